From an optimization exercise on the open Yosys and OpenROAD flow, aimed at small area, a short achievable clock period and few clock cycles; shortcuts taken in it are not production practice. Where RTL was checked, it was by simulation tests only, not by an equivalence proof against the original. Order is by start time. A run may have started before the one above it ended, and the first run may already hold edits. Not every run is shown, and edits may drop behaviour that the tests do not exercise. For runs 3 to 6, 11, 13 to 15, 18, 21 to 26, 28, 38 and 39, only the layout was checked, not whether the RTL still works. The flow treats the clock pin as an ideal source, which a real chip does not have. No activity file was given, so power comes from the tool's default toggle rates.

### flow/design.v
`default_nettype none
package rrts_pkg;
  typedef enum logic [2:0] {
    MODE_TICK   = 3'd0,
    MODE_SPAWN  = 3'd1,
    MODE_TERM   = 3'd2,
    MODE_BLOCK  = 3'd3,
    MODE_RESUME = 3'd4,
    MODE_SLEEP  = 3'd5,
    MODE_QUERY  = 3'd6,
    MODE_NOP    = 3'd7
  } mode_e;
  typedef enum logic [1:0] {
    STAT_OK       = 2'd0,
    STAT_NO_FREE  = 2'd1,
    STAT_NO_THR   = 2'd2,
    STAT_MAIN_SLP = 2'd3
  } status_e;
  typedef enum logic [1:0] {
    RS_READY   = 2'd0,
    RS_RUNNING = 2'd1,
    RS_BLOCKED = 2'd2
  } run_state_e;
  localparam logic [31:0] QuantaMax = 32'hFFFF_FFFF;
endpackage
`default_nettype wire
`default_nettype none
module rrts_sat_inc
(
  input  wire logic [31:0] a_i,
  input  wire logic [31:0] b_i,
  output logic      [31:0] sum_o,
  output logic             le_o
);
  logic [32:0] sum_w;
  assign sum_w = {1'b0, a_i} + {1'b0, b_i};
  assign sum_o = sum_w[32] ? rrts_pkg::QuantaMax : sum_w[31:0];
  assign le_o  = (a_i <= b_i);
endmodule
`default_nettype wire
`default_nettype none
module round_robin_thread_scheduler
#(
  parameter int MAX_THREADS = 16
) (
  input  wire logic        clk_i,
  input  wire logic        rst_ni,
  input  wire logic        in_valid_i,
  output logic             in_stall_o,
  input  wire logic [2:0]  mode_i,
  input  wire logic [3:0]  thread_id_i,
  input  wire logic [15:0] sleep_quanta_i,
  output logic             out_valid_o,
  input  wire logic        out_stall_i,
  output logic [1:0]       status_o,
  output logic [31:0]      result_value_o,
  output logic [3:0]       running_thread_o,
  output logic             running_valid_o,
  output logic [31:0]      total_quanta_o
);
  localparam int IW = $clog2(MAX_THREADS);
  localparam int CW = $clog2(MAX_THREADS + 1);
  localparam logic [CW-1:0] CntMax = CW'(MAX_THREADS);
  localparam logic [IW-1:0] IdxLast = IW'(MAX_THREADS - 1);
  localparam logic [CW:0]   SlotWrap = (CW+1)'(MAX_THREADS);
  localparam logic [2:0] S_IDLE = 3'd0;
  localparam logic [2:0] S_DEC  = 3'd1;
  localparam logic [2:0] S_SRCH = 3'd2;
  localparam logic [2:0] S_RMV  = 3'd3;
  localparam logic [2:0] S_SW   = 3'd4;
  localparam logic [2:0] S_WAKE = 3'd5;
  localparam logic [2:0] S_DONE = 3'd6;
  logic [2:0] state_q, state_d;
  logic [MAX_THREADS-1:0] used_q, blk_q, slp_q;
  logic [1:0]             rs_q [MAX_THREADS];
  logic [31:0]            dl_q [MAX_THREADS];
  logic [31:0]            ptq_q [MAX_THREADS];
  logic [IW-1:0]          fifo_q [MAX_THREADS];
  logic [IW-1:0]          head_q;
  logic [CW-1:0]          cnt_q;
  logic [IW-1:0]          cur_q;
  logic                   curv_q;
  logic [31:0]            gq_q;
  logic [2:0]    mode_q;
  logic [IW-1:0] tid_q;
  logic          tid_ok_q;
  logic [15:0]   slpq_q;
  logic [CW-1:0] k_q;
  logic [CW-1:0] kept_q;
  logic [IW-1:0] rm_q;
  logic          ov_q;
  logic [1:0]    st_q;
  logic [31:0]   val_q;
  logic [31:0] alu_a, alu_b, alu_s;
  logic        alu_le;
  rrts_sat_inc u_alu (.a_i(alu_a), .b_i(alu_b), .sum_o(alu_s), .le_o(alu_le));
  logic [IW-1:0] k_idx;
  assign k_idx = k_q[IW-1:0];
  function automatic logic [IW-1:0] fidx(input logic [IW-1:0] h, input logic [CW-1:0] o);
    logic [CW:0] s;
    s = {{(CW+1-IW){1'b0}}, h} + {1'b0, o};
    if (s >= SlotWrap) s = s - SlotWrap;
    fidx = s[IW-1:0];
  endfunction
  logic accept;
  assign in_stall_o = (state_q != S_IDLE) || ov_q;
  assign accept = in_valid_i && !in_stall_o;
  always_comb begin
    alu_a = 32'd1;
    alu_b = gq_q;
    unique case (state_q)
      S_DEC: begin
        alu_a = {16'd0, slpq_q};
        alu_b = gq_q;
      end
      S_SW: begin
        alu_a = 32'd1;
        alu_b = (cnt_q != '0) ? ptq_q[fifo_q[head_q]] : ptq_q[cur_q];
      end
      S_WAKE: begin
        alu_a = dl_q[k_idx];
        alu_b = gq_q;
      end
      default: ;
    endcase
  end
  logic [31:0] gq_inc;
  assign gq_inc = (gq_q == rrts_pkg::QuantaMax) ? gq_q : gq_q + 32'd1;
  always_ff @(posedge clk_i or negedge rst_ni) begin
    if (!rst_ni) begin
      state_q  <= S_IDLE;
      used_q   <= MAX_THREADS'(1);
      blk_q    <= '0;
      slp_q    <= '0;
      for (int i = 0; i < MAX_THREADS; i++) rs_q[i] <= rrts_pkg::RS_READY;
      rs_q[0]  <= rrts_pkg::RS_RUNNING;
      ptq_q[0] <= 32'd1;
      head_q   <= '0;
      cnt_q    <= '0;
      cur_q    <= '0;
      curv_q   <= 1'b1;
      gq_q     <= 32'd1;
      ov_q     <= 1'b0;
    end else begin
      if (ov_q && !out_stall_i) ov_q <= 1'b0;
      unique case (state_q)
        S_IDLE: begin
          if (accept) begin
            mode_q   <= mode_i;
            tid_q    <= IW'(thread_id_i);
            tid_ok_q <= (32'(thread_id_i) < 32'(MAX_THREADS));
            slpq_q   <= sleep_quanta_i;
            st_q     <= rrts_pkg::STAT_OK;
            val_q    <= '0;
            k_q      <= '0;
            kept_q   <= '0;
            state_q  <= S_DEC;
          end
        end
        S_DEC: begin
          state_q <= S_DONE;
          unique case (mode_q)
            rrts_pkg::MODE_TICK: state_q <= S_SW;
            rrts_pkg::MODE_SPAWN: begin
              st_q    <= rrts_pkg::STAT_NO_FREE;
              state_q <= S_SRCH;
            end
            rrts_pkg::MODE_TERM, rrts_pkg::MODE_BLOCK, rrts_pkg::MODE_RESUME, rrts_pkg::MODE_QUERY: begin
              if (!tid_ok_q || !used_q[tid_q]) begin
                st_q <= rrts_pkg::STAT_NO_THR;
              end else if (mode_q == rrts_pkg::MODE_QUERY) begin
                val_q <= ptq_q[tid_q];
              end else if (mode_q == rrts_pkg::MODE_RESUME) begin
                blk_q[tid_q] <= 1'b0;
                if (rs_q[tid_q] == rrts_pkg::RS_BLOCKED && !slp_q[tid_q]) begin
                  rs_q[tid_q] <= rrts_pkg::RS_READY;
                  if (cnt_q < CntMax) begin
                    fifo_q[fidx(head_q, cnt_q)] <= tid_q;
                    cnt_q <= cnt_q + 1'b1;
                  end
                end
              end else if (mode_q == rrts_pkg::MODE_BLOCK) begin
                blk_q[tid_q] <= 1'b1;
                if (rs_q[tid_q] == rrts_pkg::RS_RUNNING) begin
                  rs_q[tid_q] <= rrts_pkg::RS_BLOCKED;
                  state_q <= S_SW;
                end else if (rs_q[tid_q] == rrts_pkg::RS_READY) begin
                  rs_q[tid_q] <= rrts_pkg::RS_BLOCKED;
                  rm_q    <= tid_q;
                  state_q <= S_RMV;
                end
              end else begin
                used_q[tid_q] <= 1'b0;
                blk_q[tid_q]  <= 1'b0;
                slp_q[tid_q]  <= 1'b0;
                rs_q[tid_q]   <= rrts_pkg::RS_READY;
                if (rs_q[tid_q] == rrts_pkg::RS_RUNNING) begin
                  curv_q  <= 1'b0;
                  cur_q   <= '0;
                  state_q <= S_SW;
                end else if (rs_q[tid_q] == rrts_pkg::RS_READY) begin
                  rm_q    <= tid_q;
                  state_q <= S_RMV;
                end
              end
            end
            rrts_pkg::MODE_SLEEP: begin
              if (!curv_q) begin
                st_q <= rrts_pkg::STAT_NO_THR;
              end else if (cur_q == '0) begin
                st_q <= rrts_pkg::STAT_MAIN_SLP;
              end else begin
                slp_q[cur_q] <= 1'b1;
                dl_q[cur_q]  <= alu_s;
                rs_q[cur_q]  <= rrts_pkg::RS_BLOCKED;
                state_q      <= S_SW;
              end
            end
            default: ;
          endcase
        end
        S_SRCH: begin
          if (!used_q[k_idx]) begin
            used_q[k_idx] <= 1'b1;
            rs_q[k_idx]   <= rrts_pkg::RS_READY;
            blk_q[k_idx]  <= 1'b0;
            slp_q[k_idx]  <= 1'b0;
            ptq_q[k_idx]  <= '0;
            if (cnt_q < CntMax) begin
              fifo_q[fidx(head_q, cnt_q)] <= k_idx;
              cnt_q <= cnt_q + 1'b1;
            end
            st_q    <= rrts_pkg::STAT_OK;
            val_q   <= 32'(k_idx);
            state_q <= S_DONE;
          end else if (k_idx == IdxLast) begin
            state_q <= S_DONE;
          end
          k_q <= k_q + 1'b1;
        end
        S_RMV: begin
          if (k_q == cnt_q) begin
            cnt_q   <= kept_q;
            state_q <= S_DONE;
          end else begin
            if (fifo_q[fidx(head_q, k_q)] != rm_q) begin
              fifo_q[fidx(head_q, kept_q)] <= fifo_q[fidx(head_q, k_q)];
              kept_q <= kept_q + 1'b1;
            end
            k_q <= k_q + 1'b1;
          end
        end
        S_SW: begin
          if (curv_q && rs_q[cur_q] == rrts_pkg::RS_RUNNING) begin
            rs_q[cur_q] <= rrts_pkg::RS_READY;
            if (cnt_q == '0) begin
              ptq_q[cur_q] <= alu_s;
              rs_q[cur_q]  <= rrts_pkg::RS_RUNNING;
            end else begin
              fifo_q[fidx(head_q, cnt_q)] <= cur_q;
              cur_q <= fifo_q[head_q];
              rs_q[fifo_q[head_q]]  <= rrts_pkg::RS_RUNNING;
              ptq_q[fifo_q[head_q]] <= alu_s;
              head_q <= fidx(head_q, CW'(1));
            end
          end else if (cnt_q != '0) begin
            cur_q  <= fifo_q[head_q];
            curv_q <= 1'b1;
            rs_q[fifo_q[head_q]]  <= rrts_pkg::RS_RUNNING;
            ptq_q[fifo_q[head_q]] <= alu_s;
            head_q <= fidx(head_q, CW'(1));
            cnt_q  <= cnt_q - 1'b1;
          end else begin
            curv_q <= 1'b0;
            cur_q  <= '0;
          end
          gq_q    <= gq_inc;
          k_q     <= '0;
          state_q <= S_WAKE;
        end
        S_WAKE: begin
          if (used_q[k_idx] && slp_q[k_idx] && alu_le) begin
            slp_q[k_idx] <= 1'b0;
            if (!blk_q[k_idx] && rs_q[k_idx] == rrts_pkg::RS_BLOCKED) begin
              rs_q[k_idx] <= rrts_pkg::RS_READY;
              if (cnt_q < CntMax) begin
                fifo_q[fidx(head_q, cnt_q)] <= k_idx;
                cnt_q <= cnt_q + 1'b1;
              end
            end
          end
          k_q <= k_q + 1'b1;
          if (k_idx == IdxLast) state_q <= S_DONE;
        end
        S_DONE: begin
          ov_q    <= 1'b1;
          state_q <= S_IDLE;
        end
        default: state_q <= S_IDLE;
      endcase
    end
  end
  assign out_valid_o      = ov_q;
  assign status_o         = st_q;
  assign result_value_o   = val_q;
  assign running_thread_o = curv_q ? 4'(cur_q) : 4'd0;
  assign running_valid_o  = curv_q;
  assign total_quanta_o   = gq_q;
endmodule
`default_nettype wire
### flow/run.sh
#!/bin/bash
# synth_recipe.tcl (not shown) runs the flow's synth.tcl, then flattens the netlist and writes it again
# the make line also repeats each setting of config.mk as NAME=value (left out here)
make -C /OpenROAD-flow-scripts/flow DESIGN_CONFIG=/design/flow/config.mk WORK_HOME=/design/flow/orfs CLKGATE_MAP_FILE= SYNTH_SCRIPT=/design/flow/synth_recipe.tcl finish
### flow/config.mk
export PLATFORM = sky130hd
export DESIGN_NAME = round_robin_thread_scheduler
export DESIGN_NICKNAME = round_robin_thread_scheduler
export VERILOG_FILES = /design/flow/design.v
export SDC_FILE = /design/flow/constraint.sdc
export NUM_CORES = 8
export LEC_CHECK = 0
export CAP_MARGIN = 20
export CORE_MARGIN = 2
export CORE_UTILIZATION = 40
export SLEW_MARGIN = 20
### flow/constraint.sdc
create_clock -name core_clock -period 12.0 [get_ports {clk_i}]
set_input_delay 2.4000 -clock core_clock [delete_from_list [all_inputs] [get_ports {clk_i}]]
set_output_delay 2.4000 -clock core_clock [all_outputs]
set_load 0.01 [all_outputs]
==> results of run 1 <==
## Yosys cell counts, types with 61 or more instances
| cell type | number |
|---|---|
| o21ai_0 | 276 |
| nor2_1 | 293 |
| inv_1 | 61 |
| a31oi_1 | 95 |
| clkbuf_1 | 319 |
| nor3_1 | 70 |
| nand3_1 | 182 |
| dfrtp_1 | 157 |
| nand4_1 | 133 |
| a22oi_1 | 524 |
| xnor2_1 | 69 |
| nand2_1 | 400 |
| a22o_1 | 128 |
| ha_1 | 101 |
| edfxtp_1 | 1095 |
| a21oi_1 | 293 |
| a221oi_1 | 120 |
| mux2i_1 | 76 |
## layer usage
metal  wire (µm)  track usage (%)  up-vias
li1            -                -    21852
met1      113000             47.6    28065
met2      126000             51.9     5582
met3       50100             16.8     1565
met4       25900             23.9       26
met5         453             1.67        -
## registers in the layout (all words and copies together), names as in the netlist, 5 cells and up, named ones only
name    flops
ptq_q     512
dl_q      480
fifo_q     64
gq_q       32
rs_q       32
val_q      32
slp_q      16
slpq_q     16
used_q     16
cnt_q       5
k_q         5
kept_q      5
## how the worst max path moves through the flow
stage / startpoint / endpoint / slack (ns) / cells after the start
2_1_floorplan: head_q[1]$_DFFE_PN0P_ / ptq_q[10][0]$_DFFE_PP_ / 3.43 / 12
3_3_place_gp: head_q[1]$_DFFE_PN0P_ / dl_q[5][27]$_DFFE_PP_ / 3.10 / 23
3_5_place_dp: head_q[1]$_DFFE_PN0P_ / ptq_q[0][1]$_DFFE_PN0P_ / 2.91 / 24
4_1_cts: head_q[1]$_DFFE_PN0P_ / ptq_q[0][1]$_DFFE_PN0P_ / 2.83 / 24
5_1_grt: head_q[1]$_DFFE_PN0P_ / ptq_q[6][17]$_DFFE_PP_ / 2.22 / 23
6_report: head_q[1]$_DFFE_PN0P_ / dl_q[14][27]$_DFFE_PP_ / 2.43 / 23
## final cells by class
type                    instances  area share (%)
clock buffers                 190            5.24
clock inverters                70            1.05
flip-flops and latches       1257            51.0
diodes                         11          0.0380
repair buffers                310            3.61
multi-input cells            3652            35.2
well taps                    2072            3.58
inverters                      64           0.331
## stage by stage
| step | util [%] | area, µm² |
|---|---|---|
| finish | 45.7 | 72500 |
| CTS | 45.7 | 72400 |
| detailed placement | 42.8 | 67900 |
| global placement | 42.8 | 67900 |
| floorplan | - | 64000 |
| global route | 45.7 | 72500 |
## cell families after synthesis
group | count (synthesis) | synth area share (%)
AO/OA/AOI/OAI | 1965 | 22.3
AND/OR/NAND/NOR | 1348 | 10.5
flip-flops | 1257 | 57.7
buffers and inverters | 500 | 3.24
multiplexers | 135 | 2.72
adder cells (fa/ha/maj) | 106 | 2.13
XOR/XNOR | 98 | 1.35
## tightest hold or removal path, delay by kind of cell, from the launching register on
kind / cells / cell delay [ns]
flip-flops: 1 / 0.38
AND/OR/NAND/NOR: 1 / 0.05
AO/OA/AOI/OAI: 1 / 0.06
==> impl_results.md, run 1 <==
* Status: complete, no violations
* Setup bufs post-CTS at 0
* Share of layout cells above drive strength 1 at 12.3%
* Clock transition at path regs at 0.06 ns
* Final wirelength at 316,000 µm
* Fillers at 14,324
* Sink Count at 1,257
* # setup viols final at 0
* EDFF count, synth at 1,095
* CTS tree: done
* Register-to-register setup slack at 2.43 ns
* Fin. Hold Viols at 0
* Drt drc at 0
* Setup crit end kind: flip-flop
* Crit Reg-Reg Endpoint: dl_q[14][27]$_DFFE_PP_
* FF-to-FF Start: head_q[1]$_DFFE_PN0P_
* Hold buffer count at cts at 0
* Overflow after GRT at 0
* Most common cell after layout, fill and taps aside: edfxtp_1
* Die span in y at 404 µm
* Ports at 100
* CP Launch Type: flip-flop
* Overall routing resource usage at 37.6%
* Ys async rst share at 12.9%
* # resized after CTS at 0
* Core box area at 159,000 µm²
* Most common cell on crit path: buf_4
* Inst Count DP at 7,353
* Post-synthesis cell count at 5,409
* Final worst path period share at 79.8%
* Die area at 163,000 µm²
* Ys flop type: edfxtp_1
* Setup_tns at 0 ns
* CTS H-Tree Depth at 4
* Hold Path Class: reg2reg
* CP required at 12.40 ns
* Final worst setup slack at 2.43 ns
* CTS max path bufs at 3
* Min Tclk post-route at 9.57 ns
* Mapped Avg Cell Area at 11.8 µm²
* Slowest cell delay on critical path at 0.80 ns
* Worst Max-Slew Pin Slew at 1.26 ns
* # rows at 146
* Commonest cells after routing, fill and taps aside: edfxtp_1, a22oi_1, nand2_1
* Clock Skews at 0.0506 ns
* Post-route ant nets at 0
* Crit-path slowest cell: nor2_1
* Pre-Repair DR Iteration Count at 16
* RSZ-0062 raised after global routing: false
* Nets at 5,560
* Vias per inst at 7.49
* CTS root buf: clkbuf_16
* Post-DP HPWL at 198,000 µm
* Max_cap viols at 0
* Routability cong. at 1.08
* TritonCTS Buffers at 142
* Wire per inst at 41.4 µm
* Netlist Area Pre-Place at 64,000 µm²
* Pre-CTS setup slack at 2.91 ns
* Initial antenna violation count at 26
* Synthesis-to-finish area growth at 13.3%
* CP delay by family, top: compound AO/OA/AOI/OAI gates
* Ranking of synthesized cells by area: edfxtp_1, a22oi_1, dfrtp_1
* Insertion delay to the later sink of the worst-skew pair at 0.84 ns
* First-pass GRT wire length at 432,000 µm
* Die Span X at 404 µm
* Post-synthesis sequential area ratio at 57.7%
* Worst r2r path cells at 23
* WHS at 0.496 ns
* CP Buf/Inv Count at 4
* Finished Layout Cells at 7,626
* CP arrival at 9.98 ns
* Synth area leader: edfxtp_1
* Vias in the first global route at 53,479
* Yosys warns at 5
* #FFs+latches synth at 1,257
* CP cell instances: ha_1 > or3_1 > nor3_4 > or4_4 > o21ai_4 > buf_4 > nor4_4 > buf_4 > a22o_1 > a221oi_1 > nand4_1 > o41a_1 > ha_1 > or2_2 > o221ai_1 > a211oi_1 > o31ai_1 > a31oi_1 > a31oi_1 > nor2_2 > buf_4 > nor2_1 > inv_1
* Port Buf Inserts at 99
* Initial core utilization at 40.3%
* Setup Crit Path Kind: reg2reg
* FF/Latch Area at 36,900 µm²
* Post-synth top area share at 51.4%
* Hold Path Depth at 2
* Cell variety after synth at 109
* Worst hold start: ptq_q[0][0]$_DFFE_PN1P_
* Worst-path fanout max at 19
* Fin. max-slew vios at 0
* Routed vias at 57,090
* Fmax at 104 MHz
* DRT iter0 DRCs at 11,463
* WHS Endpoint: ptq_q[0][0]$_DFFE_PN1P_
* Multi-input gate area at 25,500 µm²
* Slew Limit Headroom at 15.7%
* Largest net degree at the start of global routing at 65
Testbench counts, summed over its fixed seeds: cycles 325,311.
Power of run 1 is not shown: the default activity estimate is doubtful for this run.
==> inputs of run 2 (changes only) <==
==> flow/design.v (replaced) <==
`default_nettype none
package rrts_pkg;
  typedef enum logic [2:0] {
    MODE_TICK   = 3'd0,
    MODE_SPAWN  = 3'd1,
    MODE_TERM   = 3'd2,
    MODE_BLOCK  = 3'd3,
    MODE_RESUME = 3'd4,
    MODE_SLEEP  = 3'd5,
    MODE_QUERY  = 3'd6,
    MODE_NOP    = 3'd7
  } mode_e;
  typedef enum logic [1:0] {
    STAT_OK       = 2'd0,
    STAT_NO_FREE  = 2'd1,
    STAT_NO_THR   = 2'd2,
    STAT_MAIN_SLP = 2'd3
  } status_e;
  typedef enum logic [1:0] {
    RS_READY   = 2'd0,
    RS_RUNNING = 2'd1,
    RS_BLOCKED = 2'd2
  } run_state_e;
  localparam logic [31:0] QuantaMax = 32'hFFFF_FFFF;
endpackage
`default_nettype wire
`default_nettype none
module rrts_sat_inc
(
  input  wire logic [31:0] a_i,
  output logic      [31:0] inc_o
);
  assign inc_o = (a_i == rrts_pkg::QuantaMax) ? a_i : a_i + 32'd1;
endmodule
`default_nettype wire
`default_nettype none
module round_robin_thread_scheduler
#(
  parameter int MAX_THREADS = 16
) (
  input  wire logic        clk_i,
  input  wire logic        rst_ni,
  input  wire logic        in_valid_i,
  output logic             in_stall_o,
  input  wire logic [2:0]  mode_i,
  input  wire logic [3:0]  thread_id_i,
  input  wire logic [15:0] sleep_quanta_i,
  output logic             out_valid_o,
  input  wire logic        out_stall_i,
  output logic [1:0]       status_o,
  output logic [31:0]      result_value_o,
  output logic [3:0]       running_thread_o,
  output logic             running_valid_o,
  output logic [31:0]      total_quanta_o
);
  localparam int N = 16;
  logic [N-1:0]  used_q, rdy_q, held_q, slp_q;
  logic [31:0]   ptq_q [N];
  logic [15:0]   dl_q  [N];
  logic [N*N-1:0] ob_q;
  logic [3:0]    cur_q;
  logic          curv_q;
  logic [31:0]   gq_q;
  logic          ov_q;
  logic [1:0]    st_q;
  logic [31:0]   val_q;
  logic          upd_q;
  logic          sw_q, pop_q, rq_q, fw_q;
  logic          spawn_q, term_q, blk_q, res_q, slpc_q;
  logic [3:0]    tgt_q;
  assign in_stall_o = ov_q | upd_q;
  logic accept;
  assign accept = in_valid_i & ~in_stall_o;
  function automatic logic older(input logic [N*N-1:0] m, input int i, input int j);
    older = (i < j) ? m[i*N+j] : ~m[j*N+i];
  endfunction
  logic [N-1:0] head_oh;
  always_comb begin
    for (int i = 0; i < N; i++) begin
      head_oh[i] = rdy_q[i];
      for (int j = 0; j < N; j++)
        if (j != i) head_oh[i] = head_oh[i] & (~rdy_q[j] | older(ob_q, i, j));
    end
  end
  logic [3:0] head;
  always_comb begin
    head = '0;
    for (int i = 0; i < N; i++) if (head_oh[i]) head = head | 4'(i);
  end
  logic qne;
  assign qne = |rdy_q;
  logic [3:0] fid;
  logic       anyfree;
  always_comb begin
    fid = '0;
    for (int i = N-1; i >= 0; i--) if (!used_q[i]) fid = 4'(i);
  end
  assign anyfree = ~&used_q;
  logic [3:0]  rsel;
  logic [31:0] rdat, rinc;
  assign rsel = in_stall_o ? cur_q : thread_id_i;
  assign rdat = ptq_q[rsel];
  rrts_sat_inc u_inc (.a_i(rdat), .inc_o(rinc));
  logic [31:0] gq_inc;
  rrts_sat_inc u_ginc (.a_i(gq_q), .inc_o(gq_inc));
  logic is_tick, is_spawn, is_term, is_blk, is_res, is_slp, is_qry;
  assign is_tick  = mode_i == rrts_pkg::MODE_TICK;
  assign is_spawn = mode_i == rrts_pkg::MODE_SPAWN;
  assign is_term  = mode_i == rrts_pkg::MODE_TERM;
  assign is_blk   = mode_i == rrts_pkg::MODE_BLOCK;
  assign is_res   = mode_i == rrts_pkg::MODE_RESUME;
  assign is_slp   = mode_i == rrts_pkg::MODE_SLEEP;
  assign is_qry   = mode_i == rrts_pkg::MODE_QUERY;
  logic usedt, runt, slp_ok, swx, sw;
  assign usedt  = used_q[thread_id_i];
  assign runt   = curv_q & (cur_q == thread_id_i);
  assign slp_ok = curv_q & (cur_q != 4'd0);
  assign swx    = ((is_term | is_blk) & usedt & runt) | (is_slp & slp_ok);
  assign sw     = is_tick | swx;
  logic [1:0] st_d;
  always_comb begin
    st_d = rrts_pkg::STAT_OK;
    if (is_spawn && !anyfree) st_d = rrts_pkg::STAT_NO_FREE;
    if ((is_term || is_blk || is_res || is_qry) && !usedt) st_d = rrts_pkg::STAT_NO_THR;
    if (is_slp && !curv_q) st_d = rrts_pkg::STAT_NO_THR;
    if (is_slp && curv_q && cur_q == 4'd0) st_d = rrts_pkg::STAT_MAIN_SLP;
  end
  logic [31:0] val_d;
  always_comb begin
    val_d = '0;
    if (is_spawn && anyfree) val_d = 32'(fid);
    if (is_qry && usedt) val_d = rdat;
  end
  logic [3:0] cur_d;
  logic       curv_d;
  always_comb begin
    cur_d  = cur_q;
    curv_d = curv_q;
    if (is_tick) begin
      if (qne) begin
        cur_d  = head;
        curv_d = 1'b1;
      end
    end else if (swx) begin
      cur_d  = qne ? head : 4'd0;
      curv_d = qne;
    end
  end
  logic [16:0] dsum;
  logic        dsat, fw_d;
  logic [15:0] dl_d;
  assign dsum = {1'b0, gq_q[15:0]} + {1'b0, sleep_quanta_i};
  assign dsat = dsum[16] & (&gq_q[31:16]);
  assign dl_d = dsat ? 16'hFFFF : dsum[15:0];
  assign fw_d = (sleep_quanta_i[15:1] == 15'd0) | (&gq_q[31:1]);
  always_ff @(posedge clk_i or negedge rst_ni) begin
    if (!rst_ni) begin
      ov_q   <= 1'b0;
      upd_q  <= 1'b0;
      cur_q  <= 4'd0;
      curv_q <= 1'b1;
      gq_q   <= 32'd1;
    end else begin
      upd_q <= accept;
      if (ov_q && !out_stall_i) ov_q <= 1'b0;
      if (accept) begin
        ov_q   <= 1'b1;
        cur_q  <= cur_d;
        curv_q <= curv_d;
        if (sw) gq_q <= gq_inc;
      end
    end
  end
  always_ff @(posedge clk_i) begin
    if (accept) begin
      st_q  <= st_d;
      val_q <= val_d;
    end
  end
  always_ff @(posedge clk_i) begin
    sw_q    <= accept & sw;
    pop_q   <= accept & sw & qne;
    rq_q    <= accept & is_tick & curv_q & qne;
    fw_q    <= accept & is_slp & slp_ok & fw_d;
    spawn_q <= accept & is_spawn & anyfree;
    term_q  <= accept & is_term & usedt;
    blk_q   <= accept & is_blk & usedt;
    res_q   <= accept & is_res & usedt;
    slpc_q  <= accept & is_slp & slp_ok;
    tgt_q   <= is_spawn ? fid : ((is_tick | is_slp) ? cur_q : thread_id_i);
  end
  always_ff @(posedge clk_i) begin
    for (int i = 1; i < N; i++)
      if (accept && is_slp && slp_ok && cur_q == 4'(i)) dl_q[i] <= dl_d;
  end
  logic [N-1:0] tsel, wake, push, rqsel;
  always_comb begin
    for (int i = 0; i < N; i++) begin
      tsel[i]  = tgt_q == 4'(i);
      rqsel[i] = rq_q & tsel[i];
      if (i == 0) wake[i] = 1'b0;
      else wake[i] = sw_q & used_q[i] & slp_q[i] & (dl_q[i] == gq_q[15:0]);
      push[i] = rqsel[i] | (wake[i] & ~held_q[i]) | ((fw_q | spawn_q) & tsel[i])
              | (res_q & tsel[i] & used_q[i] & ~rdy_q[i] & ~slp_q[i]
                 & ~(curv_q & cur_q == 4'(i)));
    end
  end
  always_ff @(posedge clk_i or negedge rst_ni) begin
    if (!rst_ni) begin
      used_q <= N'(1);
      rdy_q  <= '0;
      held_q <= '0;
      slp_q  <= '0;
    end else begin
      for (int i = 0; i < N; i++) begin
        if (tsel[i] && spawn_q) begin
          used_q[i] <= 1'b1;
          held_q[i] <= 1'b0;
          slp_q[i]  <= 1'b0;
        end
        if (tsel[i] && term_q) begin
          used_q[i] <= 1'b0;
          held_q[i] <= 1'b0;
          slp_q[i]  <= 1'b0;
        end
        if (tsel[i] && blk_q) held_q[i] <= 1'b1;
        if (tsel[i] && res_q) held_q[i] <= 1'b0;
        if (i != 0 && tsel[i] && slpc_q && !fw_q) slp_q[i] <= 1'b1;
        if (wake[i]) slp_q[i] <= 1'b0;
        if ((pop_q && cur_q == 4'(i)) || (tsel[i] && (term_q || blk_q))) rdy_q[i] <= 1'b0;
        if (push[i]) rdy_q[i] <= 1'b1;
      end
    end
  end
  always_ff @(posedge clk_i) begin
    for (int i = 0; i < N; i++)
      for (int j = i + 1; j < N; j++)
        if (push[i] || push[j]) ob_q[i*N+j] <= push[j] & ~(push[i] & rqsel[j]);
  end
  always_ff @(posedge clk_i or negedge rst_ni) begin
    if (!rst_ni) begin
      ptq_q[0] <= 32'd1;
    end else begin
      if (tsel[0] && spawn_q) ptq_q[0] <= '0;
      else if (sw_q && curv_q && cur_q == 4'd0) ptq_q[0] <= rinc;
    end
  end
  always_ff @(posedge clk_i) begin
    for (int i = 1; i < N; i++) begin
      if (tsel[i] && spawn_q) ptq_q[i] <= '0;
      else if (sw_q && curv_q && cur_q == 4'(i)) ptq_q[i] <= rinc;
    end
  end
  assign out_valid_o      = ov_q;
  assign status_o         = st_q;
  assign result_value_o   = val_q;
  assign running_thread_o = cur_q;
  assign running_valid_o  = curv_q;
  assign total_quanta_o   = gq_q;
endmodule
`default_nettype wire
==> impl_results.md, run 2 <==
* FF-to-FF Start: ov_q$_DFFE_PN0P_
* Final worst setup slack at 3.42 ns
* Pre-Repair DR Iteration Count at 7
* Post-synthesis sequential area ratio at 54.2%
* Core box area at 115,000 µm²
* Top-count cell post-synth: a21oi_1
* Leakage power at 20.1 nW
* Netlist Area Pre-Place at 46,200 µm²
* Sink Count at 1,020
* Crit-path slowest cell: clkdlybuf4s50_1
* Worst-path fanout max at 56
* Yosys warns at 3
* #FFs+latches synth at 1,020
* Overall routing resource usage at 29.6%
* Wire per inst at 29.0 µm
* EDFF count, synth at 394
* Die span in y at 344 µm
* Most common cell on crit path: o22ai_1
* RSZ-0062 raised after global routing: false
* Hold Path Class: reg2reg
* CTS H-Tree Depth at 3
* Share of layout cells above drive strength 1 at 9.51%
* Worst Max-Slew Pin Slew at 1.18 ns
* Mapped Avg Cell Area at 9.97 µm²
* CP Launch Point: thread_id_i[1]
* Largest registers: ptq_q x512, dl_q x240, ob_q x120
* Setup Crit Path Kind: in2reg
* Largest net degree at the start of global routing at 69
* CTS max path bufs at 3
* Initial core utilization at 40.4%
* Die Span X at 344 µm
* Commonest cells after routing, fill and taps aside: a21oi_1, dfxtp_1, o21ai_0
* Finished Layout Cells at 6,192
* Post-DP HPWL at 107,000 µm
* Final worst path period share at 71.5%
* Die area at 118,000 µm²
* Nets at 4,631
* Final wirelength at 179,000 µm
* Max_cap viols at 0
* Maximum vdd drop at 0.000160 V
* Post-route ant nets at 0
* Synthesis-to-finish area growth at 13.3%
* Worst hold start: ptq_q[7][14]$_SDFFE_PP0P_
* Max reg flops at 512
* Total Power at 11.2 mW
* First-pass GRT wire length at 257,000 µm
* Setup_tns at 0 ns
* # resized after CTS at 0
* Ranking of synthesized cells by area: edfxtp_1, dfxtp_1, dfrtp_1
* Vias per inst at 6.44
* Clock transition at path regs at 0.06 ns
* Register-to-register setup slack at 4.97 ns
* Post-synthesis cell count at 4,635
* Slew Limit Headroom at 21.0%
* Status: complete, no violations
* WHS at 0.459 ns
* Clock Skews at 0.0321 ns
* Overflow after GRT at 0
* Hold buffer count at cts at 0
* CP arrival at 9.14 ns
* CP delay by family, top: simple AND/OR/NAND/NOR gates
* Most common cell after layout, fill and taps aside: a21oi_1
* Fin. Hold Viols at 0
* Ys async rst share at 13.0%
* DRT iter0 DRCs at 6,612
* Synth area leader: edfxtp_1
* Port Buf Inserts at 99
* CP Launch Type: input port
* CP required at 12.56 ns
* Largest Register: ptq_q
* Cell variety after synth at 104
* Min Tclk post-route at 8.58 ns
* Ports at 100
* Setup crit end kind: flip-flop
* Vias in the first global route at 36,546
* CTS root buf: clkbuf_16
* Routed vias at 39,895
* Slowest cell delay on critical path at 0.92 ns
* Routability cong. at 0.973
* Initial antenna violation count at 11
* CP Buf/Inv Count at 2
* # setup viols final at 0
* Fin. max-slew vios at 0
* # rows at 124
* Synth top cells by count: a21oi_1, dfxtp_1, o21ai_0
* Insertion delay to the later sink of the worst-skew pair at 0.72 ns
* CP cell instances: clkdlybuf4s50_1 > nor4b_2 > a31o_4 > buf_4 > a222oi_1 > o22ai_1 > o22ai_1 > nor3_1 > nand4b_1 > or4_4 > a2111oi_2 > xor2_2 > o21ai_0
* Post-synth top area share at 25.6%
* Pwr dens at 214 nW/µm²
* TritonCTS Buffers at 109
* Pre-CTS setup slack at 2.88 ns
* Setup bufs post-CTS at 0
* Drt drc at 0
* Ys flop type: dfxtp_1
* Inst Count DP at 5,986
* Fmax at 117 MHz
* CTS tree: done
run 2: cell count changes in the layout (fill, tap and decap cells not counted), sizes merged, moves of 78 or more:
cell / delta
a21oi: +228
a221oi: -91
a22oi: -349
buf: -78
dfxtp: +493
edfxtp: -701
ha: -83
nand3: -91
o21ai: +159
xor2: +177
run 2: path summary, 6_finish.rpt:
kind | to | cells past startpoint
setup / recovery | ptq_q[0][29]$_DFFE_PN0P_ | 13
hold / removal | ptq_q[7][14]$_SDFFE_PP0P_ | 2
setup reg to reg | ptq_q[0][29]$_DFFE_PN0P_ | 13
hold reg to reg | ptq_q[7][14]$_SDFFE_PP0P_ | 2
max in group asynchronous | used_q[7]$_DFFE_PN0P_ | 2
min in group asynchronous | ov_q$_DFFE_PN0P_ | 1
run 2: worst register-to-register path: stages (launching register included):
cell and delay [ns]:
dfrtp_1 0.82, nor2_1 0.16, buf_4 0.24, o21ai_4 0.90
buf_4 0.71, a222oi_1 0.35, o22ai_1 0.23, o22ai_1 0.18
nor3_1 0.49, nand4b_1 0.64, or4_4 0.70, a2111oi_2 0.44
xor2_2 0.82, o21ai_0 0.21
run 2: metal layers:
| metal | routed length [µm] | global-route usage [%] | vias up |
|---|---|---|---|
| li1 | - | - | 17025 |
| met1 | 73700 | 42.4 | 19467 |
| met2 | 75900 | 43.3 | 2889 |
| met3 | 22400 | 6.64 | 504 |
| met4 | 7300 | 11.6 | 10 |
| met5 | 62 | 0 | - |
run 2: cell type report:
class                   count  area (µm²)
diodes                      3        7.51
clock buffers             148        3080
clock inverters            55         602
fillers                 10765       62100
inverters                  89         334
multi-input cells        3134       19400
flip-flops and latches   1020       25000
well taps                1512        1890
repair buffers            231        1980
run 2: through the flow:
stage	area, µm²	utilization [%]
2_1_floorplan	46200	-
3_3_place_gp	48600	42.4
3_5_place_dp	48600	42.5
4_1_cts	52300	45.7
5_1_grt	52300	45.7
6_report	52400	45.7
run 2: cell families (layout without fill, tap and decap cells):
group	count (synthesis)	after routing	share of synthesized area, %
multiplexers	16	16	0.490
AO/OA/AOI/OAI	1657	1657	22.9
AND/OR/NAND/NOR	1134	1134	11.5
XOR/XNOR	308	308	5.94
adder cells (fa/ha/maj)	19	19	0.531
other	0	3	0
buffers and inverters	481	523	4.47
flip-flops	1020	1020	54.2
run 2: power by group:
group / internal, mW / total (mW) / leakage, nW / switching (mW)
sequential: 3.97 / 4.27 / 9.26 / 0.297
clock: 2.02 / 3.50 / 1.81 / 1.48
combinational: 1.04 / 3.45 / 9.07 / 2.40
total: 7.03 / 11.2 / 20.1 / 4.18
Testbench counts for the RTL of run 2, summed over its fixed seeds: cycles 48,000.
==> inputs of run 3 (changes only) <==
--- a/flow/design.v
+++ b/flow/design.v
@@ -64,7 +64,7 @@
   logic          ov_q;
   logic [1:0]    st_q;
   logic [31:0]   val_q;
-  logic          upd_q;
+  logic          upd_q, qry_q, qv_q;
   logic          sw_q, pop_q, rq_q, fw_q;
   logic          spawn_q, term_q, blk_q, res_q, slpc_q;
   logic [3:0]    tgt_q;
@@ -96,10 +96,9 @@
     for (int i = N-1; i >= 0; i--) if (!used_q[i]) fid = 4'(i);
   end
   assign anyfree = ~&used_q;
-  logic [3:0]  rsel;
+  logic [3:0]  rsel_q;
   logic [31:0] rdat, rinc;
-  assign rsel = in_stall_o ? cur_q : thread_id_i;
-  assign rdat = ptq_q[rsel];
+  assign rdat = ptq_q[rsel_q];
   rrts_sat_inc u_inc (.a_i(rdat), .inc_o(rinc));
   logic [31:0] gq_inc;
   rrts_sat_inc u_ginc (.a_i(gq_q), .inc_o(gq_inc));
@@ -125,12 +124,6 @@
     if (is_slp && !curv_q) st_d = rrts_pkg::STAT_NO_THR;
     if (is_slp && curv_q && cur_q == 4'd0) st_d = rrts_pkg::STAT_MAIN_SLP;
   end
-  logic [31:0] val_d;
-  always_comb begin
-    val_d = '0;
-    if (is_spawn && anyfree) val_d = 32'(fid);
-    if (is_qry && usedt) val_d = rdat;
-  end
   logic [3:0] cur_d;
   logic       curv_d;
   always_comb begin
@@ -157,16 +150,21 @@
     if (!rst_ni) begin
       ov_q   <= 1'b0;
       upd_q  <= 1'b0;
+      qry_q  <= 1'b0;
       cur_q  <= 4'd0;
       curv_q <= 1'b1;
+      rsel_q <= 4'd0;
       gq_q   <= 32'd1;
     end else begin
       upd_q <= accept;
+      qry_q <= accept & is_qry;
       if (ov_q && !out_stall_i) ov_q <= 1'b0;
+      if (qry_q) ov_q <= 1'b1;
       if (accept) begin
-        ov_q   <= 1'b1;
+        ov_q   <= ~is_qry;
         cur_q  <= cur_d;
         curv_q <= curv_d;
+        rsel_q <= is_qry ? thread_id_i : cur_d;
         if (sw) gq_q <= gq_inc;
       end
     end
@@ -174,11 +172,13 @@
   always_ff @(posedge clk_i) begin
     if (accept) begin
       st_q  <= st_d;
-      val_q <= val_d;
-    end
+      val_q <= (is_spawn && anyfree) ? 32'(fid) : 32'd0;
+    end
+    if (qv_q) val_q <= rdat;
   end
   always_ff @(posedge clk_i) begin
     sw_q    <= accept & sw;
+    qv_q    <= accept & is_qry & usedt;
     pop_q   <= accept & sw & qne;
     rq_q    <= accept & is_tick & curv_q & qne;
     fw_q    <= accept & is_slp & slp_ok & fw_d;
@@ -242,13 +242,13 @@
       ptq_q[0] <= 32'd1;
     end else begin
       if (tsel[0] && spawn_q) ptq_q[0] <= '0;
-      else if (sw_q && curv_q && cur_q == 4'd0) ptq_q[0] <= rinc;
+      else if (sw_q && curv_q && rsel_q == 4'd0) ptq_q[0] <= rinc;
     end
   end
   always_ff @(posedge clk_i) begin
     for (int i = 1; i < N; i++) begin
       if (tsel[i] && spawn_q) ptq_q[i] <= '0;
-      else if (sw_q && curv_q && cur_q == 4'(i)) ptq_q[i] <= rinc;
+      else if (sw_q && curv_q && rsel_q == 4'(i)) ptq_q[i] <= rinc;
     end
   end
   assign out_valid_o      = ov_q;
--- a/flow/config.mk
+++ b/flow/config.mk
@@ -8,4 +8,5 @@
 export CAP_MARGIN = 20
 export CORE_MARGIN = 2
 export CORE_UTILIZATION = 40
+export SETUP_SLACK_MARGIN = 5
 export SLEW_MARGIN = 20
==> impl_results.md, run 3 <==
* Netlist Area Pre-Place at 47,300 µm²
* Leakage power at 20.3 nW
* Die area at 121,000 µm²
* Fin. max-slew vios at 0
* RSZ-0062 raised after global routing: false
* Pre-CTS setup slack at 5.79 ns
* Final worst path period share at 53.4%
* Final wirelength at 185,000 µm
* Post-DP HPWL at 118,000 µm
* Crit path to: ptq_q[0][23]$_DFFE_PN0P_
* CP required at 12.59 ns
* Share of layout cells above drive strength 1 at 10.1%
* Sw Ratio at 41.6%
* Overflow after GRT at 0
* CP Launch Type: flip-flop
* Final worst setup slack at 5.59 ns
* Overall routing resource usage at 29.9%
* Commonest cells after routing, fill and taps aside: a21oi_1, o21ai_0, dfxtp_1
* Fin. Hold Viols at 0
* EDFF count, synth at 394
* Maximum vdd drop at 0.000160 V
* Largest registers: ptq_q x512, dl_q x240, ob_q x120
* TritonCTS Buffers at 111
* Routability cong. at 0.970
* Net Switching at 4.87 mW
* CP arrival at 7.00 ns
* Port Buf Inserts at 99
* Post-synthesis cell count at 4,679
* Synthesis-to-finish area growth at 12.8%
* Setup crit end kind: flip-flop
* CTS root buf: clkbuf_16
* Core box area at 118,000 µm²
* Most common cell after layout, fill and taps aside: a21oi_1
* Initial core utilization at 40.2%
* CTS max path bufs at 3
* CP Launch Point: rsel_q[2]$_DFFE_PN0P_
* Insertion delay to the later sink of the worst-skew pair at 0.76 ns
* Clock transition at path regs at 0.06 ns
* Cell variety after synth at 108
* Ports at 100
* Clock Skews at 0.0465 ns
* #FFs+latches synth at 1,026
* Ranking of synthesized cells by area: edfxtp_1, dfxtp_1, dfrtp_1
* # resized after CTS at 0
* Ys async rst share at 13.5%
* Setup_tns at 0 ns
* Crit Reg-Reg Endpoint: ptq_q[0][23]$_DFFE_PN0P_
* Post-layout utilization of the core at 45.3%
* Seq pwr share at 35.5%
* Max_cap viols at 0
* Nets at 4,680
* Combinational Power Share at 35.1%
* Worst-path fanout max at 39
* Int Pwr at 6.84 mW
* Synth area leader: edfxtp_1
* Clock network fraction of total power at 29.4%
* Die Span X at 348 µm
* Initial antenna violation count at 10
* Drt drc at 0
* Ys flop type: dfxtp_1
* Hold Path Class: reg2reg
* First-pass GRT wire length at 268,000 µm
* Post-synth top area share at 25.0%
* Vias in the first global route at 37,653
* Total Power at 11.7 mW
* Post-synthesis sequential area ratio at 53.2%
* Mapped Avg Cell Area at 10.1 µm²
* Fillers at 10,956
* Pwr dens at 219 nW/µm²
* Largest net degree at the start of global routing at 79
* Sink Count at 1,026
* CTS H-Tree Depth at 3
* Fmax at 156 MHz
* Wire per inst at 29.6 µm
* Die span in y at 348 µm
* Post-route ant nets at 0
* Worst r2r path cells at 18
* Register-to-register setup slack at 5.59 ns
* Hold buffer count at cts at 0
* Min Tclk post-route at 6.41 ns
* Slew Limit Headroom at 22.2%
* DRT iter0 DRCs at 5,618
* Yosys warns at 3
* Worst hold start: ptq_q[6][2]$_SDFFE_PP0P_
* Setup bufs post-CTS at 0
* CTS tree: done
* WHS at 0.482 ns
* Largest Register: ptq_q
* Max reg flops at 512
* Synth top cells by count: a21oi_1, o21ai_0, dfxtp_1
* # setup viols final at 0
* Pre-Repair DR Iteration Count at 6
* Setup Crit Path Kind: reg2reg
* Status: complete, no violations
* Worst Max-Slew Pin Slew at 1.14 ns
* FF-to-FF Start: rsel_q[2]$_DFFE_PN0P_
* Vias per inst at 6.36
* Routed vias at 39,822
* # rows at 126
[run 3: cell count changes in the layout (fill, tap and decap cells not counted), moves of 42 or more]
cell      previous run  this run
a22oi_1            174        60
nor3_1              65       122
a22o_1              84       143
a211oi_1            64        22
nand3b_1             4        55
o21ai_0            433       512
nor2_1             318       156
[run 3: power by group through the flow]
stage	Sequential, mW	Combinational [mW]	Clock, mW
2_1_floorplan	3.99	2.61	0
3_3_place_gp	4.20	3.92	0
3_5_place_dp	4.20	3.96	0
4_1_cts	4.13	3.97	3.46
5_1_grt	4.16	4.24	3.60
6_report	4.15	4.11	3.44
[run 3: per-stage QoR]
stage	cell area, µm²	instances
detailed placement	49700	6057
floorplan	47300	4679
global route	53400	6264
global placement	49700	6057
finish	53400	6266
CTS	53300	6264
[run 3: metal layers]
metal | vias to the layer above | routed length [µm] | GRT usage [%] | share of wire [%]
met4 | 14 | 9980 | 14.1 | 5.4
met1 | 19602 | 73300 | 39.5 | 40
met5 | - | 88 | 0 | 0.047
met3 | 562 | 18900 | 6.73 | 10
li1 | 17226 | - | - | -
met2 | 2418 | 83000 | 46.6 | 45
[run 3: critical path, stage by stage (launching register included)]
cell and delay [ns]:
dfrtp_4 0.58, buf_4 0.47, buf_4 0.52, nor2b_2 0.58, buf_4 0.35, a22oi_1 0.12
o211ai_1 0.19, o21ai_1 0.09, a21oi_1 0.42, ha_1 0.28, o21ai_0 0.10, a31oi_1 0.22
and2_1 0.19, nand4_2 0.28, nor4_4 0.36, buf_4 0.32, nor3_1 0.15, xnor2_2 0.77
o21ai_0 0.21
[run 3: logic make-up after synthesis]
group | synth area share [%]
adders and majority gates | 0.518
xor gates and xnor gates | 5.91
and+or+nand+nor | 12.3
AOI/OAI and AO/OA | 21.6
DFF | 53.2
buffers and inverters | 4.36
muxes | 2.18
[run 3: worst min-delay path by stage]
stage	to	slack (ns)	cells after the start
after global placement	ptq_q[13][24]$_SDFFE_PP0P_	0.45	1
after global routing	ptq_q[4][0]$_SDFFE_PP0P_	0.49	1
after floorplan	ptq_q[13][24]$_SDFFE_PP0P_	0.44	1
after CTS	ptq_q[2][14]$_SDFFE_PP0P_	0.48	1
after detailed placement	ptq_q[13][24]$_SDFFE_PP0P_	0.46	1
final	ptq_q[6][2]$_SDFFE_PP0P_	0.48	1
[run 3: cell type report]
cell class | count | area [µm²] | area share (%)
inverters | 63 | 236 | 0.443
multi-input cells | 3193 | 20400 | 38.2
repair buffers | 239 | 2040 | 3.83
well taps | 1536 | 1920 | 3.60
diodes | 2 | 5.00 | 0.00938
flip-flops and latches | 1026 | 25200 | 47.2
clock inverters | 58 | 524 | 0.982
clock buffers | 149 | 3070 | 5.76
==> inputs of run 4 (changes only) <==
==> flow/flow/run.sh (new file) <==
#!/bin/bash
# Standard layout with a tighter setup repair target (the clock stays at the design's period).
cp standard.sh standard_copy.txt
export SETUP_SLACK_MARGIN=${SETUP_SLACK_MARGIN_OVERRIDE:-7.5}
bash standard.sh > standard.log 2>&1
==> flow/standard.sh (new file) <==
#!/bin/bash
# synth_recipe.tcl (not shown) runs the flow's synth.tcl, then flattens the netlist and writes it again
# the make line also repeats each setting of config.mk as NAME=value (left out here)
make -C /OpenROAD-flow-scripts/flow DESIGN_CONFIG=/design/flow/config.mk WORK_HOME=/design/flow/orfs CLKGATE_MAP_FILE= SYNTH_SCRIPT=/design/flow/synth_recipe.tcl "${@:-finish}"
--- a/flow/config.mk
+++ b/flow/config.mk
@@ -8,5 +8,4 @@
 export CAP_MARGIN = 20
 export CORE_MARGIN = 2
 export CORE_UTILIZATION = 40
-export SETUP_SLACK_MARGIN = 5
 export SLEW_MARGIN = 20
removed: flow/run.sh
==> impl_results.md, run 4 <==
* Status: complete, no violations
* FF/Latch Area at 25,200 µm²
* Post-layout utilization of the core at 47.3%
* Core box area at 118,000 µm²
* Yosys warns at 3
* Slowest cell delay on critical path at 0.28 ns
* Largest net degree at the start of global routing at 73
* Share of layout cells above drive strength 1 at 14.3%
* Post-synthesis cell count at 4,679
* CP Launch Type: input port
* CP cell instances: buf_6 > ha_4 > inv_2 > fa_2 > nor2b_4 > o21ai_1 > nand2b_1 > a21o_1 > a31o_4 > a31oi_4 > a211oi_2 > o31a_1 > o21ai_4 > buf_12 > buf_12 > buf_12 > nand3_4 > buf_12
* Mapped Avg Cell Area at 10.1 µm²
* Multi-input gate area at 21,200 µm²
* Min Tclk post-route at 4.51 ns
* CP required at 12.49 ns
* Synth top cells by count: a21oi_1, o21ai_0, dfxtp_1
* Most common cell on crit path: buf_12
* Die Span X at 348 µm
* Largest Register: ptq_q
* Most common cell after layout, fill and taps aside: o21ai_0
* Drt drc at 0
* Setup_tns at 0 ns
* Max_cap viols at 0
* Vias in the first global route at 38,362
* Routability cong. at 0.965
* Total Power at 12.7 mW
* Largest registers: ptq_q x512, dl_q x240, ob_q x120
* Overall routing resource usage at 30.5%
* Pre-Repair DR Iteration Count at 7
* Crit path to: dl_q[15][15]$_DFFE_PP_
* #FFs+latches synth at 1,026
* Crit-path slowest cell: o31a_1
* CTS tree: done
* Final wirelength at 191,000 µm
* Crit Reg-Reg Endpoint: ptq_q[9][7]$_SDFFE_PP0P_
* Post-DP HPWL at 113,000 µm
* Wire per inst at 29.9 µm
* # rows at 126
* CTS max path bufs at 3
* FF-to-FF Start: rsel_q[1]$_DFFE_PN0P_
* Ports at 100
* # setup viols final at 0
* Clock transition at path regs at 0.06 ns
* Nets at 4,804
* First-pass GRT wire length at 272,000 µm
* Fmax at 222 MHz
* Hold Path Class: reg2reg
* Maximum vdd drop at 0.000214 V
* Fin. Hold Viols at 0
* Fin. max-slew vios at 0
* RSZ-0062 raised after global routing: true
* Worst Max-Slew Pin Slew at 1.15 ns
* Sink Count at 1,026
* Synthesis-to-finish area growth at 17.8%
* Die area at 121,000 µm²
* CTS H-Tree Depth at 3
* Port Buf Inserts at 99
* TritonCTS Buffers at 109
* Ys flop type: dfxtp_1
* Post-synth top area share at 25.0%
* Fillers at 10,705
* Commonest cells after routing, fill and taps aside: o21ai_0, a21oi_1, dfxtp_1
* Synth area leader: edfxtp_1
* Setup Crit Path Kind: in2reg
* Fin area at 55,700 µm²
* Pwr dens at 228 nW/µm²
* Ys async rst share at 13.5%
* Final worst path period share at 37.6%
* Leakage power at 21.3 nW
* Worst r2r path cells at 12
* Post-synthesis sequential area ratio at 53.2%
* EDFF count, synth at 394
* Worst-path fanout max at 8
* Routed vias at 40,621
* Post-route ant nets at 0
* Max reg flops at 512
* Cell variety after synth at 108
* Die span in y at 348 µm
* Insertion delay to the later sink of the worst-skew pair at 0.76 ns
* Overflow after GRT at 0
* Vias per inst at 6.36
* Netlist Area Pre-Place at 47,300 µm²
* Initial core utilization at 40.2%
* Clock Skews at 0.0426 ns
* Slew Limit Headroom at 22.5%
* CTS root buf: clkbuf_16
* Hold buffer count at cts at 0
* Setup crit end kind: flip-flop
* Initial antenna violation count at 5
* CP Launch Point: sleep_quanta_i[0]
* WHS at 0.474 ns
* CP arrival at 5.01 ns
* DRT iter0 DRCs at 5,829
* Placed Area at 50,000 µm²
* Ranking of synthesized cells by area: edfxtp_1, dfxtp_1, dfrtp_1
* Register-to-register setup slack at 7.51 ns
## run 4: worst max-delay path: cells and delay by family
kind	cells	cell delay [ns]
adder cells (fa/ha/maj)	2	0.38
AND/OR/NAND/NOR	3	0.26
buffers and inverters	6	0.70
AO/OA/AOI/OAI	7	1.27
## run 4: power by group
| part | switching (mW) | leakage, nW | total, mW | internal, mW |
|---|---|---|---|---|
| clock network | 1.50 | 1.75 | 3.39 | 1.89 |
| logic | 3.56 | 10.2 | 5.27 | 1.71 |
| registers | 0.229 | 9.33 | 4.07 | 3.84 |
## run 4: what timing repair did
action / CTS / global route
setup buffers: 65 / 42
pin swaps: 27 / 24
setup endpoints to repair: 982 / 649
cloned: 13 / 3
gates resized for setup: 148 / 52
## run 4: worst min-delay path by stage
stage / to / cells past startpoint / slack, ns / from
after detailed placement: ptq_q[13][24]$_SDFFE_PP0P_ / 1 / 0.45 / ptq_q[13][24]$_SDFFE_PP0P_
after global routing: ptq_q[15][24]$_SDFFE_PP0P_ / 1 / 0.48 / ptq_q[15][24]$_SDFFE_PP0P_
after CTS: ptq_q[15][24]$_SDFFE_PP0P_ / 1 / 0.47 / ptq_q[15][24]$_SDFFE_PP0P_
final: ptq_q[3][14]$_SDFFE_PP0P_ / 1 / 0.47 / ptq_q[3][14]$_SDFFE_PP0P_
after global placement: ptq_q[13][24]$_SDFFE_PP0P_ / 1 / 0.45 / ptq_q[13][24]$_SDFFE_PP0P_
after floorplan: ptq_q[13][24]$_SDFFE_PP0P_ / 1 / 0.44 / ptq_q[13][24]$_SDFFE_PP0P_
## run 4: stage by stage
| stage | std cells | worst slack, ns |
|---|---|---|
| after CTS | 6343 | 7.50 |
| after global routing | 6388 | 7.44 |
| after global placement | 6059 | 5.61 |
| after detailed placement | 6060 | 5.63 |
| final | 6390 | 7.49 |
| after floorplan | 4679 | 7.06 |
## run 4: cell families (layout without fill, tap and decap cells)
logic type                 count (synthesis)  after routing  synth area share (%)
muxes                                     90             90                  2.18
other                                      0              2                     0
buffers and inverters                    460            623                  4.36
AOI/OAI and AO/OA                       1637           1639                  21.6
xor gates and xnor gates                 311            311                  5.91
DFF                                     1026           1026                  53.2
adders and majority gates                 19             19                 0.518
and+or+nand+nor                         1136           1144                  12.3
## run 4: per-layer routing
metal  wire (µm)  vias to the layer above  GRT usage (%)
met5          27                        -              0
met4       11800                        4           16.0
met3       21300                      645           7.54
met2       84000                     2659           46.8
met1       73900                    19834           39.6
li1            -                    17479              -
## run 4: cell type report
class                           instances  area share (%)
Antenna cell                            2         0.00898
Sequential cell                      1026            45.2
Timing Repair Buffer                  355            6.54
Tap cell                             1536            3.45
Multi-Input combinational cell       3203            38.0
Clock buffer                          148            5.48
Clock inverter                         57           0.869
Inverter                               63           0.429
==> inputs of run 5 (changes only) <==
--- a/flow/design.v
+++ b/flow/design.v
@@ -65,7 +65,7 @@
   logic [1:0]    st_q;
   logic [31:0]   val_q;
   logic          upd_q, qry_q, qv_q;
-  logic          sw_q, pop_q, rq_q, fw_q;
+  logic          sw_q, pop_q, rq_q;
   logic          spawn_q, term_q, blk_q, res_q, slpc_q;
   logic [3:0]    tgt_q;
   assign in_stall_o = ov_q | upd_q;
@@ -96,9 +96,12 @@
     for (int i = N-1; i >= 0; i--) if (!used_q[i]) fid = 4'(i);
   end
   assign anyfree = ~&used_q;
-  logic [3:0]  rsel_q;
-  logic [31:0] rdat, rinc;
-  assign rdat = ptq_q[rsel_q];
+  logic [N-1:0] rsel_q, rsel_d;
+  logic [31:0]  rdat, rinc;
+  always_comb begin
+    rdat = '0;
+    for (int i = 0; i < N; i++) rdat = rdat | (ptq_q[i] & {32{rsel_q[i]}});
+  end
   rrts_sat_inc u_inc (.a_i(rdat), .inc_o(rinc));
   logic [31:0] gq_inc;
   rrts_sat_inc u_ginc (.a_i(gq_q), .inc_o(gq_inc));
@@ -139,13 +142,24 @@
       curv_d = qne;
     end
   end
-  logic [16:0] dsum;
-  logic        dsat, fw_d;
-  logic [15:0] dl_d;
-  assign dsum = {1'b0, gq_q[15:0]} + {1'b0, sleep_quanta_i};
-  assign dsat = dsum[16] & (&gq_q[31:16]);
-  assign dl_d = dsat ? 16'hFFFF : dsum[15:0];
-  assign fw_d = (sleep_quanta_i[15:1] == 15'd0) | (&gq_q[31:1]);
+  always_comb begin
+    rsel_d = '0;
+    if (is_qry) rsel_d[thread_id_i] = 1'b1;
+    else if ((is_tick || swx) && qne) rsel_d = head_oh;
+    else if (!swx && curv_q) rsel_d[cur_q] = 1'b1;
+  end
+  logic [16:0] dsum_q;
+  logic        dovf_q, fwq_q;
+  always_ff @(posedge clk_i) begin
+    dsum_q <= {1'b0, gq_q[15:0]} + {1'b0, sleep_quanta_i};
+    dovf_q <= &gq_q[31:16];
+    fwq_q  <= (sleep_quanta_i[15:1] == 15'd0) | (&gq_q[31:1]);
+  end
+  logic [N-1:0] dhit_q;
+  always_ff @(posedge clk_i) begin
+    dhit_q[0] <= 1'b0;
+    for (int i = 1; i < N; i++) dhit_q[i] <= dl_q[i] == gq_inc[15:0];
+  end
   always_ff @(posedge clk_i or negedge rst_ni) begin
     if (!rst_ni) begin
       ov_q   <= 1'b0;
@@ -153,7 +167,7 @@
       qry_q  <= 1'b0;
       cur_q  <= 4'd0;
       curv_q <= 1'b1;
-      rsel_q <= 4'd0;
+      rsel_q <= N'(1);
       gq_q   <= 32'd1;
     end else begin
       upd_q <= accept;
@@ -164,7 +178,7 @@
         ov_q   <= ~is_qry;
         cur_q  <= cur_d;
         curv_q <= curv_d;
-        rsel_q <= is_qry ? thread_id_i : cur_d;
+        rsel_q <= rsel_d;
         if (sw) gq_q <= gq_inc;
       end
     end
@@ -181,7 +195,6 @@
     qv_q    <= accept & is_qry & usedt;
     pop_q   <= accept & sw & qne;
     rq_q    <= accept & is_tick & curv_q & qne;
-    fw_q    <= accept & is_slp & slp_ok & fw_d;
     spawn_q <= accept & is_spawn & anyfree;
     term_q  <= accept & is_term & usedt;
     blk_q   <= accept & is_blk & usedt;
@@ -189,9 +202,13 @@
     slpc_q  <= accept & is_slp & slp_ok;
     tgt_q   <= is_spawn ? fid : ((is_tick | is_slp) ? cur_q : thread_id_i);
   end
+  logic        fw;
+  logic [15:0] dl_d;
+  assign dl_d = dsum_q[15:0] | {16{dsum_q[16] & dovf_q}};
+  assign fw   = slpc_q & fwq_q;
   always_ff @(posedge clk_i) begin
     for (int i = 1; i < N; i++)
-      if (accept && is_slp && slp_ok && cur_q == 4'(i)) dl_q[i] <= dl_d;
+      if (slpc_q && tgt_q == 4'(i)) dl_q[i] <= dl_d;
   end
   logic [N-1:0] tsel, wake, push, rqsel;
   always_comb begin
@@ -199,8 +216,8 @@
       tsel[i]  = tgt_q == 4'(i);
       rqsel[i] = rq_q & tsel[i];
       if (i == 0) wake[i] = 1'b0;
-      else wake[i] = sw_q & used_q[i] & slp_q[i] & (dl_q[i] == gq_q[15:0]);
-      push[i] = rqsel[i] | (wake[i] & ~held_q[i]) | ((fw_q | spawn_q) & tsel[i])
+      else wake[i] = sw_q & used_q[i] & slp_q[i] & dhit_q[i];
+      push[i] = rqsel[i] | (wake[i] & ~held_q[i]) | ((fw | spawn_q) & tsel[i])
               | (res_q & tsel[i] & used_q[i] & ~rdy_q[i] & ~slp_q[i]
                  & ~(curv_q & cur_q == 4'(i)));
     end
@@ -225,7 +242,7 @@
         end
         if (tsel[i] && blk_q) held_q[i] <= 1'b1;
         if (tsel[i] && res_q) held_q[i] <= 1'b0;
-        if (i != 0 && tsel[i] && slpc_q && !fw_q) slp_q[i] <= 1'b1;
+        if (i != 0 && tsel[i] && slpc_q && !fw) slp_q[i] <= 1'b1;
         if (wake[i]) slp_q[i] <= 1'b0;
         if ((pop_q && cur_q == 4'(i)) || (tsel[i] && (term_q || blk_q))) rdy_q[i] <= 1'b0;
         if (push[i]) rdy_q[i] <= 1'b1;
@@ -237,19 +254,17 @@
       for (int j = i + 1; j < N; j++)
         if (push[i] || push[j]) ob_q[i*N+j] <= push[j] & ~(push[i] & rqsel[j]);
   end
+  logic [31:0]  pwd;
+  logic [N-1:0] pwe;
+  assign pwd = rinc & {32{~spawn_q}};
+  assign pwe = ({N{spawn_q}} & tsel) | ({N{sw_q}} & rsel_q);
   always_ff @(posedge clk_i or negedge rst_ni) begin
-    if (!rst_ni) begin
-      ptq_q[0] <= 32'd1;
-    end else begin
-      if (tsel[0] && spawn_q) ptq_q[0] <= '0;
-      else if (sw_q && curv_q && rsel_q == 4'd0) ptq_q[0] <= rinc;
-    end
-  end
-  always_ff @(posedge clk_i) begin
-    for (int i = 1; i < N; i++) begin
-      if (tsel[i] && spawn_q) ptq_q[i] <= '0;
-      else if (sw_q && curv_q && rsel_q == 4'(i)) ptq_q[i] <= rinc;
-    end
+    if (!rst_ni) ptq_q[0] <= 32'd1;
+    else if (pwe[0]) ptq_q[0] <= pwd;
+  end
+  always_ff @(posedge clk_i) begin
+    for (int i = 1; i < N; i++)
+      if (pwe[i]) ptq_q[i] <= pwd;
   end
   assign out_valid_o      = ov_q;
   assign status_o         = st_q;
==> flow/flow/run.sh (replaced) <==
#!/bin/bash
# Standard layout with a tighter setup repair target (the clock stays at the design's period),
# a clock tree of smaller buffers, larger sink clusters and no dummy loads, and port buffers
# sized up before clock tree synthesis.
cp standard.sh standard_copy.txt
export SETUP_SLACK_MARGIN=${SETUP_SLACK_MARGIN_OVERRIDE:-7.5}
export CTS_ARGS="-sink_clustering_enable -repair_clock_nets -dont_use_dummy_load -sink_clustering_size 24 -sink_clustering_max_diameter 80 -buf_list {sky130_fd_sc_hd__clkbuf_16}"
export PRE_CTS_TCL=$PWD/flow/iobuf.tcl
bash standard.sh > standard.log 2>&1
==> flow/flow/iobuf.tcl (new file) <==
# Size up the port buffers: the standard flow leaves slow delay cells or small buffers on the
# ports whose paths already meet the repair target.
proc iobuf_fix { inst } {
  set cell [get_property $inst ref_name]
  if { [string match "*dly*" $cell] || [string match "*__buf_1" $cell] || [string match "*__buf_2" $cell] } {
    puts "iobuf: [get_full_name $inst] $cell -> sky130_fd_sc_hd__buf_4"
    replace_cell [get_full_name $inst] sky130_fd_sc_hd__buf_4
  }
}
foreach port [all_outputs] {
  set net [get_nets -quiet [get_full_name $port]]
  if { $net == "" } { continue }
  foreach pin [get_pins -quiet -of_objects $net -filter "direction == output"] {
    iobuf_fix [get_cells -of_objects $pin]
  }
}
foreach port [all_inputs] {
  set name [get_full_name $port]
  if { $name == "clk_i" } { continue }
  set net [get_nets -quiet $name]
  if { $net == "" } { continue }
  foreach pin [get_pins -quiet -of_objects $net -filter "direction == input"] {
    iobuf_fix [get_cells -of_objects $pin]
  }
}
==> impl_results.md, run 5 <==
* Fin. Hold Viols at 0
* CP Buf/Inv Count at 5
* Post-synthesis cell count at 3,921
* Yosys warns at 3
* CP cell instances: buf_4 > ha_2 > buf_6 > nand2_2 > nor4_4 > buf_4 > buf_4 > nand4_1 > buf_4 > and2_1 > xnor2_4 > xnor2_1 > nor4_1 > and4_1
* Most common cell after layout, fill and taps aside: edfxtp_1
* Fin area at 53,200 µm²
* Mapped Avg Cell Area at 12.5 µm²
* Min Tclk post-route at 4.42 ns
* Fmax at 226 MHz
* CP delay by family, top: simple AND/OR/NAND/NOR gates
* Largest Register: ptq_q
* Vias in the first global route at 34,097
* Wire per inst at 30.2 µm
* Core box area at 122,000 µm²
* Slowest cell delay on critical path at 0.58 ns
* Setup_tns at 0 ns
* Ys flop type: edfxtp_1
* Finished Layout Cells at 5,542
* Die span in y at 353 µm
* Total Power at 9.68 mW
* CTS tree: done
* Most common cell on crit path: buf_4
* Post-route ant nets at 0
* Pre-Repair DR Iteration Count at 7
* CP arrival at 5.04 ns
* # rows at 128
* Synth area leader: edfxtp_1
* Vias per inst at 6.43
* Hold buffer count at cts at 0
* Nets at 3,973
* Slew Limit Headroom at 19.1%
* Initial core utilization at 40.2%
* DRT iter0 DRCs at 4,771
* Max reg flops at 512
* Sink Count at 1,071
* Post-DP HPWL at 103,000 µm
* Largest net degree at the start of global routing at 71
* Die Span X at 353 µm
* Overflow after GRT at 0
* Ports at 100
* Inst Count DP at 5,469
* Commonest cells after routing, fill and taps aside: edfxtp_1, nand2_1, buf_4
* Worst-path fanout max at 20
* Overall routing resource usage at 26.0%
* Fin. max-slew vios at 0
* Hold Path Class: reg2reg
* Post-synthesis sequential area ratio at 63.4%
* Setup Crit Path Kind: reg2reg
* Routed vias at 35,660
* Maximum vdd drop at 0.000144 V
* Die area at 125,000 µm²
* Post-synth top area share at 53.7%
* Cell variety after synth at 93
* Final worst path period share at 36.9%
* First-pass GRT wire length at 241,000 µm
* Share of layout cells above drive strength 1 at 10.4%
* TritonCTS Buffers at 59
* Port Buf Inserts at 99
* EDFF count, synth at 874
* Max_cap viols at 0
* Setup crit end kind: flip-flop
* Final wirelength at 167,000 µm
* Top-count cell post-synth: edfxtp_1
* Worst Max-Slew Pin Slew at 1.20 ns
* Largest registers: ptq_q x512, dl_q x240, ob_q x120
* Netlist Area Pre-Place at 48,800 µm²
* Pwr dens at 182 nW/µm²
* Ranking of synthesized cells by area: edfxtp_1, dfrtp_1, xnor2_1
* #FFs+latches synth at 1,071
* Insertion delay to the later sink of the worst-skew pair at 0.72 ns
* CP required at 12.62 ns
* Clock Skews at 0.0818 ns
* Routability cong. at 0.983
* # setup viols final at 0
* Post-layout utilization of the core at 43.8%
* Synthesis-to-finish area growth at 8.89%
* Clock transition at path regs at 0.09 ns
* Initial antenna violation count at 6
* Crit-path slowest cell: nor4_1
* RSZ-0062 raised after global routing: true
* CP Launch Type: flip-flop
* Status: complete, no violations
* Leakage power at 18.7 nW
* Ys async rst share at 14.0%
* Drt drc at 0
* Synth top cells by count: edfxtp_1, nand2_1, a21oi_1
* Placed Area at 51,600 µm²
-- run 5: logic make-up (layout without fill, tap and decap cells) --
logic type / after synthesis / after routing / share of synthesized area, %
AOI/OAI and AO/OA: 1082 / 1082 / 15.9
muxes: 12 / 12 / 0.377
adders and majority gates: 29 / 29 / 0.753
other: 0 / 1 / 0
and+or+nand+nor: 1068 / 1068 / 11.1
buffers and inverters: 367 / 362 / 3.11
DFF: 1071 / 1071 / 63.4
xor gates and xnor gates: 292 / 292 / 5.40
-- run 5: path summary, 6_finish.rpt --
check                      slack [ns]                    start                      end  cells past startpoint
max reg2reg                      7.58      gq_q[1]$_DFFE_PN0P_       dhit_q[15]$_DFF_P_                     14
max                              7.58      gq_q[1]$_DFFE_PN0P_       dhit_q[15]$_DFF_P_                     14
max in group asynchronous        8.46                   rst_ni    rsel_q[2]$_DFFE_PN0P_                      3
min reg2reg                      0.49  ptq_q[0][0]$_DFFE_PN1P_  ptq_q[0][0]$_DFFE_PN1P_                      2
min in group asynchronous        1.63                   rst_ni      gq_q[7]$_DFFE_PN0P_                      1
min                              0.49  ptq_q[0][0]$_DFFE_PN1P_  ptq_q[0][0]$_DFFE_PN1P_                      2
-- run 5: tightest hold or removal path, stage by stage, from the launching register on --
cell and delay [ns]:
dfstp_2 0.38, nand2_1 0.04, o21ai_0 0.07
-- run 5: final cells by class --
cell class	count	area, µm²
Clock buffer	59	1480
Inverter	79	297
Timing Repair Buffer	224	1730
Fill cell	11168	68400
Sequential cell	1071	31000
Multi-Input combinational cell	2483	16700
Antenna cell	1	2.50
Tap cell	1625	2030
-- run 5: what timing repair did --
item / 4_1_cts / 5_1_grt
resized for setup: 18 / 19
endpoints found under the setup margin: 275 / 337
gates cloned: 0 / 0
endpoints found under the hold margin: 0 / 0
pin swaps: 1 / 3
setup buffers: 4 / 5
-- run 5: layer usage --
layer | track usage, % | vias to the layer above | routed length, µm
li1 | - | 15111 | -
met1 | 36.7 | 18133 | 69300
met2 | 40.6 | 2036 | 75700
met3 | 4.58 | 374 | 15900
met4 | 8.88 | 6 | 6220
met5 | 0 | - | 44
-- run 5: where the power goes --
group | switching, mW | leakage, nW | internal (mW)
Sequential | 0.236 | 10.2 | 4.69
Clock | 1.18 | 0.727 | 0.869
Combinational | 1.89 | 7.72 | 0.803
-- run 5: metrics by stage --
stage               setup WS [ns]  hold slack [ns]
floorplan                    7.41            0.444
global placement             6.03            0.467
detailed placement           6.03            0.470
CTS                          7.51            0.489
global route                 7.46            0.511
finish                       7.58            0.490
==> inputs of run 6 (changes only) <==
==> flow/flow/run.sh (replaced) <==
#!/bin/bash
# Standard layout with a tighter setup repair target (the clock stays at the design's period),
# a clock tree of smaller buffers, larger sink clusters and no dummy loads, and port buffers
# sized up before clock tree synthesis.
cp standard.sh standard_copy.txt
export SETUP_SLACK_MARGIN=${SETUP_SLACK_MARGIN_OVERRIDE:-8.0}
export CTS_ARGS="-sink_clustering_enable -repair_clock_nets -dont_use_dummy_load -sink_clustering_size 22 -sink_clustering_max_diameter 100 -buf_list {sky130_fd_sc_hd__clkbuf_16}"
export PRE_CTS_TCL=$PWD/flow/iobuf.tcl
bash standard.sh > standard.log 2>&1
==> impl_results.md, run 6 <==
* CTS tree: done
* Inst Count DP at 5,488
* Ys async rst share at 14.0%
* Largest Register: ptq_q
* EDFF count, synth at 874
* Final wirelength at 173,000 µm
* Top-count cell post-synth: edfxtp_1
* Crit Reg-Reg Endpoint: dhit_q[5]$_DFF_P_
* Crit-path slowest cell: mux4_2
* Met2 usage at 42.5%
* Die Span X at 353 µm
* CP delay by family, top: multiplexers
* Vias in the first global route at 34,409
* Ports at 100
* # rows at 128
* RSZ-0062 raised after global routing: true
* Ranking of synthesized cells by area: edfxtp_1, dfrtp_1, xnor2_1
* Mapped Avg Cell Area at 12.5 µm²
* Synthesis-to-finish area growth at 11.1%
* Total Power at 9.92 mW
* Most common cell after layout, fill and taps aside: edfxtp_1
* Worst r2r path cells at 7
* Hold buffer count at cts at 0
* First-pass GRT wire length at 247,000 µm
* Netlist Area Pre-Place at 48,800 µm²
* Leakage power at 19.1 nW
* Die span in y at 353 µm
* Sink Count at 1,071
* Maximum vdd drop at 0.000126 V
* Hold Path Class: reg2reg
* WHS Endpoint: ptq_q[0][0]$_DFFE_PN1P_
* Wire per inst at 30.9 µm
* #FFs+latches synth at 1,071
* GR Util met1 at 37.1%
* Cell variety after synth at 93
* Die area at 125,000 µm²
* Post-DP HPWL at 105,000 µm
* Fmax at 246 MHz
* Worst Max-Slew Pin Slew at 1.21 ns
* CP arrival at 4.65 ns
* Core box area at 122,000 µm²
* Largest registers: ptq_q x512, dl_q x240, ob_q x120
* Pre-Repair DR Iteration Count at 9
* DRT iter0 DRCs at 4,627
* Insertion delay to the later sink of the worst-skew pair at 0.74 ns
* Fin. max-slew vios at 0
* Overflow after GRT at 0
* Routability cong. at 0.972
* Finished Layout Cells at 5,603
* Post-synthesis cell count at 3,921
* Overall routing resource usage at 26.9%
* Slowest cell delay on critical path at 0.50 ns
* Share of layout cells above drive strength 1 at 13.4%
* Clock Skews at 0.119 ns
* Max_cap viols at 0
* Yosys warns at 3
* Hold Path Depth at 2
* Commonest cells after routing, fill and taps aside: edfxtp_1, nand2_1, buf_4
* CP Buf/Inv Count at 3
* Register-to-register setup slack at 8.08 ns
* Synth area leader: edfxtp_1
* Setup crit end kind: flip-flop
* Gr busiest metal: met2
* Setup_tns at 0 ns
* Port Buf Inserts at 99
* Clock transition at path regs at 0.09 ns
* Post-synthesis sequential area ratio at 63.4%
* Slew Limit Headroom at 18.9%
* Initial antenna violation count at 4
* Worst-path fanout max at 5
* Post-synth top area share at 53.7%
* Setup Crit Path Kind: in2reg
* Final worst path period share at 33.9%
* CP cell instances: buf_8 > buf_12 > mux4_2 > mux4_2 > nand4_1 > o21a_1 > nand2b_4 > buf_12 > nor3_4 > and4_1 > xor2_1
* Ys flop type: edfxtp_1
* # setup viols final at 0
* TritonCTS Buffers at 57
* Met3 usage at 5.02%
* CP Launch Type: input port
* Worst hold start: ptq_q[0][0]$_DFFE_PN1P_
* Pwr dens at 183 nW/µm²
* Post-route ant nets at 0
* Synth top cells by count: edfxtp_1, nand2_1, a21oi_1
* CP required at 12.58 ns
* Largest net degree at the start of global routing at 92
* Status: complete, no violations
* Nets at 4,033
* Max reg flops at 512
* Initial core utilization at 40.2%
* Routed vias at 36,134
* FF-to-FF Start: gq_q[7]$_DFFE_PN0P_
* Fin. Hold Viols at 0
* Drt drc at 0
* Min Tclk post-route at 4.07 ns
* Vias per inst at 6.45
==> run 6: worst reg2reg max path: cells and delay by family, from the launching register on <==
| family | cells | cell delay (ns) |
|---|---|---|
| XOR/XNOR | 1 | 0.30 |
| flip-flops | 1 | 0.67 |
| AO/OA/AOI/OAI | 2 | 0.87 |
| AND/OR/NAND/NOR | 4 | 2.00 |
==> run 6: metal layers <==
metal,share of wire (%),up-vias
met2,46,2067
met4,3.9,8
met5,0.028,-
li1,-,15233
met1,40,18427
met3,10,399
==> run 6: what timing repair did <==
action	in CTS	in global routing
setup endpoints to repair	565	488
gates cloned	2	0
gates resized for setup	99	67
setup buffers	37	16
pin swaps	13	30
==> run 6: worst max-delay path by stage <==
stage                        start                    end  slack (ns)  cells past startpoint
CTS                 thread_id_i[0]   gq_q[28]$_DFFE_PN0P_        7.98                     12
floorplan           thread_id_i[0]  rsel_q[4]$_DFFE_PN0P_        7.41                     10
global route        thread_id_i[0]   gq_q[28]$_DFFE_PN0P_        7.83                     12
global placement    thread_id_i[0]   gq_q[28]$_DFFE_PN0P_        6.23                     12
finish              thread_id_i[0]   gq_q[23]$_DFFE_PN0P_        7.93                     11
detailed placement  thread_id_i[0]   gq_q[28]$_DFFE_PN0P_        6.21                     12
==> run 6: area by class of cell <==
type	instances	area, µm²
multi-input combinational	2483	17100
timing repair buffer	286	2470
tap	1625	2030
clock buffer	57	1430
sequential	1071	31000
inverter	79	300
antenna	2	5.00
fill	11031	67300
==> run 6: cell families (layout without fill, tap and decap cells) <==
logic type	count (synthesis)	count (layout)	synth area share, %
buffers and inverters	367	422	3.11
DFF	1071	1071	63.4
and+or+nand+nor	1068	1068	11.1
other	0	2	0
adders and majority gates	29	29	0.753
xor gates and xnor gates	292	292	5.40
AOI/OAI and AO/OA	1082	1082	15.9
muxes	12	12	0.377
==> run 6: metrics by stage <==
step / worst slack, ns / util, % / cell area, µm² / hold WS, ns
2_1_floorplan: 7.41 / - / 49000 / 0.444
3_3_place_gp: 6.23 / 42.7 / 51900 / 0.465
3_5_place_dp: 6.21 / 42.7 / 51900 / 0.472
4_1_cts: 7.98 / 44.3 / 53800 / 0.492
5_1_grt: 7.83 / 44.7 / 54300 / 0.512
6_report: 7.93 / 44.7 / 54300 / 0.493
==> run 6: power breakdown <==
group	switching, mW	leakage [nW]	total, mW	internal (mW)
Clock	1.19	0.702	2.04	0.842
Sequential	0.209	10.2	4.90	4.69
Combinational	2.06	8.22	2.98	0.918
==> inputs of run 7 (changes only) <==
--- a/flow/design.v
+++ b/flow/design.v
@@ -64,11 +64,11 @@
   logic          ov_q;
   logic [1:0]    st_q;
   logic [31:0]   val_q;
-  logic          upd_q, qry_q, qv_q;
+  logic          stall_q, qry_q, qv_q;
   logic          sw_q, pop_q, rq_q;
   logic          spawn_q, term_q, blk_q, res_q, slpc_q;
   logic [3:0]    tgt_q;
-  assign in_stall_o = ov_q | upd_q;
+  assign in_stall_o = stall_q;
   logic accept;
   assign accept = in_valid_i & ~in_stall_o;
   function automatic logic older(input logic [N*N-1:0] m, input int i, input int j);
@@ -163,14 +163,14 @@
   always_ff @(posedge clk_i or negedge rst_ni) begin
     if (!rst_ni) begin
       ov_q   <= 1'b0;
-      upd_q  <= 1'b0;
+      stall_q <= 1'b0;
       qry_q  <= 1'b0;
       cur_q  <= 4'd0;
       curv_q <= 1'b1;
       rsel_q <= N'(1);
       gq_q   <= 32'd1;
     end else begin
-      upd_q <= accept;
+      stall_q <= accept | qry_q | (ov_q & out_stall_i);
       qry_q <= accept & is_qry;
       if (ov_q && !out_stall_i) ov_q <= 1'b0;
       if (qry_q) ov_q <= 1'b1;
==> flow/flow/run.sh (replaced) <==
#!/bin/bash
# Standard layout with a tighter setup repair target (the clock stays at the design's period),
# a clock tree of smaller buffers, larger sink clusters and no dummy loads, and port buffers
# sized up before clock tree synthesis.
cp standard.sh standard_copy.txt
export SETUP_SLACK_MARGIN=${SETUP_SLACK_MARGIN_OVERRIDE:-8.4}
export CTS_ARGS="-sink_clustering_enable -repair_clock_nets -dont_use_dummy_load -sink_clustering_size 22 -sink_clustering_max_diameter 100 -buf_list {sky130_fd_sc_hd__clkbuf_16}"
export PRE_CTS_TCL=$PWD/flow/iobuf.tcl
bash standard.sh > standard.log 2>&1
==> impl_results.md, run 7 <==
* Worst-path fanout max at 4
* Worst r2r path cells at 10
* Fin. Hold Viols at 0
* Vias per inst at 6.39
* Clock Skews at 0.0987 ns
* # setup viols final at 0
* Wire per inst at 30.7 µm
* Overflow after GRT at 0
* Drt drc at 0
* CP Buf/Inv Count at 1
* Fillers at 10,564
* First-pass GRT wire length at 244,000 µm
* Overall routing resource usage at 27.2%
* Yosys warns at 3
* Slowest cell delay on critical path at 0.67 ns
* Setup crit end kind: output pin
* CTS tree: done
* Post-route ant nets at 0
* CP delay by family, top: flip-flops
* Post-synthesis cell count at 3,823
* Synth area leader: edfxtp_1
* CP Launch Type: flip-flop
* Post-layout utilization of the core at 47.1%
* #FFs+latches synth at 1,071
* Port Buf Inserts at 99
* RSZ-0062 raised after global routing: true
* # rows at 127
* Mapped Avg Cell Area at 12.6 µm²
* Post-DP HPWL at 97,400 µm
* CP required at 9.60 ns
* Top-count cell post-synth: edfxtp_1
* Sink Count at 1,071
* Ys flop type: edfxtp_1
* Hold Path Class: reg2reg
* Post-synth top area share at 54.5%
* Slew Limit Headroom at 14.3%
* CP arrival at 1.45 ns
* WHS Endpoint: stall_q$_DFF_PN0_
* Leakage power at 20.3 nW
* EDFF count, synth at 874
* Die area at 123,000 µm²
* Largest net degree at the start of global routing at 63
* Final worst path period share at 32.1%
* Ys async rst share at 14.0%
* Commonest cells after routing, fill and taps aside: edfxtp_1, nand2_1, buf_4
* Die span in y at 351 µm
* Inserted Diodes at 0
* Ranking of synthesized cells by area: edfxtp_1, dfrtp_1, xnor2_1
* Setup_tns at 0 ns
* Synthesis-to-finish area growth at 17.0%
* Fmax at 260 MHz
* Initial antenna violation count at 4
* Final wirelength at 172,000 µm
* Vias in the first global route at 34,112
* Min Tclk post-route at 3.85 ns
* Most common cell after layout, fill and taps aside: edfxtp_1
* Largest registers: ptq_q x512, dl_q x240, ob_q x120
* Routed vias at 35,959
* Core box area at 120,000 µm²
* Post-synthesis sequential area ratio at 64.2%
* Crit Reg-Reg Endpoint: ptq_q[10][25]$_DFFE_PP_
* Insertion delay to the later sink of the worst-skew pair at 0.71 ns
* Fin. max-slew vios at 0
* Register-to-register setup slack at 8.21 ns
* Synth top cells by count: edfxtp_1, nand2_1, a21oi_1
* Ports at 100
* Maximum vdd drop at 0.000113 V
* Hold Path Depth at 2
* Worst Max-Slew Pin Slew at 1.29 ns
* Pre-Repair DR Iteration Count at 6
* Nets at 4,068
* Clock transition at path regs at 0.09 ns
* Setup Crit Path Kind: reg2out
* Routability cong. at 0.945
* Status: complete, no violations
* Pwr dens at 168 nW/µm²
* Die Span X at 351 µm
* Worst hold start: qry_q$_DFF_PN0_
* TritonCTS Buffers at 56
* DRT iter0 DRCs at 4,826
* Initial core utilization at 40.3%
* Share of layout cells above drive strength 1 at 19.6%
* Max reg flops at 512
* FF-to-FF Start: rsel_q[0]$_DFFE_PN1P_
* CP cell instances: buf_6
* Crit-path slowest cell: dfstp_4
* Cell variety after synth at 87
* Netlist Area Pre-Place at 48,200 µm²
* Max_cap viols at 0
* Largest Register: ptq_q
## run 7: changes by cell type after synthesis, sizes merged, moves of 9 or more
cell	previous run	this run
o31ai	15	26
a31oi	33	13
nor4	62	53
or3	15	28
or4	9	22
nand2	365	349
a221oi	159	148
xnor2	184	157
xor2	108	125
nor2	161	150
nor3	85	67
## run 7: worst min-delay path: cells and delay by family (launching register included)
kind	cells	cell delay, ns
flops	1	0.34
simple gates	1	0.06
compound gates	1	0.05
## run 7: what timing repair did
action	CTS	global route
setup buffers	147	36
pin swaps	54	69
gates resized for setup	361	159
hold endpoints to repair	0	0
hold buffers	0	0
gates cloned	20	10
endpoints found under the setup margin	660	546
## run 7: worst max-delay path by stage
stage | startpoint | to | cells past startpoint
3_5_place_dp | thread_id_i[0] | gq_q[10]$_DFFE_PN0P_ | 11
3_3_place_gp | thread_id_i[0] | gq_q[25]$_DFFE_PN0P_ | 10
5_1_grt | thread_id_i[0] | gq_q[11]$_DFFE_PN0P_ | 11
6_report | gq_q[0]$_DFFE_PN1P_ | total_quanta_o[0] | 1
4_1_cts | gq_q[0]$_DFFE_PN1P_ | total_quanta_o[0] | 1
2_1_floorplan | thread_id_i[0] | gq_q[18]$_DFFE_PN0P_ | 10
## run 7: layer usage
metal  global-route usage, %  up-vias  part of all wire (%)  wire length (µm)
li1                        -    15156                     -                 -
met1                    36.0    18160                    39             67000
met2                    44.3     2141                    47             80900
met3                    3.85      500                   9.0             15600
met4                    12.6        2                   5.2              9000
met5                       0        -                0.0081                14
## run 7: final cells by class
class / instances / area (µm²) / share of cell area, %
clock buffers: 56 / 1400 / 2.49
inverters: 69 / 279 / 0.495
multi-input cells: 2405 / 17200 / 30.5
flip-flops and latches: 1071 / 31000 / 55.0
well taps: 1612 / 2020 / 3.58
repair buffers: 409 / 4450 / 7.88
repair inverters: 1 / 11.3 / 0.0200
## run 7: where the power goes
part           internal (mW)  leakage, nW  switching, mW  total [mW]
registers               4.56         10.4          0.146        4.71
clock network          0.829        0.690           1.17        2.00
logic                  0.992         9.24           1.79        2.78
total                   6.38         20.3           3.11        9.49
## run 7: stage by stage
stage | instance area (µm²) | hold slack [ns] | cells | power [mW] | setup slack, ns
CTS | 55200 | 0.487 | 5576 | 9.28 | 8.13
floorplan | 48400 | 0.427 | 3823 | 6.04 | 7.65
detailed placement | 51000 | 0.470 | 5353 | 6.89 | 6.16
finish | 56400 | 0.476 | 5623 | 9.49 | 8.15
global route | 56400 | 0.504 | 5623 | 9.77 | 8.11
global placement | 51000 | 0.437 | 5353 | 6.87 | 6.22
## run 7: logic make-up (layout without fill, tap and decap cells)
family                     Yosys count  after routing  share of synthesized area, %
DFF                               1071           1071                          64.2
and+or+nand+nor                   1048           1059                          11.0
AOI/OAI and AO/OA                 1021           1021                          15.3
buffers and inverters              358            535                          3.16
xor gates and xnor gates           282            282                          5.18
adders and majority gates           28             28                         0.743
muxes                               15             15                         0.371
Testbench counts for the RTL of run 7, summed over its fixed seeds: cycles 49,907.
==> inputs of run 8 (changes only) <==
==> flow/flow/run.sh (replaced) <==
#!/bin/bash
# Standard layout with a tighter setup repair target (the clock stays at the design's period),
# a clock tree of smaller buffers, larger sink clusters and no dummy loads, and port buffers
# sized up before clock tree synthesis.
cp standard.sh standard_copy.txt
export SETUP_SLACK_MARGIN=${SETUP_SLACK_MARGIN_OVERRIDE:-8.7}
export CTS_ARGS="-sink_clustering_enable -repair_clock_nets -dont_use_dummy_load -sink_clustering_size 22 -sink_clustering_max_diameter 100 -buf_list {sky130_fd_sc_hd__clkbuf_16}"
export PRE_CTS_TCL=$PWD/flow/iobuf.tcl
bash standard.sh > standard.log 2>&1
==> impl_results.md, run 8 <==
* Status: complete, no violations
* Worst r2r path cells at 14
* Vias in the first global route at 35,428
* Insertion delay to the later sink of the worst-skew pair at 0.71 ns
* CP arrival at 4.44 ns
* Slowest cell delay on critical path at 0.37 ns
* Worst-path fanout max at 8
* Setup_tns at 0 ns
* Sink Count at 1,071
* Yosys warns at 3
* CP required at 12.54 ns
* FF/Latch Area at 31,000 µm²
* Sw Ratio at 32.9%
* Min Tclk post-route at 3.90 ns
* CTS tree: done
* Routability cong. at 0.948
* WHS Endpoint: ptq_q[0][30]$_DFFE_PN0P_
* Initial antenna violation count at 2
* Fillers at 10,228
* CP cell instances: buf_12 > mux2i_1 > a221oi_2 > nor2_2 > o21ai_4 > and3_4 > o21ai_4 > buf_12 > buf_16 > o21a_4 > a22o_1
* Most common cell after layout, fill and taps aside: edfxtp_1
* Routed vias at 36,985
* Seq pwr share at 47.0%
* DRT iter0 DRCs at 5,166
* RSZ-0062 raised after global routing: true
* Pwr dens at 169 nW/µm²
* Int Pwr at 6.71 mW
* Compound-Gate Fraction of Synth Area at 15.3%
* Post-synth top area share at 54.5%
* Pre-Repair DR Iteration Count at 9
* Max reg flops at 512
* Cell variety after synth at 87
* Slew Limit Headroom at 17.8%
* WHS at 0.490 ns
* Post-layout utilization of the core at 49.3%
* FF-to-FF Start: rsel_q[0]$_DFFE_PN1P_
* Share of layout cells above drive strength 1 at 25.1%
* Pre-CTS setup slack at 6.18 ns
* Overflow after GRT at 0
* Post-synthesis simple-gate area fraction at 11.0%
* WP depth at 11
* Synth top cells by count: edfxtp_1, nand2_1, a21oi_1
* Maximum vdd drop at 0.000101 V
* #FFs+latches synth at 1,071
* Die area at 123,000 µm²
* Post-synthesis sequential area ratio at 64.2%
* Port Buf Inserts at 99
* # rows at 127
* CP delay by family, top: compound AO/OA/AOI/OAI gates
* Largest net degree at the start of global routing at 56
* EDFF count, synth at 874
* Adder-Cell Fraction of Synth Area at 0.743%
* Synthesis-to-finish area growth at 22.5%
* Worst hold start: ptq_q[0][30]$_DFFE_PN0P_
* Register-to-register setup slack at 8.11 ns
* Fin area at 59,000 µm²
* Hold Path Depth at 2
* Top-count cell post-synth: edfxtp_1
* Vias per inst at 6.43
* Overall routing resource usage at 27.6%
* Mux cell area share after synthesis at 0.371%
* Fin. max-slew vios at 0
* Leakage power at 21.4 nW
* Core box area at 120,000 µm²
* Setup Crit Path Kind: in2reg
* Crit-path slowest cell: a221oi_2
* Die Span X at 351 µm
* Netlist Area Pre-Place at 48,200 µm²
* CP Buf/Inv Count at 3
* Commonest cells after routing, fill and taps aside: edfxtp_1, nand2_1, buf_4
* Final worst setup slack at 8.10 ns
* Max_cap viols at 0
* Synth area leader: edfxtp_1
* Hold Path Class: reg2reg
* # setup viols final at 0
* CP Launch Type: input port
* Post-synthesis xor/xnor area fraction at 5.18%
* Inserted Diodes at 0
* TritonCTS Buffers at 55
* Hold buffer count at cts at 0
* Wire per inst at 30.5 µm
* Fmax at 256 MHz
* Final wirelength at 175,000 µm
* Combinational Power Share at 33.2%
* Final worst path period share at 32.5%
* First-pass GRT wire length at 249,000 µm
* Largest family of logic cells by synthesized area: compound AO/OA/AOI/OAI gates
* Placed Area at 51,000 µm²
* Net Switching at 3.29 mW
* Largest registers: ptq_q x512, dl_q x240, ob_q x120
* Post-synthesis cell count at 3,823
* Fin. Hold Viols at 0
* Mapped Avg Cell Area at 12.6 µm²
* Post-route ant nets at 0
* Ranking of synthesized cells by area: edfxtp_1, dfrtp_1, xnor2_1
* Nets at 4,195
* Setup crit end kind: flip-flop
* Largest Register: ptq_q
* Ports at 100
* Drt drc at 0
* Ys async rst share at 14.0%
* Initial core utilization at 40.3%
* Multi-input gate area at 18,300 µm²
* Ys flop type: edfxtp_1
* Post-DP HPWL at 96,100 µm
* Clock Skews at 0.0712 ns
* Worst Max-Slew Pin Slew at 1.23 ns
* Crit Reg-Reg Endpoint: ptq_q[10][21]$_DFFE_PP_
* Clock network fraction of total power at 19.9%
* Clock transition at path regs at 0.09 ns
* Die span in y at 351 µm
run 8: cell types whose count changed in the layout (fill, tap and decap cells not counted), sizes merged, moves of 2 or more:
cell    change
and3b       +4
nor2        +2
buf       +117
bufbuf      +2
run 8: repair_timing:
item,4_1_cts,5_1_grt
setup buffers,235,70
pin swaps,173,138
gates resized for setup,595,188
endpoints found under the setup margin,736,783
gates cloned,39,6
run 8: cells by family (layout without fill, tap and decap cells):
kind of cell	count (synthesis)	in the layout
adder cells (fa/ha/maj)	28	28
buffers and inverters	358	656
XOR/XNOR	282	282
AO/OA/AOI/OAI	1021	1022
flip-flops	1071	1071
multiplexers	15	15
AND/OR/NAND/NOR	1048	1064
run 8: how the worst max path moves through the flow:
stage / slack (ns) / end / from
2_1_floorplan: 7.65 / gq_q[18]$_DFFE_PN0P_ / thread_id_i[0]
3_3_place_gp: 6.23 / gq_q[10]$_DFFE_PN0P_ / thread_id_i[0]
3_5_place_dp: 6.18 / gq_q[10]$_DFFE_PN0P_ / thread_id_i[0]
4_1_cts: 8.10 / total_quanta_o[0] / gq_q[0]$_DFFE_PN1P_
5_1_grt: 8.05 / ptq_q[13][21]$_DFFE_PP_ / rsel_q[0]$_DFFE_PN1P_
6_report: 8.10 / cur_q[1]$_DFFE_PN0P_ / thread_id_i[0]
run 8: cell type report:
class	instances	share of cell area (%)
repair buffers	530	10.3
multi-input cells	2411	30.9
inverters	69	0.492
well taps	1612	3.42
clock buffers	55	2.33
repair inverters	2	0.0382
flip-flops and latches	1071	52.5
run 8: stage by stage:
stage	std cells	power, mW
after floorplan	3823	6.06
after global placement	5344	6.87
after detailed placement	5344	6.90
after CTS	5673	9.62
after global routing	5750	10.3
final	5750	10.0
run 8: worst reg2reg max path: cells and delay by family (launching register included):
kind / cells / cell delay (ns)
simple gates: 6 / 1.83
buf+inv: 6 / 0.86
flops: 1 / 0.72
compound gates: 2 / 0.19
run 8: per-layer routing:
layer	up-vias	share of wire, %	track usage (%)
li1	15411	-	-
met3	487	10	4.71
met1	18710	38	36.1
met5	-	0	0
met4	0	4.7	12.1
met2	2377	47	45.2
run 8: power by group through the flow:
stage	logic (mW)	clock network (mW)	registers (mW)
after floorplan	1.37	0	4.70
after global placement	2.05	0	4.82
after detailed placement	2.08	0	4.82
after CTS	2.93	2.00	4.69
after global routing	3.46	2.11	4.70
final	3.32	1.99	4.70
==> inputs of run 9 (changes only) <==
==> flow/flow/run.sh (replaced) <==
#!/bin/bash
# Standard layout with a tighter setup repair target (the clock stays at the design's period),
# a clock tree of smaller buffers, larger sink clusters and no dummy loads, and port buffers
# sized up before clock tree synthesis.
cp standard.sh standard_copy.txt
export SETUP_SLACK_MARGIN=${SETUP_SLACK_MARGIN_OVERRIDE:-8.4}
export CTS_ARGS="-sink_clustering_enable -repair_clock_nets -dont_use_dummy_load -sink_clustering_size 22 -sink_clustering_max_diameter 100 -buf_list {sky130_fd_sc_hd__clkbuf_16}"
export PRE_CTS_TCL=$PWD/flow/iobuf.tcl
bash standard.sh > standard.log 2>&1
--- a/flow/config.mk
+++ b/flow/config.mk
@@ -7,5 +7,6 @@
 export LEC_CHECK = 0
 export CAP_MARGIN = 20
 export CORE_MARGIN = 2
-export CORE_UTILIZATION = 40
+export CORE_UTILIZATION = 55
+export PLACE_DENSITY = 0.65
 export SLEW_MARGIN = 20
==> impl_results.md, run 9 <==
* Setup_tns at 0 ns
* Ports at 100
* Hold Path Class: reg2reg
* Slowest cell delay on critical path at 0.35 ns
* Vias per inst at 7.11
* Clock transition at path regs at 0.09 ns
* Top-count cell post-synth: edfxtp_1
* Most common cell after layout, fill and taps aside: edfxtp_1
* CP arrival at 4.49 ns
* Synth top cells by count: edfxtp_1, nand2_1, a21oi_1
* Die area at 90,000 µm²
* Cell variety after synth at 87
* Share of layout cells above drive strength 1 at 20.3%
* Yosys warns at 3
* Fin. max-slew vios at 0
* Wire per inst at 33.6 µm
* Final worst path period share at 32.6%
* Initial antenna violation count at 0
* RSZ-0062 raised after global routing: true
* Ys async rst share at 14.0%
* Overall routing resource usage at 37.7%
* Largest Register: ptq_q
* Maximum vdd drop at 0.000147 V
* First-pass GRT wire length at 246,000 µm
* Slew Limit Headroom at 18.9%
* # rows at 108
* Nets at 4,095
* Insertion delay to the later sink of the worst-skew pair at 0.67 ns
* EDFF count, synth at 874
* Core box area at 86,800 µm²
* WHS at 0.459 ns
* Fin. Hold Viols at 0
* Die Span X at 300 µm
* Initial core utilization at 55.5%
* Ys flop type: edfxtp_1
* Drt drc at 0
* Ranking of synthesized cells by area: edfxtp_1, dfrtp_1, xnor2_1
* Final wirelength at 175,000 µm
* Post-route ant nets at 0
* Worst r2r path cells at 10
* CP delay by family, top: compound AO/OA/AOI/OAI gates
* Routability cong. at 0.986
* Max reg flops at 512
* #FFs+latches synth at 1,071
* CTS tree: done
* Sink Count at 1,071
* Crit-path slowest cell: a221oi_4
* CP Launch Type: input port
* Worst hold start: qry_q$_DFF_PN0_
* Routed vias at 36,920
* CP Buf/Inv Count at 4
* Post-synthesis sequential area ratio at 64.2%
* Pwr dens at 170 nW/µm²
* Die span in y at 300 µm
* DRT iter0 DRCs at 5,175
* Commonest cells after routing, fill and taps aside: edfxtp_1, nand2_1, buf_4
* Netlist Area Pre-Place at 48,200 µm²
* Worst-path fanout max at 5
* WP depth at 12
* Post-DP HPWL at 102,000 µm
* Setup Crit Path Kind: in2reg
* Vias in the first global route at 35,250
* CP required at 12.58 ns
* Max_cap viols at 0
* Overflow after GRT at 0
* Min Tclk post-route at 3.91 ns
* FF-to-FF Start: gq_q[0]$_DFFE_PN1P_
* WHS Endpoint: stall_q$_DFF_PN0_
* Hold Path Depth at 2
* Most common cell on crit path: buf_12
* Post-synth top area share at 54.5%
* Clock Skews at 0.0667 ns
* Leakage power at 20.5 nW
* Status: complete, no violations
* Synthesis-to-finish area growth at 16.5%
* # setup viols final at 0
* Setup crit end kind: flip-flop
* Largest net degree at the start of global routing at 82
* Post-synthesis cell count at 3,823
* Register-to-register setup slack at 8.28 ns
* Pre-Repair DR Iteration Count at 6
* Port Buf Inserts at 99
* TritonCTS Buffers at 55
* Mapped Avg Cell Area at 12.6 µm²
* Largest registers: ptq_q x512, dl_q x240, ob_q x120
* Worst Max-Slew Pin Slew at 1.22 ns
* Synth area leader: edfxtp_1
* CP cell instances: buf_12 > mux2i_4 > a221oi_4 > nor2_2 > o21ai_4 > and3_4 > buf_12 > o21ai_4 > buf_12 > buf_12 > nor3_2 > xor2_1
* Fmax at 256 MHz
* Crit Reg-Reg Endpoint: dhit_q[14]$_DFF_P_
==> run 9: cell counts after synthesis <==
No cell type changed its count.
==> run 9: logic make-up (layout without fill, tap and decap cells) <==
family	Yosys count	in the layout	synth area share [%]
buffers and inverters	358	563	3.16
AND/OR/NAND/NOR	1048	1057	11.0
flip-flops	1071	1071	64.2
XOR/XNOR	282	282	5.18
AO/OA/AOI/OAI	1021	1022	15.3
multiplexers	15	15	0.371
adder cells (fa/ha/maj)	28	28	0.743
other	0	2	0
==> run 9: timing repair <==
item                                    4_1_cts  5_1_grt
hold endpoints to repair                      0        0
gates cloned                                 21        7
pin swaps                                    79       78
setup buffers                               154       67
endpoints found under the setup margin      642      601
gates resized for setup                     370      168
hold buffers                                  0        0
==> run 9: per-layer routing <==
metal  track usage, %  routed length [µm]
met5                0                   0
met4             15.5                8480
met3             7.59               19500
met2             60.6               81800
met1             50.5               64800
==> run 9: where the power goes <==
part           internal, mW  switching, mW
Sequential             4.57          0.154
Clock                 0.814           1.14
Combinational          1.06           1.82
Total                  6.44           3.11
==> run 9: cell type report <==
cell class,instances,area (µm²)
inverter,69,279
timing repair inverter,1,16.3
antenna,2,5.00
sequential,1071,31000
timing repair buffer,438,4740
fill,6413,30600
multi-input combinational,2404,17300
clock buffer,55,1380
tap,1155,1450
==> run 9: stage by stage <==
step / setup WS, ns / std cells / util [%] / cell area (µm²) / power (mW)
final: 8.09 / 5195 / 64.7 / 56100 / 9.55
after global routing: 8.07 / 5193 / 64.7 / 56100 / 9.82
after CTS: 8.15 / 5118 / 63.1 / 54700 / 9.19
after detailed placement: 5.88 / 4888 / 58.1 / 50400 / 6.88
after global placement: 5.95 / 4888 / 58.1 / 50400 / 6.83
after floorplan: 7.65 / 3823 / - / 48400 / 6.04
==> run 9: worst reg2reg max path: stages, from the launching register on <==
cell and delay (ns):
dfstp_4 0.66, buf_4 0.14, ha_4 0.27, and4_4 0.37
nand2_1 0.46, nor2_1 0.26, a21oi_1 0.06, a221oi_1 0.49
nand3_1 0.17, or4_1 0.52, nor4_1 0.23
==> run 9: worst max path at each step <==
stage,to,startpoint,slack (ns)
after global routing,gq_q[28]$_DFFE_PN0P_,thread_id_i[0],8.07
after CTS,total_quanta_o[0],gq_q[0]$_DFFE_PN1P_,8.15
after detailed placement,gq_q[31]$_DFFE_PN0P_,thread_id_i[0],5.88
after global placement,gq_q[2]$_DFFE_PN0P_,thread_id_i[0],5.95
final,gq_q[28]$_DFFE_PN0P_,thread_id_i[0],8.09
after floorplan,gq_q[18]$_DFFE_PN0P_,thread_id_i[0],7.65
==> inputs of run 10 (changes only) <==
--- a/flow/config.mk
+++ b/flow/config.mk
@@ -7,6 +7,6 @@
 export LEC_CHECK = 0
 export CAP_MARGIN = 20
 export CORE_MARGIN = 2
-export CORE_UTILIZATION = 55
-export PLACE_DENSITY = 0.65
+export CORE_UTILIZATION = 60
+export PLACE_DENSITY = 0.7
 export SLEW_MARGIN = 20
==> impl_results.md, run 10 <==
* Pwr dens at 168 nW/µm²
* Post-DP HPWL at 97,500 µm
* Hold Path Class: reg2reg
* Ranking of synthesized cells by area: edfxtp_1, dfrtp_1, xnor2_1
* Total Power at 9.43 mW
* Wire per inst at 34.3 µm
* Final worst path period share at 31.9%
* Worst Max-Slew Pin Slew at 1.23 ns
* Largest net degree at the start of global routing at 84
* FF-to-FF Start: rsel_q[5]$_DFFE_PN0P_
* Largest Register: ptq_q
* Combinational Power Share at 29.6%
* CP Buf/Inv Count at 4
* Pre-CTS setup slack at 5.87 ns
* Largest registers: ptq_q x512, dl_q x240, ob_q x120
* Slew Limit Headroom at 18.3%
* Clock transition at path regs at 0.10 ns
* Maximum vdd drop at 0.000165 V
* Register-to-register setup slack at 8.22 ns
* Clock network fraction of total power at 20.5%
* Post-route ant nets at 0
* Vias per inst at 7.38
* Most common cell after layout, fill and taps aside: edfxtp_1
* Setup crit end kind: flip-flop
* Fmax at 261 MHz
* CP arrival at 4.39 ns
* Int Pwr at 6.34 mW
* Ys async rst share at 14.0%
* Top-count cell post-synth: edfxtp_1
* Hold buffer count at cts at 0
* DRT iter0 DRCs at 6,047
* CP required at 12.56 ns
* Overall routing resource usage at 40.9%
* Worst-path fanout max at 6
* Net Switching at 3.09 mW
* Max_cap viols at 0
* EDFF count, synth at 874
* Min Tclk post-route at 3.83 ns
* Hold Path Depth at 2
* Ports at 100
* Max reg flops at 512
* Fillers at 5,328
* CP Launch Type: input port
* Cell variety after synth at 87
* WHS at 0.469 ns
* Seq pwr share at 49.9%
* Mapped Avg Cell Area at 12.6 µm²
* Die area at 82,600 µm²
* Sink Count at 1,071
* #FFs+latches synth at 1,071
* Post-synthesis sequential area ratio at 64.2%
* Ys flop type: edfxtp_1
* Synth area leader: edfxtp_1
* Multi-input gate area at 17,300 µm²
* Synth top cells by count: edfxtp_1, nand2_1, a21oi_1
* Final wirelength at 175,000 µm
* Final worst setup slack at 8.17 ns
* Nets at 4,103
* Die Span X at 287 µm
* FF/Latch Area at 31,000 µm²
* # rows at 103
* Initial antenna violation count at 4
* WHS Endpoint: stall_q$_DFF_PN0_
* Insertion delay to the later sink of the worst-skew pair at 0.67 ns
* Leakage power at 20.5 nW
* Drt drc at 0
* # setup viols final at 0
* Clock Skews at 0.0616 ns
* Routability cong. at 0.995
* Crit Reg-Reg Endpoint: ptq_q[12][31]$_DFFE_PP_
* Sw Ratio at 32.8%
* Synthesis-to-finish area growth at 16.2%
* Post-layout utilization of the core at 70.7%
* CP cell instances: buf_12 > mux2i_4 > a221oi_4 > nor2_2 > o21ai_4 > and3_4 > o21ai_4 > buf_12 > buf_6 > buf_8 > nor2_4 > xor2_1
* Slowest cell delay on critical path at 0.33 ns
* CTS tree: done
* Core box area at 79,300 µm²
* Die span in y at 287 µm
* CP delay by family, top: compound AO/OA/AOI/OAI gates
* Fin. Hold Viols at 0
* First-pass GRT wire length at 244,000 µm
* Overflow after GRT at 0
* Status: complete, no violations
* Routed vias at 37,618
* Setup Crit Path Kind: in2reg
* Post-synthesis cell count at 3,823
* Worst hold start: qry_q$_DFF_PN0_
* Initial core utilization at 60.8%
* Share of layout cells above drive strength 1 at 20.4%
* Pre-Repair DR Iteration Count at 9
* Setup_tns at 0 ns
* Post-synth top area share at 54.5%
* Netlist Area Pre-Place at 48,200 µm²
* Worst r2r path cells at 12
* Commonest cells after routing, fill and taps aside: edfxtp_1, nand2_1, buf_4
* Inserted Diodes at 0
* Port Buf Inserts at 99
* Fin. max-slew vios at 0
* Vias in the first global route at 35,741
* RSZ-0062 raised after global routing: true
* TritonCTS Buffers at 54
* Crit-path slowest cell: a221oi_4
* CP Launch Point: thread_id_i[0]
* Yosys warns at 3
==> run 10: metal layers <==
layer / routed length [µm] / part of all wire, % / global-route usage, % / up-vias
met2: 79500 / 46 / 64.0 / 3123
met4: 12200 / 7.0 / 21.6 / 4
met5: 27 / 0.015 / 0 / -
li1: - / - / - / 15198
met1: 61000 / 35 / 54.0 / 18539
met3: 21900 / 13 / 8.52 / 754
==> run 10: how the worst max path moves through the flow <==
| stage | to | slack, ns | depth (start not counted) |
|---|---|---|---|
| finish | gq_q[5]$_DFFE_PN0P_ | 8.17 | 12 |
| global route | gq_q[4]$_DFFE_PN0P_ | 8.14 | 12 |
| CTS | gq_q[20]$_DFFE_PN0P_ | 8.15 | 11 |
| detailed placement | gq_q[25]$_DFFE_PN0P_ | 5.87 | 9 |
| global placement | gq_q[25]$_DFFE_PN0P_ | 5.98 | 9 |
| floorplan | gq_q[18]$_DFFE_PN0P_ | 7.65 | 10 |
==> run 10: worst min-delay path: cells and delay by family, from the launching register on <==
| kind | cells | cell delay, ns |
|---|---|---|
| AO/OA/AOI/OAI | 1 | 0.05 |
| AND/OR/NAND/NOR | 1 | 0.05 |
| flip-flops | 1 | 0.34 |
==> run 10: kinds of logic (layout without fill, tap and decap cells) <==
| kind of cell | count (synthesis) | count (layout) | synth area share (%) |
|---|---|---|---|
| muxes | 15 | 15 | 0.371 |
| and+or+nand+nor | 1048 | 1059 | 11.0 |
| adders and majority gates | 28 | 28 | 0.743 |
| buffers and inverters | 358 | 568 | 3.16 |
| AOI/OAI and AO/OA | 1021 | 1023 | 15.3 |
| xor gates and xnor gates | 282 | 282 | 5.18 |
| DFF | 1071 | 1071 | 64.2 |
==> run 10: power groups by stage <==
stage	Clock, mW	Combinational [mW]	Sequential [mW]
global placement	0	1.99	4.82
detailed placement	0	2.06	4.82
global route	2.04	2.91	4.71
finish	1.93	2.79	4.71
floorplan	0	1.34	4.70
CTS	1.91	2.46	4.69
==> run 10: area by class of cell <==
type | count | share of cell area, %
flip-flops and latches | 1071 | 55.4
multi-input cells | 2407 | 30.8
repair buffers | 443 | 8.50
clock buffers | 54 | 2.41
well taps | 1050 | 2.35
inverters | 69 | 0.509
repair inverters | 2 | 0.0447
==> run 10: repair_timing <==
action | CTS | global route
resized for setup | 323 | 188
gates cloned | 24 | 11
pin swaps | 66 | 60
setup buffers | 145 | 85
endpoints found under the setup margin | 639 | 638
hold endpoints to repair | 0 | 0
==> run 10: metrics by stage <==
stage / std cells / instance area (µm²)
2_1_floorplan: 3823 / 48400
3_3_place_gp: 4776 / 50200
3_5_place_dp: 4776 / 50200
4_1_cts: 4999 / 54400
5_1_grt: 5096 / 56000
6_report: 5096 / 56000
==> inputs of run 11 (changes only) <==
--- a/flow/design.v
+++ b/flow/design.v
@@ -64,7 +64,7 @@
   logic          ov_q;
   logic [1:0]    st_q;
   logic [31:0]   val_q;
-  logic          stall_q, qry_q, qv_q;
+  logic          stall_q;
   logic          sw_q, pop_q, rq_q;
   logic          spawn_q, term_q, blk_q, res_q, slpc_q;
   logic [3:0]    tgt_q;
@@ -96,13 +96,21 @@
     for (int i = N-1; i >= 0; i--) if (!used_q[i]) fid = 4'(i);
   end
   assign anyfree = ~&used_q;
-  logic [N-1:0] rsel_q, rsel_d;
-  logic [31:0]  rdat, rinc;
+  logic [N-1:0] rsel_q, rsel_d, tid_oh, msel;
+  logic [31:0]  rdat, rdq_q, rinc, qval;
+  logic         pend_q, fwd;
+  always_comb begin
+    for (int i = 0; i < N; i++) tid_oh[i] = thread_id_i == 4'(i);
+  end
+  assign fwd  = pend_q & |(tid_oh & rsel_q);
+  assign msel = in_stall_o ? rsel_q : (tid_oh & ~({N{pend_q}} & rsel_q));
   always_comb begin
     rdat = '0;
-    for (int i = 0; i < N; i++) rdat = rdat | (ptq_q[i] & {32{rsel_q[i]}});
-  end
-  rrts_sat_inc u_inc (.a_i(rdat), .inc_o(rinc));
+    for (int i = 0; i < N; i++) rdat = rdat | (ptq_q[i] & {32{msel[i]}});
+  end
+  always_ff @(posedge clk_i) rdq_q <= rdat;
+  rrts_sat_inc u_inc (.a_i(rdq_q), .inc_o(rinc));
+  assign qval = rdat | (rinc & {32{fwd}});
   logic [31:0] gq_inc;
   rrts_sat_inc u_ginc (.a_i(gq_q), .inc_o(gq_inc));
   logic is_tick, is_spawn, is_term, is_blk, is_res, is_slp, is_qry;
@@ -114,7 +122,7 @@
   assign is_slp   = mode_i == rrts_pkg::MODE_SLEEP;
   assign is_qry   = mode_i == rrts_pkg::MODE_QUERY;
   logic usedt, runt, slp_ok, swx, sw;
-  assign usedt  = used_q[thread_id_i];
+  assign usedt  = |(used_q & tid_oh);
   assign runt   = curv_q & (cur_q == thread_id_i);
   assign slp_ok = curv_q & (cur_q != 4'd0);
   assign swx    = ((is_term | is_blk) & usedt & runt) | (is_slp & slp_ok);
@@ -144,8 +152,7 @@
   end
   always_comb begin
     rsel_d = '0;
-    if (is_qry) rsel_d[thread_id_i] = 1'b1;
-    else if ((is_tick || swx) && qne) rsel_d = head_oh;
+    if ((is_tick || swx) && qne) rsel_d = head_oh;
     else if (!swx && curv_q) rsel_d[cur_q] = 1'b1;
   end
   logic [16:0] dsum_q;
@@ -164,18 +171,15 @@
     if (!rst_ni) begin
       ov_q   <= 1'b0;
       stall_q <= 1'b0;
-      qry_q  <= 1'b0;
       cur_q  <= 4'd0;
       curv_q <= 1'b1;
       rsel_q <= N'(1);
       gq_q   <= 32'd1;
     end else begin
-      stall_q <= accept | qry_q | (ov_q & out_stall_i);
-      qry_q <= accept & is_qry;
+      stall_q <= accept | (ov_q & out_stall_i);
       if (ov_q && !out_stall_i) ov_q <= 1'b0;
-      if (qry_q) ov_q <= 1'b1;
       if (accept) begin
-        ov_q   <= ~is_qry;
+        ov_q   <= 1'b1;
         cur_q  <= cur_d;
         curv_q <= curv_d;
         rsel_q <= rsel_d;
@@ -186,13 +190,12 @@
   always_ff @(posedge clk_i) begin
     if (accept) begin
       st_q  <= st_d;
-      val_q <= (is_spawn && anyfree) ? 32'(fid) : 32'd0;
-    end
-    if (qv_q) val_q <= rdat;
+      if (is_qry && usedt) val_q <= qval;
+      else val_q <= (is_spawn && anyfree) ? 32'(fid) : 32'd0;
+    end
   end
   always_ff @(posedge clk_i) begin
     sw_q    <= accept & sw;
-    qv_q    <= accept & is_qry & usedt;
     pop_q   <= accept & sw & qne;
     rq_q    <= accept & is_tick & curv_q & qne;
     spawn_q <= accept & is_spawn & anyfree;
@@ -257,7 +260,11 @@
   logic [31:0]  pwd;
   logic [N-1:0] pwe;
   assign pwd = rinc & {32{~spawn_q}};
-  assign pwe = ({N{spawn_q}} & tsel) | ({N{sw_q}} & rsel_q);
+  assign pwe = ({N{spawn_q}} & tsel) | ({N{pend_q}} & rsel_q);
+  always_ff @(posedge clk_i or negedge rst_ni) begin
+    if (!rst_ni) pend_q <= 1'b0;
+    else pend_q <= sw_q;
+  end
   always_ff @(posedge clk_i or negedge rst_ni) begin
     if (!rst_ni) ptq_q[0] <= 32'd1;
     else if (pwe[0]) ptq_q[0] <= pwd;
--- a/flow/config.mk
+++ b/flow/config.mk
@@ -7,6 +7,6 @@
 export LEC_CHECK = 0
 export CAP_MARGIN = 20
 export CORE_MARGIN = 2
-export CORE_UTILIZATION = 60
-export PLACE_DENSITY = 0.7
+export CORE_UTILIZATION = 55
+export PLACE_DENSITY = 0.65
 export SLEW_MARGIN = 20
==> impl_results.md, run 11 <==
* Insertion delay to the later sink of the worst-skew pair at 0.69 ns
* Int Pwr at 6.26 mW
* Hold Path Depth at 2
* Largest registers: ptq_q x512, dl_q x240, ob_q x120
* Wire per inst at 33.6 µm
* Synth area leader: edfxtp_1
* Final wirelength at 174,000 µm
* Share of layout cells above drive strength 1 at 21.7%
* Worst Max-Slew Pin Slew at 1.25 ns
* Post-synthesis cell count at 3,724
* Hold buffer count at cts at 0
* Top-count cell post-synth: edfxtp_1
* Nets at 4,090
* Post-synth top area share at 55.0%
* Fin. max-slew vios at 0
* Ys async rst share at 13.6%
* Clock transition at path regs at 0.09 ns
* Ys flop type: edfxtp_1
* Netlist Area Pre-Place at 47,700 µm²
* Hold Path Class: reg2reg
* Worst-path fanout max at 8
* Crit-path slowest cell: a32o_2
* Total Power at 9.15 mW
* Crit Reg-Reg Endpoint: dhit_q[9]$_DFF_P_
* Drt drc at 0
* Die area at 89,100 µm²
* Routed vias at 36,160
* Pwr dens at 161 nW/µm²
* Fmax at 249 MHz
* Ranking of synthesized cells by area: edfxtp_1, dfrtp_1, dfxtp_1
* Post-DP HPWL at 96,000 µm
* #FFs+latches synth at 1,102
* Overflow after GRT at 0
* CP required at 12.45 ns
* CP delay by family, top: compound AO/OA/AOI/OAI gates
* Synthesis-to-finish area growth at 19.5%
* Routability cong. at 0.948
* CTS tree: done
* Ports at 100
* Initial antenna violation count at 2
* Largest Register: ptq_q
* Slowest cell delay on critical path at 0.32 ns
* Clock Skews at 0.0960 ns
* Leakage power at 21.0 nW
* Final worst path period share at 33.5%
* Overall routing resource usage at 38.2%
* CP arrival at 4.47 ns
* Fillers at 6,192
* Cell variety after synth at 88
* Port Buf Inserts at 99
* Die Span X at 299 µm
* FF-to-FF Start: gq_q[0]$_DFFE_PN1P_
* Maximum vdd drop at 0.000183 V
* Fin. Hold Viols at 0
* CP Launch Type: input port
* Clock network fraction of total power at 22.1%
* Setup Crit Path Kind: in2reg
* Max reg flops at 512
* Status: complete, no violations
* Net Switching at 2.89 mW
* TritonCTS Buffers at 57
* Min Tclk post-route at 4.02 ns
* Largest net degree at the start of global routing at 59
* Max_cap viols at 0
* Seq pwr share at 52.3%
* RSZ-0062 raised after global routing: true
* Vias per inst at 6.96
* Register-to-register setup slack at 8.42 ns
* Setup_tns at 0 ns
* Yosys warns at 3
* Worst r2r path cells at 13
* Die span in y at 299 µm
* Post-synthesis sequential area ratio at 66.1%
* CP Buf/Inv Count at 4
* Worst hold start: ptq_q[0][1]$_DFFE_PN0P_
* Setup crit end kind: flip-flop
* DRT iter0 DRCs at 5,848
* Commonest cells after routing, fill and taps aside: edfxtp_1, nand2_1, buf_4
* Combinational Power Share at 25.6%
* Core box area at 86,300 µm²
* Slew Limit Headroom at 15.7%
* Vias in the first global route at 34,604
* Sink Count at 1,102
* EDFF count, synth at 874
* WHS Endpoint: ptq_q[0][1]$_DFFE_PN0P_
* Most common cell after layout, fill and taps aside: edfxtp_1
* CP cell instances: buf_16 > nor2b_4 > buf_4 > buf_6 > a32o_2 > buf_12 > a22o_1 > a221oi_2 > and3_1 > nand4_1 > o21a_1
* Synth top cells by count: edfxtp_1, nand2_1, clkbuf_1
* First-pass GRT wire length at 247,000 µm
* Post-route ant nets at 0
* # rows at 108
* Mapped Avg Cell Area at 12.8 µm²
* # setup viols final at 0
* Initial core utilization at 55.3%
* Pre-Repair DR Iteration Count at 6
* Sw Ratio at 31.6%
## run 11: changes by cell type after synthesis, sizes merged, moves of 23 or more
cell / previous run / this run
a22oi: 50 / 186
dfxtp: 47 / 78
o31ai: 26 / 0
a22o: 150 / 86
o21ai: 162 / 139
nor2: 150 / 181
buf: 94 / 47
and3: 32 / 63
nand4: 79 / 114
a221oi: 148 / 78
and4: 43 / 13
## run 11: power by group through the flow
stage,Sequential [mW],Clock (mW),Combinational [mW]
floorplan,4.75,0,1.10
global placement,4.88,0,1.67
detailed placement,4.88,0,1.72
CTS,4.76,2.02,2.14
global route,4.79,2.15,2.44
finish,4.79,2.03,2.34
## run 11: cell type report
cell class	count	area [µm²]	share of cell area, %
multi-input cells	2308	16600	29.1
diodes	3	7.51	0.0132
repair buffers	494	5610	9.84
flip-flops and latches	1102	31600	55.4
inverters	76	297	0.520
clock buffers	57	1430	2.50
well taps	1155	1450	2.54
## run 11: what timing repair did
action                                  4_1_cts  5_1_grt
cloned                                       33        1
resized for setup                           402      126
hold endpoints to repair                      0        0
setup buffers                               215       59
endpoints found under the setup margin      324      331
pin swaps                                   187      130
## run 11: cell families after synthesis
| group | share of synthesized area [%] |
|---|---|
| and+or+nand+nor | 10.8 |
| AOI/OAI and AO/OA | 13.4 |
| adders and majority gates | 0.645 |
| muxes | 0.249 |
| buffers and inverters | 2.56 |
| DFF | 66.1 |
| xor gates and xnor gates | 6.18 |
## run 11: metrics by stage
step	instances	area (µm²)	setup slack [ns]	utilization [%]	hold slack, ns
floorplan	3724	48400	7.49	-	0.394
global placement	4826	50300	5.84	58.3	0.465
detailed placement	4826	50300	5.75	58.3	0.471
CTS	5131	55900	8.05	64.7	0.491
global route	5192	57000	7.98	66.0	0.513
finish	5195	57000	7.98	66.0	0.491
## run 11: worst min-delay path: cells and delay by family, from the launching register on
family          cells  cell delay [ns]
compound gates      1             0.06
flops               1             0.35
simple gates        1             0.04
## run 11: worst max path at each step
stage / endpoint / cells past startpoint / start
floorplan: gq_q[30]$_DFFE_PN0P_ / 11 / thread_id_i[2]
global route: rsel_q[1]$_DFFE_PN0P_ / 12 / thread_id_i[2]
CTS: gq_q[30]$_DFFE_PN0P_ / 10 / thread_id_i[2]
finish: val_q[27]$_SDFFCE_PN0P_ / 11 / thread_id_i[2]
detailed placement: rsel_q[10]$_DFFE_PN0P_ / 9 / thread_id_i[2]
global placement: rsel_q[11]$_DFFE_PN0P_ / 9 / thread_id_i[1]
## run 11: layer usage
| metal | wire, µm | part of all wire [%] | up-vias | GRT usage (%) |
|---|---|---|---|---|
| met2 | 76400 | 44 | 2682 | 57.0 |
| met4 | 7990 | 4.6 | 0 | 14.4 |
| met5 | 0 | 0 | - | 0 |
| met1 | 67100 | 38 | 18179 | 54.4 |
| met3 | 22900 | 13 | 508 | 9.56 |
| li1 | - | - | 14791 | - |
==> inputs of run 12 (changes only) <==
==> flow/design.v: back to that of run 7 <==
--- a/flow/config.mk
+++ b/flow/config.mk
@@ -7,6 +7,7 @@
 export LEC_CHECK = 0
 export CAP_MARGIN = 20
 export CORE_MARGIN = 2
-export CORE_UTILIZATION = 55
-export PLACE_DENSITY = 0.65
+export CORE_UTILIZATION = 60
+export PLACE_DENSITY = 0.7
 export SLEW_MARGIN = 20
+export TNS_END_PERCENT = 0
==> impl_results.md, run 12 <==
* Crit Reg-Reg Endpoint: ptq_q[13][25]$_DFFE_PP_
* First-pass GRT wire length at 231,000 µm
* Overall routing resource usage at 38.3%
* Setup Crit Path Kind: reg2reg
* # rows at 103
* EDFF count, synth at 874
* Worst r2r path cells at 9
* Wire per inst at 32.8 µm
* Setup_tns at 0 ns
* Sink Count at 1,071
* Worst Max-Slew Pin Slew at 1.25 ns
* Inserted Diodes at 0
* Fmax at 253 MHz
* Setup crit end kind: flip-flop
* Port Buf Inserts at 99
* Share of layout cells above drive strength 1 at 12.5%
* Die area at 82,600 µm²
* Synth top cells by count: edfxtp_1, nand2_1, a21oi_1
* CP required at 12.40 ns
* Yosys warns at 3
* Final worst path period share at 32.9%
* Fin. Hold Viols at 0
* Clock transition at path regs at 0.09 ns
* Hold Path Class: reg2reg
* FF-to-FF Start: rsel_q[14]$_DFFE_PN0P_
* Ports at 100
* Commonest cells after routing, fill and taps aside: edfxtp_1, nand2_1, buf_4
* Max reg flops at 512
* Register-to-register setup slack at 8.05 ns
* Largest registers: ptq_q x512, dl_q x240, ob_q x120
* Post-synthesis cell count at 3,823
* Max_cap viols at 0
* Max Used Layer: met5
* CP arrival at 4.35 ns
* Vias in the first global route at 34,291
* Overflow after GRT at 0
* Cell variety after synth at 87
* Most common cell after layout, fill and taps aside: edfxtp_1
* Initial antenna violation count at 3
* Die Span X at 287 µm
* Insertion delay to the later sink of the worst-skew pair at 0.67 ns
* Leakage power at 18.7 nW
* Fin. max-slew vios at 0
* #FFs+latches synth at 1,071
* RSZ-0062 raised after global routing: true
* Vias per inst at 7.30
* Slew Limit Headroom at 16.4%
* Routed vias at 35,719
* Min Tclk post-route at 3.95 ns
* Initial core utilization at 60.8%
* CTS tree: done
* DRT iter0 DRCs at 5,748
* Hold Path Depth at 2
* Met3 Routed Length at 18,500 µm
* Ys flop type: edfxtp_1
* Met2 Routed Length at 73,700 µm
* Nets at 3,902
* Maximum vdd drop at 0.000154 V
* Post-synth top area share at 54.5%
* Largest net degree at the start of global routing at 79
* Post-synthesis sequential area ratio at 64.2%
* Post-DP HPWL at 97,200 µm
* Synthesis-to-finish area growth at 9.18%
* Clock Skews at 0.0482 ns
* Synth area leader: edfxtp_1
* Netlist Area Pre-Place at 48,200 µm²
* Status: complete, no violations
* Largest Register: ptq_q
* Pwr dens at 171 nW/µm²
* Total Power at 9.01 mW
* # setup viols final at 0
* CP Launch Type: flip-flop
* Drt drc at 0
* Post-route ant nets at 0
* Routability cong. at 0.987
* Worst-path fanout max at 33
* WHS Endpoint: stall_q$_DFF_PN0_
* TritonCTS Buffers at 55
* Hold buffer count at cts at 0
* Die span in y at 287 µm
* Worst hold start: qry_q$_DFF_PN0_
* Top-count cell post-synth: edfxtp_1
* Core box area at 79,300 µm²
* Mapped Avg Cell Area at 12.6 µm²
* Met1 Wirelength at 59,300 µm
* Ranking of synthesized cells by area: edfxtp_1, dfrtp_1, xnor2_1
* Pre-Repair DR Iteration Count at 9
* Final wirelength at 160,000 µm
* Ys async rst share at 14.0%
run 12: per-stage QoR:
stage | instances | cell area (µm²) | utilization (%) | setup WS, ns | hold slack, ns
2_1_floorplan | 3823 | 48300 | - | 7.65 | 0.427
3_3_place_gp | 4775 | 50100 | 63.2 | 5.95 | 0.436
3_5_place_dp | 4775 | 50100 | 63.2 | 5.90 | 0.447
4_1_cts | 4878 | 52200 | 65.9 | 8.10 | 0.468
5_1_grt | 4895 | 52600 | 66.4 | 8.03 | 0.509
6_report | 4895 | 52600 | 66.4 | 8.05 | 0.463
run 12: how the worst max path moves through the flow:
stage | to | startpoint | cells after the start
after floorplan | gq_q[18]$_DFFE_PN0P_ | thread_id_i[0] | 10
after global placement | gq_q[2]$_DFFE_PN0P_ | thread_id_i[0] | 9
after detailed placement | gq_q[2]$_DFFE_PN0P_ | thread_id_i[0] | 9
after CTS | total_quanta_o[0] | gq_q[0]$_DFFE_PN1P_ | 1
after global routing | gq_q[11]$_DFFE_PN0P_ | thread_id_i[0] | 10
final | ptq_q[13][25]$_DFFE_PP_ | rsel_q[14]$_DFFE_PN0P_ | 9
run 12: kinds of logic (layout without fill, tap and decap cells):
group                    Yosys count  in the layout  share of synthesized area, %
flip-flops                      1071           1071                          64.2
AND/OR/NAND/NOR                 1048           1049                          11.0
AO/OA/AOI/OAI                   1021           1023                          15.3
buffers and inverters            358            377                          3.16
XOR/XNOR                         282            282                          5.18
adder cells (fa/ha/maj)           28             28                         0.743
multiplexers                      15             15                         0.371
run 12: worst max-delay path, stage by stage (launching register included):
cell and delay, ns:
dfrtp_2 0.40, buf_8 0.34, a22o_1 0.20, a221oi_1 0.05
and4_1 0.29, or3_1 0.41, or4_4 0.53, or4_4 0.61
or4_1 0.54, and3b_2 0.33
run 12: final cells by class:
type / count / area [µm²]
Timing Repair Buffer: 252 / 2310
Clock buffer: 55 / 1380
Sequential cell: 1071 / 31000
Timing Repair inverter: 1 / 7.51
Fill cell: 5884 / 26600
Tap cell: 1050 / 1310
Inverter: 69 / 264
Multi-Input combinational cell: 2397 / 16300
run 12: what timing repair did:
action,CTS,global route
setup buffers,44,15
resized for setup,113,46
pin swaps,20,13
gates cloned,4,1
setup endpoints to repair,640,718
run 12: layer usage:
| layer | up-vias | GRT usage, % |
|---|---|---|
| met1 | 17722 | 52.0 |
| met5 | - | 0 |
| met2 | 2698 | 60.1 |
| li1 | 14772 | - |
| met3 | 525 | 7.02 |
| met4 | 2 | 18.5 |
run 12: report_power, final:
group,total (mW),switching (mW),internal [mW]
registers,4.74,0.172,4.57
clock network,1.94,1.12,0.814
logic,2.34,1.62,0.716
total,9.01,2.92,6.09
Testbench counts for the RTL of run 12, summed over its fixed seeds: cycles 49,907.
==> inputs of run 13 (changes only) <==
--- a/flow/design.v
+++ b/flow/design.v
@@ -117,7 +117,7 @@
   assign usedt  = used_q[thread_id_i];
   assign runt   = curv_q & (cur_q == thread_id_i);
   assign slp_ok = curv_q & (cur_q != 4'd0);
-  assign swx    = ((is_term | is_blk) & usedt & runt) | (is_slp & slp_ok);
+  assign swx    = ((is_term | is_blk) & runt) | (is_slp & slp_ok);
   assign sw     = is_tick | swx;
   logic [1:0] st_d;
   always_comb begin
@@ -148,12 +148,11 @@
     else if ((is_tick || swx) && qne) rsel_d = head_oh;
     else if (!swx && curv_q) rsel_d[cur_q] = 1'b1;
   end
-  logic [16:0] dsum_q;
-  logic        dovf_q, fwq_q;
-  always_ff @(posedge clk_i) begin
-    dsum_q <= {1'b0, gq_q[15:0]} + {1'b0, sleep_quanta_i};
-    dovf_q <= &gq_q[31:16];
-    fwq_q  <= (sleep_quanta_i[15:1] == 15'd0) | (&gq_q[31:1]);
+  logic [15:0] qm1_q;
+  logic        fwq_q;
+  always_ff @(posedge clk_i) begin
+    qm1_q <= sleep_quanta_i - 16'd1;
+    fwq_q <= (sleep_quanta_i[15:1] == 15'd0) | (&gq_q[31:1]);
   end
   logic [N-1:0] dhit_q;
   always_ff @(posedge clk_i) begin
@@ -203,8 +202,10 @@
     tgt_q   <= is_spawn ? fid : ((is_tick | is_slp) ? cur_q : thread_id_i);
   end
   logic        fw;
+  logic [16:0] dsum;
   logic [15:0] dl_d;
-  assign dl_d = dsum_q[15:0] | {16{dsum_q[16] & dovf_q}};
+  assign dsum = {1'b0, gq_q[15:0]} + {1'b0, qm1_q};
+  assign dl_d = dsum[15:0] | {16{dsum[16] & (&gq_q[31:16])}};
   assign fw   = slpc_q & fwq_q;
   always_ff @(posedge clk_i) begin
     for (int i = 1; i < N; i++)
@@ -269,8 +270,16 @@
   assign out_valid_o      = ov_q;
   assign status_o         = st_q;
   assign result_value_o   = val_q;
-  assign running_thread_o = cur_q;
-  assign running_valid_o  = curv_q;
-  assign total_quanta_o   = gq_q;
+  logic [3:0]  curo_q;
+  logic        curvo_q;
+  logic [31:0] gqo_q;
+  always_ff @(posedge clk_i) begin
+    curo_q  <= accept ? cur_d : cur_q;
+    curvo_q <= accept ? curv_d : curv_q;
+    gqo_q   <= (accept && sw) ? gq_inc : gq_q;
+  end
+  assign running_thread_o = curo_q;
+  assign running_valid_o  = curvo_q;
+  assign total_quanta_o   = gqo_q;
 endmodule
 `default_nettype wire
==> flow/flow/run.sh (replaced) <==
#!/bin/bash
# Standard layout with a tighter setup repair target (the clock stays at the design's period),
# a clock tree of smaller buffers, larger sink clusters and no dummy loads, and port buffers
# sized up before clock tree synthesis.
cp standard.sh standard_copy.txt
export SETUP_SLACK_MARGIN=${SETUP_SLACK_MARGIN_OVERRIDE:-8.6}
export CTS_ARGS="-sink_clustering_enable -repair_clock_nets -dont_use_dummy_load -sink_clustering_size 22 -sink_clustering_max_diameter 100 -buf_list {sky130_fd_sc_hd__clkbuf_16}"
export PRE_CTS_TCL=$PWD/flow/iobuf.tcl
bash standard.sh > standard.log 2>&1
==> impl_results.md, run 13 <==
* Setup_tns at 0 ns
* Worst Max-Slew Pin Slew at 1.22 ns
* Fin. Hold Viols at 0
* Post-synthesis cell count at 3,806
* DRT iter0 DRCs at 5,337
* EDFF count, synth at 874
* Netlist Area Pre-Place at 48,800 µm²
* Slowest cell delay on critical path at 0.74 ns
* Fillers at 5,738
* Ranking of synthesized cells by area: edfxtp_1, dfrtp_1, dfxtp_1
* # rows at 104
* Overall routing resource usage at 37.7%
* RSZ-0062 raised after global routing: true
* Crit-path slowest cell: dfstp_4
* Yosys warns at 3
* CTS tree: done
* Port Buf Inserts at 99
* Routed vias at 35,386
* Nets at 3,911
* Multi-input gate area at 16,700 µm²
* Max reg flops at 512
* Largest registers: ptq_q x512, dl_q x240, ob_q x120
* First-pass GRT wire length at 230,000 µm
* Vias in the first global route at 34,003
* Setup crit end kind: flip-flop
* Post-synth top area share at 53.8%
* Overflow after GRT at 0
* Clock transition at path regs at 0.09 ns
* Die Span X at 289 µm
* Synth area leader: edfxtp_1
* CP Launch Type: flip-flop
* Initial core utilization at 60.6%
* #FFs+latches synth at 1,106
* Clock network fraction of total power at 23.1%
* Most common cell on crit path: nor2_1
* FF/Latch Area at 31,700 µm²
* Clock Skews at 0.0855 ns
* CP cell instances: inv_1 > nor2_1 > buf_4 > nand3_1 > nor2_1 > o22ai_1 > a211oi_1 > nand4_1 > nor4_1
* Fin. max-slew vios at 0
* CP required at 12.46 ns
* Status: complete, no violations
* Sink Count at 1,106
* Fmax at 261 MHz
* Inst Count DP at 4,781
* Total Power at 8.58 mW
* Finished Layout Cells at 4,913
* Hold buffer count at cts at 0
* Int Pwr at 5.97 mW
* Post-route ant nets at 0
* Largest Register: ptq_q
* Wire per inst at 32.5 µm
* Top-count cell post-synth: edfxtp_1
* Fin area at 53,800 µm²
* Die span in y at 289 µm
* CP arrival at 4.30 ns
* Insertion delay to the later sink of the worst-skew pair at 0.69 ns
* Most common cell after layout, fill and taps aside: edfxtp_1
* Initial antenna violation count at 1
* Post-synthesis sequential area ratio at 64.8%
* Routability cong. at 0.977
* Pre-CTS setup slack at 6.28 ns
* Sw Ratio at 30.4%
* Die area at 83,700 µm²
* Combinational Power Share at 22.0%
* Worst-path fanout max at 9
* Largest net degree at the start of global routing at 87
* Placed Area at 50,900 µm²
* Pre-Repair DR Iteration Count at 6
* Net Switching at 2.60 mW
* Max_cap viols at 0
* Final worst setup slack at 8.16 ns
* Synth top cells by count: edfxtp_1, nand2_1, clkbuf_1
* TritonCTS Buffers at 56
* Ports at 100
* Pwr dens at 159 nW/µm²
* Seq pwr share at 54.8%
* Slew Limit Headroom at 18.1%
* Ys flop type: edfxtp_1
* Hold Path Class: reg2reg
* Setup Crit Path Kind: reg2reg
* Min Tclk post-route at 3.84 ns
* Final wirelength at 160,000 µm
* Commonest cells after routing, fill and taps aside: edfxtp_1, nand2_1, buf_4
* Synthesis-to-finish area growth at 10.2%
* Drt drc at 0
* Post-DP HPWL at 99,700 µm
* Core box area at 80,500 µm²
* Maximum vdd drop at 0.000121 V
* Final worst path period share at 32.0%
* # setup viols final at 0
* Inserted Diodes at 0
* Cell variety after synth at 93
* Ys async rst share at 13.6%
* Share of layout cells above drive strength 1 at 13.8%
* Mapped Avg Cell Area at 12.8 µm²
* Vias per inst at 7.20
* Leakage power at 19.3 nW
run 13: cell count changes after synthesis, sizes merged, moves of 15 or more:
cell	before	now
a21oi	200	185
buf	94	69
dfxtp	47	82
nand2	349	370
nand3	91	73
nor2	150	182
nor2b	42	22
o21ai	162	142
xnor2	157	187
xnor3	0	23
xor2	125	105
run 13: kinds of logic (layout without fill, tap and decap cells):
logic type | Yosys count | after routing | share of synthesized area (%)
compound gates | 971 | 972 | 14.3
xor+xnor | 316 | 316 | 6.40
fa+ha+maj | 29 | 29 | 0.759
buf+inv | 349 | 394 | 2.83
flops | 1106 | 1106 | 64.8
mux | 17 | 17 | 0.479
simple gates | 1018 | 1019 | 10.4
run 13: stage by stage:
| step | utilization, % | hold WS, ns |
|---|---|---|
| 2_1_floorplan | - | 0.427 |
| 3_3_place_gp | 63.2 | 0.439 |
| 3_5_place_dp | 63.2 | 0.441 |
| 4_1_cts | 66.1 | 0.469 |
| 5_1_grt | 66.8 | 0.518 |
| 6_report | 66.8 | 0.473 |
run 13: layout make-up:
cell class | instances | share of cell area [%]
Clock buffer | 56 | 2.60
Inverter | 71 | 0.502
Multi-Input combinational cell | 2353 | 31.1
Sequential cell | 1106 | 58.9
Tap cell | 1060 | 2.46
Timing Repair Buffer | 267 | 4.45
run 13: worst max-delay path: cells and delay by family (launching register included):
kind            cells  cell delay (ns)
compound gates      2             0.46
buf+inv             2             0.34
flops               1             0.74
simple gates        5             2.09
run 13: worst paths after layout:
kind	startpoint	to	slack [ns]	cells past startpoint
hold reg to reg	qry_q$_DFF_PN0_	stall_q$_DFF_PN0_	0.47	2
min in group asynchronous	rst_ni	gq_q[4]$_DFFE_PN0P_	1.87	1
hold / removal	qry_q$_DFF_PN0_	stall_q$_DFF_PN0_	0.47	2
max in group asynchronous	rst_ni	rsel_q[8]$_DFFE_PN0P_	8.76	2
setup reg to reg	gq_q[0]$_DFFE_PN1P_	dhit_q[5]$_DFF_P_	8.16	9
setup / recovery	gq_q[0]$_DFFE_PN1P_	dhit_q[5]$_DFF_P_	8.16	9
run 13: what timing repair did:
item | CTS | global route
cloned | 2 | 3
pin swaps | 17 | 17
setup endpoints to repair | 992 | 1024
resized for setup | 181 | 61
setup buffers | 45 | 26
run 13: power groups by stage:
stage / combinational, mW / sequential (mW) / clock (mW)
final: 1.89 / 4.70 / 1.98
after detailed placement: 1.61 / 4.80 / 0
after global routing: 1.99 / 4.71 / 2.11
after global placement: 1.56 / 4.80 / 0
after floorplan: 1.06 / 4.67 / 0
after CTS: 1.77 / 4.70 / 1.99
run 13: metal layers:
metal | global-route usage [%] | vias to the layer above | part of all wire (%)
li1 | - | 14666 | -
met1 | 51.9 | 17566 | 37
met2 | 59.6 | 2648 | 46
met3 | 6.41 | 504 | 12
met4 | 16.6 | 2 | 5.0
met5 | 0 | - | 0.0075
==> inputs of run 14 (changes only) <==
--- a/flow/design.v
+++ b/flow/design.v
@@ -148,16 +148,16 @@
     else if ((is_tick || swx) && qne) rsel_d = head_oh;
     else if (!swx && curv_q) rsel_d[cur_q] = 1'b1;
   end
-  logic [15:0] qm1_q;
+  logic [15:0] qm2_q;
   logic        fwq_q;
   always_ff @(posedge clk_i) begin
-    qm1_q <= sleep_quanta_i - 16'd1;
+    qm2_q <= sleep_quanta_i - 16'd2;
     fwq_q <= (sleep_quanta_i[15:1] == 15'd0) | (&gq_q[31:1]);
   end
   logic [N-1:0] dhit_q;
   always_ff @(posedge clk_i) begin
     dhit_q[0] <= 1'b0;
-    for (int i = 1; i < N; i++) dhit_q[i] <= dl_q[i] == gq_inc[15:0];
+    for (int i = 1; i < N; i++) dhit_q[i] <= dl_q[i] == gq_q[15:0];
   end
   always_ff @(posedge clk_i or negedge rst_ni) begin
     if (!rst_ni) begin
@@ -201,11 +201,12 @@
     slpc_q  <= accept & is_slp & slp_ok;
     tgt_q   <= is_spawn ? fid : ((is_tick | is_slp) ? cur_q : thread_id_i);
   end
-  logic        fw;
+  logic        fw, dsat;
   logic [16:0] dsum;
   logic [15:0] dl_d;
-  assign dsum = {1'b0, gq_q[15:0]} + {1'b0, qm1_q};
-  assign dl_d = dsum[15:0] | {16{dsum[16] & (&gq_q[31:16])}};
+  assign dsum = {1'b0, gq_q[15:0]} + {1'b0, qm2_q};
+  assign dsat = (dsum[16] | (&dsum[15:0])) & (&gq_q[31:16]);
+  assign dl_d = dsat ? 16'hFFFE : dsum[15:0];
   assign fw   = slpc_q & fwq_q;
   always_ff @(posedge clk_i) begin
     for (int i = 1; i < N; i++)
==> flow/flow/run.sh (replaced) <==
#!/bin/bash
# Standard layout with a tighter setup repair target (the clock stays at the design's period),
# a clock tree of smaller buffers, larger sink clusters and no dummy loads, and port buffers
# sized up before clock tree synthesis.
cp standard.sh standard_copy.txt
export SETUP_SLACK_MARGIN=${SETUP_SLACK_MARGIN_OVERRIDE:-8.4}
export CTS_ARGS="-sink_clustering_enable -repair_clock_nets -dont_use_dummy_load -sink_clustering_size 22 -sink_clustering_max_diameter 100 -buf_list {sky130_fd_sc_hd__clkbuf_16}"
export PRE_CTS_TCL=$PWD/flow/iobuf.tcl
bash standard.sh > standard.log 2>&1
==> impl_results.md, run 14 <==
* Initial core utilization at 60.5%
* Crit-path slowest cell: or4_1
* Final worst path period share at 33.6%
* Max_cap viols at 0
* #FFs+latches synth at 1,106
* Insertion delay to the later sink of the worst-skew pair at 0.68 ns
* Min Tclk post-route at 4.03 ns
* Most common cell after layout, fill and taps aside: edfxtp_1
* Synthesis-to-finish area growth at 8.07%
* Port Buf Inserts at 99
* Routed vias at 31,437
* Vias in the first global route at 30,797
* Max reg flops at 512
* # rows at 102
* Top-count cell post-synth: edfxtp_1
* Fin. max-slew vios at 0
* Largest registers: ptq_q x512, dl_q x240, ob_q x120
* Crit Reg-Reg Endpoint: ptq_q[11][4]$_DFFE_PP_
* # setup viols final at 0
* First-pass GRT wire length at 203,000 µm
* Finished Layout Cells at 4,526
* Yosys warns at 3
* Clock Skews at 0.0780 ns
* Pre-Repair DR Iteration Count at 7
* WP depth at 12
* Setup crit end kind: flip-flop
* Fin. Hold Viols at 0
* Worst hold start: qry_q$_DFF_PN0_
* Worst Max-Slew Pin Slew at 1.23 ns
* Pre-CTS setup slack at 6.06 ns
* RSZ-0062 raised after global routing: true
* Synth area leader: edfxtp_1
* Share of layout cells above drive strength 1 at 11.7%
* Post-synthesis sequential area ratio at 67.7%
* WHS Endpoint: stall_q$_DFF_PN0_
* Ys async rst share at 13.6%
* Total Power at 7.76 mW
* Overall routing resource usage at 34.2%
* Sink Count at 1,106
* CP cell instances: buf_12 > a22o_1 > a221oi_1 > and4_1 > or4_1 > nor3b_4 > buf_4 > nor4b_4 > buf_4 > nor3_2 > xor2_1 > nor2_4
* Final worst setup slack at 7.97 ns
* Largest Register: ptq_q
* Vias per inst at 6.95
* Die span in y at 283 µm
* Synth top cells by count: edfxtp_1, nand2_1, xnor2_1
* Slowest cell delay on critical path at 0.68 ns
* Die area at 80,200 µm²
* FF/Latch Area at 31,700 µm²
* CP delay by family, top: simple AND/OR/NAND/NOR gates
* Inst Count DP at 4,436
* Die Span X at 283 µm
* Final wirelength at 140,000 µm
* Multi-input gate area at 14,200 µm²
* Largest net degree at the start of global routing at 91
* CP Launch Type: flip-flop
* CP arrival at 4.37 ns
* Post-synthesis cell count at 3,466
* Leakage power at 17.7 nW
* Ranking of synthesized cells by area: edfxtp_1, dfrtp_1, xnor2_1
* Most common cell on crit path: buf_4
* Ports at 100
* Post-route ant nets at 0
* Hold Path Depth at 2
* CP required at 12.33 ns
* Worst-path fanout max at 27
* Initial antenna violation count at 2
* Fillers at 5,755
* Worst r2r path cells at 12
* Overflow after GRT at 0
* Hold buffer count at cts at 0
* Register-to-register setup slack at 7.97 ns
* Mapped Avg Cell Area at 13.5 µm²
* Ys flop type: edfxtp_1
* CTS tree: done
* Cell variety after synth at 78
* Fmax at 248 MHz
* Hold Path Class: reg2reg
* Setup_tns at 0 ns
* Routability cong. at 0.949
* EDFF count, synth at 874
* Pwr dens at 154 nW/µm²
* Core box area at 77,300 µm²
* CP Buf/Inv Count at 3
* Setup Crit Path Kind: reg2reg
* Drt drc at 0
* Status: complete, no violations
* Maximum vdd drop at 0.000130 V
* FF-to-FF Start: rsel_q[1]$_DFFE_PN0P_
* Post-synth top area share at 56.1%
* Netlist Area Pre-Place at 46,800 µm²
* TritonCTS Buffers at 56
* Nets at 3,543
* Clock transition at path regs at 0.09 ns
* Post-DP HPWL at 80,900 µm
* Commonest cells after routing, fill and taps aside: edfxtp_1, nand2_1, xnor2_1
* DRT iter0 DRCs at 4,253
* Slew Limit Headroom at 17.3%
* Wire per inst at 30.9 µm
run 14: metal layers:
layer | GRT usage (%) | part of all wire, % | vias up
li1 | - | - | 13203
met4 | 12.9 | 4.4 | 2
met1 | 46.4 | 38 | 15875
met5 | 0 | 0.0079 | -
met3 | 4.94 | 9.9 | 408
met2 | 56.6 | 48 | 1949
run 14: repair_timing:
action / CTS / global route
setup buffers: 15 / 17
endpoints found under the setup margin: 846 / 907
gates resized for setup: 114 / 22
pin swaps: 12 / 9
gates cloned: 1 / 0
run 14: stage by stage:
| stage | hold slack (ns) | utilization (%) | cell area [µm²] |
|---|---|---|---|
| 2_1_floorplan | 0.427 | - | 46800 |
| 3_3_place_gp | 0.436 | 62.8 | 48500 |
| 3_5_place_dp | 0.450 | 62.8 | 48500 |
| 4_1_cts | 0.470 | 65.0 | 50300 |
| 5_1_grt | 0.487 | 65.3 | 50500 |
| 6_report | 0.466 | 65.3 | 50500 |
run 14: worst max-delay path by stage:
stage / slack, ns / startpoint / end
final: 7.97 / rsel_q[1]$_DFFE_PN0P_ / ptq_q[11][4]$_DFFE_PP_
after global routing: 7.89 / rsel_q[1]$_DFFE_PN0P_ / ptq_q[0][6]$_DFFE_PN0P_
after detailed placement: 6.06 / thread_id_i[1] / gq_q[31]$_DFFE_PN0P_
after floorplan: 7.39 / thread_id_i[1] / gq_q[29]$_DFFE_PN0P_
after CTS: 8.05 / thread_id_i[0] / gq_q[31]$_DFFE_PN0P_
after global placement: 6.22 / thread_id_i[1] / gq_q[31]$_DFFE_PN0P_
run 14: layout make-up:
cell class	count	share of cell area, %
Multi-Input combinational cell	2054	28.1
Inverter	60	0.446
Tap cell	1040	2.57
Clock buffer	56	2.77
Timing Repair Buffer	209	3.46
Sequential cell	1106	62.7
Antenna cell	1	0.00495
run 14: power breakdown:
part	internal, mW	total [mW]	switching, mW
Combinational	0.381	1.24	0.859
Sequential	4.42	4.55	0.134
Clock	0.828	1.97	1.14
Total	5.63	7.76	2.13
run 14: cell families after synthesis:
| logic type | after synthesis | share of synthesized area [%] |
|---|---|---|
| fa+ha+maj | 29 | 0.792 |
| flops | 1106 | 67.7 |
| compound gates | 804 | 12.5 |
| buf+inv | 307 | 2.99 |
| mux | 11 | 0.377 |
| simple gates | 876 | 9.48 |
| xor+xnor | 333 | 6.24 |
run 14: tightest hold or removal path, cell delays in order, from the launching register on:
cell	delay [ns]
dfrtp_1	0.33
a21oi_1	0.05
nand2_1	0.06
==> inputs of run 15 (changes only) <==
==> flow/flow/run.sh (replaced) <==
#!/bin/bash
# Standard layout with a tighter setup repair target (the clock stays at the design's period),
# a clock tree of fewer buffers and no dummy loads, port buffers sized up before clock tree
# synthesis, and cells stepped down in size after it wherever the worst slack allows.
cp standard.sh standard_copy.txt
export SETUP_SLACK_MARGIN=${SETUP_SLACK_MARGIN_OVERRIDE:-8.4}
export CTS_ARGS="-sink_clustering_enable -repair_clock_nets -dont_use_dummy_load -sink_clustering_size 22 -sink_clustering_max_diameter 100 -buf_list {sky130_fd_sc_hd__clkbuf_16}"
export PRE_CTS_TCL=$PWD/flow/iobuf.tcl
export POST_CTS_TCL=$PWD/flow/downsize.tcl
bash standard.sh > standard.log 2>&1
==> flow/flow/downsize.tcl (new file) <==
estimate_parasitics -placement
# Area recovery: step each cell down to the next smaller drive of the same function while the
# worst setup slack stays at or above what it was, and no max slew / capacitance violation appears.
proc ds_smaller { master } {
  # sky130_fd_sc_hd__<func>_<n> -> list of smaller sizes of the same function, largest first
  if { ![regexp {^(sky130_fd_sc_hd__[a-z0-9]+)_([0-9]+)$} $master -> base n] } { return {} }
  set out {}
  foreach lc [get_lib_cells ${base}_*] {
    set name [get_name $lc]
    if { [regexp "^${base}_(\[0-9\]+)\$" $name -> m] && $m < $n } { lappend out [list $m $name] }
  }
  set out [lsort -integer -decreasing -index 0 $out]
  return [lmap x $out { lindex $x 1 }]
}
set ds_dont_use [list]
foreach p $::env(DONT_USE_CELLS) { foreach lc [get_lib_cells -quiet $p] { lappend ds_dont_use [get_name $lc] } }
proc ds_violations {} {
  return [expr { [sta::max_slew_violation_count] + [sta::max_capacitance_violation_count] }]
}
set ds_target [expr { [sta::worst_slack -max] - 0.001 }]
set ds_viol [ds_violations]
puts "downsize: start wns [sta::worst_slack -max] viol $ds_viol"
set insts {}
foreach inst [get_cells *] {
  set m [get_property $inst ref_name]
  if { [string match "*clkbuf*" $m] || [string match "*tap*" $m] || [string match "*fill*" $m] || [string match "*decap*" $m] } { continue }
  if { [regexp {_([0-9]+)$} $m -> n] && $n > 1 } { lappend insts $inst }
}
set changed 0
foreach inst $insts {
  set name [get_full_name $inst]
  set orig [get_property $inst ref_name]
  foreach cand [ds_smaller $orig] {
    if { [lsearch -exact $ds_dont_use $cand] >= 0 } { continue }
    set cur [get_property [get_cells $name] ref_name]
    replace_cell $name $cand
    if { [sta::worst_slack -max] < $ds_target || [ds_violations] > $ds_viol } {
      replace_cell $name $cur
      break
    }
    incr changed
  }
}
puts "downsize: end wns [sta::worst_slack -max] changes $changed"
==> impl_results.md, run 15 <==
* Status: complete, no violations
* Port Buf Inserts at 99
* Die Span X at 283 µm
* Cell variety after synth at 78
* Drt drc at 0
* DRT iter0 DRCs at 4,451
* Overall routing resource usage at 34.3%
* Inserted Diodes at 0
* Netlist Area Pre-Place at 46,800 µm²
* Share of layout cells above drive strength 1 at 6.97%
* CTS tree: done
* Setup crit end kind: flip-flop
* Synth area leader: edfxtp_1
* Die span in y at 283 µm
* Mapped Avg Cell Area at 13.5 µm²
* Vias per inst at 6.93
* Post-DP HPWL at 80,900 µm
* Fmax at 244 MHz
* Synth top cells by count: edfxtp_1, nand2_1, xnor2_1
* CP required at 12.54 ns
* #FFs+latches synth at 1,106
* Worst r2r path cells at 10
* Routability cong. at 0.949
* Worst-path fanout max at 8
* Top-count cell post-synth: edfxtp_1
* Hold Path Class: reg2reg
* Ys async rst share at 13.6%
* Post-route ant nets at 0
* Crit-path slowest cell: nor3_2
* Maximum vdd drop at 0.000128 V
* Wire per inst at 30.9 µm
* Ports at 100
* Finished Layout Cells at 4,528
* Routed vias at 31,373
* # rows at 102
* Core box area at 77,300 µm²
* Sink Count at 1,106
* Final worst path period share at 34.1%
* Min Tclk post-route at 4.10 ns
* Post-synthesis sequential area ratio at 67.7%
* Yosys warns at 3
* Setup Crit Path Kind: in2reg
* Slowest cell delay on critical path at 0.29 ns
* Commonest cells after routing, fill and taps aside: edfxtp_1, nand2_1, xnor2_1
* Post-synthesis cell count at 3,466
* WP depth at 11
* Nets at 3,546
* Fin. max-slew vios at 0
* Max reg flops at 512
* RSZ-0062 raised after global routing: true
* Initial core utilization at 60.5%
* Die area at 80,200 µm²
* Insertion delay to the later sink of the worst-skew pair at 0.68 ns
* Max_cap viols at 0
* Largest Register: ptq_q
* Post-layout utilization of the core at 64.5%
* Largest net degree at the start of global routing at 91
* Fillers at 5,887
* Ys flop type: edfxtp_1
* Inst Count DP at 4,436
* CP arrival at 4.63 ns
* EDFF count, synth at 874
* Hold Path Depth at 2
* Pre-Repair DR Iteration Count at 7
* Overflow after GRT at 0
* Fin. Hold Viols at 0
* Slew Limit Headroom at 4.69%
* CP Buf/Inv Count at 2
* CP cell instances: buf_8 > xor2_2 > nor3_2 > a311oi_2 > a211oi_1 > buf_4 > and4_1 > nor2b_4 > nor2b_4 > nand4_1 > xnor2_2
* Clock transition at path regs at 0.09 ns
* Setup_tns at 0 ns
* Synthesis-to-finish area growth at 6.72%
* Ranking of synthesized cells by area: edfxtp_1, dfrtp_1, xnor2_1
* Most common cell on crit path: nor2b_4
* Clock Skews at 0.0785 ns
* CP Launch Type: input port
* First-pass GRT wire length at 204,000 µm
* Worst Max-Slew Pin Slew at 1.43 ns
* Leakage power at 17.3 nW
* Largest registers: ptq_q x512, dl_q x240, ob_q x120
* Final wirelength at 140,000 µm
* CP delay by family, top: simple AND/OR/NAND/NOR gates
* # setup viols final at 0
* Vias in the first global route at 30,767
* Most common cell after layout, fill and taps aside: edfxtp_1
* Initial antenna violation count at 3
* Post-synth top area share at 56.1%
* Pwr dens at 155 nW/µm²
==> run 15: final cells by class <==
cell class	count	area [µm²]	area share, %
flip-flops and latches	1106	31700	63.4
clock buffers	56	1400	2.81
well taps	1040	1300	2.61
inverters	60	225	0.451
repair buffers	212	1270	2.54
multi-input cells	2054	14100	28.2
==> run 15: power by group <==
group | total (mW) | switching, mW | internal [mW] | leakage (nW)
Combinational | 1.20 | 0.852 | 0.352 | 6.00
Sequential | 4.55 | 0.134 | 4.42 | 10.6
Clock | 1.97 | 1.14 | 0.828 | 0.690
Total | 7.72 | 2.13 | 5.60 | 17.3
==> run 15: metal layers <==
| layer | wire length [µm] | GRT usage (%) |
|---|---|---|
| met1 | 53500 | 46.6 |
| met2 | 66600 | 56.5 |
| met3 | 13500 | 4.84 |
| met4 | 6390 | 13.3 |
| met5 | 34 | 0 |
==> run 15: cell families after synthesis <==
kind of cell	Yosys count	share of synthesized area [%]
xor gates and xnor gates	333	6.24
muxes	11	0.377
DFF	1106	67.7
buffers and inverters	307	2.99
adders and majority gates	29	0.792
AOI/OAI and AO/OA	804	12.5
and+or+nand+nor	876	9.48
==> run 15: path summary, 6_finish.rpt <==
| check | from | end | slack [ns] |
|---|---|---|---|
| setup reg to reg | rsel_q[0]$_DFFE_PN1P_ | ptq_q[15][16]$_DFFE_PP_ | 7.98 |
| max in group asynchronous | rst_ni | rsel_q[3]$_DFFE_PN0P_ | 8.58 |
| hold reg to reg | qry_q$_DFF_PN0_ | stall_q$_DFF_PN0_ | 0.46 |
| setup / recovery | thread_id_i[0] | gq_q[29]$_DFFE_PN0P_ | 7.90 |
| min in group asynchronous | rst_ni | gq_q[10]$_DFFE_PN0P_ | 1.67 |
| hold / removal | qry_q$_DFF_PN0_ | stall_q$_DFF_PN0_ | 0.46 |
==> run 15: through the flow <==
step | instance area (µm²) | hold slack, ns | power, mW | setup WS [ns]
floorplan | 46800 | 0.427 | 5.29 | 7.39
global placement | 48500 | 0.436 | 5.74 | 6.22
detailed placement | 48500 | 0.450 | 5.77 | 6.06
global route | 49900 | 0.487 | 7.95 | 7.80
finish | 49900 | 0.462 | 7.72 | 7.90
==> run 15: worst min-delay path: cells and delay by family, from the launching register on <==
kind / cells / cell delay (ns)
AO/OA/AOI/OAI: 1 / 0.05
flip-flops: 1 / 0.33
AND/OR/NAND/NOR: 1 / 0.06
==> inputs of run 16 (changes only) <==
--- a/flow/design.v
+++ b/flow/design.v
@@ -273,11 +273,15 @@
   assign result_value_o   = val_q;
   logic [3:0]  curo_q;
   logic        curvo_q;
-  logic [31:0] gqo_q;
+  logic [31:0] gqo_q, gqo_inc;
   always_ff @(posedge clk_i) begin
     curo_q  <= accept ? cur_d : cur_q;
     curvo_q <= accept ? curv_d : curv_q;
-    gqo_q   <= (accept && sw) ? gq_inc : gq_q;
+  end
+  rrts_sat_inc u_goinc (.a_i(gqo_q), .inc_o(gqo_inc));
+  always_ff @(posedge clk_i or negedge rst_ni) begin
+    if (!rst_ni) gqo_q <= 32'd1;
+    else if (accept && sw) gqo_q <= gqo_inc;
   end
   assign running_thread_o = curo_q;
   assign running_valid_o  = curvo_q;
==> flow/flow/run.sh (replaced) <==
#!/bin/bash
# Standard layout with a tighter setup repair target (the clock stays at the design's period),
# a clock tree of smaller buffers, larger sink clusters and no dummy loads, and port buffers
# sized up before clock tree synthesis.
cp standard.sh standard_copy.txt
export SETUP_SLACK_MARGIN=${SETUP_SLACK_MARGIN_OVERRIDE:-8.4}
export CTS_ARGS="-sink_clustering_enable -repair_clock_nets -dont_use_dummy_load -sink_clustering_size 22 -sink_clustering_max_diameter 100 -buf_list {sky130_fd_sc_hd__clkbuf_16}"
export PRE_CTS_TCL=$PWD/flow/iobuf.tcl
bash standard.sh > standard.log 2>&1
removed: flow/flow/downsize.tcl
==> impl_results.md, run 16 <==
* #FFs+latches synth at 1,106
* Placed Area at 49,600 µm²
* Fin. max-slew vios at 0
* Most common cell on crit path: xnor2_2
* Largest Register: ptq_q
* CP required at 12.53 ns
* Crit-path slowest cell: o311a_4
* Pwr dens at 154 nW/µm²
* Mux cell area share after synthesis at 0.371%
* Hold buffer count at cts at 0
* Worst hold start: qry_q$_DFF_PN0_
* Post-synth top area share at 54.8%
* Largest registers: ptq_q x512, dl_q x240, ob_q x120
* Post-synthesis cell count at 3,565
* Max reg flops at 512
* Inst Count DP at 4,541
* Sink Count at 1,106
* Largest net degree at the start of global routing at 92
* Min Tclk post-route at 3.88 ns
* CTS tree: done
* CP Launch Point: thread_id_i[2]
* Largest family of logic cells by synthesized area: compound AO/OA/AOI/OAI gates
* Setup crit end kind: flip-flop
* Setup_tns at 0 ns
* Cell variety after synth at 101
* Overflow after GRT at 0
* Post-layout utilization of the core at 65.3%
* Initial antenna violation count at 2
* Most common cell after layout, fill and taps aside: edfxtp_1
* Fmax at 258 MHz
* Finished Layout Cells at 4,630
* Share of layout cells above drive strength 1 at 12.2%
* RSZ-0062 raised after global routing: true
* Overall routing resource usage at 34.7%
* Nets at 3,639
* Max_cap viols at 0
* DRT iter0 DRCs at 4,052
* Compound-Gate Fraction of Synth Area at 12.5%
* Port Buf Inserts at 99
* Leakage power at 18.2 nW
* Vias in the first global route at 31,585
* Worst-path fanout max at 7
* Wire per inst at 31.1 µm
* CP cell instances: buf_6 > xnor2_2 > nand3_2 > o311a_4 > buf_12 > a211oi_4 > and4_4 > and2b_2 > nand2_2 > xnor2_2
* Post-synthesis simple-gate area fraction at 10.2%
* Insertion delay to the later sink of the worst-skew pair at 0.69 ns
* Synthesis-to-finish area growth at 7.76%
* Drt drc at 0
* Core box area at 79,000 µm²
* FF-to-FF Start: rsel_q[13]$_DFFE_PN0P_
* CP arrival at 4.40 ns
* Initial core utilization at 60.6%
* Clock Skews at 0.0916 ns
* Post-synthesis xor/xnor area fraction at 6.57%
* Top-count cell post-synth: edfxtp_1
* Fin area at 51,600 µm²
* EDFF count, synth at 874
* Post-synthesis sequential area ratio at 66.4%
* Maximum vdd drop at 0.000165 V
* TritonCTS Buffers at 56
* Adder-Cell Fraction of Synth Area at 0.800%
* Routability cong. at 0.965
* Setup Crit Path Kind: in2reg
* Fin. Hold Viols at 0
* Die area at 82,100 µm²
* Synth top cells by count: edfxtp_1, nand2_1, xnor2_1
* CP Launch Type: input port
* CP Buf/Inv Count at 2
* Slowest cell delay on critical path at 0.41 ns
* Hold Path Class: reg2reg
* Synth area leader: edfxtp_1
* Post-route ant nets at 0
* Ys flop type: edfxtp_1
* Clock transition at path regs at 0.10 ns
* First-pass GRT wire length at 209,000 µm
* CP delay by family, top: simple AND/OR/NAND/NOR gates
* Inserted Diodes at 0
* # rows at 103
* Die span in y at 286 µm
* Yosys warns at 3
* Status: complete, no violations
* Slew Limit Headroom at 19.7%
* Netlist Area Pre-Place at 47,900 µm²
* Routed vias at 32,224
* Commonest cells after routing, fill and taps aside: edfxtp_1, xnor2_1, nand2_1
* Vias per inst at 6.96
* Die Span X at 286 µm
* Post-DP HPWL at 84,000 µm
* Final worst path period share at 32.3%
* Mapped Avg Cell Area at 13.4 µm²
* Ys async rst share at 16.5%
* Worst Max-Slew Pin Slew at 1.20 ns
* Ranking of synthesized cells by area: edfxtp_1, dfrtp_1, xnor2_1
* Final wirelength at 144,000 µm
* Pre-Repair DR Iteration Count at 7
* Total Power at 7.96 mW
* # setup viols final at 0
* Ports at 100
==> run 16: cell count changes after synthesis, sizes merged, moves of 12 or more <==
| cell | before | now |
|---|---|---|
| xnor2 | 287 | 323 |
| dfxtp | 82 | 50 |
| dfrtp | 145 | 176 |
| nor2b | 39 | 16 |
| a22oi | 58 | 43 |
| and3 | 23 | 38 |
| nor2 | 136 | 149 |
| o31ai | 32 | 20 |
==> run 16: cell families after synthesis <==
logic type | Yosys count
buf+inv | 313
mux | 11
compound gates | 811
xor+xnor | 359
flops | 1106
simple gates | 935
fa+ha+maj | 30
==> run 16: routing by layer <==
metal	global-route usage, %	wire (µm)	up-vias
met2	56.5	69300	1919
li1	-	-	13590
met4	13.7	6070	4
met5	0	26	-
met3	5.60	14000	417
met1	47.3	54500	16294
==> run 16: path summary, 6_finish.rpt <==
| path | endpoint | slack, ns | depth (start not counted) |
|---|---|---|---|
| worst max-delay path | gqo_q[27]$_DFFE_PN0P_ | 8.12 | 10 |
| worst min-delay path | stall_q$_DFF_PN0_ | 0.46 | 2 |
| worst max register to register | ptq_q[4][19]$_DFFE_PP_ | 8.23 | 10 |
| worst min register to register | stall_q$_DFF_PN0_ | 0.46 | 2 |
| max in group asynchronous | rsel_q[8]$_DFFE_PN0P_ | 8.37 | 3 |
| min in group asynchronous | gq_q[1]$_DFFE_PN0P_ | 1.86 | 1 |
==> run 16: what timing repair did <==
item,in CTS,in global routing
setup buffers,16,17
resized for setup,58,73
endpoints found under the hold margin,0,0
endpoints found under the setup margin,938,919
pin swaps,13,20
==> run 16: per-stage QoR <==
stage               hold WS, ns  setup slack (ns)
floorplan                 0.427              7.47
global placement          0.437              5.83
detailed placement        0.444              5.71
CTS                       0.466              7.99
global route              0.496              8.06
finish                    0.463              8.12
==> run 16: report_power, final <==
group | internal, mW | switching [mW]
logic | 0.428 | 0.964
clock network | 0.828 | 1.14
registers | 4.45 | 0.149
==> run 16: layout make-up <==
| cell class | count | area, µm² |
|---|---|---|
| Inverter | 56 | 210 |
| Sequential cell | 1106 | 31800 |
| Timing Repair Buffer | 216 | 1800 |
| Tap cell | 1050 | 1310 |
| Clock buffer | 56 | 1400 |
| Fill cell | 5753 | 27400 |
| Multi-Input combinational cell | 2146 | 15000 |
==> run 16: worst reg2reg max path, stage by stage (launching register included) <==
cell	delay (ns)
dfrtp_2	0.35
buf_4	0.55
a22o_1	0.27
a221oi_1	0.05
and4_1	0.36
nor4_4	0.48
and4_4	0.34
o31ai_4	0.09
buf_12	0.15
or4_1	0.42
and3b_1	0.35
Testbench counts for the RTL of run 16, summed over its fixed seeds: cycles 49,907.
==> inputs of run 17 (changes only) <==
==> flow/flow/run.sh (replaced) <==
#!/bin/bash
# Standard layout with a tighter setup repair target (the clock stays at the design's period),
# a clock tree of fewer buffers and no dummy loads, port buffers sized up before clock tree
# synthesis, and cells stepped down in size after it wherever the worst slack allows.
cp standard.sh standard_copy.txt
export SETUP_SLACK_MARGIN=${SETUP_SLACK_MARGIN_OVERRIDE:-8.4}
export CTS_ARGS="-sink_clustering_enable -repair_clock_nets -dont_use_dummy_load -sink_clustering_size 22 -sink_clustering_max_diameter 100 -buf_list {sky130_fd_sc_hd__clkbuf_16}"
export PRE_CTS_TCL=$PWD/flow/iobuf.tcl
export POST_CTS_TCL=$PWD/flow/downsize.tcl
bash standard.sh > standard.log 2>&1
==> flow/flow/downsize.tcl (new file) <==
estimate_parasitics -placement
# Area recovery: step each cell down to the next smaller drive of the same function while the
# worst setup slack stays at or above what it was, and no max slew / capacitance violation appears.
proc ds_smaller { master } {
  # sky130_fd_sc_hd__<func>_<n> -> list of smaller sizes of the same function, largest first
  if { ![regexp {^(sky130_fd_sc_hd__[a-z0-9]+)_([0-9]+)$} $master -> base n] } { return {} }
  set out {}
  foreach lc [get_lib_cells ${base}_*] {
    set name [get_name $lc]
    if { [regexp "^${base}_(\[0-9\]+)\$" $name -> m] && $m < $n } { lappend out [list $m $name] }
  }
  set out [lsort -integer -decreasing -index 0 $out]
  return [lmap x $out { lindex $x 1 }]
}
set ds_dont_use [list]
foreach p $::env(DONT_USE_CELLS) { foreach lc [get_lib_cells -quiet $p] { lappend ds_dont_use [get_name $lc] } }
proc ds_violations {} {
  return [expr { [sta::max_slew_violation_count] + [sta::max_capacitance_violation_count] }]
}
set ds_target [expr { [sta::worst_slack -max] - 0.001 }]
set ds_viol [ds_violations]
puts "downsize: start wns [sta::worst_slack -max] viol $ds_viol"
set insts {}
foreach inst [get_cells *] {
  set m [get_property $inst ref_name]
  if { [string match "*clkbuf*" $m] || [string match "*tap*" $m] || [string match "*fill*" $m] || [string match "*decap*" $m] } { continue }
  if { [regexp {_([0-9]+)$} $m -> n] && $n > 1 } { lappend insts $inst }
}
set changed 0
foreach inst $insts {
  set name [get_full_name $inst]
  set orig [get_property $inst ref_name]
  foreach cand [ds_smaller $orig] {
    if { [lsearch -exact $ds_dont_use $cand] >= 0 } { continue }
    set cur [get_property [get_cells $name] ref_name]
    replace_cell $name $cand
    if { [sta::worst_slack -max] < $ds_target || [ds_violations] > $ds_viol } {
      replace_cell $name $cur
      break
    }
    incr changed
  }
}
puts "downsize: end wns [sta::worst_slack -max] changes $changed"
==> impl_results.md, run 17 <==
* Pwr dens at 155 nW/µm²
* Pre-Repair DR Iteration Count at 6
* Fin. max-slew vios at 0
* Wire per inst at 30.9 µm
* Register-to-register setup slack at 8.14 ns
* Largest Register: ptq_q
* Status: complete, no violations
* Ranking of synthesized cells by area: edfxtp_1, dfrtp_1, xnor2_1
* Met2 Routed Length at 68,300 µm
* Overall routing resource usage at 34.7%
* Routability cong. at 0.965
* Maximum vdd drop at 0.000165 V
* First-pass GRT wire length at 209,000 µm
* Max reg flops at 512
* Ys async rst share at 16.5%
* Vias in the first global route at 31,614
* Slew Limit Headroom at 15.8%
* Initial core utilization at 60.6%
* Setup Crit Path Kind: in2reg
* Die area at 82,100 µm²
* Cell variety after synth at 101
* Top-count cell post-synth: edfxtp_1
* Inst Count DP at 4,541
* Share of layout cells above drive strength 1 at 7.20%
* Largest net degree at the start of global routing at 92
* Core box area at 79,000 µm²
* Finished Layout Cells at 4,635
* Ports at 100
* Post-route ant nets at 0
* DRT iter0 DRCs at 4,159
* Post-DP HPWL at 84,000 µm
* Pre-CTS setup slack at 5.71 ns
* Commonest cells after routing, fill and taps aside: edfxtp_1, xnor2_1, nand2_1
* #FFs+latches synth at 1,106
* Largest registers: ptq_q x512, dl_q x240, ob_q x120
* Setup_tns at 0 ns
* # setup viols final at 0
* Initial antenna violation count at 2
* Total Power at 7.91 mW
* EDFF count, synth at 874
* CP Launch Type: input port
* Synthesis-to-finish area growth at 6.42%
* Overflow after GRT at 0
* WHS at 0.459 ns
* Synth top cells by count: edfxtp_1, nand2_1, xnor2_1
* Most common cell after layout, fill and taps aside: edfxtp_1
* Min Tclk post-route at 3.90 ns
* Routed vias at 32,180
* Insertion delay to the later sink of the worst-skew pair at 0.69 ns
* CP required at 12.53 ns
* Worst Max-Slew Pin Slew at 1.25 ns
* # rows at 103
* CTS tree: done
* Worst-path fanout max at 8
* Post-synthesis cell count at 3,565
* RSZ-0062 raised after global routing: true
* Post-synthesis sequential area ratio at 66.4%
* Nets at 3,644
* Yosys warns at 3
* Clock Skews at 0.0824 ns
* Final worst setup slack at 8.10 ns
* Drt drc at 0
* Die Span X at 286 µm
* Max_cap viols at 0
* Hold Path Class: reg2reg
* Die span in y at 286 µm
* Fin. Hold Viols at 0
* Max Used Layer: met5
* Clock transition at path regs at 0.10 ns
* Leakage power at 17.8 nW
* Synth area leader: edfxtp_1
* Port Buf Inserts at 99
* Final worst path period share at 32.5%
* Inserted Diodes at 0
* Mapped Avg Cell Area at 13.4 µm²
* CP arrival at 4.42 ns
* Ys flop type: edfxtp_1
* Final wirelength at 143,000 µm
* Setup crit end kind: flip-flop
* Met1 Wirelength at 53,900 µm
* Fmax at 256 MHz
* Met3 Routed Length at 14,600 µm
* Vias per inst at 6.94
* Netlist Area Pre-Place at 47,900 µm²
* Post-synth top area share at 54.8%
* Sink Count at 1,106
-- run 17: stage by stage --
| stage | cell area [µm²] | utilization (%) |
|---|---|---|
| after floorplan | 47900 | - |
| after global placement | 49600 | 62.8 |
| after detailed placement | 49600 | 62.8 |
| after global routing | 51000 | 64.5 |
| final | 51000 | 64.5 |
-- run 17: critical path, cell delays in order --
cell	delay [ns]
buf_1	0.08
buf_6	0.14
xor2_1	0.17
o311a_1	0.39
buf_6	0.17
a211oi_4	0.32
and4_4	0.34
and2b_2	0.19
nand2_2	0.08
xnor2_2	0.14
-- run 17: cell type report --
class                   instances  area [µm²]
flip-flops and latches       1106       31800
fillers                      5907       28000
clock buffers                  56        1400
multi-input cells            2147       14900
inverters                      56         210
repair buffers                220        1310
well taps                    1050        1310
-- run 17: final timing paths --
| check | from | to | cells past startpoint |
|---|---|---|---|
| worst min-delay path | qry_q$_DFF_PN0_ | stall_q$_DFF_PN0_ | 2 |
| worst max-delay path | thread_id_i[0] | gqo_q[27]$_DFFE_PN0P_ | 10 |
| worst max register to register | rsel_q[0]$_DFFE_PN1P_ | ptq_q[15][21]$_DFFE_PP_ | 9 |
| worst min register to register | qry_q$_DFF_PN0_ | stall_q$_DFF_PN0_ | 2 |
| min in group asynchronous | rst_ni | gq_q[1]$_DFFE_PN0P_ | 1 |
| max in group asynchronous | rst_ni | rsel_q[8]$_DFFE_PN0P_ | 3 |
-- run 17: report_power, final --
| group | switching [mW] | internal, mW |
|---|---|---|
| Combinational | 0.948 | 0.396 |
| Clock | 1.14 | 0.829 |
| Sequential | 0.154 | 4.44 |
-- run 17: cell families (layout without fill, tap and decap cells) --
group                      after synthesis  count (layout)  synth area share, %
buffers and inverters                  313             332                 3.18
muxes                                   11              11                0.371
adders and majority gates               30              30                0.800
xor gates and xnor gates               359             359                 6.57
and+or+nand+nor                        935             935                 10.2
DFF                                   1106            1106                 66.4
AOI/OAI and AO/OA                      811             812                 12.5
-- run 17: routing by layer --
| metal | track usage [%] | vias to the layer above |
|---|---|---|
| met2 | 56.4 | 1969 |
| met5 | 0 | - |
| met4 | 13.8 | 4 |
| met3 | 5.56 | 432 |
| li1 | - | 13596 |
| met1 | 47.3 | 16179 |
==> inputs of run 18 (changes only) <==
--- a/flow/design.v
+++ b/flow/design.v
@@ -64,7 +64,7 @@
   logic          ov_q;
   logic [1:0]    st_q;
   logic [31:0]   val_q;
-  logic          stall_q, qry_q, qv_q;
+  logic          stall_q;
   logic          sw_q, pop_q, rq_q;
   logic          spawn_q, term_q, blk_q, res_q, slpc_q;
   logic [3:0]    tgt_q;
@@ -96,13 +96,21 @@
     for (int i = N-1; i >= 0; i--) if (!used_q[i]) fid = 4'(i);
   end
   assign anyfree = ~&used_q;
-  logic [N-1:0] rsel_q, rsel_d;
-  logic [31:0]  rdat, rinc;
+  logic [N-1:0] rsel_q, rsel_d, tid_oh, msel;
+  logic [31:0]  rdat, rdq_q, rinc, qval;
+  logic         pend_q, fwd;
+  always_comb begin
+    for (int i = 0; i < N; i++) tid_oh[i] = thread_id_i == 4'(i);
+  end
+  assign fwd  = pend_q & |(tid_oh & rsel_q);
+  assign msel = in_stall_o ? rsel_q : (tid_oh & ~({N{pend_q}} & rsel_q));
   always_comb begin
     rdat = '0;
-    for (int i = 0; i < N; i++) rdat = rdat | (ptq_q[i] & {32{rsel_q[i]}});
-  end
-  rrts_sat_inc u_inc (.a_i(rdat), .inc_o(rinc));
+    for (int i = 0; i < N; i++) rdat = rdat | (ptq_q[i] & {32{msel[i]}});
+  end
+  always_ff @(posedge clk_i) rdq_q <= rdat;
+  rrts_sat_inc u_inc (.a_i(rdq_q), .inc_o(rinc));
+  assign qval = rdat | (rinc & {32{fwd}});
   logic [31:0] gq_inc;
   rrts_sat_inc u_ginc (.a_i(gq_q), .inc_o(gq_inc));
   logic is_tick, is_spawn, is_term, is_blk, is_res, is_slp, is_qry;
@@ -114,7 +122,7 @@
   assign is_slp   = mode_i == rrts_pkg::MODE_SLEEP;
   assign is_qry   = mode_i == rrts_pkg::MODE_QUERY;
   logic usedt, runt, slp_ok, swx, sw;
-  assign usedt  = used_q[thread_id_i];
+  assign usedt  = |(used_q & tid_oh);
   assign runt   = curv_q & (cur_q == thread_id_i);
   assign slp_ok = curv_q & (cur_q != 4'd0);
   assign swx    = ((is_term | is_blk) & runt) | (is_slp & slp_ok);
@@ -144,8 +152,7 @@
   end
   always_comb begin
     rsel_d = '0;
-    if (is_qry) rsel_d[thread_id_i] = 1'b1;
-    else if ((is_tick || swx) && qne) rsel_d = head_oh;
+    if ((is_tick || swx) && qne) rsel_d = head_oh;
     else if (!swx && curv_q) rsel_d[cur_q] = 1'b1;
   end
   logic [15:0] qm2_q;
@@ -163,18 +170,15 @@
     if (!rst_ni) begin
       ov_q   <= 1'b0;
       stall_q <= 1'b0;
-      qry_q  <= 1'b0;
       cur_q  <= 4'd0;
       curv_q <= 1'b1;
       rsel_q <= N'(1);
       gq_q   <= 32'd1;
     end else begin
-      stall_q <= accept | qry_q | (ov_q & out_stall_i);
-      qry_q <= accept & is_qry;
+      stall_q <= accept | (ov_q & out_stall_i);
       if (ov_q && !out_stall_i) ov_q <= 1'b0;
-      if (qry_q) ov_q <= 1'b1;
       if (accept) begin
-        ov_q   <= ~is_qry;
+        ov_q   <= 1'b1;
         cur_q  <= cur_d;
         curv_q <= curv_d;
         rsel_q <= rsel_d;
@@ -185,13 +189,12 @@
   always_ff @(posedge clk_i) begin
     if (accept) begin
       st_q  <= st_d;
-      val_q <= (is_spawn && anyfree) ? 32'(fid) : 32'd0;
-    end
-    if (qv_q) val_q <= rdat;
+      if (is_qry && usedt) val_q <= qval;
+      else val_q <= (is_spawn && anyfree) ? 32'(fid) : 32'd0;
+    end
   end
   always_ff @(posedge clk_i) begin
     sw_q    <= accept & sw;
-    qv_q    <= accept & is_qry & usedt;
     pop_q   <= accept & sw & qne;
     rq_q    <= accept & is_tick & curv_q & qne;
     spawn_q <= accept & is_spawn & anyfree;
@@ -259,7 +262,11 @@
   logic [31:0]  pwd;
   logic [N-1:0] pwe;
   assign pwd = rinc & {32{~spawn_q}};
-  assign pwe = ({N{spawn_q}} & tsel) | ({N{sw_q}} & rsel_q);
+  assign pwe = ({N{spawn_q}} & tsel) | ({N{pend_q}} & rsel_q);
+  always_ff @(posedge clk_i or negedge rst_ni) begin
+    if (!rst_ni) pend_q <= 1'b0;
+    else pend_q <= sw_q;
+  end
   always_ff @(posedge clk_i or negedge rst_ni) begin
     if (!rst_ni) ptq_q[0] <= 32'd1;
     else if (pwe[0]) ptq_q[0] <= pwd;
==> impl_results.md, run 18 <==
* Status: complete, no violations
* Clock Skews at 0.117 ns
* CP delay by family, top: buffers and inverters
* Drt drc at 0
* Port Buf Inserts at 99
* # setup viols final at 0
* Core box area at 79,100 µm²
* Placed Area at 50,200 µm²
* Hold Path Class: reg2reg
* Max_cap viols at 0
* # rows at 103
* Netlist Area Pre-Place at 48,100 µm²
* Insertion delay to the later sink of the worst-skew pair at 0.69 ns
* First-pass GRT wire length at 222,000 µm
* Most common cell on crit path: inv_1
* CTS tree: done
* Synthesis-to-finish area growth at 8.88%
* Wire per inst at 32.3 µm
* #FFs+latches synth at 1,137
* Vias in the first global route at 32,706
* CP arrival at 4.42 ns
* Fin area at 52,400 µm²
* Top-count cell post-synth: edfxtp_1
* Vias per inst at 7.00
* Post-route ant nets at 0
* Leakage power at 18.9 nW
* Nets at 3,801
* Ys async rst share at 16.0%
* Largest registers: ptq_q x512, dl_q x240, ob_q x120
* Die area at 82,400 µm²
* Post-synthesis sequential area ratio at 67.4%
* WHS at 0.465 ns
* EDFF count, synth at 874
* Final wirelength at 155,000 µm
* Largest Register: ptq_q
* Worst-path fanout max at 17
* Clock transition at path regs at 0.10 ns
* Routability cong. at 0.954
* Fmax at 249 MHz
* Yosys warns at 3
* Ys flop type: edfxtp_1
* Inserted Diodes at 0
* Post-DP HPWL at 88,500 µm
* CP cell instances: inv_1 > ha_1 > nand3_1 > a41oi_1 > o22a_1 > buf_1 > inv_1 > a21oi_1
* Slowest cell delay on critical path at 0.91 ns
* Min Tclk post-route at 4.01 ns
* Pre-Repair DR Iteration Count at 9
* Pre-CTS setup slack at 5.95 ns
* RSZ-0062 raised after global routing: true
* Initial antenna violation count at 3
* Sink Count at 1,137
* Overall routing resource usage at 37.0%
* Setup_tns at 0 ns
* Fin. max-slew vios at 0
* Mapped Avg Cell Area at 13.2 µm²
* CP Launch Type: flip-flop
* CP required at 12.41 ns
* Synth top cells by count: edfxtp_1, nand2_1, xnor2_1
* Pwr dens at 146 nW/µm²
* Ranking of synthesized cells by area: edfxtp_1, dfrtp_1, xnor2_1
* Commonest cells after routing, fill and taps aside: edfxtp_1, nand2_1, xnor2_1
* Initial core utilization at 60.8%
* Worst Max-Slew Pin Slew at 1.26 ns
* Finished Layout Cells at 4,796
* Final worst path period share at 33.5%
* Ports at 100
* Crit-path slowest cell: buf_1
* Overflow after GRT at 0
* Inst Count DP at 4,640
* Fin. Hold Viols at 0
* Fillers at 5,866
* Post-synthesis cell count at 3,640
* Largest net degree at the start of global routing at 68
* Synth area leader: edfxtp_1
* Max reg flops at 512
* DRT iter0 DRCs at 4,821
* Die Span X at 287 µm
* Maximum vdd drop at 0.000176 V
* Die span in y at 287 µm
* Routed vias at 33,568
* Final worst setup slack at 7.99 ns
* CP Buf/Inv Count at 3
* Cell variety after synth at 86
* Share of layout cells above drive strength 1 at 8.14%
* Setup Crit Path Kind: reg2reg
* Most common cell after layout, fill and taps aside: edfxtp_1
* Post-synth top area share at 54.6%
* Slew Limit Headroom at 16.2%
* Setup crit end kind: flip-flop
-- run 18: kinds of logic after synthesis --
| group | count (synthesis) | synth area share, % |
|---|---|---|
| xor gates and xnor gates | 360 | 6.56 |
| buffers and inverters | 296 | 2.45 |
| and+or+nand+nor | 953 | 9.78 |
| muxes | 14 | 0.328 |
| adders and majority gates | 26 | 0.692 |
| AOI/OAI and AO/OA | 854 | 12.8 |
| DFF | 1137 | 67.4 |
-- run 18: where the power goes --
group	switching, mW	internal (mW)	total (mW)
logic	0.704	0.301	1.01
clock network	1.18	0.857	2.04
registers	0.155	4.44	4.60
total	2.04	5.60	7.64
-- run 18: metrics by stage --
| step | utilization (%) | power [mW] |
|---|---|---|
| 2_1_floorplan | - | 5.16 |
| 3_3_place_gp | 63.4 | 5.58 |
| 3_5_place_dp | 63.4 | 5.61 |
| 5_1_grt | 66.2 | 7.85 |
| 6_report | 66.2 | 7.64 |
-- run 18: path summary, 6_finish.rpt --
path / start / to / slack, ns / depth (start not counted)
max: cur_q[1]$_DFF_PN0_ / ob_q[27]$_DFFE_PP_ / 7.99 / 8
min: ptq_q[5][31]$_DFFE_PP_ / rdq_q[31]$_DFF_P_ / 0.46 / 2
max reg2reg: cur_q[1]$_DFF_PN0_ / ob_q[27]$_DFFE_PP_ / 7.99 / 8
min reg2reg: ptq_q[5][31]$_DFFE_PP_ / rdq_q[31]$_DFF_P_ / 0.46 / 2
max in group asynchronous: rst_ni / stall_q$_DFF_PN0_ / 8.84 / 2
min in group asynchronous: rst_ni / gqo_q[26]$_DFFE_PN0P_ / 1.74 / 1
-- run 18: routing by layer --
layer  track usage (%)  vias to the layer above  routed length [µm]
li1                  -                    14005                   -
met1              49.3                    16771               56700
met2              60.5                     2328               74300
met3              6.75                      458               16100
met4              15.5                        6                7510
met5                 0                        -                  36
-- run 18: tightest hold or removal path: stages (launching register included) --
cell	delay [ns]
edfxtp_1	0.33
a221oi_1	0.08
nand4_1	0.08
-- run 18: final cells by class --
cell class                      instances  area (µm²)  share of cell area, %
Inverter                               67         262                  0.499
Multi-Input combinational cell       2208       14900                   28.5
Tap cell                             1050        1310                   2.51
Sequential cell                      1137       32400                   61.9
Clock buffer                           58        1450                   2.77
Timing Repair Buffer                  276        1960                   3.73
==> inputs of run 19 (changes only) <==
--- a/flow/design.v
+++ b/flow/design.v
@@ -64,7 +64,7 @@
   logic          ov_q;
   logic [1:0]    st_q;
   logic [31:0]   val_q;
-  logic          stall_q;
+  logic          stall_q, qry_q, qv_q;
   logic          sw_q, pop_q, rq_q;
   logic          spawn_q, term_q, blk_q, res_q, slpc_q;
   logic [3:0]    tgt_q;
@@ -96,21 +96,13 @@
     for (int i = N-1; i >= 0; i--) if (!used_q[i]) fid = 4'(i);
   end
   assign anyfree = ~&used_q;
-  logic [N-1:0] rsel_q, rsel_d, tid_oh, msel;
-  logic [31:0]  rdat, rdq_q, rinc, qval;
-  logic         pend_q, fwd;
-  always_comb begin
-    for (int i = 0; i < N; i++) tid_oh[i] = thread_id_i == 4'(i);
-  end
-  assign fwd  = pend_q & |(tid_oh & rsel_q);
-  assign msel = in_stall_o ? rsel_q : (tid_oh & ~({N{pend_q}} & rsel_q));
+  logic [N-1:0] rsel_q, rsel_d;
+  logic [31:0]  rdat, rinc;
   always_comb begin
     rdat = '0;
-    for (int i = 0; i < N; i++) rdat = rdat | (ptq_q[i] & {32{msel[i]}});
-  end
-  always_ff @(posedge clk_i) rdq_q <= rdat;
-  rrts_sat_inc u_inc (.a_i(rdq_q), .inc_o(rinc));
-  assign qval = rdat | (rinc & {32{fwd}});
+    for (int i = 0; i < N; i++) rdat = rdat | (ptq_q[i] & {32{rsel_q[i]}});
+  end
+  rrts_sat_inc u_inc (.a_i(rdat), .inc_o(rinc));
   logic [31:0] gq_inc;
   rrts_sat_inc u_ginc (.a_i(gq_q), .inc_o(gq_inc));
   logic is_tick, is_spawn, is_term, is_blk, is_res, is_slp, is_qry;
@@ -122,7 +114,7 @@
   assign is_slp   = mode_i == rrts_pkg::MODE_SLEEP;
   assign is_qry   = mode_i == rrts_pkg::MODE_QUERY;
   logic usedt, runt, slp_ok, swx, sw;
-  assign usedt  = |(used_q & tid_oh);
+  assign usedt  = used_q[thread_id_i];
   assign runt   = curv_q & (cur_q == thread_id_i);
   assign slp_ok = curv_q & (cur_q != 4'd0);
   assign swx    = ((is_term | is_blk) & runt) | (is_slp & slp_ok);
@@ -152,7 +144,8 @@
   end
   always_comb begin
     rsel_d = '0;
-    if ((is_tick || swx) && qne) rsel_d = head_oh;
+    if (is_qry) rsel_d[thread_id_i] = 1'b1;
+    else if ((is_tick || swx) && qne) rsel_d = head_oh;
     else if (!swx && curv_q) rsel_d[cur_q] = 1'b1;
   end
   logic [15:0] qm2_q;
@@ -170,15 +163,18 @@
     if (!rst_ni) begin
       ov_q   <= 1'b0;
       stall_q <= 1'b0;
+      qry_q  <= 1'b0;
       cur_q  <= 4'd0;
       curv_q <= 1'b1;
       rsel_q <= N'(1);
       gq_q   <= 32'd1;
     end else begin
-      stall_q <= accept | (ov_q & out_stall_i);
+      stall_q <= accept | qry_q | (ov_q & out_stall_i);
+      qry_q <= accept & is_qry;
       if (ov_q && !out_stall_i) ov_q <= 1'b0;
+      if (qry_q) ov_q <= 1'b1;
       if (accept) begin
-        ov_q   <= 1'b1;
+        ov_q   <= ~is_qry;
         cur_q  <= cur_d;
         curv_q <= curv_d;
         rsel_q <= rsel_d;
@@ -189,12 +185,13 @@
   always_ff @(posedge clk_i) begin
     if (accept) begin
       st_q  <= st_d;
-      if (is_qry && usedt) val_q <= qval;
-      else val_q <= (is_spawn && anyfree) ? 32'(fid) : 32'd0;
-    end
+      val_q <= (is_spawn && anyfree) ? 32'(fid) : 32'd0;
+    end
+    if (qv_q) val_q <= rdat;
   end
   always_ff @(posedge clk_i) begin
     sw_q    <= accept & sw;
+    qv_q    <= accept & is_qry & usedt;
     pop_q   <= accept & sw & qne;
     rq_q    <= accept & is_tick & curv_q & qne;
     spawn_q <= accept & is_spawn & anyfree;
@@ -262,11 +259,7 @@
   logic [31:0]  pwd;
   logic [N-1:0] pwe;
   assign pwd = rinc & {32{~spawn_q}};
-  assign pwe = ({N{spawn_q}} & tsel) | ({N{pend_q}} & rsel_q);
-  always_ff @(posedge clk_i or negedge rst_ni) begin
-    if (!rst_ni) pend_q <= 1'b0;
-    else pend_q <= sw_q;
-  end
+  assign pwe = ({N{spawn_q}} & tsel) | ({N{sw_q}} & rsel_q);
   always_ff @(posedge clk_i or negedge rst_ni) begin
     if (!rst_ni) ptq_q[0] <= 32'd1;
     else if (pwe[0]) ptq_q[0] <= pwd;
@@ -280,15 +273,14 @@
   assign result_value_o   = val_q;
   logic [3:0]  curo_q;
   logic        curvo_q;
-  logic [31:0] gqo_q, gqo_inc;
-  always_ff @(posedge clk_i) begin
-    curo_q  <= accept ? cur_d : cur_q;
-    curvo_q <= accept ? curv_d : curv_q;
-  end
-  rrts_sat_inc u_goinc (.a_i(gqo_q), .inc_o(gqo_inc));
-  always_ff @(posedge clk_i or negedge rst_ni) begin
-    if (!rst_ni) gqo_q <= 32'd1;
-    else if (accept && sw) gqo_q <= gqo_inc;
+  logic [31:0] gqo_q;
+  always_ff @(posedge clk_i) begin
+    if (accept) begin
+      curo_q  <= cur_d;
+      curvo_q <= curv_d;
+    end
+    if (!rst_ni) gqo_q <= gq_q;
+    else if (accept && sw) gqo_q <= gq_inc;
   end
   assign running_thread_o = curo_q;
   assign running_valid_o  = curvo_q;
==> impl_results.md, run 19 <==
* Synth area leader: edfxtp_1
* CP Launch Type: flip-flop
* Largest registers: ptq_q x512, dl_q x240, ob_q x120
* Clock Skews at 0.0761 ns
* Synthesis-to-finish area growth at 6.63%
* Ys async rst share at 13.6%
* Fin. max-slew vios at 0
* Setup_tns at 0 ns
* # rows at 103
* Post-synthesis sequential area ratio at 66.6%
* Slowest cell delay on critical path at 1.01 ns
* Maximum vdd drop at 0.000156 V
* Largest Register: ptq_q
* Min Tclk post-route at 3.86 ns
* Multi-input gate area at 14,900 µm²
* Worst-path fanout max at 19
* Crit-path slowest cell: a22o_1
* Drt drc at 0
* FF/Latch Area at 32,000 µm²
* Ys flop type: edfxtp_1
* CTS tree: done
* Finished Layout Cells at 4,684
* Vias per inst at 7.00
* Insertion delay to the later sink of the worst-skew pair at 0.67 ns
* Nets at 3,692
* RSZ-0062 raised after global routing: true
* Pre-CTS setup slack at 6.38 ns
* Die Span X at 287 µm
* Port Buf Inserts at 99
* CP arrival at 4.15 ns
* Netlist Area Pre-Place at 48,100 µm²
* Commonest cells after routing, fill and taps aside: edfxtp_1, nand2_1, xnor2_1
* Mapped Avg Cell Area at 13.3 µm²
* Largest net degree at the start of global routing at 69
* First-pass GRT wire length at 212,000 µm
* Cell variety after synth at 90
* Yosys warns at 3
* DRT iter0 DRCs at 4,222
* Setup Crit Path Kind: reg2reg
* Wire per inst at 31.2 µm
* Synth top cells by count: edfxtp_1, nand2_1, xnor2_1
* Initial antenna violation count at 1
* Post-synthesis cell count at 3,609
* Routed vias at 32,768
* Max reg flops at 512
* Share of layout cells above drive strength 1 at 7.37%
* Overall routing resource usage at 35.1%
* Pre-Repair DR Iteration Count at 6
* Hold Path Class: reg2reg
* Sink Count at 1,106
* Worst Max-Slew Pin Slew at 1.18 ns
* Overflow after GRT at 0
* Routability cong. at 0.976
* Ranking of synthesized cells by area: edfxtp_1, dfrtp_1, xnor2_1
* Final wirelength at 146,000 µm
* # setup viols final at 0
* Status: complete, no violations
* Fin. Hold Viols at 0
* Post-layout utilization of the core at 64.8%
* Clock transition at path regs at 0.09 ns
* Post-route ant nets at 0
* Post-synth top area share at 56.9%
* Leakage power at 17.9 nW
* CP cell instances: nand2_1 > nor2_1 > a22o_1 > buf_2
* Die span in y at 287 µm
* Pwr dens at 192 nW/µm²
* Max_cap viols at 0
* Inserted Diodes at 0
* EDFF count, synth at 911
* Die area at 82,400 µm²
* Vias in the first global route at 31,952
* Final worst path period share at 32.2%
* Post-DP HPWL at 86,700 µm
* #FFs+latches synth at 1,106
* Fillers at 5,995
* Top-count cell post-synth: edfxtp_1
* Slew Limit Headroom at 20.3%
* Most common cell after layout, fill and taps aside: edfxtp_1
* CP required at 12.29 ns
* Initial core utilization at 60.8%
* Ports at 100
* Final worst setup slack at 8.14 ns
* Inst Count DP at 4,584
* Fmax at 259 MHz
* Setup crit end kind: flip-flop
* Core box area at 79,100 µm²
-- run 19: cell types whose count changed after synthesis, moves of 36 or more --
cell	delta
a22oi_1	-101
a221oi_1	+51
a22o_1	+45
buf_6	+42
edfxtp_1	+37
dfxtp_1	-36
-- run 19: power breakdown --
group          leakage (nW)  internal (mW)  total (mW)  switching, mW
Clock                 0.690          0.828        1.97           1.14
Sequential             10.5           4.92        5.11          0.188
Combinational          6.80          0.805        2.75           1.95
Total                  17.9           6.56        9.83           3.27
-- run 19: final timing paths --
path                                  startpoint                      end  slack [ns]  cells after the start
max in group asynchronous                 rst_ni    rsel_q[6]$_DFFE_PN0P_        8.78                      3
min in group asynchronous                 rst_ni     gq_q[15]$_DFFE_PN0P_        1.57                      1
worst min register to register   qry_q$_DFF_PN0_        stall_q$_DFF_PN0_        0.47                      2
worst max-delay path            tgt_q[0]$_DFF_P_  ptq_q[11][29]$_DFFE_PP_        8.14                      4
worst min-delay path             qry_q$_DFF_PN0_        stall_q$_DFF_PN0_        0.47                      2
worst max register to register  tgt_q[0]$_DFF_P_  ptq_q[11][29]$_DFFE_PP_        8.14                      4
-- run 19: kinds of logic (layout without fill, tap and decap cells) --
group,count (synthesis),count (layout),share of synthesized area (%)
buffers and inverters,328,351,3.38
xor gates and xnor gates,346,346,6.30
AOI/OAI and AO/OA,828,828,12.5
adders and majority gates,29,29,0.770
muxes,18,18,0.533
and+or+nand+nor,954,956,9.99
DFF,1106,1106,66.6
-- run 19: critical path, delay by kind of cell, from the launching register on --
| kind | cells | cell delay (ns) |
|---|---|---|
| AOI/OAI and AO/OA | 1 | 1.01 |
| and+or+nand+nor | 2 | 0.88 |
| buffers and inverters | 1 | 0.80 |
| DFF | 1 | 0.76 |
-- run 19: final cells by class --
type / instances / share of cell area (%)
timing repair buffer: 232 / 2.75
tap: 1050 / 2.56
sequential: 1106 / 62.4
inverter: 63 / 0.461
multi-input combinational: 2177 / 29.0
clock buffer: 56 / 2.73
-- run 19: metrics by stage --
stage / area, µm² / hold slack [ns] / power, mW
6_report: 51300 / 0.469 / 9.83
5_1_grt: 51300 / 0.513 / 10.1
3_5_place_dp: 49800 / 0.443 / 7.68
3_3_place_gp: 49800 / 0.441 / 7.59
2_1_floorplan: 48200 / 0.427 / 6.75
-- run 19: routing by layer --
| metal | up-vias | share of wire (%) | track usage (%) | routed length, µm |
|---|---|---|---|---|
| li1 | 13799 | - | - | - |
| met1 | 16658 | 38 | 47.6 | 55300 |
| met2 | 1948 | 49 | 59.0 | 71300 |
| met3 | 363 | 9.3 | 4.63 | 13500 |
| met4 | 0 | 4.0 | 11.9 | 5840 |
| met5 | - | 0 | 0 | 0 |
Testbench counts for the RTL of run 19, summed over its fixed seeds: cycles 49,907.
==> inputs of run 20 (changes only) <==
--- a/flow/flow/run.sh
+++ b/flow/flow/run.sh
@@ -3,7 +3,7 @@
 # a clock tree of fewer buffers and no dummy loads, port buffers sized up before clock tree
 # synthesis, and cells stepped down in size after it wherever the worst slack allows.
 cp standard.sh standard_copy.txt
-export SETUP_SLACK_MARGIN=${SETUP_SLACK_MARGIN_OVERRIDE:-8.4}
+export SETUP_SLACK_MARGIN=${SETUP_SLACK_MARGIN_OVERRIDE:-8.6}
 export CTS_ARGS="-sink_clustering_enable -repair_clock_nets -dont_use_dummy_load -sink_clustering_size 22 -sink_clustering_max_diameter 100 -buf_list {sky130_fd_sc_hd__clkbuf_16}"
 export PRE_CTS_TCL=$PWD/flow/iobuf.tcl
 export POST_CTS_TCL=$PWD/flow/downsize.tcl
==> impl_results.md, run 20 <==
* Fin. Hold Viols at 0
* Pre-Repair DR Iteration Count at 6
* Clock transition at path regs at 0.09 ns
* Min Tclk post-route at 3.78 ns
* Largest registers: ptq_q x512, dl_q x240, ob_q x120
* Leakage power at 18.0 nW
* DRT iter0 DRCs at 4,496
* Slowest cell delay on critical path at 0.94 ns
* Synth top cells by count: edfxtp_1, nand2_1, xnor2_1
* CP cell instances: buf_4 > a22o_1 > buf_2
* Cell variety after synth at 90
* Share of layout cells above drive strength 1 at 7.81%
* First-pass GRT wire length at 213,000 µm
* Mapped Avg Cell Area at 13.3 µm²
* # setup viols final at 0
* Vias in the first global route at 31,957
* Overflow after GRT at 0
* Worst-path fanout max at 48
* Netlist Area Pre-Place at 48,100 µm²
* EDFF count, synth at 911
* Post-DP HPWL at 86,700 µm
* Sink Count at 1,106
* Worst Max-Slew Pin Slew at 1.19 ns
* Hold Path Depth at 2
* Largest Register: ptq_q
* Fin. max-slew vios at 0
* Die Span X at 287 µm
* Placed Area at 49,800 µm²
* Maximum vdd drop at 0.000159 V
* Yosys warns at 3
* Pwr dens at 193 nW/µm²
* Slew Limit Headroom at 20.8%
* Setup crit end kind: flip-flop
* # rows at 103
* Die area at 82,400 µm²
* Initial core utilization at 60.8%
* Ranking of synthesized cells by area: edfxtp_1, dfrtp_1, xnor2_1
* CP arrival at 4.08 ns
* Setup Crit Path Kind: reg2reg
* Post-route ant nets at 0
* Fmax at 264 MHz
* Post-synthesis cell count at 3,609
* Commonest cells after routing, fill and taps aside: edfxtp_1, nand2_1, xnor2_1
* Ys flop type: edfxtp_1
* Inserted Diodes at 0
* Initial antenna violation count at 0
* Overall routing resource usage at 35.3%
* Post-synth top area share at 56.9%
* CP required at 12.29 ns
* Max_cap viols at 0
* CTS tree: done
* Largest net degree at the start of global routing at 69
* Crit-path slowest cell: dfxtp_2
* #FFs+latches synth at 1,106
* Ys async rst share at 13.6%
* Hold Path Class: reg2reg
* Most common cell after layout, fill and taps aside: edfxtp_1
* Synth area leader: edfxtp_1
* Status: complete, no violations
* Die span in y at 287 µm
* Core box area at 79,100 µm²
* Port Buf Inserts at 99
* RSZ-0062 raised after global routing: true
* Vias per inst at 7.03
* Max reg flops at 512
* Final wirelength at 147,000 µm
* Clock Skews at 0.0691 ns
* CP Launch Type: flip-flop
* Final worst path period share at 31.5%
* Fin area at 51,500 µm²
* Drt drc at 0
* Top-count cell post-synth: edfxtp_1
* Post-synthesis sequential area ratio at 66.6%
* Wire per inst at 31.3 µm
* Setup_tns at 0 ns
* Synthesis-to-finish area growth at 7.01%
* Fillers at 5,974
* Insertion delay to the later sink of the worst-skew pair at 0.67 ns
* Worst r2r path cells at 3
* Routed vias at 33,036
* Nets at 3,709
* Ports at 100
* Routability cong. at 0.976
==> run 20: critical path: cells and delay by family (launching register included) <==
kind | cells | cell delay (ns)
buffers and inverters | 2 | 1.53
DFF | 1 | 0.94
AOI/OAI and AO/OA | 1 | 0.91
==> run 20: logic make-up after synthesis <==
| group | after synthesis | synth area share [%] |
|---|---|---|
| AND/OR/NAND/NOR | 954 | 9.99 |
| XOR/XNOR | 346 | 6.30 |
| adder cells (fa/ha/maj) | 29 | 0.770 |
| AO/OA/AOI/OAI | 828 | 12.5 |
| flip-flops | 1106 | 66.6 |
| buffers and inverters | 328 | 3.38 |
| multiplexers | 18 | 0.533 |
==> run 20: area by class of cell <==
cell class | instances | area, µm² | area share (%)
clock buffer | 56 | 1400 | 2.72
sequential | 1106 | 32000 | 62.2
multi-input combinational | 2177 | 15000 | 29.0
timing repair buffer | 249 | 1540 | 2.99
inverter | 63 | 244 | 0.474
tap | 1050 | 1310 | 2.55
==> run 20: where the power goes <==
part | switching, mW | internal [mW]
logic | 1.99 | 0.852
registers | 0.190 | 4.92
clock network | 1.14 | 0.828
total | 3.32 | 6.60
==> run 20: stage by stage <==
stage | power (mW) | hold slack, ns | std cells | util (%) | setup WS, ns
finish | 9.92 | 0.470 | 4701 | 65.0 | 8.22
global route | 10.2 | 0.513 | 4701 | 65.0 | 8.18
detailed placement | 7.68 | 0.443 | 4584 | 62.9 | 6.38
global placement | 7.59 | 0.441 | 4583 | 62.9 | 6.37
floorplan | 6.75 | 0.427 | 3609 | - | 7.84
==> run 20: path summary, 6_finish.rpt <==
path | slack, ns | startpoint | end
max reg2reg | 8.22 | spawn_q$_DFF_P_ | ptq_q[7][10]$_DFFE_PP_
min | 0.47 | qry_q$_DFF_PN0_ | stall_q$_DFF_PN0_
max in group asynchronous | 8.78 | rst_ni | rsel_q[15]$_DFFE_PN0P_
max | 8.22 | spawn_q$_DFF_P_ | ptq_q[7][10]$_DFFE_PP_
min reg2reg | 0.47 | qry_q$_DFF_PN0_ | stall_q$_DFF_PN0_
min in group asynchronous | 1.58 | rst_ni | gq_q[15]$_DFFE_PN0P_
==> run 20: per-layer routing <==
metal / global-route usage, % / vias to the layer above / wire length (µm)
li1: - / 13833 / -
met1: 47.8 / 16806 / 55100
met2: 59.4 / 2050 / 72200
met3: 4.82 / 347 / 14100
met4: 11.7 / 0 / 5920
met5: 0 / - / 0
==> inputs of run 21 (changes only) <==
--- a/flow/design.v
+++ b/flow/design.v
@@ -257,9 +257,12 @@
         if (push[i] || push[j]) ob_q[i*N+j] <= push[j] & ~(push[i] & rqsel[j]);
   end
   logic [31:0]  pwd;
-  logic [N-1:0] pwe;
+  logic [N-1:0] pwe, fid_oh;
+  always_comb begin
+    for (int i = 0; i < N; i++) fid_oh[i] = ~used_q[i] & (&(used_q | ~((N'(1) << i) - N'(1))));
+  end
+  always_ff @(posedge clk_i) pwe <= {N{accept}} & (({N{is_spawn}} & fid_oh) | ({N{sw}} & rsel_d));
   assign pwd = rinc & {32{~spawn_q}};
-  assign pwe = ({N{spawn_q}} & tsel) | ({N{sw_q}} & rsel_q);
   always_ff @(posedge clk_i or negedge rst_ni) begin
     if (!rst_ni) ptq_q[0] <= 32'd1;
     else if (pwe[0]) ptq_q[0] <= pwd;
--- a/flow/flow/run.sh
+++ b/flow/flow/run.sh
@@ -3,7 +3,7 @@
 # a clock tree of fewer buffers and no dummy loads, port buffers sized up before clock tree
 # synthesis, and cells stepped down in size after it wherever the worst slack allows.
 cp standard.sh standard_copy.txt
-export SETUP_SLACK_MARGIN=${SETUP_SLACK_MARGIN_OVERRIDE:-8.6}
+export SETUP_SLACK_MARGIN=${SETUP_SLACK_MARGIN_OVERRIDE:-8.8}
 export CTS_ARGS="-sink_clustering_enable -repair_clock_nets -dont_use_dummy_load -sink_clustering_size 22 -sink_clustering_max_diameter 100 -buf_list {sky130_fd_sc_hd__clkbuf_16}"
 export PRE_CTS_TCL=$PWD/flow/iobuf.tcl
 export POST_CTS_TCL=$PWD/flow/downsize.tcl
==> impl_results.md, run 21 <==
* Status: complete, no violations
* Pwr dens at 185 nW/µm²
* Fin area at 52,200 µm²
* #FFs+latches synth at 1,122
* Final worst path period share at 31.5%
* Die span in y at 287 µm
* Initial core utilization at 60.8%
* Insertion delay to the later sink of the worst-skew pair at 0.67 ns
* Netlist Area Pre-Place at 48,200 µm²
* Overall routing resource usage at 36.1%
* Setup Crit Path Kind: reg2reg
* Setup crit end kind: flip-flop
* Sink Count at 1,122
* Hold Path Class: reg2reg
* Leakage power at 17.9 nW
* Slowest cell delay on critical path at 0.56 ns
* Post-DP HPWL at 87,300 µm
* Vias per inst at 7.07
* First-pass GRT wire length at 218,000 µm
* Share of layout cells above drive strength 1 at 8.89%
* Worst-path fanout max at 16
* Port Buf Inserts at 99
* # setup viols final at 0
* Cell variety after synth at 83
* Clock transition at path regs at 0.08 ns
* Routed vias at 33,528
* Min Tclk post-route at 3.78 ns
* Core box area at 79,300 µm²
* CP Launch Type: flip-flop
* CP delay by family, top: simple AND/OR/NAND/NOR gates
* Routability cong. at 0.987
* Maximum vdd drop at 0.000118 V
* Placed Area at 50,100 µm²
* Largest net degree at the start of global routing at 65
* CP cell instances: buf_1 > bufbuf_8 > a221oi_1 > and4_1 > nor2_1 > nand2_2 > nor4_2 > xor2_1 > nor2_4
* Pre-Repair DR Iteration Count at 8
* CTS tree: done
* DRT iter0 DRCs at 4,574
* Final wirelength at 150,000 µm
* Worst Max-Slew Pin Slew at 1.23 ns
* Slew Limit Headroom at 18.1%
* EDFF count, synth at 911
* Post-route ant nets at 0
* Nets at 3,748
* Overflow after GRT at 0
* CP arrival at 4.09 ns
* Clock Skews at 0.0724 ns
* Ranking of synthesized cells by area: edfxtp_1, dfrtp_1, xnor2_1
* Yosys warns at 3
* WHS at 0.459 ns
* Synth top cells by count: edfxtp_1, nand2_1, xnor2_1
* CP required at 12.32 ns
* Drt drc at 0
* Setup_tns at 0 ns
* Synthesis-to-finish area growth at 8.34%
* Mapped Avg Cell Area at 13.2 µm²
* Max_cap viols at 0
* Ports at 100
* Most common cell after layout, fill and taps aside: edfxtp_1
* Crit-path slowest cell: nor2_1
* Wire per inst at 31.7 µm
* RSZ-0062 raised after global routing: true
* Post-synthesis cell count at 3,643
* Die area at 82,600 µm²
* CP Buf/Inv Count at 2
* Ys flop type: edfxtp_1
* Largest Register: ptq_q
* Post-synth top area share at 56.7%
* Top-count cell post-synth: edfxtp_1
* Max reg flops at 512
* Vias in the first global route at 32,772
* Die Span X at 287 µm
* Fmax at 265 MHz
* Fin. Hold Viols at 0
* Post-synthesis sequential area ratio at 67.1%
* Commonest cells after routing, fill and taps aside: edfxtp_1, nand2_1, xnor2_1
* # rows at 103
* Ys async rst share at 13.4%
* Synth area leader: edfxtp_1
* Largest registers: ptq_q x512, dl_q x240, ob_q x120
* Fin. max-slew vios at 0
* Initial antenna violation count at 3
==> run 21: changes by cell type after synthesis, sizes merged, moves of 12 or more <==
cell     delta
a221oi     +20
a22oi      -22
buf        -24
clkbuf     +19
dfxtp      +16
nor2       +40
nor2b      -25
o22ai      +15
o2bb2ai    +13
o32ai      +18
xor2       -12
==> run 21: kinds of logic after synthesis <==
group,share of synthesized area (%)
simple gates,9.79
fa+ha+maj,0.768
mux,0.480
flops,67.1
xor+xnor,6.25
compound gates,12.6
buf+inv,2.99
==> run 21: path summary, 6_finish.rpt <==
kind	start	end	slack (ns)	cells after the start
max	rsel_q[13]$_DFFE_PN0P_	ptq_q[10][26]$_DFFE_PP_	8.22	9
min	qry_q$_DFF_PN0_	stall_q$_DFF_PN0_	0.46	2
max reg2reg	rsel_q[13]$_DFFE_PN0P_	ptq_q[10][26]$_DFFE_PP_	8.22	9
min reg2reg	qry_q$_DFF_PN0_	stall_q$_DFF_PN0_	0.46	2
min in group asynchronous	rst_ni	gq_q[14]$_DFFE_PN0P_	1.68	1
max in group asynchronous	rst_ni	rdy_q[2]$_DFFE_PN0P_	8.68	3
==> run 21: stage by stage <==
| stage | util [%] | std cells | power, mW | setup WS [ns] |
|---|---|---|---|---|
| after global routing | 65.9 | 4740 | 9.93 | 8.18 |
| after floorplan | - | 3643 | 6.43 | 8.05 |
| after detailed placement | 63.2 | 4608 | 7.26 | 6.44 |
| final | 65.9 | 4744 | 9.64 | 8.22 |
| after global placement | 63.2 | 4608 | 7.19 | 6.52 |
==> run 21: where the power goes <==
group	total (mW)	leakage [nW]	switching (mW)	internal, mW
clock	2.00	0.702	1.16	0.843
sequential	5.06	10.8	0.191	4.87
combinational	2.58	6.37	1.75	0.832
==> run 21: cell type report <==
cell class	count	area (µm²)
Tap cell	1050	1310
Fill cell	5859	27000
Antenna cell	4	10.0
Timing Repair Buffer	247	1630
Inverter	75	297
Clock buffer	57	1430
Multi-Input combinational cell	2189	15200
Sequential cell	1122	32300
==> run 21: per-layer routing <==
metal / share of wire [%] / track usage [%] / routed length (µm) / vias up
li1: - / - / - / 13981
met1: 37 / 48.3 / 55600 / 16856
met2: 48 / 58.7 / 71800 / 2189
met3: 10 / 6.07 / 15500 / 500
met4: 5.0 / 15.5 / 7570 / 2
met5: 0.011 / 0 / 16 / -
==> run 21: worst min-delay path, delay by kind of cell (launching register included) <==
family / cells / cell delay, ns
and+or+nand+nor: 1 / 0.06
AOI/OAI and AO/OA: 1 / 0.05
DFF: 1 / 0.32
==> inputs of run 22 (changes only) <==
--- a/flow/flow/run.sh
+++ b/flow/flow/run.sh
@@ -3,7 +3,7 @@
 # a clock tree of fewer buffers and no dummy loads, port buffers sized up before clock tree
 # synthesis, and cells stepped down in size after it wherever the worst slack allows.
 cp standard.sh standard_copy.txt
-export SETUP_SLACK_MARGIN=${SETUP_SLACK_MARGIN_OVERRIDE:-8.8}
+export SETUP_SLACK_MARGIN=${SETUP_SLACK_MARGIN_OVERRIDE:-8.6}
 export CTS_ARGS="-sink_clustering_enable -repair_clock_nets -dont_use_dummy_load -sink_clustering_size 22 -sink_clustering_max_diameter 100 -buf_list {sky130_fd_sc_hd__clkbuf_16}"
 export PRE_CTS_TCL=$PWD/flow/iobuf.tcl
 export POST_CTS_TCL=$PWD/flow/downsize.tcl
==> impl_results.md, run 22 <==
* Fillers at 5,876
* Fin. Hold Viols at 0
* RSZ-0062 raised after global routing: true
* CP required at 12.42 ns
* Sw Ratio at 32.2%
* Die span in y at 287 µm
* Met3 usage at 6.07%
* Routability cong. at 0.987
* CP Launch Type: flip-flop
* Top-count cell post-synth: edfxtp_1
* Post-synthesis sequential area ratio at 67.1%
* CTS tree: done
* FF-to-FF Start: rsel_q[14]$_DFFE_PN0P_
* Clock transition at path regs at 0.08 ns
* First-pass GRT wire length at 218,000 µm
* Hold Path Class: reg2reg
* Final worst path period share at 31.6%
* Vias in the first global route at 32,772
* Die area at 82,600 µm²
* Net Switching at 3.09 mW
* Synth top cells by count: edfxtp_1, nand2_1, xnor2_1
* Worst hold start: qry_q$_DFF_PN0_
* Met2 usage at 58.7%
* Gr busiest metal: met2
* # setup viols final at 0
* Slew Limit Headroom at 15.4%
* Mapped Avg Cell Area at 13.2 µm²
* Slowest cell delay on critical path at 0.49 ns
* Register-to-register setup slack at 8.20 ns
* Worst r2r path cells at 11
* Largest registers: ptq_q x512, dl_q x240, ob_q x120
* FF/Latch Area at 32,300 µm²
* Total Power at 9.61 mW
* Synthesis-to-finish area growth at 8.16%
* Synth area leader: edfxtp_1
* Drt drc at 0
* Sink Count at 1,122
* Post-synthesis cell count at 3,643
* Core box area at 79,300 µm²
* Vias per inst at 7.07
* Setup_tns at 0 ns
* Clock network fraction of total power at 20.8%
* EDFF count, synth at 911
* Post-route ant nets at 0
* Fin. max-slew vios at 0
* Share of layout cells above drive strength 1 at 8.41%
* Port Buf Inserts at 99
* Fmax at 263 MHz
* Int Pwr at 6.51 mW
* Cell variety after synth at 83
* Combinational Power Share at 26.5%
* CP cell instances: buf_2 > a221oi_1 > and4_1 > or4_4 > or4_4 > a311oi_4 > buf_2 > clkbuf_2 > nand3b_1 > nor3b_2 > buf_4
* Max reg flops at 512
* CP Buf/Inv Count at 4
* Worst Max-Slew Pin Slew at 1.27 ns
* Largest net degree at the start of global routing at 65
* Final wirelength at 150,000 µm
* Clock Skews at 0.0685 ns
* Ranking of synthesized cells by area: edfxtp_1, dfrtp_1, xnor2_1
* CP delay by family, top: simple AND/OR/NAND/NOR gates
* Min Tclk post-route at 3.80 ns
* Post-synth top area share at 56.7%
* Ys async rst share at 13.4%
* #FFs+latches synth at 1,122
* Setup crit end kind: flip-flop
* Status: complete, no violations
* Insertion delay to the later sink of the worst-skew pair at 0.67 ns
* Max_cap viols at 0
* Largest Register: ptq_q
* Ys flop type: edfxtp_1
* Maximum vdd drop at 0.000117 V
* Setup Crit Path Kind: reg2reg
* # rows at 103
* Pwr dens at 184 nW/µm²
* Worst-path fanout max at 13
* Hold Path Depth at 2
* Overflow after GRT at 0
* Commonest cells after routing, fill and taps aside: edfxtp_1, nand2_1, xnor2_1
* DRT iter0 DRCs at 4,594
* Initial core utilization at 60.8%
* Post-DP HPWL at 87,300 µm
* Pre-Repair DR Iteration Count at 6
* CP arrival at 4.21 ns
* Leakage power at 17.8 nW
* Wire per inst at 31.7 µm
* Multi-input gate area at 15,200 µm²
* Seq pwr share at 52.7%
* Netlist Area Pre-Place at 48,200 µm²
* Ports at 100
* Die Span X at 287 µm
* Initial antenna violation count at 2
* Crit-path slowest cell: or4_4
* Yosys warns at 3
* Crit Reg-Reg Endpoint: ptq_q[9][16]$_DFFE_PP_
* Most common cell after layout, fill and taps aside: edfxtp_1
* Nets at 3,742
* WHS Endpoint: stall_q$_DFF_PN0_
* Routed vias at 33,528
* Overall routing resource usage at 36.1%
* GR Util met1 at 48.3%
## run 22: cell types whose count changed in the layout (fill, tap and decap cells not counted), moves of 2 or more
cell | before | now
and4_1 | 19 | 22
and4_4 | 14 | 10
buf_1 | 117 | 120
buf_4 | 42 | 34
nor2_1 | 139 | 141
## run 22: final cells by class
cell class                      instances  share of cell area [%]
Sequential cell                      1122                    62.0
Multi-Input combinational cell       2189                    29.1
Timing Repair Buffer                  241                    3.00
Inverter                               75                   0.569
Tap cell                             1050                    2.52
Antenna cell                            5                  0.0240
Clock buffer                           57                    2.74
## run 22: cell families (layout without fill, tap and decap cells)
group,Yosys count,after routing,synth area share [%]
flip-flops,1122,1122,67.1
AND/OR/NAND/NOR,956,958,9.79
AO/OA/AOI/OAI,841,842,12.6
XOR/XNOR,344,344,6.25
buffers and inverters,335,373,2.99
adder cells (fa/ha/maj),29,29,0.768
multiplexers,16,16,0.480
other,0,5,0
## run 22: through the flow
step	instance area, µm²	std cells	worst slack, ns	hold WS [ns]	util [%]
5_1_grt	52100	4734	8.17	0.493	65.8
2_1_floorplan	48400	3643	8.05	0.427	-
3_3_place_gp	50100	4608	6.52	0.444	63.2
6_report	52100	4739	8.20	0.459	65.8
3_5_place_dp	50100	4608	6.44	0.447	63.2
## run 22: per-layer routing
metal	part of all wire, %	up-vias	routed length (µm)
li1	-	13962	-
met1	37	16839	55300
met2	48	2241	72100
met3	10	484	15500
met4	4.9	2	7370
met5	0.057	-	85
## run 22: tightest hold or removal path: stages, from the launching register on
cell and delay [ns]:
dfrtp_1 0.32, a21oi_1 0.05, nand2_1 0.06
## run 22: how the worst max path moves through the flow
stage	cells past startpoint	start	end	slack, ns
floorplan	9	thread_id_i[1]	gqo_q[0]$_DFFE_PP_	8.05
global placement	11	mode_i[0]	gq_q[28]$_DFFE_PN0P_	6.52
detailed placement	11	mode_i[0]	gq_q[28]$_DFFE_PN0P_	6.44
global route	13	rsel_q[13]$_DFFE_PN0P_	ptq_q[9][28]$_DFFE_PP_	8.17
finish	11	rsel_q[14]$_DFFE_PN0P_	ptq_q[9][16]$_DFFE_PP_	8.20
## run 22: power by group through the flow
stage	clock [mW]	combinational, mW	sequential (mW)
after floorplan	0	1.40	5.03
after global placement	0	2.05	5.14
after detailed placement	0	2.12	5.15
after global routing	2.15	2.67	5.07
final	2.00	2.54	5.06
==> inputs of run 23 (changes only) <==
--- a/flow/flow/run.sh
+++ b/flow/flow/run.sh
@@ -3,7 +3,7 @@
 # a clock tree of fewer buffers and no dummy loads, port buffers sized up before clock tree
 # synthesis, and cells stepped down in size after it wherever the worst slack allows.
 cp standard.sh standard_copy.txt
-export SETUP_SLACK_MARGIN=${SETUP_SLACK_MARGIN_OVERRIDE:-8.6}
+export SETUP_SLACK_MARGIN=${SETUP_SLACK_MARGIN_OVERRIDE:-9.0}
 export CTS_ARGS="-sink_clustering_enable -repair_clock_nets -dont_use_dummy_load -sink_clustering_size 22 -sink_clustering_max_diameter 100 -buf_list {sky130_fd_sc_hd__clkbuf_16}"
 export PRE_CTS_TCL=$PWD/flow/iobuf.tcl
 export POST_CTS_TCL=$PWD/flow/downsize.tcl
==> impl_results.md, run 23 <==
* Inst Count DP at 4,608
* Worst-path fanout max at 16
* Synth top cells by count: edfxtp_1, nand2_1, xnor2_1
* Synth area leader: edfxtp_1
* Die span in y at 287 µm
* Overflow after GRT at 0
* Commonest cells after routing, fill and taps aside: edfxtp_1, nand2_1, xnor2_1
* Total Power at 9.64 mW
* Placed Area at 50,100 µm²
* Vias per inst at 7.07
* Post-layout utilization of the core at 65.9%
* Port Buf Inserts at 99
* Finished Layout Cells at 4,744
* Met3 Routed Length at 15,500 µm
* Routed vias at 33,528
* Min Tclk post-route at 3.78 ns
* Setup crit end kind: flip-flop
* Core box area at 79,300 µm²
* WHS at 0.459 ns
* Post-synth top area share at 56.7%
* Netlist Area Pre-Place at 48,200 µm²
* # rows at 103
* Largest registers: ptq_q x512, dl_q x240, ob_q x120
* Drt drc at 0
* Register-to-register setup slack at 8.22 ns
* Ports at 100
* FF-to-FF Start: rsel_q[13]$_DFFE_PN0P_
* Final wirelength at 150,000 µm
* Max Used Layer: met5
* Post-route ant nets at 0
* RSZ-0062 raised after global routing: true
* Final worst path period share at 31.5%
* Routability cong. at 0.987
* Ys flop type: edfxtp_1
* CP arrival at 4.09 ns
* Ranking of synthesized cells by area: edfxtp_1, dfrtp_1, xnor2_1
* Fmax at 265 MHz
* Post-synthesis cell count at 3,643
* Overall routing resource usage at 36.1%
* Cell variety after synth at 83
* Max_cap viols at 0
* CP Launch Point: rsel_q[13]$_DFFE_PN0P_
* EDFF count, synth at 911
* Top-count cell post-synth: edfxtp_1
* DRT iter0 DRCs at 4,574
* Die Span X at 287 µm
* Crit path to: ptq_q[10][26]$_DFFE_PP_
* Post-DP HPWL at 87,300 µm
* Wire per inst at 31.7 µm
* Final worst setup slack at 8.22 ns
* Largest net degree at the start of global routing at 65
* Maximum vdd drop at 0.000118 V
* Insertion delay to the later sink of the worst-skew pair at 0.67 ns
* Max reg flops at 512
* Worst r2r path cells at 9
* Ys async rst share at 13.4%
* First-pass GRT wire length at 218,000 µm
* Leakage power at 17.9 nW
* Slew Limit Headroom at 18.1%
* Crit Reg-Reg Endpoint: ptq_q[10][26]$_DFFE_PP_
* CTS tree: done
* Fillers at 5,859
* Post-synthesis sequential area ratio at 67.1%
* Initial core utilization at 60.8%
* Clock transition at path regs at 0.08 ns
* Status: complete, no violations
* #FFs+latches synth at 1,122
* Setup_tns at 0 ns
* Worst Max-Slew Pin Slew at 1.23 ns
* Met1 Wirelength at 55,600 µm
* Die area at 82,600 µm²
* Pre-CTS setup slack at 6.44 ns
* Fin area at 52,200 µm²
* Initial antenna violation count at 3
* Synthesis-to-finish area growth at 8.34%
* Pwr dens at 185 nW/µm²
* Hold Path Class: reg2reg
* # setup viols final at 0
* Mapped Avg Cell Area at 13.2 µm²
* Clock Skews at 0.0724 ns
* Largest Register: ptq_q
* Nets at 3,748
* Fin. Hold Viols at 0
* Met2 Routed Length at 71,800 µm
* Most common cell after layout, fill and taps aside: edfxtp_1
* CP required at 12.32 ns
* Yosys warns at 3
* Vias in the first global route at 32,772
* Setup Crit Path Kind: reg2reg
* Share of layout cells above drive strength 1 at 8.89%
* Pre-Repair DR Iteration Count at 8
* CP Launch Type: flip-flop
* Fin. max-slew vios at 0
* Sink Count at 1,122
==> run 23: cell types whose count changed in the layout (fill, tap and decap cells not counted), sizes merged <==
cell / delta
bufbuf: -1
diode: -1
clkdlybuf4s15: +1
buf: +6
==> run 23: how the worst min path moves through the flow <==
stage / cells past startpoint / to / startpoint / slack [ns]
6_report: 2 / stall_q$_DFF_PN0_ / qry_q$_DFF_PN0_ / 0.46
5_1_grt: 2 / stall_q$_DFF_PN0_ / qry_q$_DFF_PN0_ / 0.49
3_5_place_dp: 2 / stall_q$_DFF_PN0_ / qry_q$_DFF_PN0_ / 0.45
3_3_place_gp: 2 / stall_q$_DFF_PN0_ / qry_q$_DFF_PN0_ / 0.44
2_1_floorplan: 2 / stall_q$_DFF_PN0_ / qry_q$_DFF_PN0_ / 0.43
==> run 23: kinds of logic after synthesis <==
kind of cell | share of synthesized area, %
and+or+nand+nor | 9.79
muxes | 0.480
DFF | 67.1
adders and majority gates | 0.768
buffers and inverters | 2.99
xor gates and xnor gates | 6.25
AOI/OAI and AO/OA | 12.6
==> run 23: final cells by class <==
class | count | area, µm² | share of cell area, %
Antenna cell | 4 | 10.0 | 0.0192
Clock buffer | 57 | 1430 | 2.73
Inverter | 75 | 297 | 0.568
Multi-Input combinational cell | 2189 | 15200 | 29.1
Sequential cell | 1122 | 32300 | 61.9
Tap cell | 1050 | 1310 | 2.52
Timing Repair Buffer | 247 | 1630 | 3.12
==> run 23: metal layers <==
metal  vias to the layer above  track usage [%]
met1                     16856             48.3
met3                       500             6.07
li1                      13981                -
met5                         -                0
met2                      2189             58.7
met4                         2             15.5
==> run 23: report_power, final <==
group / internal [mW] / leakage (nW) / switching, mW / total (mW)
sequential: 4.87 / 10.8 / 0.191 / 5.06
combinational: 0.832 / 6.37 / 1.75 / 2.58
clock: 0.843 / 0.702 / 1.16 / 2.00
==> run 23: worst max-delay path: stages (launching register included) <==
cell and delay, ns:
dfrtp_1 0.40, buf_1 0.27, bufbuf_8 0.45, a221oi_1 0.11
and4_1 0.33, nor2_1 0.56, nand2_2 0.34, nor4_2 0.49
xor2_1 0.33, nor2_4 0.13
==> inputs of run 24 (changes only) <==
--- a/flow/flow/run.sh
+++ b/flow/flow/run.sh
@@ -3,7 +3,7 @@
 # a clock tree of fewer buffers and no dummy loads, port buffers sized up before clock tree
 # synthesis, and cells stepped down in size after it wherever the worst slack allows.
 cp standard.sh standard_copy.txt
-export SETUP_SLACK_MARGIN=${SETUP_SLACK_MARGIN_OVERRIDE:-9.0}
+export SETUP_SLACK_MARGIN=${SETUP_SLACK_MARGIN_OVERRIDE:-9.3}
 export CTS_ARGS="-sink_clustering_enable -repair_clock_nets -dont_use_dummy_load -sink_clustering_size 22 -sink_clustering_max_diameter 100 -buf_list {sky130_fd_sc_hd__clkbuf_16}"
 export PRE_CTS_TCL=$PWD/flow/iobuf.tcl
 export POST_CTS_TCL=$PWD/flow/downsize.tcl
==> impl_results.md, run 24 <==
* EDFF count, synth at 911
* CTS tree: done
* CP Launch Type: flip-flop
* Share of layout cells above drive strength 1 at 8.89%
* Status: complete, no violations
* Die Span X at 287 µm
* Vias per inst at 7.07
* Setup crit end kind: flip-flop
* # setup viols final at 0
* # rows at 103
* Vias in the first global route at 32,772
* Post-DP HPWL at 87,300 µm
* Hold Path Class: reg2reg
* Placed Area at 50,100 µm²
* RSZ-0062 raised after global routing: true
* Final worst setup slack at 8.22 ns
* Synthesis-to-finish area growth at 8.34%
* Min Tclk post-route at 3.78 ns
* Setup_tns at 0 ns
* Die span in y at 287 µm
* Sink Count at 1,122
* Post-route ant nets at 0
* #FFs+latches synth at 1,122
* Routed vias at 33,528
* Fmax at 265 MHz
* Maximum vdd drop at 0.000118 V
* Fin area at 52,200 µm²
* Commonest cells after routing, fill and taps aside: edfxtp_1, nand2_1, xnor2_1
* DRT iter0 DRCs at 4,574
* Worst-path fanout max at 16
* Fin. max-slew vios at 0
* Initial antenna violation count at 3
* Largest Register: ptq_q
* Post-synthesis cell count at 3,643
* Worst Max-Slew Pin Slew at 1.23 ns
* Pre-CTS setup slack at 6.44 ns
* Die area at 82,600 µm²
* Post-synth top area share at 56.7%
* Clock transition at path regs at 0.08 ns
* Max reg flops at 512
* Synth area leader: edfxtp_1
* Pwr dens at 185 nW/µm²
* Wire per inst at 31.7 µm
* Overflow after GRT at 0
* Synth top cells by count: edfxtp_1, nand2_1, xnor2_1
* Mapped Avg Cell Area at 13.2 µm²
* CP required at 12.32 ns
* Total Power at 9.64 mW
* Fin. Hold Viols at 0
* Ranking of synthesized cells by area: edfxtp_1, dfrtp_1, xnor2_1
* First-pass GRT wire length at 218,000 µm
* Ys async rst share at 13.4%
* Yosys warns at 3
* Final wirelength at 150,000 µm
* Ports at 100
* Leakage power at 17.9 nW
* Ys flop type: edfxtp_1
* Cell variety after synth at 83
* Overall routing resource usage at 36.1%
* Core box area at 79,300 µm²
* Top-count cell post-synth: edfxtp_1
* Max_cap viols at 0
* Fillers at 5,859
* Most common cell after layout, fill and taps aside: edfxtp_1
* Netlist Area Pre-Place at 48,200 µm²
* Largest registers: ptq_q x512, dl_q x240, ob_q x120
* Final worst path period share at 31.5%
* Setup Crit Path Kind: reg2reg
* Pre-Repair DR Iteration Count at 8
* Drt drc at 0
* Port Buf Inserts at 99
* CP arrival at 4.09 ns
* Nets at 3,748
* Clock Skews at 0.0724 ns
* Slew Limit Headroom at 18.1%
* Post-synthesis sequential area ratio at 67.1%
* Insertion delay to the later sink of the worst-skew pair at 0.67 ns
* Routability cong. at 0.987
* Initial core utilization at 60.8%
* Largest net degree at the start of global routing at 65
run 24: cell counts after synthesis:
No cell type changed its count.
run 24: final timing paths:
kind	endpoint	startpoint	depth (start not counted)	slack, ns
min in group asynchronous	gq_q[14]$_DFFE_PN0P_	rst_ni	1	1.68
setup / recovery	ptq_q[10][26]$_DFFE_PP_	rsel_q[13]$_DFFE_PN0P_	9	8.22
hold reg to reg	stall_q$_DFF_PN0_	qry_q$_DFF_PN0_	2	0.46
hold / removal	stall_q$_DFF_PN0_	qry_q$_DFF_PN0_	2	0.46
setup reg to reg	ptq_q[10][26]$_DFFE_PP_	rsel_q[13]$_DFFE_PN0P_	9	8.22
max in group asynchronous	rdy_q[2]$_DFFE_PN0P_	rst_ni	3	8.68
run 24: logic make-up after synthesis:
family	Yosys count	share of synthesized area (%)
adders and majority gates	29	0.768
and+or+nand+nor	956	9.79
DFF	1122	67.1
xor gates and xnor gates	344	6.25
muxes	16	0.480
AOI/OAI and AO/OA	841	12.6
buffers and inverters	335	2.99
run 24: worst max-delay path, cell delays in order, from the launching register on:
cell      delay, ns
dfrtp_1        0.40
buf_1          0.27
bufbuf_8       0.45
a221oi_1       0.11
and4_1         0.33
nor2_1         0.56
nand2_2        0.34
nor4_2         0.49
xor2_1         0.33
nor2_4         0.13
run 24: per-layer routing:
metal	track usage, %	vias to the layer above	part of all wire (%)
met2	58.7	2189	48
met5	0	-	0.011
met4	15.5	2	5.0
met3	6.07	500	10
li1	-	13981	-
met1	48.3	16856	37
run 24: power by group:
part           internal [mW]  total [mW]  switching [mW]
registers               4.87        5.06           0.191
logic                  0.832        2.58            1.75
clock network          0.843        2.00            1.16
total                   6.55        9.64            3.10
run 24: through the flow:
| stage | util (%) | hold slack [ns] | std cells |
|---|---|---|---|
| after floorplan | - | 0.427 | 3643 |
| after global placement | 63.2 | 0.444 | 4608 |
| after detailed placement | 63.2 | 0.447 | 4608 |
| after global routing | 65.9 | 0.493 | 4740 |
| final | 65.9 | 0.459 | 4744 |
run 24: final cells by class:
cell class | count | area, µm² | share of cell area, %
diodes | 4 | 10.0 | 0.0192
repair buffers | 247 | 1630 | 3.12
multi-input cells | 2189 | 15200 | 29.1
clock buffers | 57 | 1430 | 2.73
inverters | 75 | 297 | 0.568
well taps | 1050 | 1310 | 2.52
flip-flops and latches | 1122 | 32300 | 61.9
==> inputs of run 25 (changes only) <==
--- a/flow/design.v
+++ b/flow/design.v
@@ -67,7 +67,7 @@
   logic          stall_q, qry_q, qv_q;
   logic          sw_q, pop_q, rq_q;
   logic          spawn_q, term_q, blk_q, res_q, slpc_q;
-  logic [3:0]    tgt_q;
+  logic [N-1:0]  tsel;
   assign in_stall_o = stall_q;
   logic accept;
   assign accept = in_valid_i & ~in_stall_o;
@@ -89,6 +89,13 @@
   end
   logic qne;
   assign qne = |rdy_q;
+  logic [N-1:0] tid_oh, cur_oh;
+  always_comb begin
+    for (int i = 0; i < N; i++) begin
+      tid_oh[i] = thread_id_i == 4'(i);
+      cur_oh[i] = cur_q == 4'(i);
+    end
+  end
   logic [3:0] fid;
   logic       anyfree;
   always_comb begin
@@ -96,6 +103,10 @@
     for (int i = N-1; i >= 0; i--) if (!used_q[i]) fid = 4'(i);
   end
   assign anyfree = ~&used_q;
+  logic [N-1:0] fid_oh;
+  always_comb begin
+    for (int i = 0; i < N; i++) fid_oh[i] = ~used_q[i] & (&(used_q | ~((N'(1) << i) - N'(1))));
+  end
   logic [N-1:0] rsel_q, rsel_d;
   logic [31:0]  rdat, rinc;
   always_comb begin
@@ -199,7 +210,7 @@
     blk_q   <= accept & is_blk & usedt;
     res_q   <= accept & is_res & usedt;
     slpc_q  <= accept & is_slp & slp_ok;
-    tgt_q   <= is_spawn ? fid : ((is_tick | is_slp) ? cur_q : thread_id_i);
+    tsel    <= is_spawn ? fid_oh : ((is_tick | is_slp) ? cur_oh : tid_oh);
   end
   logic        fw, dsat;
   logic [16:0] dsum;
@@ -210,18 +221,17 @@
   assign fw   = slpc_q & fwq_q;
   always_ff @(posedge clk_i) begin
     for (int i = 1; i < N; i++)
-      if (slpc_q && tgt_q == 4'(i)) dl_q[i] <= dl_d;
-  end
-  logic [N-1:0] tsel, wake, push, rqsel;
+      if (slpc_q && tsel[i]) dl_q[i] <= dl_d;
+  end
+  logic [N-1:0] wake, push, rqsel;
   always_comb begin
     for (int i = 0; i < N; i++) begin
-      tsel[i]  = tgt_q == 4'(i);
       rqsel[i] = rq_q & tsel[i];
       if (i == 0) wake[i] = 1'b0;
       else wake[i] = sw_q & used_q[i] & slp_q[i] & dhit_q[i];
       push[i] = rqsel[i] | (wake[i] & ~held_q[i]) | ((fw | spawn_q) & tsel[i])
               | (res_q & tsel[i] & used_q[i] & ~rdy_q[i] & ~slp_q[i]
-                 & ~(curv_q & cur_q == 4'(i)));
+                 & ~rsel_q[i]);
     end
   end
   always_ff @(posedge clk_i or negedge rst_ni) begin
@@ -246,7 +256,7 @@
         if (tsel[i] && res_q) held_q[i] <= 1'b0;
         if (i != 0 && tsel[i] && slpc_q && !fw) slp_q[i] <= 1'b1;
         if (wake[i]) slp_q[i] <= 1'b0;
-        if ((pop_q && cur_q == 4'(i)) || (tsel[i] && (term_q || blk_q))) rdy_q[i] <= 1'b0;
+        if ((pop_q && rsel_q[i]) || (tsel[i] && (term_q || blk_q))) rdy_q[i] <= 1'b0;
         if (push[i]) rdy_q[i] <= 1'b1;
       end
     end
@@ -257,10 +267,7 @@
         if (push[i] || push[j]) ob_q[i*N+j] <= push[j] & ~(push[i] & rqsel[j]);
   end
   logic [31:0]  pwd;
-  logic [N-1:0] pwe, fid_oh;
-  always_comb begin
-    for (int i = 0; i < N; i++) fid_oh[i] = ~used_q[i] & (&(used_q | ~((N'(1) << i) - N'(1))));
-  end
+  logic [N-1:0] pwe;
   always_ff @(posedge clk_i) pwe <= {N{accept}} & (({N{is_spawn}} & fid_oh) | ({N{sw}} & rsel_d));
   assign pwd = rinc & {32{~spawn_q}};
   always_ff @(posedge clk_i or negedge rst_ni) begin
--- a/flow/flow/run.sh
+++ b/flow/flow/run.sh
@@ -3,7 +3,7 @@
 # a clock tree of fewer buffers and no dummy loads, port buffers sized up before clock tree
 # synthesis, and cells stepped down in size after it wherever the worst slack allows.
 cp standard.sh standard_copy.txt
-export SETUP_SLACK_MARGIN=${SETUP_SLACK_MARGIN_OVERRIDE:-9.3}
+export SETUP_SLACK_MARGIN=${SETUP_SLACK_MARGIN_OVERRIDE:-8.8}
 export CTS_ARGS="-sink_clustering_enable -repair_clock_nets -dont_use_dummy_load -sink_clustering_size 22 -sink_clustering_max_diameter 100 -buf_list {sky130_fd_sc_hd__clkbuf_16}"
 export PRE_CTS_TCL=$PWD/flow/iobuf.tcl
 export POST_CTS_TCL=$PWD/flow/downsize.tcl
==> impl_results.md, run 25 <==
* Share of layout cells above drive strength 1 at 7.92%
* Crit-path slowest cell: or4_4
* Final worst path period share at 32.4%
* Pwr dens at 198 nW/µm²
* Clock Skews at 0.0634 ns
* Sw Ratio at 34.2%
* Total Power at 10.3 mW
* # setup viols final at 0
* Fin. max-slew vios at 0
* Nets at 3,730
* Fin area at 52,100 µm²
* CTS tree: done
* Vias in the first global route at 32,340
* EDFF count, synth at 911
* Insertion delay to the later sink of the worst-skew pair at 0.67 ns
* Initial antenna violation count at 1
* Slew Limit Headroom at 17.6%
* DRT iter0 DRCs at 4,759
* Worst-path fanout max at 8
* Largest registers: ptq_q x512, dl_q x240, ob_q x120
* Clock network fraction of total power at 19.6%
* Ranking of synthesized cells by area: edfxtp_1, dfrtp_1, xnor2_1
* Final worst setup slack at 8.11 ns
* CP cell instances: ha_4 > fa_2 > a211oi_2 > o21ai_1 > a21oi_1 > xor2_1 > or4b_1 > or4_1 > or4_4 > o311a_4
* Inserted Diodes at 0
* Post-route ant nets at 0
* WHS at 0.475 ns
* CP required at 12.38 ns
* Finished Layout Cells at 4,732
* Hold Path Class: reg2reg
* Synthesis-to-finish area growth at 7.51%
* Post-synthesis sequential area ratio at 67.2%
* Overall routing resource usage at 36.4%
* Seq pwr share at 51.6%
* Post-synthesis cell count at 3,681
* Final wirelength at 153,000 µm
* Clock transition at path regs at 0.09 ns
* Largest net degree at the start of global routing at 114
* # rows at 104
* #FFs+latches synth at 1,134
* Placed Area at 50,300 µm²
* Die span in y at 288 µm
* Net Switching at 3.52 mW
* Initial core utilization at 60.4%
* Largest Register: ptq_q
* Core box area at 80,300 µm²
* Int Pwr at 6.78 mW
* Wire per inst at 32.3 µm
* Cell variety after synth at 75
* Mapped Avg Cell Area at 13.2 µm²
* Pre-Repair DR Iteration Count at 6
* Post-DP HPWL at 91,600 µm
* Synth top cells by count: edfxtp_1, nand2_1, xnor2_1
* Post-synth top area share at 56.4%
* First-pass GRT wire length at 219,000 µm
* Setup_tns at 0 ns
* CP Launch Type: flip-flop
* Vias per inst at 7.02
* Overflow after GRT at 0
* Commonest cells after routing, fill and taps aside: edfxtp_1, nand2_1, xnor2_1
* Slowest cell delay on critical path at 0.54 ns
* Fillers at 5,948
* Worst Max-Slew Pin Slew at 1.22 ns
* Max_cap viols at 0
* Ys async rst share at 13.2%
* Die area at 83,100 µm²
* Sink Count at 1,134
* Post-layout utilization of the core at 64.9%
* Pre-CTS setup slack at 6.15 ns
* Status: complete, no violations
* Top-count cell post-synth: edfxtp_1
* Setup crit end kind: flip-flop
* Ports at 100
* Inst Count DP at 4,634
* Leakage power at 18.0 nW
* RSZ-0062 raised after global routing: true
* Die Span X at 288 µm
* Ys flop type: edfxtp_1
* Fmax at 257 MHz
* Routed vias at 33,235
* Drt drc at 0
* Routability cong. at 0.974
* Maximum vdd drop at 0.000167 V
* Combinational Power Share at 28.8%
* Most common cell after layout, fill and taps aside: edfxtp_1
* Yosys warns at 3
* CP arrival at 4.27 ns
* Netlist Area Pre-Place at 48,500 µm²
* Synth area leader: edfxtp_1
* Setup Crit Path Kind: reg2reg
* Port Buf Inserts at 99
* Fin. Hold Viols at 0
* Min Tclk post-route at 3.89 ns
* Max reg flops at 512
[run 25: logic make-up (layout without fill, tap and decap cells)]
kind of cell | Yosys count | in the layout | synth area share [%]
compound gates | 842 | 843 | 12.6
xor+xnor | 358 | 358 | 6.46
fa+ha+maj | 29 | 29 | 0.764
buf+inv | 347 | 336 | 2.89
flops | 1134 | 1134 | 67.2
mux | 18 | 18 | 0.521
simple gates | 953 | 954 | 9.58
[run 25: cell type report]
| class | instances | area, µm² | share of cell area [%] |
|---|---|---|---|
| well taps | 1060 | 1330 | 2.54 |
| clock buffers | 57 | 1430 | 2.74 |
| flip-flops and latches | 1134 | 32600 | 62.5 |
| repair buffers | 210 | 1360 | 2.61 |
| multi-input cells | 2202 | 15200 | 29.1 |
| inverters | 69 | 268 | 0.513 |
[run 25: final timing paths]
check / end / startpoint / cells after the start / slack, ns
worst min-delay path: stall_q$_DFF_PN0_ / qry_q$_DFF_PN0_ / 2 / 0.47
worst max register to register: dl_q[4][0]$_DFFE_PP_ / gq_q[0]$_DFFE_PN1P_ / 10 / 8.11
max in group asynchronous: rsel_q[1]$_DFFE_PN0P_ / rst_ni / 1 / 9.52
worst min register to register: stall_q$_DFF_PN0_ / qry_q$_DFF_PN0_ / 2 / 0.47
min in group asynchronous: gq_q[10]$_DFFE_PN0P_ / rst_ni / 1 / 1.65
worst max-delay path: dl_q[4][0]$_DFFE_PP_ / gq_q[0]$_DFFE_PN1P_ / 10 / 8.11
[run 25: routing by layer]
metal / GRT usage [%] / vias to the layer above / share of wire, %
met3: 5.70 / 396 / 11
met2: 60.3 / 2201 / 48
met1: 49.4 / 16731 / 37
met4: 13.0 / 0 / 4.3
li1: - / 13907 / -
met5: 0 / - / 0
[run 25: critical path, delay by kind of cell, from the launching register on]
family          cells  cell delay (ns)
compound gates      4             1.05
xor+xnor            1             0.11
fa+ha+maj           2             0.56
flops               1             0.40
simple gates        3             1.47
[run 25: power groups by stage]
stage	combinational [mW]	sequential [mW]	clock [mW]
6_report	2.97	5.32	2.02
2_1_floorplan	1.73	5.24	0
5_1_grt	3.12	5.33	2.15
3_5_place_dp	2.58	5.46	0
3_3_place_gp	2.50	5.45	0
==> inputs of run 26 (changes only) <==
--- a/flow/design.v
+++ b/flow/design.v
@@ -62,9 +62,11 @@
   logic          curv_q;
   logic [31:0]   gq_q;
   logic          ov_q;
-  logic [1:0]    st_q;
-  logic [31:0]   val_q;
-  logic          stall_q, qry_q, qv_q;
+  logic [1:0]    st_q, sto_q;
+  logic [3:0]    sid_q;
+  logic          qres_q;
+  logic [31:0]   valo_q;
+  logic          stall_q, qry_q;
   logic          sw_q, pop_q, rq_q;
   logic          spawn_q, term_q, blk_q, res_q, slpc_q;
   logic [N-1:0]  tsel;
@@ -195,14 +197,18 @@
   end
   always_ff @(posedge clk_i) begin
     if (accept) begin
-      st_q  <= st_d;
-      val_q <= (is_spawn && anyfree) ? 32'(fid) : 32'd0;
+      st_q   <= st_d;
+      sid_q  <= (is_spawn && anyfree) ? fid : 4'd0;
+      qres_q <= is_qry & usedt;
     end
-    if (qv_q) val_q <= rdat;
+  end
+  always_ff @(posedge clk_i) begin
+    sto_q <= accept ? st_d : st_q;
+    if (accept) valo_q <= (is_spawn && anyfree) ? 32'(fid) : 32'd0;
+    else valo_q <= qres_q ? rdat : 32'(sid_q);
   end
   always_ff @(posedge clk_i) begin
     sw_q    <= accept & sw;
-    qv_q    <= accept & is_qry & usedt;
     pop_q   <= accept & sw & qne;
     rq_q    <= accept & is_tick & curv_q & qne;
     spawn_q <= accept & is_spawn & anyfree;
@@ -279,16 +285,14 @@
       if (pwe[i]) ptq_q[i] <= pwd;
   end
   assign out_valid_o      = ov_q;
-  assign status_o         = st_q;
-  assign result_value_o   = val_q;
+  assign status_o         = sto_q;
+  assign result_value_o   = valo_q;
   logic [3:0]  curo_q;
   logic        curvo_q;
   logic [31:0] gqo_q;
   always_ff @(posedge clk_i) begin
-    if (accept) begin
-      curo_q  <= cur_d;
-      curvo_q <= curv_d;
-    end
+    curo_q  <= accept ? cur_d : cur_q;
+    curvo_q <= accept ? curv_d : curv_q;
     if (!rst_ni) gqo_q <= gq_q;
     else if (accept && sw) gqo_q <= gq_inc;
   end
==> impl_results.md, run 26 <==
* Status: complete, no violations
* Most common cell after layout, fill and taps aside: edfxtp_1
* Slew Limit Headroom at 10.6%
* Fillers at 6,097
* Post-synthesis sequential area ratio at 66.1%
* Wire per inst at 31.8 µm
* Clock transition at path regs at 0.09 ns
* RSZ-0062 raised after global routing: true
* Fin. Hold Viols at 0
* Inserted Diodes at 0
* WHS at 0.476 ns
* Commonest cells after routing, fill and taps aside: edfxtp_1, nand2_1, xnor2_1
* Routed vias at 33,877
* Initial antenna violation count at 1
* CP required at 12.38 ns
* Net Switching at 3.66 mW
* Vias per inst at 7.03
* Die area at 83,800 µm²
* Pre-Repair DR Iteration Count at 6
* Clock Skews at 0.0444 ns
* Setup crit end kind: flip-flop
* CP arrival at 4.19 ns
* Ys async rst share at 13.2%
* Synth area leader: edfxtp_1
* Die span in y at 290 µm
* Core box area at 80,700 µm²
* Post-layout utilization of the core at 65.1%
* Fmax at 263 MHz
* Share of layout cells above drive strength 1 at 9.78%
* Maximum vdd drop at 0.000153 V
* Die Span X at 290 µm
* Drt drc at 0
* Setup_tns at 0 ns
* Overall routing resource usage at 36.4%
* Largest registers: ptq_q x512, dl_q x240, ob_q x120
* Nets at 3,820
* # rows at 104
* Finished Layout Cells at 4,822
* Synth top cells by count: edfxtp_1, nand2_1, xnor2_1
* Fin. max-slew vios at 0
* Pwr dens at 202 nW/µm²
* Final wirelength at 153,000 µm
* Leakage power at 18.2 nW
* Ranking of synthesized cells by area: edfxtp_1, dfrtp_1, xnor2_1
* CTS tree: done
* Worst Max-Slew Pin Slew at 1.33 ns
* Hold Path Class: reg2reg
* Routability cong. at 0.972
* Insertion delay to the later sink of the worst-skew pair at 0.67 ns
* Overflow after GRT at 0
* Sink Count at 1,138
* Cell variety after synth at 94
* Min Tclk post-route at 3.81 ns
* Post-route ant nets at 0
* Seq pwr share at 51.1%
* Max_cap viols at 0
* Int Pwr at 6.97 mW
* Post-DP HPWL at 92,500 µm
* Post-synth top area share at 54.0%
* Setup Crit Path Kind: reg2reg
* Clock network fraction of total power at 19.1%
* Netlist Area Pre-Place at 48,900 µm²
* DRT iter0 DRCs at 4,514
* Inst Count DP at 4,692
* Combinational Power Share at 29.8%
* CP Launch Type: flip-flop
* Final worst setup slack at 8.19 ns
* Yosys warns at 3
* Worst-path fanout max at 15
* Top-count cell post-synth: edfxtp_1
* Sw Ratio at 34.5%
* EDFF count, synth at 879
* Pre-CTS setup slack at 6.26 ns
* Initial core utilization at 60.6%
* Max reg flops at 512
* Ports at 100
* Synthesis-to-finish area growth at 7.41%
* # setup viols final at 0
* Largest net degree at the start of global routing at 72
* Post-synthesis cell count at 3,737
* Ys flop type: edfxtp_1
* Final worst path period share at 31.7%
* Port Buf Inserts at 99
* Mapped Avg Cell Area at 13.1 µm²
* #FFs+latches synth at 1,138
* Largest Register: ptq_q
* First-pass GRT wire length at 221,000 µm
* Vias in the first global route at 33,100
run 26: changes by cell type after synthesis, moves of 32 or more:
cell	delta
xor2_1	-34
nor2_1	-39
dfxtp_1	+36
buf_2	-53
edfxtp_1	-32
a22oi_1	+62
nand2_1	+40
run 26: area by class of cell:
class                           count  area, µm²  share of cell area [%]
Clock buffer                       57       1430                    2.71
Inverter                           84        320                   0.610
Multi-Input combinational cell   2238      15500                    29.5
Sequential cell                  1138      32400                    61.7
Tap cell                         1060       1330                    2.52
Timing Repair Buffer              245       1600                    3.05
run 26: routing by layer:
| metal | global-route usage (%) | vias up | routed length [µm] | share of wire, % |
|---|---|---|---|---|
| li1 | - | 14137 | - | - |
| met1 | 48.8 | 17061 | 56900 | 37 |
| met2 | 60.0 | 2177 | 73400 | 48 |
| met3 | 5.48 | 502 | 15100 | 9.8 |
| met4 | 15.6 | 0 | 8140 | 5.3 |
| met5 | 0 | - | 0 | 0 |
run 26: cell families (layout without fill, tap and decap cells):
family	after synthesis	count (layout)	synth area share, %
adders and majority gates	29	29	0.757
AOI/OAI and AO/OA	858	858	12.7
DFF	1138	1138	66.1
and+or+nand+nor	983	985	10.0
xor gates and xnor gates	348	348	6.23
buffers and inverters	363	386	3.73
muxes	18	18	0.522
run 26: path summary, 6_finish.rpt:
check	from	end	slack [ns]	cells after the start
min	qry_q$_DFF_PN0_	stall_q$_DFF_PN0_	0.48	2
max	rsel_q[5]$_DFFE_PN0P_	ptq_q[12][29]$_DFFE_PP_	8.19	13
min in group asynchronous	rst_ni	gq_q[4]$_DFFE_PN0P_	1.62	1
max reg2reg	rsel_q[5]$_DFFE_PN0P_	ptq_q[12][29]$_DFFE_PP_	8.19	13
max in group asynchronous	rst_ni	rsel_q[3]$_DFFE_PN0P_	8.64	3
min reg2reg	qry_q$_DFF_PN0_	stall_q$_DFF_PN0_	0.48	2
run 26: power groups by stage:
stage / sequential, mW / clock [mW] / combinational (mW)
final: 5.43 / 2.03 / 3.17
after floorplan: 5.37 / 0 / 1.91
after global routing: 5.44 / 2.17 / 3.36
after global placement: 5.56 / 0 / 2.72
after detailed placement: 5.57 / 0 / 2.80
run 26: per-stage QoR:
stage	cell area (µm²)	power, mW
2_1_floorplan	49100	7.27
3_3_place_gp	50500	8.27
3_5_place_dp	50500	8.37
5_1_grt	52500	11.0
6_report	52500	10.6
run 26: worst max-delay path: stages (launching register included):
cell and delay, ns:
dfrtp_4 0.45, buf_2 0.28, buf_2 0.29, a22o_1 0.19, a221oi_1 0.05, and4_1 0.33, nor4_4 0.40, clkbuf_2 0.25
and3_1 0.27, nor4_2 0.08, buf_4 0.17, a21boi_0 0.37, nor3_1 0.15, buf_4 0.25
==> inputs of run 27 (changes only) <==
==> flow/design.v: back to that of run 19 <==
--- a/flow/flow/run.sh
+++ b/flow/flow/run.sh
@@ -3,7 +3,7 @@
 # a clock tree of fewer buffers and no dummy loads, port buffers sized up before clock tree
 # synthesis, and cells stepped down in size after it wherever the worst slack allows.
 cp standard.sh standard_copy.txt
-export SETUP_SLACK_MARGIN=${SETUP_SLACK_MARGIN_OVERRIDE:-8.8}
+export SETUP_SLACK_MARGIN=${SETUP_SLACK_MARGIN_OVERRIDE:-8.6}
 export CTS_ARGS="-sink_clustering_enable -repair_clock_nets -dont_use_dummy_load -sink_clustering_size 22 -sink_clustering_max_diameter 100 -buf_list {sky130_fd_sc_hd__clkbuf_16}"
 export PRE_CTS_TCL=$PWD/flow/iobuf.tcl
 export POST_CTS_TCL=$PWD/flow/downsize.tcl
--- a/flow/config.mk
+++ b/flow/config.mk
@@ -7,7 +7,7 @@
 export LEC_CHECK = 0
 export CAP_MARGIN = 20
 export CORE_MARGIN = 2
-export CORE_UTILIZATION = 60
-export PLACE_DENSITY = 0.7
+export CORE_UTILIZATION = 65
+export PLACE_DENSITY = 0.75
 export SLEW_MARGIN = 20
 export TNS_END_PERCENT = 0
==> impl_results.md, run 27 <==
* Status: complete, no violations
* Mapped Avg Cell Area at 13.3 µm²
* Post-synthesis cell count at 3,609
* # rows at 99
* Largest net degree at the start of global routing at 63
* Initial core utilization at 65.8%
* Setup Crit Path Kind: reg2reg
* Fin. max-slew vios at 0
* Largest registers: ptq_q x512, dl_q x240, ob_q x120
* Setup crit end kind: flip-flop
* Port Buf Inserts at 99
* First-pass GRT wire length at 211,000 µm
* Cell variety after synth at 90
* Post-layout utilization of the core at 70.2%
* Clock Skews at 0.0429 ns
* Die area at 76,200 µm²
* Ranking of synthesized cells by area: edfxtp_1, dfrtp_1, xnor2_1
* # setup viols final at 0
* Max_cap viols at 0
* Nets at 3,701
* Ys flop type: edfxtp_1
* EDFF count, synth at 911
* Worst-path fanout max at 17
* Wire per inst at 31.4 µm
* Maximum vdd drop at 0.000174 V
* Total Power at 9.88 mW
* Leakage power at 18.0 nW
* Placed Area at 49,700 µm²
* Fmax at 264 MHz
* Vias per inst at 7.21
* Synth area leader: edfxtp_1
* Die span in y at 276 µm
* Slew Limit Headroom at 15.9%
* Synthesis-to-finish area growth at 6.72%
* Inst Count DP at 4,491
* Final worst setup slack at 8.21 ns
* Slowest cell delay on critical path at 0.93 ns
* Min Tclk post-route at 3.79 ns
* Core box area at 73,100 µm²
* Post-synthesis sequential area ratio at 66.6%
* Hold Path Class: reg2reg
* Drt drc at 0
* Finished Layout Cells at 4,603
* Worst r2r path cells at 6
* Yosys warns at 3
* Hold Path Depth at 2
* Share of layout cells above drive strength 1 at 8.34%
* Post-synth top area share at 56.9%
* Sink Count at 1,106
* Netlist Area Pre-Place at 48,100 µm²
* Initial antenna violation count at 3
* #FFs+latches synth at 1,106
* Worst Max-Slew Pin Slew at 1.26 ns
* Die Span X at 276 µm
* Ports at 100
* Routed vias at 33,193
* Final worst path period share at 31.6%
* Routability cong. at 1.03
* CP cell instances: nor2b_1 > nand2_1 > o22a_1 > buf_1 > inv_1 > a31oi_1
* Final wirelength at 144,000 µm
* Insertion delay to the later sink of the worst-skew pair at 0.67 ns
* Fin. Hold Viols at 0
* Max reg flops at 512
* RSZ-0062 raised after global routing: true
* Synth top cells by count: edfxtp_1, nand2_1, xnor2_1
* Overall routing resource usage at 37.3%
* Top-count cell post-synth: edfxtp_1
* Overflow after GRT at 0
* Most common cell after layout, fill and taps aside: edfxtp_1
* Post-DP HPWL at 86,100 µm
* Crit-path slowest cell: nor2b_1
* Fillers at 5,049
* CP Launch Type: flip-flop
* Pre-Repair DR Iteration Count at 19
* WHS at 0.480 ns
* DRT iter0 DRCs at 4,513
* Fin area at 51,300 µm²
* Commonest cells after routing, fill and taps aside: edfxtp_1, nand2_1, xnor2_1
* CTS tree: done
* CP arrival at 4.14 ns
* Vias in the first global route at 32,744
* Largest Register: ptq_q
* Clock transition at path regs at 0.10 ns
* CP required at 12.35 ns
* Pre-CTS setup slack at 6.26 ns
* Pwr dens at 193 nW/µm²
* Post-route ant nets at 0
* Ys async rst share at 13.6%
* Setup_tns at 0 ns
## run 27: cell count changes after synthesis, moves of 18 or more
cell      previous run  this run
nor2b_1              6        38
o22ai_1             59        25
inv_1               81        57
a31oi_1             37        19
o221ai_1             2        24
edfxtp_1           879       911
nor2_1             142       118
a22oi_1            100        66
and3_1              14        38
nand2_1            403       363
dfxtp_1            109        45
o22a_1               0        28
## run 27: cells by family after synthesis
group / synth area share, %
compound gates: 12.5
fa+ha+maj: 0.770
simple gates: 9.99
buf+inv: 3.38
flops: 66.6
mux: 0.533
xor+xnor: 6.30
## run 27: area by class of cell
type                    count  area (µm²)  share of cell area [%]
flip-flops and latches   1106       32100                    62.4
multi-input cells        2177       15000                    29.2
repair buffers            240        1460                    2.85
clock buffers              56        1400                    2.73
well taps                 959        1200                    2.34
inverters                  63         240                   0.468
repair inverters            1        7.51                  0.0146
diodes                      1        2.50                 0.00488
## run 27: worst paths after layout
kind / from / to / slack [ns]
setup / recovery: tgt_q[0]$_DFF_P_ / ob_q[18]$_DFFE_PP_ / 8.21
hold / removal: qry_q$_DFF_PN0_ / stall_q$_DFF_PN0_ / 0.48
setup reg to reg: tgt_q[0]$_DFF_P_ / ob_q[18]$_DFFE_PP_ / 8.21
hold reg to reg: qry_q$_DFF_PN0_ / stall_q$_DFF_PN0_ / 0.48
max in group asynchronous: rst_ni / rsel_q[14]$_DFFE_PN0P_ / 8.58
min in group asynchronous: rst_ni / gq_q[4]$_DFFE_PN0P_ / 1.76
## run 27: power by group
part           internal (mW)  switching [mW]
Combinational          0.837            1.94
Sequential              4.93           0.213
Clock                  0.828            1.14
## run 27: metal layers
layer | global-route usage [%] | up-vias | wire, µm
li1 | - | 13827 | -
met1 | 49.7 | 16561 | 52400
met2 | 61.3 | 2332 | 69100
met3 | 6.32 | 471 | 15900
met4 | 15.7 | 2 | 7030
met5 | 0 | - | 13
## run 27: critical path, delay by kind of cell (launching register included)
kind,cells,cell delay [ns]
buffers and inverters,2,1.12
DFF,1,0.77
and+or+nand+nor,2,1.20
AOI/OAI and AO/OA,2,0.40
Testbench counts for the RTL of run 27, summed over its fixed seeds: cycles 49,907.
==> inputs of run 28 (changes only) <==
--- a/flow/design.v
+++ b/flow/design.v
@@ -63,8 +63,10 @@
   logic [31:0]   gq_q;
   logic          ov_q;
   logic [1:0]    st_q;
-  logic [31:0]   val_q;
-  logic          stall_q, qry_q, qv_q;
+  logic [31:0]   valo_q;
+  logic [3:0]    sid_q;
+  logic          qres_q;
+  logic          stall_q;
   logic          sw_q, pop_q, rq_q;
   logic          spawn_q, term_q, blk_q, res_q, slpc_q;
   logic [3:0]    tgt_q;
@@ -96,13 +98,21 @@
     for (int i = N-1; i >= 0; i--) if (!used_q[i]) fid = 4'(i);
   end
   assign anyfree = ~&used_q;
-  logic [N-1:0] rsel_q, rsel_d;
-  logic [31:0]  rdat, rinc;
+  logic [N-1:0] rsel_q, rsel_d, tid_oh, msel, pwe;
+  logic [31:0]  rdat, rdq_q, rinc, qval;
+  logic         fwd;
+  always_comb begin
+    for (int i = 0; i < N; i++) tid_oh[i] = thread_id_i == 4'(i);
+  end
+  assign fwd  = |(tid_oh & pwe);
+  assign msel = in_stall_o ? rsel_q : (tid_oh & ~pwe);
   always_comb begin
     rdat = '0;
-    for (int i = 0; i < N; i++) rdat = rdat | (ptq_q[i] & {32{rsel_q[i]}});
-  end
-  rrts_sat_inc u_inc (.a_i(rdat), .inc_o(rinc));
+    for (int i = 0; i < N; i++) rdat = rdat | (ptq_q[i] & {32{msel[i]}});
+  end
+  always_ff @(posedge clk_i) rdq_q <= rdat;
+  rrts_sat_inc u_inc (.a_i(rdq_q), .inc_o(rinc));
+  assign qval = rdat | (rinc & {32{fwd}});
   logic [31:0] gq_inc;
   rrts_sat_inc u_ginc (.a_i(gq_q), .inc_o(gq_inc));
   logic is_tick, is_spawn, is_term, is_blk, is_res, is_slp, is_qry;
@@ -163,18 +173,15 @@
     if (!rst_ni) begin
       ov_q   <= 1'b0;
       stall_q <= 1'b0;
-      qry_q  <= 1'b0;
       cur_q  <= 4'd0;
       curv_q <= 1'b1;
       rsel_q <= N'(1);
       gq_q   <= 32'd1;
     end else begin
-      stall_q <= accept | qry_q | (ov_q & out_stall_i);
-      qry_q <= accept & is_qry;
+      stall_q <= accept | (ov_q & out_stall_i);
       if (ov_q && !out_stall_i) ov_q <= 1'b0;
-      if (qry_q) ov_q <= 1'b1;
       if (accept) begin
-        ov_q   <= ~is_qry;
+        ov_q   <= 1'b1;
         cur_q  <= cur_d;
         curv_q <= curv_d;
         rsel_q <= rsel_d;
@@ -185,13 +192,16 @@
   always_ff @(posedge clk_i) begin
     if (accept) begin
       st_q  <= st_d;
-      val_q <= (is_spawn && anyfree) ? 32'(fid) : 32'd0;
-    end
-    if (qv_q) val_q <= rdat;
+      sid_q  <= (is_spawn && anyfree) ? fid : 4'd0;
+      qres_q <= is_qry & usedt;
+    end
+  end
+  always_ff @(posedge clk_i) begin
+    if (accept) valo_q <= (is_qry && usedt) ? qval : ((is_spawn && anyfree) ? 32'(fid) : 32'd0);
+    else valo_q <= qres_q ? rdat : 32'(sid_q);
   end
   always_ff @(posedge clk_i) begin
     sw_q    <= accept & sw;
-    qv_q    <= accept & is_qry & usedt;
     pop_q   <= accept & sw & qne;
     rq_q    <= accept & is_tick & curv_q & qne;
     spawn_q <= accept & is_spawn & anyfree;
@@ -257,9 +267,15 @@
         if (push[i] || push[j]) ob_q[i*N+j] <= push[j] & ~(push[i] & rqsel[j]);
   end
   logic [31:0]  pwd;
-  logic [N-1:0] pwe;
+  logic [N-1:0] fid_oh;
+  always_comb begin
+    for (int i = 0; i < N; i++) fid_oh[i] = ~used_q[i] & (&(used_q | ~((N'(1) << i) - N'(1))));
+  end
+  always_ff @(posedge clk_i or negedge rst_ni) begin
+    if (!rst_ni) pwe <= '0;
+    else pwe <= (accept && is_spawn) ? fid_oh : ({N{sw_q}} & rsel_q);
+  end
   assign pwd = rinc & {32{~spawn_q}};
-  assign pwe = ({N{spawn_q}} & tsel) | ({N{sw_q}} & rsel_q);
   always_ff @(posedge clk_i or negedge rst_ni) begin
     if (!rst_ni) ptq_q[0] <= 32'd1;
     else if (pwe[0]) ptq_q[0] <= pwd;
@@ -270,7 +286,7 @@
   end
   assign out_valid_o      = ov_q;
   assign status_o         = st_q;
-  assign result_value_o   = val_q;
+  assign result_value_o   = valo_q;
   logic [3:0]  curo_q;
   logic        curvo_q;
   logic [31:0] gqo_q;
--- a/flow/config.mk
+++ b/flow/config.mk
@@ -7,7 +7,7 @@
 export LEC_CHECK = 0
 export CAP_MARGIN = 20
 export CORE_MARGIN = 2
-export CORE_UTILIZATION = 65
-export PLACE_DENSITY = 0.75
+export CORE_UTILIZATION = 60
+export PLACE_DENSITY = 0.7
 export SLEW_MARGIN = 20
 export TNS_END_PERCENT = 0
==> impl_results.md, run 28 <==
* Adder-Cell Fraction of Synth Area at 0.777%
* # setup viols final at 0
* Post-DP HPWL at 90,000 µm
* Post-synth top area share at 53.9%
* Net Switching at 2.66 mW
* Register-to-register setup slack at 7.97 ns
* Ports at 100
* Top-count cell post-synth: edfxtp_1
* Max reg flops at 512
* FF/Latch Area at 32,900 µm²
* Clock Skews at 0.0446 ns
* Vias in the first global route at 33,428
* Mux cell area share after synthesis at 1.04%
* Ys async rst share at 14.3%
* Synth top cells by count: edfxtp_1, nand2_1, xnor2_1
* Leakage power at 18.7 nW
* Nets at 3,921
* Hold Path Class: reg2reg
* Ranking of synthesized cells by area: edfxtp_1, dfrtp_1, xnor2_1
* Routed vias at 34,060
* Yosys warns at 3
* DRT iter0 DRCs at 4,593
* Mapped Avg Cell Area at 13.0 µm²
* Post-synthesis xor/xnor area fraction at 6.36%
* Synth area leader: edfxtp_1
* Fin. Hold Viols at 0
* Initial core utilization at 60.3%
* Die area at 84,400 µm²
* # rows at 105
* Cell variety after synth at 88
* Post-synthesis simple-gate area fraction at 10.5%
* Largest Register: ptq_q
* Largest net degree at the start of global routing at 64
* Wire per inst at 30.8 µm
* Worst-path fanout max at 15
* Compound-Gate Fraction of Synth Area at 12.1%
* Post-synthesis cell count at 3,799
* #FFs+latches synth at 1,157
* Fmax at 248 MHz
* CP Launch Type: flip-flop
* Fin area at 53,300 µm²
* Largest family of logic cells by synthesized area: compound AO/OA/AOI/OAI gates
* Setup crit end kind: flip-flop
* CTS tree: done
* Post-route ant nets at 0
* RSZ-0062 raised after global routing: true
* Max_cap viols at 0
* Placed Area at 51,400 µm²
* Clock transition at path regs at 0.10 ns
* Final wirelength at 152,000 µm
* Total Power at 8.81 mW
* Final worst path period share at 33.6%
* Fin. max-slew vios at 0
* Setup_tns at 0 ns
* Post-synthesis sequential area ratio at 66.7%
* Sw Ratio at 30.2%
* Maximum vdd drop at 0.000114 V
* Post-layout utilization of the core at 65.2%
* Setup Crit Path Kind: reg2reg
* Pwr dens at 165 nW/µm²
* Multi-input gate area at 15,300 µm²
* Clock network fraction of total power at 23.5%
* Commonest cells after routing, fill and taps aside: edfxtp_1, nand2_1, xnor2_1
* First-pass GRT wire length at 221,000 µm
* Combinational Power Share at 19.2%
* Ys flop type: edfxtp_1
* Min Tclk post-route at 4.03 ns
* CP arrival at 4.33 ns
* Synthesis-to-finish area growth at 8.13%
* Overall routing resource usage at 35.5%
* Insertion delay to the later sink of the worst-skew pair at 0.67 ns
* Status: complete, no violations
* Initial antenna violation count at 4
* Sink Count at 1,157
* Largest registers: ptq_q x512, dl_q x240, ob_q x120
* Share of layout cells above drive strength 1 at 6.89%
* EDFF count, synth at 884
* Drt drc at 0
* Slew Limit Headroom at 14.7%
* Vias per inst at 6.90
* Die Span X at 291 µm
* CP required at 12.30 ns
* Seq pwr share at 57.4%
* Worst Max-Slew Pin Slew at 1.27 ns
* Routability cong. at 0.976
* Core box area at 81,700 µm²
* Netlist Area Pre-Place at 49,300 µm²
* Port Buf Inserts at 99
* Most common cell after layout, fill and taps aside: edfxtp_1
* Pre-Repair DR Iteration Count at 7
* Overflow after GRT at 0
* Int Pwr at 6.15 mW
* Die span in y at 291 µm
* Fillers at 6,144
## run 28: changes by cell type after synthesis, sizes merged, moves of 17 or more
cell	before	now
a22oi	68	186
a22o	137	73
dfxtp	45	108
nand3	57	116
a221oi	123	66
nand2	363	408
nor2	118	156
and4	38	6
edfxtp	911	884
o21ai	105	129
nor2b	38	15
mux2	11	31
clkbuf	169	151
nand2b	14	31
## run 28: path summary, 6_finish.rpt
check                                  from  cells past startpoint                endpoint
setup / recovery           rdq_q[3]$_DFF_P_                      7  ptq_q[3][11]$_DFFE_PP_
hold / removal             ov_q$_DFFE_PN0P_                      2       stall_q$_DFF_PN0_
setup reg to reg           rdq_q[3]$_DFF_P_                      7  ptq_q[3][11]$_DFFE_PP_
hold reg to reg            ov_q$_DFFE_PN0P_                      2       stall_q$_DFF_PN0_
max in group asynchronous            rst_ni                      3   rdy_q[12]$_DFFE_PN0P_
min in group asynchronous            rst_ni                      1     gq_q[2]$_DFFE_PN0P_
## run 28: layer usage
metal	vias to the layer above	GRT usage, %	share of wire [%]
met1	16971	47.5	38
met3	456	6.23	10
met2	2249	58.2	48
met4	8	14.2	4.5
met5	-	0	0.033
li1	14376	-	-
## run 28: metrics by stage
step / std cells / hold WS, ns / worst slack, ns
final: 4933 / 0.455 / 7.97
after global routing: 4932 / 0.502 / 7.86
after detailed placement: 4803 / 0.485 / 6.27
after global placement: 4803 / 0.474 / 6.35
after floorplan: 3799 / 0.463 / 7.68
## run 28: cell type report
type                    count  area share [%]
inverters                  73           0.519
clock buffers              58            2.72
multi-input cells        2327            28.8
repair buffers            247            3.76
diodes                      1         0.00470
flip-flops and latches   1157            61.7
well taps                1070            2.51
## run 28: cell families after synthesis
family,count (synthesis)
compound gates,851
xor+xnor,358
simple gates,1046
buf+inv,316
flops,1157
fa+ha+maj,30
mux,41
## run 28: power by group through the flow
stage | Clock [mW] | Sequential, mW | Combinational, mW
final | 2.07 | 5.05 | 1.69
after global routing | 2.21 | 5.07 | 1.79
after detailed placement | 0 | 5.13 | 1.62
after global placement | 0 | 5.13 | 1.58
after floorplan | 0 | 4.99 | 1.01
## run 28: worst max-delay path, stage by stage, from the launching register on
cell and delay (ns):
dfxtp_1 0.49, nand3_1 0.28, nor4_2 0.83, a31oi_1 0.41, nor2b_1 0.30, and3_1 0.22, xnor2_1 0.20, nor2_1 0.92
==> inputs of run 29 (changes only) <==
==> flow/design.v: back to that of run 19 <==
--- a/flow/config.mk
+++ b/flow/config.mk
@@ -7,7 +7,7 @@
 export LEC_CHECK = 0
 export CAP_MARGIN = 20
 export CORE_MARGIN = 2
-export CORE_UTILIZATION = 60
-export PLACE_DENSITY = 0.7
+export CORE_UTILIZATION = 52
+export PLACE_DENSITY = 0.62
 export SLEW_MARGIN = 20
 export TNS_END_PERCENT = 0
==> impl_results.md, run 29 <==
* Synthesis-to-finish area growth at 6.87%
* Setup crit end kind: flip-flop
* Crit path to: ptq_q[14][14]$_DFFE_PP_
* Largest net degree at the start of global routing at 80
* First-pass GRT wire length at 217,000 µm
* Post-synthesis sequential area ratio at 66.6%
* Fin. Hold Viols at 0
* Sink Count at 1,106
* Ys async rst share at 13.6%
* Post-route ant nets at 0
* Ys flop type: edfxtp_1
* RSZ-0062 raised after global routing: true
* WP depth at 4
* Maximum vdd drop at 0.000112 V
* Post-DP HPWL at 88,000 µm
* Die span in y at 308 µm
* CP required at 12.28 ns
* Synth top cells by count: edfxtp_1, nand2_1, xnor2_1
* Insertion delay to the later sink of the worst-skew pair at 0.67 ns
* Routed vias at 32,445
* Total Power at 9.86 mW
* CTS tree: done
* Leakage power at 17.8 nW
* CP arrival at 4.08 ns
* Core box area at 91,700 µm²
* Setup_tns at 0 ns
* Worst r2r path cells at 4
* Initial core utilization at 52.5%
* Yosys warns at 3
* Worst-path fanout max at 23
* Die Span X at 308 µm
* Crit Reg-Reg Endpoint: ptq_q[14][14]$_DFFE_PP_
* Crit-path slowest cell: buf_2
* Status: complete, no violations
* Largest Register: ptq_q
* Fillers at 7,550
* # rows at 111
* CP Launch Point: tgt_q[3]$_DFF_P_
* Drt drc at 0
* Final worst path period share at 31.7%
* Vias in the first global route at 32,082
* Largest registers: ptq_q x512, dl_q x240, ob_q x120
* Initial antenna violation count at 5
* CP Launch Type: flip-flop
* Slowest cell delay on critical path at 0.86 ns
* Slew Limit Headroom at 16.2%
* Min Tclk post-route at 3.80 ns
* Vias per inst at 6.74
* # setup viols final at 0
* Fmax at 263 MHz
* FF-to-FF Start: tgt_q[3]$_DFF_P_
* Post-synth top area share at 56.9%
* #FFs+latches synth at 1,106
* Synth area leader: edfxtp_1
* Worst Max-Slew Pin Slew at 1.25 ns
* CP delay by family, top: simple AND/OR/NAND/NOR gates
* Routability cong. at 0.926
* Cell variety after synth at 90
* Max reg flops at 512
* Netlist Area Pre-Place at 48,100 µm²
* CP Buf/Inv Count at 1
* Final worst setup slack at 8.20 ns
* Commonest cells after routing, fill and taps aside: edfxtp_1, nand2_1, xnor2_1
* Ports at 100
* CP cell instances: nand2_1 > nor2_1 > a22o_1 > buf_2
* Port Buf Inserts at 99
* Max_cap viols at 0
* Wire per inst at 31.1 µm
* Top-count cell post-synth: edfxtp_1
* Post-synthesis cell count at 3,609
* Overflow after GRT at 0
* Share of layout cells above drive strength 1 at 7.84%
* Overall routing resource usage at 31.2%
* DRT iter0 DRCs at 4,030
* Nets at 3,682
* Die area at 94,900 µm²
* Hold Path Class: reg2reg
* Setup Crit Path Kind: reg2reg
* Pwr dens at 192 nW/µm²
* Clock transition at path regs at 0.10 ns
* Register-to-register setup slack at 8.20 ns
* Clock Skews at 0.0635 ns
* EDFF count, synth at 911
* Mapped Avg Cell Area at 13.3 µm²
* Fin. max-slew vios at 0
* Ranking of synthesized cells by area: edfxtp_1, dfrtp_1, xnor2_1
* Pre-CTS setup slack at 6.27 ns
* Final wirelength at 150,000 µm
* Pre-Repair DR Iteration Count at 6
* Most common cell after layout, fill and taps aside: edfxtp_1
run 29: changes by cell type in the layout (fill, tap and decap cells not counted), sizes merged, moves of 27 or more:
| cell | before | now |
|---|---|---|
| a221oi | 66 | 123 |
| and4 | 6 | 38 |
| a22oi | 186 | 68 |
| dfxtp | 108 | 45 |
| a22o | 73 | 137 |
| nand2 | 409 | 363 |
| nor2 | 156 | 118 |
| edfxtp | 884 | 911 |
| nand3 | 116 | 57 |
run 29: layout make-up:
class / count / area (µm²) / share of cell area, %
antenna: 4 / 10.0 / 0.0195
sequential: 1106 / 32000 / 62.3
tap: 1186 / 1480 / 2.89
multi-input combinational: 2177 / 15000 / 29.1
clock buffer: 56 / 1400 / 2.73
timing repair buffer: 222 / 1250 / 2.44
inverter: 63 / 240 / 0.467
run 29: worst min path at each step:
stage	from	slack, ns	cells after the start	endpoint
floorplan	qry_q$_DFF_PN0_	0.43	2	stall_q$_DFF_PN0_
global placement	qry_q$_DFF_PN0_	0.44	2	stall_q$_DFF_PN0_
detailed placement	qry_q$_DFF_PN0_	0.45	2	stall_q$_DFF_PN0_
global route	qry_q$_DFF_PN0_	0.52	2	stall_q$_DFF_PN0_
finish	qry_q$_DFF_PN0_	0.47	2	stall_q$_DFF_PN0_
run 29: worst register-to-register path: cells and delay by family (launching register included):
kind | cells | cell delay (ns)
flip-flops | 1 | 0.73
AO/OA/AOI/OAI | 1 | 0.80
AND/OR/NAND/NOR | 2 | 0.99
buffers and inverters | 1 | 0.87
run 29: layer usage:
metal	part of all wire [%]	track usage, %	up-vias
li1	-	-	13756
met4	3.8	10.5	2
met2	48	51.7	1710
met5	0.0080	0	-
met1	40	42.3	16635
met3	8.4	4.47	342
run 29: power by group:
part,switching [mW],leakage (nW),internal (mW)
logic,1.95,6.71,0.795
registers,0.190,10.4,4.93
clock network,1.16,0.690,0.830
run 29: kinds of logic after synthesis:
kind of cell | share of synthesized area (%)
flip-flops | 66.6
AND/OR/NAND/NOR | 9.99
AO/OA/AOI/OAI | 12.5
XOR/XNOR | 6.30
buffers and inverters | 3.38
adder cells (fa/ha/maj) | 0.770
multiplexers | 0.533
run 29: through the flow:
step	utilization [%]	cells	area, µm²	hold slack, ns
2_1_floorplan	-	3609	48200	0.427
3_3_place_gp	54.5	4720	50000	0.443
3_5_place_dp	54.5	4721	50000	0.448
5_1_grt	56.1	4811	51400	0.517
6_report	56.1	4814	51400	0.470
Testbench counts for the RTL of run 29, summed over its fixed seeds: cycles 49,907.
==> inputs of run 30 (changes only) <==
--- a/flow/flow/run.sh
+++ b/flow/flow/run.sh
@@ -7,4 +7,5 @@
 export CTS_ARGS="-sink_clustering_enable -repair_clock_nets -dont_use_dummy_load -sink_clustering_size 22 -sink_clustering_max_diameter 100 -buf_list {sky130_fd_sc_hd__clkbuf_16}"
 export PRE_CTS_TCL=$PWD/flow/iobuf.tcl
 export POST_CTS_TCL=$PWD/flow/downsize.tcl
+export REMOVE_ABC_BUFFERS=1
 bash standard.sh > standard.log 2>&1
==> impl_results.md, run 30 <==
* Vias per inst at 6.70
* Die span in y at 308 µm
* Commonest cells after routing, fill and taps aside: edfxtp_1, nand2_1, xnor2_1
* Worst-path fanout max at 18
* Setup_tns at 0 ns
* Inst Count DP at 4,723
* Adder-Cell Fraction of Synth Area at 0.770%
* Die area at 94,900 µm²
* Status: complete, no violations
* Max_cap viols at 0
* Overall routing resource usage at 31.1%
* Cell variety after synth at 90
* Die Span X at 308 µm
* Ys async rst share at 13.6%
* Yosys warns at 3
* Top-count cell post-synth: edfxtp_1
* Hold Path Class: reg2reg
* Post-synthesis cell count at 3,609
* Finished Layout Cells at 4,830
* Port Buf Inserts at 99
* Final worst path period share at 31.4%
* Leakage power at 18.0 nW
* Compound-Gate Fraction of Synth Area at 12.5%
* Final wirelength at 150,000 µm
* Largest registers: ptq_q x512, dl_q x240, ob_q x120
* Insertion delay to the later sink of the worst-skew pair at 0.69 ns
* Initial core utilization at 52.5%
* Post-synthesis xor/xnor area fraction at 6.30%
* Sink Count at 1,106
* Fin area at 51,700 µm²
* Worst Max-Slew Pin Slew at 1.19 ns
* First-pass GRT wire length at 216,000 µm
* Drt drc at 0
* Min Tclk post-route at 3.77 ns
* Fmax at 265 MHz
* Routability cong. at 0.970
* Post-synth top area share at 56.9%
* #FFs+latches synth at 1,106
* Fillers at 7,584
* Total Power at 9.98 mW
* EDFF count, synth at 911
* Vias in the first global route at 31,600
* Initial antenna violation count at 0
* Largest family of logic cells by synthesized area: compound AO/OA/AOI/OAI gates
* Pre-CTS setup slack at 6.77 ns
* Synth area leader: edfxtp_1
* Post-route ant nets at 0
* Overflow after GRT at 0
* Fin. Hold Viols at 0
* Pwr dens at 193 nW/µm²
* CP arrival at 4.09 ns
* Clock transition at path regs at 0.09 ns
* Synthesis-to-finish area growth at 7.48%
* CP Launch Type: flip-flop
* Max reg flops at 512
* RSZ-0062 raised after global routing: true
* Fin. max-slew vios at 0
* DRT iter0 DRCs at 4,245
* Wire per inst at 31.1 µm
* Ranking of synthesized cells by area: edfxtp_1, dfrtp_1, xnor2_1
* CP required at 12.31 ns
* Placed Area at 50,000 µm²
* Largest Register: ptq_q
* # rows at 111
* Largest net degree at the start of global routing at 68
* Mapped Avg Cell Area at 13.3 µm²
* Mux cell area share after synthesis at 0.533%
* Final worst setup slack at 8.23 ns
* Synth top cells by count: edfxtp_1, nand2_1, xnor2_1
* CTS tree: done
* Ports at 100
* Post-DP HPWL at 90,300 µm
* Maximum vdd drop at 0.000148 V
* # setup viols final at 0
* Setup Crit Path Kind: reg2reg
* Post-synthesis simple-gate area fraction at 9.99%
* Netlist Area Pre-Place at 48,100 µm²
* Slew Limit Headroom at 20.5%
* Ys flop type: edfxtp_1
* Post-synthesis sequential area ratio at 66.6%
* Setup crit end kind: flip-flop
* Core box area at 91,700 µm²
* Clock Skews at 0.0782 ns
* Routed vias at 32,347
* Most common cell after layout, fill and taps aside: edfxtp_1
* WHS at 0.483 ns
* Share of layout cells above drive strength 1 at 8.05%
* Nets at 3,700
* Post-layout utilization of the core at 56.4%
* Pre-Repair DR Iteration Count at 6
-- run 30: area by class of cell --
| cell class | instances | area (µm²) | area share [%] |
|---|---|---|---|
| diodes | 2 | 5.00 | 0.00968 |
| clock buffers | 57 | 1430 | 2.76 |
| inverters | 63 | 240 | 0.465 |
| multi-input cells | 2176 | 15000 | 29.0 |
| flip-flops and latches | 1106 | 32000 | 62.0 |
| well taps | 1186 | 1480 | 2.87 |
| repair buffers | 239 | 1490 | 2.89 |
| repair inverters | 1 | 7.51 | 0.0145 |
-- run 30: kinds of logic after synthesis --
group,Yosys count
buffers and inverters,328
adder cells (fa/ha/maj),29
XOR/XNOR,346
flip-flops,1106
AO/OA/AOI/OAI,828
multiplexers,18
AND/OR/NAND/NOR,954
-- run 30: worst max-delay path: stages (launching register included) --
cell and delay [ns]:
dfxtp_1 0.77, nand2b_1 0.24, nor3_1 0.94, a22o_2 0.76, buf_2 0.67
-- run 30: power by group --
| part | internal [mW] | total, mW | switching [mW] | leakage (nW) |
|---|---|---|---|---|
| clock | 0.842 | 2.02 | 1.18 | 0.702 |
| combinational | 0.855 | 2.80 | 1.95 | 6.86 |
| sequential | 4.92 | 5.15 | 0.231 | 10.5 |
| total | 6.62 | 9.98 | 3.36 | 18.0 |
-- run 30: worst paths after layout --
check,end,cells after the start,start,slack [ns]
worst max-delay path,ptq_q[2][10]$_DFFE_PP_,4,tgt_q[1]$_DFF_P_,8.23
worst min-delay path,stall_q$_DFF_PN0_,2,qry_q$_DFF_PN0_,0.48
worst max register to register,ptq_q[2][10]$_DFFE_PP_,4,tgt_q[1]$_DFF_P_,8.23
worst min register to register,stall_q$_DFF_PN0_,2,qry_q$_DFF_PN0_,0.48
max in group asynchronous,ptq_q[0][0]$_DFFE_PN1P_,3,rst_ni,9.08
min in group asynchronous,gq_q[12]$_DFFE_PN0P_,1,rst_ni,1.71
-- run 30: per-layer routing --
layer / up-vias / wire, µm / share of wire, % / track usage, %
met1: 16467 / 59500 / 40 / 41.5
li1: 13799 / - / - / -
met3: 365 / 12000 / 8.0 / 4.03
met5: - / 0 / 0 / 0
met4: 0 / 6290 / 4.2 / 11.1
met2: 1716 / 72200 / 48 / 52.5
==> inputs of run 31 (changes only) <==
--- a/flow/flow/run.sh
+++ b/flow/flow/run.sh
@@ -7,5 +7,4 @@
 export CTS_ARGS="-sink_clustering_enable -repair_clock_nets -dont_use_dummy_load -sink_clustering_size 22 -sink_clustering_max_diameter 100 -buf_list {sky130_fd_sc_hd__clkbuf_16}"
 export PRE_CTS_TCL=$PWD/flow/iobuf.tcl
 export POST_CTS_TCL=$PWD/flow/downsize.tcl
-export REMOVE_ABC_BUFFERS=1
 bash standard.sh > standard.log 2>&1
--- a/flow/config.mk
+++ b/flow/config.mk
@@ -10,4 +10,4 @@
 export CORE_UTILIZATION = 52
 export PLACE_DENSITY = 0.62
 export SLEW_MARGIN = 20
-export TNS_END_PERCENT = 0
+export TNS_END_PERCENT = 20
==> impl_results.md, run 31 <==
* Core box area at 91,700 µm²
* Vias per inst at 6.77
* Max reg flops at 512
* WP depth at 6
* Synthesis-to-finish area growth at 10.8%
* FF-to-FF Start: spawn_q$_DFF_P_
* Final worst path period share at 31.8%
* Hold Path Class: reg2reg
* Finished Layout Cells at 4,923
* Clock network fraction of total power at 19.3%
* CP cell instances: clkbuf_4 > buf_4 > a22oi_1 > buf_2 > or2_1 > o21ai_0
* Largest Register: ptq_q
* Crit path to: ptq_q[0][20]$_DFFE_PN0P_
* WHS at 0.393 ns
* Sink Count at 1,106
* Die Span X at 308 µm
* Post-synthesis sequential area ratio at 66.6%
* Fin area at 53,300 µm²
* Insertion delay to the later sink of the worst-skew pair at 0.70 ns
* First-pass GRT wire length at 216,000 µm
* Register-to-register setup slack at 8.19 ns
* Ys async rst share at 13.6%
* Top-count cell post-synth: edfxtp_1
* Ranking of synthesized cells by area: edfxtp_1, dfrtp_1, xnor2_1
* Post-DP HPWL at 87,500 µm
* Final wirelength at 155,000 µm
* CP required at 12.52 ns
* Synth area leader: edfxtp_1
* Inst Count DP at 4,716
* EDFF count, synth at 911
* Worst r2r path cells at 6
* Clock Skews at 0.0900 ns
* Min Tclk post-route at 3.81 ns
* Largest registers: ptq_q x512, dl_q x240, ob_q x120
* Slew Limit Headroom at 20.6%
* RSZ-0062 raised after global routing: true
* Yosys warns at 3
* Die area at 94,900 µm²
* Multi-input gate area at 15,400 µm²
* Max_cap viols at 0
* Leakage power at 18.7 nW
* CTS tree: done
* Fmax at 262 MHz
* Pwr dens at 195 nW/µm²
* Slowest cell delay on critical path at 0.99 ns
* Wire per inst at 31.6 µm
* Fillers at 7,395
* Netlist Area Pre-Place at 48,100 µm²
* Cell variety after synth at 90
* # rows at 111
* FF/Latch Area at 32,000 µm²
* Final worst setup slack at 8.19 ns
* CP Launch Point: spawn_q$_DFF_P_
* Fin. max-slew vios at 0
* Drt drc at 0
* Crit-path slowest cell: or2_1
* # setup viols final at 0
* Placed Area at 50,000 µm²
* Initial antenna violation count at 2
* Crit Reg-Reg Endpoint: ptq_q[0][20]$_DFFE_PN0P_
* Post-route ant nets at 0
* Share of layout cells above drive strength 1 at 12.2%
* Worst hold start: qry_q$_DFF_PN0_
* Setup_tns at 0 ns
* Clock transition at path regs at 0.10 ns
* Vias in the first global route at 31,817
* Post-synth top area share at 56.9%
* CP arrival at 4.33 ns
* Net Switching at 3.51 mW
* Setup Crit Path Kind: reg2reg
* Sw Ratio at 33.8%
* Port Buf Inserts at 99
* Int Pwr at 6.86 mW
* Initial core utilization at 52.5%
* Synth top cells by count: edfxtp_1, nand2_1, xnor2_1
* Pre-Repair DR Iteration Count at 5
* Nets at 3,793
* Overall routing resource usage at 31.2%
* Mapped Avg Cell Area at 13.3 µm²
* Routed vias at 33,310
* Most common cell after layout, fill and taps aside: edfxtp_1
* Status: complete, no violations
* CP Buf/Inv Count at 3
* Setup crit end kind: flip-flop
* Die span in y at 308 µm
* Commonest cells after routing, fill and taps aside: edfxtp_1, nand2_1, xnor2_1
* #FFs+latches synth at 1,106
* Seq pwr share at 49.7%
* Combinational Power Share at 31.0%
* Ys flop type: edfxtp_1
* Ports at 100
* DRT iter0 DRCs at 4,303
* Fin. Hold Viols at 0
* Routability cong. at 0.945
* Worst Max-Slew Pin Slew at 1.19 ns
* CP delay by family, top: buffers and inverters
* CP Launch Type: flip-flop
* Worst-path fanout max at 45
* Overflow after GRT at 0
* Post-synthesis cell count at 3,609
* Largest net degree at the start of global routing at 98
* Pre-CTS setup slack at 6.73 ns
* Maximum vdd drop at 0.000159 V
run 31: cell counts after synthesis:
Identical to the previous run, type by type.
run 31: area by class of cell:
type                       count  share of cell area [%]
timing repair inverter         1                 0.00939
multi-input combinational   2181                    28.9
clock buffer                  56                    2.63
tap                         1186                    2.79
antenna                        2                 0.00939
timing repair buffer         328                    5.09
sequential                  1106                    60.2
inverter                      63                   0.465
run 31: cell families (layout without fill, tap and decap cells):
| logic type | Yosys count | in the layout | share of synthesized area, % |
|---|---|---|---|
| multiplexers | 18 | 18 | 0.533 |
| buffers and inverters | 328 | 448 | 3.38 |
| adder cells (fa/ha/maj) | 29 | 29 | 0.770 |
| AND/OR/NAND/NOR | 954 | 960 | 9.99 |
| flip-flops | 1106 | 1106 | 66.6 |
| other | 0 | 2 | 0 |
| XOR/XNOR | 346 | 346 | 6.30 |
| AO/OA/AOI/OAI | 828 | 828 | 12.5 |
run 31: power by group through the flow:
stage / Sequential [mW] / Combinational (mW) / Clock (mW)
2_1_floorplan: 5.09 / 1.67 / 0
3_3_place_gp: 5.24 / 2.37 / 0
3_5_place_dp: 5.25 / 2.45 / 0
5_1_grt: 5.16 / 3.38 / 2.14
6_report: 5.15 / 3.21 / 2.00
run 31: per-stage QoR:
stage	util [%]	total power [mW]
2_1_floorplan	-	6.76
3_3_place_gp	54.5	7.61
3_5_place_dp	54.6	7.69
5_1_grt	58.1	10.7
6_report	58.1	10.4
run 31: worst reg2reg max path, cell delays in order, from the launching register on:
cell	delay [ns]
dfxtp_2	0.36
clkbuf_4	0.41
buf_4	0.47
a22oi_1	0.26
buf_2	0.84
or2_1	1.02
o21ai_0	0.27
run 31: worst min path at each step:
stage	end	slack (ns)	cells past startpoint
6_report	stall_q$_DFF_PN0_	0.39	2
5_1_grt	stall_q$_DFF_PN0_	0.42	2
3_5_place_dp	stall_q$_DFF_PN0_	0.45	2
3_3_place_gp	stall_q$_DFF_PN0_	0.43	2
2_1_floorplan	stall_q$_DFF_PN0_	0.43	2
run 31: per-layer routing:
layer  part of all wire (%)  global-route usage [%]  vias up
met5                 0.0071                       0        -
met2                     48                    51.4     1912
met4                    4.0                    10.8        2
met3                    9.3                    4.89      378
li1                       -                       -    13991
met1                     39                    42.4    17027
==> inputs of run 32 (changes only) <==
--- a/flow/config.mk
+++ b/flow/config.mk
@@ -10,4 +10,4 @@
 export CORE_UTILIZATION = 52
 export PLACE_DENSITY = 0.62
 export SLEW_MARGIN = 20
-export TNS_END_PERCENT = 20
+export TNS_END_PERCENT = 5
==> impl_results.md, run 32 <==
* Routability cong. at 0.926
* Synth top cells by count: edfxtp_1, nand2_1, xnor2_1
* Leakage power at 18.2 nW
* Ys flop type: edfxtp_1
* Fmax at 262 MHz
* Initial antenna violation count at 5
* Setup_tns at 0 ns
* Worst Max-Slew Pin Slew at 1.23 ns
* Final worst path period share at 31.8%
* Pre-Repair DR Iteration Count at 6
* Net Switching at 3.43 mW
* Drt drc at 0
* Combinational Power Share at 30.5%
* Sink Count at 1,106
* Ports at 100
* Nets at 3,738
* Max_cap viols at 0
* # setup viols final at 0
* Worst-path fanout max at 23
* Clock transition at path regs at 0.10 ns
* Clock Skews at 0.0685 ns
* Vias per inst at 6.75
* CP required at 12.28 ns
* Core box area at 91,700 µm²
* Total Power at 10.2 mW
* Multi-input gate area at 15,100 µm²
* Share of layout cells above drive strength 1 at 9.81%
* Overall routing resource usage at 31.5%
* Maximum vdd drop at 0.000121 V
* Cell variety after synth at 90
* WHS at 0.468 ns
* Largest Register: ptq_q
* EDFF count, synth at 911
* First-pass GRT wire length at 219,000 µm
* DRT iter0 DRCs at 4,055
* Yosys warns at 3
* Routed vias at 32,857
* Finished Layout Cells at 4,869
* Setup Crit Path Kind: reg2reg
* FF/Latch Area at 32,000 µm²
* Post-synthesis sequential area ratio at 66.6%
* Die span in y at 308 µm
* Pwr dens at 196 nW/µm²
* Wire per inst at 31.2 µm
* Post-synthesis cell count at 3,609
* CTS tree: done
* CP arrival at 4.10 ns
* Most common cell after layout, fill and taps aside: edfxtp_1
* Min Tclk post-route at 3.82 ns
* Ys async rst share at 13.6%
* Post-DP HPWL at 88,000 µm
* Int Pwr at 6.81 mW
* Overflow after GRT at 0
* Initial core utilization at 52.5%
* Seq pwr share at 50.0%
* Synth area leader: edfxtp_1
* Final wirelength at 152,000 µm
* Fin. max-slew vios at 0
* Clock network fraction of total power at 19.5%
* Insertion delay to the later sink of the worst-skew pair at 0.68 ns
* Hold Path Class: reg2reg
* Setup crit end kind: flip-flop
* RSZ-0062 raised after global routing: true
* Die area at 94,900 µm²
* Vias in the first global route at 32,407
* Largest registers: ptq_q x512, dl_q x240, ob_q x120
* Status: complete, no violations
* Top-count cell post-synth: edfxtp_1
* Die Span X at 308 µm
* Largest net degree at the start of global routing at 80
* Slew Limit Headroom at 17.5%
* Post-route ant nets at 0
* # rows at 111
* Ranking of synthesized cells by area: edfxtp_1, dfrtp_1, xnor2_1
* #FFs+latches synth at 1,106
* Netlist Area Pre-Place at 48,100 µm²
* CP Launch Type: flip-flop
* Post-synth top area share at 56.9%
* Max reg flops at 512
* Fillers at 7,487
* Port Buf Inserts at 99
* Commonest cells after routing, fill and taps aside: edfxtp_1, nand2_1, xnor2_1
* Synthesis-to-finish area growth at 8.52%
* Sw Ratio at 33.5%
* Inst Count DP at 4,721
* Fin. Hold Viols at 0
* Mapped Avg Cell Area at 13.3 µm²
==> run 32: cell counts after synthesis <==
No cell type changed its count.
==> run 32: cells by family (layout without fill, tap and decap cells) <==
logic type                 after synthesis  count (layout)  share of synthesized area, %
and+or+nand+nor                        954             958                          9.99
other                                    0               3                             0
buffers and inverters                  328             395                          3.38
muxes                                   18              18                         0.533
DFF                                   1106            1106                          66.6
xor gates and xnor gates               346             346                          6.30
adders and majority gates               29              29                         0.770
AOI/OAI and AO/OA                      828             828                          12.5
==> run 32: routing by layer <==
layer  vias to the layer above  share of wire (%)  global-route usage, %
met5                         -              0.022                      0
met4                         6                3.9                   11.1
met3                       356                8.6                   4.64
met2                      1833                 48                   52.2
met1                     16778                 40                   42.7
li1                      13884                  -                      -
==> run 32: power groups by stage <==
| stage | clock, mW | sequential, mW | combinational [mW] |
|---|---|---|---|
| 2_1_floorplan | 0 | 5.09 | 1.66 |
| 3_3_place_gp | 0 | 5.21 | 2.40 |
| 6_report | 2.00 | 5.12 | 3.13 |
| 5_1_grt | 2.14 | 5.13 | 3.30 |
| 3_5_place_dp | 0 | 5.22 | 2.49 |
==> run 32: worst paths after layout <==
check,startpoint,endpoint,slack [ns],cells past startpoint
max,tgt_q[3]$_DFF_P_,ptq_q[14][14]$_DFFE_PP_,8.18,4
min,qry_q$_DFF_PN0_,stall_q$_DFF_PN0_,0.47,2
max reg2reg,tgt_q[3]$_DFF_P_,ptq_q[14][14]$_DFFE_PP_,8.18,4
min reg2reg,qry_q$_DFF_PN0_,stall_q$_DFF_PN0_,0.47,2
max in group asynchronous,rst_ni,rdy_q[13]$_DFFE_PN0P_,8.45,3
min in group asynchronous,rst_ni,gq_q[4]$_DFFE_PN0P_,1.78,1
==> run 32: layout make-up <==
type	instances	share of cell area (%)
multi-input combinational	2179	29.0
timing repair buffer	276	3.61
inverter	63	0.460
clock buffer	56	2.68
sequential	1106	61.4
antenna	3	0.0144
tap	1186	2.84
==> run 32: critical path, cell delays in order, from the launching register on <==
cell and delay, ns:
dfxtp_1 0.74, nand2_1 0.25, nor2_1 0.76, a22o_1 0.79, buf_2 0.87
==> run 32: stage by stage <==
step | utilization [%] | cell area (µm²) | worst slack, ns
floorplan | - | 48200 | 7.84
global placement | 54.5 | 50000 | 6.28
detailed placement | 54.5 | 50000 | 6.27
global route | 56.9 | 52200 | 8.15
finish | 56.9 | 52200 | 8.18
==> inputs of run 33 (changes only) <==
--- a/flow/config.mk
+++ b/flow/config.mk
@@ -9,5 +9,5 @@
 export CORE_MARGIN = 2
 export CORE_UTILIZATION = 52
 export PLACE_DENSITY = 0.62
-export SLEW_MARGIN = 20
-export TNS_END_PERCENT = 5
+export SLEW_MARGIN = 65
+export TNS_END_PERCENT = 0
==> impl_results.md, run 33 <==
* Synth area leader: edfxtp_1
* Vias in the first global route at 32,174
* Fin area at 52,500 µm²
* Mapped Avg Cell Area at 13.3 µm²
* Leakage power at 18.3 nW
* Setup crit end kind: output pin
* CP Launch Type: flip-flop
* Post-synthesis xor/xnor area fraction at 6.30%
* Wire per inst at 31.1 µm
* Pre-Repair DR Iteration Count at 7
* Fin. max-slew vios at 0
* Commonest cells after routing, fill and taps aside: edfxtp_1, nand2_1, xnor2_1
* Netlist Area Pre-Place at 48,100 µm²
* Port Buf Inserts at 99
* CP cell instances: buf_1
* Die Span X at 308 µm
* Mux cell area share after synthesis at 0.533%
* RSZ-0062 raised after global routing: true
* CP arrival at 1.31 ns
* Fillers at 7,450
* Largest registers: ptq_q x512, dl_q x240, ob_q x120
* DRT iter0 DRCs at 4,047
* Share of layout cells above drive strength 1 at 11.9%
* Final worst setup slack at 8.29 ns
* Setup Crit Path Kind: reg2out
* Ys flop type: edfxtp_1
* Met2 usage at 52.4%
* CP Buf/Inv Count at 1
* Ports at 100
* Fmax at 270 MHz
* Die area at 94,900 µm²
* Initial antenna violation count at 5
* Status: complete, no violations
* Ranking of synthesized cells by area: edfxtp_1, dfrtp_1, xnor2_1
* Routed vias at 32,777
* Compound-Gate Fraction of Synth Area at 12.5%
* Initial core utilization at 52.5%
* Synthesis-to-finish area growth at 9.17%
* Post-route ant nets at 0
* Most common cell after layout, fill and taps aside: edfxtp_1
* FF/Latch Area at 32,100 µm²
* Sink Count at 1,106
* Worst-path fanout max at 1
* Overflow after GRT at 0
* CTS tree: done
* Vias per inst at 6.74
* Pre-CTS setup slack at 6.98 ns
* Post-synthesis sequential area ratio at 66.6%
* Post-synthesis cell count at 3,609
* Max reg flops at 512
* Gr busiest metal: met2
* Slowest cell delay on critical path at 0.48 ns
* Clock Skews at 0.0613 ns
* Nets at 3,730
* Final worst path period share at 30.9%
* Largest Register: ptq_q
* Fin. Hold Viols at 0
* Largest net degree at the start of global routing at 80
* Synth top cells by count: edfxtp_1, nand2_1, xnor2_1
* Cell variety after synth at 90
* Worst r2r path cells at 12
* Placed Area at 50,800 µm²
* Multi-input gate area at 15,400 µm²
* Total Power at 10.1 mW
* Overall routing resource usage at 31.4%
* CP required at 9.60 ns
* Insertion delay to the later sink of the worst-skew pair at 0.67 ns
* Routability cong. at 0.926
* Adder-Cell Fraction of Synth Area at 0.770%
* Max_cap viols at 0
* Drt drc at 0
* Top-count cell post-synth: edfxtp_1
* # setup viols final at 0
* First-pass GRT wire length at 218,000 µm
* Met3 usage at 4.55%
* # rows at 111
* Die span in y at 308 µm
* Crit-path slowest cell: edfxtp_1
* Maximum vdd drop at 0.000108 V
* CP delay by family, top: flip-flops
* Clock transition at path regs at 0.09 ns
* Final wirelength at 151,000 µm
* Core box area at 91,700 µm²
* EDFF count, synth at 911
* WP depth at 1
* Hold Path Class: reg2reg
* Ys async rst share at 13.6%
* WHS at 0.467 ns
* Yosys warns at 3
* #FFs+latches synth at 1,106
* Largest family of logic cells by synthesized area: compound AO/OA/AOI/OAI gates
* Pwr dens at 192 nW/µm²
* Post-synthesis simple-gate area fraction at 9.99%
* Post-synth top area share at 56.9%
* Post-DP HPWL at 88,700 µm
* Slew Limit Headroom at 62.9%
* Hold Path Depth at 2
* Worst Max-Slew Pin Slew at 0.551 ns
* Min Tclk post-route at 3.71 ns
* Setup_tns at 0 ns
* GR Util met1 at 42.3%
[run 33: area by class of cell]
type | instances | share of cell area, %
tap | 1186 | 2.83
antenna | 3 | 0.0143
clock buffer | 56 | 2.67
timing repair buffer | 269 | 3.69
sequential | 1106 | 61.1
multi-input combinational | 2178 | 29.3
inverter | 63 | 0.453
[run 33: worst paths after layout]
path / startpoint / slack, ns / endpoint
max in group asynchronous: rst_ni / 8.75 / rdy_q[9]$_DFFE_PN0P_
setup / recovery: val_q[1]$_DFFE_PP_ / 8.29 / result_value_o[1]
hold / removal: qry_q$_DFF_PN0_ / 0.47 / stall_q$_DFF_PN0_
hold reg to reg: qry_q$_DFF_PN0_ / 0.47 / stall_q$_DFF_PN0_
min in group asynchronous: rst_ni / 1.59 / gq_q[11]$_DFFE_PN0P_
setup reg to reg: rsel_q[0]$_DFFE_PN1P_ / 8.32 / ptq_q[3][29]$_DFFE_PP_
[run 33: kinds of logic after synthesis]
logic type               after synthesis
adder cells (fa/ha/maj)               29
XOR/XNOR                             346
multiplexers                          18
AND/OR/NAND/NOR                      954
AO/OA/AOI/OAI                        828
flip-flops                          1106
buffers and inverters                328
[run 33: report_power, final]
group	switching (mW)	internal [mW]	leakage, nW
clock	1.16	0.829	0.690
sequential	0.199	4.93	10.4
combinational	2.02	0.915	7.15
[run 33: metal layers]
layer	part of all wire (%)	up-vias
li1	-	13875
met1	40	16829
met2	48	1725
met3	8.3	344
met4	4.0	4
met5	0.018	-
[run 33: through the flow]
stage	std cells	util (%)
2_1_floorplan	3609	-
3_3_place_gp	4720	54.5
3_5_place_dp	4742	55.4
5_1_grt	4859	57.3
6_report	4861	57.3
==> inputs of run 34 (changes only) <==
--- a/flow/config.mk
+++ b/flow/config.mk
@@ -9,5 +9,5 @@
 export CORE_MARGIN = 2
 export CORE_UTILIZATION = 52
 export PLACE_DENSITY = 0.62
-export SLEW_MARGIN = 65
+export SLEW_MARGIN = 50
 export TNS_END_PERCENT = 0
==> impl_results.md, run 34 <==
* WHS at 0.463 ns
* Die Span X at 308 µm
* CTS tree: done
* Yosys warns at 3
* Largest registers: ptq_q x512, dl_q x240, ob_q x120
* Leakage power at 18.1 nW
* Pre-Repair DR Iteration Count at 6
* Overall routing resource usage at 31.5%
* Max_cap viols at 0
* Wire per inst at 31.2 µm
* Worst hold start: qry_q$_DFF_PN0_
* Die area at 94,900 µm²
* Hold Path Class: reg2reg
* Post-synth top area share at 56.9%
* Routability cong. at 0.926
* # setup viols final at 0
* Share of layout cells above drive strength 1 at 9.23%
* Vias in the first global route at 32,172
* Sink Count at 1,106
* Register-to-register setup slack at 8.30 ns
* Ys flop type: edfxtp_1
* Nets at 3,698
* Crit-path slowest cell: edfxtp_1
* Most common cell after layout, fill and taps aside: edfxtp_1
* Setup_tns at 0 ns
* Die span in y at 308 µm
* FF-to-FF Start: rsel_q[14]$_DFFE_PN0P_
* Worst Max-Slew Pin Slew at 0.821 ns
* Synth top cells by count: edfxtp_1, nand2_1, xnor2_1
* First-pass GRT wire length at 219,000 µm
* Ranking of synthesized cells by area: edfxtp_1, dfrtp_1, xnor2_1
* Fmax at 267 MHz
* EDFF count, synth at 911
* Largest net degree at the start of global routing at 80
* Clock Skews at 0.0636 ns
* Core box area at 91,700 µm²
* Mapped Avg Cell Area at 13.3 µm²
* # rows at 111
* Min Tclk post-route at 3.75 ns
* Fin. max-slew vios at 0
* CP Buf/Inv Count at 1
* Vias per inst at 6.77
* Post-synthesis sequential area ratio at 66.6%
* Setup crit end kind: output pin
* Pwr dens at 191 nW/µm²
* Netlist Area Pre-Place at 48,100 µm²
* Slew Limit Headroom at 45.3%
* Worst r2r path cells at 11
* CP cell instances: buf_1
* CP Launch Type: flip-flop
* Commonest cells after routing, fill and taps aside: edfxtp_1, nand2_1, xnor2_1
* Initial antenna violation count at 6
* Final wirelength at 151,000 µm
* Post-route ant nets at 0
* Maximum vdd drop at 0.000140 V
* Setup Crit Path Kind: reg2out
* Crit Reg-Reg Endpoint: ptq_q[7][25]$_DFFE_PP_
* Fillers at 7,555
* Post-DP HPWL at 88,400 µm
* Top-count cell post-synth: edfxtp_1
* Port Buf Inserts at 99
* Routed vias at 32,656
* WP depth at 1
* Largest Register: ptq_q
* Ports at 100
* Fin. Hold Viols at 0
* Final worst path period share at 31.3%
* Multi-input gate area at 15,100 µm²
* Drt drc at 0
* CP required at 9.60 ns
* Overflow after GRT at 0
* CP arrival at 1.35 ns
* Cell variety after synth at 90
* Synth area leader: edfxtp_1
* #FFs+latches synth at 1,106
* FF/Latch Area at 32,000 µm²
* Initial core utilization at 52.5%
* DRT iter0 DRCs at 4,528
* CP delay by family, top: flip-flops
* Max reg flops at 512
* Post-synthesis cell count at 3,609
* Synthesis-to-finish area growth at 7.75%
* Clock transition at path regs at 0.09 ns
* RSZ-0062 raised after global routing: true
* Status: complete, no violations
* Ys async rst share at 13.6%
* CP Launch Point: val_q[1]$_DFFE_PP_
* Worst-path fanout max at 1
* Insertion delay to the later sink of the worst-skew pair at 0.70 ns
* Slowest cell delay on critical path at 0.48 ns
* Crit path to: result_value_o[1]
[run 34: cell counts after synthesis]
No cell type changed its count.
[run 34: how the worst min path moves through the flow]
| stage | endpoint | slack [ns] | cells past startpoint |
|---|---|---|---|
| floorplan | stall_q$_DFF_PN0_ | 0.43 | 2 |
| global placement | stall_q$_DFF_PN0_ | 0.44 | 2 |
| detailed placement | stall_q$_DFF_PN0_ | 0.45 | 2 |
| global route | stall_q$_DFF_PN0_ | 0.51 | 2 |
| finish | stall_q$_DFF_PN0_ | 0.46 | 2 |
[run 34: cells by family (layout without fill, tap and decap cells)]
kind of cell    after synthesis  after routing  share of synthesized area (%)
xor+xnor                    346            346                           6.30
compound gates              828            828                           12.5
other cells                   0              1                              0
buf+inv                     328            357                           3.38
fa+ha+maj                    29             29                          0.770
simple gates                954            956                           9.99
flops                      1106           1106                           66.6
mux                          18             18                          0.533
[run 34: cell type report]
type / instances / area share [%]
Antenna cell: 1 / 0.00483
Clock buffer: 57 / 2.75
Inverter: 63 / 0.456
Multi-Input combinational cell: 2177 / 29.2
Sequential cell: 1106 / 61.8
Tap cell: 1186 / 2.86
Timing Repair Buffer: 237 / 2.94
[run 34: layer usage]
metal	vias to the layer above	share of wire, %	GRT usage (%)
li1	13799	-	-
met1	16775	40	43.1
met2	1737	48	51.9
met3	335	8.4	4.63
met4	10	3.4	10.2
met5	-	0.044	0
[run 34: report_power, final]
part / total, mW / switching [mW] / internal, mW
Clock: 2.02 / 1.18 / 0.843
Sequential: 5.12 / 0.195 / 4.92
Combinational: 2.78 / 1.95 / 0.824
[run 34: per-stage QoR]
stage	instance area [µm²]	instances	util [%]	setup WS [ns]	power, mW
floorplan	48200	3609	-	7.84	6.75
global placement	50000	4720	54.5	6.28	7.61
detailed placement	50200	4722	54.8	6.58	7.73
global route	51800	4827	56.5	8.22	10.3
finish	51800	4827	56.5	8.25	9.92
[run 34: worst min-delay path, cell delays in order, from the launching register on]
cell	delay (ns)
dfrtp_1	0.33
a21oi_1	0.05
nand2_1	0.06
==> inputs of run 35 (changes only) <==
--- a/flow/config.mk
+++ b/flow/config.mk
@@ -5,7 +5,7 @@
 export SDC_FILE = /design/flow/constraint.sdc
 export NUM_CORES = 8
 export LEC_CHECK = 0
-export CAP_MARGIN = 20
+export CAP_MARGIN = 40
 export CORE_MARGIN = 2
 export CORE_UTILIZATION = 52
 export PLACE_DENSITY = 0.62
==> impl_results.md, run 35 <==
* Nets at 3,698
* Synth area leader: edfxtp_1
* Fmax at 267 MHz
* Clock Skews at 0.0636 ns
* Fin. max-slew vios at 0
* Mapped Avg Cell Area at 13.3 µm²
* Initial antenna violation count at 6
* Status: complete, no violations
* Cell variety after synth at 90
* WHS Endpoint: stall_q$_DFF_PN0_
* Vias in the first global route at 32,172
* First-pass GRT wire length at 219,000 µm
* #FFs+latches synth at 1,106
* Port Buf Inserts at 99
* Final worst path period share at 31.3%
* Crit Reg-Reg Endpoint: ptq_q[7][25]$_DFFE_PP_
* Slowest cell delay on critical path at 0.48 ns
* Post-synth top area share at 56.9%
* Overflow after GRT at 0
* Final wirelength at 151,000 µm
* Most common cell after layout, fill and taps aside: edfxtp_1
* CTS tree: done
* CP Buf/Inv Count at 1
* # rows at 111
* Ys async rst share at 13.6%
* Ys flop type: edfxtp_1
* # setup viols final at 0
* Met3 usage at 4.63%
* Die span in y at 308 µm
* Met2 usage at 51.9%
* CP cell instances: buf_1
* Setup_tns at 0 ns
* Top-count cell post-synth: edfxtp_1
* CP required at 9.60 ns
* Routability cong. at 0.926
* CP arrival at 1.35 ns
* Sink Count at 1,106
* Largest net degree at the start of global routing at 80
* Worst-path fanout max at 1
* Ranking of synthesized cells by area: edfxtp_1, dfrtp_1, xnor2_1
* Post-synthesis sequential area ratio at 66.6%
* CP delay by family, top: flip-flops
* Vias per inst at 6.77
* Maximum vdd drop at 0.000140 V
* WHS at 0.463 ns
* Overall routing resource usage at 31.5%
* Fillers at 7,555
* Pre-Repair DR Iteration Count at 6
* Crit-path slowest cell: edfxtp_1
* Netlist Area Pre-Place at 48,100 µm²
* Slew Limit Headroom at 45.3%
* RSZ-0062 raised after global routing: true
* Worst r2r path cells at 11
* EDFF count, synth at 911
* Largest registers: ptq_q x512, dl_q x240, ob_q x120
* Post-layout utilization of the core at 56.5%
* Setup Crit Path Kind: reg2out
* Hold Path Depth at 2
* Max_cap viols at 0
* FF-to-FF Start: rsel_q[14]$_DFFE_PN0P_
* Max reg flops at 512
* Worst hold start: qry_q$_DFF_PN0_
* Pwr dens at 191 nW/µm²
* Wire per inst at 31.2 µm
* Setup crit end kind: output pin
* DRT iter0 DRCs at 4,528
* Routed vias at 32,656
* Initial core utilization at 52.5%
* Yosys warns at 3
* Register-to-register setup slack at 8.30 ns
* Insertion delay to the later sink of the worst-skew pair at 0.70 ns
* Fin. Hold Viols at 0
* Synth top cells by count: edfxtp_1, nand2_1, xnor2_1
* Die Span X at 308 µm
* Hold Path Class: reg2reg
* Die area at 94,900 µm²
* Worst Max-Slew Pin Slew at 0.821 ns
* GR Util met1 at 43.1%
* Largest Register: ptq_q
* Post-synthesis cell count at 3,609
* Clock transition at path regs at 0.09 ns
* Leakage power at 18.1 nW
* Gr busiest metal: met2
* Ports at 100
* Synthesis-to-finish area growth at 7.75%
* Core box area at 91,700 µm²
* CP Launch Type: flip-flop
* Share of layout cells above drive strength 1 at 9.23%
* Drt drc at 0
* Post-DP HPWL at 88,400 µm
* Min Tclk post-route at 3.75 ns
* Commonest cells after routing, fill and taps aside: edfxtp_1, nand2_1, xnor2_1
* Post-route ant nets at 0
## run 35: final cells by class
| cell class | instances | area [µm²] | share of cell area [%] |
|---|---|---|---|
| flip-flops and latches | 1106 | 32000 | 61.8 |
| multi-input cells | 2177 | 15100 | 29.2 |
| repair buffers | 237 | 1520 | 2.94 |
| well taps | 1186 | 1480 | 2.86 |
| clock buffers | 57 | 1430 | 2.75 |
| inverters | 63 | 236 | 0.456 |
| diodes | 1 | 2.50 | 0.00483 |
## run 35: power breakdown
group | internal [mW] | switching [mW]
sequential | 4.92 | 0.195
clock | 0.843 | 1.18
combinational | 0.824 | 1.95
## run 35: worst max path at each step
stage / from / to / slack [ns] / cells past startpoint
after floorplan: thread_id_i[1] / gqo_q[0]$_DFFE_PP_ / 7.84 / 7
after global placement: thread_id_i[1] / rsel_q[0]$_DFFE_PN1P_ / 6.28 / 9
after detailed placement: thread_id_i[1] / rsel_q[0]$_DFFE_PN1P_ / 6.58 / 9
after global routing: rsel_q[13]$_DFFE_PN0P_ / ptq_q[15][25]$_DFFE_PP_ / 8.22 / 11
final: val_q[1]$_DFFE_PP_ / result_value_o[1] / 8.25 / 1
## run 35: metal layers
metal | wire [µm] | part of all wire, % | up-vias
met5 | 66 | 0.044 | -
met4 | 5170 | 3.4 | 10
met3 | 12700 | 8.4 | 335
met2 | 72600 | 48 | 1737
met1 | 60200 | 40 | 16775
li1 | - | - | 13799
## run 35: stage by stage
stage / worst slack, ns / area, µm² / instances / power [mW]
6_report: 8.25 / 51800 / 4827 / 9.92
5_1_grt: 8.22 / 51800 / 4827 / 10.3
3_5_place_dp: 6.58 / 50200 / 4722 / 7.73
3_3_place_gp: 6.28 / 50000 / 4720 / 7.61
2_1_floorplan: 7.84 / 48200 / 3609 / 6.75
## run 35: cells by family after synthesis
logic type / after synthesis / share of synthesized area (%)
AO/OA/AOI/OAI: 828 / 12.5
XOR/XNOR: 346 / 6.30
adder cells (fa/ha/maj): 29 / 0.770
buffers and inverters: 328 / 3.38
flip-flops: 1106 / 66.6
multiplexers: 18 / 0.533
AND/OR/NAND/NOR: 954 / 9.99
==> inputs of run 36 (changes only) <==
--- a/flow/config.mk
+++ b/flow/config.mk
@@ -5,9 +5,9 @@
 export SDC_FILE = /design/flow/constraint.sdc
 export NUM_CORES = 8
 export LEC_CHECK = 0
-export CAP_MARGIN = 40
+export CAP_MARGIN = 20
 export CORE_MARGIN = 2
 export CORE_UTILIZATION = 52
 export PLACE_DENSITY = 0.62
-export SLEW_MARGIN = 50
+export SLEW_MARGIN = 30
 export TNS_END_PERCENT = 0
==> impl_results.md, run 36 <==
* Met3 usage at 4.27%
* Fmax at 269 MHz
* FF/Latch Area at 32,000 µm²
* Yosys warns at 3
* #FFs+latches synth at 1,106
* Crit-path slowest cell: edfxtp_1
* WP depth at 1
* Insertion delay to the later sink of the worst-skew pair at 0.69 ns
* Synth top cells by count: edfxtp_1, nand2_1, xnor2_1
* Ys async rst share at 13.6%
* Fillers at 7,617
* Initial core utilization at 52.5%
* GR Util met1 at 42.9%
* Largest registers: ptq_q x512, dl_q x240, ob_q x120
* Setup Crit Path Kind: reg2out
* Fin area at 51,600 µm²
* Multi-input gate area at 15,100 µm²
* Ranking of synthesized cells by area: edfxtp_1, dfrtp_1, xnor2_1
* Share of layout cells above drive strength 1 at 8.08%
* Pwr dens at 192 nW/µm²
* Drt drc at 0
* Post-DP HPWL at 88,000 µm
* Cell variety after synth at 90
* Max_cap viols at 0
* Commonest cells after routing, fill and taps aside: edfxtp_1, nand2_1, xnor2_1
* Sink Count at 1,106
* Final wirelength at 150,000 µm
* Setup_tns at 0 ns
* Post-synthesis cell count at 3,609
* Hold Path Class: reg2reg
* Placed Area at 50,000 µm²
* Fin. max-slew vios at 0
* Largest Register: ptq_q
* CP required at 9.60 ns
* Overall routing resource usage at 31.4%
* CP Buf/Inv Count at 1
* Slew Limit Headroom at 31.5%
* Gr busiest metal: met2
* CP arrival at 1.32 ns
* Top-count cell post-synth: edfxtp_1
* Maximum vdd drop at 0.000139 V
* Vias per inst at 6.77
* Worst-path fanout max at 1
* Wire per inst at 31.1 µm
* RSZ-0062 raised after global routing: true
* Mapped Avg Cell Area at 13.3 µm²
* Leakage power at 18.0 nW
* Initial antenna violation count at 5
* First-pass GRT wire length at 218,000 µm
* DRT iter0 DRCs at 4,094
* Met2 usage at 52.0%
* Nets at 3,695
* Worst Max-Slew Pin Slew at 1.03 ns
* Total Power at 9.93 mW
* Worst r2r path cells at 4
* Post-synthesis sequential area ratio at 66.6%
* Routed vias at 32,658
* Synthesis-to-finish area growth at 7.37%
* # rows at 111
* Die Span X at 308 µm
* Status: complete, no violations
* Setup crit end kind: output pin
* Post-route ant nets at 0
* Clock Skews at 0.0739 ns
* Vias in the first global route at 32,256
* Die span in y at 308 µm
* Clock transition at path regs at 0.09 ns
* Hold Path Depth at 2
* Routability cong. at 0.926
* Synth area leader: edfxtp_1
* Pre-Repair DR Iteration Count at 6
* Final worst path period share at 31.0%
* CP delay by family, top: flip-flops
* Max reg flops at 512
* Die area at 94,900 µm²
* CTS tree: done
* Core box area at 91,700 µm²
* EDFF count, synth at 911
* Ports at 100
* Slowest cell delay on critical path at 0.46 ns
* Largest net degree at the start of global routing at 80
* Most common cell after layout, fill and taps aside: edfxtp_1
* Netlist Area Pre-Place at 48,100 µm²
* # setup viols final at 0
* Overflow after GRT at 0
* CP cell instances: clkbuf_2
* Post-synth top area share at 56.9%
* Min Tclk post-route at 3.72 ns
* Ys flop type: edfxtp_1
* CP Launch Type: flip-flop
* Port Buf Inserts at 99
* Fin. Hold Viols at 0
-- run 36: changes by cell type in the layout (fill, tap and decap cells not counted), sizes merged --
cell	previous run	this run
buf	209	203
clkbuf	85	88
diode	1	2
-- run 36: report_power, final --
group | leakage [nW] | internal, mW | switching [mW]
Clock | 0.702 | 0.843 | 1.17
Combinational | 6.84 | 0.832 | 1.97
Sequential | 10.5 | 4.92 | 0.191
Total | 18.0 | 6.60 | 3.33
-- run 36: worst paths after layout --
check	end	slack (ns)	from
hold / removal	stall_q$_DFF_PN0_	0.48	qry_q$_DFF_PN0_
min in group asynchronous	gq_q[4]$_DFFE_PN0P_	1.76	rst_ni
hold reg to reg	stall_q$_DFF_PN0_	0.48	qry_q$_DFF_PN0_
setup / recovery	result_value_o[1]	8.28	val_q[1]$_DFFE_PP_
max in group asynchronous	held_q[12]$_DFFE_PN0P_	8.50	rst_ni
setup reg to reg	ptq_q[14][14]$_DFFE_PP_	8.32	tgt_q[3]$_DFF_P_
-- run 36: kinds of logic (layout without fill, tap and decap cells) --
logic type	after synthesis	in the layout	share of synthesized area, %
flip-flops	1106	1106	66.6
AND/OR/NAND/NOR	954	956	9.99
AO/OA/AOI/OAI	828	828	12.5
XOR/XNOR	346	346	6.30
buffers and inverters	328	354	3.38
adder cells (fa/ha/maj)	29	29	0.770
multiplexers	18	18	0.533
other	0	2	0
-- run 36: final cells by class --
type	count	share of cell area, %
Multi-Input combinational cell	2177	29.2
Clock buffer	57	2.76
Inverter	63	0.458
Sequential cell	1106	62.0
Timing Repair Buffer	234	2.74
Tap cell	1186	2.87
Antenna cell	2	0.00969
-- run 36: routing by layer --
metal	wire length (µm)	vias up
met5	47	-
met1	59800	16740
li1	-	13822
met2	71500	1727
met3	12900	361
met4	5570	8
-- run 36: stage by stage --
step | hold slack, ns | std cells | setup WS, ns | util, %
floorplan | 0.427 | 3609 | 7.84 | -
global placement | 0.443 | 4720 | 6.28 | 54.5
detailed placement | 0.448 | 4720 | 6.62 | 54.6
global route | 0.517 | 4823 | 8.24 | 56.3
finish | 0.476 | 4825 | 8.28 | 56.3
==> inputs of run 37 (changes only) <==
--- a/flow/config.mk
+++ b/flow/config.mk
@@ -9,5 +9,5 @@
 export CORE_MARGIN = 2
 export CORE_UTILIZATION = 52
 export PLACE_DENSITY = 0.62
-export SLEW_MARGIN = 30
+export SLEW_MARGIN = 35
 export TNS_END_PERCENT = 0
==> impl_results.md, run 37 <==
* Nets at 3,703
* Synth area leader: edfxtp_1
* Combinational Power Share at 28.1%
* Vias in the first global route at 31,874
* Fin. max-slew vios at 0
* #FFs+latches synth at 1,106
* Routed vias at 32,646
* Worst Max-Slew Pin Slew at 0.996 ns
* Pre-CTS setup slack at 6.62 ns
* CP required at 9.60 ns
* RSZ-0062 raised after global routing: true
* Final worst path period share at 31.0%
* Ranking of synthesized cells by area: edfxtp_1, dfrtp_1, xnor2_1
* Most common cell after layout, fill and taps aside: edfxtp_1
* Largest registers: ptq_q x512, dl_q x240, ob_q x120
* CP arrival at 1.32 ns
* Placed Area at 50,100 µm²
* Core box area at 91,700 µm²
* Clock transition at path regs at 0.09 ns
* Commonest cells after routing, fill and taps aside: edfxtp_1, nand2_1, xnor2_1
* Setup Crit Path Kind: reg2out
* Drt drc at 0
* Wire per inst at 31.1 µm
* Int Pwr at 6.58 mW
* Leakage power at 18.0 nW
* Fillers at 7,517
* # rows at 111
* Yosys warns at 3
* Clock Skews at 0.0776 ns
* CP delay by family, top: flip-flops
* Final worst setup slack at 8.28 ns
* CP Buf/Inv Count at 1
* Die Span X at 308 µm
* # setup viols final at 0
* CP Launch Type: flip-flop
* Clock network fraction of total power at 20.1%
* Die span in y at 308 µm
* Sink Count at 1,106
* Fmax at 269 MHz
* Overall routing resource usage at 31.2%
* Post-DP HPWL at 88,100 µm
* Pre-Repair DR Iteration Count at 6
* Worst-path fanout max at 1
* Max reg flops at 512
* Share of layout cells above drive strength 1 at 9.03%
* Synthesis-to-finish area growth at 7.65%
* Routability cong. at 0.926
* Ports at 100
* Hold Path Class: reg2reg
* Net Switching at 3.31 mW
* Seq pwr share at 51.8%
* Vias per inst at 6.75
* Fin area at 51,800 µm²
* DRT iter0 DRCs at 3,980
* Min Tclk post-route at 3.72 ns
* Ys flop type: edfxtp_1
* Insertion delay to the later sink of the worst-skew pair at 0.68 ns
* Status: complete, no violations
* Initial antenna violation count at 4
* Port Buf Inserts at 99
* Post-layout utilization of the core at 56.5%
* Slew Limit Headroom at 33.4%
* Sw Ratio at 33.4%
* Largest net degree at the start of global routing at 80
* Final wirelength at 150,000 µm
* FF/Latch Area at 32,000 µm²
* Post-synthesis cell count at 3,609
* Post-synth top area share at 56.9%
* Setup crit end kind: output pin
* Overflow after GRT at 0
* Crit-path slowest cell: edfxtp_1
* Maximum vdd drop at 0.000144 V
* Max_cap viols at 0
* Synth top cells by count: edfxtp_1, nand2_1, xnor2_1
* Initial core utilization at 52.5%
* Post-route ant nets at 0
* Die area at 94,900 µm²
* CP cell instances: clkbuf_2
* WHS at 0.492 ns
* Pwr dens at 191 nW/µm²
* Fin. Hold Viols at 0
* Slowest cell delay on critical path at 0.48 ns
* Largest Register: ptq_q
* Multi-input gate area at 15,100 µm²
* Netlist Area Pre-Place at 48,100 µm²
* Post-synthesis sequential area ratio at 66.6%
* Mapped Avg Cell Area at 13.3 µm²
* Cell variety after synth at 90
* First-pass GRT wire length at 217,000 µm
* CTS tree: done
* Setup_tns at 0 ns
* Top-count cell post-synth: edfxtp_1
* EDFF count, synth at 911
* Ys async rst share at 13.6%
==> run 37: cell counts after synthesis <==
No cell type changed its count.
==> run 37: logic make-up after synthesis <==
logic type / Yosys count / synth area share (%)
compound gates: 828 / 12.5
xor+xnor: 346 / 6.30
fa+ha+maj: 29 / 0.770
buf+inv: 328 / 3.38
flops: 1106 / 66.6
mux: 18 / 0.533
simple gates: 954 / 9.99
==> run 37: layer usage <==
layer	track usage (%)	wire length [µm]	part of all wire, %
met5	0	0	0
met4	10.3	5450	3.6
met3	4.92	13300	8.8
met2	51.5	72100	48
met1	42.5	59400	40
==> run 37: cell type report <==
class | count | area share, %
well taps | 1186 | 2.87
repair buffers | 243 | 2.93
flip-flops and latches | 1106 | 61.9
diodes | 5 | 0.0242
inverters | 63 | 0.464
clock buffers | 56 | 2.71
multi-input cells | 2177 | 29.1
==> run 37: per-stage QoR <==
stage / instances / total power, mW
after floorplan: 3609 / 6.75
final: 4836 / 9.89
after global routing: 4832 / 10.2
after global placement: 4720 / 7.61
after detailed placement: 4721 / 7.72
==> run 37: final timing paths <==
| path | startpoint | to | slack [ns] | cells after the start |
|---|---|---|---|---|
| worst min-delay path | ptq_q[0][12]$_DFFE_PN0P_ | ptq_q[0][12]$_DFFE_PN0P_ | 0.49 | 2 |
| worst max register to register | rsel_q[0]$_DFFE_PN1P_ | ptq_q[15][25]$_DFFE_PP_ | 8.30 | 9 |
| min in group asynchronous | rst_ni | gq_q[4]$_DFFE_PN0P_ | 1.78 | 1 |
| worst max-delay path | val_q[1]$_DFFE_PP_ | result_value_o[1] | 8.28 | 1 |
| max in group asynchronous | rst_ni | held_q[14]$_DFFE_PN0P_ | 8.45 | 3 |
| worst min register to register | ptq_q[0][12]$_DFFE_PN0P_ | ptq_q[0][12]$_DFFE_PN0P_ | 0.49 | 2 |
==> run 37: power groups by stage <==
stage               combinational, mW  sequential [mW]  clock (mW)
finish                           2.78             5.12        1.99
global route                     2.95             5.13        2.14
detailed placement               2.50             5.22           0
global placement                 2.40             5.21           0
floorplan                        1.66             5.09           0
==> inputs of run 38 (changes only) <==
--- a/flow/design.v
+++ b/flow/design.v
@@ -114,7 +114,11 @@
   assign is_slp   = mode_i == rrts_pkg::MODE_SLEEP;
   assign is_qry   = mode_i == rrts_pkg::MODE_QUERY;
   logic usedt, runt, slp_ok, swx, sw;
-  assign usedt  = used_q[thread_id_i];
+  logic [N-1:0] tid_oh;
+  always_comb begin
+    for (int i = 0; i < N; i++) tid_oh[i] = thread_id_i == 4'(i);
+  end
+  assign usedt  = |(used_q & tid_oh);
   assign runt   = curv_q & (cur_q == thread_id_i);
   assign slp_ok = curv_q & (cur_q != 4'd0);
   assign swx    = ((is_term | is_blk) & runt) | (is_slp & slp_ok);
@@ -153,6 +157,11 @@
   always_ff @(posedge clk_i) begin
     qm2_q <= sleep_quanta_i - 16'd2;
     fwq_q <= (sleep_quanta_i[15:1] == 15'd0) | (&gq_q[31:1]);
+  end
+  logic [15:0] gqa_q;
+  always_ff @(posedge clk_i) begin
+    if (!rst_ni) gqa_q <= gq_q[15:0];
+    else if (accept && sw) gqa_q <= gq_inc[15:0];
   end
   logic [N-1:0] dhit_q;
   always_ff @(posedge clk_i) begin
@@ -204,7 +213,7 @@
   logic        fw, dsat;
   logic [16:0] dsum;
   logic [15:0] dl_d;
-  assign dsum = {1'b0, gq_q[15:0]} + {1'b0, qm2_q};
+  assign dsum = {1'b0, gqa_q} + {1'b0, qm2_q};
   assign dsat = (dsum[16] | (&dsum[15:0])) & (&gq_q[31:16]);
   assign dl_d = dsat ? 16'hFFFE : dsum[15:0];
   assign fw   = slpc_q & fwq_q;
--- a/flow/config.mk
+++ b/flow/config.mk
@@ -9,5 +9,5 @@
 export CORE_MARGIN = 2
 export CORE_UTILIZATION = 52
 export PLACE_DENSITY = 0.62
-export SLEW_MARGIN = 35
+export SLEW_MARGIN = 40
 export TNS_END_PERCENT = 0
==> impl_results.md, run 38 <==
* Die span in y at 307 µm
* Post-route ant nets at 0
* Largest Register: ptq_q
* Drt drc at 0
* Initial core utilization at 52.3%
* Crit Reg-Reg Endpoint: ptq_q[9][13]$_DFFE_PP_
* Max_cap viols at 0
* CP required at 12.54 ns
* Share of layout cells above drive strength 1 at 7.96%
* Overall routing resource usage at 30.7%
* Largest net degree at the start of global routing at 75
* Final worst setup slack at 8.14 ns
* Ys async rst share at 13.6%
* Yosys warns at 3
* Setup Crit Path Kind: in2reg
* Hold Path Class: reg2reg
* Netlist Area Pre-Place at 47,800 µm²
* Post-synth top area share at 57.2%
* Clock transition at path regs at 0.09 ns
* Port Buf Inserts at 99
* Setup_tns at 0 ns
* Ranking of synthesized cells by area: edfxtp_1, dfrtp_1, xnor2_1
* Fin. max-slew vios at 0
* Min Tclk post-route at 3.86 ns
* Vias in the first global route at 31,669
* Synthesis-to-finish area growth at 6.92%
* CP Launch Point: thread_id_i[0]
* Post-DP HPWL at 86,700 µm
* Ports at 100
* Crit path to: gq_q[23]$_DFFE_PN0P_
* Post-synthesis cell count at 3,575
* Worst Max-Slew Pin Slew at 0.984 ns
* Post-layout utilization of the core at 55.9%
* Mapped Avg Cell Area at 13.4 µm²
* Sink Count at 1,106
* Maximum vdd drop at 0.000137 V
* Synth area leader: edfxtp_1
* Pwr dens at 182 nW/µm²
* Initial antenna violation count at 7
* WHS at 0.455 ns
* Overflow after GRT at 0
* Setup crit end kind: flip-flop
* Worst r2r path cells at 11
* Die area at 94,400 µm²
* CP cell instances: buf_2 > xor2_1 > nor3_2 > a41o_4 > o21a_4 > o21a_2 > and3_2 > nand3_1 > xnor2_1
* Commonest cells after routing, fill and taps aside: edfxtp_1, nand2_1, xnor2_1
* Largest registers: ptq_q x512, dl_q x240, ob_q x120
* CP Launch Type: input port
* DRT iter0 DRCs at 3,686
* Post-synthesis sequential area ratio at 67.0%
* # setup viols final at 0
* Final worst path period share at 32.2%
* RSZ-0062 raised after global routing: true
* Crit-path slowest cell: a41o_4
* Synth top cells by count: edfxtp_1, nand2_1, xnor2_1
* EDFF count, synth at 911
* Register-to-register setup slack at 8.17 ns
* Cell variety after synth at 84
* Routed vias at 32,109
* Core box area at 91,400 µm²
* Worst-path fanout max at 8
* Fmax at 259 MHz
* Top-count cell post-synth: edfxtp_1
* Nets at 3,639
* #FFs+latches synth at 1,106
* Pre-Repair DR Iteration Count at 6
* Routability cong. at 0.912
* CTS tree: done
* Max reg flops at 512
* Ys flop type: edfxtp_1
* Insertion delay to the later sink of the worst-skew pair at 0.67 ns
* Pre-CTS setup slack at 6.63 ns
* First-pass GRT wire length at 213,000 µm
* CP arrival at 4.40 ns
* # rows at 111
* Die Span X at 307 µm
* Fillers at 7,554
* Wire per inst at 30.9 µm
* Most common cell after layout, fill and taps aside: edfxtp_1
* Slowest cell delay on critical path at 0.35 ns
* Fin. Hold Viols at 0
* Clock Skews at 0.0432 ns
* Leakage power at 17.8 nW
* Final wirelength at 147,000 µm
* Slew Limit Headroom at 33.8%
* Vias per inst at 6.73
* Status: complete, no violations
* FF-to-FF Start: rsel_q[0]$_DFFE_PN1P_
[run 38: cell types whose count changed after synthesis, moves of 18 or more]
cell,previous run,this run
a221oi_1,123,144
nor2_1,118,155
a21oi_1,172,153
nand2_1,363,344
nand4_1,118,94
buf_6,43,25
[run 38: through the flow]
stage	cells	power [mW]	cell area [µm²]
final	4768	9.28	51100
after global routing	4767	9.59	51100
after detailed placement	4679	7.17	49700
after global placement	4679	7.10	49600
after floorplan	3575	6.36	47900
[run 38: worst max-delay path, delay by kind of cell]
family                 cells  cell delay (ns)
AO/OA/AOI/OAI              3             0.83
AND/OR/NAND/NOR            3             0.66
buffers and inverters      1             0.16
XOR/XNOR                   2             0.33
[run 38: layout make-up]
cell class	instances	area, µm²	share of cell area, %
diodes	2	5.00	0.00979
well taps	1186	1480	2.90
repair buffers	208	1320	2.58
inverters	58	220	0.431
flip-flops and latches	1106	32000	62.7
multi-input cells	2152	14600	28.7
clock buffers	56	1400	2.74
[run 38: routing by layer]
metal / track usage [%] / routed length, µm / vias up
met5: 0 / 69 / -
li1: - / - / 13555
met3: 4.98 / 13200 / 334
met2: 51.2 / 70900 / 1745
met4: 9.42 / 4860 / 12
met1: 41.6 / 58500 / 16463
[run 38: worst min-delay path by stage]
stage,from,to,slack [ns],cells past startpoint
after floorplan,qry_q$_DFF_PN0_,stall_q$_DFF_PN0_,0.43,2
after global placement,qry_q$_DFF_PN0_,stall_q$_DFF_PN0_,0.44,2
after detailed placement,qry_q$_DFF_PN0_,stall_q$_DFF_PN0_,0.44,2
after global routing,qry_q$_DFF_PN0_,stall_q$_DFF_PN0_,0.48,2
final,qry_q$_DFF_PN0_,stall_q$_DFF_PN0_,0.45,2
[run 38: cell families (layout without fill, tap and decap cells)]
kind of cell	count (synthesis)	count (layout)	synth area share, %
DFF	1106	1106	67.0
and+or+nand+nor	928	929	9.78
AOI/OAI and AO/OA	820	821	12.3
xor gates and xnor gates	359	359	6.58
buffers and inverters	319	322	3.28
adders and majority gates	30	30	0.801
muxes	13	13	0.298
other	0	2	0
[run 38: report_power, final]
| part | internal, mW | leakage [nW] | total, mW | switching, mW |
|---|---|---|---|---|
| registers | 4.79 | 10.6 | 5.00 | 0.208 |
| clock network | 0.828 | 0.690 | 2.00 | 1.17 |
| logic | 0.689 | 6.45 | 2.29 | 1.60 |
| total | 6.31 | 17.8 | 9.28 | 2.98 |
==> inputs of run 39 (changes only) <==
--- a/flow/config.mk
+++ b/flow/config.mk
@@ -9,5 +9,5 @@
 export CORE_MARGIN = 2
 export CORE_UTILIZATION = 52
 export PLACE_DENSITY = 0.62
-export SLEW_MARGIN = 40
+export SLEW_MARGIN = 50
 export TNS_END_PERCENT = 0
==> impl_results.md, run 39 <==
* Status: complete, no violations
* Final worst setup slack at 8.13 ns
* Synthesis-to-finish area growth at 7.22%
* Met1 Wirelength at 58,800 µm
* Multi-input gate area at 14,700 µm²
* Most common cell after layout, fill and taps aside: edfxtp_1
* # setup viols final at 0
* Worst Max-Slew Pin Slew at 0.764 ns
* Met3 Routed Length at 12,700 µm
* Sink Count at 1,106
* Ys flop type: edfxtp_1
* Total Power at 9.27 mW
* Post-layout utilization of the core at 56.1%
* Routability cong. at 0.912
* First-pass GRT wire length at 213,000 µm
* Maximum vdd drop at 0.000133 V
* Die span in y at 307 µm
* Port Buf Inserts at 99
* Post-DP HPWL at 86,800 µm
* FF/Latch Area at 32,100 µm²
* Commonest cells after routing, fill and taps aside: edfxtp_1, nand2_1, xnor2_1
* Slew Limit Headroom at 48.6%
* CP required at 12.51 ns
* Clock transition at path regs at 0.09 ns
* DRT iter0 DRCs at 3,953
* Overflow after GRT at 0
* Max_cap viols at 0
* Post-synthesis sequential area ratio at 67.0%
* Final wirelength at 148,000 µm
* Pre-CTS setup slack at 6.65 ns
* Top-count cell post-synth: edfxtp_1
* Ports at 100
* Min Tclk post-route at 3.87 ns
* Post-synth top area share at 57.2%
* Inst Count DP at 4,681
* Yosys warns at 3
* Routed vias at 31,967
* Overall routing resource usage at 30.7%
* Fmax at 258 MHz
* Max reg flops at 512
* Share of layout cells above drive strength 1 at 8.91%
* CP arrival at 4.38 ns
* Setup crit end kind: flip-flop
* Post-route ant nets at 0
* Nets at 3,639
* Leakage power at 17.8 nW
* Fin area at 51,300 µm²
* Post-synthesis cell count at 3,575
* Initial antenna violation count at 6
* WHS at 0.455 ns
* Final worst path period share at 32.3%
* Hold Path Class: reg2reg
* Setup Crit Path Kind: in2reg
* CP Launch Type: input port
* Pre-Repair DR Iteration Count at 6
* Clock Skews at 0.0680 ns
* Synth area leader: edfxtp_1
* Fillers at 7,483
* Insertion delay to the later sink of the worst-skew pair at 0.67 ns
* Ranking of synthesized cells by area: edfxtp_1, dfrtp_1, xnor2_1
* Largest Register: ptq_q
* Setup_tns at 0 ns
* Cell variety after synth at 84
* Max Used Layer: met5
* Core box area at 91,400 µm²
* Worst-path fanout max at 8
* # rows at 111
* Largest net degree at the start of global routing at 75
* Fin. Hold Viols at 0
* Largest registers: ptq_q x512, dl_q x240, ob_q x120
* Drt drc at 0
* Die Span X at 307 µm
* Netlist Area Pre-Place at 47,800 µm²
* Pwr dens at 181 nW/µm²
* Placed Area at 49,800 µm²
* Vias per inst at 6.70
* RSZ-0062 raised after global routing: true
* Wire per inst at 30.9 µm
* Ys async rst share at 13.6%
* Met2 Routed Length at 71,300 µm
* EDFF count, synth at 911
* Synth top cells by count: edfxtp_1, nand2_1, xnor2_1
* Initial core utilization at 52.3%
* Die area at 94,400 µm²
* Fin. max-slew vios at 0
* CTS tree: done
* Finished Layout Cells at 4,769
* Vias in the first global route at 31,656
* #FFs+latches synth at 1,106
* Mapped Avg Cell Area at 13.4 µm²
[run 39: cell counts after synthesis]
Identical to the previous run, type by type.
[run 39: logic make-up after synthesis]
| family | count (synthesis) | synth area share, % |
|---|---|---|
| flops | 1106 | 67.0 |
| simple gates | 928 | 9.78 |
| compound gates | 820 | 12.3 |
| xor+xnor | 359 | 6.58 |
| buf+inv | 319 | 3.28 |
| fa+ha+maj | 30 | 0.801 |
| mux | 13 | 0.298 |
[run 39: final cells by class]
cell class              instances  share of cell area, %
inverters                      58                  0.427
multi-input cells            2153                   28.7
well taps                    1186                   2.89
repair buffers                207                   2.69
flip-flops and latches       1106                   62.5
clock buffers                  56                   2.73
diodes                          3                 0.0146
[run 39: worst max-delay path, cell delays in order]
cell	delay, ns
buf_2	0.16
xor2_1	0.17
nor3_1	0.32
a41o_4	0.37
o21a_4	0.24
o21a_4	0.20
and3_2	0.27
nand3_1	0.11
xnor2_1	0.14
[run 39: worst paths after layout]
| check | start | endpoint | slack (ns) | cells past startpoint |
|---|---|---|---|---|
| hold / removal | qry_q$_DFF_PN0_ | stall_q$_DFF_PN0_ | 0.45 | 2 |
| setup reg to reg | gqa_q[4]$_DFFE_PP_ | dl_q[3][0]$_DFFE_PP_ | 8.17 | 10 |
| hold reg to reg | qry_q$_DFF_PN0_ | stall_q$_DFF_PN0_ | 0.45 | 2 |
| setup / recovery | thread_id_i[0] | gq_q[23]$_DFFE_PN0P_ | 8.13 | 9 |
| min in group asynchronous | rst_ni | gq_q[17]$_DFFE_PN0P_ | 1.64 | 1 |
| max in group asynchronous | rst_ni | rdy_q[0]$_DFFE_PN0P_ | 9.31 | 2 |
[run 39: power breakdown]
part / switching, mW / internal (mW) / leakage, nW
sequential: 0.220 / 4.79 / 10.6
clock: 1.16 / 0.830 / 0.690
combinational: 1.58 / 0.683 / 6.47
[run 39: per-layer routing]
metal | up-vias | global-route usage [%]
li1 | 13548 | -
met1 | 16439 | 41.3
met2 | 1650 | 51.4
met3 | 322 | 5.36
met4 | 8 | 9.15
met5 | - | 0
==> inputs of run 40 (changes only) <==
--- a/flow/design.v
+++ b/flow/design.v
@@ -114,11 +114,7 @@
   assign is_slp   = mode_i == rrts_pkg::MODE_SLEEP;
   assign is_qry   = mode_i == rrts_pkg::MODE_QUERY;
   logic usedt, runt, slp_ok, swx, sw;
-  logic [N-1:0] tid_oh;
-  always_comb begin
-    for (int i = 0; i < N; i++) tid_oh[i] = thread_id_i == 4'(i);
-  end
-  assign usedt  = |(used_q & tid_oh);
+  assign usedt  = used_q[thread_id_i];
   assign runt   = curv_q & (cur_q == thread_id_i);
   assign slp_ok = curv_q & (cur_q != 4'd0);
   assign swx    = ((is_term | is_blk) & runt) | (is_slp & slp_ok);
@@ -157,11 +153,6 @@
   always_ff @(posedge clk_i) begin
     qm2_q <= sleep_quanta_i - 16'd2;
     fwq_q <= (sleep_quanta_i[15:1] == 15'd0) | (&gq_q[31:1]);
-  end
-  logic [15:0] gqa_q;
-  always_ff @(posedge clk_i) begin
-    if (!rst_ni) gqa_q <= gq_q[15:0];
-    else if (accept && sw) gqa_q <= gq_inc[15:0];
   end
   logic [N-1:0] dhit_q;
   always_ff @(posedge clk_i) begin
@@ -213,7 +204,7 @@
   logic        fw, dsat;
   logic [16:0] dsum;
   logic [15:0] dl_d;
-  assign dsum = {1'b0, gqa_q} + {1'b0, qm2_q};
+  assign dsum = {1'b0, gq_q[15:0]} + {1'b0, qm2_q};
   assign dsat = (dsum[16] | (&dsum[15:0])) & (&gq_q[31:16]);
   assign dl_d = dsat ? 16'hFFFE : dsum[15:0];
   assign fw   = slpc_q & fwq_q;
--- a/flow/config.mk
+++ b/flow/config.mk
@@ -9,5 +9,5 @@
 export CORE_MARGIN = 2
 export CORE_UTILIZATION = 52
 export PLACE_DENSITY = 0.62
-export SLEW_MARGIN = 50
+export SLEW_MARGIN = 40
 export TNS_END_PERCENT = 0
==> impl_results.md, run 40 <==
* Max reg flops at 512
* Compound-Gate Fraction of Synth Area at 12.5%
* Die area at 94,900 µm²
* DRT iter0 DRCs at 3,999
* Worst Max-Slew Pin Slew at 1.01 ns
* Fin. max-slew vios at 0
* Finished Layout Cells at 4,834
* Ports at 100
* Slew Limit Headroom at 31.1%
* First-pass GRT wire length at 217,000 µm
* Int Pwr at 6.59 mW
* Overall routing resource usage at 31.3%
* Synthesis-to-finish area growth at 7.68%
* Hold Path Class: reg2reg
* EDFF count, synth at 911
* Nets at 3,705
* Setup_tns at 0 ns
* Clock transition at path regs at 0.11 ns
* Final worst path period share at 30.6%
* Crit-path slowest cell: edfxtp_1
* CP Buf/Inv Count at 1
* Commonest cells after routing, fill and taps aside: edfxtp_1, nand2_1, xnor2_1
* Ranking of synthesized cells by area: edfxtp_1, dfrtp_1, xnor2_1
* Mux cell area share after synthesis at 0.533%
* Vias in the first global route at 32,077
* Initial core utilization at 52.5%
* Pwr dens at 191 nW/µm²
* CP arrival at 1.27 ns
* Pre-Repair DR Iteration Count at 7
* Initial antenna violation count at 3
* Sw Ratio at 33.5%
* Min Tclk post-route at 3.67 ns
* Share of layout cells above drive strength 1 at 8.64%
* Post-synthesis cell count at 3,609
* Seq pwr share at 51.7%
* CTS tree: done
* Clock network fraction of total power at 20.1%
* Largest net degree at the start of global routing at 80
* Setup crit end kind: output pin
* CP required at 9.60 ns
* Synth area leader: edfxtp_1
* Maximum vdd drop at 0.000118 V
* Yosys warns at 3
* Routed vias at 32,733
* #FFs+latches synth at 1,106
* Core box area at 91,700 µm²
* Setup Crit Path Kind: reg2out
* Wire per inst at 31.2 µm
* Synth top cells by count: edfxtp_1, nand2_1, xnor2_1
* Post-synthesis xor/xnor area fraction at 6.30%
* Netlist Area Pre-Place at 48,100 µm²
* Final wirelength at 151,000 µm
* Fmax at 272 MHz
* Vias per inst at 6.77
* Mapped Avg Cell Area at 13.3 µm²
* # rows at 111
* Total Power at 9.91 mW
* Cell variety after synth at 90
* Largest Register: ptq_q
* Leakage power at 18.1 nW
* Max_cap viols at 0
* Placed Area at 50,100 µm²
* Net Switching at 3.32 mW
* Ys flop type: edfxtp_1
* Post-layout utilization of the core at 56.5%
* Most common cell after layout, fill and taps aside: edfxtp_1
* CP Launch Type: flip-flop
* Post-synth top area share at 56.9%
* Post-synthesis simple-gate area fraction at 9.99%
* Largest registers: ptq_q x512, dl_q x240, ob_q x120
* Fillers at 7,594
* Die Span X at 308 µm
* Top-count cell post-synth: edfxtp_1
* Post-route ant nets at 0
* Sink Count at 1,106
* Largest family of logic cells by synthesized area: compound AO/OA/AOI/OAI gates
* Adder-Cell Fraction of Synth Area at 0.770%
* RSZ-0062 raised after global routing: true
* Die span in y at 308 µm
* Status: complete, no violations
* Fin. Hold Viols at 0
* Post-DP HPWL at 88,000 µm
* Overflow after GRT at 0
* Inst Count DP at 4,720
* Port Buf Inserts at 99
* Combinational Power Share at 28.3%
* Fin area at 51,800 µm²
* Worst-path fanout max at 1
* CP delay by family, top: flip-flops
* Ys async rst share at 13.6%
* Post-synthesis sequential area ratio at 66.6%
* CP cell instances: buf_1
* Drt drc at 0
* Slowest cell delay on critical path at 0.48 ns
* Insertion delay to the later sink of the worst-skew pair at 0.66 ns
* Clock Skews at 0.0441 ns
* Routability cong. at 0.926
* # setup viols final at 0
-- run 40: cell types whose count changed in the layout (fill, tap and decap cells not counted), moves of 16 or more --
cell      change
a221oi_1     -22
buf_2        +24
a21oi_1      +16
nand4_1      +22
and3_1       +23
nand2_1      +20
nor2_2       -26
-- run 40: logic make-up after synthesis --
logic type,count (synthesis)
multiplexers,18
XOR/XNOR,346
AND/OR/NAND/NOR,954
flip-flops,1106
AO/OA/AOI/OAI,828
adder cells (fa/ha/maj),29
buffers and inverters,328
-- run 40: area by class of cell --
cell class | instances | area [µm²] | share of cell area, %
Multi-Input combinational cell | 2178 | 15100 | 29.1
Antenna cell | 1 | 2.50 | 0.00483
Inverter | 63 | 236 | 0.457
Sequential cell | 1106 | 32000 | 61.8
Timing Repair Buffer | 244 | 1590 | 3.08
Tap cell | 1186 | 1480 | 2.87
Clock buffer | 56 | 1400 | 2.71
-- run 40: path summary, 6_finish.rpt --
kind / to / slack, ns / from / cells past startpoint
setup reg to reg: ptq_q[9][25]$_DFFE_PP_ / 8.34 / rsel_q[0]$_DFFE_PN1P_ / 12
hold reg to reg: stall_q$_DFF_PN0_ / 0.49 / qry_q$_DFF_PN0_ / 2
hold / removal: stall_q$_DFF_PN0_ / 0.49 / qry_q$_DFF_PN0_ / 2
setup / recovery: status_o[1] / 8.33 / st_q[1]$_SDFFCE_PP1P_ / 1
min in group asynchronous: gq_q[4]$_DFFE_PN0P_ / 1.62 / rst_ni / 1
max in group asynchronous: slp_q[1]$_DFFE_PN0P_ / 8.56 / rst_ni / 4
-- run 40: routing by layer --
layer / vias to the layer above / wire length (µm) / GRT usage (%)
li1: 13821 / - / -
met1: 16805 / 59800 / 42.6
met2: 1766 / 72300 / 52.1
met3: 337 / 13200 / 4.61
met4: 4 / 5550 / 9.50
met5: - / 22 / 0
-- run 40: power groups by stage --
stage,registers [mW],logic (mW),clock network (mW)
after floorplan,5.09,1.66,0
after global placement,5.21,2.40,0
after detailed placement,5.22,2.50,0
after global routing,5.13,2.97,2.14
final,5.12,2.80,1.99
-- run 40: through the flow --
stage,setup slack [ns],hold WS [ns]
global route,8.28,0.513
finish,8.33,0.490
floorplan,7.84,0.427
global placement,6.28,0.443
detailed placement,6.60,0.449
Testbench counts for the RTL of run 40, summed over its fixed seeds: cycles 49,907.
==> inputs of run 41 (changes only) <==
--- a/flow/config.mk
+++ b/flow/config.mk
@@ -7,7 +7,7 @@
 export LEC_CHECK = 0
 export CAP_MARGIN = 20
 export CORE_MARGIN = 2
-export CORE_UTILIZATION = 52
-export PLACE_DENSITY = 0.62
+export CORE_UTILIZATION = 60
+export PLACE_DENSITY = 0.7
 export SLEW_MARGIN = 40
 export TNS_END_PERCENT = 0
==> impl_results.md, run 41 <==
* Nets at 3,713
* Top-count cell post-synth: edfxtp_1
* Yosys warns at 3
* Ranking of synthesized cells by area: edfxtp_1, dfrtp_1, xnor2_1
* Sink Count at 1,106
* Worst hold start: qry_q$_DFF_PN0_
* CP Launch Type: flip-flop
* Synthesis-to-finish area growth at 8.03%
* Maximum vdd drop at 0.000203 V
* CP required at 9.60 ns
* Max reg flops at 512
* WHS Endpoint: stall_q$_DFF_PN0_
* Wire per inst at 31.6 µm
* Initial antenna violation count at 0
* Commonest cells after routing, fill and taps aside: edfxtp_1, nand2_1, xnor2_1
* #FFs+latches synth at 1,106
* Worst Max-Slew Pin Slew at 0.976 ns
* Placed Area at 49,900 µm²
* Post-synthesis cell count at 3,609
* Routed vias at 33,148
* Core box area at 79,100 µm²
* Hold Path Depth at 2
* Fin. max-slew vios at 0
* Register-to-register setup slack at 8.36 ns
* CP Buf/Inv Count at 1
* WHS at 0.468 ns
* Insertion delay to the later sink of the worst-skew pair at 0.68 ns
* Die Span X at 287 µm
* Hold Path Class: reg2reg
* Share of layout cells above drive strength 1 at 9.36%
* RSZ-0062 raised after global routing: true
* Overall routing resource usage at 35.1%
* First-pass GRT wire length at 211,000 µm
* Ys async rst share at 13.6%
* Total Power at 10.1 mW
* Final worst path period share at 30.5%
* EDFF count, synth at 911
* Slowest cell delay on critical path at 0.43 ns
* Ys flop type: edfxtp_1
* CP arrival at 1.26 ns
* Routability cong. at 0.976
* Largest net degree at the start of global routing at 69
* Final wirelength at 149,000 µm
* Synth area leader: edfxtp_1
* CP cell instances: clkbuf_2
* Vias in the first global route at 31,908
* Worst r2r path cells at 10
* Overflow after GRT at 0
* Cell variety after synth at 90
* Drt drc at 0
* Ports at 100
* Port Buf Inserts at 99
* Min Tclk post-route at 3.66 ns
* DRT iter0 DRCs at 4,555
* Fin area at 52,000 µm²
* Setup Crit Path Kind: reg2out
* Mapped Avg Cell Area at 13.3 µm²
* Vias per inst at 7.05
* Max_cap viols at 0
* Post-DP HPWL at 86,500 µm
* Largest registers: ptq_q x512, dl_q x240, ob_q x120
* Post-synth top area share at 56.9%
* Slew Limit Headroom at 35.0%
* Setup_tns at 0 ns
* Status: complete, no violations
* CTS tree: done
* Worst-path fanout max at 1
* Leakage power at 18.2 nW
* FF-to-FF Start: rsel_q[12]$_DFFE_PN0P_
* Pre-Repair DR Iteration Count at 8
* Setup crit end kind: output pin
* Inserted Diodes at 0
* Clock Skews at 0.0723 ns
* # setup viols final at 0
* WP depth at 1
* Crit-path slowest cell: edfxtp_1
* Die span in y at 287 µm
* Most common cell after layout, fill and taps aside: edfxtp_1
* Fin. Hold Viols at 0
* Die area at 82,400 µm²
* Clock transition at path regs at 0.09 ns
* Fmax at 274 MHz
* Post-route ant nets at 0
* Crit Reg-Reg Endpoint: ptq_q[6][25]$_DFFE_PP_
* Pwr dens at 194 nW/µm²
* Initial core utilization at 60.8%
* Netlist Area Pre-Place at 48,100 µm²
* Synth top cells by count: edfxtp_1, nand2_1, xnor2_1
* CP delay by family, top: flip-flops
* # rows at 103
* Post-synthesis sequential area ratio at 66.6%
* Largest Register: ptq_q
* Fillers at 5,828
## run 41: per-layer routing
metal,share of wire (%),GRT usage [%]
met1,37,47.5
met2,48,58.1
met3,9.9,5.17
met4,4.6,13.0
met5,0,0
## run 41: cells by family (layout without fill, tap and decap cells)
kind of cell	after synthesis	in the layout	synth area share, %
buffers and inverters	328	372	3.38
AO/OA/AOI/OAI	828	828	12.5
AND/OR/NAND/NOR	954	956	9.99
flip-flops	1106	1106	66.6
multiplexers	18	18	0.533
XOR/XNOR	346	346	6.30
adder cells (fa/ha/maj)	29	29	0.770
## run 41: how the worst max path moves through the flow
| stage | to | start |
|---|---|---|
| 6_report | result_value_o[5] | val_q[5]$_SDFFCE_PN0P_ |
| 5_1_grt | ptq_q[10][17]$_DFFE_PP_ | rsel_q[5]$_DFFE_PN0P_ |
| 3_5_place_dp | rsel_q[0]$_DFFE_PN1P_ | thread_id_i[1] |
| 2_1_floorplan | gqo_q[0]$_DFFE_PP_ | thread_id_i[1] |
| 3_3_place_gp | rsel_q[0]$_DFFE_PN1P_ | thread_id_i[1] |
## run 41: per-stage QoR
step                std cells  setup slack (ns)  util [%]
floorplan                3609              7.84         -
global placement         4583              6.37      62.9
detailed placement       4584              6.69      63.1
global route             4705              8.31      65.7
finish                   4705              8.34      65.7
## run 41: final cells by class
type                    count  area, µm²  share of cell area (%)
clock buffers              56       1400                    2.70
multi-input cells        2177      15200                    29.2
flip-flops and latches   1106      32000                    61.6
well taps                1050       1310                    2.53
inverters                  63        236                   0.455
repair buffers            253       1790                    3.44
## run 41: power breakdown
group	total, mW	switching (mW)	internal [mW]
logic	2.98	2.05	0.926
clock network	1.97	1.14	0.828
registers	5.12	0.198	4.92
total	10.1	3.39	6.68

[re-timing with driven ports]
The flow's constraints put no driver on any port. The routed layouts listed below were extracted and timed again, unchanged, in two steps. Step 1 (the two cells are an assumption about what drives the block):
set clk [get_ports {clk_i}]
set_driving_cell -lib_cell sky130_fd_sc_hd__clkbuf_16 $clk
set_driving_cell -lib_cell sky130_fd_sc_hd__buf_2 [delete_from_list [all_inputs] $clk]
Step 2, shift: input delay + t, output delay - t, t = (earliest + latest rising clock arrival at the registers) / 2. This alone moves slack from input paths to output paths. a / b / c = no drivers / after step 1 / after step 2; a / b = the first two.
run	t, ns	slack for setup (ns)	worst slew at a driven data input, ns
run 1	0.908	2.426 / 2.426 / 2.426	0.05
run 2	0.772	3.421 / 3.350 / 2.579	0.19
run 3	0.809	5.594 / 5.594 / 5.594	0.12
run 4	0.814	7.486 / 7.453 / 6.704	0.13
run 5	0.750	7.576 / 7.576 / 6.865	0.15
run 6	0.764	7.929 / 7.932 / 7.193	0.17
run 7	0.737	8.147 / 8.071 / 7.414	0.18
run 8	0.754	8.099 / 8.019 / 7.266	0.20
run 9	0.709	8.092 / 8.063 / 7.355	0.14
run 10	0.712	8.168 / 8.095 / 7.448	0.08
run 11	0.710	7.984 / 7.786 / 7.076	0.32
run 12	0.705	8.046 / 8.026 / 7.375	0.06
run 13	0.716	8.163 / 8.163 / 7.510	0.07
run 14	0.710	7.966 / 7.966 / 7.269	0.17
run 15	0.707	7.902 / 7.892 / 7.185	0.15
run 16	0.715	8.122 / 8.084 / 7.370	0.14
run 17	0.716	8.101 / 8.073 / 7.358	0.14
run 18	0.707	7.985 / 7.979 / 7.272	0.21
run 19	0.701	8.135 / 8.135 / 7.562	0.06
run 20	0.705	8.216 / 8.216 / 7.611	0.06
run 21	0.708	8.223 / 8.196 / 7.601	0.13
run 22	0.710	8.204 / 8.188 / 7.591	0.13
run 23	0.708	8.223 / 8.196 / 7.601	0.13
run 24	0.708	8.223 / 8.196 / 7.601	0.13
run 25	0.712	8.109 / 8.109 / 7.492	0.07
run 26	0.720	8.195 / 8.195 / 7.655	0.07
run 27	0.719	8.210 / 8.210 / 7.578	0.07
run 28	0.722	7.970 / 7.970 / 7.261	0.17
run 29	0.712	8.199 / 8.199 / 7.503	0.14
run 30	0.719	8.226 / 8.176 / 7.582	0.04
run 31	0.725	8.190 / 8.168 / 7.634	0.14
run 32	0.713	8.179 / 8.179 / 7.489	0.14
run 33	0.708	8.293 / 8.221 / 7.553	0.15
run 34	0.739	8.248 / 8.175 / 7.585	0.14
run 35	0.739	8.248 / 8.175 / 7.585	0.14
run 36	0.728	8.282 / 8.211 / 7.547	0.15
run 37	0.713	8.278 / 8.204 / 7.584	0.16
run 38	0.726	8.140 / 8.070 / 7.387	0.14
run 39	0.711	8.129 / 8.075 / 7.397	0.14
run 40	0.709	8.325 / 8.251 / 7.579	0.15
run 41	0.710	8.345 / 8.273 / 7.731	0.06
After both steps every run listed still meets setup and hold. For run 11, which loses most, drivers alone change the setup slack by -0.198 ns; drivers and shift together by -0.908 ns.
